This design comes from an exercise in tuning for small area and a short achievable clock period on the open sky130 flow, not from production work.
At most, simulation tests tie the RTL to the original design; equivalence was not proved.
Runs are listed by start time; runs that overlapped did not see each other's results, and the first one shown may already differ from the original design.
Not every run is shown, and edits may drop behaviour that the tests do not exercise.
Only the layout flow was run in runs 4, 5, 8, 11 to 16, 19 to 23, 25 to 28 and 33 to 35; the RTL was not checked for function there.

File: flow/config.mk
export PLATFORM = sky130hd
export DESIGN_NAME = bmp_filter
export DESIGN_NICKNAME = bmp_filter
export VERILOG_FILES = /design/flow/design.v
export SDC_FILE = /design/flow/constraint.sdc
export NUM_CORES = 4
export LEC_CHECK = 0
export CAP_MARGIN = 20
export CORE_MARGIN = 2
export CORE_UTILIZATION = 40
export SLEW_MARGIN = 20
File: flow/constraint.sdc
create_clock -name core_clock -period 10.0 [get_ports {dut_if}]
set_input_delay 2.0000 -clock core_clock [delete_from_list [all_inputs] [get_ports {dut_if}]]
set_output_delay 2.0000 -clock core_clock [all_outputs]
set_load 0.01 [all_outputs]
File: flow/design.v
package bmp_pkg;
  localparam int HEADER_WORDS = 14;
  localparam int GROUP_WORDS  = 3;
  localparam int SIZE_LO_WORD = 0;
  localparam int SIZE_HI_WORD = 1;
  typedef logic [31:0] word_t;
  typedef logic [23:0] pixel_t;
  typedef logic [1:0]  mode_t;
  typedef logic [31:0] count_t;
  localparam mode_t MODE_THRESHOLD  = 2'd1;
  localparam mode_t MODE_BRIGHTNESS = 2'd2;
  typedef logic [95:0] pixel_group_t;
endpackage
module header_parser
(
  input  logic       dut_if,
  input  logic       reset_ind,
  input  logic       in_valid,
  input  bmp_pkg::word_t      in_data,
  input  bmp_pkg::mode_t      mode,
  input  logic [7:0] proc_val,
  output logic       words_valid,
  output bmp_pkg::word_t      words_data,
  output logic       words_header,      
  output logic       words_last,        
  output bmp_pkg::mode_t      words_frame_mode,  
  output logic [7:0] words_frame_val
);
  bmp_pkg::count_t word_cnt;    
  bmp_pkg::count_t frame_size;  
  bmp_pkg::count_t last_idx;
  logic   is_last;
  assign last_idx = (frame_size >> 2) - 32'(1);
  assign is_last = (word_cnt > bmp_pkg::SIZE_HI_WORD) && (word_cnt == last_idx);
  always_ff @(posedge dut_if) begin
    if (reset_ind) begin
      word_cnt    <= '0;
      words_valid <= 1'b0;
    end else begin
      words_valid <= in_valid;
      if (in_valid) begin
        if (is_last) begin
          word_cnt <= '0;  
        end else begin
          word_cnt <= word_cnt + 32'(1);
        end
      end
    end
  end
  always_ff @(posedge dut_if) begin
    if (in_valid) begin
      words_data   <= in_data;
      words_header <= (word_cnt < bmp_pkg::HEADER_WORDS);
      words_last   <= is_last;
      if (word_cnt == '0) begin
        words_frame_mode <= mode;
        words_frame_val  <= proc_val;
      end
      if (word_cnt == bmp_pkg::SIZE_LO_WORD) begin
        frame_size[15:0] <= {in_data[7:0], in_data[15:8]};     
      end
      if (word_cnt == bmp_pkg::SIZE_HI_WORD) begin
        frame_size[31:16] <= {in_data[23:16], in_data[31:24]};
      end
    end
  end
endmodule
module group_buffer
(
  input  logic         dut_if,
  input  logic         reset_ind,
  input  logic         words_valid,
  input  bmp_pkg::word_t        words_data,
  input  logic         words_header,
  input  logic         words_last,
  input  bmp_pkg::mode_t        words_frame_mode,
  input  logic [7:0]   words_frame_val,
  output logic         groups_valid,
  output logic         groups_header,      
  output logic         groups_last,        
  output bmp_pkg::pixel_group_t groups_group,
  output logic [1:0]   groups_count,       
  output bmp_pkg::mode_t        groups_frame_mode,
  output logic [7:0]   groups_frame_val
);
  bmp_pkg::pixel_group_t grp;        
  bmp_pkg::pixel_group_t grp_next;
  logic [1:0]   fill;       
  logic [1:0]   since;      
  logic         held;       
  logic         held_last;
  logic         take_pix;
  logic         complete;
  logic         space_ok;
  assign take_pix = words_valid && !words_header;
  assign complete = take_pix && ((fill == 2'(bmp_pkg::GROUP_WORDS - 1)) || words_last);
  assign space_ok = (since >= 2'd2);  
  always_comb begin
    grp_next = grp;
    case (fill)
      2'd0:    grp_next[95:64] = words_data;
      2'd1:    grp_next[63:32] = words_data;
      2'd2:    grp_next[31:0]  = words_data;
      default: ;
    endcase
  end
  always_ff @(posedge dut_if) begin
    if (reset_ind) begin
      groups_valid <= 1'b0;
      fill         <= 2'd0;
      since        <= 2'd3;
      held         <= 1'b0;
    end else begin
      groups_valid <= 1'b0;
      if (since != 2'd3) begin
        since <= since + 2'd1;
      end
      if (words_valid && words_header) begin
        groups_valid <= 1'b1;
      end else if (complete) begin
        if (space_ok) begin
          groups_valid <= 1'b1;
          fill         <= 2'd0;
          since        <= 2'd0;
        end else begin
          held <= 1'b1;
          fill <= fill + 2'd1;
        end
      end else if (take_pix) begin
        fill <= fill + 2'd1;
      end else if (held && space_ok) begin
        groups_valid <= 1'b1;
        held         <= 1'b0;
        fill         <= 2'd0;
        since        <= 2'd0;
      end
    end
  end
  always_ff @(posedge dut_if) begin
    if (words_valid) begin
      groups_frame_mode <= words_frame_mode;
      groups_frame_val  <= words_frame_val;
    end
    if (words_valid && words_header) begin
      groups_header <= 1'b1;
      groups_last   <= words_last;
      groups_count  <= 2'd1;
      groups_group  <= {words_data, 64'd0};
    end else if (take_pix) begin
      grp           <= grp_next;
      held_last     <= words_last;
      groups_header <= 1'b0;
      groups_last   <= words_last;
      groups_count  <= fill + 2'd1;
      groups_group  <= grp_next;
    end else if (held) begin
      groups_header <= 1'b0;
      groups_last   <= held_last;
      groups_count  <= fill;
      groups_group  <= grp;
    end
  end
endmodule
module pixel_processor
(
  input  logic         dut_if,
  input  logic         reset_ind,
  input  logic         groups_valid,
  input  logic         groups_header,
  input  logic         groups_last,
  input  bmp_pkg::pixel_group_t groups_group,
  input  logic [1:0]   groups_count,
  input  bmp_pkg::mode_t        groups_frame_mode,
  input  logic [7:0]   groups_frame_val,
  output logic         out_valid,
  output bmp_pkg::word_t        out_data,
  output logic         frame_done
);
  bmp_pkg::pixel_group_t masked;     
  bmp_pkg::pixel_group_t filtered;
  bmp_pkg::pixel_group_t res;        
  logic [1:0]   left;       
  logic         pend_last;
  logic         out_last;   
  function automatic bmp_pkg::pixel_t thresh_pixel(input bmp_pkg::pixel_t p, input logic [7:0] lim);
    logic [9:0] sum;
    sum = 10'(p[23:16]) + 10'(p[15:8]) + 10'(p[7:0]);
    if ((sum / 10'd3) > 10'(lim)) begin
      thresh_pixel = '1;
    end else begin
      thresh_pixel = '0;
    end
  endfunction
  function automatic logic [7:0] shift_byte(input logic [7:0] b, input logic [7:0] off);
    logic signed [9:0] sum;
    sum = $signed({2'b00, b}) + $signed({{2{off[7]}}, off});
    if (sum[9]) begin
      shift_byte = 8'h00;  
    end else if (sum[8]) begin
      shift_byte = 8'hff;
    end else begin
      shift_byte = sum[7:0];
    end
  endfunction
  always_comb begin
    masked = groups_group;
    for (int i = 0; i < bmp_pkg::GROUP_WORDS; i++) begin
      if (i >= groups_count) begin
        masked[95-32*i -: 32] = '0;
      end
    end
    filtered = masked;
    if (!groups_header) begin
      if (groups_frame_mode == bmp_pkg::MODE_THRESHOLD) begin
        for (int p = 0; p < 4; p++) begin
          filtered[95-24*p -: 24] = thresh_pixel(masked[95-24*p -: 24], groups_frame_val);
        end
      end else if (groups_frame_mode == bmp_pkg::MODE_BRIGHTNESS) begin
        for (int i = 0; i < bmp_pkg::GROUP_WORDS; i++) begin
          for (int j = 0; j < 4; j++) begin
            filtered[64-32*i+8*j +: 8] = shift_byte(masked[64-32*i+8*j +: 8],
                                                       groups_frame_val);
          end
        end
      end
    end
  end
  always_ff @(posedge dut_if) begin
    if (reset_ind) begin
      out_valid  <= 1'b0;
      out_last   <= 1'b0;
      left       <= 2'd0;
      frame_done <= 1'b0;
    end else begin
      frame_done <= out_valid && out_last;
      if (groups_valid) begin
        out_valid <= 1'b1;
        left      <= groups_count - 2'd1;
        out_last  <= groups_last && (groups_count == 2'd1);
      end else if (left != 2'd0) begin
        out_valid <= 1'b1;
        left      <= left - 2'd1;
        out_last  <= pend_last && (left == 2'd1);
      end else begin
        out_valid <= 1'b0;
        out_last  <= 1'b0;
      end
    end
  end
  always_ff @(posedge dut_if) begin
    if (groups_valid) begin
      out_data  <= filtered[95:64];
      res       <= {filtered[63:32], filtered[31:0], 32'd0};
      pend_last <= groups_last;
    end else if (left != 2'd0) begin
      out_data <= res[95:64];
      res      <= {res[63:32], res[31:0], 32'd0};
    end
  end
endmodule
module bmp_filter
(
  input  logic       dut_if,
  input  logic       reset_ind,
  input  logic       in_valid,
  input  bmp_pkg::word_t      in_data,
  input  bmp_pkg::mode_t      mode,
  input  logic [7:0] proc_val,
  output logic       out_valid,
  output bmp_pkg::word_t      out_data,
  output logic       frame_done
);
  logic         words_valid;
  bmp_pkg::word_t        words_data;
  logic         words_header;
  logic         words_last;
  bmp_pkg::mode_t        words_frame_mode;
  logic [7:0]   words_frame_val;
  logic         groups_valid;
  logic         groups_header;
  logic         groups_last;
  bmp_pkg::pixel_group_t groups_group;
  logic [1:0]   groups_count;
  bmp_pkg::mode_t        groups_frame_mode;
  logic [7:0]   groups_frame_val;
  header_parser header_parser_inst (
    .dut_if           (dut_if),
    .reset_ind        (reset_ind),
    .in_valid         (in_valid),
    .in_data          (in_data),
    .mode             (mode),
    .proc_val         (proc_val),
    .words_valid      (words_valid),
    .words_data       (words_data),
    .words_header     (words_header),
    .words_last       (words_last),
    .words_frame_mode (words_frame_mode),
    .words_frame_val  (words_frame_val)
  );
  group_buffer group_buffer_inst (
    .dut_if            (dut_if),
    .reset_ind         (reset_ind),
    .words_valid       (words_valid),
    .words_data        (words_data),
    .words_header      (words_header),
    .words_last        (words_last),
    .words_frame_mode  (words_frame_mode),
    .words_frame_val   (words_frame_val),
    .groups_valid      (groups_valid),
    .groups_header     (groups_header),
    .groups_last       (groups_last),
    .groups_group      (groups_group),
    .groups_count      (groups_count),
    .groups_frame_mode (groups_frame_mode),
    .groups_frame_val  (groups_frame_val)
  );
  pixel_processor pixel_processor_inst (
    .dut_if            (dut_if),
    .reset_ind         (reset_ind),
    .groups_valid      (groups_valid),
    .groups_header     (groups_header),
    .groups_last       (groups_last),
    .groups_group      (groups_group),
    .groups_count      (groups_count),
    .groups_frame_mode (groups_frame_mode),
    .groups_frame_val  (groups_frame_val),
    .out_valid         (out_valid),
    .out_data          (out_data),
    .frame_done        (frame_done)
  );
endmodule
File: flow/run.sh
#!/bin/bash
# synth_recipe.tcl (not shown) runs the flow's synth.tcl, then flattens the netlist and writes it again
# the make line also repeats each setting of config.mk as NAME=value (left out here)
make -C /OpenROAD-flow-scripts/flow DESIGN_CONFIG=/design/flow/config.mk WORK_HOME=/design/flow/orfs CLKGATE_MAP_FILE= SYNTH_SCRIPT=/design/flow/synth_recipe.tcl finish
==> results of run 1 <==
[synthesized netlist by cell type, drive strengths merged, types with 20 or more instances]
master | number | area [µm²]
a211oi | 35 | 268
ha | 205 | 2560
and2 | 52 | 325
o22ai | 37 | 231
a31oi | 56 | 350
nand2b | 37 | 231
a21oi | 221 | 1110
o211ai | 20 | 155
o21ai | 257 | 1290
dfxtp | 111 | 2220
nand4 | 32 | 200
inv | 135 | 507
edfxtp | 311 | 9340
buf | 33 | 166
clkbuf | 138 | 518
nor2 | 261 | 980
o21a | 47 | 353
xnor2 | 168 | 1470
nand2 | 278 | 1050
mux2i | 76 | 761
xor2 | 82 | 718
a21o | 68 | 510
o21bai | 24 | 180
nor4 | 23 | 144
mux2 | 141 | 1590
nor3 | 50 | 250
nor2b | 60 | 378
nand3 | 56 | 280
or2 | 20 | 125
[cells by family (layout without fill, tap and decap cells)]
group | Yosys count | count (layout) | share of synthesized area (%)
XOR/XNOR | 251 | 251 | 7.14
flip-flops | 422 | 422 | 37.3
AND/OR/NAND/NOR | 937 | 937 | 14.5
adder cells (fa/ha/maj) | 241 | 241 | 10.0
AO/OA/AOI/OAI | 942 | 942 | 19.6
multiplexers | 218 | 218 | 7.65
buffers and inverters | 307 | 353 | 3.86
[repair_timing]
action / 4_1_cts / 5_1_grt
resized for setup: 0 / 11
endpoints found under the setup margin: 0 / 66
hold endpoints to repair: 0 / 0
hold buffers: 0 / 0
[metal layers]
| metal | global-route usage [%] | wire length [µm] | vias to the layer above | part of all wire, % |
|---|---|---|---|---|
| met3 | 2.50 | 4850 | 149 | 5.2 |
| met1 | 32.6 | 43000 | 12300 | 47 |
| met5 | 0 | 0 | - | 0 |
| li1 | - | - | 12200 | - |
| met4 | 7.01 | 2960 | 0 | 3.2 |
| met2 | 36.3 | 41500 | 821 | 45 |
[worst max path at each step]
stage	start	end	slack (ns)	cells past startpoint
after floorplan	group_buffer_inst.groups_count[1]	pixel_processor_inst.out_data[28]	1.14	41
after global placement	group_buffer_inst.groups_count[0]	pixel_processor_inst.out_data[9]	0.55	40
after detailed placement	group_buffer_inst.groups_count[0]	pixel_processor_inst.res[88]	0.47	39
after CTS	group_buffer_inst.groups_count[0]	pixel_processor_inst.res[88]	0.41	39
after global routing	group_buffer_inst.groups_count[0]	pixel_processor_inst.res[93]	0.02	39
final	group_buffer_inst.groups_count[0]	pixel_processor_inst.out_data[9]	0.74	38
[sequential cells by signal, summed over array words and instances, names as in the netlist, 2 cells and up]
name,count
group_buffer_inst.fill,2
group_buffer_inst.groups_count,2
group_buffer_inst.groups_frame_mode,2
group_buffer_inst.groups_frame_val,8
group_buffer_inst.groups_group,96
group_buffer_inst.grp,96
group_buffer_inst.since,2
header_parser_inst.frame_size,30
header_parser_inst.word_cnt,32
header_parser_inst.words_data,32
header_parser_inst.words_frame_mode,2
header_parser_inst.words_frame_val,8
pixel_processor_inst.left,2
pixel_processor_inst.out_data,32
pixel_processor_inst.res,64
[area by class of cell]
class	instances	area, µm²
inverter	136	515
clock inverter	34	403
clock buffer	52	1190
sequential	422	11600
multi-input combinational	2589	18300
timing repair buffer	131	1170
tap	1040	1300
fill	7447	42600
[per-stage QoR]
step | worst slack [ns] | std cells | hold WS [ns] | utilization (%) | instance area, µm²
2_1_floorplan | 1.14 | 3318 | 0.395 | - | 31000
3_3_place_gp | 0.553 | 4318 | 0.405 | 42.6 | 32800
3_5_place_dp | 0.473 | 4318 | 0.405 | 42.6 | 32800
4_1_cts | 0.415 | 4404 | 0.407 | 44.7 | 34400
5_1_grt | 0.0239 | 4404 | 0.413 | 44.7 | 34500
6_report | 0.740 | 4404 | 0.407 | 44.7 | 34500
[worst reg2reg max path: cells and delay by family, from the launching register on]
kind | cells | cell delay, ns
DFF | 1 | 0.40
adders and majority gates | 6 | 1.92
AOI/OAI and AO/OA | 20 | 3.74
buffers and inverters | 4 | 0.54
and+or+nand+nor | 8 | 2.40
==> impl_metrics.ini, run 1 <==
[drt]
wire_per_inst_um = 21.0
wl_um = 92300
drt-pass1-iter-count = 6
via_per_inst = 5.79
vias = 25500
drc_errors = 0
dr.first_iter.drc_count = 2304
antenna_left = 0

[clocking]
clk_pin_slew_worst_paths_ns = 0.07
numCtsBuffers = 46
cts_tree = built
cts_root_buf = clkbuf_16
postCtsSetupBuffers = 0
clock_latency_ns = 0.59
cts_buffer_depth = 3
cts.sinks = 422
htreeDepth = 2

[synthesis]
syn_nets = 3586
yosysWarnings = 3
ys_ff_latch = 422
synthArstFlopShare_pct = 0
syn-instance-count = 3318
ys.flop_type = edfxtp_1
ys_seq_area_share_pct = 37.3
netlist_area_um2 = 31000
synth.avg_cell_area_um2 = 9.34
ys_types = 98
synth-edff-count = 311

[sta]
rsz0062_at_grt = no
slew-limit-headroom_pct = 26.3
fin_crit_sh_pct = 92.6
finalSetupTns_ns = 0
max_clock_freq_ghz = 0.108
min_period_ns = 9.26
hold_violations = 0
max_slew.worst_pin.slew_ns = 1.10
clock_skew_ns = 0.0174
slew_violations = 0
finalSetupViolations = 0

[setup_path]
max_stage_delay_ns = 0.55
cp_max_fo = 24
worst_ep_required_time_ns = 10.32
crit_family = compound AO/OA/AOI/OAI gates
cp_common_cell = o21a_1
critPathBufInv = 4
cpMaxStageDelayCell = or4_1
r2r_end = pixel_processor_inst.out_data[9]
reg2reg_slack_ns = 0.74
r2r_cells = 38
cp-start-kind = flop
cp_data_arrival_time_ns = 9.58
end_kind = flop
timing.rr.start = group_buffer_inst.groups_count[0]
path_class = flop to flop

[grt]
grt_start_max_net_pins = 85
grt_pass1_wl_um = 141000
antenna_found_initial = 1
grt_pass1_vias = 23300
grt_use_total_pct = 22.9
grt_overflow_total = 0

[worst_hold_path]
hold_path_end = group_buffer_inst.groups_frame_val[7]
hp-class = flop to flop
min-delay-start = header_parser_inst.words_frame_val[7]
whs_path_depth = 0

[die]
start_util_pct = 40.2
ios = 79
core_area_um2 = 77100
die_area_um2 = 79700
rows = 102
die_w_um = 282
die-height_um = 282

[placed_design]
port_buffers = 78
gp_congestion = 0.927
hpwl_um = 66800

[cells_and_area]
antennaDiodeCount = 0
area_growth_syn_to_layout_pct = 11.2
final_common_cell = edfxtp_1
drive_above_1_share_pct = 9.81
mostFrequentLayoutCells = edfxtp_1, nand2_1, nor2_1
fin_nets = 3594

[run]
maxCapViolCount = 0

[outcome]
status = timing/DRC/antenna clean
Power of run 1 is not shown: the default activity estimate is doubtful for this run.
==> inputs of run 2 (changes only) <==
==> flow/design.v (replaced) <==
package bmp_pkg;
  localparam int HEADER_WORDS = 14;
  localparam int GROUP_WORDS  = 3;
  localparam int SIZE_LO_WORD = 0;
  localparam int SIZE_HI_WORD = 1;
  typedef logic [31:0] word_t;
  typedef logic [23:0] pixel_t;
  typedef logic [1:0]  mode_t;
  typedef logic [31:0] count_t;
  localparam mode_t MODE_THRESHOLD  = 2'd1;
  localparam mode_t MODE_BRIGHTNESS = 2'd2;
  typedef logic [95:0] pixel_group_t;
endpackage
module bmp_filter
(
  input  logic       dut_if,
  input  logic       reset_ind,
  input  logic       in_valid,
  input  bmp_pkg::word_t      in_data,
  input  bmp_pkg::mode_t      mode,
  input  logic [7:0] proc_val,
  output logic       out_valid,
  output bmp_pkg::word_t      out_data,
  output logic       frame_done
);
  logic [31:0] d;
  logic        v;
  logic [4:0]  s;
  logic [29:0] cnt;       
  logic        thr;       
  logic        bri;       
  logic [7:0]  pv;        
  logic [8:0]  st;        
  logic [31:0] q0, q1;
  logic [1:0]  n;
  logic        rd;
  logic        fin;       
  logic        out_last;
  logic pix, ph0, ph1, ph2, s01, last;
  assign pix = s[4];
  assign ph0 = (s[1:0] == 2'd0);
  assign ph1 = s[0];
  assign ph2 = s[1];
  assign s01 = (s[4:1] == 4'd0);           
  assign last = !s01 && (cnt == 30'd3);
  always_ff @(posedge dut_if) begin
    d <= in_data;
    v <= in_valid && !reset_ind;
  end
  always_ff @(posedge dut_if) begin
    if (s == 5'd0 && !v) begin
      thr <= (mode == bmp_pkg::MODE_THRESHOLD);
      bri <= (mode == bmp_pkg::MODE_BRIGHTNESS);
      pv  <= proc_val;
    end
  end
  logic [29:0] cnt_dec;
  assign cnt_dec = cnt - 30'(v && !s01);
  always_ff @(posedge dut_if) begin
    cnt[13:0]  <= (s == 5'd0) ? {d[7:0], d[15:10]} : cnt_dec[13:0];
    cnt[29:14] <= (s == 5'd1) ? {d[23:16], d[31:24]} : cnt_dec[29:14];
    if (reset_ind) begin
      s <= 5'd0;
    end else if (v) begin
      if (last)                    s <= 5'd0;
      else if (s == 5'd13)         s <= 5'b10000;
      else if (pix && ph2)         s <= 5'b10000;
      else                         s <= s + 5'd1;
    end
  end
  logic [9:0] lim;
  logic [9:0] sum_a, sum_b;
  logic       ra, rb;
  assign lim   = 10'(pv) + 10'({pv, 1'b0}) + 10'd2;
  assign sum_a = 10'(d[31:24]) + 10'(ph2 ? 8'd0 : d[23:16]) + 10'(ph0 ? {1'b0, d[15:8]} : st);
  assign sum_b = 10'(d[7:0]) + 10'(ph0 ? 8'd0 : d[15:8]) + 10'(ph2 ? d[23:16] : 8'd0);
  assign ra = sum_a > lim;
  assign rb = sum_b > lim;
  always_ff @(posedge dut_if) begin
    if (v) st <= sum_b[8:0];
  end
  logic        tpix;
  logic [7:0]  pe;
  logic [31:0] wdata;
  assign tpix = thr && pix;
  assign pe   = (bri && pix) ? pv : 8'd0;
  always_comb begin
    for (int j = 0; j < 4; j++) begin
      logic [8:0] sum;
      sum = 9'(d[8*j +: 8]) + 9'(pe);
      if (sum[8] != pe[7]) wdata[8*j +: 8] = {8{sum[8]}};
      else                 wdata[8*j +: 8] = sum[7:0];
    end
    if (tpix) wdata = {{8{ra}}, {8{ph2 ? rb : ra}}, {8{ph0 ? ra : rb}}, {8{rb}}};
  end
  logic       push, rel, pop, wr, lw, fix1, fix2, byp;
  logic [1:0] held;
  assign push = v;
  assign rel  = v && pix && (ph2 || last);         
  assign held = pix ? s[1:0] : 2'd0;               
  assign pop  = (n > held) || (rel && n != 2'd0);
  assign wr   = rd ^ n[0];
  assign lw   = !wr;                               
  assign fix1 = v && tpix && !ph0;                 
  assign fix2 = v && tpix && ph2;                  
  assign byp  = fix1 && n[0];                      
  always_ff @(posedge dut_if) begin
    if (push && !wr) q0 <= wdata;
    else if (lw == 1'b0) begin
      if (fix1) q0[7:0]  <= {8{ra}};
      if (fix2) q0[15:8] <= {8{ra}};
    end
    if (push && wr) q1 <= wdata;
    else if (lw == 1'b1) begin
      if (fix1) q1[7:0]  <= {8{ra}};
      if (fix2) q1[15:8] <= {8{ra}};
    end
  end
  logic [31:0] qh;
  assign qh = rd ? q1 : q0;
  always_ff @(posedge dut_if) begin
    out_data <= {qh[31:8], byp ? {8{ra}} : qh[7:0]};
    out_last <= fin && (n == 2'd1);
    if (reset_ind) begin
      n          <= 2'd0;
      rd         <= 1'b0;
      fin        <= 1'b0;
      out_valid  <= 1'b0;
      frame_done <= 1'b0;
    end else begin
      n          <= n + 2'(push) - 2'(pop);
      rd         <= rd ^ pop;
      if (push && last)                fin <= 1'b1;
      else if (pop && n == 2'd1)       fin <= 1'b0;
      out_valid  <= pop;
      frame_done <= out_valid && out_last;
    end
  end
endmodule
==> impl_metrics.ini, run 2 <==
[setup_path]
cp-start-kind = flop
cp_max_fo = 23
worst_ep_required_time_ns = 10.14
end_kind = flop
r2r_cells = 19
reg2reg_slack_ns = 2.81
cp_data_arrival_time_ns = 7.33
path_class = flop to flop

[drt]
antenna_left = 0
dr.first_iter.drc_count = 478
via_per_inst = 5.29
wl_um = 25000
drt-pass1-iter-count = 4
vias = 7428
wire_per_inst_um = 17.8
drc_errors = 0

[clocking]
numCtsBuffers = 17
cts_root_buf = clkbuf_16
clk_pin_slew_worst_paths_ns = 0.08
cts_resized = 0
clock_latency_ns = 0.44
holdBufCountCts = 0
cts_buffer_depth = 2
htreeDepth = 4
cts_tree = built
cts.sinks = 190
postCtsSetupBuffers = 0

[synthesis]
synthArstFlopShare_pct = 0
synth_compound_area_share_pct = 13.7
synth-edff-count = 83
syn_nets = 1145
synth-simple-area-share_pct = 12.9
ys_ff_latch = 190
synthAdderAreaFrac_pct = 15.4
yosysTopAreaCellShare_pct = 24.2
synth.avg_cell_area_um2 = 10.4
syn-instance-count = 987
synthXorXnorAreaFrac_pct = 5.28
yosysWarnings = 1
yosys.area.top_type = edfxtp_1
synth.most_common_cell = dfxtp_1
netlist_area_um2 = 10300
muxShareOfSynthArea_pct = 4.20
yosys-top-cells-area = edfxtp_1, dfxtp_1, ha_1, a21oi_1, fa_1
synth_comb_area_leader = adder cells
ys_types = 62
ys_top_cells_by_count = dfxtp_1, a21oi_1, ha_1
ys_seq_area_share_pct = 45.1
ys.flop_type = dfxtp_1

[cells_and_area]
seq_area_um2 = 4630
antennaDiodeCount = 0
fin_nets = 1218
final_common_cell = dfxtp_1
n_fill_cell = 2332
area_growth_syn_to_layout_pct = 16.7
drive_above_1_share_pct = 6.99
mostFrequentLayoutCells = dfxtp_1, a21oi_1, ha_1
layout.cells.non_filler = 1403
multiInputGateArea_um2 = 5300

[grt]
grt_pass1_wl_um = 39900
grt_overflow_total = 0
antenna_found_initial = 0
grt_use_total_pct = 19.6
grt_pass1_vias = 7280
grt_start_max_net_pins = 34

[outcome]
status = timing/DRC/antenna clean

[worst_hold_path]
hp-class = flop to flop
whs_path_depth = 2

[die]
start_util_pct = 40.8
rows = 58
die_area_um2 = 27000
die-height_um = 164
ios = 79
core_area_um2 = 25200
die_w_um = 164

[placed_design]
port_buffers = 78
hpwl_um = 19300
gp_congestion = 0.888
place_inst = 1371

[sta]
max_clock_freq_ghz = 0.139
min_period_ns = 7.19
hold_violations = 0
slew-limit-headroom_pct = 25.1
rsz0062_at_grt = no
slew_violations = 0
finalSetupViolations = 0
fin_hold_ws_ns = 0.418
clock_skew_ns = 0.00769
fin_crit_sh_pct = 71.9
finalSetupTns_ns = 0
max_slew.worst_pin.slew_ns = 1.12

[run]
maxCapViolCount = 0
==> run 2: changes by cell type in the layout (fill, tap and decap cells not counted), sizes merged, moves of 116 or more <==
cell / before / now
edfxtp: 311 / 83
xnor2: 168 / 44
nand2: 278 / 59
o21ai: 257 / 49
nor2: 261 / 67
mux2: 141 / 25
a21oi: 221 / 98
==> run 2: cell families after synthesis <==
family,Yosys count
compound gates,233
xor+xnor,62
fa+ha+maj,113
buf+inv,93
flops,190
mux,40
simple gates,256
==> run 2: critical path, cell delays in order, from the launching register on <==
cell	delay (ns)
dfxtp_1	0.79
clkinv_1	0.49
ha_1	0.71
mux2_2	0.45
fa_1	0.46
ha_1	0.24
fa_1	0.40
a21o_1	0.17
a21oi_1	0.22
o21bai_1	0.09
a21oi_1	0.23
o21ai_0	0.15
ha_1	0.32
nand4_1	0.16
a211oi_1	0.06
a2111oi_0	0.49
buf_4	0.21
nor3_1	0.09
a211oi_1	0.96
a31oi_1	0.19
==> run 2: final timing paths <==
kind,from,end
setup / recovery,s[1],q0[13]
hold / removal,out_last,frame_done
setup reg to reg,s[1],q0[13]
hold reg to reg,out_last,frame_done
==> run 2: area by class of cell <==
| type | count | share of cell area (%) |
|---|---|---|
| clock buffer | 17 | 3.55 |
| multi-input combinational | 704 | 44.2 |
| inverter | 66 | 2.07 |
| tap | 330 | 3.44 |
| sequential | 190 | 38.6 |
| timing repair buffer | 81 | 6.70 |
| clock inverter | 15 | 1.46 |
==> run 2: metrics by stage <==
step	util, %	area, µm²	worst slack, ns
3_3_place_gp	45.2	11400	3.11
6_report	47.6	12000	2.81
2_1_floorplan	-	10300	4.19
3_5_place_dp	45.2	11400	2.95
5_1_grt	47.6	12000	2.22
4_1_cts	47.6	12000	2.95
==> run 2: routing by layer <==
layer / wire [µm] / GRT usage, % / vias up
li1: - / - / 3697
met1: 11600 / 26.2 / 3537
met2: 11800 / 31.9 / 162
met3: 1030 / 3.86 / 32
met4: 595 / 6.42 / 0
met5: 0 / 0 / -
Power of run 2 is not shown: the default activity estimate is doubtful for this run.
==> inputs of run 3 (changes only) <==
--- a/flow/config.mk
+++ b/flow/config.mk
@@ -7,2 +7,3 @@
 export LEC_CHECK = 0
+export ABC_CLOCK_PERIOD_IN_PS = 2500
 export CAP_MARGIN = 20
@@ -10,2 +11,3 @@
 export CORE_UTILIZATION = 40
+export SETUP_SLACK_MARGIN = 5
 export SLEW_MARGIN = 20
==> impl_metrics.ini, run 3 <==
[outcome]
status = timing/DRC/antenna clean

[synthesis]
muxShareOfSynthArea_pct = 4.20
synth-edff-count = 83
synth-simple-area-share_pct = 12.9
synth_compound_area_share_pct = 13.7
netlist_area_um2 = 10300
synth.avg_cell_area_um2 = 10.4
syn_nets = 1145
yosys.area.top_type = edfxtp_1
ys_types = 62
synthXorXnorAreaFrac_pct = 5.28
yosysWarnings = 1
syn-instance-count = 987
ys.flop_type = dfxtp_1
synthArstFlopShare_pct = 0
ys_seq_area_share_pct = 45.1
yosysTopAreaCellShare_pct = 24.2
ys_ff_latch = 190
synth_comb_area_leader = adder cells
ys_top_cells_by_count = dfxtp_1, a21oi_1, ha_1
yosys-top-cells-area = edfxtp_1, dfxtp_1, ha_1, a21oi_1, fa_1
synth.most_common_cell = dfxtp_1
synthAdderAreaFrac_pct = 15.4

[setup_path]
r2r_end = q0[14]
worst_ep_required_time_ns = 10.19
max_stage_delay_ns = 0.51
cp.depth = 20
cp_data_arrival_time_ns = 4.96
endpoint = q0[14]
cp-start-kind = flop
r2r_cells = 20
cp_max_fo = 10
path_cells = buf_12 -> inv_8 -> ha_4 -> mux2_4 -> fa_2 -> ha_1 -> fa_2 -> a21o_1 -> a21oi_2 -> o21bai_1 -> a21oi_2 -> xnor2_1 -> ha_1 -> nand4_1 -> inv_2 -> a2111oi_4 -> nor3_4 -> a211oi_4 -> buf_6 -> a31oi_1
reg2reg_slack_ns = 5.23
cpMaxStageDelayCell = a2111oi_4
crit_family = adder cells
path_class = flop to flop
critPathBufInv = 4
critPathLaunch = s[1]
timing.rr.start = s[1]
end_kind = flop

[sta]
finalSetupViolations = 0
rsz0062_at_grt = no
slew-limit-headroom_pct = 43.7
clock_skew_ns = 0.0114
hold_violations = 0
max_clock_freq_ghz = 0.210
max_slew.worst_pin.slew_ns = 0.841
slew_violations = 0
fin_crit_sh_pct = 47.7
finalSetupTns_ns = 0
min_period_ns = 4.77

[drt]
via_per_inst = 5.27
drc_errors = 0
antenna_left = 0
vias = 7483
drt-pass1-iter-count = 5
wl_um = 25700
wire_per_inst_um = 18.1
dr.first_iter.drc_count = 445

[grt]
grt_start_max_net_pins = 34
globalRouteMet2Util_pct = 32.9
grt_pass1_vias = 7470
use_met3_pct = 3.23
grt_pass1_wl_um = 40700
busiest_layer = met2
use_met1_pct = 26.7
grt_overflow_total = 0
grt_use_total_pct = 19.9
antenna_found_initial = 0

[clocking]
clock_latency_ns = 0.44
cts_buffer_depth = 2
htreeDepth = 4
cts_root_buf = clkbuf_16
cts_tree = built
clk_pin_slew_worst_paths_ns = 0.08
cts.sinks = 190
numCtsBuffers = 17

[cells_and_area]
mostFrequentLayoutCells = dfxtp_1, a21oi_1, ha_1
drive_above_1_share_pct = 11.7
antennaDiodeCount = 0
area_growth_syn_to_layout_pct = 21.1
layout.cells.non_filler = 1420
final_common_cell = dfxtp_1
fin_nets = 1235

[die]
die_w_um = 164
core_area_um2 = 25200
die-height_um = 164
rows = 58
die_area_um2 = 27000
start_util_pct = 40.8
ios = 79

[placed_design]
hpwl_um = 19300
port_buffers = 78
place_inst = 1372
gp_congestion = 0.876

[worst_hold_path]
hp-class = flop to flop
whs_path_depth = 2

[run]
maxCapViolCount = 0
-- run 3: cell count changes in the layout (fill, tap and decap cells not counted), moves of 4 or more --
cell     before  now
o21ai_0      47   41
o21ai_1       2    8
a21oi_2       0    7
a21oi_1      98   91
nor3_1       23   18
buf_4         3   13
buf_12        0    4
-- run 3: worst min-delay path: cells and delay by family, from the launching register on --
family	cells	cell delay [ns]
AND/OR/NAND/NOR	2	0.08
flip-flops	1	0.31
-- run 3: worst min-delay path by stage --
stage                     startpoint         end
after global routing        out_last  frame_done
after floorplan             out_last  frame_done
after detailed placement    out_last  frame_done
after global placement      out_last  frame_done
after CTS                   out_last  frame_done
final                       out_last  frame_done
-- run 3: layout make-up --
cell class | count | area, µm²
fillers | 2227 | 12700
multi-input cells | 704 | 5520
flip-flops and latches | 190 | 4640
repair buffers | 98 | 996
clock buffers | 17 | 425
well taps | 330 | 413
inverters | 66 | 255
clock inverters | 15 | 210
-- run 3: kinds of logic (layout without fill, tap and decap cells) --
kind of cell | Yosys count | count (layout)
buffers and inverters | 93 | 196
XOR/XNOR | 62 | 62
multiplexers | 40 | 40
adder cells (fa/ha/maj) | 113 | 113
AND/OR/NAND/NOR | 256 | 256
flip-flops | 190 | 190
AO/OA/AOI/OAI | 233 | 233
-- run 3: what timing repair did --
| item | CTS | global route |
|---|---|---|
| pin swaps | 6 | 15 |
| endpoints found under the setup margin | 72 | 72 |
| setup buffers | 6 | 9 |
| hold buffers | 0 | 0 |
| resized for setup | 20 | 33 |
-- run 3: per-stage QoR --
stage / utilization (%) / hold slack (ns) / instance area, µm² / setup slack, ns
after floorplan: - / 0.395 / 10300 / 4.99
after global placement: 45.4 / 0.416 / 11400 / 4.53
after detailed placement: 45.4 / 0.421 / 11400 / 4.38
after CTS: 48.7 / 0.432 / 12300 / 5.01
after global routing: 49.5 / 0.459 / 12500 / 4.99
final: 49.5 / 0.424 / 12500 / 5.23
-- run 3: metal layers --
metal / part of all wire [%] / wire length, µm
met4: 2.1 / 542
met2: 48 / 12300
met1: 45 / 11600
met5: 0 / 0
met3: 4.7 / 1200
Power of run 3 is not shown: the default activity estimate is doubtful for this run.
==> inputs of run 4 (changes only) <==
--- a/flow/design.v
+++ b/flow/design.v
@@ -29,18 +29,22 @@
   logic [29:0] cnt;       
+  logic        lastf;     
   logic        thr;       
   logic        bri;       
-  logic [7:0]  pv;        
+  logic [9:0]  pv;        
   logic [8:0]  st;        
   logic [31:0] q0, q1;
+  logic        t0, t1;    
   logic [1:0]  n;
-  logic        rd;
+  logic        rd, wr;
   logic        fin;       
   logic        out_last;
-  logic pix, ph0, ph1, ph2, s01, last;
-  assign pix = s[4];
-  assign ph0 = (s[1:0] == 2'd0);
-  assign ph1 = s[0];
-  assign ph2 = s[1];
-  assign s01 = (s[4:1] == 4'd0);           
-  assign last = !s01 && (cnt == 30'd3);
+  logic pix, ph0, ph1, ph2, s0, s1, s01, last;
+  assign pix  = s[4];
+  assign ph0  = (s[1:0] == 2'd0);
+  assign ph1  = s[0];
+  assign ph2  = s[1];
+  assign s0   = (s == 5'd0);
+  assign s1   = (s == 5'd1);
+  assign s01  = (s[4:1] == 4'd0);          
+  assign last = lastf && !s01;
   always_ff @(posedge dut_if) begin
@@ -50,13 +54,30 @@
   always_ff @(posedge dut_if) begin
-    if (s == 5'd0 && !v) begin
+    if (s0 && !v) begin
       thr <= (mode == bmp_pkg::MODE_THRESHOLD);
       bri <= (mode == bmp_pkg::MODE_BRIGHTNESS);
-      pv  <= proc_val;
+      pv  <= {2'b00, proc_val};
+    end else if (s0 && thr) begin
+      pv  <= ~(10'({pv[7:0], 1'b0}) + 10'(pv[7:0]) + 10'd2);
     end
   end
+  logic        dec;
   logic [29:0] cnt_dec;
-  assign cnt_dec = cnt - 30'(v && !s01);
+  assign dec = v && !s01;
+  always_comb begin
+    logic [5:0] bin;
+    logic       b;
+    bin[0] = dec;
+    for (int k = 1; k < 6; k++) bin[k] = bin[k-1] && (cnt[6*(k-1) +: 6] == 6'd0);
+    for (int k = 0; k < 5; k++) begin
+      b = bin[k];
+      for (int i = 0; i < 6; i++) begin
+        cnt_dec[6*k+i] = cnt[6*k+i] ^ b;
+        b = b && !cnt[6*k+i];
+      end
+    end
+  end
   always_ff @(posedge dut_if) begin
-    cnt[13:0]  <= (s == 5'd0) ? {d[7:0], d[15:10]} : cnt_dec[13:0];
-    cnt[29:14] <= (s == 5'd1) ? {d[23:16], d[31:24]} : cnt_dec[29:14];
+    cnt[13:0]  <= s0 ? {d[7:0], d[15:10]} : cnt_dec[13:0];
+    cnt[29:14] <= s1 ? {d[23:16], d[31:24]} : cnt_dec[29:14];
+    if (v) lastf <= !s01 && (cnt == 30'd4);
     if (reset_ind) begin
@@ -70,12 +91,18 @@
   end
-  logic [9:0] lim;
-  logic [9:0] sum_a, sum_b;
-  logic       ra, rb;
-  assign lim   = 10'(pv) + 10'({pv, 1'b0}) + 10'd2;
-  assign sum_a = 10'(d[31:24]) + 10'(ph2 ? 8'd0 : d[23:16]) + 10'(ph0 ? {1'b0, d[15:8]} : st);
-  assign sum_b = 10'(d[7:0]) + 10'(ph0 ? 8'd0 : d[15:8]) + 10'(ph2 ? d[23:16] : 8'd0);
-  assign ra = sum_a > lim;
-  assign rb = sum_b > lim;
+  function automatic logic over(input logic [7:0] x, input logic [7:0] y,
+                                input logic [8:0] z, input logic [9:0] k);
+    logic [9:0] s1, c1, s2, c2;
+    logic [10:0] t;
+    s1 = {1'b0, 9'(x) ^ 9'(y) ^ z};
+    c1 = {(9'(x) & 9'(y)) | (9'(x) & z) | (9'(y) & z), 1'b0};
+    s2 = s1 ^ c1 ^ k;
+    c2 = (s1 & c1) | (s1 & k) | (c1 & k);
+    t  = 11'(s2) + {c2, 1'b0};
+    over = t[10];
+  endfunction
+  logic ra, rb;
+  assign ra = over(d[31:24], ph2 ? 8'd0 : d[23:16], ph0 ? {1'b0, d[15:8]} : st, pv);
+  assign rb = over(d[7:0], ph0 ? 8'd0 : d[15:8], {1'b0, ph2 ? d[23:16] : 8'd0}, pv);
   always_ff @(posedge dut_if) begin
-    if (v) st <= sum_b[8:0];
+    if (v) st <= 9'(d[7:0]) + 9'(ph0 ? 8'd0 : d[15:8]);
   end
@@ -85,3 +112,3 @@
   assign tpix = thr && pix;
-  assign pe   = (bri && pix) ? pv : 8'd0;
+  assign pe   = (bri && pix) ? pv[7:0] : 8'd0;
   always_comb begin
@@ -93,5 +120,10 @@
     end
-    if (tpix) wdata = {{8{ra}}, {8{ph2 ? rb : ra}}, {8{ph0 ? ra : rb}}, {8{rb}}};
+    if (tpix) begin
+      wdata[24] = ra;
+      wdata[16] = ph2 ? rb : ra;
+      wdata[8]  = ph0 ? ra : rb;
+      wdata[0]  = rb;
+    end
   end
-  logic       push, rel, pop, wr, lw, fix1, fix2, byp;
+  logic       push, rel, pop, fix1, fix2, byp;
   logic [1:0] held;
@@ -101,4 +133,2 @@
   assign pop  = (n > held) || (rel && n != 2'd0);
-  assign wr   = rd ^ n[0];
-  assign lw   = !wr;                               
   assign fix1 = v && tpix && !ph0;                 
@@ -107,11 +137,15 @@
   always_ff @(posedge dut_if) begin
-    if (push && !wr) q0 <= wdata;
-    else if (lw == 1'b0) begin
-      if (fix1) q0[7:0]  <= {8{ra}};
-      if (fix2) q0[15:8] <= {8{ra}};
+    if (push && !wr) begin
+      q0 <= wdata;
+      t0 <= tpix;
+    end else if (wr) begin                         
+      if (fix1) q0[0] <= ra;
+      if (fix2) q0[8] <= ra;
     end
-    if (push && wr) q1 <= wdata;
-    else if (lw == 1'b1) begin
-      if (fix1) q1[7:0]  <= {8{ra}};
-      if (fix2) q1[15:8] <= {8{ra}};
+    if (push && wr) begin
+      q1 <= wdata;
+      t1 <= tpix;
+    end else if (!wr) begin
+      if (fix1) q1[0] <= ra;
+      if (fix2) q1[8] <= ra;
     end
@@ -119,5 +153,8 @@
   logic [31:0] qh;
+  logic        th, b0;
   assign qh = rd ? q1 : q0;
+  assign th = rd ? t1 : t0;
+  assign b0 = byp ? ra : qh[0];
   always_ff @(posedge dut_if) begin
-    out_data <= {qh[31:8], byp ? {8{ra}} : qh[7:0]};
+    out_data <= th ? {{8{qh[24]}}, {8{qh[16]}}, {8{qh[8]}}, {8{b0}}} : qh;
     out_last <= fin && (n == 2'd1);
@@ -126,2 +163,3 @@
       rd         <= 1'b0;
+      wr         <= 1'b0;
       fin        <= 1'b0;
@@ -132,2 +170,3 @@
       rd         <= rd ^ pop;
+      wr         <= wr ^ push;
       if (push && last)                fin <= 1'b1;
==> flow/flow/run.sh (new file) <==
#!/bin/bash
# Standard ORFS layout; repair_timing aims for 7 ns of setup slack so that
# the achieved period is pushed well below the 10 ns clock.
set -euo pipefail
bash standard.sh SETUP_SLACK_MARGIN=7 finish > standard_flow.log 2>&1
==> flow/standard.sh (new file) <==
#!/bin/bash
# synth_recipe.tcl (not shown) runs the flow's synth.tcl, then flattens the netlist and writes it again
# the make line also repeats each setting of config.mk as NAME=value (left out here)
make -C /OpenROAD-flow-scripts/flow DESIGN_CONFIG=/design/flow/config.mk WORK_HOME=/design/flow/orfs CLKGATE_MAP_FILE= SYNTH_SCRIPT=/design/flow/synth_recipe.tcl "${@:-finish}"
--- a/flow/config.mk
+++ b/flow/config.mk
@@ -11,3 +11,2 @@
 export CORE_UTILIZATION = 40
-export SETUP_SLACK_MARGIN = 5
 export SLEW_MARGIN = 20
removed: flow/run.sh
==> impl_metrics.ini, run 4 <==
[cells_and_area]
drive_above_1_share_pct = 14.8
multiInputGateArea_um2 = 5380
seq_area_um2 = 4800
n_fill_cell = 2375
mostFrequentLayoutCells = dfxtp_1, a21oi_1, inv_1
antennaDiodeCount = 0
fin_nets = 1254
final_common_cell = dfxtp_1
area_growth_syn_to_layout_pct = 19.6
stdcell_area_um2 = 12500

[synthesis]
yosys.area.top_type = edfxtp_1
ys_types = 71
synth.most_common_cell = dfxtp_1
synth.avg_cell_area_um2 = 10.9
synth_comb_area_leader = adder cells
synthArstFlopShare_pct = 0
muxShareOfSynthArea_pct = 4.73
yosys-top-cells-area = edfxtp_1, dfxtp_1, ha_1, fa_1, a21oi_1
synth-simple-area-share_pct = 9.43
synth_compound_area_share_pct = 12.1
ys_ff_latch = 196
ys.flop_type = dfxtp_1
netlist_area_um2 = 10500
synthXorXnorAreaFrac_pct = 3.81
ys_seq_area_share_pct = 45.7
synthAdderAreaFrac_pct = 19.6
ys_top_cells_by_count = dfxtp_1, a21oi_1, ha_1
syn-instance-count = 963
syn_nets = 1148
yosysTopAreaCellShare_pct = 24.7
synth-edff-count = 86
yosysWarnings = 1

[setup_path]
cp_data_arrival_time_ns = 3.70
worst_ep_required_time_ns = 10.19
cp_max_fo = 8
end_kind = flop
path_class = flop to flop
cp-start-kind = flop

[placed_design]
hpwl_um = 18200
gp_congestion = 0.872
port_buffers = 78
pre_cts_ws_ns = 6.13
dpl_cell_area_um2 = 11700

[die]
die-height_um = 166
start_util_pct = 40.4
die_area_um2 = 27500
die_w_um = 166
ios = 79
rows = 59
core_area_um2 = 25900

[sta]
fin_hold_ws_ns = 0.426
max_clock_freq_ghz = 0.285
finalSetupViolations = 0
rsz0062_at_grt = yes
fin_ws_ns = 6.49
fin_crit_sh_pct = 35.1
clock_skew_ns = 0.0159
finalSetupTns_ns = 0
min_period_ns = 3.51
hold_violations = 0
slew_violations = 0
slew-limit-headroom_pct = 29.5
max_slew.worst_pin.slew_ns = 1.06

[drt]
wire_per_inst_um = 17.4
drc_errors = 0
antenna_left = 0
via_per_inst = 5.08
vias = 7199
drt-pass1-iter-count = 5
wl_um = 24700
dr.first_iter.drc_count = 560

[clocking]
clk_pin_slew_worst_paths_ns = 0.07
cts_root_buf = clkbuf_16
htreeDepth = 4
clock_latency_ns = 0.44
cts_tree = built
cts_buffer_depth = 2
cts.sinks = 196
numCtsBuffers = 17

[grt]
use_met3_pct = 2.72
grt_pass1_vias = 7069
antenna_found_initial = 0
grt_start_max_net_pins = 35
grt_overflow_total = 0
globalRouteMet2Util_pct = 29.8
busiest_layer = met2
grt_use_total_pct = 18.2
use_met1_pct = 24.4
grt_pass1_wl_um = 38400

[run]
maxCapViolCount = 0

[worst_hold_path]
hp-class = flop to flop

[outcome]
status = timing/DRC/antenna clean
-- run 4: cell count changes after synthesis, moves of 9 or more --
cell / before / now
inv_1: 65 / 103
o21ai_0: 47 / 29
ha_1: 90 / 104
xnor2_1: 44 / 21
clkbuf_1: 21 / 10
mux2_2: 25 / 8
mux2i_1: 15 / 39
nor3_1: 23 / 7
or3_1: 10 / 1
nand2_1: 59 / 43
fa_1: 23 / 36
-- run 4: final timing paths --
path	end	cells past startpoint	start	slack (ns)
hold reg to reg	frame_done	2	out_last	0.43
hold / removal	frame_done	2	out_last	0.43
setup reg to reg	q1[0]	13	s[1]	6.49
setup / recovery	q1[0]	13	s[1]	6.49
-- run 4: critical path, stage by stage (launching register included) --
cell,delay (ns)
dfxtp_4,0.39
clkinv_8,0.05
ha_4,0.20
buf_12,0.15
nor2b_4,0.11
fa_1,0.43
fa_1,0.44
ha_1,0.30
a21o_1,0.17
a211oi_2,0.20
o211ai_1,0.16
a211oi_2,0.28
a31oi_1,0.09
mux2_4,0.28
-- run 4: metrics by stage --
stage          std cells  utilization (%)
2_1_floorplan        963                -
3_3_place_gp        1360             45.1
3_5_place_dp        1360             45.1
4_1_cts             1407             48.0
5_1_grt             1417             48.3
6_report            1417             48.3
-- run 4: area by class of cell --
class / count / share of cell area, %
inverters: 105 / 3.27
clock buffers: 19 / 3.54
clock inverters: 13 / 1.09
multi-input cells: 640 / 42.9
well taps: 335 / 3.35
repair buffers: 109 / 7.52
flip-flops and latches: 196 / 38.3
-- run 4: timing repair --
item / CTS / global route
pin swaps: 12 / 6
hold buffers: 0 / 0
setup endpoints to repair: 93 / 83
setup buffers: 15 / 9
gates resized for setup: 96 / 59
-- run 4: layer usage --
layer	vias up	share of wire, %
li1	3584	-
met4	0	2.7
met1	3411	47
met3	34	4.0
met5	-	0
met2	170	46
-- run 4: cell families (layout without fill, tap and decap cells) --
group,after synthesis,count (layout)
and+or+nand+nor,196,196
adders and majority gates,143,143
xor gates and xnor gates,44,44
muxes,48,48
DFF,196,196
buffers and inverters,127,246
AOI/OAI and AO/OA,209,209
Power of run 4 is not shown: the default activity estimate is doubtful for this run.
==> inputs of run 5 (changes only) <==
==> flow/run.sh (new file) <==
#!/bin/bash
# synth_recipe.tcl (not shown) runs the flow's synth.tcl, then flattens the netlist and writes it again
# the make line also repeats each setting of config.mk as NAME=value (left out here)
make -C /OpenROAD-flow-scripts/flow DESIGN_CONFIG=/design/flow/config.mk WORK_HOME=/design/flow/orfs CLKGATE_MAP_FILE= SYNTH_SCRIPT=/design/flow/synth_recipe.tcl finish
--- a/flow/config.mk
+++ b/flow/config.mk
@@ -11,2 +11,3 @@
 export CORE_UTILIZATION = 40
+export SETUP_SLACK_MARGIN = 5
 export SLEW_MARGIN = 20
removed: flow/flow/run.sh
removed: flow/standard.sh
==> impl_metrics.ini, run 5 <==
[sta]
rsz0062_at_grt = no
hold_violations = 0
slew-limit-headroom_pct = 43.2
finalSetupViolations = 0
min_period_ns = 4.60
fin_hold_ws_ns = 0.422
fin_crit_sh_pct = 46.0
max_clock_freq_ghz = 0.218
finalSetupTns_ns = 0
slew_violations = 0
fin_ws_ns = 5.40
clock_skew_ns = 0.0171
max_slew.worst_pin.slew_ns = 0.852

[drt]
via_per_inst = 5.07
drc_errors = 0
antenna_left = 0
drt-pass1-iter-count = 4
wire_per_inst_um = 17.3
vias = 7074
wl_um = 24200
dr.first_iter.drc_count = 395

[grt]
grt_use_total_pct = 17.9
grt_start_max_net_pins = 35
grt_pass1_vias = 6993
antenna_found_initial = 0
grt_overflow_total = 0
grt_pass1_wl_um = 38100

[cells_and_area]
n_fill_cell = 2406
antennaDiodeCount = 0
fin_nets = 1231
final_common_cell = dfxtp_1
mostFrequentLayoutCells = dfxtp_1, a21oi_1, inv_1, ha_1, edfxtp_1
drive_above_1_share_pct = 6.61
layout.cells.non_filler = 1394
area_growth_syn_to_layout_pct = 16.9

[setup_path]
cpMaxStageDelayCell = dfxtp_2
endpoint = q0[0]
r2r_end = q0[0]
critPathLaunch = s[1]
end_kind = flop
path_cells = clkinv_1 -> ha_2 -> nor2b_1 -> fa_1 -> fa_1 -> ha_1 -> a21o_1 -> a211oi_1 -> o211ai_1 -> a211oi_1 -> a31oi_1 -> mux2_2
max_stage_delay_ns = 0.58
cp_max_fo = 21
path_class = flop to flop
crit_family = adder cells
reg2reg_slack_ns = 5.40
critPathBufInv = 1
timing.rr.start = s[1]
worst_ep_required_time_ns = 10.19
cp_data_arrival_time_ns = 4.78
cp-start-kind = flop
cp.depth = 12
r2r_cells = 12

[placed_design]
place_inst = 1361
gp_congestion = 0.875
port_buffers = 78
hpwl_um = 18100
pre_cts_ws_ns = 4.92

[die]
start_util_pct = 40.4
ios = 79
core_area_um2 = 25900
die-height_um = 166
die_area_um2 = 27500
die_w_um = 166
rows = 59

[clocking]
htreeDepth = 4
clk_pin_slew_worst_paths_ns = 0.07
clock_latency_ns = 0.44
numCtsBuffers = 17
cts.sinks = 196
cts_buffer_depth = 2
cts_root_buf = clkbuf_16
cts_tree = built
postCtsSetupBuffers = 0

[synthesis]
yosysTopAreaCellShare_pct = 24.7
yosys-top-cells-area = edfxtp_1, dfxtp_1, ha_1, fa_1, a21oi_1
synth.avg_cell_area_um2 = 10.9
ys_ff_latch = 196
syn-instance-count = 963
syn_nets = 1148
yosys.area.top_type = edfxtp_1
ys_seq_area_share_pct = 45.7
synth.most_common_cell = dfxtp_1
netlist_area_um2 = 10500
synthArstFlopShare_pct = 0
synth-edff-count = 86
yosysWarnings = 1
ys_top_cells_by_count = dfxtp_1, a21oi_1, ha_1
ys_types = 71
ys.flop_type = dfxtp_1

[run]
maxCapViolCount = 0

[outcome]
status = timing/DRC/antenna clean

[worst_hold_path]
hp-class = flop to flop
min-delay-start = out_last
-- run 5: kinds of logic after synthesis --
kind of cell	synth area share (%)
buffers and inverters	4.66
adder cells (fa/ha/maj)	19.6
multiplexers	4.73
AND/OR/NAND/NOR	9.43
flip-flops	45.7
XOR/XNOR	3.81
AO/OA/AOI/OAI	12.1
-- run 5: how the worst min path moves through the flow --
stage,to,slack [ns],cells past startpoint
after CTS,frame_done,0.42,2
after global routing,frame_done,0.44,2
after global placement,frame_done,0.41,2
after floorplan,frame_done,0.40,2
final,frame_done,0.42,2
after detailed placement,frame_done,0.41,2
-- run 5: layout make-up --
| class | instances | area, µm² | area share [%] |
|---|---|---|---|
| clock buffer | 17 | 425 | 3.47 |
| timing repair buffer | 86 | 848 | 6.93 |
| inverter | 105 | 394 | 3.22 |
| clock inverter | 15 | 166 | 1.36 |
| sequential | 196 | 4790 | 39.1 |
| multi-input combinational | 640 | 5200 | 42.5 |
| tap | 335 | 419 | 3.42 |
-- run 5: what timing repair did --
item / in CTS / in global routing
endpoints found under the setup margin: 10 / 13
resized for setup: 1 / 1
hold endpoints to repair: 0 / 0
hold buffers: 0 / 0
pin swaps: 0 / 0
-- run 5: tightest hold or removal path, stage by stage (launching register included) --
cell and delay [ns]:
dfxtp_1 0.31, nand2_1 0.05, nor2_1 0.03
-- run 5: through the flow --
| stage | cell area (µm²) | utilization (%) |
|---|---|---|
| CTS | 12200 | 47.2 |
| finish | 12200 | 47.3 |
| floorplan | 10500 | - |
| detailed placement | 11600 | 44.9 |
| global route | 12200 | 47.3 |
| global placement | 11600 | 44.9 |
-- run 5: per-layer routing --
metal | up-vias | wire, µm | global-route usage (%)
li1 | 3531 | - | -
met1 | 3363 | 11400 | 24.1
met2 | 150 | 11100 | 29.1
met3 | 30 | 1020 | 3.12
met4 | 0 | 652 | 6.09
met5 | - | 0 | 0
Power of run 5 is not shown: the default activity estimate is doubtful for this run.
==> inputs of run 6 (changes only) <==
==> flow/design.v (replaced) <==
package bmp_pkg;
  localparam int HEADER_WORDS = 14;
  localparam int GROUP_WORDS  = 3;
  localparam int SIZE_LO_WORD = 0;
  localparam int SIZE_HI_WORD = 1;
  typedef logic [31:0] word_t;
  typedef logic [23:0] pixel_t;
  typedef logic [1:0]  mode_t;
  typedef logic [31:0] count_t;
  localparam mode_t MODE_THRESHOLD  = 2'd1;
  localparam mode_t MODE_BRIGHTNESS = 2'd2;
  typedef logic [95:0] pixel_group_t;
endpackage
module bmp_filter
(
  input  logic       dut_if,
  input  logic       reset_ind,
  input  logic       in_valid,
  input  bmp_pkg::word_t      in_data,
  input  bmp_pkg::mode_t      mode,
  input  logic [7:0] proc_val,
  output logic       out_valid,
  output bmp_pkg::word_t      out_data,
  output logic       frame_done
);
  logic [4:0]  s;
  logic [29:0] cnt;       
  logic        lastf;     
  logic        thr;       
  logic        bri;       
  logic [9:0]  pv;        
  logic [31:0] h, t;
  logic        h_pix, h_k0, h_k1, h_last;
  logic        t_pix, t_k0, t_k1, t_last;
  logic [1:0]  n;
  logic        cr;        
  logic        out_last;
  logic pix, s0, s1, s01, last;
  assign pix  = s[4];
  assign s0   = (s == 5'd0);
  assign s1   = (s == 5'd1);
  assign s01  = (s[4:1] == 4'd0);          
  assign last = lastf && !s01;
  always_ff @(posedge dut_if) begin
    if (in_valid && s0) begin
      thr <= (mode == bmp_pkg::MODE_THRESHOLD);
      bri <= (mode == bmp_pkg::MODE_BRIGHTNESS);
      pv  <= {2'b00, proc_val};
    end else if (in_valid && s1 && thr) begin
      pv  <= ~(10'({pv[7:0], 1'b0}) + 10'(pv[7:0]) + 10'd2);
    end
  end
  logic [29:0] cnt_dec;
  always_comb begin
    logic [5:0] bin;
    logic       b;
    bin[0] = 1'b1;
    for (int k = 1; k < 6; k++) bin[k] = bin[k-1] && (cnt[6*(k-1) +: 6] == 6'd0);
    for (int k = 0; k < 5; k++) begin
      b = bin[k];
      for (int i = 0; i < 6; i++) begin
        cnt_dec[6*k+i] = cnt[6*k+i] ^ b;
        b = b && !cnt[6*k+i];
      end
    end
  end
  always_ff @(posedge dut_if) begin
    if (s0)                  cnt[13:0]  <= {in_data[7:0], in_data[15:10]};
    else if (in_valid && !s1) cnt[13:0] <= cnt_dec[13:0];
    if (s1)                  cnt[29:14] <= {in_data[23:16], in_data[31:24]};
    else if (in_valid)        cnt[29:14] <= cnt_dec[29:14];
    if (in_valid) lastf <= !s01 && (cnt == 30'd4);
    if (reset_ind) begin
      s <= 5'd0;
    end else if (in_valid) begin
      if (last)                    s <= 5'd0;
      else if (s == 5'd13)         s <= 5'b10000;
      else if (pix && s[1])        s <= 5'b10000;
      else                         s <= s + 5'd1;
    end
  end
  logic [1:0] held;
  logic       pop, rel_all, h_en, t_en;
  assign held    = pix ? s[1:0] : 2'd0;
  assign rel_all = pix && s[1] && (n != 2'd0);
  assign pop     = (n > held) || (rel_all && in_valid);
  assign h_en    = pop || (n == 2'd0);
  assign t_en    = pop || (n != 2'd2);
  always_ff @(posedge dut_if) begin
    if (h_en) begin
      if (n == 2'd2) begin
        h <= t;
        {h_pix, h_k0, h_k1, h_last} <= {t_pix, t_k0, t_k1, t_last};
      end else begin
        h <= in_data;
        {h_pix, h_k0, h_k1, h_last} <= {pix, s[1:0] == 2'd0, s[0], last};
      end
    end
    if (t_en) begin
      t <= in_data;
      {t_pix, t_k0, t_k1, t_last} <= {pix, s[1:0] == 2'd0, s[0], last};
    end
  end
  function automatic logic over(input logic [7:0] x, input logic [7:0] y,
                                input logic [7:0] z, input logic [9:0] k);
    logic [9:0] s1, c1, s2, c2;
    logic [10:0] tt;
    s1 = {2'b00, x ^ y ^ z};
    c1 = {1'b0, (x & y) | (x & z) | (y & z), 1'b0};
    s2 = s1 ^ c1 ^ k;
    c2 = (s1 & c1) | (s1 & k) | (c1 & k);
    tt = 11'(s2) + {c2, 1'b0};
    over = tt[10];
  endfunction
  logic [7:0] h3, h2, h1, h0, x3, x2;
  logic       u1, u2;
  assign {h3, h2, h1, h0} = h;
  assign x3 = h_last ? 8'd0 : t[31:24];
  assign x2 = h_last ? 8'd0 : t[23:16];
  assign u1 = over(h3, h2, h1, pv);
  assign u2 = over(h0, h_k0 ? x3 : h1, h_k0 ? x2 : (h_k1 ? x3 : h2), pv);
  logic [7:0]  pe;
  logic [31:0] odata;
  assign pe = (bri && h_pix) ? pv[7:0] : 8'd0;
  always_comb begin
    for (int j = 0; j < 4; j++) begin
      logic [8:0] sum;
      sum = 9'(h[8*j +: 8]) + 9'(pe);
      if (sum[8] != pe[7]) odata[8*j +: 8] = {8{sum[8]}};
      else                 odata[8*j +: 8] = sum[7:0];
    end
    if (thr && h_pix)
      odata = {{8{h_k0 ? u1 : cr}}, {8{h_k0 ? u1 : (h_k1 ? cr : u2)}},
               {8{h_k0 ? u1 : u2}}, {8{u2}}};
  end
  always_ff @(posedge dut_if) begin
    out_data <= odata;
    out_last <= h_last;
    if (pop) cr <= u2;
    if (reset_ind) begin
      n          <= 2'd0;
      out_valid  <= 1'b0;
      frame_done <= 1'b0;
    end else begin
      n          <= n + 2'(in_valid) - 2'(pop);
      out_valid  <= pop;
      frame_done <= out_valid && out_last;
    end
  end
endmodule
==> flow/flow/run.sh (new file) <==
#!/bin/bash
# Standard ORFS layout; repair_timing aims for 7.5 ns of setup slack so that
# the achieved period is pushed well below the 10 ns clock.
set -euo pipefail
bash standard.sh SETUP_SLACK_MARGIN=7.5 finish > standard_flow.log 2>&1
==> flow/standard.sh (new file) <==
#!/bin/bash
# synth_recipe.tcl (not shown) runs the flow's synth.tcl, then flattens the netlist and writes it again
# the make line also repeats each setting of config.mk as NAME=value (left out here)
make -C /OpenROAD-flow-scripts/flow DESIGN_CONFIG=/design/flow/config.mk WORK_HOME=/design/flow/orfs CLKGATE_MAP_FILE= SYNTH_SCRIPT=/design/flow/synth_recipe.tcl "${@:-finish}"
--- a/flow/config.mk
+++ b/flow/config.mk
@@ -11,3 +11,2 @@
 export CORE_UTILIZATION = 40
-export SETUP_SLACK_MARGIN = 5
 export SLEW_MARGIN = 20
removed: flow/run.sh
==> impl_metrics.ini, run 6 <==
[setup_path]
path_class = flop to flop
cp_data_arrival_time_ns = 3.82
end_kind = flop
cp_common_cell = buf_6
cp_max_fo = 8
path_cells = buf_6 -> nor2_4 -> buf_6 -> buf_6 -> nand2_4 -> o21ai_2 -> fa_1 -> fa_2 -> ha_4 -> nand4_1 -> o22ai_1 -> o211ai_1 -> buf_4 -> a211oi_2 -> o21ai_2 -> buf_6 -> o21ai_1
reg2reg_slack_ns = 6.55
worst_ep_required_time_ns = 10.36
cpMaxStageDelayCell = edfxtp_1
cp-start-kind = flop
max_stage_delay_ns = 0.48

[placed_design]
gp_congestion = 0.864
place_inst = 1271
hpwl_um = 17500
port_buffers = 78

[sta]
fin_hold_ws_ns = 0.413
rsz0062_at_grt = yes
clock_skew_ns = 0.0156
min_period_ns = 3.45
slew_violations = 0
max_clock_freq_ghz = 0.290
fin_crit_sh_pct = 34.5
max_slew.worst_pin.slew_ns = 0.921
slew-limit-headroom_pct = 38.5
finalSetupViolations = 0
finalSetupTns_ns = 0
hold_violations = 0

[clocking]
cts.sinks = 158
holdBufCountCts = 0
clock_latency_ns = 0.44
cts_buffer_depth = 2
numCtsBuffers = 17
htreeDepth = 4
clk_pin_slew_worst_paths_ns = 0.07
cts_tree = built
cts_root_buf = clkbuf_16

[synthesis]
yosys-top-cells-area = edfxtp_1, ha_1, dfxtp_1, fa_1, a21oi_1
synth_comb_area_leader = adder cells
synth-simple-area-share_pct = 10.5
synthAdderAreaFrac_pct = 19.6
netlist_area_um2 = 9650
ys_seq_area_share_pct = 44.6
synth.avg_cell_area_um2 = 10.8
yosysTopAreaCellShare_pct = 35.5
synthArstFlopShare_pct = 0
muxShareOfSynthArea_pct = 4.07
yosysWarnings = 1
synthXorXnorAreaFrac_pct = 2.27
ys_ff_latch = 158
ys.flop_type = edfxtp_1
synth.most_common_cell = edfxtp_1
synth_compound_area_share_pct = 14.6
syn-instance-count = 895
ys_types = 65
syn_nets = 1070
ys_top_cells_by_count = edfxtp_1, ha_1, inv_1
yosys.area.top_type = edfxtp_1
synth-edff-count = 114

[drt]
wire_per_inst_um = 18.8
via_per_inst = 5.28
drt-pass1-iter-count = 5
drc_errors = 0
vias = 7254
wl_um = 25900
antenna_left = 0
dr.first_iter.drc_count = 446

[run]
maxCapViolCount = 0

[die]
die_area_um2 = 25400
die-height_um = 159
die_w_um = 159
ios = 79
rows = 56
core_area_um2 = 23600
start_util_pct = 40.9

[cells_and_area]
drive_above_1_share_pct = 28.2
final_common_cell = edfxtp_1
n_fill_cell = 2087
layout.cells.non_filler = 1374
area_growth_syn_to_layout_pct = 32.0
mostFrequentLayoutCells = edfxtp_1, inv_1, ha_1
antennaDiodeCount = 0
fin_util_pct = 54.0
fin_nets = 1217
reg.largest.list = h (32), out_data (32), t (32)

[outcome]
status = timing/DRC/antenna clean

[worst_hold_path]
hp-class = flop to flop

[grt]
grt_start_max_net_pins = 44
grt_pass1_vias = 7110
antenna_found_initial = 0
grt_overflow_total = 0
grt_use_total_pct = 20.2
grt_pass1_wl_um = 39300
run 6: cell types whose count changed after synthesis, sizes merged, moves of 6 or more:
cell / delta
o2bb2ai: +6
ha: -9
a21oi: -17
mux2i: -38
dfxtp: -66
nand2: +20
nand2b: +7
o21ai: +35
xor2: -14
mux2: +25
inv: -17
and2: -6
edfxtp: +28
run 6: final cells by class:
| cell class | count | area, µm² | share of cell area, % |
|---|---|---|---|
| clock buffer | 17 | 425 | 3.34 |
| timing repair buffer | 136 | 1330 | 10.4 |
| tap | 319 | 399 | 3.13 |
| timing repair inverter | 1 | 5.00 | 0.0393 |
| inverter | 89 | 344 | 2.70 |
| multi-input combinational | 639 | 5720 | 44.9 |
| clock inverter | 15 | 198 | 1.55 |
| sequential | 158 | 4330 | 34.0 |
run 6: repair_timing:
action,in CTS,in global routing
resized for setup,263,89
pin swaps,41,38
setup buffers,39,16
setup endpoints to repair,244,162
endpoints found under the hold margin,0,0
gates cloned,13,2
run 6: worst paths after layout:
check	startpoint	endpoint	depth (start not counted)
max	h_last	out_data[16]	17
min	out_last	frame_done	2
max reg2reg	h_last	out_data[16]	17
min reg2reg	out_last	frame_done	2
run 6: metrics by stage:
step	instance area, µm²	setup slack [ns]
floorplan	9850	6.77
global placement	10900	5.60
detailed placement	10900	5.53
CTS	12200	6.65
global route	12700	6.42
finish	12700	6.55
run 6: critical path: cells and delay by family (launching register included):
kind	cells	cell delay (ns)
AOI/OAI and AO/OA	6	0.73
adders and majority gates	3	1.13
buffers and inverters	5	0.70
DFF	1	0.48
and+or+nand+nor	3	0.33
run 6: routing by layer:
layer  GRT usage [%]  wire (µm)
met1            26.5      11400
met2            33.9      12400
met3            3.52       1260
met4            6.69        735
met5               0          0
run 6: kinds of logic after synthesis:
group | after synthesis
simple gates | 214
buf+inv | 111
xor+xnor | 25
flops | 158
compound gates | 222
mux | 35
fa+ha+maj | 130
Power of run 6 is not shown: the default activity estimate is doubtful for this run.
==> inputs of run 7 (changes only) <==
==> flow/flow/run.sh (replaced) <==
#!/bin/bash
# Standard ORFS layout; repair_timing aims for 7 ns of setup slack so that
# the achieved period is pushed well below the 10 ns clock.
set -euo pipefail
bash standard.sh SETUP_SLACK_MARGIN=7 finish > standard_flow.log 2>&1
==> impl_metrics.ini, run 7 <==
[sta]
finalSetupViolations = 0
rsz0062_at_grt = yes
fin_crit_sh_pct = 34.9
finalSetupTns_ns = 0
max_clock_freq_ghz = 0.286
hold_violations = 0
min_period_ns = 3.49
slew_violations = 0
slew-limit-headroom_pct = 36.4
max_slew.worst_pin.slew_ns = 0.952
clock_skew_ns = 0.0122

[setup_path]
critPathBufInv = 3
worst_ep_required_time_ns = 10.31
crit_family = adder cells
path_class = flop to flop
cp-start-kind = flop
max_stage_delay_ns = 0.51
reg2reg_slack_ns = 6.51
path_cells = nor2b_4 -> a21oi_2 -> o21ai_2 -> fa_1 -> fa_1 -> ha_4 -> nand4_1 -> o22ai_1 -> o211ai_1 -> buf_4 -> a21oi_4 -> buf_4 -> buf_6
cp_max_fo = 8
r2r_cells = 13
cp_data_arrival_time_ns = 3.80
cpMaxStageDelayCell = edfxtp_1
cp.depth = 13
end_kind = flop

[drt]
antenna_left = 0
drt-pass1-iter-count = 5
wl_um = 23200
vias = 6821
wire_per_inst_um = 17.6
drc_errors = 0
dr.first_iter.drc_count = 427
via_per_inst = 5.16

[grt]
grt_use_total_pct = 18.7
grt_start_max_net_pins = 40
antenna_found_initial = 0
grt_overflow_total = 0
grt_pass1_wl_um = 36800
grt_pass1_vias = 6750

[cells_and_area]
antennaDiodeCount = 0
mostFrequentLayoutCells = edfxtp_1, ha_1, inv_1
fin_util_pct = 49.3
final_common_cell = edfxtp_1
drive_above_1_share_pct = 16.9
area_growth_syn_to_layout_pct = 20.6
layout.cells.non_filler = 1321
reg.largest.list = h (32), out_data (32), t (32)
stdcell_area_um2 = 11600
n_fill_cell = 2165
fin_nets = 1164

[synthesis]
netlist_area_um2 = 9650
synth.most_common_cell = edfxtp_1
yosysWarnings = 1
syn_nets = 1070
yosys.area.top_type = edfxtp_1
ys_types = 65
synth.avg_cell_area_um2 = 10.8
ys.flop_type = edfxtp_1
synthArstFlopShare_pct = 0
yosysTopAreaCellShare_pct = 35.5
ys_ff_latch = 158
yosys-top-cells-area = edfxtp_1, ha_1, dfxtp_1, fa_1, a21oi_1
ys_top_cells_by_count = edfxtp_1, ha_1, inv_1
ys_seq_area_share_pct = 44.6
syn-instance-count = 895
synth-edff-count = 114

[worst_hold_path]
hp-class = flop to flop
whs_path_depth = 2

[clocking]
cts_tree = built
numCtsBuffers = 17
clk_pin_slew_worst_paths_ns = 0.07
cts.sinks = 158
htreeDepth = 4
clock_latency_ns = 0.44
cts_buffer_depth = 2
cts_root_buf = clkbuf_16

[placed_design]
place_inst = 1271
hpwl_um = 17800
gp_congestion = 0.853
dpl_cell_area_um2 = 10800
port_buffers = 78

[outcome]
status = timing/DRC/antenna clean

[die]
die-height_um = 159
ios = 79
core_area_um2 = 23600
rows = 56
die_w_um = 159
die_area_um2 = 25400
start_util_pct = 40.9

[run]
maxCapViolCount = 0
==> run 7: cell count changes in the layout (fill, tap and decap cells not counted), moves of 6 or more <==
| cell | change |
|---|---|
| buf_2 | -13 |
| buf_4 | -16 |
| buf_6 | -35 |
| clkbuf_2 | +23 |
| clkdlybuf4s15_1 | +10 |
| clkdlybuf4s50_1 | +33 |
| dfxtp_1 | +19 |
| dfxtp_2 | -19 |
| dlygate4sd2_1 | -32 |
| ha_1 | +10 |
| ha_4 | -10 |
| nand2_1 | +11 |
| nand2_2 | -6 |
| nand2_8 | -12 |
==> run 7: final timing paths <==
| check | from | endpoint |
|---|---|---|
| hold reg to reg | out_last | frame_done |
| setup reg to reg | h_last | cr |
| hold / removal | out_last | frame_done |
| setup / recovery | h_last | cr |
==> run 7: routing by layer <==
layer,GRT usage (%),wire length (µm)
met1,24.7,10600
met3,3.83,868
met2,31.0,11200
met5,0,0
met4,6.07,484
==> run 7: cells by family after synthesis <==
kind of cell               synth area share (%)
buffers and inverters                      4.41
muxes                                      4.07
and+or+nand+nor                            10.5
DFF                                        44.6
xor gates and xnor gates                   2.27
AOI/OAI and AO/OA                          14.6
adders and majority gates                  19.6
==> run 7: area by class of cell <==
| cell class | count | area [µm²] | share of cell area [%] |
|---|---|---|---|
| clock buffers | 17 | 425 | 3.66 |
| well taps | 319 | 399 | 3.43 |
| repair buffers | 97 | 837 | 7.19 |
| flip-flops and latches | 158 | 4310 | 37.0 |
| clock inverters | 15 | 173 | 1.48 |
| multi-input cells | 626 | 5150 | 44.3 |
| inverters | 89 | 345 | 2.97 |
==> run 7: per-stage QoR <==
stage	setup WS, ns	hold slack [ns]
after floorplan	6.77	0.364
after global placement	5.69	0.410
after detailed placement	5.60	0.408
after CTS	6.56	0.419
after global routing	6.37	0.449
final	6.51	0.420
==> run 7: timing repair <==
item | 4_1_cts | 5_1_grt
pin swaps | 19 | 9
hold buffers | 0 | 0
endpoints found under the setup margin | 192 | 78
setup buffers | 16 | 1
gates resized for setup | 90 | 50
==> run 7: worst reg2reg max path: cells and delay by family (launching register included) <==
| kind | cells | cell delay (ns) |
|---|---|---|
| adder cells (fa/ha/maj) | 3 | 1.25 |
| AO/OA/AOI/OAI | 5 | 0.81 |
| flip-flops | 1 | 0.51 |
| AND/OR/NAND/NOR | 2 | 0.40 |
| buffers and inverters | 3 | 0.40 |
Power of run 7 is not shown: the default activity estimate is doubtful for this run.
==> inputs of run 8 (changes only) <==
--- a/flow/design.v
+++ b/flow/design.v
@@ -32,4 +32,5 @@
   logic [31:0] h, t;
-  logic        h_pix, h_k0, h_k1, h_last;
-  logic        t_pix, t_k0, t_k1, t_last;
+  logic        h_pix, h_k0, h_k1, h_nx, h_last;
+  logic        t_pix, t_k0, t_k1, t_nx, t_last;
+  logic [4:0]  in_tag;
   logic [1:0]  n;
@@ -88,2 +89,4 @@
   assign t_en    = pop || (n != 2'd2);
+  assign in_tag = {pix, pix && s[1:0] == 2'd0, pix && s[0],
+                   pix && !s[1] && !last, last};
   always_ff @(posedge dut_if) begin
@@ -92,6 +95,6 @@
         h <= t;
-        {h_pix, h_k0, h_k1, h_last} <= {t_pix, t_k0, t_k1, t_last};
+        {h_pix, h_k0, h_k1, h_nx, h_last} <= {t_pix, t_k0, t_k1, t_nx, t_last};
       end else begin
         h <= in_data;
-        {h_pix, h_k0, h_k1, h_last} <= {pix, s[1:0] == 2'd0, s[0], last};
+        {h_pix, h_k0, h_k1, h_nx, h_last} <= in_tag;
       end
@@ -100,3 +103,3 @@
       t <= in_data;
-      {t_pix, t_k0, t_k1, t_last} <= {pix, s[1:0] == 2'd0, s[0], last};
+      {t_pix, t_k0, t_k1, t_nx, t_last} <= in_tag;
     end
@@ -107,6 +110,6 @@
     logic [10:0] tt;
-    s1 = {2'b00, x ^ y ^ z};
-    c1 = {1'b0, (x & y) | (x & z) | (y & z), 1'b0};
-    s2 = s1 ^ c1 ^ k;
-    c2 = (s1 & c1) | (s1 & k) | (c1 & k);
+    s1 = 10'(x) ^ 10'(y) ^ k;
+    c1 = {(10'(x) & 10'(y)) | (10'(x) & k) | (10'(y) & k)} << 1;
+    s2 = s1 ^ c1 ^ 10'(z);
+    c2 = (s1 & c1) | (s1 & 10'(z)) | (c1 & 10'(z));
     tt = 11'(s2) + {c2, 1'b0};
@@ -115,8 +118,9 @@
   logic [7:0] h3, h2, h1, h0, x3, x2;
-  logic       u1, u2;
+  logic       q, p1, p2;
   assign {h3, h2, h1, h0} = h;
-  assign x3 = h_last ? 8'd0 : t[31:24];
-  assign x2 = h_last ? 8'd0 : t[23:16];
-  assign u1 = over(h3, h2, h1, pv);
-  assign u2 = over(h0, h_k0 ? x3 : h1, h_k0 ? x2 : (h_k1 ? x3 : h2), pv);
+  assign x3 = h_nx ? t[31:24] : 8'd0;
+  assign x2 = h_nx ? t[23:16] : 8'd0;
+  assign q  = over(h2, h1, h_k0 ? h3 : h0, pv);
+  assign p1 = over(h0, x3, x2, pv);
+  assign p2 = over(h1, h0, x3, pv);
   logic [7:0]  pe;
@@ -132,4 +136,4 @@
     if (thr && h_pix)
-      odata = {{8{h_k0 ? u1 : cr}}, {8{h_k0 ? u1 : (h_k1 ? cr : u2)}},
-               {8{h_k0 ? u1 : u2}}, {8{u2}}};
+      odata = {{8{h_k0 ? q : cr}}, {8{h_k1 ? cr : q}},
+               {8{h_k1 ? p2 : q}}, {8{h_k0 ? p1 : (h_k1 ? p2 : q)}}};
   end
@@ -138,3 +142,3 @@
     out_last <= h_last;
-    if (pop) cr <= u2;
+    if (pop) cr <= h_k0 ? p1 : p2;
     if (reset_ind) begin
==> impl_metrics.ini, run 8 <==
[synthesis]
ys_ff_latch = 160
yosysTopAreaCellShare_pct = 34.1
ys.flop_type = edfxtp_1
netlist_area_um2 = 10200
ys_top_cells_by_count = edfxtp_1, inv_1, ha_1
synthArstFlopShare_pct = 0
syn-instance-count = 936
yosysWarnings = 1
ys_seq_area_share_pct = 42.7
synth.most_common_cell = edfxtp_1
yosys.area.top_type = edfxtp_1
syn_nets = 1134
ys_types = 65
yosys-top-cells-area = edfxtp_1, ha_1, fa_1, dfxtp_1, inv_1
synth.avg_cell_area_um2 = 10.9
synth-edff-count = 116

[sta]
fin_hold_ws_ns = 0.368
clock_skew_ns = 0.0119
fin_crit_sh_pct = 34.6
max_slew.worst_pin.slew_ns = 0.682
max_clock_freq_ghz = 0.289
slew-limit-headroom_pct = 54.5
min_period_ns = 3.46
hold_violations = 0
finalSetupTns_ns = 0
rsz0062_at_grt = yes
finalSetupViolations = 0
slew_violations = 0

[die]
rows = 58
start_util_pct = 40.7
die_w_um = 164
ios = 79
die-height_um = 164
die_area_um2 = 26800
core_area_um2 = 25100

[setup_path]
cp-start-kind = flop
cp_data_arrival_time_ns = 3.81
max_stage_delay_ns = 0.55
cp.depth = 13
timing.rr.start = h[3]
critPathLaunch = h[3]
end_kind = flop
path_class = flop to flop
reg2reg_slack_ns = 6.54
r2r_end = out_data[9]
path_cells = buf_6 -> fa_1 -> inv_2 -> fa_1 -> inv_2 -> ha_4 -> nand4_1 -> a2111oi_2 -> o31a_2 -> buf_4 -> nor2_2 -> a311o_2 -> o21ai_0
worst_ep_required_time_ns = 10.34
r2r_cells = 13
critPathBufInv = 4
endpoint = out_data[9]
crit_family = adder cells
cp_max_fo = 8
cpMaxStageDelayCell = fa_1

[worst_hold_path]
whs_path_depth = 0
hp-class = flop to flop

[drt]
via_per_inst = 5.12
drc_errors = 0
wire_per_inst_um = 17.8
drt-pass1-iter-count = 5
wl_um = 24900
vias = 7158
antenna_left = 0
dr.first_iter.drc_count = 513

[cells_and_area]
fin_nets = 1252
area_growth_syn_to_layout_pct = 22.1
drive_above_1_share_pct = 17.8
fin_util_pct = 49.7
final_common_cell = edfxtp_1
antennaDiodeCount = 0
reg.largest.list = h (32), out_data (32), t (32)
mostFrequentLayoutCells = edfxtp_1, inv_1, ha_1
n_fill_cell = 2300

[grt]
grt_overflow_total = 0
grt_start_max_net_pins = 40
grt_pass1_vias = 6948
antenna_found_initial = 0
grt_use_total_pct = 19.3
grt_pass1_wl_um = 38700

[clocking]
cts.sinks = 160
cts_tree = built
clock_latency_ns = 0.43
clk_pin_slew_worst_paths_ns = 0.07
numCtsBuffers = 17
cts_buffer_depth = 2
cts_root_buf = clkbuf_16
htreeDepth = 4

[placed_design]
port_buffers = 78
gp_congestion = 0.875
hpwl_um = 18700

[outcome]
status = timing/DRC/antenna clean

[run]
maxCapViolCount = 0
## run 8: changes by cell type in the layout (fill, tap and decap cells not counted), sizes merged, moves of 10 or more
cell    before  now
o21bai       3   13
o21ai       67   42
ha          95  105
fa          35   48
nor2        69   87
buf         21   45
nand2       64   51
inv         96  122
nand2b      12    2
a21oi       89   70
## run 8: metrics by stage
step                instance area [µm²]  setup slack [ns]  cells
finish                            12500              6.54   1397
global route                      12500              6.41   1397
CTS                               12300              6.55   1379
detailed placement                11500              5.50   1326
global placement                  11500              5.54   1326
floorplan                         10400              6.63    936
## run 8: how the worst min path moves through the flow
stage | start | end
floorplan | h_last | out_last
global placement | h_last | out_last
detailed placement | h_last | out_last
CTS | h_last | out_last
global route | h_last | out_last
finish | h_last | out_last
## run 8: layout make-up
cell class              instances  area [µm²]  share of cell area [%]
clock inverters                14         145                    1.16
well taps                     330         413                    3.31
inverters                     115         432                    3.46
multi-input cells             641        5640                    45.2
repair buffers                119        1040                    8.35
flip-flops and latches        160        4360                    35.0
clock buffers                  18         439                    3.52
## run 8: logic make-up (layout without fill, tap and decap cells)
logic type | count (synthesis) | after routing | synth area share, %
compound gates | 193 | 193 | 12.2
xor+xnor | 33 | 33 | 2.83
fa+ha+maj | 154 | 154 | 22.4
buf+inv | 135 | 266 | 5.12
flops | 160 | 160 | 42.7
mux | 44 | 44 | 4.78
simple gates | 217 | 217 | 9.98
## run 8: per-layer routing
metal | vias to the layer above | track usage (%) | share of wire (%)
li1 | 3537 | - | -
met1 | 3419 | 26.1 | 46
met2 | 178 | 31.8 | 48
met3 | 24 | 3.46 | 4.5
met4 | 0 | 5.66 | 2.1
met5 | - | 0 | 0
## run 8: repair_timing
| action | in CTS | in global routing |
|---|---|---|
| resized for setup | 104 | 47 |
| pin swaps | 16 | 30 |
| setup buffers | 21 | 17 |
| hold buffers | 0 | 0 |
| endpoints found under the setup margin | 204 | 58 |
Power of run 8 is not shown: the default activity estimate is doubtful for this run.
==> inputs of run 9 (changes only) <==
--- a/flow/design.v
+++ b/flow/design.v
@@ -32,6 +32,5 @@
   logic [31:0] h, t;
+  logic        hv, tv;
   logic        h_pix, h_k0, h_k1, h_nx, h_last;
   logic        t_pix, t_k0, t_k1, t_nx, t_last;
-  logic [4:0]  in_tag;
-  logic [1:0]  n;
   logic        cr;        
@@ -53,13 +52,15 @@
   end
+  logic        dec;
   logic [29:0] cnt_dec;
+  assign dec = in_valid && !s01;
   always_comb begin
-    logic [5:0] bin;
-    logic       b;
-    bin[0] = 1'b1;
-    for (int k = 1; k < 6; k++) bin[k] = bin[k-1] && (cnt[6*(k-1) +: 6] == 6'd0);
+    logic [5:0] bz;
+    logic       z;
+    bz[0] = 1'b1;
+    for (int k = 1; k < 6; k++) bz[k] = bz[k-1] && (cnt[6*(k-1) +: 6] == 6'd0);
     for (int k = 0; k < 5; k++) begin
-      b = bin[k];
+      z = bz[k];
       for (int i = 0; i < 6; i++) begin
-        cnt_dec[6*k+i] = cnt[6*k+i] ^ b;
-        b = b && !cnt[6*k+i];
+        cnt_dec[6*k+i] = cnt[6*k+i] ^ (dec && z);
+        z = z && !cnt[6*k+i];
       end
@@ -68,6 +69,4 @@
   always_ff @(posedge dut_if) begin
-    if (s0)                  cnt[13:0]  <= {in_data[7:0], in_data[15:10]};
-    else if (in_valid && !s1) cnt[13:0] <= cnt_dec[13:0];
-    if (s1)                  cnt[29:14] <= {in_data[23:16], in_data[31:24]};
-    else if (in_valid)        cnt[29:14] <= cnt_dec[29:14];
+    cnt[13:0]  <= s0 ? {in_data[7:0], in_data[15:10]} : cnt_dec[13:0];
+    cnt[29:14] <= s1 ? {in_data[23:16], in_data[31:24]} : cnt_dec[29:14];
     if (in_valid) lastf <= !s01 && (cnt == 30'd4);
@@ -82,24 +81,25 @@
   end
-  logic [1:0] held;
-  logic       pop, rel_all, h_en, t_en;
-  assign held    = pix ? s[1:0] : 2'd0;
-  assign rel_all = pix && s[1] && (n != 2'd0);
-  assign pop     = (n > held) || (rel_all && in_valid);
-  assign h_en    = pop || (n == 2'd0);
-  assign t_en    = pop || (n != 2'd2);
-  assign in_tag = {pix, pix && s[1:0] == 2'd0, pix && s[0],
-                   pix && !s[1] && !last, last};
+  logic [1:0] n, held;
+  logic       pop, h_ld, t_ld;
+  assign n     = 2'(hv) + 2'(tv);
+  assign held  = pix ? s[1:0] : 2'd0;
+  assign pop   = hv && ((n > held) || (pix && s[1] && in_valid));
+  assign h_ld  = pop || !hv;
+  assign t_ld  = h_ld || !tv;
   always_ff @(posedge dut_if) begin
-    if (h_en) begin
-      if (n == 2'd2) begin
-        h <= t;
-        {h_pix, h_k0, h_k1, h_nx, h_last} <= {t_pix, t_k0, t_k1, t_nx, t_last};
-      end else begin
-        h <= in_data;
-        {h_pix, h_k0, h_k1, h_nx, h_last} <= in_tag;
-      end
+    if (h_ld) begin
+      h <= t;
+      {h_pix, h_k0, h_k1, h_nx, h_last} <= {t_pix, t_k0, t_k1, t_nx, t_last};
     end
-    if (t_en) begin
+    if (t_ld) begin
       t <= in_data;
-      {t_pix, t_k0, t_k1, t_nx, t_last} <= in_tag;
+      {t_pix, t_k0, t_k1, t_nx, t_last} <=
+        {pix, pix && s[1:0] == 2'd0, pix && s[0], pix && !s[1] && !last, last};
+    end
+    if (reset_ind) begin
+      hv <= 1'b0;
+      tv <= 1'b0;
+    end else begin
+      if (h_ld) hv <= tv;
+      if (t_ld) tv <= in_valid;
     end
@@ -110,6 +110,6 @@
     logic [10:0] tt;
-    s1 = 10'(x) ^ 10'(y) ^ k;
-    c1 = {(10'(x) & 10'(y)) | (10'(x) & k) | (10'(y) & k)} << 1;
-    s2 = s1 ^ c1 ^ 10'(z);
-    c2 = (s1 & c1) | (s1 & 10'(z)) | (c1 & 10'(z));
+    s1 = {2'b00, x ^ y ^ z};
+    c1 = {1'b0, (x & y) | (x & z) | (y & z), 1'b0};
+    s2 = s1 ^ c1 ^ k;
+    c2 = (s1 & c1) | (s1 & k) | (c1 & k);
     tt = 11'(s2) + {c2, 1'b0};
@@ -118,3 +118,3 @@
   logic [7:0] h3, h2, h1, h0, x3, x2;
-  logic       q, p1, p2;
+  logic       u1, u2;
   assign {h3, h2, h1, h0} = h;
@@ -122,5 +122,4 @@
   assign x2 = h_nx ? t[23:16] : 8'd0;
-  assign q  = over(h2, h1, h_k0 ? h3 : h0, pv);
-  assign p1 = over(h0, x3, x2, pv);
-  assign p2 = over(h1, h0, x3, pv);
+  assign u1 = over(h3, h2, h1, pv);
+  assign u2 = over(h0, h_k0 ? x3 : h1, h_k0 ? x2 : (h_k1 ? x3 : h2), pv);
   logic [7:0]  pe;
@@ -136,4 +135,4 @@
     if (thr && h_pix)
-      odata = {{8{h_k0 ? q : cr}}, {8{h_k1 ? cr : q}},
-               {8{h_k1 ? p2 : q}}, {8{h_k0 ? p1 : (h_k1 ? p2 : q)}}};
+      odata = {{8{h_k0 ? u1 : cr}}, {8{h_k0 ? u1 : (h_k1 ? cr : u2)}},
+               {8{h_k0 ? u1 : u2}}, {8{u2}}};
   end
@@ -142,5 +141,4 @@
     out_last <= h_last;
-    if (pop) cr <= h_k0 ? p1 : p2;
+    if (pop) cr <= u2;
     if (reset_ind) begin
-      n          <= 2'd0;
       out_valid  <= 1'b0;
@@ -148,3 +146,2 @@
     end else begin
-      n          <= n + 2'(in_valid) - 2'(pop);
       out_valid  <= pop;
==> flow/flow/run.sh (replaced) <==
#!/bin/bash
# Standard ORFS layout with two changes: ports are buffered with the
# smallest buffer (the resizer still upsizes where timing needs it), and
# repair_timing aims for 7 ns of setup slack, so that the achieved period
# is pushed well below the 10 ns clock.
set -euo pipefail
bash standard.sh 'BUFFER_PORTS_ARGS=-buffer_cell sky130_fd_sc_hd__buf_1' SETUP_SLACK_MARGIN=7 finish > standard_flow.log 2>&1
==> impl_metrics.ini, run 9 <==
[clocking]
cts_buffer_depth = 2
htreeDepth = 4
clk_pin_slew_worst_paths_ns = 0.06
cts_tree = built
cts_root_buf = clkbuf_16
clock_latency_ns = 0.43
numCtsBuffers = 17
holdBufCountCts = 0
cts.sinks = 160

[synthesis]
ys.flop_type = edfxtp_1
yosys-top-cells-area = edfxtp_1, dfxtp_1, ha_1, fa_1, o21ai_0
synthArstFlopShare_pct = 0
synth.avg_cell_area_um2 = 10.3
ys_ff_latch = 160
yosysWarnings = 1
syn-instance-count = 873
synth-edff-count = 86
yosys.area.top_type = edfxtp_1
yosysTopAreaCellShare_pct = 28.6
netlist_area_um2 = 9030
ys_top_cells_by_count = o21ai_0, edfxtp_1, nand2_1
syn_nets = 1024
synth.most_common_cell = o21ai_0
ys_types = 58
ys_seq_area_share_pct = 45.0

[die]
ios = 79
die_w_um = 154
die-height_um = 154
core_area_um2 = 22000
start_util_pct = 41.1
die_area_um2 = 23800
rows = 54

[setup_path]
end_kind = flop
r2r_end = out_data[11]
path_class = flop to flop
cp-start-kind = flop
reg2reg_slack_ns = 6.66
timing.rr.start = h_k1
cp_data_arrival_time_ns = 3.69
worst_ep_required_time_ns = 10.35
r2r_cells = 15
cp_max_fo = 8

[grt]
grt_overflow_total = 0
grt_pass1_wl_um = 34000
grt_use_total_pct = 18.5
grt_pass1_vias = 6372
grt_start_max_net_pins = 39
antenna_found_initial = 0

[worst_hold_path]
min-delay-start = h_last
hold_path_end = out_last
whs_path_depth = 0
hp-class = flop to flop

[placed_design]
gp_congestion = 0.877
dpl_cell_area_um2 = 9730
hpwl_um = 15600
port_buffers = 78

[sta]
min_period_ns = 3.34
hold_violations = 0
max_clock_freq_ghz = 0.299
clock_skew_ns = 0.0121
rsz0062_at_grt = yes
slew_violations = 0
max_slew.worst_pin.slew_ns = 0.778
slew-limit-headroom_pct = 47.7
finalSetupViolations = 0
fin_crit_sh_pct = 33.4
fin_hold_ws_ns = 0.342
finalSetupTns_ns = 0

[drt]
antenna_left = 0
dr.first_iter.drc_count = 396
wire_per_inst_um = 16.7
drc_errors = 0
drt-pass1-iter-count = 5
wl_um = 21200
vias = 6551
via_per_inst = 5.16

[cells_and_area]
reg.largest.list = h (32), out_data (32), t (32)
drive_above_1_share_pct = 15.7
final_common_cell = edfxtp_1
mostFrequentLayoutCells = edfxtp_1, buf_1, dfxtp_1
stdcell_area_um2 = 10900
antennaDiodeCount = 0
n_fill_cell = 2005
fin_nets = 1127
area_growth_syn_to_layout_pct = 20.9

[run]
maxCapViolCount = 0

[outcome]
status = timing/DRC/antenna clean
==> run 9: cell types whose count changed in the layout (fill, tap and decap cells not counted), sizes merged, moves of 43 or more <==
cell           before  now
inv               122   71
buf                45  109
clkdlybuf4s50      43    0
o21ai              42   96
==> run 9: kinds of logic after synthesis <==
kind of cell    count (synthesis)  share of synthesized area [%]
compound gates                220                           14.6
flops                         160                           45.0
mux                             4                          0.499
buf+inv                        93                           3.96
fa+ha+maj                     114                           18.5
xor+xnor                       44                           4.27
simple gates                  238                           13.2
==> run 9: timing repair <==
item,in CTS,in global routing
setup buffers,26,2
setup endpoints to repair,95,116
pin swaps,27,20
cloned,2,0
gates resized for setup,60,36
==> run 9: worst max path at each step <==
stage	startpoint	end	slack [ns]	cells after the start
after detailed placement	h_k0	out_data[17]	5.92	12
after CTS	h_k1	out_data[22]	6.70	16
after global placement	in_valid	cnt[28]	5.99	8
after floorplan	h_k0	out_data[16]	6.70	16
after global routing	h_nx	out_data[19]	6.54	15
final	h_k1	out_data[11]	6.66	15
==> run 9: layout make-up <==
type                    instances  area (µm²)  area share (%)
multi-input cells             621        5040            46.2
clock buffers                  17         425            3.90
flip-flops and latches        160        4060            37.2
well taps                     280         350            3.21
inverters                      66         251            2.30
clock inverters                15         135            1.24
repair buffers                110         649            5.95
==> run 9: per-stage QoR <==
stage | setup WS [ns] | instances | util (%)
final | 6.66 | 1269 | 49.7
after global routing | 6.54 | 1269 | 49.7
after CTS | 6.70 | 1267 | 49.0
after detailed placement | 5.92 | 1207 | 44.3
after global placement | 5.99 | 1207 | 44.3
after floorplan | 6.70 | 873 | -
==> run 9: layer usage <==
metal	vias to the layer above	part of all wire, %	wire length [µm]	global-route usage, %
met4	0	2.2	456	6.85
met2	157	47	10000	30.6
met1	3076	46	9800	24.1
met5	-	0	0	0
li1	3291	-	-	-
met3	27	4.4	922	3.70
==> run 9: worst max-delay path: stages (launching register included) <==
cell,delay (ns)
edfxtp_1,0.49
and2_4,0.23
a21oi_4,0.15
o21ai_2,0.07
fa_1,0.47
inv_1,0.05
fa_1,0.51
inv_2,0.05
ha_4,0.25
nand4_1,0.10
a221oi_2,0.29
o21ai_2,0.14
nor2_1,0.13
o21ai_2,0.08
buf_6,0.17
o21ai_1,0.08
Power of run 9 is not shown: the default activity estimate is doubtful for this run.
==> inputs of run 10 (changes only) <==
--- a/flow/config.mk
+++ b/flow/config.mk
@@ -11,2 +11,3 @@
 export CORE_UTILIZATION = 40
+export CTS_BUF_LIST = sky130_fd_sc_hd__clkbuf_4 sky130_fd_sc_hd__clkbuf_8
 export SLEW_MARGIN = 20
==> impl_metrics.ini, run 10 <==
[setup_path]
max_stage_delay_ns = 0.49
path_class = flop to flop
cp_data_arrival_time_ns = 3.74
cpMaxStageDelayCell = edfxtp_1
timing.rr.start = h_k1
end_kind = flop
cp_max_fo = 8
worst_ep_required_time_ns = 10.39
r2r_cells = 15
reg2reg_slack_ns = 6.66
path_cells = and2_4 -> a21oi_2 -> o21ai_1 -> fa_1 -> inv_1 -> fa_1 -> inv_1 -> ha_1 -> nand4_1 -> a221oi_2 -> o21ai_2 -> o21ai_2 -> a22oi_2 -> buf_6 -> o21ai_1
r2r_end = out_data[17]
cp-start-kind = flop

[placed_design]
port_buffers = 78
gp_congestion = 0.877
hpwl_um = 15600
pre_cts_ws_ns = 5.92

[sta]
clock_skew_ns = 0.0171
fin_hold_ws_ns = 0.347
finalSetupViolations = 0
finalSetupTns_ns = 0
max_clock_freq_ghz = 0.299
min_period_ns = 3.34
fin_ws_ns = 6.66
max_slew.worst_pin.slew_ns = 0.780
slew_violations = 0
rsz0062_at_grt = yes
hold_violations = 0
fin_crit_sh_pct = 33.4
slew-limit-headroom_pct = 47.6

[synthesis]
syn-instance-count = 873
yosys.area.top_type = edfxtp_1
synth-edff-count = 86
synthArstFlopShare_pct = 0
ys.flop_type = edfxtp_1
yosysTopAreaCellShare_pct = 28.6
synth.most_common_cell = o21ai_0
ys_types = 58
ys_ff_latch = 160
netlist_area_um2 = 9030
ys_seq_area_share_pct = 45.0
yosysWarnings = 1
synth.avg_cell_area_um2 = 10.3
ys_top_cells_by_count = o21ai_0, edfxtp_1, nand2_1
yosys-top-cells-area = edfxtp_1, dfxtp_1, ha_1, fa_1, o21ai_0
syn_nets = 1024

[cells_and_area]
seq_area_um2 = 4060
multiInputGateArea_um2 = 4980
antennaDiodeCount = 0
n_fill_cell = 2044
final_common_cell = edfxtp_1
drive_above_1_share_pct = 14.4
reg.largest.list = h (32), out_data (32), t (32)
mostFrequentLayoutCells = edfxtp_1, nand2_1, dfxtp_1
area_growth_syn_to_layout_pct = 17.3
fin_nets = 1122

[worst_hold_path]
min-delay-start = h_last
hold_path_end = out_last
whs_path_depth = 0
hp-class = flop to flop

[run]
maxCapViolCount = 0

[clocking]
cts.sinks = 160
cts_buffer_depth = 2
clk_pin_slew_worst_paths_ns = 0.09
holdBufCountCts = 0
cts_tree = built
clock_latency_ns = 0.47
htreeDepth = 4
cts_root_buf = clkbuf_8
numCtsBuffers = 17

[die]
die_area_um2 = 23800
die-height_um = 154
die_w_um = 154
core_area_um2 = 22000
start_util_pct = 41.1
ios = 79
rows = 54

[drt]
wl_um = 20800
antenna_left = 0
via_per_inst = 5.17
dr.first_iter.drc_count = 397
drt-pass1-iter-count = 5
wire_per_inst_um = 16.5
drc_errors = 0
vias = 6530

[grt]
grt_start_max_net_pins = 39
grt_pass1_vias = 6257
grt_use_total_pct = 18.1
grt_overflow_total = 0
antenna_found_initial = 0
grt_pass1_wl_um = 33400

[outcome]
status = timing/DRC/antenna clean
run 10: cell count changes in the layout (fill, tap and decap cells not counted), sizes merged:
cell,delta
clkbuf,+5
and2,+1
buf,-11
run 10: critical path: cells and delay by family (launching register included):
family          cells  cell delay [ns]
fa+ha+maj           3             1.25
compound gates      7             0.90
flops               1             0.49
simple gates        2             0.35
buf+inv             3             0.28
run 10: routing by layer:
layer | routed length (µm) | vias to the layer above | GRT usage [%]
li1 | - | 3286 | -
met1 | 9590 | 3069 | 23.9
met2 | 9870 | 147 | 30.2
met3 | 940 | 28 | 3.70
met4 | 404 | 0 | 5.65
met5 | 0 | - | 0
run 10: worst max-delay path by stage:
stage,start,end,cells after the start
after CTS,h_k1,out_data[22],16
after global routing,h_k1,out_data[19],15
after floorplan,h_k0,out_data[16],16
final,h_k1,out_data[17],15
after global placement,in_valid,cnt[28],8
after detailed placement,h_k0,out_data[17],12
run 10: through the flow:
stage,cells,instance area (µm²),util [%]
after floorplan,873,9200,-
after global routing,1264,10600,48.2
after detailed placement,1207,9730,44.3
after CTS,1261,10500,47.6
final,1264,10600,48.2
after global placement,1207,9730,44.3
run 10: layout make-up:
cell class	instances	share of cell area, %
multi-input combinational	622	47.0
sequential	160	38.4
timing repair buffer	104	5.46
tap	280	3.31
inverter	66	2.37
clock buffer	17	2.21
clock inverter	15	1.28
run 10: kinds of logic (layout without fill, tap and decap cells):
family          count (synthesis)  in the layout  share of synthesized area [%]
mux                             4              4                          0.499
fa+ha+maj                     114            114                           18.5
flops                         160            160                           45.0
simple gates                  238            240                           13.2
xor+xnor                       44             44                           4.27
buf+inv                        93            202                           3.96
compound gates                220            220                           14.6
run 10: timing repair:
item                       in CTS  in global routing
setup endpoints to repair      94                143
cloned                          2                  1
resized for setup              45                 34
pin swaps                      18                 14
setup buffers                  20                  2
Power of run 10 is not shown: the default activity estimate is doubtful for this run.
==> inputs of run 11 (changes only) <==
--- a/flow/design.v
+++ b/flow/design.v
@@ -88,2 +88,17 @@
   assign t_ld  = h_ld || !tv;
+  logic [7:0] b3, b2, b1, b0, k;
+  logic [31:0] tin;
+  logic       tp0, tp1, tp2;
+  assign {b3, b2, b1, b0} = in_data;
+  assign k   = pv[7:0];
+  assign tp0 = thr && pix && s[1:0] == 2'd0;
+  assign tp1 = thr && pix && s[0];
+  assign tp2 = thr && pix && s[1];
+  always_comb begin
+    tin = in_data;
+    if (tp0) tin[31:16] = {b3 ^ b2 ^ b1, (b3 & b2) | (b3 & b1) | (b2 & b1)};
+    if (tp1) tin[31:16] = {b3 ^ b2 ^ k,  (b3 & b2) | (b3 & k)  | (b2 & k)};
+    if (tp1) tin[15:0]  = {b1 ^ b0 ^ k,  (b1 & b0) | (b1 & k)  | (b0 & k)};
+    if (tp2) tin[15:0]  = {b2 ^ b1 ^ b0, (b2 & b1) | (b2 & b0) | (b1 & b0)};
+  end
   always_ff @(posedge dut_if) begin
@@ -94,3 +109,3 @@
     if (t_ld) begin
-      t <= in_data;
+      t <= tin;
       {t_pix, t_k0, t_k1, t_nx, t_last} <=
@@ -106,20 +121,22 @@
   end
-  function automatic logic over(input logic [7:0] x, input logic [7:0] y,
-                                input logic [7:0] z, input logic [9:0] k);
-    logic [9:0] s1, c1, s2, c2;
+  function automatic logic ge1024(input logic [9:0] x, input logic [9:0] y,
+                                  input logic [9:0] z);
+    logic [9:0]  s1, c1;
     logic [10:0] tt;
-    s1 = {2'b00, x ^ y ^ z};
-    c1 = {1'b0, (x & y) | (x & z) | (y & z), 1'b0};
-    s2 = s1 ^ c1 ^ k;
-    c2 = (s1 & c1) | (s1 & k) | (c1 & k);
-    tt = 11'(s2) + {c2, 1'b0};
-    over = tt[10];
+    s1 = x ^ y ^ z;
+    c1 = (x & y) | (x & z) | (y & z);
+    tt = 11'(s1) + {c1, 1'b0};
+    ge1024 = tt[10];
   endfunction
-  logic [7:0] h3, h2, h1, h0, x3, x2;
-  logic       u1, u2;
-  assign {h3, h2, h1, h0} = h;
+  logic [9:0] nl;
+  logic [7:0] x3, xs, xc, z;
+  logic       ua, ub, ul;
+  assign nl = pv;
   assign x3 = h_nx ? t[31:24] : 8'd0;
-  assign x2 = h_nx ? t[23:16] : 8'd0;
-  assign u1 = over(h3, h2, h1, pv);
-  assign u2 = over(h0, h_k0 ? x3 : h1, h_k0 ? x2 : (h_k1 ? x3 : h2), pv);
+  assign xs = h_nx ? t[31:24] : nl[7:0];
+  assign xc = h_nx ? t[23:16] : 8'd0;
+  assign z  = h_k1 ? x3 : nl[7:0];
+  assign ua = ge1024(10'(h[31:24]), {1'b0, h[23:16], 1'b0}, nl);
+  assign ub = ge1024({nl[9:8], h[7:0]}, 10'(xs), {1'b0, xc, 1'b0});
+  assign ul = ge1024({nl[9:8], h[15:8]}, {1'b0, h[7:0], 1'b0}, 10'(z));
   logic [7:0]  pe;
@@ -135,4 +152,4 @@
     if (thr && h_pix)
-      odata = {{8{h_k0 ? u1 : cr}}, {8{h_k0 ? u1 : (h_k1 ? cr : u2)}},
-               {8{h_k0 ? u1 : u2}}, {8{u2}}};
+      odata = {{8{h_k0 ? ua : cr}}, {8{h_k0 ? ua : (h_k1 ? cr : ul)}},
+               {8{h_k0 ? ua : ul}}, {8{h_k0 ? ub : ul}}};
   end
@@ -141,3 +158,3 @@
     out_last <= h_last;
-    if (pop) cr <= u2;
+    if (pop) cr <= h_k0 ? ub : ul;
     if (reset_ind) begin
==> impl_metrics.ini, run 11 <==
[outcome]
status = timing/DRC/antenna clean

[setup_path]
cp_max_fo = 6
end_kind = flop
path_class = input port to flop
cp-start-kind = input port
reg2reg_slack_ns = 7.09
r2r_end = out_data[0]
r2r_cells = 10
worst_ep_required_time_ns = 10.42
cp_data_arrival_time_ns = 3.44
timing.rr.start = h_nx

[worst_hold_path]
hp-class = flop to flop
min-delay-start = h_last
whs_path_depth = 0
hold_path_end = out_last

[synthesis]
synth.avg_cell_area_um2 = 10.2
ys_seq_area_share_pct = 40.4
synthArstFlopShare_pct = 0
ys_ff_latch = 160
synth.most_common_cell = o21ai_0
syn_nets = 1168
yosys.area.top_type = edfxtp_1
synth-edff-count = 86
ys.flop_type = edfxtp_1
ys_top_cells_by_count = o21ai_0, nand2_1, edfxtp_1
ys_types = 54
yosysWarnings = 1
netlist_area_um2 = 10000
syn-instance-count = 985
yosysTopAreaCellShare_pct = 25.7
yosys-top-cells-area = edfxtp_1, dfxtp_1, fa_1, ha_1, o21ai_0

[sta]
rsz0062_at_grt = yes
clock_skew_ns = 0.0153
slew-limit-headroom_pct = 34.3
hold_violations = 0
finalSetupViolations = 0
slew_violations = 0
fin_crit_sh_pct = 30.2
max_slew.worst_pin.slew_ns = 0.986
finalSetupTns_ns = 0
min_period_ns = 3.02
max_clock_freq_ghz = 0.331

[drt]
wire_per_inst_um = 17.5
via_per_inst = 5.16
antenna_left = 0
m1WireLength_um = 11300
vias = 7352
drc_errors = 0
drt-pass1-iter-count = 5
top_layer = met4
dr.first_iter.drc_count = 495
met3RoutedLength_um = 1050
wl_met2_um = 12100
wl_um = 24900

[cells_and_area]
drive_above_1_share_pct = 12.2
mostFrequentLayoutCells = nand2_1, o21ai_0, edfxtp_1
final_common_cell = nand2_1
antennaDiodeCount = 0
reg.largest.list = h (32), out_data (32), t (32)
layout.cells.non_filler = 1425
fin_nets = 1265
area_growth_syn_to_layout_pct = 15.8

[placed_design]
gp_congestion = 0.850
place_inst = 1360
hpwl_um = 18300
port_buffers = 78

[grt]
grt_start_max_net_pins = 49
grt_overflow_total = 0
antenna_found_initial = 0
grt_pass1_vias = 7175
grt_use_total_pct = 19.5
grt_pass1_wl_um = 39000

[clocking]
cts_root_buf = clkbuf_8
holdBufCountCts = 0
cts_buffer_depth = 2
cts.sinks = 160
numCtsBuffers = 17
htreeDepth = 4
clk_pin_slew_worst_paths_ns = 0.10
clock_latency_ns = 0.49
cts_tree = built

[die]
die_w_um = 163
rows = 58
core_area_um2 = 24900
start_util_pct = 40.4
die-height_um = 163
die_area_um2 = 26400
ios = 79

[run]
maxCapViolCount = 0
-- run 11: cell count changes after synthesis, sizes merged, moves of 8 or more --
cell   delta
ha        +9
nand2    +14
o21ai    +14
fa       +23
nor3      +9
mux2i    +37
nand3    +11
maj3      -8
-- run 11: kinds of logic (layout without fill, tap and decap cells) --
| logic type | Yosys count | after routing | synth area share, % |
|---|---|---|---|
| and+or+nand+nor | 273 | 274 | 13.0 |
| muxes | 39 | 39 | 3.91 |
| buffers and inverters | 104 | 213 | 3.93 |
| adders and majority gates | 138 | 138 | 21.5 |
| AOI/OAI and AO/OA | 228 | 228 | 13.5 |
| xor gates and xnor gates | 43 | 43 | 3.75 |
| DFF | 160 | 160 | 40.4 |
-- run 11: area by class of cell --
cell class / instances / area, µm²
Inverter: 68 / 255
Clock buffer: 18 / 241
Timing Repair Buffer: 113 / 629
Tap cell: 330 / 413
Multi-Input combinational cell: 722 / 5910
Clock inverter: 14 / 126
Sequential cell: 160 / 4060
Fill cell: 2332 / 13300
-- run 11: routing by layer --
layer,track usage [%],vias to the layer above
met4,5.15,0
met1,25.4,3491
met3,3.79,29
met2,33.3,153
met5,0,-
li1,-,3679
-- run 11: worst max-delay path by stage --
| stage | end | start |
|---|---|---|
| 2_1_floorplan | cnt[11] | in_valid |
| 3_3_place_gp | cnt[24] | in_valid |
| 3_5_place_dp | cnt[24] | in_valid |
| 4_1_cts | pv[1] | in_valid |
| 5_1_grt | out_data[22] | h_nx |
| 6_report | cnt[9] | in_valid |
-- run 11: timing repair --
| item | CTS | global route |
|---|---|---|
| pin swaps | 1 | 18 |
| gates resized for setup | 18 | 48 |
| endpoints found under the setup margin | 125 | 92 |
| setup buffers | 19 | 12 |
| cloned | 1 | 1 |
| hold endpoints to repair | 0 | 0 |
-- run 11: critical path, cell delays in order --
cell,delay [ns]
buf_1,0.09
buf_6,0.15
nand2b_4,0.08
or3_4,0.41
or2_4,0.29
buf_4,0.14
xor2_1,0.13
o21ai_0,0.14
-- run 11: stage by stage --
stage | hold slack, ns | area [µm²] | setup slack [ns] | util (%)
after floorplan | 0.323 | 10200 | 6.66 | -
after global placement | 0.327 | 10700 | 6.10 | 43.1
after detailed placement | 0.348 | 10700 | 6.07 | 43.1
after CTS | 0.372 | 11400 | 6.93 | 45.6
after global routing | 0.380 | 11600 | 6.93 | 46.7
final | 0.372 | 11600 | 6.98 | 46.7
Power of run 11 is not shown: the default activity estimate is doubtful for this run.
==> inputs of run 12 (changes only) <==
--- a/flow/design.v
+++ b/flow/design.v
@@ -54,3 +54,2 @@
   logic [29:0] cnt_dec;
-  assign dec = in_valid && !s01;
   always_comb begin
@@ -69,5 +68,6 @@
   always_ff @(posedge dut_if) begin
+    dec <= in_valid && !s01;
     cnt[13:0]  <= s0 ? {in_data[7:0], in_data[15:10]} : cnt_dec[13:0];
     cnt[29:14] <= s1 ? {in_data[23:16], in_data[31:24]} : cnt_dec[29:14];
-    if (in_valid) lastf <= !s01 && (cnt == 30'd4);
+    if (in_valid) lastf <= !s01 && (cnt[29:3] == 27'd0) && (cnt[2:0] == {2'b10, dec});
     if (reset_ind) begin
@@ -82,8 +82,10 @@
   logic [1:0] n, held;
-  logic       pop, h_ld, t_ld;
-  assign n     = 2'(hv) + 2'(tv);
-  assign held  = pix ? s[1:0] : 2'd0;
-  assign pop   = hv && ((n > held) || (pix && s[1] && in_valid));
-  assign h_ld  = pop || !hv;
-  assign t_ld  = h_ld || !tv;
+  logic       pop_now, pop_in, pop, h_ld, t_ld;
+  assign n       = 2'(hv) + 2'(tv);
+  assign held    = pix ? s[1:0] : 2'd0;
+  assign pop_now = hv && (n > held);
+  assign pop_in  = hv && pix && s[1];
+  assign pop     = pop_now || (pop_in && in_valid);
+  assign h_ld    = pop_now || !hv || (pop_in && in_valid);
+  assign t_ld    = pop_now || !hv || !tv || (pop_in && in_valid);
   logic [7:0] b3, b2, b1, b0, k;
==> impl_metrics.ini, run 12 <==
[clocking]
cts_buffer_depth = 2
cts.sinks = 161
cts_tree = built
cts_root_buf = clkbuf_8
holdBufCountCts = 0
htreeDepth = 4
numCtsBuffers = 17
clock_latency_ns = 0.47
clk_pin_slew_worst_paths_ns = 0.10

[cells_and_area]
n_fill_cell = 2410
antennaDiodeCount = 0
area_growth_syn_to_layout_pct = 13.7
multiInputGateArea_um2 = 5950
stdcell_area_um2 = 11600
mostFrequentLayoutCells = o21ai_0, nand2_1, edfxtp_1
fin_nets = 1274
reg.largest.list = h (32), out_data (32), t (32)
drive_above_1_share_pct = 11.1
final_common_cell = o21ai_0
fin_util_pct = 46.2
seq_area_um2 = 4090

[sta]
max_slew.worst_pin.slew_ns = 1.01
slew-limit-headroom_pct = 32.9
hold_violations = 0
finalSetupViolations = 0
finalSetupTns_ns = 0
max_clock_freq_ghz = 0.336
slew_violations = 0
min_period_ns = 2.98
fin_ws_ns = 7.02
fin_crit_sh_pct = 29.8
rsz0062_at_grt = yes
clock_skew_ns = 0.0196

[run]
maxCapViolCount = 0

[synthesis]
synthArstFlopShare_pct = 0
ys_ff_latch = 161
yosys-top-cells-area = edfxtp_1, dfxtp_1, fa_1, ha_1, o21ai_0
netlist_area_um2 = 10200
yosysWarnings = 1
ys_seq_area_share_pct = 39.9
synth.avg_cell_area_um2 = 10.3
ys_types = 63
synth-edff-count = 86
ys.flop_type = edfxtp_1
yosysTopAreaCellShare_pct = 25.2
ys_top_cells_by_count = o21ai_0, nand2_1, edfxtp_1
yosys.area.top_type = edfxtp_1
syn_nets = 1181
synth.most_common_cell = o21ai_0
syn-instance-count = 998

[setup_path]
timing.rr.start = h_nx
cp_data_arrival_time_ns = 3.32
r2r_end = out_data[4]
endpoint = out_data[4]
worst_ep_required_time_ns = 10.34
r2r_cells = 11
path_class = flop to flop
reg2reg_slack_ns = 7.02
critPathLaunch = h_nx
cp_max_fo = 8
end_kind = flop
cp-start-kind = flop

[drt]
vias = 7522
via_per_inst = 5.25
drt-pass1-iter-count = 6
wire_per_inst_um = 17.3
wl_um = 24800
drc_errors = 0
dr.first_iter.drc_count = 408
antenna_left = 0

[grt]
grt_pass1_vias = 7356
grt_pass1_wl_um = 39400
antenna_found_initial = 0
grt_start_max_net_pins = 49
grt_overflow_total = 0
grt_use_total_pct = 19.3

[placed_design]
port_buffers = 78
pre_cts_ws_ns = 6.22
hpwl_um = 18500
gp_congestion = 0.834
dpl_cell_area_um2 = 10900

[die]
ios = 79
rows = 58
die-height_um = 164
die_area_um2 = 26900
die_w_um = 164
start_util_pct = 40.7
core_area_um2 = 25200

[worst_hold_path]
hp-class = flop to flop

[outcome]
status = timing/DRC/antenna clean
## run 12: metal layers
metal / part of all wire [%] / global-route usage [%]
met5: 0 / 0
met4: 2.9 / 7.89
met3: 4.3 / 3.76
met2: 47 / 31.0
met1: 46 / 25.5
## run 12: worst min path at each step
stage                     cells past startpoint   start  slack (ns)  endpoint
after floorplan                               0  h_last        0.32  out_last
after global placement                        0  h_last        0.36  out_last
after detailed placement                      0  h_last        0.33  out_last
after CTS                                     0  h_last        0.37  out_last
after global routing                          0  h_last        0.37  out_last
final                                         0  h_last        0.37  out_last
## run 12: kinds of logic (layout without fill, tap and decap cells)
family / after synthesis / count (layout) / share of synthesized area [%]
multiplexers: 39 / 39 / 3.84
buffers and inverters: 102 / 208 / 3.86
AO/OA/AOI/OAI: 253 / 253 / 14.4
adder cells (fa/ha/maj): 142 / 142 / 21.5
flip-flops: 161 / 161 / 39.9
XOR/XNOR: 48 / 48 / 4.11
AND/OR/NAND/NOR: 253 / 253 / 12.4
## run 12: layout make-up
type                       count  share of cell area (%)
timing repair buffer         111                    4.75
clock buffer                  19                    2.19
clock inverter                13                    1.24
inverter                      65                    2.09
multi-input combinational    735                    51.1
tap                          330                    3.55
sequential                   161                    35.1
## run 12: repair_timing
| action | in CTS | in global routing |
|---|---|---|
| setup endpoints to repair | 100 | 29 |
| gates resized for setup | 17 | 30 |
| setup buffers | 19 | 12 |
| pin swaps | 5 | 9 |
## run 12: through the flow
step	instances	hold slack, ns
4_1_cts	1422	0.368
6_report	1434	0.366
3_3_place_gp	1371	0.365
2_1_floorplan	998	0.323
5_1_grt	1434	0.373
3_5_place_dp	1371	0.331
## run 12: critical path: stages, from the launching register on
cell       delay, ns
edfxtp_1        0.51
buf_4           0.17
mux2i_2         0.20
fa_1            0.43
inv_1           0.10
ha_4            0.20
a211o_1         0.31
a21oi_2         0.14
o21ai_2         0.10
a2111oi_4       0.36
or3_4           0.24
o311ai_2        0.10
Power of run 12 is not shown: the default activity estimate is doubtful for this run.
==> inputs of run 13 (changes only) <==
==> flow/flow/run.sh (replaced) <==
#!/bin/bash
# Standard ORFS layout with two changes: ports are buffered with the
# smallest buffer (the resizer still upsizes where timing needs it), and
# repair_timing aims for 6.8 ns of setup slack, so that the achieved period
# is pushed well below the 10 ns clock.
set -euo pipefail
bash standard.sh 'BUFFER_PORTS_ARGS=-buffer_cell sky130_fd_sc_hd__buf_1' SETUP_SLACK_MARGIN=6.8 finish > standard_flow.log 2>&1
==> impl_metrics.ini, run 13 <==
[outcome]
status = timing/DRC/antenna clean

[synthesis]
ys_seq_area_share_pct = 39.9
synth-edff-count = 86
yosys-top-cells-area = edfxtp_1, dfxtp_1, fa_1, ha_1, o21ai_0
ys_ff_latch = 161
yosysTopAreaCellShare_pct = 25.2
yosys.area.top_type = edfxtp_1
yosysWarnings = 1
ys_top_cells_by_count = o21ai_0, nand2_1, edfxtp_1
synthArstFlopShare_pct = 0
synth.most_common_cell = o21ai_0
ys.flop_type = edfxtp_1
syn_nets = 1181
synth.avg_cell_area_um2 = 10.3
ys_types = 63
syn-instance-count = 998
netlist_area_um2 = 10200

[clocking]
clock_latency_ns = 0.48
numCtsBuffers = 17
htreeDepth = 4
cts_tree = built
cts_root_buf = clkbuf_8
clk_pin_slew_worst_paths_ns = 0.10
cts.sinks = 161
cts_buffer_depth = 2

[setup_path]
cp-start-kind = flop
worst_ep_required_time_ns = 10.33
cp_data_arrival_time_ns = 3.43
cp_max_fo = 8
end_kind = flop
path_class = flop to flop

[cells_and_area]
fin_nets = 1262
antennaDiodeCount = 0
area_growth_syn_to_layout_pct = 11.7
drive_above_1_share_pct = 7.69
reg.largest.list = h (32), out_data (32), t (32)
mostFrequentLayoutCells = o21ai_0, nand2_1, edfxtp_1
final_common_cell = o21ai_0

[sta]
min_period_ns = 3.10
slew_violations = 0
clock_skew_ns = 0.0151
rsz0062_at_grt = yes
hold_violations = 0
finalSetupViolations = 0
finalSetupTns_ns = 0
slew-limit-headroom_pct = 32.8
fin_crit_sh_pct = 31.0
max_clock_freq_ghz = 0.323
max_slew.worst_pin.slew_ns = 1.01

[placed_design]
gp_congestion = 0.873
port_buffers = 78
hpwl_um = 18400

[drt]
drt-pass1-iter-count = 4
drc_errors = 0
wl_um = 24700
antenna_left = 0
via_per_inst = 5.21
wire_per_inst_um = 17.3
dr.first_iter.drc_count = 416
vias = 7410

[die]
rows = 58
die_w_um = 164
die-height_um = 164
start_util_pct = 40.7
core_area_um2 = 25200
die_area_um2 = 26900
ios = 79

[run]
maxCapViolCount = 0

[grt]
grt_start_max_net_pins = 49
grt_overflow_total = 0
grt_pass1_wl_um = 39000
grt_use_total_pct = 19.1
antenna_found_initial = 0
grt_pass1_vias = 7075

[worst_hold_path]
hp-class = flop to flop
[run 13: cell types whose count changed in the layout (fill, tap and decap cells not counted), moves of 3 or more]
| cell | change |
|---|---|
| buf_4 | -11 |
| o21ai_0 | +4 |
| and3_1 | +3 |
| buf_1 | +3 |
| ha_1 | +3 |
| mux2i_1 | +3 |
| mux2i_2 | -3 |
[run 13: metal layers]
| layer | GRT usage (%) | share of wire (%) | routed length (µm) |
|---|---|---|---|
| met3 | 4.02 | 4.1 | 1020 |
| met2 | 30.3 | 46 | 11300 |
| met5 | 0 | 0 | 0 |
| met4 | 5.90 | 2.3 | 575 |
| met1 | 26.3 | 48 | 11700 |
[run 13: cell type report]
class | count | area [µm²]
Clock inverter | 13 | 118
Fill cell | 2419 | 13700
Tap cell | 330 | 413
Multi-Input combinational cell | 736 | 5880
Clock buffer | 19 | 249
Sequential cell | 161 | 4080
Inverter | 65 | 244
Timing Repair Buffer | 98 | 444
[run 13: stage by stage]
step / cell area [µm²] / worst slack, ns / hold slack (ns) / cells / util, %
after detailed placement: 10800 / 6.07 / 0.365 / 1371 / 43.0
after CTS: 11300 / 6.76 / 0.403 / 1417 / 44.9
final: 11400 / 6.90 / 0.398 / 1422 / 45.4
after global routing: 11400 / 6.75 / 0.399 / 1422 / 45.4
after global placement: 10800 / 6.14 / 0.381 / 1371 / 43.0
after floorplan: 10300 / 6.81 / 0.323 / 998 / -
[run 13: critical path, cell delays in order (launching register included)]
cell and delay, ns:
edfxtp_1 0.49, buf_4 0.18, mux2i_1 0.13, fa_1 0.51, inv_1 0.04, ha_1 0.30, a211o_1 0.29, a21oi_1 0.15
o21ai_2 0.09, a2111oi_4 0.38, or3_4 0.24, o311ai_0 0.14
[run 13: final timing paths]
path	end	depth (start not counted)	startpoint	slack (ns)
setup / recovery	out_data[4]	11	h_nx	6.90
hold / removal	out_last	0	h_last	0.40
setup reg to reg	out_data[4]	11	h_nx	6.90
hold reg to reg	out_last	0	h_last	0.40
[run 13: repair_timing]
action                                 4_1_cts  5_1_grt
resized for setup                            5       14
pin swaps                                    0        3
endpoints found under the hold margin        0        0
setup endpoints to repair                   65       98
setup buffers                               14        4
gates cloned                                 0        1
hold buffers                                 0        0
[run 13: logic make-up (layout without fill, tap and decap cells)]
family                   Yosys count  in the layout  share of synthesized area (%)
buffers and inverters            102            195                           3.86
flip-flops                       161            161                           39.9
XOR/XNOR                          48             48                           4.11
adder cells (fa/ha/maj)          142            142                           21.5
AO/OA/AOI/OAI                    253            253                           14.4
AND/OR/NAND/NOR                  253            254                           12.4
multiplexers                      39             39                           3.84
Power of run 13 is not shown: the default activity estimate is doubtful for this run.
==> inputs of run 14 (changes only) <==
--- a/flow/design.v
+++ b/flow/design.v
@@ -100,6 +100,6 @@
     tin = in_data;
-    if (tp0) tin[31:16] = {b3 ^ b2 ^ b1, (b3 & b2) | (b3 & b1) | (b2 & b1)};
-    if (tp1) tin[31:16] = {b3 ^ b2 ^ k,  (b3 & b2) | (b3 & k)  | (b2 & k)};
-    if (tp1) tin[15:0]  = {b1 ^ b0 ^ k,  (b1 & b0) | (b1 & k)  | (b0 & k)};
-    if (tp2) tin[15:0]  = {b2 ^ b1 ^ b0, (b2 & b1) | (b2 & b0) | (b1 & b0)};
+    if (tp0) tin = {b0, b2, b3 ^ b2 ^ b1, (b3 & b2) | (b3 & b1) | (b2 & b1)};
+    if (tp1) tin = {b3 ^ b2 ^ k, (b3 & b2) | (b3 & k) | (b2 & k),
+                    b1 ^ b0 ^ k, (b1 & b0) | (b1 & k) | (b0 & k)};
+    if (tp2) tin[15:0] = {b2 ^ b1 ^ b0, (b2 & b1) | (b2 & b0) | (b1 & b0)};
   end
@@ -134,3 +134,3 @@
   logic [7:0] x3, xs, xc, z;
-  logic       ua, ub, ul;
+  logic       ub, ul;
   assign nl = pv;
@@ -140,4 +140,3 @@
   assign z  = h_k1 ? x3 : nl[7:0];
-  assign ua = ge1024(10'(h[31:24]), {1'b0, h[23:16], 1'b0}, nl);
-  assign ub = ge1024({nl[9:8], h[7:0]}, 10'(xs), {1'b0, xc, 1'b0});
+  assign ub = ge1024({nl[9:8], h[31:24]}, 10'(xs), {1'b0, xc, 1'b0});
   assign ul = ge1024({nl[9:8], h[15:8]}, {1'b0, h[7:0], 1'b0}, 10'(z));
@@ -154,4 +153,4 @@
     if (thr && h_pix)
-      odata = {{8{h_k0 ? ua : cr}}, {8{h_k0 ? ua : (h_k1 ? cr : ul)}},
-               {8{h_k0 ? ua : ul}}, {8{h_k0 ? ub : ul}}};
+      odata = {{8{h_k0 ? ul : cr}}, {8{h_k1 ? cr : ul}}, {8{ul}},
+               {8{h_k0 ? ub : ul}}};
   end
==> flow/flow/run.sh (replaced) <==
#!/bin/bash
# Standard ORFS layout with two changes: ports are buffered with the
# smallest buffer (the resizer still upsizes where timing needs it), and
# repair_timing aims for 7 ns of setup slack, so that the achieved period
# is pushed well below the 10 ns clock.
set -euo pipefail
bash standard.sh 'BUFFER_PORTS_ARGS=-buffer_cell sky130_fd_sc_hd__buf_1' SETUP_SLACK_MARGIN=7 finish > standard_flow.log 2>&1
==> impl_metrics.ini, run 14 <==
[clocking]
cts_root_buf = clkbuf_8
cts_buffer_depth = 2
numCtsBuffers = 17
clock_latency_ns = 0.47
cts.sinks = 161
htreeDepth = 4
cts_tree = built
clk_pin_slew_worst_paths_ns = 0.10

[grt]
grt_overflow_total = 0
globalRouteMet2Util_pct = 30.8
grt_start_max_net_pins = 57
grt_use_total_pct = 18.9
use_met1_pct = 25.6
grt_pass1_wl_um = 38100
grt_pass1_vias = 7121
antenna_found_initial = 0
busiest_layer = met2
use_met3_pct = 3.52

[sta]
finalSetupViolations = 0
finalSetupTns_ns = 0
rsz0062_at_grt = yes
fin_ws_ns = 6.92
slew_violations = 0
max_clock_freq_ghz = 0.324
clock_skew_ns = 0.0148
slew-limit-headroom_pct = 37.1
hold_violations = 0
fin_crit_sh_pct = 30.8
min_period_ns = 3.08
max_slew.worst_pin.slew_ns = 0.944

[drt]
dr.first_iter.drc_count = 408
drc_errors = 0
wire_per_inst_um = 17.2
via_per_inst = 5.23
drt-pass1-iter-count = 4
wl_um = 24200
vias = 7370
antenna_left = 0

[cells_and_area]
area_growth_syn_to_layout_pct = 16.1
fin_nets = 1238
antennaDiodeCount = 0
multiInputGateArea_um2 = 5850
seq_area_um2 = 4080
reg.largest.list = h (32), out_data (32), t (32)
mostFrequentLayoutCells = nand2_1, edfxtp_1, dfxtp_1
final_common_cell = nand2_1
drive_above_1_share_pct = 16.2
n_fill_cell = 2300

[setup_path]
max_stage_delay_ns = 0.52
critPathBufInv = 2
r2r_cells = 12
cp-start-kind = flop
cp_common_cell = buf_6
cp.depth = 12
cpMaxStageDelayCell = edfxtp_1
cp_max_fo = 8
reg2reg_slack_ns = 6.92
path_cells = buf_6 -> nand3_2 -> o21ai_2 -> fa_1 -> ha_4 -> nand2_2 -> a2111o_1 -> a211oi_4 -> buf_6 -> nor2_4 -> a211o_4 -> o21ai_1
end_kind = flop
path_class = flop to flop
worst_ep_required_time_ns = 10.40
cp_data_arrival_time_ns = 3.48
crit_family = compound AO/OA/AOI/OAI gates

[synthesis]
syn_nets = 1139
ys_ff_latch = 161
synth-edff-count = 86
ys_types = 64
synth.avg_cell_area_um2 = 10.3
yosys.area.top_type = edfxtp_1
synthArstFlopShare_pct = 0
ys_seq_area_share_pct = 41.0
yosysWarnings = 1
synth.most_common_cell = o21ai_0
ys_top_cells_by_count = o21ai_0, nand2_1, edfxtp_1
yosys-top-cells-area = edfxtp_1, dfxtp_1, fa_1, ha_1, o21ai_0
ys.flop_type = edfxtp_1
syn-instance-count = 972
yosysTopAreaCellShare_pct = 25.9
netlist_area_um2 = 9970

[placed_design]
gp_congestion = 0.848
hpwl_um = 17700
port_buffers = 78
pre_cts_ws_ns = 6.41

[run]
maxCapViolCount = 0

[die]
start_util_pct = 40.9
rows = 57
die_area_um2 = 26200
ios = 79
die-height_um = 162
die_w_um = 162
core_area_um2 = 24400

[worst_hold_path]
whs_path_depth = 0
hp-class = flop to flop

[outcome]
status = timing/DRC/antenna clean
run 14: per-stage QoR:
stage          std cells  hold slack [ns]  area [µm²]  utilization (%)
2_1_floorplan        972            0.323       10000                -
3_5_place_dp        1343            0.341       10600             43.4
5_1_grt             1408            0.361       11600             47.4
6_report            1408            0.336       11600             47.4
3_3_place_gp        1343            0.336       10600             43.4
4_1_cts             1396            0.340       11200             45.7
run 14: layout make-up:
class                      count  area share (%)
multi-input combinational    715            50.5
sequential                   161            35.3
timing repair buffer         114            5.44
tap                          324            3.50
inverter                      62            2.04
clock buffer                  17            2.02
clock inverter                15            1.15
run 14: worst paths after layout:
check / from / end
worst max-delay path: h_nx / out_data[24]
worst min-delay path: h_last / out_last
worst max register to register: h_nx / out_data[24]
worst min register to register: h_last / out_last
run 14: metal layers:
metal / share of wire, % / up-vias
met5: 0 / -
met4: 2.6 / 0
met3: 4.7 / 38
met2: 47 / 169
met1: 46 / 3505
li1: - / 3658
run 14: worst reg2reg max path: stages, from the launching register on:
cell      delay, ns
edfxtp_1       0.52
buf_6          0.18
nand3_2        0.06
o21ai_2        0.07
fa_1           0.49
ha_4           0.30
nand2_2        0.04
a2111o_1       0.40
a211oi_4       0.28
buf_6          0.14
nor2_4         0.04
a211o_4        0.41
o21ai_1        0.10
run 14: kinds of logic after synthesis:
logic type | share of synthesized area [%]
xor+xnor | 3.95
flops | 41.0
mux | 4.17
simple gates | 12.4
fa+ha+maj | 19.7
compound gates | 15.1
buf+inv | 3.74
run 14: repair_timing:
item | CTS | global route
setup buffers | 21 | 12
endpoints found under the setup margin | 37 | 56
pin swaps | 2 | 20
resized for setup | 15 | 104
hold endpoints to repair | 0 | 0
hold buffers | 0 | 0
Power of run 14 is not shown: the default activity estimate is doubtful for this run.
==> inputs of run 15 (changes only) <==
==> flow/flow/run.sh (replaced) <==
#!/bin/bash
# Standard ORFS layout with two changes: ports are buffered with the
# smallest buffer (the resizer still upsizes where timing needs it), and
# repair_timing aims for 7.1 ns of setup slack, so that the achieved period
# is pushed well below the 10 ns clock.
set -euo pipefail
bash standard.sh 'BUFFER_PORTS_ARGS=-buffer_cell sky130_fd_sc_hd__buf_1' SETUP_SLACK_MARGIN=7.1 finish > standard_flow.log 2>&1
==> impl_metrics.ini, run 15 <==
[synthesis]
synthArstFlopShare_pct = 0
syn_nets = 1139
synthXorXnorAreaFrac_pct = 3.95
synth_compound_area_share_pct = 15.1
ys_top_cells_by_count = o21ai_0, nand2_1, edfxtp_1
synth_comb_area_leader = adder cells
syn-instance-count = 972
yosys-top-cells-area = edfxtp_1, dfxtp_1, fa_1, ha_1, o21ai_0
ys.flop_type = edfxtp_1
netlist_area_um2 = 9970
synth.most_common_cell = o21ai_0
yosys.area.top_type = edfxtp_1
synth-simple-area-share_pct = 12.4
yosysWarnings = 1
muxShareOfSynthArea_pct = 4.17
synthAdderAreaFrac_pct = 19.7
ys_seq_area_share_pct = 41.0
synth.avg_cell_area_um2 = 10.3
yosysTopAreaCellShare_pct = 25.9
synth-edff-count = 86
ys_ff_latch = 161
ys_types = 64

[sta]
clock_skew_ns = 0.0192
finalSetupTns_ns = 0
slew_violations = 0
max_slew.worst_pin.slew_ns = 1.03
rsz0062_at_grt = yes
slew-limit-headroom_pct = 31.4
finalSetupViolations = 0
hold_violations = 0
max_clock_freq_ghz = 0.328
fin_crit_sh_pct = 30.5
min_period_ns = 3.05

[drt]
met3RoutedLength_um = 1140
via_per_inst = 5.26
drt-pass1-iter-count = 5
dr.first_iter.drc_count = 411
wl_met2_um = 12000
top_layer = met4
drc_errors = 0
m1WireLength_um = 11500
wl_um = 25400
vias = 7494
antenna_left = 0
wire_per_inst_um = 17.8

[clocking]
cts_buffer_depth = 2
clock_latency_ns = 0.47
cts_root_buf = clkbuf_8
cts_tree = built
htreeDepth = 4
cts.sinks = 161
numCtsBuffers = 17
clk_pin_slew_worst_paths_ns = 0.10
holdBufCountCts = 0

[worst_hold_path]
min-delay-start = h_last
hp-class = flop to flop

[placed_design]
gp_congestion = 0.838
place_inst = 1343
port_buffers = 78
hpwl_um = 18400

[setup_path]
cp_max_fo = 6
cp_data_arrival_time_ns = 3.43
worst_ep_required_time_ns = 10.38
critPathLaunch = h_k1
cp-start-kind = flop
end_kind = flop
path_class = flop to flop
timing.rr.start = h_k1

[cells_and_area]
area_growth_syn_to_layout_pct = 19.9
drive_above_1_share_pct = 22.5
fin_util_pct = 49.0
antennaDiodeCount = 0
reg.largest.list = h (32), out_data (32), t (32)
mostFrequentLayoutCells = nand2_1, edfxtp_1, nor2_1
layout.cells.non_filler = 1426
final_common_cell = nand2_1
fin_nets = 1256

[grt]
grt_start_max_net_pins = 57
antenna_found_initial = 0
grt_pass1_wl_um = 39100
grt_pass1_vias = 7272
grt_use_total_pct = 19.5
grt_overflow_total = 0

[run]
maxCapViolCount = 0

[die]
die_w_um = 162
core_area_um2 = 24400
die-height_um = 162
rows = 57
ios = 79
die_area_um2 = 26200
start_util_pct = 40.9

[outcome]
status = timing/DRC/antenna clean
-- run 15: area by class of cell --
cell class	count	area, µm²
Timing Repair Buffer	131	910
Fill cell	2268	12400
Tap cell	324	405
Clock inverter	14	145
Inverter	62	236
Sequential cell	161	4100
Multi-Input combinational cell	716	5920
Clock buffer	18	241
-- run 15: worst max-delay path: stages, from the launching register on --
cell and delay (ns):
edfxtp_1 0.41, buf_6 0.16, buf_6 0.12, nand3_4 0.06, o21ai_2 0.06, fa_1 0.48
ha_4 0.28, nand2_2 0.04, a2111o_1 0.39, a211oi_4 0.36, o311ai_2 0.12, buf_4 0.18
or2_4 0.25, o21ai_2 0.06
-- run 15: kinds of logic (layout without fill, tap and decap cells) --
kind of cell,count (synthesis),in the layout
and+or+nand+nor,259,260
xor gates and xnor gates,45,45
AOI/OAI and AO/OA,244,244
DFF,161,161
adders and majority gates,127,127
buffers and inverters,96,225
muxes,40,40
-- run 15: routing by layer --
layer  up-vias  track usage (%)
li1       3700                -
met1      3547             26.1
met2       202             31.9
met3        45             3.06
met4         0             7.48
met5         -                0
-- run 15: repair_timing --
item / CTS / global route
endpoints found under the hold margin: 0 / 0
cloned: 0 / 1
resized for setup: 110 / 87
endpoints found under the setup margin: 174 / 115
pin swaps: 4 / 21
setup buffers: 40 / 10
-- run 15: final timing paths --
| kind | endpoint | slack [ns] | cells after the start |
|---|---|---|---|
| worst max register to register | out_data[1] | 6.95 | 13 |
| worst min register to register | out_last | 0.37 | 0 |
| worst max-delay path | out_data[1] | 6.95 | 13 |
| worst min-delay path | out_last | 0.37 | 0 |
-- run 15: stage by stage --
stage / hold WS, ns / setup slack, ns / cell area [µm²]
finish: 0.368 / 6.95 / 12000
global route: 0.396 / 6.86 / 12000
CTS: 0.379 / 7.00 / 11600
detailed placement: 0.355 / 6.21 / 10600
global placement: 0.358 / 6.26 / 10600
floorplan: 0.323 / 6.95 / 10100
Power of run 15 is not shown: the default activity estimate is doubtful for this run.
==> inputs of run 16 (changes only) <==
--- a/flow/design.v
+++ b/flow/design.v
@@ -33,4 +33,4 @@
   logic        hv, tv;
-  logic        h_pix, h_k0, h_k1, h_nx, h_last;
-  logic        t_pix, t_k0, t_k1, t_nx, t_last;
+  logic        h_pix, h_k0, h_k1, h_last;
+  logic        t_pix, t_k0, t_k1, t_last;
   logic        cr;        
@@ -100,3 +100,4 @@
     tin = in_data;
-    if (tp0) tin = {b0, b2, b3 ^ b2 ^ b1, (b3 & b2) | (b3 & b1) | (b2 & b1)};
+    if (tp0) tin = {last ? b0 ^ k : b0, last ? b0 & k : 8'd0,
+                    b3 ^ b2 ^ b1, (b3 & b2) | (b3 & b1) | (b2 & b1)};
     if (tp1) tin = {b3 ^ b2 ^ k, (b3 & b2) | (b3 & k) | (b2 & k),
@@ -104,2 +105,3 @@
     if (tp2) tin[15:0] = {b2 ^ b1 ^ b0, (b2 & b1) | (b2 & b0) | (b1 & b0)};
+    if (!in_valid) tin[31:16] = 16'd0;
   end
@@ -108,3 +110,3 @@
       h <= t;
-      {h_pix, h_k0, h_k1, h_nx, h_last} <= {t_pix, t_k0, t_k1, t_nx, t_last};
+      {h_pix, h_k0, h_k1, h_last} <= {t_pix, t_k0, t_k1, t_last};
     end
@@ -112,4 +114,4 @@
       t <= tin;
-      {t_pix, t_k0, t_k1, t_nx, t_last} <=
-        {pix, pix && s[1:0] == 2'd0, pix && s[0], pix && !s[1] && !last, last};
+      {t_pix, t_k0, t_k1, t_last} <=
+        {pix, pix && s[1:0] == 2'd0, pix && s[0], last};
     end
@@ -133,11 +135,6 @@
   logic [9:0] nl;
-  logic [7:0] x3, xs, xc, z;
   logic       ub, ul;
   assign nl = pv;
-  assign x3 = h_nx ? t[31:24] : 8'd0;
-  assign xs = h_nx ? t[31:24] : nl[7:0];
-  assign xc = h_nx ? t[23:16] : 8'd0;
-  assign z  = h_k1 ? x3 : nl[7:0];
-  assign ub = ge1024({nl[9:8], h[31:24]}, 10'(xs), {1'b0, xc, 1'b0});
-  assign ul = ge1024({nl[9:8], h[15:8]}, {1'b0, h[7:0], 1'b0}, 10'(z));
+  assign ub = ge1024({nl[9:8], h[31:24]}, 10'(t[31:24]), {1'b0, h[23:16] | t[23:16], 1'b0});
+  assign ul = ge1024({nl[9:8], h[15:8]}, {1'b0, h[7:0], 1'b0}, 10'(h_k1 ? t[31:24] : nl[7:0]));
   logic [7:0]  pe;
==> flow/flow/run.sh (replaced) <==
#!/bin/bash
# Standard ORFS layout with two changes: ports are buffered with the
# smallest buffer (the resizer still upsizes where timing needs it), and
# repair_timing aims for 7 ns of setup slack, so that the achieved period
# is pushed well below the 10 ns clock.
set -euo pipefail
bash standard.sh 'BUFFER_PORTS_ARGS=-buffer_cell sky130_fd_sc_hd__buf_1' SETUP_SLACK_MARGIN=7 finish > standard_flow.log 2>&1
==> impl_metrics.ini, run 16 <==
[sta]
max_clock_freq_ghz = 0.337
fin_crit_sh_pct = 29.7
rsz0062_at_grt = yes
slew_violations = 0
min_period_ns = 2.97
finalSetupTns_ns = 0
finalSetupViolations = 0
max_slew.worst_pin.slew_ns = 0.936
hold_violations = 0
slew-limit-headroom_pct = 37.6
clock_skew_ns = 0.0168

[die]
rows = 58
start_util_pct = 40.4
core_area_um2 = 25000
die_area_um2 = 26500
ios = 79
die_w_um = 163
die-height_um = 163

[grt]
grt_pass1_wl_um = 40800
grt_pass1_vias = 7547
grt_use_total_pct = 20.0
grt_start_max_net_pins = 49
antenna_found_initial = 0
grt_overflow_total = 0

[cells_and_area]
mostFrequentLayoutCells = nand2_1, edfxtp_1, a21oi_1
drive_above_1_share_pct = 11.8
antennaDiodeCount = 0
reg.largest.list = h (32), out_data (32), t (32)
final_common_cell = nand2_1
fin_nets = 1293
area_growth_syn_to_layout_pct = 14.5
n_fill_cell = 2374

[setup_path]
crit_family = buffers and inverters
r2r_cells = 12
max_stage_delay_ns = 0.32
end_kind = flop
cpMaxStageDelayCell = buf_1
cp-start-kind = input port
cp_data_arrival_time_ns = 3.14
path_cells = buf_1 -> ha_1 -> mux2i_1 -> nor2_1 -> a21oi_1 -> o21ai_0
worst_ep_required_time_ns = 10.17
path_class = input port to flop
cp_max_fo = 6
critPathBufInv = 1
r2r_end = out_data[11]
reg2reg_slack_ns = 7.11
timing.rr.start = h_k1

[synthesis]
muxShareOfSynthArea_pct = 1.75
yosys-top-cells-area = edfxtp_1, dfxtp_1, fa_1, ha_1, o21ai_0
syn-instance-count = 1025
synthAdderAreaFrac_pct = 20.7
ys_seq_area_share_pct = 39.9
synth-edff-count = 84
synthXorXnorAreaFrac_pct = 3.74
syn_nets = 1200
synth-simple-area-share_pct = 14.5
yosys.area.top_type = edfxtp_1
synth.avg_cell_area_um2 = 9.84
netlist_area_um2 = 10100
ys_top_cells_by_count = nand2_1, o21ai_0, edfxtp_1
synth_compound_area_share_pct = 15.4
synth_comb_area_leader = adder cells
ys.flop_type = edfxtp_1
yosysTopAreaCellShare_pct = 25.0
ys_types = 65
synth.most_common_cell = nand2_1
yosysWarnings = 1
synthArstFlopShare_pct = 0
ys_ff_latch = 159

[run]
maxCapViolCount = 0

[clocking]
numCtsBuffers = 17
clk_pin_slew_worst_paths_ns = 0.09
cts.sinks = 159
cts_root_buf = clkbuf_8
clock_latency_ns = 0.46
cts_buffer_depth = 2
cts_tree = built
htreeDepth = 4

[drt]
via_per_inst = 5.31
drt-pass1-iter-count = 4
dr.first_iter.drc_count = 418
wire_per_inst_um = 17.5
antenna_left = 0
wl_um = 25600
vias = 7761
drc_errors = 0

[outcome]
status = timing/DRC/antenna clean

[worst_hold_path]
min-delay-start = h_last
hp-class = flop to flop
whs_path_depth = 0
hold_path_end = out_last

[placed_design]
port_buffers = 78
hpwl_um = 19100
gp_congestion = 0.861
[run 16: changes by cell type in the layout (fill, tap and decap cells not counted), sizes merged, moves of 8 or more]
cell,before,now
mux2i,28,12
and3,10,21
buf,125,102
a21oi,52,82
ha,71,79
or2,2,10
nand2,93,107
[run 16: worst register-to-register path, cell delays in order (launching register included)]
cell	delay, ns
edfxtp_1	0.40
buf_4	0.15
buf_4	0.12
mux2_2	0.27
fa_1	0.45
ha_1	0.33
a21oi_2	0.15
o21ai_2	0.07
a22oi_2	0.19
buf_4	0.15
nor2_2	0.04
a31oi_4	0.30
o31ai_1	0.14
[run 16: area by class of cell]
type                            instances  area, µm²  share of cell area, %
Sequential cell                       159       4030                   34.9
Clock buffer                           20        263                   2.28
Clock inverter                         12        156                   1.36
Multi-Input combinational cell        764       5850                   50.7
Tap cell                              330        413                   3.58
Timing Repair Buffer                  113        589                   5.11
Inverter                               63        240                   2.08
[run 16: cell families (layout without fill, tap and decap cells)]
logic type      after synthesis  in the layout
simple gates                300            301
compound gates              265            265
flops                       159            159
fa+ha+maj                   138            138
buf+inv                     103            208
xor+xnor                     43             43
mux                          17             17
[run 16: timing repair]
action,4_1_cts,5_1_grt
cloned,0,1
hold buffers,0,0
setup buffers,14,14
endpoints found under the setup margin,34,78
resized for setup,12,42
pin swaps,1,9
[run 16: worst max path at each step]
stage	startpoint	endpoint	depth (start not counted)
floorplan	in_data[11]	t[11]	5
global placement	in_valid	pv[3]	5
detailed placement	h_k1	out_data[16]	9
CTS	pv[7]	out_data[15]	9
global route	h_k1	out_data[6]	12
finish	in_data[0]	t[24]	6
[run 16: layer usage]
metal  wire, µm  track usage [%]
met5          0                0
met1      11600             27.1
met3       1250             3.62
met2      12100             32.7
met4        557             5.87
[run 16: through the flow]
stage	hold WS [ns]	instance area (µm²)	std cells	util [%]	worst slack, ns
floorplan	0.323	10100	1025	-	6.99
finish	0.366	11500	1461	46.2	7.03
detailed placement	0.344	10700	1399	42.9	6.34
global route	0.389	11500	1461	46.2	6.96
global placement	0.345	10700	1399	42.9	6.47
CTS	0.371	11300	1445	45.2	6.98
Power of run 16 is not shown: the default activity estimate is doubtful for this run.
==> inputs of run 17 (changes only) <==
--- a/flow/design.v
+++ b/flow/design.v
@@ -100,4 +100,3 @@
     tin = in_data;
-    if (tp0) tin = {last ? b0 ^ k : b0, last ? b0 & k : 8'd0,
-                    b3 ^ b2 ^ b1, (b3 & b2) | (b3 & b1) | (b2 & b1)};
+    if (tp0) tin = {b0, b2, b3 ^ b2 ^ b1, (b3 & b2) | (b3 & b1) | (b2 & b1)};
     if (tp1) tin = {b3 ^ b2 ^ k, (b3 & b2) | (b3 & k) | (b2 & k),
@@ -105,3 +104,2 @@
     if (tp2) tin[15:0] = {b2 ^ b1 ^ b0, (b2 & b1) | (b2 & b0) | (b1 & b0)};
-    if (!in_valid) tin[31:16] = 16'd0;
   end
@@ -135,6 +133,11 @@
   logic [9:0] nl;
+  logic [7:0] x3, xs, xc, z;
   logic       ub, ul;
   assign nl = pv;
-  assign ub = ge1024({nl[9:8], h[31:24]}, 10'(t[31:24]), {1'b0, h[23:16] | t[23:16], 1'b0});
-  assign ul = ge1024({nl[9:8], h[15:8]}, {1'b0, h[7:0], 1'b0}, 10'(h_k1 ? t[31:24] : nl[7:0]));
+  assign x3 = tv ? t[31:24] : 8'd0;
+  assign xs = tv ? t[31:24] : nl[7:0];
+  assign xc = tv ? t[23:16] : 8'd0;
+  assign z  = h_k1 ? x3 : nl[7:0];
+  assign ub = ge1024({nl[9:8], h[31:24]}, 10'(xs), {1'b0, xc, 1'b0});
+  assign ul = ge1024({nl[9:8], h[15:8]}, {1'b0, h[7:0], 1'b0}, 10'(z));
   logic [7:0]  pe;
==> impl_metrics.ini, run 17 <==
[outcome]
status = timing/DRC/antenna clean

[sta]
finalSetupTns_ns = 0
hold_violations = 0
finalSetupViolations = 0
slew_violations = 0
fin_crit_sh_pct = 29.4
max_clock_freq_ghz = 0.340
max_slew.worst_pin.slew_ns = 1.07
rsz0062_at_grt = yes
min_period_ns = 2.94
clock_skew_ns = 0.0147
fin_ws_ns = 7.06
slew-limit-headroom_pct = 28.9

[setup_path]
cp_data_arrival_time_ns = 3.29
reg2reg_slack_ns = 7.06
r2r_cells = 13
path_class = flop to flop
end_kind = flop
r2r_end = out_data[24]
cp_max_fo = 8
worst_ep_required_time_ns = 10.35
cp-start-kind = flop
timing.rr.start = h_k1
critPathLaunch = h_k1

[drt]
drc_errors = 0
wire_per_inst_um = 16.9
wl_um = 23300
antenna_left = 0
via_per_inst = 5.16
drt-pass1-iter-count = 5
vias = 7107
dr.first_iter.drc_count = 431

[cells_and_area]
multiInputGateArea_um2 = 5560
seq_area_um2 = 4030
mostFrequentLayoutCells = nand2_1, edfxtp_1, nor2_1
n_fill_cell = 2238
drive_above_1_share_pct = 14.2
reg.largest.list = h (32), out_data (32), t (32)
final_common_cell = nand2_1
fin_nets = 1212
area_growth_syn_to_layout_pct = 15.8
antennaDiodeCount = 0

[grt]
grt_overflow_total = 0
grt_pass1_vias = 6820
grt_use_total_pct = 18.6
grt_start_max_net_pins = 57
antenna_found_initial = 0
grt_pass1_wl_um = 36700

[synthesis]
ys_ff_latch = 159
ys_top_cells_by_count = o21ai_0, nand2_1, edfxtp_1
yosysTopAreaCellShare_pct = 26.0
yosys.area.top_type = edfxtp_1
synthArstFlopShare_pct = 0
syn_nets = 1118
yosysWarnings = 1
ys.flop_type = edfxtp_1
synth-edff-count = 84
ys_types = 55
synth.avg_cell_area_um2 = 10.2
syn-instance-count = 951
netlist_area_um2 = 9690
ys_seq_area_share_pct = 41.5
yosys-top-cells-area = edfxtp_1, dfxtp_1, fa_1, ha_1, o21ai_0
synth.most_common_cell = o21ai_0

[clocking]
cts_root_buf = clkbuf_8
cts_buffer_depth = 2
clk_pin_slew_worst_paths_ns = 0.10
numCtsBuffers = 17
clock_latency_ns = 0.48
cts.sinks = 159
holdBufCountCts = 0
cts_tree = built
htreeDepth = 4

[die]
ios = 79
die_w_um = 160
rows = 56
die_area_um2 = 25500
die-height_um = 160
start_util_pct = 41.0
core_area_um2 = 23600

[placed_design]
hpwl_um = 17100
pre_cts_ws_ns = 6.46
port_buffers = 78
gp_congestion = 0.865

[worst_hold_path]
min-delay-start = h_last
whs_path_depth = 0
hp-class = flop to flop
hold_path_end = out_last

[run]
maxCapViolCount = 0
-- run 17: changes by cell type after synthesis, sizes merged, moves of 7 or more --
cell,previous run,this run
a21oi,82,55
inv,63,54
nand2,107,95
clkbuf,35,28
nor3,21,14
ha,79,71
or2,10,3
mux2i,12,29
a211oi,16,8
and3,21,9
or3,3,10
-- run 17: kinds of logic after synthesis --
logic type	count (synthesis)	synth area share, %
DFF	159	41.5
buffers and inverters	89	3.53
muxes	39	4.16
and+or+nand+nor	267	12.7
xor gates and xnor gates	44	3.98
adders and majority gates	126	20.1
AOI/OAI and AO/OA	227	14.0
-- run 17: layer usage --
metal | track usage (%) | vias up | wire (µm)
li1 | - | 3552 | -
met2 | 30.4 | 144 | 11000
met4 | 4.67 | 0 | 350
met3 | 3.77 | 18 | 1050
met5 | 0 | - | 0
met1 | 25.4 | 3393 | 10900
-- run 17: area by class of cell --
class,instances,area share (%)
sequential,159,35.9
inverter,55,1.85
clock buffer,18,2.15
tap,319,3.56
timing repair buffer,109,5.22
multi-input combinational,703,49.6
clock inverter,14,1.72
-- run 17: how the worst max path moves through the flow --
stage / to / slack, ns
floorplan: t[0] / 6.92
global placement: t[10] / 6.47
detailed placement: pv[1] / 6.46
CTS: t[12] / 7.00
global route: out_data[25] / 6.88
finish: out_data[24] / 7.06
-- run 17: metrics by stage --
stage / instances / utilization [%] / hold slack, ns / area (µm²)
3_5_place_dp: 1319 / 43.7 / 0.333 / 10300
3_3_place_gp: 1319 / 43.7 / 0.326 / 10300
2_1_floorplan: 951 / - / 0.323 / 9750
4_1_cts: 1369 / 46.4 / 0.357 / 11000
5_1_grt: 1377 / 47.5 / 0.366 / 11200
6_report: 1377 / 47.5 / 0.350 / 11200
-- run 17: critical path, cell delays in order, from the launching register on --
cell	delay, ns
edfxtp_1	0.41
buf_6	0.16
nor2b_4	0.11
a31oi_2	0.05
fa_1	0.53
inv_2	0.05
ha_4	0.21
a21o_1	0.17
a221o_1	0.37
a21oi_4	0.29
nand2_1	0.09
o211ai_1	0.09
buf_4	0.21
o21ai_1	0.08
-- run 17: repair_timing --
item                                    4_1_cts  5_1_grt
gates cloned                                  0        1
setup buffers                                18        7
pin swaps                                     0       11
gates resized for setup                      16       76
endpoints found under the setup margin       37       52
Power of run 17 is not shown: the default activity estimate is doubtful for this run.
==> inputs of run 18 (changes only) <==
==> flow/flow/run.sh (replaced) <==
#!/bin/bash
# Standard ORFS layout with three changes: ports are buffered with the
# smallest buffer (the resizer still upsizes where timing needs it), clock
# tree synthesis adds no dummy loads, and repair_timing aims for 7 ns of
# setup slack, so that the achieved period is pushed well below the 10 ns
# clock.
set -euo pipefail
bash standard.sh 'BUFFER_PORTS_ARGS=-buffer_cell sky130_fd_sc_hd__buf_1' \
  'CTS_ARGS=-sink_clustering_enable -repair_clock_nets -dont_use_dummy_load -buf_list {sky130_fd_sc_hd__clkbuf_4 sky130_fd_sc_hd__clkbuf_8}' \
  SETUP_SLACK_MARGIN=7 finish > standard_flow.log 2>&1
--- a/flow/config.mk
+++ b/flow/config.mk
@@ -11,3 +11,2 @@
 export CORE_UTILIZATION = 40
-export CTS_BUF_LIST = sky130_fd_sc_hd__clkbuf_4 sky130_fd_sc_hd__clkbuf_8
 export SLEW_MARGIN = 20
==> impl_metrics.ini, run 18 <==
[outcome]
status = timing/DRC/antenna clean

[synthesis]
synth_compound_area_share_pct = 14.0
synthArstFlopShare_pct = 0
ys_types = 55
yosysTopAreaCellShare_pct = 26.0
yosysWarnings = 1
netlist_area_um2 = 9690
ys_ff_latch = 159
yosys.area.top_type = edfxtp_1
synth-simple-area-share_pct = 12.7
syn_nets = 1118
synth.most_common_cell = o21ai_0
synthAdderAreaFrac_pct = 20.1
yosys-top-cells-area = edfxtp_1, dfxtp_1, fa_1, ha_1, o21ai_0
syn-instance-count = 951
synthXorXnorAreaFrac_pct = 3.98
ys_seq_area_share_pct = 41.5
synth.avg_cell_area_um2 = 10.2
synth_comb_area_leader = adder cells
synth-edff-count = 84
ys_top_cells_by_count = o21ai_0, nand2_1, edfxtp_1
muxShareOfSynthArea_pct = 4.16
ys.flop_type = edfxtp_1

[sta]
min_period_ns = 3.01
finalSetupViolations = 0
rsz0062_at_grt = yes
fin_crit_sh_pct = 30.1
hold_violations = 0
slew_violations = 0
finalSetupTns_ns = 0
slew-limit-headroom_pct = 29.3
max_slew.worst_pin.slew_ns = 1.06
clock_skew_ns = 0.0348
max_clock_freq_ghz = 0.332
fin_ws_ns = 6.99

[clocking]
cts_buffer_depth = 2
cts_tree = built
cts.sinks = 159
clk_pin_slew_worst_paths_ns = 0.10
clock_latency_ns = 0.46
numCtsBuffers = 17
cts_root_buf = clkbuf_8
htreeDepth = 4
holdBufCountCts = 0

[drt]
dr.first_iter.drc_count = 371
wire_per_inst_um = 17.2
wl_um = 23500
drc_errors = 0
via_per_inst = 5.21
antenna_left = 0
drt-pass1-iter-count = 4
vias = 7100

[setup_path]
critPathLaunch = in_valid
cp_data_arrival_time_ns = 3.06
r2r_cells = 13
path_cells = buf_1 -> buf_4 -> a31oi_4 -> nand3_2
reg2reg_slack_ns = 7.04
cp_max_fo = 18
r2r_end = out_data[24]
end_kind = flop
cp-start-kind = input port
worst_ep_required_time_ns = 10.05
cpMaxStageDelayCell = nand3_2
timing.rr.start = h_k1
path_class = input port to flop
max_stage_delay_ns = 0.48

[placed_design]
gp_congestion = 0.865
hpwl_um = 17100
port_buffers = 78
pre_cts_ws_ns = 6.46

[worst_hold_path]
min-delay-start = h_last
hp-class = flop to flop
hold_path_end = out_last
whs_path_depth = 0

[grt]
grt_overflow_total = 0
grt_start_max_net_pins = 57
antenna_found_initial = 0
grt_pass1_wl_um = 36500
grt_use_total_pct = 18.5
grt_pass1_vias = 6767

[cells_and_area]
mostFrequentLayoutCells = nand2_1, edfxtp_1, nor2_1, dfxtp_1, o21ai_0
drive_above_1_share_pct = 12.9
fin_nets = 1213
reg.largest.list = h (32), out_data (32), t (32)
fin_util_pct = 46.7
area_growth_syn_to_layout_pct = 13.9
final_common_cell = nand2_1
n_fill_cell = 2266
antennaDiodeCount = 0

[die]
die_w_um = 160
rows = 56
die-height_um = 160
core_area_um2 = 23600
start_util_pct = 41.0
die_area_um2 = 25500
ios = 79

[run]
maxCapViolCount = 0
-- run 18: worst max-delay path: cells and delay by family --
family,cells,cell delay (ns)
AND/OR/NAND/NOR,1,0.48
buffers and inverters,2,0.25
AO/OA/AOI/OAI,1,0.32
-- run 18: layout make-up --
| type | instances | area, µm² | area share (%) |
|---|---|---|---|
| Multi-Input combinational cell | 704 | 5580 | 50.6 |
| Timing Repair Buffer | 109 | 587 | 5.32 |
| Tap cell | 319 | 399 | 3.62 |
| Clock buffer | 17 | 234 | 2.12 |
| Sequential cell | 159 | 4030 | 36.5 |
| Inverter | 55 | 208 | 1.88 |
-- run 18: worst max path at each step --
| stage | to | cells past startpoint |
|---|---|---|
| after global placement | t[10] | 6 |
| after detailed placement | pv[1] | 5 |
| after CTS | t[9] | 6 |
| after floorplan | t[0] | 3 |
| final | t[31] | 4 |
| after global routing | out_data[24] | 13 |
-- run 18: repair_timing --
| item | CTS | global route |
|---|---|---|
| setup endpoints to repair | 39 | 47 |
| cloned | 0 | 2 |
| pin swaps | 2 | 12 |
| gates resized for setup | 24 | 69 |
| setup buffers | 18 | 7 |
-- run 18: logic make-up (layout without fill, tap and decap cells) --
group / count (synthesis) / after routing
XOR/XNOR: 44 / 44
AND/OR/NAND/NOR: 267 / 268
multiplexers: 39 / 39
flip-flops: 159 / 159
buffers and inverters: 89 / 181
adder cells (fa/ha/maj): 126 / 126
AO/OA/AOI/OAI: 227 / 227
-- run 18: metal layers --
metal	vias up	track usage (%)	routed length (µm)
li1	3536	-	-
met1	3393	25.3	11100
met2	153	30.0	11100
met3	18	3.53	956
met4	0	4.83	375
met5	-	0	0
-- run 18: per-stage QoR --
step                area (µm²)  instances  hold WS (ns)
floorplan                 9750        951         0.323
global placement         10300       1319         0.326
detailed placement       10300       1319         0.333
CTS                      10800       1354         0.357
global route             11000       1363         0.366
finish                   11000       1363         0.350
Power of run 18 is not shown: the default activity estimate is doubtful for this run.
==> inputs of run 19 (changes only) <==
--- a/flow/design.v
+++ b/flow/design.v
@@ -90,20 +90,36 @@
   assign t_ld    = pop_now || !hv || !tv || (pop_in && in_valid);
-  logic [7:0] b3, b2, b1, b0, k;
+  function automatic logic ge1024(input logic [10:0] x, input logic [10:0] y,
+                                  input logic [10:0] z);
+    logic [10:0] s1, c1;
+    logic [11:0] tt;
+    s1 = x ^ y ^ z;
+    c1 = (x & y) | (x & z) | (y & z);
+    tt = 12'(s1) + {c1, 1'b0};
+    ge1024 = tt[10];
+  endfunction
+  logic [9:0] nl;
+  assign nl = pv;
+  logic [7:0]  t3, t2, t1, t0;
+  logic [10:0] tv11;
+  logic        tq, t_thr;
+  logic [31:0] hin;
+  assign {t3, t2, t1, t0} = t;
+  always_comb begin
+    logic [7:0]  m, qs, qc, vs, vc;
+    m    = t_k0 ? t3 : t0;
+    qs   = t2 ^ t1 ^ nl[7:0];
+    qc   = (t2 & t1) | (t2 & nl[7:0]) | (t1 & nl[7:0]);
+    tq   = ge1024({1'b0, nl[9:8], qs}, {2'b00, qc, 1'b0}, 11'(m));
+    m    = t_k1 ? t1 : 8'd0;
+    vs   = t0 ^ m ^ nl[7:0];
+    vc   = (t0 & m) | (t0 & nl[7:0]) | (m & nl[7:0]);
+    tv11 = {1'b0, nl[9:8], vs} + {2'b00, vc, 1'b0};
+  end
+  assign t_thr = thr && t_pix;
+  assign hin   = t_thr ? {t[31:12], tq, tv11} : t;
   logic [31:0] tin;
-  logic       tp0, tp1, tp2;
-  assign {b3, b2, b1, b0} = in_data;
-  assign k   = pv[7:0];
-  assign tp0 = thr && pix && s[1:0] == 2'd0;
-  assign tp1 = thr && pix && s[0];
-  assign tp2 = thr && pix && s[1];
-  always_comb begin
-    tin = in_data;
-    if (tp0) tin = {b0, b2, b3 ^ b2 ^ b1, (b3 & b2) | (b3 & b1) | (b2 & b1)};
-    if (tp1) tin = {b3 ^ b2 ^ k, (b3 & b2) | (b3 & k) | (b2 & k),
-                    b1 ^ b0 ^ k, (b1 & b0) | (b1 & k) | (b0 & k)};
-    if (tp2) tin[15:0] = {b2 ^ b1 ^ b0, (b2 & b1) | (b2 & b0) | (b1 & b0)};
-  end
+  assign tin = {in_valid ? in_data[31:16] : 16'd0, in_data[15:0]};
   always_ff @(posedge dut_if) begin
     if (h_ld) begin
-      h <= t;
+      h <= hin;
       {h_pix, h_k0, h_k1, h_last} <= {t_pix, t_k0, t_k1, t_last};
@@ -123,21 +139,6 @@
   end
-  function automatic logic ge1024(input logic [9:0] x, input logic [9:0] y,
-                                  input logic [9:0] z);
-    logic [9:0]  s1, c1;
-    logic [10:0] tt;
-    s1 = x ^ y ^ z;
-    c1 = (x & y) | (x & z) | (y & z);
-    tt = 11'(s1) + {c1, 1'b0};
-    ge1024 = tt[10];
-  endfunction
-  logic [9:0] nl;
-  logic [7:0] x3, xs, xc, z;
-  logic       ub, ul;
-  assign nl = pv;
-  assign x3 = tv ? t[31:24] : 8'd0;
-  assign xs = tv ? t[31:24] : nl[7:0];
-  assign xc = tv ? t[23:16] : 8'd0;
-  assign z  = h_k1 ? x3 : nl[7:0];
-  assign ub = ge1024({nl[9:8], h[31:24]}, 10'(xs), {1'b0, xc, 1'b0});
-  assign ul = ge1024({nl[9:8], h[15:8]}, {1'b0, h[7:0], 1'b0}, 10'(z));
+  logic ub, ul, hq;
+  assign hq = h[11];
+  assign ub = ge1024(h[10:0], 11'(t[31:24]), 11'(t[23:16]));
+  assign ul = ge1024(h[10:0], 11'(t[31:24]), 11'd0);
   logic [7:0]  pe;
@@ -153,4 +154,4 @@
     if (thr && h_pix)
-      odata = {{8{h_k0 ? ul : cr}}, {8{h_k1 ? cr : ul}}, {8{ul}},
-               {8{h_k0 ? ub : ul}}};
+      odata = {{8{h_k0 ? hq : cr}}, {8{h_k1 ? cr : hq}}, {8{h_k1 ? ul : hq}},
+               {8{h_k0 ? ub : (h_k1 ? ul : hq)}}};
   end
==> flow/flow/run.sh (replaced) <==
#!/bin/bash
# Standard ORFS layout with two changes: ports are buffered with the
# smallest buffer (the resizer still upsizes where timing needs it), and
# repair_timing aims for 7 ns of setup slack, so that the achieved period
# is pushed well below the 10 ns clock.
set -euo pipefail
bash standard.sh 'BUFFER_PORTS_ARGS=-buffer_cell sky130_fd_sc_hd__buf_1' SETUP_SLACK_MARGIN=7 finish > standard_flow.log 2>&1
--- a/flow/config.mk
+++ b/flow/config.mk
@@ -11,2 +11,3 @@
 export CORE_UTILIZATION = 40
+export CTS_BUF_LIST = sky130_fd_sc_hd__clkbuf_4 sky130_fd_sc_hd__clkbuf_8
 export SLEW_MARGIN = 20
==> impl_metrics.ini, run 19 <==
[outcome]
status = timing/DRC/antenna clean

[drt]
wire_per_inst_um = 16.6
drt-pass1-iter-count = 5
antenna_left = 0
vias = 7093
drc_errors = 0
wl_um = 23000
via_per_inst = 5.11
dr.first_iter.drc_count = 468

[placed_design]
gp_congestion = 0.877
pre_cts_ws_ns = 6.51
hpwl_um = 17300
port_buffers = 78

[synthesis]
ys_top_cells_by_count = inv_1, ha_1, edfxtp_1
yosys-top-cells-area = edfxtp_1, dfxtp_1, ha_1, fa_1, inv_1
syn-instance-count = 959
ys_types = 67
synth-edff-count = 84
yosysWarnings = 1
ys.flop_type = edfxtp_1
synth.most_common_cell = inv_1
synthArstFlopShare_pct = 0
synth.avg_cell_area_um2 = 10.1
netlist_area_um2 = 9730
syn_nets = 1131
yosys.area.top_type = edfxtp_1
ys_seq_area_share_pct = 41.4
yosysTopAreaCellShare_pct = 25.9
ys_ff_latch = 159

[setup_path]
cp_max_fo = 3
end_kind = flop
cp_data_arrival_time_ns = 3.21
cpMaxStageDelayCell = edfxtp_1
max_stage_delay_ns = 0.48
cp_common_cell = o21a_1
timing.rr.start = t[8]
path_cells = and2_1 -> fa_1 -> ha_1 -> inv_1 -> fa_2 -> nor2b_1 -> o21a_1 -> o21a_1 -> o21a_1 -> o21a_1 -> o31ai_1
worst_ep_required_time_ns = 10.23
cp-start-kind = flop
critPathLaunch = t[8]
path_class = flop to flop
reg2reg_slack_ns = 7.02

[cells_and_area]
area_growth_syn_to_layout_pct = 12.9
final_common_cell = inv_1
reg.largest.list = h (32), out_data (32), t (32)
mostFrequentLayoutCells = inv_1, ha_1, edfxtp_1
drive_above_1_share_pct = 8.18
fin_nets = 1223
antennaDiodeCount = 0

[sta]
min_period_ns = 2.98
max_slew.worst_pin.slew_ns = 0.803
hold_violations = 0
slew-limit-headroom_pct = 46.4
finalSetupViolations = 0
max_clock_freq_ghz = 0.336
fin_ws_ns = 7.02
clock_skew_ns = 0.0192
fin_crit_sh_pct = 29.8
rsz0062_at_grt = yes
finalSetupTns_ns = 0
slew_violations = 0

[worst_hold_path]
hp-class = flop to flop
min-delay-start = h_last

[clocking]
cts_root_buf = clkbuf_8
cts_buffer_depth = 2
clk_pin_slew_worst_paths_ns = 0.09
cts_tree = built
cts.sinks = 159
numCtsBuffers = 17
clock_latency_ns = 0.47
htreeDepth = 4
holdBufCountCts = 0

[die]
core_area_um2 = 24100
die_w_um = 160
die-height_um = 160
rows = 57
start_util_pct = 40.4
die_area_um2 = 25600
ios = 79

[grt]
antenna_found_initial = 0
grt_pass1_wl_um = 36200
grt_overflow_total = 0
grt_use_total_pct = 18.3
grt_start_max_net_pins = 38
grt_pass1_vias = 6753

[run]
maxCapViolCount = 0
-- run 19: worst max-delay path: cells and delay by family (launching register included) --
kind | cells | cell delay, ns
AO/OA/AOI/OAI | 5 | 1.11
adder cells (fa/ha/maj) | 3 | 0.81
buffers and inverters | 1 | 0.08
flip-flops | 1 | 0.48
AND/OR/NAND/NOR | 2 | 0.26
-- run 19: layout make-up --
class,count,area (µm²)
Fill cell,2371,13100
Multi-Input combinational cell,683,5390
Sequential cell,159,4020
Timing Repair Buffer,96,433
Tap cell,324,405
Inverter,94,354
Clock buffer,22,303
Clock inverter,10,76.3
-- run 19: stage by stage --
step | area [µm²] | hold slack [ns] | cells | util, %
after floorplan | 9780 | 0.323 | 959 | -
after global placement | 10400 | 0.353 | 1340 | 43.1
after detailed placement | 10400 | 0.345 | 1340 | 43.1
after CTS | 10800 | 0.366 | 1377 | 44.9
after global routing | 11000 | 0.378 | 1388 | 45.6
final | 11000 | 0.368 | 1388 | 45.6
-- run 19: cell families after synthesis --
logic type | count (synthesis) | share of synthesized area [%]
simple gates | 250 | 13.3
compound gates | 230 | 14.6
flops | 159 | 41.4
fa+ha+maj | 137 | 20.1
buf+inv | 118 | 4.57
xor+xnor | 54 | 4.86
mux | 11 | 1.20
-- run 19: worst paths after layout --
kind | end | cells past startpoint
setup / recovery | h[7] | 11
hold / removal | out_last | 0
hold reg to reg | out_last | 0
setup reg to reg | h[7] | 11
-- run 19: layer usage --
layer | wire length, µm | vias up | track usage [%]
met3 | 929 | 29 | 3.43
met1 | 10900 | 3335 | 24.6
met5 | 0 | - | 0
met4 | 554 | 0 | 6.63
met2 | 10600 | 144 | 29.7
li1 | - | 3585 | -
-- run 19: repair_timing --
item                                    in CTS  in global routing
setup buffers                                5                 10
pin swaps                                    0                  9
resized for setup                            6                 17
endpoints found under the setup margin      31                 73
cloned                                       0                  1
Power of run 19 is not shown: the default activity estimate is doubtful for this run.
==> inputs of run 20 (changes only) <==
--- a/flow/config.mk
+++ b/flow/config.mk
@@ -11,3 +11,5 @@
 export CORE_UTILIZATION = 40
-export CTS_BUF_LIST = sky130_fd_sc_hd__clkbuf_4 sky130_fd_sc_hd__clkbuf_8
+export CTS_BUF_LIST = sky130_fd_sc_hd__clkbuf_8 sky130_fd_sc_hd__clkbuf_16
+export CTS_CLUSTER_DIAMETER = 150
+export CTS_CLUSTER_SIZE = 40
 export SLEW_MARGIN = 20
==> impl_metrics.ini, run 20 <==
[setup_path]
r2r_end = h[9]
cp_data_arrival_time_ns = 3.25
reg2reg_slack_ns = 7.04
critPathLaunch = t_k1
end_kind = flop
path_class = flop to flop
worst_ep_required_time_ns = 10.29
cp_max_fo = 3
r2r_cells = 13
endpoint = h[9]
timing.rr.start = t_k1
cp-start-kind = flop

[synthesis]
synthArstFlopShare_pct = 0
synth_compound_area_share_pct = 14.6
ys_ff_latch = 159
ys_seq_area_share_pct = 41.4
synth-edff-count = 84
synth.avg_cell_area_um2 = 10.1
synth-simple-area-share_pct = 13.3
syn_nets = 1131
synth.most_common_cell = inv_1
synthAdderAreaFrac_pct = 20.1
netlist_area_um2 = 9730
yosysWarnings = 1
yosys-top-cells-area = edfxtp_1, dfxtp_1, ha_1, fa_1, inv_1
synthXorXnorAreaFrac_pct = 4.86
yosys.area.top_type = edfxtp_1
ys.flop_type = edfxtp_1
yosysTopAreaCellShare_pct = 25.9
synth_comb_area_leader = adder cells
syn-instance-count = 959
muxShareOfSynthArea_pct = 1.20
ys_types = 67
ys_top_cells_by_count = inv_1, ha_1, edfxtp_1

[drt]
wire_per_inst_um = 16.4
antenna_left = 0
drt-pass1-iter-count = 7
wl_um = 22800
dr.first_iter.drc_count = 427
vias = 7084
via_per_inst = 5.10
drc_errors = 0

[cells_and_area]
drive_above_1_share_pct = 8.44
fin_nets = 1225
mostFrequentLayoutCells = inv_1, ha_1, edfxtp_1
reg.largest.list = h (32), out_data (32), t (32)
antennaDiodeCount = 0
area_growth_syn_to_layout_pct = 15.1
final_common_cell = inv_1

[die]
start_util_pct = 40.4
die-height_um = 160
die_area_um2 = 25600
core_area_um2 = 24100
rows = 57
ios = 79
die_w_um = 160

[clocking]
htreeDepth = 4
cts_buffer_depth = 2
clock_latency_ns = 0.43
clk_pin_slew_worst_paths_ns = 0.07
numCtsBuffers = 17
cts_tree = built
holdBufCountCts = 0
cts_root_buf = clkbuf_16
cts.sinks = 159

[sta]
fin_hold_ws_ns = 0.360
fin_crit_sh_pct = 29.6
hold_violations = 0
slew-limit-headroom_pct = 46.6
rsz0062_at_grt = yes
min_period_ns = 2.96
finalSetupTns_ns = 0
clock_skew_ns = 0.0203
max_slew.worst_pin.slew_ns = 0.799
max_clock_freq_ghz = 0.338
finalSetupViolations = 0
fin_ws_ns = 7.04
slew_violations = 0

[worst_hold_path]
whs_path_depth = 0
hp-class = flop to flop

[grt]
antenna_found_initial = 0
grt_pass1_vias = 6770
grt_use_total_pct = 18.4
grt_pass1_wl_um = 36400
grt_overflow_total = 0
grt_start_max_net_pins = 38

[placed_design]
gp_congestion = 0.877
hpwl_um = 17300
pre_cts_ws_ns = 6.51
port_buffers = 78

[outcome]
status = timing/DRC/antenna clean

[run]
maxCapViolCount = 0
run 20: cell counts after synthesis:
No cell type changed its count.
run 20: how the worst min path moves through the flow:
stage                 from        to  slack (ns)
finish              h_last  out_last        0.36
global route        h_last  out_last        0.37
CTS                 h_last  out_last        0.36
detailed placement  h_last  out_last        0.34
global placement    h_last  out_last        0.35
floorplan           h_last  out_last        0.32
run 20: cells by family (layout without fill, tap and decap cells):
| group | count (synthesis) | in the layout |
|---|---|---|
| AND/OR/NAND/NOR | 250 | 251 |
| AO/OA/AOI/OAI | 230 | 230 |
| flip-flops | 159 | 159 |
| adder cells (fa/ha/maj) | 137 | 137 |
| buffers and inverters | 118 | 224 |
| XOR/XNOR | 54 | 54 |
| multiplexers | 11 | 11 |
run 20: layer usage:
metal	share of wire (%)	up-vias	GRT usage [%]
li1	-	3595	-
met1	48	3307	24.8
met2	47	152	30.3
met3	3.4	30	3.04
met4	2.3	0	6.22
met5	0	-	0
run 20: layout make-up:
class / count / area [µm²]
well taps: 324 / 405
multi-input cells: 683 / 5400
fillers: 2335 / 12900
repair buffers: 98 / 443
clock inverters: 10 / 76.3
inverters: 94 / 354
clock buffers: 22 / 494
flip-flops and latches: 159 / 4020
run 20: per-stage QoR:
stage,util (%),cells,instance area [µm²]
3_5_place_dp,43.1,1340,10400
4_1_cts,45.8,1379,11000
5_1_grt,46.5,1390,11200
3_3_place_gp,43.1,1340,10400
6_report,46.5,1390,11200
2_1_floorplan,-,959,9780
run 20: critical path, stage by stage (launching register included):
cell       delay (ns)
edfxtp_1         0.39
buf_4            0.16
nand2_1          0.07
fa_1             0.41
inv_1            0.06
ha_1             0.18
inv_1            0.07
fa_2             0.35
nor2b_1          0.13
o21a_1           0.15
o21a_1           0.18
o211ai_1         0.14
a2111oi_2        0.39
nand3b_1         0.17
run 20: timing repair:
item | CTS | global route
setup buffers | 6 | 11
pin swaps | 1 | 8
cloned | 1 | 0
setup endpoints to repair | 65 | 40
resized for setup | 5 | 20
endpoints found under the hold margin | 0 | 0
Power of run 20 is not shown: the default activity estimate is doubtful for this run.
==> inputs of run 21 (changes only) <==
--- a/flow/design.v
+++ b/flow/design.v
@@ -33,6 +33,5 @@
   logic        hv, tv;
-  logic        h_pix, h_k0, h_k1, h_last;
-  logic        t_pix, t_k0, t_k1, t_last;
+  logic        h_pix, h_k0, h_k1;
+  logic        t_pix, t_k0, t_k1;
   logic        cr;        
-  logic        out_last;
   logic pix, s0, s1, s01, last;
@@ -90,10 +89,26 @@
   assign t_ld    = pop_now || !hv || !tv || (pop_in && in_valid);
+  function automatic logic [15:0] carries(input logic [15:0] g, input logic [15:0] p);
+    logic [15:0] gg, pp;
+    gg = g;
+    pp = p;
+    for (int l = 0; l < 4; l++) begin
+      for (int i = 0; i < 16; i++) begin
+        if (((i >> l) & 1) == 1) begin
+          gg[i] = gg[i] | (pp[i] & gg[((i >> l) << l) - 1]);
+          pp[i] = pp[i] & pp[((i >> l) << l) - 1];
+        end
+      end
+    end
+    carries = gg;
+  endfunction
   function automatic logic ge1024(input logic [10:0] x, input logic [10:0] y,
                                   input logic [10:0] z);
-    logic [10:0] s1, c1;
-    logic [11:0] tt;
+    logic [10:0] s1, c1, g, p;
+    logic [15:0] c;
     s1 = x ^ y ^ z;
-    c1 = (x & y) | (x & z) | (y & z);
-    tt = 12'(s1) + {c1, 1'b0};
-    ge1024 = tt[10];
+    c1 = {(x & y) | (x & z) | (y & z), 1'b0};
+    g  = s1 & c1;
+    p  = s1 ^ c1;
+    c  = carries(16'(g), 16'(p));
+    ge1024 = p[10] ^ c[9];
   endfunction
@@ -115,6 +130,30 @@
     vc   = (t0 & m) | (t0 & nl[7:0]) | (m & nl[7:0]);
-    tv11 = {1'b0, nl[9:8], vs} + {2'b00, vc, 1'b0};
+    begin
+      logic [10:0] a, b, g, p;
+      logic [15:0] c;
+      a    = {1'b0, nl[9:8], vs};
+      b    = {2'b00, vc, 1'b0};
+      g    = a & b;
+      p    = a ^ b;
+      c    = carries(16'(g), 16'(p));
+      tv11 = p ^ {c[9:0], 1'b0};
+    end
   end
   assign t_thr = thr && t_pix;
-  assign hin   = t_thr ? {t[31:12], tq, tv11} : t;
+  logic [7:0]  pe;
+  logic [31:0] tb;
+  assign pe = (bri && t_pix) ? pv[7:0] : 8'd0;
+  always_comb begin
+    for (int j = 0; j < 4; j++) begin
+      logic [7:0]  a, g, p, sm;
+      logic [15:0] c;
+      a    = t[8*j +: 8];
+      g    = a & pe;
+      p    = a ^ pe;
+      c    = carries(16'(g), 16'(p));
+      sm   = p ^ {c[6:0], 1'b0};
+      tb[8*j +: 8] = pe[7] ? (sm & {8{c[7]}}) : (sm | {8{c[7]}});
+    end
+  end
+  assign hin = t_thr ? {t[31:12], tq, tv11} : tb;
   logic [31:0] tin;
@@ -124,3 +163,3 @@
       h <= hin;
-      {h_pix, h_k0, h_k1, h_last} <= {t_pix, t_k0, t_k1, t_last};
+      {h_pix, h_k0, h_k1} <= {t_pix, t_k0, t_k1};
     end
@@ -128,4 +167,4 @@
       t <= tin;
-      {t_pix, t_k0, t_k1, t_last} <=
-        {pix, pix && s[1:0] == 2'd0, pix && s[0], last};
+      {t_pix, t_k0, t_k1} <=
+        {pix, pix && s[1:0] == 2'd0, pix && s[0]};
     end
@@ -143,19 +182,8 @@
   assign ul = ge1024(h[10:0], 11'(t[31:24]), 11'd0);
-  logic [7:0]  pe;
   logic [31:0] odata;
-  assign pe = (bri && h_pix) ? pv[7:0] : 8'd0;
-  always_comb begin
-    for (int j = 0; j < 4; j++) begin
-      logic [8:0] sum;
-      sum = 9'(h[8*j +: 8]) + 9'(pe);
-      if (sum[8] != pe[7]) odata[8*j +: 8] = {8{sum[8]}};
-      else                 odata[8*j +: 8] = sum[7:0];
-    end
-    if (thr && h_pix)
-      odata = {{8{h_k0 ? hq : cr}}, {8{h_k1 ? cr : hq}}, {8{h_k1 ? ul : hq}},
-               {8{h_k0 ? ub : (h_k1 ? ul : hq)}}};
-  end
+  assign odata = (thr && h_pix) ?
+    {{8{h_k0 ? hq : cr}}, {8{h_k1 ? cr : hq}}, {8{h_k1 ? ul : hq}},
+     {8{h_k0 ? ub : (h_k1 ? ul : hq)}}} : h;
   always_ff @(posedge dut_if) begin
     out_data <= odata;
-    out_last <= h_last;
     if (pop) cr <= h_k0 ? ub : ul;
@@ -166,3 +194,3 @@
       out_valid  <= pop;
-      frame_done <= out_valid && out_last;
+      frame_done <= out_valid && s0 && !hv && !tv;
     end
--- a/flow/config.mk
+++ b/flow/config.mk
@@ -11,5 +11,3 @@
 export CORE_UTILIZATION = 40
-export CTS_BUF_LIST = sky130_fd_sc_hd__clkbuf_8 sky130_fd_sc_hd__clkbuf_16
-export CTS_CLUSTER_DIAMETER = 150
-export CTS_CLUSTER_SIZE = 40
+export CTS_BUF_LIST = sky130_fd_sc_hd__clkbuf_4 sky130_fd_sc_hd__clkbuf_8
 export SLEW_MARGIN = 20
==> impl_metrics.ini, run 21 <==
[setup_path]
end_kind = flop
cp_data_arrival_time_ns = 3.59
path_class = flop to flop
path_cells = and2_4 -> fa_2 -> ha_4 -> and2_1 -> a311o_1 -> o31a_1 -> a21o_1 -> inv_2 -> fa_2 -> o22ai_1
max_stage_delay_ns = 0.55
cp_common_cell = fa_2
worst_ep_required_time_ns = 10.30
cpMaxStageDelayCell = fa_2
cp-start-kind = flop
cp_max_fo = 5

[sta]
finalSetupTns_ns = 0
finalSetupViolations = 0
fin_crit_sh_pct = 32.9
fin_hold_ws_ns = 0.443
max_clock_freq_ghz = 0.304
min_period_ns = 3.29
clock_skew_ns = 0.0140
slew-limit-headroom_pct = 36.8
rsz0062_at_grt = yes
fin_ws_ns = 6.71
max_slew.worst_pin.slew_ns = 0.948
hold_violations = 0
slew_violations = 0

[drt]
via_per_inst = 5.22
dr.first_iter.drc_count = 468
drc_errors = 0
wire_per_inst_um = 17.5
wl_um = 24100
antenna_left = 0
vias = 7212
drt-pass1-iter-count = 9

[cells_and_area]
area_growth_syn_to_layout_pct = 16.6
reg.largest.list = h (32), out_data (32), t (32)
drive_above_1_share_pct = 12.1
final_common_cell = inv_1
mostFrequentLayoutCells = inv_1, ha_1, edfxtp_1
fin_nets = 1227
stdcell_area_um2 = 11200
antennaDiodeCount = 0
n_fill_cell = 2235

[synthesis]
syn-instance-count = 940
syn_nets = 1118
ys.flop_type = edfxtp_1
yosys.area.top_type = edfxtp_1
synth.most_common_cell = inv_1
synth-edff-count = 82
yosysWarnings = 1
ys_ff_latch = 156
synth.avg_cell_area_um2 = 10.2
ys_types = 60
yosys-top-cells-area = edfxtp_1, dfxtp_1, ha_1, fa_1, inv_1
ys_seq_area_share_pct = 41.1
ys_top_cells_by_count = inv_1, ha_1, edfxtp_1
yosysTopAreaCellShare_pct = 25.7
netlist_area_um2 = 9590
synthArstFlopShare_pct = 0

[clocking]
cts.sinks = 156
cts_tree = built
holdBufCountCts = 0
clk_pin_slew_worst_paths_ns = 0.09
htreeDepth = 4
cts_buffer_depth = 2
numCtsBuffers = 17
clock_latency_ns = 0.46
cts_root_buf = clkbuf_8

[placed_design]
port_buffers = 78
gp_congestion = 0.924
pre_cts_ws_ns = 6.35
hpwl_um = 17900
dpl_cell_area_um2 = 10200

[outcome]
status = timing/DRC/antenna clean

[worst_hold_path]
hp-class = flop to flop

[die]
ios = 79
rows = 56
die_area_um2 = 25200
die-height_um = 159
start_util_pct = 40.8
die_w_um = 159
core_area_um2 = 23500

[grt]
grt_use_total_pct = 19.1
grt_pass1_wl_um = 37600
grt_overflow_total = 0
globalRouteMet2Util_pct = 32.0
antenna_found_initial = 0
grt_pass1_vias = 7074
grt_start_max_net_pins = 37
use_met1_pct = 25.2
use_met3_pct = 3.47
busiest_layer = met2

[run]
maxCapViolCount = 0
## run 21: changes by cell type in the layout (fill, tap and decap cells not counted), moves of 13 or more
cell       previous run  this run
nand2_1              78        65
a21oi_1              62        41
clkbuf_16            17         0
buf_4                20        37
clkbuf_8              5        18
a21o_1               17        47
## run 21: area by class of cell
class,instances,area (µm²),area share [%]
sequential,156,3940,35.2
multi-input combinational,652,5450,48.7
timing repair buffer,118,607,5.42
tap,319,399,3.57
clock buffer,20,263,2.35
inverter,104,394,3.52
clock inverter,12,134,1.20
## run 21: worst paths after layout
path / from / end / slack (ns) / cells after the start
max: t_k1 / h[8] / 6.71 / 10
min: h[15] / out_data[15] / 0.44 / 1
max reg2reg: t_k1 / h[8] / 6.71 / 10
min reg2reg: h[15] / out_data[15] / 0.44 / 1
## run 21: what timing repair did
item                                    in CTS  in global routing
endpoints found under the setup margin      43                 74
pin swaps                                    5                 16
gates cloned                                 0                  1
setup buffers                               20                 16
resized for setup                           25                 35
## run 21: worst max-delay path, delay by kind of cell, from the launching register on
| family | cells | cell delay, ns |
|---|---|---|
| buf+inv | 1 | 0.06 |
| flops | 1 | 0.54 |
| fa+ha+maj | 3 | 1.18 |
| compound gates | 4 | 0.96 |
| simple gates | 2 | 0.38 |
## run 21: cells by family (layout without fill, tap and decap cells)
group | Yosys count | after routing | synth area share, %
DFF | 156 | 156 | 41.1
adders and majority gates | 133 | 133 | 20.9
xor gates and xnor gates | 45 | 45 | 4.11
buffers and inverters | 133 | 254 | 5.31
and+or+nand+nor | 239 | 240 | 12.7
muxes | 10 | 10 | 1.07
AOI/OAI and AO/OA | 224 | 224 | 14.7
## run 21: per-layer routing
layer  routed length (µm)  vias to the layer above
met5                    0                        -
met4                  543                        0
met3                 1250                       43
met2                11500                      202
met1                10800                     3461
li1                     -                     3506
## run 21: metrics by stage
| step | util (%) | std cells |
|---|---|---|
| after global routing | 47.5 | 1381 |
| final | 47.5 | 1381 |
| after detailed placement | 43.5 | 1312 |
| after CTS | 46.3 | 1364 |
| after global placement | 43.5 | 1312 |
| after floorplan | - | 940 |
Power of run 21 is not shown: the default activity estimate is doubtful for this run.
==> inputs of run 22 (changes only) <==
--- a/flow/design.v
+++ b/flow/design.v
@@ -89,26 +89,10 @@
   assign t_ld    = pop_now || !hv || !tv || (pop_in && in_valid);
-  function automatic logic [15:0] carries(input logic [15:0] g, input logic [15:0] p);
-    logic [15:0] gg, pp;
-    gg = g;
-    pp = p;
-    for (int l = 0; l < 4; l++) begin
-      for (int i = 0; i < 16; i++) begin
-        if (((i >> l) & 1) == 1) begin
-          gg[i] = gg[i] | (pp[i] & gg[((i >> l) << l) - 1]);
-          pp[i] = pp[i] & pp[((i >> l) << l) - 1];
-        end
-      end
-    end
-    carries = gg;
-  endfunction
   function automatic logic ge1024(input logic [10:0] x, input logic [10:0] y,
                                   input logic [10:0] z);
-    logic [10:0] s1, c1, g, p;
-    logic [15:0] c;
+    logic [10:0] s1, c1;
+    logic [11:0] tt;
     s1 = x ^ y ^ z;
-    c1 = {(x & y) | (x & z) | (y & z), 1'b0};
-    g  = s1 & c1;
-    p  = s1 ^ c1;
-    c  = carries(16'(g), 16'(p));
-    ge1024 = p[10] ^ c[9];
+    c1 = (x & y) | (x & z) | (y & z);
+    tt = 12'(s1) + {c1, 1'b0};
+    ge1024 = tt[10];
   endfunction
@@ -130,30 +114,6 @@
     vc   = (t0 & m) | (t0 & nl[7:0]) | (m & nl[7:0]);
-    begin
-      logic [10:0] a, b, g, p;
-      logic [15:0] c;
-      a    = {1'b0, nl[9:8], vs};
-      b    = {2'b00, vc, 1'b0};
-      g    = a & b;
-      p    = a ^ b;
-      c    = carries(16'(g), 16'(p));
-      tv11 = p ^ {c[9:0], 1'b0};
-    end
+    tv11 = {1'b0, nl[9:8], vs} + {2'b00, vc, 1'b0};
   end
   assign t_thr = thr && t_pix;
-  logic [7:0]  pe;
-  logic [31:0] tb;
-  assign pe = (bri && t_pix) ? pv[7:0] : 8'd0;
-  always_comb begin
-    for (int j = 0; j < 4; j++) begin
-      logic [7:0]  a, g, p, sm;
-      logic [15:0] c;
-      a    = t[8*j +: 8];
-      g    = a & pe;
-      p    = a ^ pe;
-      c    = carries(16'(g), 16'(p));
-      sm   = p ^ {c[6:0], 1'b0};
-      tb[8*j +: 8] = pe[7] ? (sm & {8{c[7]}}) : (sm | {8{c[7]}});
-    end
-  end
-  assign hin = t_thr ? {t[31:12], tq, tv11} : tb;
+  assign hin   = t_thr ? {t[31:12], tq, tv11} : t;
   logic [31:0] tin;
@@ -178,13 +138,22 @@
   end
-  logic ub, ul, hq;
+  logic u, hq;
   assign hq = h[11];
-  assign ub = ge1024(h[10:0], 11'(t[31:24]), 11'(t[23:16]));
-  assign ul = ge1024(h[10:0], 11'(t[31:24]), 11'd0);
+  assign u  = ge1024(h[10:0], 11'(t[31:24]), 11'(h_k0 ? t[23:16] : 8'd0));
+  logic [7:0]  pe;
   logic [31:0] odata;
-  assign odata = (thr && h_pix) ?
-    {{8{h_k0 ? hq : cr}}, {8{h_k1 ? cr : hq}}, {8{h_k1 ? ul : hq}},
-     {8{h_k0 ? ub : (h_k1 ? ul : hq)}}} : h;
+  assign pe = (bri && h_pix) ? pv[7:0] : 8'd0;
+  always_comb begin
+    for (int j = 0; j < 4; j++) begin
+      logic [8:0] sum;
+      sum = 9'(h[8*j +: 8]) + 9'(pe);
+      if (sum[8] != pe[7]) odata[8*j +: 8] = {8{sum[8]}};
+      else                 odata[8*j +: 8] = sum[7:0];
+    end
+    if (thr && h_pix)
+      odata = {{8{h_k0 ? hq : cr}}, {8{h_k1 ? cr : hq}}, {8{h_k1 ? u : hq}},
+               {8{(h_k0 || h_k1) ? u : hq}}};
+  end
   always_ff @(posedge dut_if) begin
     out_data <= odata;
-    if (pop) cr <= h_k0 ? ub : ul;
+    if (pop) cr <= u;
     if (reset_ind) begin
==> impl_metrics.ini, run 22 <==
[synthesis]
yosysWarnings = 1
synthArstFlopShare_pct = 0
synth.most_common_cell = nand2_1
synth.avg_cell_area_um2 = 10.1
yosys-top-cells-area = edfxtp_1, dfxtp_1, ha_1, fa_1, o21ai_0
syn_nets = 1098
ys_types = 73
yosysTopAreaCellShare_pct = 26.1
ys_seq_area_share_pct = 41.7
ys_top_cells_by_count = nand2_1, inv_1, edfxtp_1
synth-edff-count = 82
syn-instance-count = 940
ys.flop_type = edfxtp_1
netlist_area_um2 = 9450
ys_ff_latch = 156
yosys.area.top_type = edfxtp_1

[die]
ios = 79
die_area_um2 = 24900
die-height_um = 158
die_w_um = 158
start_util_pct = 40.5
rows = 56
core_area_um2 = 23300

[sta]
rsz0062_at_grt = yes
fin_ws_ns = 6.86
min_period_ns = 3.14
clock_skew_ns = 0.0158
fin_crit_sh_pct = 31.4
max_clock_freq_ghz = 0.318
hold_violations = 0
slew_violations = 0
finalSetupViolations = 0
slew-limit-headroom_pct = 44.7
finalSetupTns_ns = 0
max_slew.worst_pin.slew_ns = 0.821

[drt]
vias = 6927
drt-pass1-iter-count = 5
wl_um = 22800
via_per_inst = 5.04
wire_per_inst_um = 16.6
dr.first_iter.drc_count = 478
antenna_left = 0
drc_errors = 0

[setup_path]
path_class = flop to flop
reg2reg_slack_ns = 6.86
cp_max_fo = 6
cp-start-kind = flop
timing.rr.start = h_k0
cp_data_arrival_time_ns = 3.56
max_stage_delay_ns = 0.53
crit_family = simple AND/OR/NAND/NOR gates
r2r_end = out_data[9]
r2r_cells = 10
worst_ep_required_time_ns = 10.41
cpMaxStageDelayCell = or4b_4
critPathBufInv = 1
path_cells = buf_6 -> and2_4 -> fa_1 -> ha_4 -> nand4_1 -> nor3_4 -> and4bb_1 -> or4b_4 -> or3_4 -> o21ai_1
end_kind = flop

[grt]
grt_overflow_total = 0
antenna_found_initial = 0
grt_use_total_pct = 18.8
grt_pass1_vias = 6601
grt_start_max_net_pins = 37
grt_pass1_wl_um = 35300

[clocking]
cts_tree = built
numCtsBuffers = 17
holdBufCountCts = 0
cts.sinks = 156
cts_buffer_depth = 2
clk_pin_slew_worst_paths_ns = 0.10
cts_root_buf = clkbuf_8
clock_latency_ns = 0.48
htreeDepth = 4

[worst_hold_path]
min-delay-start = t[31]
hold_path_end = h[31]
hp-class = flop to flop
whs_path_depth = 0

[cells_and_area]
mostFrequentLayoutCells = nand2_1, inv_1, edfxtp_1
drive_above_1_share_pct = 12.8
area_growth_syn_to_layout_pct = 15.9
layout.cells.non_filler = 1374
antennaDiodeCount = 0
n_fill_cell = 2271
fin_util_pct = 46.9
seq_area_um2 = 3940
multiInputGateArea_um2 = 5320
reg.largest.list = h (32), out_data (32), t (32)
final_common_cell = nand2_1
fin_nets = 1200

[placed_design]
hpwl_um = 17100
place_inst = 1317
pre_cts_ws_ns = 6.49
port_buffers = 78
gp_congestion = 0.901

[run]
maxCapViolCount = 0

[outcome]
status = timing/DRC/antenna clean
[run 22: cell count changes after synthesis, moves of 6 or more]
cell	change
o22ai_1	-12
o21ai_0	+16
xnor2_1	+6
or3_1	-7
ha_1	-10
inv_1	-18
a21o_1	-35
fa_1	-10
nand2_1	+27
[run 22: how the worst max path moves through the flow]
stage / start / endpoint / slack, ns / cells after the start
6_report: h_k0 / out_data[9] / 6.86 / 10
4_1_cts: h_k0 / out_data[12] / 6.92 / 10
3_5_place_dp: h_k0 / out_data[4] / 6.49 / 10
5_1_grt: h_k0 / out_data[9] / 6.80 / 10
3_3_place_gp: h_k0 / out_data[7] / 6.51 / 10
2_1_floorplan: in_valid / t[0] / 6.92 / 3
[run 22: area by class of cell]
cell class,instances,share of cell area [%]
multi-input cells,674,48.6
well taps,319,3.65
repair buffers,107,4.90
flip-flops and latches,156,36.0
inverters,86,2.95
clock buffers,17,2.14
clock inverters,15,1.78
[run 22: logic make-up (layout without fill, tap and decap cells)]
group | count (synthesis) | after routing | synth area share [%]
xor gates and xnor gates | 54 | 54 | 5.01
buffers and inverters | 110 | 225 | 4.42
AOI/OAI and AO/OA | 219 | 219 | 14.1
muxes | 14 | 14 | 1.58
and+or+nand+nor | 274 | 274 | 15.3
adders and majority gates | 113 | 113 | 17.8
DFF | 156 | 156 | 41.7
[run 22: through the flow]
step	hold slack, ns	cell area (µm²)
finish	0.469	10900
global route	0.502	10900
CTS	0.468	10700
detailed placement	0.464	10100
global placement	0.466	10100
floorplan	0.406	9510
[run 22: metal layers]
layer	vias to the layer above	global-route usage (%)	wire length, µm
met5	-	0	0
met2	142	31.1	10800
met1	3244	25.2	10700
met3	27	3.70	951
li1	3514	-	-
met4	0	4.89	337
[run 22: timing repair]
| action | CTS | global route |
|---|---|---|
| resized for setup | 21 | 41 |
| setup buffers | 14 | 11 |
| pin swaps | 6 | 20 |
| endpoints found under the setup margin | 27 | 41 |
Power of run 22 is not shown: the default activity estimate is doubtful for this run.
==> inputs of run 23 (changes only) <==
--- a/flow/design.v
+++ b/flow/design.v
@@ -89,10 +89,26 @@
   assign t_ld    = pop_now || !hv || !tv || (pop_in && in_valid);
+  function automatic logic [15:0] carries(input logic [15:0] g, input logic [15:0] p);
+    logic [15:0] gg, pp;
+    gg = g;
+    pp = p;
+    for (int l = 0; l < 4; l++) begin
+      for (int i = 0; i < 16; i++) begin
+        if (((i >> l) & 1) == 1) begin
+          gg[i] = gg[i] | (pp[i] & gg[((i >> l) << l) - 1]);
+          pp[i] = pp[i] & pp[((i >> l) << l) - 1];
+        end
+      end
+    end
+    carries = gg;
+  endfunction
   function automatic logic ge1024(input logic [10:0] x, input logic [10:0] y,
                                   input logic [10:0] z);
-    logic [10:0] s1, c1;
-    logic [11:0] tt;
+    logic [10:0] s1, c1, g, p;
+    logic [15:0] c;
     s1 = x ^ y ^ z;
-    c1 = (x & y) | (x & z) | (y & z);
-    tt = 12'(s1) + {c1, 1'b0};
-    ge1024 = tt[10];
+    c1 = {(x & y) | (x & z) | (y & z), 1'b0};
+    g  = s1 & c1;
+    p  = s1 ^ c1;
+    c  = carries(16'(g), 16'(p));
+    ge1024 = p[10] ^ c[9];
   endfunction
@@ -114,6 +130,30 @@
     vc   = (t0 & m) | (t0 & nl[7:0]) | (m & nl[7:0]);
-    tv11 = {1'b0, nl[9:8], vs} + {2'b00, vc, 1'b0};
+    begin
+      logic [10:0] a, b, g, p;
+      logic [15:0] c;
+      a    = {1'b0, nl[9:8], vs};
+      b    = {2'b00, vc, 1'b0};
+      g    = a & b;
+      p    = a ^ b;
+      c    = carries(16'(g), 16'(p));
+      tv11 = p ^ {c[9:0], 1'b0};
+    end
   end
   assign t_thr = thr && t_pix;
-  assign hin   = t_thr ? {t[31:12], tq, tv11} : t;
+  logic [7:0]  pe;
+  logic [31:0] tb;
+  assign pe = (bri && t_pix) ? pv[7:0] : 8'd0;
+  always_comb begin
+    for (int j = 0; j < 4; j++) begin
+      logic [7:0]  a, g, p, sm;
+      logic [15:0] c;
+      a    = t[8*j +: 8];
+      g    = a & pe;
+      p    = a ^ pe;
+      c    = carries(16'(g), 16'(p));
+      sm   = p ^ {c[6:0], 1'b0};
+      tb[8*j +: 8] = pe[7] ? (sm & {8{c[7]}}) : (sm | {8{c[7]}});
+    end
+  end
+  assign hin = t_thr ? {t[31:12], tq, tv11} : tb;
   logic [31:0] tin;
@@ -141,16 +181,6 @@
   assign u  = ge1024(h[10:0], 11'(t[31:24]), 11'(h_k0 ? t[23:16] : 8'd0));
-  logic [7:0]  pe;
   logic [31:0] odata;
-  assign pe = (bri && h_pix) ? pv[7:0] : 8'd0;
-  always_comb begin
-    for (int j = 0; j < 4; j++) begin
-      logic [8:0] sum;
-      sum = 9'(h[8*j +: 8]) + 9'(pe);
-      if (sum[8] != pe[7]) odata[8*j +: 8] = {8{sum[8]}};
-      else                 odata[8*j +: 8] = sum[7:0];
-    end
-    if (thr && h_pix)
-      odata = {{8{h_k0 ? hq : cr}}, {8{h_k1 ? cr : hq}}, {8{h_k1 ? u : hq}},
-               {8{(h_k0 || h_k1) ? u : hq}}};
-  end
+  assign odata = (thr && h_pix) ?
+    {{8{h_k0 ? hq : cr}}, {8{h_k1 ? cr : hq}}, {8{h_k1 ? u : hq}},
+     {8{(h_k0 || h_k1) ? u : hq}}} : h;
   always_ff @(posedge dut_if) begin
==> impl_metrics.ini, run 23 <==
[drt]
via_per_inst = 5.19
wire_per_inst_um = 17.5
vias = 7105
antenna_left = 0
wl_um = 24000
dr.first_iter.drc_count = 499
drt-pass1-iter-count = 5
drc_errors = 0

[clocking]
numCtsBuffers = 17
clock_latency_ns = 0.47
htreeDepth = 4
clk_pin_slew_worst_paths_ns = 0.10
cts_buffer_depth = 2
cts_root_buf = clkbuf_8
cts_tree = built
cts.sinks = 156

[synthesis]
ys_seq_area_share_pct = 41.5
syn-instance-count = 929
synth.most_common_cell = inv_1
ys_top_cells_by_count = inv_1, nand2_1, edfxtp_1
syn_nets = 1093
ys_types = 67
ys.flop_type = edfxtp_1
yosys.area.top_type = edfxtp_1
synth-edff-count = 82
synthArstFlopShare_pct = 0
yosys-top-cells-area = edfxtp_1, dfxtp_1, fa_1, ha_1, inv_1
yosysTopAreaCellShare_pct = 25.9
yosysWarnings = 1
ys_ff_latch = 156
synth.avg_cell_area_um2 = 10.2
netlist_area_um2 = 9490

[cells_and_area]
drive_above_1_share_pct = 12.9
n_fill_cell = 2230
mostFrequentLayoutCells = inv_1, edfxtp_1, nand2_1
seq_area_um2 = 3940
area_growth_syn_to_layout_pct = 16.9
fin_nets = 1202
antennaDiodeCount = 0
reg.largest.list = h (32), out_data (32), t (32)
multiInputGateArea_um2 = 5380
final_common_cell = inv_1

[worst_hold_path]
min-delay-start = h[22]
whs_path_depth = 1
hp-class = flop to flop
hold_path_end = out_data[22]

[die]
rows = 56
ios = 79
core_area_um2 = 23400
die_area_um2 = 25000
die-height_um = 158
start_util_pct = 40.6
die_w_um = 158

[setup_path]
cp_max_fo = 4
r2r_end = h[8]
path_class = flop to flop
cpMaxStageDelayCell = fa_1
cp_common_cell = fa_1
path_cells = and2_4 -> fa_1 -> ha_1 -> and2_1 -> a311o_1 -> a31o_2 -> a21o_1 -> inv_2 -> fa_1 -> o22ai_1
end_kind = flop
reg2reg_slack_ns = 6.78
worst_ep_required_time_ns = 10.30
max_stage_delay_ns = 0.57
timing.rr.start = t_k1
r2r_cells = 10
cp-start-kind = flop
cp_data_arrival_time_ns = 3.52

[grt]
grt_overflow_total = 0
grt_pass1_wl_um = 36800
grt_use_total_pct = 19.6
grt_start_max_net_pins = 37
antenna_found_initial = 0
grt_pass1_vias = 6889

[placed_design]
port_buffers = 78
hpwl_um = 17400
gp_congestion = 0.894

[sta]
rsz0062_at_grt = yes
hold_violations = 0
min_period_ns = 3.22
finalSetupViolations = 0
fin_crit_sh_pct = 32.2
slew-limit-headroom_pct = 40.4
finalSetupTns_ns = 0
max_clock_freq_ghz = 0.310
slew_violations = 0
max_slew.worst_pin.slew_ns = 0.894
clock_skew_ns = 0.0180

[run]
maxCapViolCount = 0

[outcome]
status = timing/DRC/antenna clean
==> run 23: cells by family (layout without fill, tap and decap cells) <==
| group | Yosys count | count (layout) | synth area share, % |
|---|---|---|---|
| xor gates and xnor gates | 40 | 40 | 3.69 |
| DFF | 156 | 156 | 41.5 |
| and+or+nand+nor | 246 | 247 | 13.5 |
| adders and majority gates | 119 | 119 | 19.3 |
| buffers and inverters | 126 | 247 | 5.01 |
| AOI/OAI and AO/OA | 231 | 231 | 15.7 |
| muxes | 11 | 11 | 1.20 |
==> run 23: routing by layer <==
| layer | routed length, µm | global-route usage [%] | vias up |
|---|---|---|---|
| li1 | - | - | 3465 |
| met1 | 10800 | 25.7 | 3386 |
| met2 | 11300 | 32.4 | 206 |
| met3 | 1290 | 4.02 | 48 |
| met4 | 639 | 6.95 | 0 |
| met5 | 0 | 0 | - |
==> run 23: through the flow <==
step / instances / hold slack [ns] / setup WS [ns] / instance area [µm²] / utilization [%]
after floorplan: 929 / 0.406 / 6.91 / 9550 / -
after global placement: 1302 / 0.427 / 6.54 / 10100 / 43.3
after detailed placement: 1302 / 0.427 / 6.53 / 10100 / 43.3
after CTS: 1356 / 0.446 / 6.79 / 10800 / 46.1
after global routing: 1370 / 0.460 / 6.71 / 11100 / 47.4
final: 1370 / 0.444 / 6.78 / 11100 / 47.4
==> run 23: area by class of cell <==
| class | instances | area share, % |
|---|---|---|
| Clock buffer | 19 | 2.36 |
| Clock inverter | 13 | 1.24 |
| Tap cell | 319 | 3.60 |
| Sequential cell | 156 | 35.5 |
| Timing Repair Buffer | 115 | 5.33 |
| Inverter | 100 | 3.42 |
| Multi-Input combinational cell | 648 | 48.5 |
==> run 23: how the worst max path moves through the flow <==
| stage | slack (ns) | startpoint | end | cells after the start |
|---|---|---|---|---|
| 2_1_floorplan | 6.91 | in_valid | t[0] | 3 |
| 3_3_place_gp | 6.54 | in_valid | t[0] | 4 |
| 3_5_place_dp | 6.53 | t_pix | h[21] | 9 |
| 4_1_cts | 6.79 | t_k1 | h[8] | 10 |
| 5_1_grt | 6.71 | t[10] | h[8] | 11 |
| 6_report | 6.78 | t_k1 | h[8] | 10 |
==> run 23: what timing repair did <==
action,CTS,global route
pin swaps,14,15
cloned,0,1
setup buffers,22,13
gates resized for setup,20,39
hold buffers,0,0
setup endpoints to repair,50,87
==> run 23: critical path: cells and delay by family, from the launching register on <==
family,cells,cell delay (ns)
adder cells (fa/ha/maj),3,1.24
flip-flops,1,0.51
AO/OA/AOI/OAI,4,0.91
buffers and inverters,1,0.06
AND/OR/NAND/NOR,2,0.34
Power of run 23 is not shown: the default activity estimate is doubtful for this run.
==> inputs of run 24 (changes only) <==
--- a/flow/design.v
+++ b/flow/design.v
@@ -33,5 +33,6 @@
   logic        hv, tv;
-  logic        h_pix, h_k0, h_k1;
-  logic        t_pix, t_k0, t_k1;
+  logic        h_pix, h_k0, h_k1, h_last;
+  logic        t_pix, t_k0, t_k1, t_last;
   logic        cr;        
+  logic        out_last;
   logic pix, s0, s1, s01, last;
@@ -89,26 +90,10 @@
   assign t_ld    = pop_now || !hv || !tv || (pop_in && in_valid);
-  function automatic logic [15:0] carries(input logic [15:0] g, input logic [15:0] p);
-    logic [15:0] gg, pp;
-    gg = g;
-    pp = p;
-    for (int l = 0; l < 4; l++) begin
-      for (int i = 0; i < 16; i++) begin
-        if (((i >> l) & 1) == 1) begin
-          gg[i] = gg[i] | (pp[i] & gg[((i >> l) << l) - 1]);
-          pp[i] = pp[i] & pp[((i >> l) << l) - 1];
-        end
-      end
-    end
-    carries = gg;
-  endfunction
   function automatic logic ge1024(input logic [10:0] x, input logic [10:0] y,
                                   input logic [10:0] z);
-    logic [10:0] s1, c1, g, p;
-    logic [15:0] c;
+    logic [10:0] s1, c1;
+    logic [11:0] tt;
     s1 = x ^ y ^ z;
-    c1 = {(x & y) | (x & z) | (y & z), 1'b0};
-    g  = s1 & c1;
-    p  = s1 ^ c1;
-    c  = carries(16'(g), 16'(p));
-    ge1024 = p[10] ^ c[9];
+    c1 = (x & y) | (x & z) | (y & z);
+    tt = 12'(s1) + {c1, 1'b0};
+    ge1024 = tt[10];
   endfunction
@@ -124,5 +109,5 @@
     m    = t_k0 ? t3 : t0;
-    qs   = t2 ^ t1 ^ nl[7:0];
-    qc   = (t2 & t1) | (t2 & nl[7:0]) | (t1 & nl[7:0]);
-    tq   = ge1024({1'b0, nl[9:8], qs}, {2'b00, qc, 1'b0}, 11'(m));
+    qs   = t2 ^ t1 ^ m;
+    qc   = (t2 & t1) | (t2 & m) | (t1 & m);
+    tq   = ge1024(11'(qs), {2'b00, qc, 1'b0}, 11'(nl));
     m    = t_k1 ? t1 : 8'd0;
@@ -130,30 +115,6 @@
     vc   = (t0 & m) | (t0 & nl[7:0]) | (m & nl[7:0]);
-    begin
-      logic [10:0] a, b, g, p;
-      logic [15:0] c;
-      a    = {1'b0, nl[9:8], vs};
-      b    = {2'b00, vc, 1'b0};
-      g    = a & b;
-      p    = a ^ b;
-      c    = carries(16'(g), 16'(p));
-      tv11 = p ^ {c[9:0], 1'b0};
-    end
+    tv11 = {1'b0, nl[9:8], vs} + {2'b00, vc, 1'b0};
   end
   assign t_thr = thr && t_pix;
-  logic [7:0]  pe;
-  logic [31:0] tb;
-  assign pe = (bri && t_pix) ? pv[7:0] : 8'd0;
-  always_comb begin
-    for (int j = 0; j < 4; j++) begin
-      logic [7:0]  a, g, p, sm;
-      logic [15:0] c;
-      a    = t[8*j +: 8];
-      g    = a & pe;
-      p    = a ^ pe;
-      c    = carries(16'(g), 16'(p));
-      sm   = p ^ {c[6:0], 1'b0};
-      tb[8*j +: 8] = pe[7] ? (sm & {8{c[7]}}) : (sm | {8{c[7]}});
-    end
-  end
-  assign hin = t_thr ? {t[31:12], tq, tv11} : tb;
+  assign hin   = t_thr ? {t[31:12], tq, tv11} : t;
   logic [31:0] tin;
@@ -163,3 +124,3 @@
       h <= hin;
-      {h_pix, h_k0, h_k1} <= {t_pix, t_k0, t_k1};
+      {h_pix, h_k0, h_k1, h_last} <= {t_pix, t_k0, t_k1, t_last};
     end
@@ -167,4 +128,4 @@
       t <= tin;
-      {t_pix, t_k0, t_k1} <=
-        {pix, pix && s[1:0] == 2'd0, pix && s[0]};
+      {t_pix, t_k0, t_k1, t_last} <=
+        {pix, pix && s[1:0] == 2'd0, pix && s[0], last};
     end
@@ -178,12 +139,24 @@
   end
-  logic u, hq;
+  logic ub, ul, hq;
   assign hq = h[11];
-  assign u  = ge1024(h[10:0], 11'(t[31:24]), 11'(h_k0 ? t[23:16] : 8'd0));
+  assign ub = ge1024(h[10:0], 11'(t[31:24]), 11'(t[23:16]));
+  assign ul = ge1024(h[10:0], 11'(t[31:24]), 11'd0);
+  logic [7:0]  pe;
   logic [31:0] odata;
-  assign odata = (thr && h_pix) ?
-    {{8{h_k0 ? hq : cr}}, {8{h_k1 ? cr : hq}}, {8{h_k1 ? u : hq}},
-     {8{(h_k0 || h_k1) ? u : hq}}} : h;
+  assign pe = (bri && h_pix) ? pv[7:0] : 8'd0;
+  always_comb begin
+    for (int j = 0; j < 4; j++) begin
+      logic [8:0] sum;
+      sum = 9'(h[8*j +: 8]) + 9'(pe);
+      if (sum[8] != pe[7]) odata[8*j +: 8] = {8{sum[8]}};
+      else                 odata[8*j +: 8] = sum[7:0];
+    end
+    if (thr && h_pix)
+      odata = {{8{h_k0 ? hq : cr}}, {8{h_k1 ? cr : hq}}, {8{h_k1 ? ul : hq}},
+               {8{h_k0 ? ub : (h_k1 ? ul : hq)}}};
+  end
   always_ff @(posedge dut_if) begin
     out_data <= odata;
-    if (pop) cr <= u;
+    out_last <= h_last;
+    if (pop) cr <= h_k0 ? ub : ul;
     if (reset_ind) begin
@@ -193,3 +166,3 @@
       out_valid  <= pop;
-      frame_done <= out_valid && s0 && !hv && !tv;
+      frame_done <= out_valid && out_last;
     end
==> impl_metrics.ini, run 24 <==
[outcome]
status = timing/DRC/antenna clean

[setup_path]
cp_max_fo = 5
cp_data_arrival_time_ns = 3.22
critPathLaunch = t_k0
reg2reg_slack_ns = 6.99
timing.rr.start = t_k0
worst_ep_required_time_ns = 10.21
path_cells = buf_6 -> buf_4 -> nand2_1 -> o21ai_0 -> fa_1 -> inv_1 -> fa_1 -> inv_1 -> ha_1 -> a211oi_1 -> nand2_1 -> a31oi_1 -> a21oi_1
end_kind = flop
path_class = flop to flop
cpMaxStageDelayCell = edfxtp_1
endpoint = h[11]
cp-start-kind = flop
r2r_cells = 13
r2r_end = h[11]
max_stage_delay_ns = 0.50

[synthesis]
yosys.area.top_type = edfxtp_1
synthArstFlopShare_pct = 0
ys.flop_type = edfxtp_1
synth.most_common_cell = ha_1
syn-instance-count = 911
netlist_area_um2 = 9420
yosysTopAreaCellShare_pct = 26.8
ys_top_cells_by_count = ha_1, edfxtp_1, inv_1
yosysWarnings = 1
synth.avg_cell_area_um2 = 10.3
yosys-top-cells-area = edfxtp_1, dfxtp_1, ha_1, fa_1, o21ai_0
ys_ff_latch = 159
syn_nets = 1083
ys_seq_area_share_pct = 42.7
ys_types = 62
synth-edff-count = 84

[drt]
drc_errors = 0
drt-pass1-iter-count = 5
dr.first_iter.drc_count = 396
vias = 6792
wire_per_inst_um = 16.2
wl_um = 21900
antenna_left = 0
via_per_inst = 5.02

[clocking]
htreeDepth = 4
clk_pin_slew_worst_paths_ns = 0.10
clock_latency_ns = 0.46
cts_root_buf = clkbuf_8
numCtsBuffers = 17
holdBufCountCts = 0
cts_tree = built
cts.sinks = 159
cts_buffer_depth = 2

[sta]
fin_crit_sh_pct = 30.1
max_slew.worst_pin.slew_ns = 0.693
min_period_ns = 3.01
finalSetupTns_ns = 0
slew-limit-headroom_pct = 53.7
finalSetupViolations = 0
fin_hold_ws_ns = 0.362
slew_violations = 0
clock_skew_ns = 0.0146
rsz0062_at_grt = yes
max_clock_freq_ghz = 0.332
hold_violations = 0

[grt]
grt_pass1_vias = 6520
antenna_found_initial = 0
grt_start_max_net_pins = 38
grt_pass1_wl_um = 34400
grt_use_total_pct = 18.3
grt_overflow_total = 0

[die]
die-height_um = 157
die_area_um2 = 24800
core_area_um2 = 23300
rows = 56
start_util_pct = 40.5
die_w_um = 157
ios = 79

[cells_and_area]
reg.largest.list = h (32), out_data (32), t (32)
final_common_cell = ha_1
drive_above_1_share_pct = 11.1
antennaDiodeCount = 0
fin_util_pct = 46.6
n_fill_cell = 2260
area_growth_syn_to_layout_pct = 15.2
mostFrequentLayoutCells = ha_1, edfxtp_1, inv_1
fin_nets = 1192
stdcell_area_um2 = 10800

[worst_hold_path]
hp-class = flop to flop

[placed_design]
hpwl_um = 16500
gp_congestion = 0.859
port_buffers = 78
dpl_cell_area_um2 = 10100

[run]
maxCapViolCount = 0
[run 24: cell types whose count changed after synthesis, sizes merged, moves of 12 or more]
cell,before,now
a21o,45,21
ha,73,91
xnor2,21,33
a21oi,49,66
inv,100,85
[run 24: metrics by stage]
stage	instances	setup WS, ns
5_1_grt	1352	6.90
3_3_place_gp	1292	6.38
6_report	1352	6.99
2_1_floorplan	911	7.02
4_1_cts	1340	7.00
3_5_place_dp	1292	6.35
[run 24: critical path, delay by kind of cell, from the launching register on]
kind,cells,cell delay (ns)
AOI/OAI and AO/OA,4,0.58
DFF,1,0.50
and+or+nand+nor,2,0.11
adders and majority gates,3,1.17
buffers and inverters,4,0.40
[run 24: cell families after synthesis]
| logic type | synth area share, % |
|---|---|
| simple gates | 12.1 |
| compound gates | 14.3 |
| flops | 42.7 |
| fa+ha+maj | 20.2 |
| buf+inv | 4.26 |
| xor+xnor | 5.30 |
| mux | 1.17 |
[run 24: layout make-up]
cell class	instances	area, µm²	area share [%]
tap	319	399	3.68
multi-input combinational	650	5160	47.6
sequential	159	4030	37.1
inverter	85	319	2.94
timing repair buffer	107	518	4.77
clock buffer	18	248	2.28
clock inverter	14	180	1.66
[run 24: routing by layer]
layer  wire length (µm)  track usage, %
met1              10000            23.9
met4                503            6.15
met3               1030            3.44
met5                  0               0
met2              10400            30.6
[run 24: worst min-delay path by stage]
stage	start	depth (start not counted)	slack [ns]	endpoint
2_1_floorplan	h_last	0	0.32	out_last
3_5_place_dp	h_last	0	0.35	out_last
6_report	h_last	0	0.36	out_last
5_1_grt	h_last	0	0.38	out_last
4_1_cts	h_last	0	0.37	out_last
3_3_place_gp	h_last	0	0.34	out_last
[run 24: timing repair]
| action | CTS | global route |
|---|---|---|
| setup buffers | 16 | 11 |
| resized for setup | 14 | 33 |
| setup endpoints to repair | 43 | 79 |
| pin swaps | 2 | 14 |
| cloned | 0 | 1 |
| hold endpoints to repair | 0 | 0 |
Power of run 24 is not shown: the default activity estimate is doubtful for this run.
==> inputs of run 25 (changes only) <==
--- a/flow/design.v
+++ b/flow/design.v
@@ -109,5 +109,5 @@
     m    = t_k0 ? t3 : t0;
-    qs   = t2 ^ t1 ^ m;
-    qc   = (t2 & t1) | (t2 & m) | (t1 & m);
-    tq   = ge1024(11'(qs), {2'b00, qc, 1'b0}, 11'(nl));
+    qs   = t2 ^ t1 ^ nl[7:0];
+    qc   = (t2 & t1) | (t2 & nl[7:0]) | (t1 & nl[7:0]);
+    tq   = ge1024({1'b0, nl[9:8], qs}, {2'b00, qc, 1'b0}, 11'(m));
     m    = t_k1 ? t1 : 8'd0;
--- a/flow/config.mk
+++ b/flow/config.mk
@@ -10,3 +10,3 @@
 export CORE_MARGIN = 2
-export CORE_UTILIZATION = 40
+export CORE_UTILIZATION = 55
 export CTS_BUF_LIST = sky130_fd_sc_hd__clkbuf_4 sky130_fd_sc_hd__clkbuf_8
==> impl_metrics.ini, run 25 <==
[grt]
grt_overflow_total = 0
antenna_found_initial = 0
grt_start_max_net_pins = 38
grt_pass1_vias = 6676
grt_use_total_pct = 24.3
grt_pass1_wl_um = 34500

[synthesis]
synthXorXnorAreaFrac_pct = 4.86
ys.flop_type = edfxtp_1
yosysTopAreaCellShare_pct = 25.9
synth_comb_area_leader = adder cells
ys_ff_latch = 159
synth-edff-count = 84
synth_compound_area_share_pct = 14.6
ys_top_cells_by_count = inv_1, ha_1, edfxtp_1
synth-simple-area-share_pct = 13.3
syn_nets = 1131
synth.avg_cell_area_um2 = 10.1
synthAdderAreaFrac_pct = 20.1
ys_seq_area_share_pct = 41.4
yosys-top-cells-area = edfxtp_1, dfxtp_1, ha_1, fa_1, inv_1
syn-instance-count = 959
muxShareOfSynthArea_pct = 1.20
yosys.area.top_type = edfxtp_1
synthArstFlopShare_pct = 0
netlist_area_um2 = 9730
yosysWarnings = 1
synth.most_common_cell = inv_1
ys_types = 67

[cells_and_area]
area_growth_syn_to_layout_pct = 12.8
fin_nets = 1229
drive_above_1_share_pct = 9.35
antennaDiodeCount = 0
mostFrequentLayoutCells = inv_1, ha_1, edfxtp_1
reg.largest.list = h (32), out_data (32), t (32)
final_common_cell = inv_1

[setup_path]
cp-start-kind = flop
path_class = flop to flop
max_stage_delay_ns = 0.53
cp_data_arrival_time_ns = 3.34
cp_common_cell = o21a_1
path_cells = nand2_1 -> fa_1 -> inv_1 -> ha_4 -> inv_2 -> fa_2 -> nor2b_1 -> o21a_1 -> o21a_1 -> o211ai_1 -> a2111oi_2 -> nand3b_1
r2r_cells = 12
end_kind = flop
reg2reg_slack_ns = 6.96
worst_ep_required_time_ns = 10.31
cpMaxStageDelayCell = edfxtp_1
cp_max_fo = 4
r2r_end = h[9]
timing.rr.start = t_k1

[sta]
min_period_ns = 3.04
slew_violations = 0
clock_skew_ns = 0.0128
max_slew.worst_pin.slew_ns = 0.814
rsz0062_at_grt = yes
max_clock_freq_ghz = 0.329
finalSetupViolations = 0
fin_crit_sh_pct = 30.4
slew-limit-headroom_pct = 45.7
finalSetupTns_ns = 0
hold_violations = 0

[drt]
drc_errors = 0
wire_per_inst_um = 17.1
wl_um = 22100
dr.first_iter.drc_count = 477
via_per_inst = 5.55
antenna_left = 0
vias = 7182
drt-pass1-iter-count = 5

[die]
ios = 79
die-height_um = 137
die_w_um = 137
core_area_um2 = 17300
rows = 48
die_area_um2 = 18800
start_util_pct = 56.2

[clocking]
clock_latency_ns = 0.46
clk_pin_slew_worst_paths_ns = 0.09
htreeDepth = 4
cts.sinks = 159
cts_buffer_depth = 2
cts_root_buf = clkbuf_8
cts_tree = built
numCtsBuffers = 17

[placed_design]
hpwl_um = 16700
port_buffers = 78
gp_congestion = 0.869

[run]
maxCapViolCount = 0

[worst_hold_path]
hold_path_end = out_last
hp-class = flop to flop
min-delay-start = h_last
whs_path_depth = 0

[outcome]
status = timing/DRC/antenna clean
[run 25: cell families after synthesis]
group,after synthesis
adder cells (fa/ha/maj),137
AO/OA/AOI/OAI,230
XOR/XNOR,54
AND/OR/NAND/NOR,250
multiplexers,11
buffers and inverters,118
flip-flops,159
[run 25: layout make-up]
cell class                      count  area [µm²]
Multi-Input combinational cell    683        5430
Sequential cell                   159        4020
Clock buffer                       20         269
Fill cell                        1487        6330
Inverter                           94         353
Tap cell                          225         282
Timing Repair Buffer              102         482
Clock inverter                     12         134
[run 25: how the worst max path moves through the flow]
stage | from | endpoint | slack (ns) | depth (start not counted)
finish | t_k1 | h[9] | 6.96 | 12
global route | t_k1 | h[9] | 6.88 | 12
CTS | pv[2] | h[8] | 6.92 | 10
detailed placement | in_valid | t[2] | 6.53 | 4
global placement | in_valid | t[2] | 6.53 | 4
floorplan | in_valid | t[0] | 6.90 | 3
[run 25: timing repair]
item	CTS	global route
hold endpoints to repair	0	0
resized for setup	4	30
pin swaps	0	18
hold buffers	0	0
setup buffers	5	15
cloned	0	1
endpoints found under the setup margin	19	71
[run 25: worst max-delay path, delay by kind of cell (launching register included)]
family          cells  cell delay [ns]
flops               1             0.53
buf+inv             2             0.14
fa+ha+maj           3             0.93
simple gates        3             0.45
compound gates      4             0.83
[run 25: layer usage]
layer / track usage, % / vias up / share of wire (%)
li1: - / 3598 / -
met1: 33.2 / 3343 / 46
met2: 38.7 / 202 / 46
met3: 4.30 / 39 / 4.3
met4: 9.34 / 0 / 3.0
met5: 0 / - / 0
[run 25: through the flow]
stage	util [%]	cells	setup WS, ns	hold WS (ns)	instance area [µm²]
after global placement	59.4	1242	6.53	0.330	10300
after CTS	62.1	1279	6.92	0.353	10700
after floorplan	-	959	6.90	0.323	9780
final	63.4	1295	6.96	0.352	11000
after global routing	63.4	1295	6.88	0.358	11000
after detailed placement	59.4	1242	6.53	0.332	10300
Power of run 25 is not shown: the default activity estimate is doubtful for this run.
==> inputs of run 26 (changes only) <==
--- a/flow/design.v
+++ b/flow/design.v
@@ -30,9 +30,8 @@
   logic        bri;       
-  logic [9:0]  pv;        
+  logic [7:0]  pv;        
   logic [31:0] h, t;
   logic        hv, tv;
-  logic        h_pix, h_k0, h_k1, h_last;
-  logic        t_pix, t_k0, t_k1, t_last;
+  logic        h_pix, h_k0, h_k1;
+  logic        t_pix, t_k0, t_k1;
   logic        cr;        
-  logic        out_last;
   logic pix, s0, s1, s01, last;
@@ -47,5 +46,3 @@
       bri <= (mode == bmp_pkg::MODE_BRIGHTNESS);
-      pv  <= {2'b00, proc_val};
-    end else if (in_valid && s1 && thr) begin
-      pv  <= ~(10'({pv[7:0], 1'b0}) + 10'(pv[7:0]) + 10'd2);
+      pv  <= proc_val;
     end
@@ -100,3 +97,3 @@
   logic [9:0] nl;
-  assign nl = pv;
+  assign nl = ~(10'({pv, 1'b0}) + 10'(pv) + 10'd2);    
   logic [7:0]  t3, t2, t1, t0;
@@ -109,5 +106,5 @@
     m    = t_k0 ? t3 : t0;
-    qs   = t2 ^ t1 ^ nl[7:0];
-    qc   = (t2 & t1) | (t2 & nl[7:0]) | (t1 & nl[7:0]);
-    tq   = ge1024({1'b0, nl[9:8], qs}, {2'b00, qc, 1'b0}, 11'(m));
+    qs   = t2 ^ t1 ^ m;
+    qc   = (t2 & t1) | (t2 & m) | (t1 & m);
+    tq   = ge1024(11'(qs), {2'b00, qc, 1'b0}, 11'(nl));
     m    = t_k1 ? t1 : 8'd0;
@@ -124,3 +121,3 @@
       h <= hin;
-      {h_pix, h_k0, h_k1, h_last} <= {t_pix, t_k0, t_k1, t_last};
+      {h_pix, h_k0, h_k1} <= {t_pix, t_k0, t_k1};
     end
@@ -128,4 +125,4 @@
       t <= tin;
-      {t_pix, t_k0, t_k1, t_last} <=
-        {pix, pix && s[1:0] == 2'd0, pix && s[0], last};
+      {t_pix, t_k0, t_k1} <=
+        {pix, pix && s[1:0] == 2'd0, pix && s[0]};
     end
@@ -145,3 +142,3 @@
   logic [31:0] odata;
-  assign pe = (bri && h_pix) ? pv[7:0] : 8'd0;
+  assign pe = (bri && h_pix) ? pv : 8'd0;
   always_comb begin
@@ -159,3 +156,2 @@
     out_data <= odata;
-    out_last <= h_last;
     if (pop) cr <= h_k0 ? ub : ul;
@@ -166,3 +162,3 @@
       out_valid  <= pop;
-      frame_done <= out_valid && out_last;
+      frame_done <= out_valid && s0 && !hv && !tv;
     end
--- a/flow/config.mk
+++ b/flow/config.mk
@@ -10,3 +10,3 @@
 export CORE_MARGIN = 2
-export CORE_UTILIZATION = 55
+export CORE_UTILIZATION = 40
 export CTS_BUF_LIST = sky130_fd_sc_hd__clkbuf_4 sky130_fd_sc_hd__clkbuf_8
==> impl_metrics.ini, run 26 <==
[cells_and_area]
seq_area_um2 = 3900
n_fill_cell = 2205
area_growth_syn_to_layout_pct = 16.1
reg.largest.list = h (32), out_data (32), t (32)
mostFrequentLayoutCells = ha_1, edfxtp_1, buf_1
multiInputGateArea_um2 = 5510
fin_nets = 1177
final_common_cell = ha_1
drive_above_1_share_pct = 13.2
antennaDiodeCount = 0

[synthesis]
muxShareOfSynthArea_pct = 1.65
ys.flop_type = edfxtp_1
synthAdderAreaFrac_pct = 20.4
ys_types = 65
ys_top_cells_by_count = ha_1, edfxtp_1, o21ai_0
syn-instance-count = 900
synth.most_common_cell = ha_1
synth-edff-count = 82
synthXorXnorAreaFrac_pct = 5.51
ys_seq_area_share_pct = 41.6
yosysTopAreaCellShare_pct = 26.2
synth-simple-area-share_pct = 13.4
yosys.area.top_type = edfxtp_1
synth.avg_cell_area_um2 = 10.4
synth_compound_area_share_pct = 14.5
synthArstFlopShare_pct = 0
syn_nets = 1072
synth_comb_area_leader = adder cells
ys_ff_latch = 154
yosys-top-cells-area = edfxtp_1, dfxtp_1, ha_1, fa_1, o21ai_0
yosysWarnings = 1
netlist_area_um2 = 9390

[sta]
max_slew.worst_pin.slew_ns = 0.988
clock_skew_ns = 0.0158
min_period_ns = 3.45
hold_violations = 0
max_clock_freq_ghz = 0.290
slew-limit-headroom_pct = 34.1
fin_crit_sh_pct = 34.5
rsz0062_at_grt = yes
slew_violations = 0
finalSetupViolations = 0
finalSetupTns_ns = 0

[placed_design]
port_buffers = 78
hpwl_um = 16500
gp_congestion = 0.830

[clocking]
clk_pin_slew_worst_paths_ns = 0.08
cts_root_buf = clkbuf_8
cts.sinks = 154
htreeDepth = 4
cts_buffer_depth = 2
cts_tree = built
holdBufCountCts = 0
clock_latency_ns = 0.46
numCtsBuffers = 17

[die]
start_util_pct = 40.4
die_w_um = 157
die-height_um = 157
rows = 56
ios = 79
die_area_um2 = 24700
core_area_um2 = 23300

[outcome]
status = timing/DRC/antenna clean

[grt]
grt_start_max_net_pins = 37
antenna_found_initial = 0
grt_pass1_wl_um = 34400
grt_overflow_total = 0
grt_pass1_vias = 6440
grt_use_total_pct = 18.3

[setup_path]
path_class = flop to flop
path_cells = ha_1 -> ha_2 -> fa_2 -> inv_2 -> fa_1 -> ha_4 -> nor2b_4 -> o21ai_2 -> a21oi_2 -> o41ai_2 -> xor2_1 -> o21ai_1
cp-start-kind = flop
cpMaxStageDelayCell = fa_2
cp_data_arrival_time_ns = 3.62
worst_ep_required_time_ns = 10.17
max_stage_delay_ns = 0.53
end_kind = flop
critPathBufInv = 1
crit_family = adder cells
cp_max_fo = 3

[drt]
dr.first_iter.drc_count = 331
drt-pass1-iter-count = 4
drc_errors = 0
antenna_left = 0
via_per_inst = 5.04
wire_per_inst_um = 16.3
wl_um = 21800
vias = 6737

[run]
maxCapViolCount = 0

[worst_hold_path]
hp-class = flop to flop
-- run 26: changes by cell type after synthesis, sizes merged, moves of 7 or more --
cell and delta:
inv -39, a21oi -18, nor2 +17, nand2 -10, clkbuf -8, and2 +7
mux2 +7, nor3 -7
-- run 26: metrics by stage --
step	utilization (%)	worst slack, ns	hold slack, ns	cells	area [µm²]
2_1_floorplan	-	6.76	0.406	900	9450
6_report	46.9	6.55	0.512	1337	10900
4_1_cts	46.0	6.59	0.497	1319	10700
3_5_place_dp	43.3	5.86	0.474	1278	10100
5_1_grt	46.9	6.41	0.508	1337	10900
3_3_place_gp	43.3	5.98	0.472	1278	10100
-- run 26: worst paths after layout --
kind,slack (ns),from,end,cells past startpoint
worst min-delay path,0.51,t_pix,h_pix,0
worst max-delay path,6.55,pv[1],h[9],12
worst max register to register,6.55,pv[1],h[9],12
worst min register to register,0.51,t_pix,h_pix,0
-- run 26: final cells by class --
type	instances	share of cell area (%)
multi-input combinational	674	50.5
sequential	154	35.8
timing repair buffer	104	4.53
tap	319	3.66
clock buffer	21	2.42
inverter	54	1.89
clock inverter	11	1.14
-- run 26: cell families (layout without fill, tap and decap cells) --
family / Yosys count / in the layout
DFF: 154 / 154
muxes: 14 / 14
AOI/OAI and AO/OA: 216 / 216
adders and majority gates: 135 / 135
and+or+nand+nor: 249 / 250
xor gates and xnor gates: 59 / 59
buffers and inverters: 73 / 190
-- run 26: metal layers --
layer	wire length, µm	GRT usage [%]	vias to the layer above
met5	0	0	-
met1	10000	23.8	3131
li1	-	-	3446
met2	10500	30.4	129
met3	844	4.05	31
met4	423	5.84	0
-- run 26: what timing repair did --
| item | CTS | global route |
|---|---|---|
| gates resized for setup | 33 | 22 |
| cloned | 1 | 0 |
| pin swaps | 23 | 12 |
| setup buffers | 8 | 18 |
| setup endpoints to repair | 104 | 44 |
| hold endpoints to repair | 0 | 0 |
Power of run 26 is not shown: the default activity estimate is doubtful for this run.
==> inputs of run 27 (changes only) <==
--- a/flow/design.v
+++ b/flow/design.v
@@ -30,3 +30,3 @@
   logic        bri;       
-  logic [7:0]  pv;        
+  logic [9:0]  pv;        
   logic [31:0] h, t;
@@ -46,3 +46,5 @@
       bri <= (mode == bmp_pkg::MODE_BRIGHTNESS);
-      pv  <= proc_val;
+      pv  <= {2'b00, proc_val};
+    end else if (in_valid && s1 && thr) begin
+      pv  <= ~(10'({pv[7:0], 1'b0}) + 10'(pv[7:0]) + 10'd2);
     end
@@ -97,3 +99,3 @@
   logic [9:0] nl;
-  assign nl = ~(10'({pv, 1'b0}) + 10'(pv) + 10'd2);    
+  assign nl = pv;
   logic [7:0]  t3, t2, t1, t0;
@@ -142,3 +144,3 @@
   logic [31:0] odata;
-  assign pe = (bri && h_pix) ? pv : 8'd0;
+  assign pe = (bri && h_pix) ? pv[7:0] : 8'd0;
   always_comb begin
==> impl_metrics.ini, run 27 <==
[synthesis]
synth.avg_cell_area_um2 = 10.2
ys_seq_area_share_pct = 41.1
ys_types = 67
netlist_area_um2 = 9600
synthArstFlopShare_pct = 0
synth-edff-count = 82
syn-instance-count = 938
ys_top_cells_by_count = ha_1, inv_1, edfxtp_1
yosysTopAreaCellShare_pct = 25.6
synth.most_common_cell = ha_1
syn_nets = 1110
yosys-top-cells-area = edfxtp_1, dfxtp_1, ha_1, fa_1, o21ai_0
ys.flop_type = edfxtp_1
yosysWarnings = 1
yosys.area.top_type = edfxtp_1
ys_ff_latch = 156

[sta]
finalSetupTns_ns = 0
max_clock_freq_ghz = 0.332
slew-limit-headroom_pct = 35.8
rsz0062_at_grt = yes
clock_skew_ns = 0.0186
finalSetupViolations = 0
max_slew.worst_pin.slew_ns = 0.964
slew_violations = 0
min_period_ns = 3.01
fin_crit_sh_pct = 30.1
hold_violations = 0

[outcome]
status = timing/DRC/antenna clean

[grt]
use_met1_pct = 24.1
grt_pass1_wl_um = 34900
busiest_layer = met2
grt_overflow_total = 0
grt_pass1_vias = 6616
antenna_found_initial = 0
grt_start_max_net_pins = 37
use_met3_pct = 3.11
globalRouteMet2Util_pct = 29.2
grt_use_total_pct = 17.9

[die]
ios = 79
die_w_um = 159
die-height_um = 159
start_util_pct = 40.8
die_area_um2 = 25300
core_area_um2 = 23500
rows = 56

[drt]
wl_um = 22500
via_per_inst = 5.05
drt-pass1-iter-count = 5
drc_errors = 0
vias = 6926
antenna_left = 0
dr.first_iter.drc_count = 352
wire_per_inst_um = 16.4

[clocking]
htreeDepth = 4
clk_pin_slew_worst_paths_ns = 0.10
cts_root_buf = clkbuf_8
cts_buffer_depth = 2
clock_latency_ns = 0.47
cts.sinks = 156
numCtsBuffers = 17
cts_tree = built

[cells_and_area]
antennaDiodeCount = 0
area_growth_syn_to_layout_pct = 13.7
n_fill_cell = 2259
drive_above_1_share_pct = 10.5
final_common_cell = ha_1
mostFrequentLayoutCells = ha_1, inv_1, edfxtp_1
reg.largest.list = h (32), out_data (32), t (32)
fin_nets = 1211

[setup_path]
path_class = flop to flop
worst_ep_required_time_ns = 10.21
cp_max_fo = 5
cp-start-kind = flop
cp_data_arrival_time_ns = 3.22
end_kind = flop

[run]
maxCapViolCount = 0

[placed_design]
port_buffers = 78
hpwl_um = 16600
gp_congestion = 0.879

[worst_hold_path]
hp-class = flop to flop
[run 27: changes by cell type in the layout (fill, tap and decap cells not counted), moves of 5 or more]
| cell | change |
|---|---|
| nor3_2 | +7 |
| a21oi_1 | +9 |
| nor4_1 | -8 |
| a31oi_1 | +6 |
| nor3b_1 | +5 |
| inv_1 | +37 |
| a21o_1 | +17 |
| mux2_2 | -5 |
| o21ai_0 | -8 |
| o21ai_1 | +8 |
[run 27: repair_timing]
item                                    4_1_cts  5_1_grt
endpoints found under the setup margin       28       72
resized for setup                            10       32
gates cloned                                  0        1
hold buffers                                  0        0
pin swaps                                     1       16
setup buffers                                12       11
[run 27: cell families (layout without fill, tap and decap cells)]
group / count (synthesis) / count (layout) / share of synthesized area [%]
buf+inv: 112 / 225 / 4.54
xor+xnor: 51 / 51 / 4.65
fa+ha+maj: 135 / 135 / 20.2
compound gates: 231 / 231 / 14.9
simple gates: 241 / 242 / 13.2
mux: 12 / 12 / 1.34
flops: 156 / 156 / 41.1
[run 27: cell type report]
cell class / instances / area, µm² / share of cell area [%]
clock buffers: 18 / 241 / 2.21
clock inverters: 14 / 119 / 1.09
inverters: 90 / 342 / 3.13
multi-input cells: 671 / 5370 / 49.2
flip-flops and latches: 156 / 3950 / 36.1
well taps: 319 / 399 / 3.66
repair buffers: 103 / 497 / 4.55
[run 27: routing by layer]
metal | vias to the layer above | wire, µm
met2 | 153 | 10400
met1 | 3230 | 10700
met3 | 27 | 887
met4 | 0 | 448
met5 | - | 0
li1 | 3516 | -
[run 27: per-stage QoR]
stage	std cells	setup slack (ns)	cell area, µm²	utilization [%]	hold WS [ns]
after floorplan	938	6.91	9660	-	0.406
after global routing	1371	6.91	10900	46.4	0.477
final	1371	6.99	10900	46.4	0.462
after global placement	1315	6.54	10200	43.5	0.433
after CTS	1359	7.00	10700	45.6	0.466
after detailed placement	1315	6.54	10200	43.5	0.439
[run 27: path summary, 6_finish.rpt]
kind | from | end | slack [ns] | cells past startpoint
min | t[21] | h[21] | 0.46 | 0
min reg2reg | t[21] | h[21] | 0.46 | 0
max | t_k1 | h[9] | 6.99 | 10
max reg2reg | t_k1 | h[9] | 6.99 | 10
[run 27: critical path: stages, from the launching register on]
cell	delay (ns)
edfxtp_1	0.49
and2_1	0.20
fa_1	0.36
ha_2	0.21
fa_2	0.34
a21o_1	0.17
a21oi_2	0.15
o21bai_1	0.11
a31oi_1	0.26
nor4b_1	0.09
a211o_1	0.34
Power of run 27 is not shown: the default activity estimate is doubtful for this run.
==> inputs of run 28 (changes only) <==
--- a/flow/design.v
+++ b/flow/design.v
@@ -30,3 +30,4 @@
   logic        bri;       
-  logic [9:0]  pv;        
+  logic [7:0]  pv;        
+  logic [9:0]  nl;        
   logic [31:0] h, t;
@@ -46,6 +47,5 @@
       bri <= (mode == bmp_pkg::MODE_BRIGHTNESS);
-      pv  <= {2'b00, proc_val};
-    end else if (in_valid && s1 && thr) begin
-      pv  <= ~(10'({pv[7:0], 1'b0}) + 10'(pv[7:0]) + 10'd2);
+      pv  <= proc_val;
     end
+    nl <= ~(10'({pv, 1'b0}) + 10'(pv) + 10'd2);
   end
@@ -98,4 +98,2 @@
   endfunction
-  logic [9:0] nl;
-  assign nl = pv;
   logic [7:0]  t3, t2, t1, t0;
@@ -144,3 +142,3 @@
   logic [31:0] odata;
-  assign pe = (bri && h_pix) ? pv[7:0] : 8'd0;
+  assign pe = (bri && h_pix) ? pv : 8'd0;
   always_comb begin
==> impl_metrics.ini, run 28 <==
[sta]
min_period_ns = 3.15
slew_violations = 0
rsz0062_at_grt = yes
hold_violations = 0
finalSetupViolations = 0
fin_crit_sh_pct = 31.5
clock_skew_ns = 0.0177
max_slew.worst_pin.slew_ns = 0.998
finalSetupTns_ns = 0
slew-limit-headroom_pct = 33.3
max_clock_freq_ghz = 0.318

[synthesis]
yosys.area.top_type = edfxtp_1
ys.flop_type = edfxtp_1
netlist_area_um2 = 9530
ys_top_cells_by_count = ha_1, inv_1, dfxtp_1, edfxtp_1, nand2_1
yosysTopAreaCellShare_pct = 25.9
ys_seq_area_share_pct = 43.1
muxShareOfSynthArea_pct = 1.02
synth-simple-area-share_pct = 12.7
synth_comb_area_leader = adder cells
synthArstFlopShare_pct = 0
yosysWarnings = 1
ys_types = 69
syn-instance-count = 916
synth.most_common_cell = ha_1
synthAdderAreaFrac_pct = 19.8
yosys-top-cells-area = edfxtp_1, dfxtp_1, ha_1, fa_1, o21ai_0
synth-edff-count = 82
synthXorXnorAreaFrac_pct = 5.33
syn_nets = 1089
synth.avg_cell_area_um2 = 10.4
ys_ff_latch = 164
synth_compound_area_share_pct = 13.9

[cells_and_area]
drive_above_1_share_pct = 9.01
layout.cells.non_filler = 1340
fin_nets = 1181
area_growth_syn_to_layout_pct = 13.9
reg.largest.list = h (32), out_data (32), t (32)
multiInputGateArea_um2 = 5210
mostFrequentLayoutCells = ha_1, inv_1, edfxtp_1
fin_util_pct = 46.3
seq_area_um2 = 4110
final_common_cell = ha_1
n_fill_cell = 2264
antennaDiodeCount = 0

[setup_path]
r2r_cells = 14
path_cells = buf_6 -> nand2_2 -> o21ai_2 -> fa_1 -> inv_1 -> fa_1 -> inv_1 -> ha_1 -> a41o_1 -> a21o_1 -> a21oi_2 -> nor2b_1 -> o2111ai_1 -> a21oi_2
cp_max_fo = 7
cp-start-kind = flop
max_stage_delay_ns = 0.53
cpMaxStageDelayCell = fa_1
worst_ep_required_time_ns = 10.19
end_kind = flop
path_class = flop to flop
cp_data_arrival_time_ns = 3.34

[grt]
grt_start_max_net_pins = 37
grt_overflow_total = 0
antenna_found_initial = 0
grt_pass1_wl_um = 34900
grt_pass1_vias = 6535
grt_use_total_pct = 18.5

[clocking]
cts.sinks = 164
clock_latency_ns = 0.46
numCtsBuffers = 17
clk_pin_slew_worst_paths_ns = 0.09
cts_root_buf = clkbuf_8
cts_buffer_depth = 2
cts_tree = built
holdBufCountCts = 0
htreeDepth = 4

[drt]
vias = 6760
drt-pass1-iter-count = 5
wl_um = 22100
antenna_left = 0
dr.first_iter.drc_count = 404
via_per_inst = 5.04
wire_per_inst_um = 16.5
drc_errors = 0

[die]
die_area_um2 = 25100
die_w_um = 158
rows = 56
die-height_um = 158
start_util_pct = 40.7
core_area_um2 = 23400
ios = 79

[placed_design]
gp_congestion = 0.818
port_buffers = 78
place_inst = 1296
hpwl_um = 16700

[worst_hold_path]
hp-class = flop to flop
whs_path_depth = 0

[outcome]
status = timing/DRC/antenna clean

[run]
maxCapViolCount = 0
==> run 28: cell types whose count changed after synthesis, moves of 8 or more <==
cell	change
nor2_1	-14
a21o_1	-12
nand2_1	+11
dfxtp_1	+8
nand3_1	-8
==> run 28: stage by stage <==
stage / setup slack (ns) / hold slack [ns] / cell area [µm²]
4_1_cts: 6.82 / 0.479 / 10700
3_5_place_dp: 6.28 / 0.443 / 10200
2_1_floorplan: 6.96 / 0.406 / 9580
6_report: 6.85 / 0.479 / 10800
3_3_place_gp: 6.31 / 0.439 / 10200
5_1_grt: 6.77 / 0.504 / 10800
==> run 28: area by class of cell <==
cell class / count / share of cell area (%)
multi-input cells: 649 / 48.0
flip-flops and latches: 164 / 37.9
repair buffers: 91 / 3.77
well taps: 319 / 3.68
inverters: 85 / 2.94
clock buffers: 22 / 2.62
clock inverters: 10 / 1.13
==> run 28: logic make-up (layout without fill, tap and decap cells) <==
logic type | Yosys count | count (layout)
AND/OR/NAND/NOR | 231 | 232
AO/OA/AOI/OAI | 221 | 221
multiplexers | 9 | 9
flip-flops | 164 | 164
adder cells (fa/ha/maj) | 129 | 129
buffers and inverters | 104 | 208
XOR/XNOR | 58 | 58
==> run 28: layer usage <==
metal  GRT usage (%)  share of wire (%)  wire length, µm
met1            24.3                 47            10400
met4            5.49                2.0              445
met5               0                  0                0
met2            30.8                 47            10500
met3            3.86                3.6              792
==> run 28: final timing paths <==
| check | slack (ns) | to | from |
|---|---|---|---|
| setup / recovery | 6.85 | h[11] | t_k0 |
| hold / removal | 0.48 | h[21] | t[21] |
| setup reg to reg | 6.85 | h[11] | t_k0 |
| hold reg to reg | 0.48 | h[21] | t[21] |
==> run 28: repair_timing <==
action,CTS,global route
setup endpoints to repair,27,81
gates resized for setup,9,27
setup buffers,6,5
pin swaps,0,12
gates cloned,0,1
==> run 28: critical path, delay by kind of cell (launching register included) <==
| family | cells | cell delay [ns] |
|---|---|---|
| compound gates | 6 | 0.83 |
| fa+ha+maj | 3 | 1.27 |
| buf+inv | 3 | 0.25 |
| flops | 1 | 0.42 |
| simple gates | 2 | 0.11 |
Power of run 28 is not shown: the default activity estimate is doubtful for this run.
==> inputs of run 29 (changes only) <==
--- a/flow/design.v
+++ b/flow/design.v
@@ -30,9 +30,9 @@
   logic        bri;       
-  logic [7:0]  pv;        
-  logic [9:0]  nl;        
+  logic [9:0]  pv;        
   logic [31:0] h, t;
   logic        hv, tv;
-  logic        h_pix, h_k0, h_k1;
-  logic        t_pix, t_k0, t_k1;
+  logic        h_pix, h_k0, h_k1, h_last;
+  logic        t_pix, t_k0, t_k1, t_last;
   logic        cr;        
+  logic        out_last;
   logic pix, s0, s1, s01, last;
@@ -47,5 +47,6 @@
       bri <= (mode == bmp_pkg::MODE_BRIGHTNESS);
-      pv  <= proc_val;
+      pv  <= {2'b00, proc_val};
+    end else if (in_valid && s1 && thr) begin
+      pv  <= ~(10'({pv[7:0], 1'b0}) + 10'(pv[7:0]) + 10'd2);
     end
-    nl <= ~(10'({pv, 1'b0}) + 10'(pv) + 10'd2);
   end
@@ -98,2 +99,4 @@
   endfunction
+  logic [9:0] nl;
+  assign nl = pv;
   logic [7:0]  t3, t2, t1, t0;
@@ -121,3 +124,3 @@
       h <= hin;
-      {h_pix, h_k0, h_k1} <= {t_pix, t_k0, t_k1};
+      {h_pix, h_k0, h_k1, h_last} <= {t_pix, t_k0, t_k1, t_last};
     end
@@ -125,4 +128,4 @@
       t <= tin;
-      {t_pix, t_k0, t_k1} <=
-        {pix, pix && s[1:0] == 2'd0, pix && s[0]};
+      {t_pix, t_k0, t_k1, t_last} <=
+        {pix, pix && s[1:0] == 2'd0, pix && s[0], last};
     end
@@ -142,3 +145,3 @@
   logic [31:0] odata;
-  assign pe = (bri && h_pix) ? pv : 8'd0;
+  assign pe = (bri && h_pix) ? pv[7:0] : 8'd0;
   always_comb begin
@@ -156,2 +159,3 @@
     out_data <= odata;
+    out_last <= h_last;
     if (pop) cr <= h_k0 ? ub : ul;
@@ -162,3 +166,3 @@
       out_valid  <= pop;
-      frame_done <= out_valid && s0 && !hv && !tv;
+      frame_done <= out_valid && out_last;
     end
--- a/flow/config.mk
+++ b/flow/config.mk
@@ -12,2 +12,3 @@
 export CTS_BUF_LIST = sky130_fd_sc_hd__clkbuf_4 sky130_fd_sc_hd__clkbuf_8
+export GPL_TIMING_DRIVEN = 0
 export SLEW_MARGIN = 20
==> impl_metrics.ini, run 29 <==
[sta]
finalSetupTns_ns = 0
max_slew.worst_pin.slew_ns = 0.579
hold_violations = 0
fin_crit_sh_pct = 29.6
clock_skew_ns = 0.0154
rsz0062_at_grt = yes
slew-limit-headroom_pct = 61.1
finalSetupViolations = 0
slew_violations = 0
min_period_ns = 2.96
max_clock_freq_ghz = 0.338

[setup_path]
critPathLaunch = t_k1
timing.rr.start = t_k1
max_stage_delay_ns = 0.49
path_cells = nand2_1 -> fa_1 -> inv_1 -> ha_2 -> fa_2 -> a21o_1 -> a21o_1 -> a21oi_2 -> o21ai_1 -> a21oi_1 -> xor2_1 -> o21ai_1
path_class = flop to flop
cp_max_fo = 4
cp-start-kind = flop
cp_data_arrival_time_ns = 3.15
cpMaxStageDelayCell = fa_1
worst_ep_required_time_ns = 10.19
end_kind = flop

[die]
die-height_um = 157
rows = 56
die_w_um = 157
start_util_pct = 40.5
ios = 79
die_area_um2 = 24800
core_area_um2 = 23300

[synthesis]
ys_ff_latch = 159
syn_nets = 1083
synth.most_common_cell = ha_1
synth.avg_cell_area_um2 = 10.3
yosys-top-cells-area = edfxtp_1, dfxtp_1, ha_1, fa_1, o21ai_0
synthArstFlopShare_pct = 0
yosysWarnings = 1
ys_types = 62
syn-instance-count = 911
synth-edff-count = 84
ys.flop_type = edfxtp_1
netlist_area_um2 = 9420
yosys.area.top_type = edfxtp_1
ys_seq_area_share_pct = 42.7
yosysTopAreaCellShare_pct = 26.8
ys_top_cells_by_count = ha_1, edfxtp_1, inv_1

[placed_design]
port_buffers = 77
gp_congestion = 0.870
hpwl_um = 16800

[grt]
grt_pass1_vias = 6554
antenna_found_initial = 0
grt_start_max_net_pins = 38
grt_use_total_pct = 18.3
grt_overflow_total = 0
grt_pass1_wl_um = 34300

[cells_and_area]
seq_area_um2 = 4020
antennaDiodeCount = 0
final_common_cell = ha_1
multiInputGateArea_um2 = 5130
fin_nets = 1197
n_fill_cell = 2261
reg.largest.list = h (32), out_data (32), t (32)
mostFrequentLayoutCells = ha_1, edfxtp_1, inv_1
drive_above_1_share_pct = 10.8
area_growth_syn_to_layout_pct = 14.7

[clocking]
cts_tree = built
cts_root_buf = clkbuf_8
clk_pin_slew_worst_paths_ns = 0.09
htreeDepth = 4
numCtsBuffers = 17
cts_buffer_depth = 2
holdBufCountCts = 0
cts.sinks = 159
clock_latency_ns = 0.47

[worst_hold_path]
min-delay-start = h_last
hp-class = flop to flop

[drt]
antenna_left = 0
wl_um = 21500
vias = 6786
drc_errors = 0
drt-pass1-iter-count = 4
via_per_inst = 5.00
dr.first_iter.drc_count = 328
wire_per_inst_um = 15.8

[run]
maxCapViolCount = 0

[outcome]
status = timing/DRC/antenna clean
==> run 29: cell types whose count changed after synthesis, moves of 4 or more <==
cell / previous run / this run
o21ai_1: 16 / 7
a21oi_1: 58 / 66
dfxtp_1: 82 / 75
o21a_1: 4 / 10
o21bai_1: 4 / 10
nor2_1: 44 / 49
a21o_1: 17 / 21
a31oi_1: 7 / 3
==> run 29: cell type report <==
type,count,area share [%]
clock inverter,14,1.38
timing repair buffer,95,4.12
clock buffer,18,2.29
inverter,85,2.95
multi-input combinational,649,47.5
sequential,159,37.2
tap,319,3.69
buffer,18,0.868
==> run 29: through the flow <==
| step | hold slack, ns | utilization [%] | worst slack [ns] | cells | area (µm²) |
|---|---|---|---|---|---|
| after CTS | 0.357 | 45.9 | 7.00 | 1350 | 10700 |
| after global placement | 0.330 | 43.6 | 6.18 | 1307 | 10100 |
| after floorplan | 0.323 | - | 7.02 | 911 | 9460 |
| final | 0.352 | 46.5 | 7.04 | 1357 | 10800 |
| after global routing | 0.365 | 46.5 | 6.91 | 1357 | 10800 |
| after detailed placement | 0.334 | 43.6 | 6.21 | 1307 | 10100 |
==> run 29: worst max-delay path: cells and delay by family, from the launching register on <==
family	cells	cell delay, ns
simple gates	1	0.10
buf+inv	1	0.04
xor+xnor	1	0.18
flops	1	0.46
compound gates	6	0.87
fa+ha+maj	3	1.02
==> run 29: repair_timing <==
| item | CTS | global route |
|---|---|---|
| resized for setup | 17 | 33 |
| pin swaps | 7 | 15 |
| setup buffers | 11 | 7 |
| endpoints found under the setup margin | 45 | 48 |
==> run 29: cell families after synthesis <==
| kind of cell | synth area share, % |
|---|---|
| DFF | 42.7 |
| adders and majority gates | 20.2 |
| AOI/OAI and AO/OA | 14.3 |
| xor gates and xnor gates | 5.30 |
| buffers and inverters | 4.26 |
| muxes | 1.17 |
| and+or+nand+nor | 12.1 |
==> run 29: final timing paths <==
| path | end | slack, ns | cells past startpoint |
|---|---|---|---|
| hold reg to reg | out_last | 0.35 | 0 |
| setup reg to reg | h[9] | 7.04 | 12 |
| hold / removal | out_last | 0.35 | 0 |
| setup / recovery | h[9] | 7.04 | 12 |
==> run 29: per-layer routing <==
metal	GRT usage, %	vias to the layer above	share of wire [%]
met5	0	-	0
met4	6.75	0	2.0
met3	3.63	28	4.2
met2	30.3	136	47
met1	23.7	3186	47
li1	-	3436	-
Power of run 29 is not shown: the default activity estimate is doubtful for this run.
==> inputs of run 30 (changes only) <==
--- a/flow/config.mk
+++ b/flow/config.mk
@@ -12,3 +12,3 @@
 export CTS_BUF_LIST = sky130_fd_sc_hd__clkbuf_4 sky130_fd_sc_hd__clkbuf_8
-export GPL_TIMING_DRIVEN = 0
+export PLACE_DENSITY = 0.75
 export SLEW_MARGIN = 20
==> impl_metrics.ini, run 30 <==
[cells_and_area]
drive_above_1_share_pct = 10.8
seq_area_um2 = 4030
antennaDiodeCount = 0
fin_nets = 1187
reg.largest.list = h (32), out_data (32), t (32)
final_common_cell = ha_1
mostFrequentLayoutCells = ha_1, edfxtp_1, inv_1
multiInputGateArea_um2 = 5150
area_growth_syn_to_layout_pct = 14.7
n_fill_cell = 2187
layout.cells.non_filler = 1347

[drt]
dr.first_iter.drc_count = 507
antenna_left = 0
wl_um = 22000
drt-pass1-iter-count = 5
vias = 6956
wire_per_inst_um = 16.3
via_per_inst = 5.16
drc_errors = 0

[placed_design]
place_inst = 1291
port_buffers = 78
gp_congestion = 0.892
hpwl_um = 16300
pre_cts_ws_ns = 6.38

[clocking]
cts_buffer_depth = 2
clock_latency_ns = 0.47
numCtsBuffers = 17
holdBufCountCts = 0
cts.sinks = 159
htreeDepth = 4
cts_root_buf = clkbuf_8
cts_tree = built
clk_pin_slew_worst_paths_ns = 0.09

[grt]
grt_start_max_net_pins = 38
grt_overflow_total = 0
antenna_found_initial = 0
grt_use_total_pct = 17.6
grt_pass1_wl_um = 33100
grt_pass1_vias = 6522

[synthesis]
synthArstFlopShare_pct = 0
syn-instance-count = 911
netlist_area_um2 = 9420
syn_nets = 1083
yosys.area.top_type = edfxtp_1
ys_top_cells_by_count = ha_1, edfxtp_1, inv_1
yosys-top-cells-area = edfxtp_1, dfxtp_1, ha_1, fa_1, o21ai_0
ys_ff_latch = 159
yosysWarnings = 1
ys_seq_area_share_pct = 42.7
synth.avg_cell_area_um2 = 10.3
yosysTopAreaCellShare_pct = 26.8
synth-edff-count = 84
ys.flop_type = edfxtp_1
synth.most_common_cell = ha_1
ys_types = 62

[sta]
hold_violations = 0
slew_violations = 0
finalSetupViolations = 0
finalSetupTns_ns = 0
fin_crit_sh_pct = 30.1
fin_ws_ns = 6.99
max_clock_freq_ghz = 0.333
min_period_ns = 3.01
clock_skew_ns = 0.0152
max_slew.worst_pin.slew_ns = 0.970
slew-limit-headroom_pct = 35.4
rsz0062_at_grt = yes

[setup_path]
timing.rr.start = t_k1
r2r_cells = 12
worst_ep_required_time_ns = 10.19
r2r_end = h[9]
path_class = flop to flop
cp_data_arrival_time_ns = 3.19
cp_max_fo = 3
reg2reg_slack_ns = 6.99
end_kind = flop
cp-start-kind = flop
critPathLaunch = t_k1

[outcome]
status = timing/DRC/antenna clean

[die]
start_util_pct = 40.5
rows = 56
die-height_um = 157
die_area_um2 = 24800
ios = 79
core_area_um2 = 23300
die_w_um = 157

[worst_hold_path]
hp-class = flop to flop
hold_path_end = out_last
min-delay-start = h_last
whs_path_depth = 0

[run]
maxCapViolCount = 0
## run 30: cells by family (layout without fill, tap and decap cells)
group           count (synthesis)  in the layout  share of synthesized area (%)
buf+inv                       103            219                           4.26
simple gates                  228            229                           12.1
mux                            10             10                           1.17
fa+ha+maj                     131            131                           20.2
xor+xnor                       57             57                           5.30
compound gates                223            223                           14.3
flops                         159            159                           42.7
## run 30: worst max-delay path by stage
stage,end,slack [ns],cells past startpoint
after detailed placement,pv[1],6.38,5
after global placement,pv[1],6.41,5
after CTS,out_data[14],7.00,1
final,h[9],6.99,12
after floorplan,h[11],7.02,13
after global routing,h[9],6.93,12
## run 30: layout make-up
class,count,share of cell area [%]
repair buffers,102,4.56
clock inverters,13,1.49
flip-flops and latches,159,37.3
inverters,85,2.95
multi-input cells,650,47.7
clock buffers,19,2.31
well taps,319,3.70
## run 30: critical path, cell delays in order (launching register included)
cell and delay (ns):
edfxtp_1 0.44, nand2_2 0.10, fa_1 0.49, inv_1 0.05, ha_2 0.19, fa_2 0.37, a21o_1 0.17, a21o_1 0.20
a21oi_2 0.19, o21ai_2 0.10, a21oi_1 0.19, xor2_1 0.15, o21ai_0 0.08
## run 30: per-layer routing
layer  vias up  wire (µm)  global-route usage, %
met3        34       1310                   3.85
met2       215      10600                   29.9
met4         0        435                   6.02
li1       3412          -                      -
met5         -          0                      0
met1      3295       9650                   22.2
## run 30: metrics by stage
step                      utilization [%]  area (µm²)  hold slack [ns]
after detailed placement             43.3       10100            0.358
after CTS                            45.7       10600            0.356
after floorplan                         -        9460            0.323
after global placement               43.3       10100            0.341
after global routing                 46.4       10800            0.370
final                                46.4       10800            0.353
## run 30: timing repair
item | 4_1_cts | 5_1_grt
pin swaps | 7 | 15
cloned | 0 | 1
endpoints found under the setup margin | 35 | 78
setup buffers | 12 | 11
resized for setup | 17 | 30
Power of run 30 is not shown: the default activity estimate is doubtful for this run.
==> inputs of run 31 (changes only) <==
--- a/flow/config.mk
+++ b/flow/config.mk
@@ -12,2 +12,3 @@
 export CTS_BUF_LIST = sky130_fd_sc_hd__clkbuf_4 sky130_fd_sc_hd__clkbuf_8
+export GPL_TIMING_DRIVEN = 0
 export PLACE_DENSITY = 0.75
==> impl_metrics.ini, run 31 <==
[synthesis]
synth-edff-count = 84
yosys-top-cells-area = edfxtp_1, dfxtp_1, ha_1, fa_1, o21ai_0
ys_top_cells_by_count = ha_1, edfxtp_1, inv_1
synth.most_common_cell = ha_1
yosysWarnings = 1
ys_seq_area_share_pct = 42.7
yosys.area.top_type = edfxtp_1
yosysTopAreaCellShare_pct = 26.8
ys_ff_latch = 159
syn_nets = 1083
ys_types = 62
synthArstFlopShare_pct = 0
netlist_area_um2 = 9420
synth.avg_cell_area_um2 = 10.3
ys.flop_type = edfxtp_1
syn-instance-count = 911

[placed_design]
hpwl_um = 16700
port_buffers = 77
gp_congestion = 0.932

[clocking]
numCtsBuffers = 17
clock_latency_ns = 0.46
cts_root_buf = clkbuf_8
clk_pin_slew_worst_paths_ns = 0.09
cts_tree = built
cts_buffer_depth = 2
htreeDepth = 4
cts.sinks = 159
holdBufCountCts = 0

[cells_and_area]
drive_above_1_share_pct = 10.3
reg.largest.list = h (32), out_data (32), t (32)
mostFrequentLayoutCells = ha_1, edfxtp_1, inv_1
antennaDiodeCount = 0
multiInputGateArea_um2 = 5150
final_common_cell = ha_1
n_fill_cell = 2205
seq_area_um2 = 4020
fin_nets = 1198
area_growth_syn_to_layout_pct = 14.6

[setup_path]
timing.rr.start = t_k0
max_stage_delay_ns = 0.54
crit_family = adder cells
path_cells = buf_4 -> buf_4 -> mux2_2 -> fa_1 -> fa_1 -> ha_4 -> a211oi_2 -> nand2_1 -> a31oi_1 -> a21oi_1
cp_data_arrival_time_ns = 3.21
r2r_end = h[11]
worst_ep_required_time_ns = 10.20
cp_max_fo = 4
critPathBufInv = 2
cp-start-kind = flop
r2r_cells = 10
reg2reg_slack_ns = 7.00
cpMaxStageDelayCell = fa_1
end_kind = flop
path_class = flop to flop

[sta]
hold_violations = 0
max_slew.worst_pin.slew_ns = 0.551
max_clock_freq_ghz = 0.333
finalSetupTns_ns = 0
fin_crit_sh_pct = 30.0
slew_violations = 0
slew-limit-headroom_pct = 62.7
rsz0062_at_grt = yes
finalSetupViolations = 0
clock_skew_ns = 0.0155
min_period_ns = 3.00

[die]
die_area_um2 = 24800
ios = 79
die_w_um = 157
start_util_pct = 40.5
rows = 56
die-height_um = 157
core_area_um2 = 23300

[worst_hold_path]
hold_path_end = out_last
min-delay-start = h_last
hp-class = flop to flop
whs_path_depth = 0

[grt]
grt_overflow_total = 0
grt_pass1_vias = 6698
grt_start_max_net_pins = 38
grt_pass1_wl_um = 34300
antenna_found_initial = 0
grt_use_total_pct = 18.1

[drt]
met3RoutedLength_um = 1260
vias = 6939
wl_um = 21500
via_per_inst = 5.11
antenna_left = 0
m1WireLength_um = 9660
drt-pass1-iter-count = 5
top_layer = met4
drc_errors = 0
wire_per_inst_um = 15.8
dr.first_iter.drc_count = 396
wl_met2_um = 10100

[run]
maxCapViolCount = 0

[outcome]
status = timing/DRC/antenna clean
run 31: cell counts after synthesis:
Identical to the previous run, type by type.
run 31: per-stage QoR:
stage	util, %	area, µm²	setup slack [ns]	hold slack (ns)	std cells
2_1_floorplan	-	9460	7.02	0.323	911
3_3_place_gp	43.6	10100	6.25	0.333	1307
3_5_place_dp	43.6	10100	6.21	0.333	1307
4_1_cts	45.9	10700	7.00	0.354	1352
5_1_grt	46.4	10800	6.92	0.376	1358
6_report	46.4	10800	7.00	0.354	1358
run 31: how the worst max path moves through the flow:
stage	from	end	slack, ns	cells after the start
finish	t_k0	h[11]	7.00	10
global route	t[1]	h[9]	6.92	12
detailed placement	in_valid	pv[3]	6.21	4
global placement	in_valid	pv[3]	6.25	4
CTS	t_k0	h[11]	7.00	13
floorplan	t_k0	h[11]	7.02	13
run 31: cell type report:
cell class / instances / area share [%]
Tap cell: 319 / 3.70
Buffer: 18 / 0.870
Sequential cell: 159 / 37.3
Timing Repair Buffer: 96 / 4.08
Inverter: 85 / 2.96
Clock buffer: 20 / 2.38
Multi-Input combinational cell: 649 / 47.7
Clock inverter: 12 / 1.04
run 31: cells by family (layout without fill, tap and decap cells):
group                    after synthesis  in the layout  synth area share, %
adder cells (fa/ha/maj)              131            131                 20.2
AO/OA/AOI/OAI                        223            223                 14.3
AND/OR/NAND/NOR                      228            228                 12.1
multiplexers                          10             10                 1.17
XOR/XNOR                              57             57                 5.30
flip-flops                           159            159                 42.7
buffers and inverters                103            231                 4.26
run 31: what timing repair did:
| item | in CTS | in global routing |
|---|---|---|
| setup endpoints to repair | 48 | 41 |
| gates resized for setup | 23 | 21 |
| endpoints found under the hold margin | 0 | 0 |
| pin swaps | 10 | 7 |
| setup buffers | 13 | 6 |
run 31: metal layers:
metal,vias to the layer above,GRT usage [%]
met5,-,0
met4,0,5.32
met1,3259,24.1
li1,3435,-
met2,214,29.7
met3,31,3.85
Power of run 31 is not shown: the default activity estimate is doubtful for this run.
==> inputs of run 32 (changes only) <==
==> flow/flow/run.sh (replaced) <==
#!/bin/bash
# Standard ORFS layout with three changes: ports are buffered with the
# smallest buffer (the resizer still upsizes where timing needs it), clock
# tree synthesis adds no dummy loads, and repair_timing aims for 7 ns of
# setup slack, so that the achieved period is pushed well below the 10 ns
# clock.
set -euo pipefail
bash standard.sh 'BUFFER_PORTS_ARGS=-buffer_cell sky130_fd_sc_hd__buf_1' \
  'CTS_ARGS=-sink_clustering_enable -repair_clock_nets -dont_use_dummy_load -buf_list {sky130_fd_sc_hd__clkbuf_4 sky130_fd_sc_hd__clkbuf_8}' \
  SETUP_SLACK_MARGIN=7 finish > standard_flow.log 2>&1
--- a/flow/config.mk
+++ b/flow/config.mk
@@ -11,5 +11,3 @@
 export CORE_UTILIZATION = 40
-export CTS_BUF_LIST = sky130_fd_sc_hd__clkbuf_4 sky130_fd_sc_hd__clkbuf_8
 export GPL_TIMING_DRIVEN = 0
-export PLACE_DENSITY = 0.75
 export SLEW_MARGIN = 20
==> impl_metrics.ini, run 32 <==
[outcome]
status = timing/DRC/antenna clean

[drt]
wl_um = 21300
drc_errors = 0
via_per_inst = 5.04
dr.first_iter.drc_count = 309
vias = 6754
antenna_left = 0
drt-pass1-iter-count = 7
wire_per_inst_um = 15.9

[synthesis]
yosys.area.top_type = edfxtp_1
yosysTopAreaCellShare_pct = 26.8
synthArstFlopShare_pct = 0
ys_top_cells_by_count = ha_1, edfxtp_1, inv_1
synth.most_common_cell = ha_1
synth_comb_area_leader = adder cells
yosysWarnings = 1
muxShareOfSynthArea_pct = 1.17
synth-edff-count = 84
syn_nets = 1083
syn-instance-count = 911
synthXorXnorAreaFrac_pct = 5.30
synth.avg_cell_area_um2 = 10.3
yosys-top-cells-area = edfxtp_1, dfxtp_1, ha_1, fa_1, o21ai_0
ys_types = 62
ys.flop_type = edfxtp_1
synthAdderAreaFrac_pct = 20.2
synth_compound_area_share_pct = 14.3
netlist_area_um2 = 9420
ys_ff_latch = 159
ys_seq_area_share_pct = 42.7
synth-simple-area-share_pct = 12.1

[cells_and_area]
area_growth_syn_to_layout_pct = 12.8
layout.cells.non_filler = 1339
fin_nets = 1194
seq_area_um2 = 4020
reg.largest.list = h (32), out_data (32), t (32)
multiInputGateArea_um2 = 5140
antennaDiodeCount = 0
final_common_cell = ha_1
drive_above_1_share_pct = 8.73
mostFrequentLayoutCells = ha_1, edfxtp_1, inv_1
n_fill_cell = 2277
stdcell_area_um2 = 10600

[sta]
finalSetupViolations = 0
fin_crit_sh_pct = 29.6
min_period_ns = 2.96
slew-limit-headroom_pct = 64.1
clock_skew_ns = 0.0344
slew_violations = 0
rsz0062_at_grt = yes
hold_violations = 0
fin_hold_ws_ns = 0.352
max_slew.worst_pin.slew_ns = 0.530
max_clock_freq_ghz = 0.337
finalSetupTns_ns = 0

[clocking]
clk_pin_slew_worst_paths_ns = 0.09
clock_latency_ns = 0.46
cts_tree = built
holdBufCountCts = 0
numCtsBuffers = 17
cts_buffer_depth = 2
cts_root_buf = clkbuf_8
htreeDepth = 4
cts.sinks = 159

[setup_path]
path_class = flop to flop
path_cells = clkbuf_8 -> nand2_1 -> o21ai_2 -> fa_1 -> inv_1 -> fa_1 -> inv_1 -> ha_1 -> a41o_1 -> a21oi_1 -> nor2b_1 -> o2111ai_1 -> a21oi_1
cp-start-kind = flop
end_kind = flop
cp_data_arrival_time_ns = 3.14
worst_ep_required_time_ns = 10.18
cpMaxStageDelayCell = fa_1
max_stage_delay_ns = 0.47
cp_max_fo = 6

[die]
start_util_pct = 40.5
rows = 56
ios = 79
die-height_um = 157
die_area_um2 = 24800
core_area_um2 = 23300
die_w_um = 157

[grt]
grt_start_max_net_pins = 38
grt_pass1_wl_um = 34100
antenna_found_initial = 0
grt_overflow_total = 0
grt_use_total_pct = 18.2
grt_pass1_vias = 6525

[placed_design]
hpwl_um = 16800
port_buffers = 77
gp_congestion = 0.870
place_inst = 1307
dpl_cell_area_um2 = 10100

[worst_hold_path]
hp-class = flop to flop

[run]
maxCapViolCount = 0
## run 32: what timing repair did
| item | 4_1_cts | 5_1_grt |
|---|---|---|
| resized for setup | 17 | 29 |
| pin swaps | 7 | 16 |
| endpoints found under the setup margin | 47 | 45 |
| endpoints found under the hold margin | 0 | 0 |
| setup buffers | 11 | 4 |
## run 32: cell type report
type	count	area share (%)
plain buffers	18	0.883
clock buffers	17	2.20
inverters	85	3.00
multi-input cells	649	48.4
flip-flops and latches	159	37.9
well taps	319	3.76
repair buffers	92	3.93
## run 32: path summary, 6_finish.rpt
path | from | end | slack, ns | depth (start not counted)
setup / recovery | t_k0 | h[11] | 7.04 | 13
hold / removal | h_last | out_last | 0.35 | 0
setup reg to reg | t_k0 | h[11] | 7.04 | 13
hold reg to reg | h_last | out_last | 0.35 | 0
## run 32: through the flow
| step | setup WS, ns | util, % |
|---|---|---|
| final | 7.04 | 45.7 |
| after global routing | 6.90 | 45.7 |
| after CTS | 7.00 | 45.2 |
| after detailed placement | 6.21 | 43.6 |
| after global placement | 6.18 | 43.6 |
| after floorplan | 7.02 | - |
## run 32: critical path: cells and delay by family, from the launching register on
| kind | cells | cell delay [ns] |
|---|---|---|
| flip-flops | 1 | 0.46 |
| adder cells (fa/ha/maj) | 3 | 1.20 |
| AO/OA/AOI/OAI | 5 | 0.64 |
| buffers and inverters | 3 | 0.28 |
| AND/OR/NAND/NOR | 2 | 0.13 |
## run 32: routing by layer
layer / global-route usage (%) / vias to the layer above / wire length, µm
li1: - / 3409 / -
met1: 23.5 / 3168 / 9920
met2: 30.3 / 142 / 10000
met3: 3.69 / 35 / 887
met4: 6.23 / 0 / 503
met5: 0 / - / 0
## run 32: cells by family (layout without fill, tap and decap cells)
family | after synthesis | after routing
and+or+nand+nor | 228 | 228
xor gates and xnor gates | 57 | 57
adders and majority gates | 131 | 131
buffers and inverters | 103 | 212
muxes | 10 | 10
AOI/OAI and AO/OA | 223 | 223
DFF | 159 | 159
Power of run 32 is not shown: the default activity estimate is doubtful for this run.
==> inputs of run 33 (changes only) <==
--- a/flow/design.v
+++ b/flow/design.v
@@ -33,6 +33,5 @@
   logic        hv, tv;
-  logic        h_pix, h_k0, h_k1, h_last;
-  logic        t_pix, t_k0, t_k1, t_last;
+  logic        h_pix, h_k0, h_k1;
+  logic        t_pix, t_k0, t_k1;
   logic        cr;        
-  logic        out_last;
   logic pix, s0, s1, s01, last;
@@ -124,3 +123,3 @@
       h <= hin;
-      {h_pix, h_k0, h_k1, h_last} <= {t_pix, t_k0, t_k1, t_last};
+      {h_pix, h_k0, h_k1} <= {t_pix, t_k0, t_k1};
     end
@@ -128,4 +127,4 @@
       t <= tin;
-      {t_pix, t_k0, t_k1, t_last} <=
-        {pix, pix && s[1:0] == 2'd0, pix && s[0], last};
+      {t_pix, t_k0, t_k1} <=
+        {pix, pix && s[1:0] == 2'd0, pix && s[0]};
     end
@@ -159,3 +158,2 @@
     out_data <= odata;
-    out_last <= h_last;
     if (pop) cr <= h_k0 ? ub : ul;
@@ -166,3 +164,3 @@
       out_valid  <= pop;
-      frame_done <= out_valid && out_last;
+      frame_done <= out_valid && s0 && !hv && !tv;
     end
==> impl_metrics.ini, run 33 <==
[cells_and_area]
fin_nets = 1227
reg.largest.list = h (32), out_data (32), t (32)
area_growth_syn_to_layout_pct = 13.6
antennaDiodeCount = 0
n_fill_cell = 2266
final_common_cell = ha_1
seq_area_um2 = 3940
drive_above_1_share_pct = 9.97
mostFrequentLayoutCells = ha_1, inv_1, edfxtp_1
multiInputGateArea_um2 = 5420

[synthesis]
synthArstFlopShare_pct = 0
synth.most_common_cell = ha_1
netlist_area_um2 = 9600
synth_compound_area_share_pct = 14.9
ys_top_cells_by_count = ha_1, inv_1, edfxtp_1
ys.flop_type = edfxtp_1
synth.avg_cell_area_um2 = 10.2
yosysWarnings = 1
synth-edff-count = 82
yosysTopAreaCellShare_pct = 25.6
ys_types = 67
muxShareOfSynthArea_pct = 1.34
syn_nets = 1110
yosys.area.top_type = edfxtp_1
ys_seq_area_share_pct = 41.1
ys_ff_latch = 156
synthXorXnorAreaFrac_pct = 4.65
synth-simple-area-share_pct = 13.2
yosys-top-cells-area = edfxtp_1, dfxtp_1, ha_1, fa_1, o21ai_0
synthAdderAreaFrac_pct = 20.2
synth_comb_area_leader = adder cells
syn-instance-count = 938

[grt]
grt_pass1_wl_um = 36000
grt_use_total_pct = 18.3
grt_pass1_vias = 6718
antenna_found_initial = 0
grt_overflow_total = 0
grt_start_max_net_pins = 37

[setup_path]
crit_family = simple AND/OR/NAND/NOR gates
r2r_end = h[11]
max_stage_delay_ns = 0.46
cp.depth = 4
critPathLaunch = in_valid
cp-start-kind = input port
critPathBufInv = 2
cpMaxStageDelayCell = nand3_2
end_kind = flop
reg2reg_slack_ns = 7.05
path_class = input port to flop
worst_ep_required_time_ns = 10.03
cp_max_fo = 18
r2r_cells = 13
path_cells = buf_1 -> clkbuf_16 -> a31oi_4 -> nand3_2
endpoint = t_k0
cp_data_arrival_time_ns = 3.07
timing.rr.start = t_k0

[drt]
dr.first_iter.drc_count = 373
wl_um = 22600
vias = 6903
wire_per_inst_um = 16.4
antenna_left = 0
drc_errors = 0
via_per_inst = 5.03
drt-pass1-iter-count = 7

[sta]
clock_skew_ns = 0.0332
finalSetupTns_ns = 0
slew-limit-headroom_pct = 55.5
slew_violations = 0
max_clock_freq_ghz = 0.329
min_period_ns = 3.04
rsz0062_at_grt = yes
max_slew.worst_pin.slew_ns = 0.663
fin_crit_sh_pct = 30.4
finalSetupViolations = 0
hold_violations = 0

[placed_design]
port_buffers = 77
hpwl_um = 17200
gp_congestion = 0.861

[clocking]
cts.sinks = 156
htreeDepth = 4
numCtsBuffers = 17
cts_tree = built
cts_root_buf = clkbuf_8
cts_buffer_depth = 2
clock_latency_ns = 0.45
clk_pin_slew_worst_paths_ns = 0.07

[die]
core_area_um2 = 23500
rows = 56
start_util_pct = 40.8
die-height_um = 159
die_area_um2 = 25300
ios = 79
die_w_um = 159

[outcome]
status = timing/DRC/antenna clean

[worst_hold_path]
hp-class = flop to flop

[run]
maxCapViolCount = 0
## run 33: cell count changes in the layout (fill, tap and decap cells not counted), moves of 7 or more
cell     before  now
a21oi_1      60   49
nand2_1      75   64
nand3_1       7   16
nor2_1       49   58
a21o_1       21   29
buf_4        12   19
## run 33: how the worst min path moves through the flow
stage	cells after the start	end	slack, ns	startpoint
final	0	h[21]	0.47	t[21]
after detailed placement	0	h[21]	0.44	t[21]
after global routing	0	h[21]	0.50	t[21]
after CTS	0	h[21]	0.47	t[21]
after global placement	0	h[21]	0.44	t[21]
after floorplan	0	t_pix	0.41	s[4]
## run 33: routing by layer
metal	up-vias	track usage [%]	wire length [µm]
li1	3530	-	-
met1	3216	24.9	10700
met2	141	30.8	10800
met3	16	3.37	857
met4	0	3.55	269
met5	-	0	0
## run 33: per-stage QoR
step	area [µm²]	cells	hold slack (ns)	util, %	worst slack (ns)
after CTS	10700	1365	0.474	45.6	6.94
after global routing	10900	1372	0.501	46.3	6.88
after global placement	10300	1334	0.437	43.9	6.57
after detailed placement	10300	1334	0.436	43.9	6.55
after floorplan	9660	938	0.406	-	6.91
final	10900	1372	0.473	46.3	6.96
## run 33: worst register-to-register path: stages, from the launching register on
cell and delay, ns:
edfxtp_1 0.43, buf_8 0.16, nand2_1 0.06, o21ai_1 0.07
fa_1 0.48, inv_1 0.05, fa_1 0.49, inv_2 0.05
ha_4 0.20, a41o_1 0.22, a21oi_2 0.13, nor2b_1 0.06
o2111ai_1 0.19, a21oi_1 0.10
## run 33: logic make-up (layout without fill, tap and decap cells)
family | after synthesis | in the layout
simple gates | 241 | 242
mux | 12 | 12
buf+inv | 112 | 226
xor+xnor | 51 | 51
fa+ha+maj | 135 | 135
compound gates | 231 | 231
flops | 156 | 156
## run 33: what timing repair did
action                                  4_1_cts  5_1_grt
pin swaps                                     5       16
gates cloned                                  0        1
endpoints found under the setup margin       34       53
hold buffers                                  0        0
setup buffers                                14        6
resized for setup                            15       38
## run 33: layout make-up
type	instances	share of cell area [%]
sequential	156	36.1
clock buffer	17	2.14
inverter	90	3.10
tap	319	3.66
timing repair buffer	97	4.06
buffer	22	1.23
multi-input combinational	671	49.7
Power of run 33 is not shown: the default activity estimate is doubtful for this run.
==> inputs of run 34 (changes only) <==
--- a/flow/design.v
+++ b/flow/design.v
@@ -33,5 +33,6 @@
   logic        hv, tv;
-  logic        h_pix, h_k0, h_k1;
-  logic        t_pix, t_k0, t_k1;
+  logic        h_pix, h_k0, h_k1, h_last;
+  logic        t_pix, t_k0, t_k1, t_last;
   logic        cr;        
+  logic        out_last;
   logic pix, s0, s1, s01, last;
@@ -108,5 +109,5 @@
     m    = t_k0 ? t3 : t0;
-    qs   = t2 ^ t1 ^ m;
-    qc   = (t2 & t1) | (t2 & m) | (t1 & m);
-    tq   = ge1024(11'(qs), {2'b00, qc, 1'b0}, 11'(nl));
+    qs   = t2 ^ t1 ^ nl[7:0];
+    qc   = (t2 & t1) | (t2 & nl[7:0]) | (t1 & nl[7:0]);
+    tq   = ge1024({1'b0, nl[9:8], qs}, {2'b00, qc, 1'b0}, 11'(m));
     m    = t_k1 ? t1 : 8'd0;
@@ -123,3 +124,3 @@
       h <= hin;
-      {h_pix, h_k0, h_k1} <= {t_pix, t_k0, t_k1};
+      {h_pix, h_k0, h_k1, h_last} <= {t_pix, t_k0, t_k1, t_last};
     end
@@ -127,4 +128,4 @@
       t <= tin;
-      {t_pix, t_k0, t_k1} <=
-        {pix, pix && s[1:0] == 2'd0, pix && s[0]};
+      {t_pix, t_k0, t_k1, t_last} <=
+        {pix, pix && s[1:0] == 2'd0, pix && s[0], last};
     end
@@ -158,2 +159,3 @@
     out_data <= odata;
+    out_last <= h_last;
     if (pop) cr <= h_k0 ? ub : ul;
@@ -164,3 +166,3 @@
       out_valid  <= pop;
-      frame_done <= out_valid && s0 && !hv && !tv;
+      frame_done <= out_valid && out_last;
     end
==> impl_metrics.ini, run 34 <==
[synthesis]
synth-edff-count = 84
syn-instance-count = 959
syn_nets = 1131
ys_types = 67
ys_ff_latch = 159
yosys-top-cells-area = edfxtp_1, dfxtp_1, ha_1, fa_1, inv_1
synth.most_common_cell = inv_1
synthArstFlopShare_pct = 0
yosysWarnings = 1
ys.flop_type = edfxtp_1
ys_top_cells_by_count = inv_1, ha_1, edfxtp_1
netlist_area_um2 = 9730
ys_seq_area_share_pct = 41.4
yosys.area.top_type = edfxtp_1
yosysTopAreaCellShare_pct = 25.9
synth.avg_cell_area_um2 = 10.1

[sta]
slew_violations = 0
max_slew.worst_pin.slew_ns = 0.641
finalSetupTns_ns = 0
clock_skew_ns = 0.0410
min_period_ns = 2.94
slew-limit-headroom_pct = 56.9
hold_violations = 0
finalSetupViolations = 0
fin_crit_sh_pct = 29.4
max_clock_freq_ghz = 0.340
rsz0062_at_grt = yes

[placed_design]
hpwl_um = 17700
gp_congestion = 0.880
port_buffers = 77

[setup_path]
r2r_cells = 10
cpMaxStageDelayCell = nand2_4
path_cells = buf_1 -> clkbuf_16 -> a31oi_4 -> nand2_4
worst_ep_required_time_ns = 10.07
end_kind = flop
cp-start-kind = input port
r2r_end = h[9]
path_class = input port to flop
cp_max_fo = 37
timing.rr.start = pv[3]
max_stage_delay_ns = 0.35
reg2reg_slack_ns = 7.08
cp_data_arrival_time_ns = 3.01

[drt]
dr.first_iter.drc_count = 359
drt-pass1-iter-count = 4
wire_per_inst_um = 16.4
vias = 7085
antenna_left = 0
via_per_inst = 5.10
wl_um = 22900
drc_errors = 0

[cells_and_area]
drive_above_1_share_pct = 6.94
mostFrequentLayoutCells = inv_1, ha_1, edfxtp_1
fin_nets = 1240
area_growth_syn_to_layout_pct = 12.4
seq_area_um2 = 4020
antennaDiodeCount = 0
final_common_cell = inv_1
multiInputGateArea_um2 = 5410
reg.largest.list = h (32), out_data (32), t (32)
n_fill_cell = 2391

[worst_hold_path]
hp-class = flop to flop
whs_path_depth = 0
min-delay-start = h_last
hold_path_end = out_last

[grt]
grt_pass1_vias = 6914
grt_start_max_net_pins = 38
grt_pass1_wl_um = 36400
grt_overflow_total = 0
grt_use_total_pct = 18.2
antenna_found_initial = 0

[clocking]
cts_root_buf = clkbuf_8
cts_buffer_depth = 2
clk_pin_slew_worst_paths_ns = 0.08
clock_latency_ns = 0.46
htreeDepth = 4
holdBufCountCts = 0
cts.sinks = 159
cts_tree = built
numCtsBuffers = 17

[die]
start_util_pct = 40.4
rows = 57
core_area_um2 = 24100
die_w_um = 160
die_area_um2 = 25600
ios = 79
die-height_um = 160

[outcome]
status = timing/DRC/antenna clean

[run]
maxCapViolCount = 0
## run 34: cell types whose count changed in the layout (fill, tap and decap cells not counted), sizes merged, moves of 5 or more
cell / change
a21o: -12
a21oi: +12
buf: -12
clkbuf: +6
nand2: +12
nor2: -12
nor4: +6
o21ai: -5
xor2: +5
## run 34: worst max-delay path, delay by kind of cell
family | cells | cell delay (ns)
buffers and inverters | 2 | 0.32
AO/OA/AOI/OAI | 1 | 0.34
AND/OR/NAND/NOR | 1 | 0.35
## run 34: per-stage QoR
stage / util [%] / setup WS (ns) / cells / area [µm²] / hold slack (ns)
after detailed placement: 43.5 / 6.47 / 1360 / 10500 / 0.330
after global routing: 45.4 / 6.90 / 1390 / 10900 / 0.374
after CTS: 44.7 / 6.98 / 1381 / 10800 / 0.354
after global placement: 43.5 / 6.51 / 1360 / 10500 / 0.336
after floorplan: - / 6.90 / 959 / 9780 / 0.323
final: 45.4 / 7.06 / 1390 / 10900 / 0.353
## run 34: area by class of cell
cell class	count	area share (%)
Clock buffer	17	2.14
Buffer	24	1.16
Timing Repair Buffer	89	3.50
Sequential cell	159	36.8
Multi-Input combinational cell	683	49.5
Inverter	94	3.24
Tap cell	324	3.71
## run 34: worst max-delay path by stage
stage,startpoint,endpoint,slack [ns],depth (start not counted)
final,in_valid,h[28],7.06,4
after global routing,t_k1,h[9],6.90,13
after CTS,in_valid,t[24],6.98,4
after detailed placement,h_pix,out_data[9],6.47,10
after global placement,in_valid,t[9],6.51,4
after floorplan,in_valid,t[0],6.90,3
## run 34: cells by family after synthesis
family          synth area share, %
flops                          41.4
fa+ha+maj                      20.1
mux                            1.20
buf+inv                        4.57
xor+xnor                       4.86
simple gates                   13.3
compound gates                 14.6
## run 34: per-layer routing
layer  wire length [µm]  GRT usage, %  vias up  part of all wire, %
li1                   -             -     3611                    -
met1              10900          24.9     3283                   48
met2              10500          29.6      164                   46
met4                498          5.57        0                  2.2
met3                998          3.35       27                  4.4
met5                  0             0        -                    0
## run 34: timing repair
| action | CTS | global route |
|---|---|---|
| hold endpoints to repair | 0 | 0 |
| setup buffers | 4 | 8 |
| pin swaps | 2 | 9 |
| setup endpoints to repair | 51 | 74 |
| resized for setup | 14 | 23 |
| cloned | 0 | 1 |
Power of run 34 is not shown: the default activity estimate is doubtful for this run.
==> inputs of run 35 (changes only) <==
--- a/flow/design.v
+++ b/flow/design.v
@@ -33,6 +33,5 @@
   logic        hv, tv;
-  logic        h_pix, h_k0, h_k1, h_last;
-  logic        t_pix, t_k0, t_k1, t_last;
+  logic        h_pix, h_k0, h_k1;
+  logic        t_pix, t_k0, t_k1;
   logic        cr;        
-  logic        out_last;
   logic pix, s0, s1, s01, last;
@@ -124,3 +123,3 @@
       h <= hin;
-      {h_pix, h_k0, h_k1, h_last} <= {t_pix, t_k0, t_k1, t_last};
+      {h_pix, h_k0, h_k1} <= {t_pix, t_k0, t_k1};
     end
@@ -128,4 +127,4 @@
       t <= tin;
-      {t_pix, t_k0, t_k1, t_last} <=
-        {pix, pix && s[1:0] == 2'd0, pix && s[0], last};
+      {t_pix, t_k0, t_k1} <=
+        {pix, pix && s[1:0] == 2'd0, pix && s[0]};
     end
@@ -139,6 +138,5 @@
   end
-  logic ub, ul, hq;
+  logic u, hq;
   assign hq = h[11];
-  assign ub = ge1024(h[10:0], 11'(t[31:24]), 11'(t[23:16]));
-  assign ul = ge1024(h[10:0], 11'(t[31:24]), 11'd0);
+  assign u  = ge1024(h[10:0], 11'(t[31:24]), 11'(h_k0 ? t[23:16] : 8'd0));
   logic [7:0]  pe;
@@ -154,4 +152,4 @@
     if (thr && h_pix)
-      odata = {{8{h_k0 ? hq : cr}}, {8{h_k1 ? cr : hq}}, {8{h_k1 ? ul : hq}},
-               {8{h_k0 ? ub : (h_k1 ? ul : hq)}}};
+      odata = {{8{h_k0 ? hq : cr}}, {8{h_k1 ? cr : hq}}, {8{h_k1 ? u : hq}},
+               {8{(h_k0 || h_k1) ? u : hq}}};
   end
@@ -159,4 +157,3 @@
     out_data <= odata;
-    out_last <= h_last;
-    if (pop) cr <= h_k0 ? ub : ul;
+    if (pop) cr <= u;
     if (reset_ind) begin
@@ -166,3 +163,3 @@
       out_valid  <= pop;
-      frame_done <= out_valid && out_last;
+      frame_done <= out_valid && s0 && !hv && !tv;
     end
==> impl_metrics.ini, run 35 <==
[synthesis]
netlist_area_um2 = 9450
synth.avg_cell_area_um2 = 10.1
syn-instance-count = 940
yosys-top-cells-area = edfxtp_1, dfxtp_1, ha_1, fa_1, o21ai_0
synth.most_common_cell = nand2_1
yosysWarnings = 1
synthArstFlopShare_pct = 0
ys_types = 73
ys.flop_type = edfxtp_1
ys_top_cells_by_count = nand2_1, inv_1, edfxtp_1
yosys.area.top_type = edfxtp_1
ys_ff_latch = 156
yosysTopAreaCellShare_pct = 26.1
ys_seq_area_share_pct = 41.7
synth-edff-count = 82
syn_nets = 1098

[setup_path]
cp_data_arrival_time_ns = 3.53
cp_max_fo = 6
worst_ep_required_time_ns = 10.36
cp-start-kind = flop
path_class = flop to flop
r2r_cells = 10
timing.rr.start = h_k0
critPathLaunch = h_k0
end_kind = flop

[drt]
drt-pass1-iter-count = 7
drc_errors = 0
antenna_left = 0
dr.first_iter.drc_count = 338
m1WireLength_um = 10800
wl_met2_um = 10400
vias = 7015
top_layer = met4
met3RoutedLength_um = 903
wire_per_inst_um = 16.5
wl_um = 22700
via_per_inst = 5.11

[grt]
grt_start_max_net_pins = 37
grt_overflow_total = 0
grt_use_total_pct = 18.9
grt_pass1_wl_um = 35800
grt_pass1_vias = 6762
antenna_found_initial = 0

[sta]
fin_crit_sh_pct = 31.6
rsz0062_at_grt = yes
slew_violations = 0
finalSetupTns_ns = 0
finalSetupViolations = 0
fin_ws_ns = 6.84
clock_skew_ns = 0.0328
max_slew.worst_pin.slew_ns = 0.797
min_period_ns = 3.16
hold_violations = 0
max_clock_freq_ghz = 0.316
slew-limit-headroom_pct = 46.4

[placed_design]
hpwl_um = 17500
gp_congestion = 0.866
port_buffers = 77
pre_cts_ws_ns = 6.49

[cells_and_area]
area_growth_syn_to_layout_pct = 14.0
drive_above_1_share_pct = 9.76
fin_nets = 1215
antennaDiodeCount = 0
final_common_cell = nand2_1
fin_util_pct = 46.2
reg.largest.list = h (32), out_data (32), t (32)
mostFrequentLayoutCells = nand2_1, inv_1, edfxtp_1
n_fill_cell = 2255

[clocking]
cts_tree = built
clock_latency_ns = 0.46
numCtsBuffers = 17
cts_root_buf = clkbuf_8
clk_pin_slew_worst_paths_ns = 0.10
cts.sinks = 156
cts_buffer_depth = 2
htreeDepth = 4

[die]
core_area_um2 = 23300
die-height_um = 158
ios = 79
die_area_um2 = 24900
start_util_pct = 40.5
rows = 56
die_w_um = 158

[outcome]
status = timing/DRC/antenna clean

[worst_hold_path]
whs_path_depth = 0
hp-class = flop to flop
min-delay-start = s[4]

[run]
maxCapViolCount = 0
[run 35: changes by cell type after synthesis, moves of 7 or more]
cell	before	now
a21oi_1	65	48
inv_1	93	86
nand2_1	79	93
o21ai_0	64	77
maj3_1	10	0
ha_1	91	77
[run 35: worst max-delay path, cell delays in order (launching register included)]
cell	delay, ns
edfxtp_1	0.44
buf_8	0.16
and2_4	0.13
fa_1	0.48
ha_4	0.30
nand4_1	0.12
nor3_4	0.21
and4bb_1	0.21
or4b_4	0.55
or3_4	0.38
o21ai_1	0.09
[run 35: metal layers]
metal | global-route usage, % | vias up
li1 | - | 3521
met1 | 26.1 | 3321
met2 | 30.3 | 147
met3 | 2.63 | 26
met4 | 6.75 | 0
met5 | 0 | -
[run 35: path summary, 6_finish.rpt]
check | endpoint | slack (ns)
setup reg to reg | out_data[10] | 6.84
hold reg to reg | t_pix | 0.44
hold / removal | t_pix | 0.44
setup / recovery | out_data[10] | 6.84
[run 35: stage by stage]
stage | cells | hold slack (ns) | instance area (µm²)
after floorplan | 940 | 0.406 | 9510
after global placement | 1336 | 0.411 | 10200
final | 1374 | 0.436 | 10800
after global routing | 1374 | 0.444 | 10800
after CTS | 1364 | 0.436 | 10600
after detailed placement | 1336 | 0.418 | 10200
[run 35: area by class of cell]
type                            instances  area, µm²  area share, %
Multi-Input combinational cell        675       5300           49.2
Inverter                               86        323           3.00
Clock buffer                           17        234           2.17
Timing Repair Buffer                   97        439           4.08
Sequential cell                       156       3940           36.6
Tap cell                              319        399           3.70
Buffer                                 24        138           1.28
[run 35: cells by family (layout without fill, tap and decap cells)]
logic type / Yosys count / in the layout / synth area share, %
and+or+nand+nor: 274 / 275 / 15.3
AOI/OAI and AO/OA: 219 / 219 / 14.1
DFF: 156 / 156 / 41.7
adders and majority gates: 113 / 113 / 17.8
buffers and inverters: 110 / 224 / 4.42
xor gates and xnor gates: 54 / 54 / 5.01
muxes: 14 / 14 / 1.58
[run 35: timing repair]
action / CTS / global route
endpoints found under the setup margin: 26 / 44
gates resized for setup: 21 / 34
hold buffers: 0 / 0
gates cloned: 0 / 1
setup buffers: 11 / 9
pin swaps: 6 / 11
Power of run 35 is not shown: the default activity estimate is doubtful for this run.
==> inputs of run 36 (changes only) <==
--- a/flow/design.v
+++ b/flow/design.v
@@ -33,5 +33,6 @@
   logic        hv, tv;
-  logic        h_pix, h_k0, h_k1;
-  logic        t_pix, t_k0, t_k1;
+  logic        h_pix, h_k0, h_k1, h_last;
+  logic        t_pix, t_k0, t_k1, t_last;
   logic        cr;        
+  logic        out_last;
   logic pix, s0, s1, s01, last;
@@ -108,5 +109,5 @@
     m    = t_k0 ? t3 : t0;
-    qs   = t2 ^ t1 ^ nl[7:0];
-    qc   = (t2 & t1) | (t2 & nl[7:0]) | (t1 & nl[7:0]);
-    tq   = ge1024({1'b0, nl[9:8], qs}, {2'b00, qc, 1'b0}, 11'(m));
+    qs   = t2 ^ t1 ^ m;
+    qc   = (t2 & t1) | (t2 & m) | (t1 & m);
+    tq   = ge1024(11'(qs), {2'b00, qc, 1'b0}, 11'(nl));
     m    = t_k1 ? t1 : 8'd0;
@@ -123,3 +124,3 @@
       h <= hin;
-      {h_pix, h_k0, h_k1} <= {t_pix, t_k0, t_k1};
+      {h_pix, h_k0, h_k1, h_last} <= {t_pix, t_k0, t_k1, t_last};
     end
@@ -127,4 +128,4 @@
       t <= tin;
-      {t_pix, t_k0, t_k1} <=
-        {pix, pix && s[1:0] == 2'd0, pix && s[0]};
+      {t_pix, t_k0, t_k1, t_last} <=
+        {pix, pix && s[1:0] == 2'd0, pix && s[0], last};
     end
@@ -138,5 +139,6 @@
   end
-  logic u, hq;
+  logic ub, ul, hq;
   assign hq = h[11];
-  assign u  = ge1024(h[10:0], 11'(t[31:24]), 11'(h_k0 ? t[23:16] : 8'd0));
+  assign ub = ge1024(h[10:0], 11'(t[31:24]), 11'(t[23:16]));
+  assign ul = ge1024(h[10:0], 11'(t[31:24]), 11'd0);
   logic [7:0]  pe;
@@ -152,4 +154,4 @@
     if (thr && h_pix)
-      odata = {{8{h_k0 ? hq : cr}}, {8{h_k1 ? cr : hq}}, {8{h_k1 ? u : hq}},
-               {8{(h_k0 || h_k1) ? u : hq}}};
+      odata = {{8{h_k0 ? hq : cr}}, {8{h_k1 ? cr : hq}}, {8{h_k1 ? ul : hq}},
+               {8{h_k0 ? ub : (h_k1 ? ul : hq)}}};
   end
@@ -157,3 +159,4 @@
     out_data <= odata;
-    if (pop) cr <= u;
+    out_last <= h_last;
+    if (pop) cr <= h_k0 ? ub : ul;
     if (reset_ind) begin
@@ -163,3 +166,3 @@
       out_valid  <= pop;
-      frame_done <= out_valid && s0 && !hv && !tv;
+      frame_done <= out_valid && out_last;
     end
--- a/flow/config.mk
+++ b/flow/config.mk
@@ -12,2 +12,3 @@
 export GPL_TIMING_DRIVEN = 0
+export PLACE_DENSITY = 0.75
 export SLEW_MARGIN = 20
==> impl_metrics.ini, run 36 <==
[clocking]
cts.sinks = 159
clock_latency_ns = 0.45
cts_buffer_depth = 2
cts_tree = built
numCtsBuffers = 17
htreeDepth = 4
cts_root_buf = clkbuf_8
clk_pin_slew_worst_paths_ns = 0.09

[sta]
rsz0062_at_grt = yes
clock_skew_ns = 0.0325
slew_violations = 0
fin_crit_sh_pct = 30.2
finalSetupViolations = 0
max_slew.worst_pin.slew_ns = 0.549
max_clock_freq_ghz = 0.331
min_period_ns = 3.02
finalSetupTns_ns = 0
hold_violations = 0
fin_hold_ws_ns = 0.353
slew-limit-headroom_pct = 62.9

[synthesis]
ys_ff_latch = 159
synthArstFlopShare_pct = 0
yosys-top-cells-area = edfxtp_1, dfxtp_1, ha_1, fa_1, o21ai_0
yosysWarnings = 1
ys.flop_type = edfxtp_1
syn_nets = 1083
yosysTopAreaCellShare_pct = 26.8
synth.avg_cell_area_um2 = 10.3
yosys.area.top_type = edfxtp_1
ys_top_cells_by_count = ha_1, edfxtp_1, inv_1
syn-instance-count = 911
netlist_area_um2 = 9420
ys_types = 62
ys_seq_area_share_pct = 42.7
synth.most_common_cell = ha_1
synth-edff-count = 84

[grt]
grt_use_total_pct = 18.0
grt_overflow_total = 0
antenna_found_initial = 0
grt_pass1_wl_um = 34200
grt_start_max_net_pins = 38
grt_pass1_vias = 6676

[run]
maxCapViolCount = 0

[drt]
drc_errors = 0
wl_um = 21500
vias = 6899
dr.first_iter.drc_count = 398
antenna_left = 0
drt-pass1-iter-count = 5
via_per_inst = 5.12
wire_per_inst_um = 15.9

[die]
die_area_um2 = 24800
ios = 79
core_area_um2 = 23300
start_util_pct = 40.5
die_w_um = 157
rows = 56
die-height_um = 157

[setup_path]
timing.rr.start = t_k0
cp_data_arrival_time_ns = 3.21
r2r_end = h[11]
reg2reg_slack_ns = 6.98
path_class = flop to flop
cp_max_fo = 4
worst_ep_required_time_ns = 10.19
r2r_cells = 10
cp-start-kind = flop
end_kind = flop

[cells_and_area]
drive_above_1_share_pct = 9.44
area_growth_syn_to_layout_pct = 13.6
final_common_cell = ha_1
reg.largest.list = h (32), out_data (32), t (32)
mostFrequentLayoutCells = ha_1, edfxtp_1, inv_1
n_fill_cell = 2203
fin_util_pct = 46.0
antennaDiodeCount = 0
fin_nets = 1202

[placed_design]
gp_congestion = 0.932
hpwl_um = 16700
port_buffers = 77

[worst_hold_path]
whs_path_depth = 0
min-delay-start = h_last
hp-class = flop to flop
hold_path_end = out_last

[outcome]
status = timing/DRC/antenna clean
-- run 36: final cells by class --
cell class	count	area, µm²	area share [%]
Buffer	18	93.8	0.877
Clock buffer	17	234	2.19
Inverter	85	319	2.98
Multi-Input combinational cell	649	5160	48.2
Sequential cell	159	4020	37.6
Tap cell	319	399	3.73
Timing Repair Buffer	100	468	4.37
-- run 36: worst max path at each step --
stage,from,depth (start not counted),end
3_3_place_gp,in_valid,4,pv[3]
6_report,t_k0,10,h[11]
3_5_place_dp,in_valid,4,pv[3]
2_1_floorplan,t_k0,13,h[11]
4_1_cts,t_k0,10,h[11]
5_1_grt,t_k0,13,h[11]
-- run 36: cell families (layout without fill, tap and decap cells) --
| family | after synthesis | count (layout) | synth area share, % |
|---|---|---|---|
| buffers and inverters | 103 | 220 | 4.26 |
| and+or+nand+nor | 228 | 228 | 12.1 |
| adders and majority gates | 131 | 131 | 20.2 |
| DFF | 159 | 159 | 42.7 |
| AOI/OAI and AO/OA | 223 | 223 | 14.3 |
| xor gates and xnor gates | 57 | 57 | 5.30 |
| muxes | 10 | 10 | 1.17 |
-- run 36: critical path, stage by stage, from the launching register on --
cell	delay, ns
edfxtp_1	0.44
buf_4	0.17
buf_4	0.15
mux2_2	0.28
fa_1	0.45
fa_1	0.54
ha_4	0.22
a211oi_2	0.16
nand2_1	0.07
a31oi_1	0.16
a21oi_1	0.12
-- run 36: what timing repair did --
action                                 CTS  global route
pin swaps                                8             9
setup endpoints to repair               48            46
endpoints found under the hold margin    0             0
setup buffers                           13            10
gates resized for setup                 21            23
hold buffers                             0             0
-- run 36: routing by layer --
layer	track usage [%]	wire [µm]	vias to the layer above
met2	29.2	9960	207
met1	24.0	9620	3230
met5	0	0	-
met4	5.89	570	0
met3	3.91	1320	37
li1	-	-	3425
-- run 36: through the flow --
step                std cells  worst slack (ns)  cell area, µm²
global route             1347              6.94           10700
finish                   1347              6.98           10700
global placement         1307              6.25           10100
detailed placement       1307              6.21           10100
CTS                      1337              7.00           10500
floorplan                 911              7.02            9460
Power of run 36 is not shown: the default activity estimate is doubtful for this run.
==> inputs of run 37 (changes only) <==
--- a/flow/config.mk
+++ b/flow/config.mk
@@ -10,5 +10,4 @@
 export CORE_MARGIN = 2
-export CORE_UTILIZATION = 40
+export CORE_UTILIZATION = 45
 export GPL_TIMING_DRIVEN = 0
-export PLACE_DENSITY = 0.75
 export SLEW_MARGIN = 20
==> impl_metrics.ini, run 37 <==
[setup_path]
path_class = flop to flop
worst_ep_required_time_ns = 10.21
cp_max_fo = 4
cp_data_arrival_time_ns = 3.22
cpMaxStageDelayCell = fa_1
end_kind = flop
max_stage_delay_ns = 0.57
cp-start-kind = flop
r2r_cells = 10
path_cells = buf_6 -> buf_6 -> mux2_4 -> fa_1 -> fa_1 -> ha_4 -> a211oi_2 -> nand2_1 -> a31oi_1 -> a21oi_1

[cells_and_area]
antennaDiodeCount = 0
drive_above_1_share_pct = 9.28
fin_nets = 1198
reg.largest.list = h (32), out_data (32), t (32)
mostFrequentLayoutCells = ha_1, edfxtp_1, inv_1
area_growth_syn_to_layout_pct = 13.1
fin_util_pct = 52.3
final_common_cell = ha_1

[grt]
grt_pass1_vias = 6565
grt_pass1_wl_um = 34400
grt_start_max_net_pins = 38
grt_overflow_total = 0
grt_use_total_pct = 20.5
antenna_found_initial = 0

[clocking]
clock_latency_ns = 0.47
holdBufCountCts = 0
clk_pin_slew_worst_paths_ns = 0.10
cts_root_buf = clkbuf_8
cts_buffer_depth = 2
cts_tree = built
htreeDepth = 4
cts.sinks = 159
numCtsBuffers = 17

[drt]
drt-pass1-iter-count = 5
via_per_inst = 5.21
antenna_left = 0
wl_um = 21500
wire_per_inst_um = 16.6
dr.first_iter.drc_count = 396
drc_errors = 0
vias = 6742

[synthesis]
yosys-top-cells-area = edfxtp_1, dfxtp_1, ha_1, fa_1, o21ai_0
yosysTopAreaCellShare_pct = 26.8
ys_types = 62
yosys.area.top_type = edfxtp_1
synth.most_common_cell = ha_1
syn-instance-count = 911
ys.flop_type = edfxtp_1
yosysWarnings = 1
ys_ff_latch = 159
synth.avg_cell_area_um2 = 10.3
ys_seq_area_share_pct = 42.7
syn_nets = 1083
synth-edff-count = 84
synthArstFlopShare_pct = 0
ys_top_cells_by_count = ha_1, edfxtp_1, inv_1
netlist_area_um2 = 9420

[sta]
finalSetupTns_ns = 0
fin_crit_sh_pct = 30.1
min_period_ns = 3.01
slew-limit-headroom_pct = 59.3
slew_violations = 0
finalSetupViolations = 0
max_slew.worst_pin.slew_ns = 0.603
rsz0062_at_grt = yes
clock_skew_ns = 0.0366
hold_violations = 0
fin_ws_ns = 6.99
max_clock_freq_ghz = 0.332

[outcome]
status = timing/DRC/antenna clean

[placed_design]
hpwl_um = 16700
gp_congestion = 0.863
port_buffers = 77
pre_cts_ws_ns = 6.21

[die]
start_util_pct = 46.3
core_area_um2 = 20400
ios = 79
die-height_um = 149
die_area_um2 = 22100
die_w_um = 149
rows = 52

[worst_hold_path]
hp-class = flop to flop
whs_path_depth = 0

[run]
maxCapViolCount = 0
-- run 37: cell types whose count changed in the layout (fill, tap and decap cells not counted), moves of 2 or more --
| cell | previous run | this run |
|---|---|---|
| buf_4 | 22 | 17 |
| a211oi_1 | 4 | 2 |
| a211oi_2 | 2 | 4 |
| buf_6 | 2 | 4 |
| fa_1 | 33 | 35 |
| fa_2 | 3 | 1 |
| ha_4 | 2 | 4 |
| inv_1 | 81 | 83 |
| inv_2 | 4 | 2 |
-- run 37: final timing paths --
check / startpoint / endpoint / slack (ns)
max: t_k0 / h[11] / 6.99
min: h_last / out_last / 0.35
max reg2reg: t_k0 / h[11] / 6.99
min reg2reg: h_last / out_last / 0.35
-- run 37: metal layers --
metal	global-route usage (%)	up-vias	wire length, µm	part of all wire [%]
met4	7.48	0	525	2.4
met5	0	-	0	0
li1	-	3415	-	-
met1	27.2	3142	10100	47
met2	33.4	155	10100	47
met3	3.96	30	852	4.0
-- run 37: cells by family (layout without fill, tap and decap cells) --
| logic type | count (synthesis) | in the layout | share of synthesized area (%) |
|---|---|---|---|
| buffers and inverters | 103 | 216 | 4.26 |
| DFF | 159 | 159 | 42.7 |
| adders and majority gates | 131 | 131 | 20.2 |
| and+or+nand+nor | 228 | 228 | 12.1 |
| AOI/OAI and AO/OA | 223 | 223 | 14.3 |
| xor gates and xnor gates | 57 | 57 | 5.30 |
| muxes | 10 | 10 | 1.17 |
-- run 37: area by class of cell --
type / instances / area [µm²]
Buffer: 18 / 92.6
Clock buffer: 17 / 234
Fill cell: 1898 / 9710
Inverter: 85 / 319
Multi-Input combinational cell: 649 / 5210
Sequential cell: 159 / 4030
Tap cell: 270 / 338
Timing Repair Buffer: 96 / 442
-- run 37: stage by stage --
| stage | cell area, µm² | cells | hold slack, ns |
|---|---|---|---|
| final | 10700 | 1294 | 0.351 |
| after detailed placement | 10100 | 1258 | 0.329 |
| after global placement | 10100 | 1258 | 0.328 |
| after global routing | 10700 | 1294 | 0.362 |
| after floorplan | 9460 | 911 | 0.323 |
| after CTS | 10500 | 1291 | 0.352 |
-- run 37: critical path: cells and delay by family (launching register included) --
family | cells | cell delay [ns]
compound gates | 3 | 0.39
fa+ha+maj | 3 | 1.25
buf+inv | 2 | 0.28
flops | 1 | 0.47
mux | 1 | 0.30
simple gates | 1 | 0.07
-- run 37: repair_timing --
action                     CTS  global route
setup endpoints to repair   49            38
pin swaps                    9            15
resized for setup           23            26
setup buffers               16             3
Power of run 37 is not shown: the default activity estimate is doubtful for this run.
==> inputs of run 38 (changes only) <==
==> flow/flow/run.sh (replaced) <==
#!/bin/bash
# Standard ORFS layout with three changes: ports are buffered with the
# smallest buffer (the resizer still upsizes where timing needs it), clock
# tree synthesis adds no dummy loads, and repair_timing aims for 6.9 ns of
# setup slack, so that the achieved period is pushed well below the 10 ns
# clock.
set -euo pipefail
bash standard.sh 'BUFFER_PORTS_ARGS=-buffer_cell sky130_fd_sc_hd__buf_1' \
  'CTS_ARGS=-sink_clustering_enable -repair_clock_nets -dont_use_dummy_load -buf_list {sky130_fd_sc_hd__clkbuf_4 sky130_fd_sc_hd__clkbuf_8}' \
  SETUP_SLACK_MARGIN=6.9 finish > standard_flow.log 2>&1
--- a/flow/config.mk
+++ b/flow/config.mk
@@ -10,3 +10,3 @@
 export CORE_MARGIN = 2
-export CORE_UTILIZATION = 45
+export CORE_UTILIZATION = 40
 export GPL_TIMING_DRIVEN = 0
==> impl_metrics.ini, run 38 <==
[outcome]
status = timing/DRC/antenna clean

[synthesis]
yosysWarnings = 1
synthArstFlopShare_pct = 0
ys_ff_latch = 159
ys_seq_area_share_pct = 42.7
ys_top_cells_by_count = ha_1, edfxtp_1, inv_1
synth-edff-count = 84
synth.most_common_cell = ha_1
ys_types = 62
syn_nets = 1083
netlist_area_um2 = 9420
yosysTopAreaCellShare_pct = 26.8
yosys-top-cells-area = edfxtp_1, dfxtp_1, ha_1, fa_1, o21ai_0
syn-instance-count = 911
yosys.area.top_type = edfxtp_1
ys.flop_type = edfxtp_1
synth.avg_cell_area_um2 = 10.3

[die]
die_area_um2 = 24800
ios = 79
core_area_um2 = 23300
rows = 56
die_w_um = 157
start_util_pct = 40.5
die-height_um = 157

[placed_design]
dpl_cell_area_um2 = 10100
hpwl_um = 16800
place_inst = 1307
gp_congestion = 0.859
port_buffers = 77

[setup_path]
path_class = flop to flop
crit_family = adder cells
cp_data_arrival_time_ns = 3.25
max_stage_delay_ns = 0.52
critPathLaunch = t_k0
end_kind = flop
cpMaxStageDelayCell = fa_1
cp_common_cell = fa_1
cp_max_fo = 4
worst_ep_required_time_ns = 10.17
cp-start-kind = flop
path_cells = buf_4 -> mux2_2 -> fa_1 -> fa_1 -> ha_1 -> a211oi_2 -> nand2_1 -> a31oi_1 -> a21oi_1
critPathBufInv = 1
timing.rr.start = t_k0

[sta]
finalSetupTns_ns = 0
finalSetupViolations = 0
hold_violations = 0
min_period_ns = 3.08
max_clock_freq_ghz = 0.325
max_slew.worst_pin.slew_ns = 0.609
slew_violations = 0
fin_crit_sh_pct = 30.8
rsz0062_at_grt = yes
slew-limit-headroom_pct = 59.2
clock_skew_ns = 0.0353

[drt]
drc_errors = 0
met3RoutedLength_um = 878
wire_per_inst_um = 16.1
wl_met2_um = 10300
via_per_inst = 5.02
drt-pass1-iter-count = 4
vias = 6730
m1WireLength_um = 9980
wl_um = 21600
dr.first_iter.drc_count = 291
top_layer = met4
antenna_left = 0

[grt]
grt_pass1_vias = 6427
grt_start_max_net_pins = 38
grt_use_total_pct = 17.8
antenna_found_initial = 0
grt_overflow_total = 0
grt_pass1_wl_um = 33300

[clocking]
clk_pin_slew_worst_paths_ns = 0.09
htreeDepth = 4
cts_buffer_depth = 2
clock_latency_ns = 0.45
cts_tree = built
numCtsBuffers = 17
holdBufCountCts = 0
cts.sinks = 159
cts_root_buf = clkbuf_8

[cells_and_area]
drive_above_1_share_pct = 7.84
fin_util_pct = 45.5
mostFrequentLayoutCells = ha_1, edfxtp_1, inv_1
area_growth_syn_to_layout_pct = 12.3
final_common_cell = ha_1
antennaDiodeCount = 0
fin_nets = 1195
n_fill_cell = 2283
multiInputGateArea_um2 = 5100
reg.largest.list = h (32), out_data (32), t (32)
seq_area_um2 = 4020
stdcell_area_um2 = 10600
layout.cells.non_filler = 1340

[run]
maxCapViolCount = 0

[worst_hold_path]
min-delay-start = h_last
hp-class = flop to flop
-- run 38: cell counts after synthesis --
Identical to the previous run, type by type.
-- run 38: layer usage --
layer	GRT usage, %	vias up
met1	22.8	3161
li1	-	3418
met5	0	-
met2	30.2	126
met4	5.71	0
met3	3.50	25
-- run 38: kinds of logic (layout without fill, tap and decap cells) --
| family | count (synthesis) | count (layout) | share of synthesized area [%] |
|---|---|---|---|
| and+or+nand+nor | 228 | 228 | 12.1 |
| AOI/OAI and AO/OA | 223 | 223 | 14.3 |
| DFF | 159 | 159 | 42.7 |
| adders and majority gates | 131 | 131 | 20.2 |
| buffers and inverters | 103 | 213 | 4.26 |
| xor gates and xnor gates | 57 | 57 | 5.30 |
| muxes | 10 | 10 | 1.17 |
-- run 38: per-stage QoR --
stage          hold slack (ns)  setup slack [ns]
4_1_cts                  0.391              6.72
2_1_floorplan            0.323              6.96
3_3_place_gp             0.329              6.24
3_5_place_dp             0.340              6.24
6_report                 0.387              6.92
5_1_grt                  0.413              6.80
-- run 38: cell type report --
class                      count  area share [%]
multi-input combinational    649            48.2
tap                          319            3.77
buffer                        18           0.863
timing repair buffer          93            3.88
clock buffer                  17            2.21
sequential                   159            38.0
inverter                      85            3.02
-- run 38: path summary, 6_finish.rpt --
path / end / slack, ns / cells after the start
max: h[11] / 6.92 / 9
min reg2reg: out_last / 0.39 / 0
max reg2reg: h[11] / 6.92 / 9
min: out_last / 0.39 / 0
-- run 38: repair_timing --
action                     CTS  global route
setup endpoints to repair   38            44
gates resized for setup      9            24
setup buffers                4            12
pin swaps                    1            14
Power of run 38 is not shown: the default activity estimate is doubtful for this run.
==> inputs of run 39 (changes only) <==
==> flow/flow/run.sh (replaced) <==
#!/bin/bash
# Standard ORFS layout with three changes: ports are buffered with the
# smallest buffer (the resizer still upsizes where timing needs it), clock
# tree synthesis adds no dummy loads, and repair_timing aims for 7.1 ns of
# setup slack, so that the achieved period is pushed well below the 10 ns
# clock.
set -euo pipefail
bash standard.sh 'BUFFER_PORTS_ARGS=-buffer_cell sky130_fd_sc_hd__buf_1' \
  'CTS_ARGS=-sink_clustering_enable -repair_clock_nets -dont_use_dummy_load -buf_list {sky130_fd_sc_hd__clkbuf_4 sky130_fd_sc_hd__clkbuf_8}' \
  SETUP_SLACK_MARGIN=7.1 finish > standard_flow.log 2>&1
==> impl_metrics.ini, run 39 <==
[outcome]
status = timing/DRC/antenna clean

[run]
maxCapViolCount = 0

[grt]
grt_pass1_wl_um = 34600
grt_overflow_total = 0
grt_use_total_pct = 18.5
grt_start_max_net_pins = 38
grt_pass1_vias = 6597
antenna_found_initial = 0

[drt]
vias = 6806
via_per_inst = 5.06
wl_um = 22000
wire_per_inst_um = 16.4
drt-pass1-iter-count = 5
antenna_left = 0
dr.first_iter.drc_count = 337
drc_errors = 0

[synthesis]
synth-simple-area-share_pct = 12.1
yosysTopAreaCellShare_pct = 26.8
ys_seq_area_share_pct = 42.7
ys_types = 62
yosysWarnings = 1
netlist_area_um2 = 9420
ys_ff_latch = 159
syn-instance-count = 911
synth.avg_cell_area_um2 = 10.3
synth.most_common_cell = ha_1
muxShareOfSynthArea_pct = 1.17
syn_nets = 1083
synth-edff-count = 84
synthXorXnorAreaFrac_pct = 5.30
synthArstFlopShare_pct = 0
ys.flop_type = edfxtp_1
synth_compound_area_share_pct = 14.3
ys_top_cells_by_count = ha_1, edfxtp_1, inv_1
yosys.area.top_type = edfxtp_1
synthAdderAreaFrac_pct = 20.2
yosys-top-cells-area = edfxtp_1, dfxtp_1, ha_1, fa_1, o21ai_0
synth_comb_area_leader = adder cells

[worst_hold_path]
whs_path_depth = 0
hp-class = flop to flop
min-delay-start = h_last
hold_path_end = out_last

[cells_and_area]
antennaDiodeCount = 0
fin_nets = 1199
layout.cells.non_filler = 1344
drive_above_1_share_pct = 14.5
reg.largest.list = h (32), out_data (32), t (32)
area_growth_syn_to_layout_pct = 15.4
mostFrequentLayoutCells = ha_1, edfxtp_1, inv_1
final_common_cell = ha_1

[clocking]
clk_pin_slew_worst_paths_ns = 0.10
clock_latency_ns = 0.46
numCtsBuffers = 17
cts.sinks = 159
htreeDepth = 4
holdBufCountCts = 0
cts_buffer_depth = 2
cts_tree = built
cts_root_buf = clkbuf_8

[setup_path]
r2r_end = h[11]
reg2reg_slack_ns = 6.99
path_class = flop to flop
end_kind = flop
worst_ep_required_time_ns = 10.18
cp-start-kind = flop
timing.rr.start = t_k0
cp_data_arrival_time_ns = 3.19
r2r_cells = 13
cp_max_fo = 5

[placed_design]
hpwl_um = 16900
port_buffers = 77
gp_congestion = 0.872
place_inst = 1307

[sta]
slew_violations = 0
max_slew.worst_pin.slew_ns = 0.534
finalSetupTns_ns = 0
rsz0062_at_grt = yes
finalSetupViolations = 0
fin_crit_sh_pct = 30.1
slew-limit-headroom_pct = 63.9
fin_hold_ws_ns = 0.350
clock_skew_ns = 0.0391
max_clock_freq_ghz = 0.332
min_period_ns = 3.01
hold_violations = 0

[die]
start_util_pct = 40.5
core_area_um2 = 23300
die_w_um = 157
die_area_um2 = 24800
rows = 56
die-height_um = 157
ios = 79
-- run 39: worst max-delay path by stage --
stage / from / slack (ns) / end / cells past startpoint
after floorplan: in_valid / 7.06 / t[0] / 2
final: t_k0 / 6.99 / h[11] / 13
after detailed placement: in_valid / 6.28 / pv[0] / 4
after CTS: t_k0 / 6.97 / h[11] / 13
after global routing: t_k0 / 6.84 / h[11] / 13
after global placement: in_valid / 6.23 / pv[3] / 4
-- run 39: kinds of logic after synthesis --
family | after synthesis
AND/OR/NAND/NOR | 228
AO/OA/AOI/OAI | 223
flip-flops | 159
adder cells (fa/ha/maj) | 131
buffers and inverters | 103
XOR/XNOR | 57
multiplexers | 10
-- run 39: metrics by stage --
step / worst slack (ns) / instance area, µm² / util (%)
floorplan: 7.06 / 9470 / -
global placement: 6.23 / 10200 / 43.7
detailed placement: 6.28 / 10200 / 43.7
CTS: 6.97 / 10600 / 45.7
global route: 6.84 / 10900 / 46.8
finish: 6.99 / 10900 / 46.8
-- run 39: routing by layer --
layer,GRT usage [%],wire length (µm)
met1,23.8,10200
met2,30.8,10400
met3,3.77,848
met4,6.49,532
met5,0,0
-- run 39: repair_timing --
| item | 4_1_cts | 5_1_grt |
|---|---|---|
| gates resized for setup | 58 | 57 |
| setup buffers | 15 | 4 |
| setup endpoints to repair | 155 | 94 |
| pin swaps | 10 | 15 |
| cloned | 0 | 1 |
-- run 39: layout make-up --
cell class                      instances  area (µm²)
Timing Repair Buffer                   96         548
Sequential cell                       159        4040
Buffer                                 18        93.8
Clock buffer                           17         234
Multi-Input combinational cell        650        5240
Tap cell                              319         399
Fill cell                            2225       12400
Inverter                               85         319
-- run 39: worst max-delay path, stage by stage, from the launching register on --
cell and delay [ns]:
edfxtp_1 0.48, clkbuf_8 0.19, nand2_2 0.05, o21ai_2 0.06, fa_1 0.47, inv_1 0.05, fa_1 0.49, inv_1 0.04
ha_1 0.28, a41o_1 0.19, a21oi_2 0.13, nor2b_1 0.06, o2111ai_1 0.16, a21oi_1 0.09
Power of run 39 is not shown: the default activity estimate is doubtful for this run.

afterwards: timing with drivers on the ports:
How much do the figures lean on ideal ports? The routed layouts below were timed once more, with nothing changed but the port constraints.
Step 1 assumes that a clkbuf_16 drives the clock port and a buf_2 every other input.
Step 2 times the ports against the registers' clock, not the clock port: input delays grow and output delays shrink by t, the midpoint of the rising clock arrivals with the driver on.
Slacks: no drivers / after step 1 / after step 2; pairs: no drivers / after step 1.
run | t (ns) | setup WS [ns] | worst hold slack (ns) | latest minus earliest clock arrival (ns)
run 1 | 0.644 | 0.740 / 0.740 / 0.740 | 0.407 / 0.407 / 0.407 | 0.017 / 0.018
run 2 | 0.488 | 2.813 / 2.813 / 2.813 | 0.418 / 0.418 / 0.418 | 0.008 / 0.008
run 3 | 0.480 | 5.235 / 5.235 / 5.235 | 0.424 / 0.424 / 0.424 | 0.011 / 0.012
run 4 | 0.480 | 6.488 / 6.488 / 6.488 | 0.426 / 0.426 / 0.426 | 0.016 / 0.016
run 5 | 0.479 | 5.405 / 5.405 / 5.405 | 0.422 / 0.422 / 0.422 | 0.017 / 0.017
run 6 | 0.483 | 6.546 / 6.546 / 6.546 | 0.413 / 0.413 / 0.413 | 0.016 / 0.015
run 7 | 0.478 | 6.509 / 6.509 / 6.509 | 0.420 / 0.420 / 0.420 | 0.015 / 0.015
run 8 | 0.472 | 6.536 / 6.536 / 6.536 | 0.368 / 0.368 / 0.368 | 0.013 / 0.013
run 9 | 0.473 | 6.658 / 6.658 / 6.517 | 0.342 / 0.342 / 0.342 | 0.012 / 0.012
run 10 | 0.500 | 6.656 / 6.656 / 6.493 | 0.347 / 0.347 / 0.347 | 0.018 / 0.017
run 11 | 0.517 | 6.982 / 7.000 / 6.483 | 0.372 / 0.372 / 0.372 | 0.015 / 0.016
run 12 | 0.506 | 7.022 / 7.022 / 6.613 | 0.366 / 0.366 / 0.366 | 0.024 / 0.025
run 13 | 0.510 | 6.900 / 6.900 / 6.482 | 0.398 / 0.398 / 0.398 | 0.016 / 0.015
run 14 | 0.502 | 6.916 / 6.916 / 6.591 | 0.336 / 0.336 / 0.336 | 0.016 / 0.016
run 15 | 0.504 | 6.949 / 6.949 / 6.608 | 0.368 / 0.368 / 0.368 | 0.023 / 0.023
run 16 | 0.489 | 7.032 / 7.030 / 6.550 | 0.366 / 0.366 / 0.366 | 0.017 / 0.017
run 17 | 0.510 | 7.061 / 7.028 / 6.582 | 0.350 / 0.350 / 0.350 | 0.023 / 0.023
run 18 | 0.486 | 6.989 / 7.009 / 6.523 | 0.350 / 0.350 / 0.350 | 0.035 / 0.035
run 19 | 0.506 | 7.020 / 7.020 / 6.582 | 0.368 / 0.368 / 0.368 | 0.020 / 0.019
run 20 | 0.472 | 7.044 / 7.044 / 6.619 | 0.360 / 0.360 / 0.360 | 0.020 / 0.020
run 21 | 0.489 | 6.711 / 6.711 / 6.576 | 0.443 / 0.443 / 0.443 | 0.015 / 0.015
run 22 | 0.510 | 6.856 / 6.856 / 6.584 | 0.469 / 0.469 / 0.469 | 0.016 / 0.016
run 23 | 0.499 | 6.779 / 6.779 / 6.579 | 0.444 / 0.444 / 0.444 | 0.018 / 0.018
run 24 | 0.489 | 6.991 / 6.991 / 6.612 | 0.362 / 0.362 / 0.362 | 0.015 / 0.015
run 25 | 0.497 | 6.964 / 6.964 / 6.619 | 0.352 / 0.352 / 0.352 | 0.013 / 0.014
run 26 | 0.487 | 6.551 / 6.551 / 6.551 | 0.512 / 0.512 / 0.512 | 0.017 / 0.017
run 27 | 0.498 | 6.989 / 6.989 / 6.607 | 0.462 / 0.462 / 0.462 | 0.019 / 0.019
run 28 | 0.485 | 6.853 / 6.853 / 6.688 | 0.479 / 0.479 / 0.479 | 0.018 / 0.018
run 29 | 0.498 | 7.038 / 7.027 / 6.669 | 0.352 / 0.352 / 0.352 | 0.016 / 0.016
run 30 | 0.504 | 6.993 / 6.993 / 6.604 | 0.353 / 0.353 / 0.353 | 0.015 / 0.015
run 31 | 0.494 | 6.996 / 6.996 / 6.658 | 0.354 / 0.354 / 0.354 | 0.016 / 0.016
run 32 | 0.478 | 7.036 / 7.028 / 6.657 | 0.352 / 0.352 / 0.352 | 0.041 / 0.042
run 33 | 0.475 | 6.964 / 6.984 / 6.509 | 0.473 / 0.473 / 0.473 | 0.037 / 0.038
run 34 | 0.481 | 7.059 / 7.039 / 6.597 | 0.353 / 0.353 / 0.353 | 0.043 / 0.043
run 35 | 0.485 | 6.836 / 6.836 / 6.518 | 0.436 / 0.436 / 0.436 | 0.034 / 0.034
run 36 | 0.477 | 6.977 / 6.977 / 6.668 | 0.353 / 0.353 / 0.353 | 0.034 / 0.033
run 37 | 0.496 | 6.990 / 6.990 / 6.631 | 0.351 / 0.351 / 0.351 | 0.037 / 0.036
run 38 | 0.480 | 6.922 / 6.922 / 6.550 | 0.387 / 0.387 / 0.387 | 0.039 / 0.039
run 39 | 0.482 | 6.989 / 6.989 / 6.601 | 0.350 / 0.350 / 0.350 | 0.039 / 0.039
After both steps every run listed still meets setup and hold. For run 11, which loses most, drivers alone change the setup slack by +0.018 ns; drivers and shift together by -0.499 ns.
